This is an optimization exercise on Yosys and OpenROAD, whose aim is small area, a short achievable clock period and few clock cycles per item, not a production implementation. Function was checked by simulation only, so behaviour that the tests miss may differ from the original. Order is by start time. A run may have started before the one above it ended, and the first run may already hold edits. Not every run is shown, and edits may drop behaviour that the tests do not exercise.

**flow/config.mk**
```make
export PLATFORM = sky130hd
export DESIGN_NAME = ir_volts_to_distance_loglog_core
export DESIGN_NICKNAME = ir_volts_to_distance_loglog_core
export VERILOG_FILES = /design/flow/design.v
export SDC_FILE = /design/flow/constraint.sdc
export NUM_CORES = 4
export LEC_CHECK = 0
export CAP_MARGIN = 20
export CORE_MARGIN = 2
export CORE_UTILIZATION = 40
export SLEW_MARGIN = 20
```
**flow/constraint.sdc**
```tcl
create_clock -name core_clock -period 7.0 [get_ports {clk}]
set_input_delay 1.4000 -clock core_clock [delete_from_list [all_inputs] [get_ports {clk}]]
set_output_delay 1.4000 -clock core_clock [all_outputs]
set_load 0.01 [all_outputs]
```
**flow/design.v**
```verilog
package ivdll_pkg;
    localparam int ANCHOR_COUNT      = 6;
    localparam int SEG_W             = 3;
    localparam int PIPE_STAGES       = 11;
    localparam int LOG_TABLE_ENTRIES = 64;
    localparam logic [14:0] DIST_MIN  = 15'd2560;
    localparam logic [14:0] DIST_MAX  = 15'd20480;
    localparam logic [17:0] DELTA_MAX = 18'd196607;
    localparam logic [1:0] ST_INTERP = 2'd0;
    localparam logic [1:0] ST_FAR    = 2'd1;
    localparam logic [1:0] ST_NEAR   = 2'd2;
    localparam logic REG_FAR_THRESHOLD  = 1'b0;
    localparam logic REG_NEAR_THRESHOLD = 1'b1;
    localparam logic [8*16-1:0] ANCHOR_V = {
        16'd7373, 16'd7373, 16'd7373, 16'd9830, 16'd14746, 16'd19661,
        16'd26214, 16'd49152
    };
    localparam logic [8*15-1:0] ANCHOR_D = {
        15'd20480, 15'd20480, 15'd20480, 15'd15360, 15'd10240, 15'd7680,
        15'd5120, 15'd2560
    };
    localparam logic [8*13-1:0] SEG_SLOPE = {
        13'd4096, 13'd4096, 13'd4096, 13'd4096, 13'd4096, 13'd4096,
        13'd5773, 13'd4517
    };
    localparam logic [8*21-1:0] ANCHOR_LOG = {
        21'd2021656, 21'd2021656, 21'd2021656, 21'd2048849, 21'd2087192, 21'd17238,
        21'd44435, 21'd103872
    };
    localparam logic [128*17-1:0] LOG_TAB = {
        17'd0, 17'd0, 17'd0, 17'd0, 17'd0, 17'd0,
        17'd0, 17'd0, 17'd0, 17'd0, 17'd0, 17'd0,
        17'd0, 17'd0, 17'd0, 17'd0, 17'd0, 17'd0,
        17'd0, 17'd0, 17'd0, 17'd0, 17'd0, 17'd0,
        17'd0, 17'd0, 17'd0, 17'd0, 17'd0, 17'd0,
        17'd0, 17'd0, 17'd0, 17'd0, 17'd0, 17'd0,
        17'd0, 17'd0, 17'd0, 17'd0, 17'd0, 17'd0,
        17'd0, 17'd0, 17'd0, 17'd0, 17'd0, 17'd0,
        17'd0, 17'd0, 17'd0, 17'd0, 17'd0, 17'd0,
        17'd0, 17'd0, 17'd0, 17'd0, 17'd0, 17'd0,
        17'd0, 17'd0, 17'd0, 17'd65536, 17'd64794, 17'd64047,
        17'd63294, 17'd62534, 17'd61769, 17'd60997, 17'd60219, 17'd59434,
        17'd58643, 17'd57845, 17'd57040, 17'd56229, 17'd55410, 17'd54584,
        17'd53751, 17'd52911, 17'd52063, 17'd51207, 17'd50344, 17'd49472,
        17'd48593, 17'd47705, 17'd46809, 17'd45904, 17'd44990, 17'd44068,
        17'd43137, 17'd42196, 17'd41246, 17'd40286, 17'd39316, 17'd38336,
        17'd37346, 17'd36346, 17'd35334, 17'd34312, 17'd33279, 17'd32234,
        17'd31178, 17'd30109, 17'd29029, 17'd27936, 17'd26830, 17'd25711,
        17'd24579, 17'd23433, 17'd22272, 17'd21098, 17'd19909, 17'd18704,
        17'd17484, 17'd16248, 17'd14996, 17'd13727, 17'd12440, 17'd11136,
        17'd9814, 17'd8473, 17'd7112, 17'd5732, 17'd4331, 17'd2909,
        17'd1466, 17'd0
    };
    localparam logic [128*17-1:0] EXP_TAB = {
        17'd0, 17'd0, 17'd0, 17'd0, 17'd0, 17'd0,
        17'd0, 17'd0, 17'd0, 17'd0, 17'd0, 17'd0,
        17'd0, 17'd0, 17'd0, 17'd0, 17'd0, 17'd0,
        17'd0, 17'd0, 17'd0, 17'd0, 17'd0, 17'd0,
        17'd0, 17'd0, 17'd0, 17'd0, 17'd0, 17'd0,
        17'd0, 17'd0, 17'd0, 17'd0, 17'd0, 17'd0,
        17'd0, 17'd0, 17'd0, 17'd0, 17'd0, 17'd0,
        17'd0, 17'd0, 17'd0, 17'd0, 17'd0, 17'd0,
        17'd0, 17'd0, 17'd0, 17'd0, 17'd0, 17'd0,
        17'd0, 17'd0, 17'd0, 17'd0, 17'd0, 17'd0,
        17'd0, 17'd0, 17'd0, 17'd65536, 17'd64830, 17'd64132,
        17'd63441, 17'd62757, 17'd62081, 17'd61413, 17'd60751, 17'd60097,
        17'd59449, 17'd58809, 17'd58176, 17'd57549, 17'd56929, 17'd56316,
        17'd55709, 17'd55109, 17'd54515, 17'd53928, 17'd53347, 17'd52773,
        17'd52204, 17'd51642, 17'd51085, 17'd50535, 17'd49991, 17'd49452,
        17'd48920, 17'd48393, 17'd47871, 17'd47356, 17'd46846, 17'd46341,
        17'd45842, 17'd45348, 17'd44859, 17'd44376, 17'd43898, 17'd43425,
        17'd42958, 17'd42495, 17'd42037, 17'd41584, 17'd41136, 17'd40693,
        17'd40255, 17'd39821, 17'd39392, 17'd38968, 17'd38548, 17'd38133,
        17'd37722, 17'd37316, 17'd36914, 17'd36516, 17'd36123, 17'd35734,
        17'd35349, 17'd34968, 17'd34591, 17'd34219, 17'd33850, 17'd33486,
        17'd33125, 17'd32768
    };
endpackage
module ivdll_lerp #(
    parameter int FRAC_W = 15
) (
    input  logic                 clk,
    input  logic                 en_a,
    input  logic                 en_b,
    input  logic [16:0]          base,
    input  logic [16:0]          diff,
    input  logic [FRAC_W-1:0]    frac,
    output logic [16:0]          result
);
    localparam int PROD_W = 17 + FRAC_W;
    logic [PROD_W-1:0] prod_next;
    logic [PROD_W-1:0] prod_reg;
    logic [16:0]       base_reg;
    logic [PROD_W:0]   rnd;
    logic [16:0]       result_next;
    logic [16:0]       result_reg;
    assign prod_next = PROD_W'(diff) * PROD_W'(frac);
    always_ff @(posedge clk)
    begin
        if (en_a)
        begin
            prod_reg <= prod_next;
            base_reg <= base;
        end
    end
    assign rnd         = {1'b0, prod_reg} + ((PROD_W + 1)'(1) << (FRAC_W - 1));
    assign result_next = base_reg + 17'(rnd >> FRAC_W);
    always_ff @(posedge clk)
    begin
        if (en_b)
            result_reg <= result_next;
    end
    assign result = result_reg;
endmodule
module ir_volts_to_distance_loglog_core (
    input  logic        clk,
    input  logic        rst_n,
    input  logic        cfg_we,
    input  logic        cfg_index,
    input  logic [15:0] cfg_data,
    input  logic        sample_valid,
    output logic        sample_ready,
    input  logic [15:0] voltage,
    output logic        result_valid,
    input  logic        result_ready,
    output logic [14:0] distance,
    output logic [1:0]  range_status
);
    localparam int LOG_TABLE_ENTRIES = ivdll_pkg::LOG_TABLE_ENTRIES;
    localparam int NS = ivdll_pkg::PIPE_STAGES;
    localparam int NA = ivdll_pkg::ANCHOR_COUNT;
    localparam int SW = ivdll_pkg::SEG_W;
    localparam int LW = $clog2(LOG_TABLE_ENTRIES + 1);
    localparam logic [LW-1:0] N_L = LW'(LOG_TABLE_ENTRIES);
    logic [15:0] far_thr_reg;
    logic [15:0] near_thr_reg;
    always_ff @(posedge clk or negedge rst_n)
    begin
        if (!rst_n)
        begin
            far_thr_reg  <= 16'd6554;
            near_thr_reg <= 16'd45875;
        end
        else if (cfg_we)
        begin
            if (cfg_index == ivdll_pkg::REG_FAR_THRESHOLD)
                far_thr_reg  <= cfg_data;
            else
                near_thr_reg <= cfg_data;
        end
    end
    logic [NS:1]   vld_reg;
    logic [NS:1]   vld_next;
    logic [NS+1:1] adv;
    logic [NS:0]   vld_in;
    assign adv[NS+1] = result_ready;
    assign vld_in    = {vld_reg, sample_valid};
    for (genvar s = 1; s <= NS; s++)
    begin : g_ctl
        assign adv[s]      = !vld_reg[s] || adv[s+1];
        assign vld_next[s] = adv[s] ? vld_in[s-1] : vld_reg[s];
    end
    always_ff @(posedge clk or negedge rst_n)
    begin
        if (!rst_n)
            vld_reg <= '0;
        else
            vld_reg <= vld_next;
    end
    assign sample_ready = adv[1];
    assign result_valid = vld_reg[NS];
    logic                     seg_found;
    logic [SW-1:0]            seg_next;
    logic [3:0]               p_next;
    logic [15:0]              x_next;
    logic [1:0]               st_next;
    always_comb
    begin
        seg_found = 1'b0;
        seg_next  = '0;
        for (int i = NA - 2; i >= 0; i--)
        begin
            if (voltage <= ivdll_pkg::ANCHOR_V[i*16 +: 16] && voltage >= ivdll_pkg::ANCHOR_V[(i + 1)*16 +: 16])
            begin
                seg_found = 1'b1;
                seg_next  = SW'(i);
            end
        end
    end
    always_comb
    begin
        p_next = '0;
        for (int b = 0; b < 16; b++)
        begin
            if (voltage[b])
                p_next = 4'(b);
        end
    end
    assign x_next = voltage << (4'd15 - p_next);
    always_comb
    begin
        if (voltage <= far_thr_reg)
            st_next = ivdll_pkg::ST_FAR;
        else if (voltage >= near_thr_reg)
            st_next = ivdll_pkg::ST_NEAR;
        else if (!seg_found)
            st_next = (voltage > ivdll_pkg::ANCHOR_V[15:0]) ? ivdll_pkg::ST_NEAR
                                                         : ivdll_pkg::ST_FAR;
        else
            st_next = ivdll_pkg::ST_INTERP;
    end
    logic [SW-1:0]            s1_seg_reg;
    logic [3:0]               s1_p_reg;
    logic [14:0]              s1_f_reg;
    logic [1:0]               s1_st_reg;
    always_ff @(posedge clk)
    begin
        if (adv[1])
        begin
            s1_seg_reg <= seg_next;
            s1_p_reg   <= p_next;
            s1_f_reg   <= x_next[14:0];
            s1_st_reg  <= st_next;
        end
    end
    logic [15+LW-1:0] t1;
    logic [LW-1:0]    idx1;
    logic [LW-1:0]    idx1_p1;
    logic [16:0]      lbase_next;
    logic [16:0]      ldiff_next;
    assign t1         = (15 + LW)'(s1_f_reg) * (15 + LW)'(N_L);
    assign idx1       = t1[15+LW-1:15];
    assign idx1_p1    = idx1 + LW'(1);
    assign lbase_next = ivdll_pkg::LOG_TAB[idx1*17 +: 17];
    assign ldiff_next = ivdll_pkg::LOG_TAB[idx1_p1*17 +: 17] - ivdll_pkg::LOG_TAB[idx1*17 +: 17];
    logic [SW-1:0]            s2_seg_reg;
    logic [3:0]               s2_p_reg;
    logic [16:0]              s2_base_reg;
    logic [16:0]              s2_diff_reg;
    logic [14:0]              s2_r_reg;
    logic [1:0]               s2_st_reg;
    always_ff @(posedge clk)
    begin
        if (adv[2])
        begin
            s2_seg_reg  <= s1_seg_reg;
            s2_p_reg    <= s1_p_reg;
            s2_base_reg <= lbase_next;
            s2_diff_reg <= ldiff_next;
            s2_r_reg    <= t1[14:0];
            s2_st_reg   <= s1_st_reg;
        end
    end
        logic [16:0]          s4_frac;
    ivdll_lerp #(
        .FRAC_W (15)
    ) u_log_lerp (
        .clk    (clk),
        .en_a   (adv[3]),
        .en_b   (adv[4]),
        .base   (s2_base_reg),
        .diff   (s2_diff_reg),
        .frac   (s2_r_reg),
        .result (s4_frac)
    );
    logic [SW-1:0]            s3_seg_reg;
    logic [3:0]               s3_p_reg;
    logic [1:0]               s3_st_reg;
    logic [SW-1:0]            s4_seg_reg;
    logic [3:0]               s4_p_reg;
    logic [1:0]               s4_st_reg;
    always_ff @(posedge clk)
    begin
        if (adv[3])
        begin
            s3_seg_reg <= s2_seg_reg;
            s3_p_reg   <= s2_p_reg;
            s3_st_reg  <= s2_st_reg;
        end
        if (adv[4])
        begin
            s4_seg_reg <= s3_seg_reg;
            s4_p_reg   <= s3_p_reg;
            s4_st_reg  <= s3_st_reg;
        end
    end
    logic signed [20:0] s4_alog;
    logic signed [4:0]  p_s;
    logic signed [20:0] lg;
    logic [21:0]        dl_s;
    logic [20:0]        dl_next;
    assign s4_alog = $signed(ivdll_pkg::ANCHOR_LOG[s4_seg_reg*21 +: 21]);
    assign p_s     = $signed({1'b0, s4_p_reg}) - 5'sd14;
    assign lg      = $signed({p_s, 16'h0000}) + $signed({4'b0000, s4_frac});
    assign dl_s    = {s4_alog[20], s4_alog} - {lg[20], lg};
    assign dl_next = dl_s[21] ? '0 : dl_s[20:0];
    logic [SW-1:0]            s5_seg_reg;
    logic [20:0]              s5_dl_reg;
    logic [1:0]               s5_st_reg;
    always_ff @(posedge clk)
    begin
        if (adv[5])
        begin
            s5_seg_reg <= s4_seg_reg;
            s5_dl_reg  <= dl_next;
            s5_st_reg  <= s4_st_reg;
        end
    end
    logic [33:0] sprod_next;
    assign sprod_next = 34'(ivdll_pkg::SEG_SLOPE[s5_seg_reg*13 +: 13]) * 34'(s5_dl_reg);
    logic [SW-1:0]            s6_seg_reg;
    logic [33:0]              s6_prod_reg;
    logic [1:0]               s6_st_reg;
    always_ff @(posedge clk)
    begin
        if (adv[6])
        begin
            s6_seg_reg  <= s5_seg_reg;
            s6_prod_reg <= sprod_next;
            s6_st_reg   <= s5_st_reg;
        end
    end
    logic [34:0]      drnd;
    logic [22:0]      dfull;
    logic [17:0]      delta;
    logic [16+LW-1:0] t2;
    logic [LW-1:0]    idx2;
    logic [LW-1:0]    idx2_p1;
    logic [16:0]      ebase_next;
    logic [16:0]      ediff_next;
    assign drnd    = {1'b0, s6_prod_reg} + 35'd2048;
    assign dfull   = drnd[34:12];
    assign delta   = (dfull > 23'(ivdll_pkg::DELTA_MAX)) ? ivdll_pkg::DELTA_MAX
                                                         : dfull[17:0];
    assign t2         = (16 + LW)'(delta[15:0]) * (16 + LW)'(N_L);
    assign idx2       = t2[16+LW-1:16];
    assign idx2_p1    = idx2 + LW'(1);
    assign ebase_next = ivdll_pkg::EXP_TAB[idx2*17 +: 17];
    assign ediff_next = ivdll_pkg::EXP_TAB[idx2_p1*17 +: 17] - ivdll_pkg::EXP_TAB[idx2*17 +: 17];
    logic [SW-1:0]            s7_seg_reg;
    logic [1:0]               s7_ip_reg;
    logic [16:0]              s7_base_reg;
    logic [16:0]              s7_diff_reg;
    logic [15:0]              s7_r_reg;
    logic [1:0]               s7_st_reg;
    always_ff @(posedge clk)
    begin
        if (adv[7])
        begin
            s7_seg_reg  <= s6_seg_reg;
            s7_ip_reg   <= delta[17:16];
            s7_base_reg <= ebase_next;
            s7_diff_reg <= ediff_next;
            s7_r_reg    <= t2[15:0];
            s7_st_reg   <= s6_st_reg;
        end
    end
        logic [16:0]          s9_exp;
    ivdll_lerp #(
        .FRAC_W (16)
    ) u_exp_lerp (
        .clk    (clk),
        .en_a   (adv[8]),
        .en_b   (adv[9]),
        .base   (s7_base_reg),
        .diff   (s7_diff_reg),
        .frac   (s7_r_reg),
        .result (s9_exp)
    );
    logic [SW-1:0]            s8_seg_reg;
    logic [1:0]               s8_ip_reg;
    logic [1:0]               s8_st_reg;
    logic [SW-1:0]            s9_seg_reg;
    logic [1:0]               s9_ip_reg;
    logic [1:0]               s9_st_reg;
    always_ff @(posedge clk)
    begin
        if (adv[8])
        begin
            s8_seg_reg <= s7_seg_reg;
            s8_ip_reg  <= s7_ip_reg;
            s8_st_reg  <= s7_st_reg;
        end
        if (adv[9])
        begin
            s9_seg_reg <= s8_seg_reg;
            s9_ip_reg  <= s8_ip_reg;
            s9_st_reg  <= s8_st_reg;
        end
    end
    logic [31:0] dprod_next;
    assign dprod_next = 32'(ivdll_pkg::ANCHOR_D[s9_seg_reg*15 +: 15]) * 32'(s9_exp);
    logic [31:0]              s10_prod_reg;
    logic [1:0]               s10_ip_reg;
    logic [1:0]               s10_st_reg;
    always_ff @(posedge clk)
    begin
        if (adv[10])
        begin
            s10_prod_reg <= dprod_next;
            s10_ip_reg   <= s9_ip_reg;
            s10_st_reg   <= s9_st_reg;
        end
    end
    logic [32:0]              srnd;
    logic [19:0]              scaled;
    logic [14:0]              dist_next;
    logic [14:0]              dist_reg;
    logic [1:0]               st_out_reg;
    assign srnd   = {1'b0, s10_prod_reg} + 33'd16384;
    assign scaled = 20'(srnd[32:15]) << s10_ip_reg;
    always_comb
    begin
        case (s10_st_reg)
            ivdll_pkg::ST_FAR:  dist_next = ivdll_pkg::DIST_MAX;
            ivdll_pkg::ST_NEAR: dist_next = ivdll_pkg::DIST_MIN;
            default:
            begin
                if (scaled < 20'(ivdll_pkg::DIST_MIN))
                    dist_next = ivdll_pkg::DIST_MIN;
                else if (scaled > 20'(ivdll_pkg::DIST_MAX))
                    dist_next = ivdll_pkg::DIST_MAX;
                else
                    dist_next = scaled[14:0];
            end
        endcase
    end
    always_ff @(posedge clk)
    begin
        if (adv[11])
        begin
            dist_reg   <= dist_next;
            st_out_reg <= s10_st_reg;
        end
    end
    assign distance     = dist_reg;
    assign range_status = st_out_reg;
endmodule
```
**flow/run.sh**
```bash
#!/bin/bash
# synth_recipe.tcl (not shown) runs the flow's synth.tcl, then flattens the netlist and writes it again
# the make line also repeats each setting of config.mk as NAME=value (left out here)
make -C /OpenROAD-flow-scripts/flow DESIGN_CONFIG=/design/flow/config.mk WORK_HOME=/design/flow/orfs CLKGATE_MAP_FILE= SYNTH_SCRIPT=/design/flow/synth_recipe.tcl finish
```
==> impl_results.md, run 1 <==
- Status: no timing/DRC/antenna violations
- Gr ovfl total: 0
- Syn Inst Count: 4761
- Top Family by Delay on Critical Path: adder cells
- Port Buffers: 56
- Arr. time, crit path: 6.80 ns
- TNS Setup: 0 ns
- Worst setup SP type: flop
- RSZ-0062 raised after global routing: false
- Area Growth Syn to Fin: 8.60%
- N_diodes: 0
- Max-slew violations: 0
- Slew @ Worst Pin: 0.968 ns
- Initial antenna violation count: 0
- Multi-input gate area: 0.0293 mm^2
- First-pass GRT wire length: 188000 um
- TritonCTS clock tree: built
- Cell depth of the worst flop-to-flop path: 22
- Cell Area, Synth: 0.0443 mm^2
- Drt pass-1 iters: 6
- CP required: 7.37 ns
- Routed WL per cell: 18.4 um
- Largest net degree at the start of global routing: 90
- YS warnings: 3
- Hold Vio Cnt, Final: 0
- Number of global-route vias before repair: 34900
- Hpwl dp: 89000 um
- Min-Delay Endpoint: u_log_lerp.base_reg[7]
- Boundary pin count: 57
- Syn Area/Cell: 9.30 um^2
- Reg clk slew, reported paths: 0.07 ns
- CTS H-Tree Depth: 2
- CP cell instances: nor2_1, buf_4, nand2_1, or2_2, fa_1, inv_1, fa_1, fa_1, inv_1, fa_1, fa_1, inv_1, ha_1, a21o_1, a21o_1, a21o_1, o21ai_0, a211oi_1, o21ai_0, a21boi_0, o21a_1, o31a_1
- Setup Skew: 0.0355 ns
- Origin of the critical flop-to-flop path: s5_seg_reg[1]
- Worst hold path type: flop to flop
- Syn_nets: 5681
- Placed inst area: 0.0465 mm^2
- Final period util: 92.0%
- Finished layout cell area: 0.0481 mm^2
- Buf/Inv on CP: 4
- Hold buffer count at cts: 0
- Crit Path Max Fanout: 27
- Worst r2r dst: s6_prod_reg[30]
- Die area: 0.113 mm^2
- Relative slew slack: 35.4%
- Async SR Flop Fraction: 10.9%
- Yosys reg bits: 393
- Worst Hold Launch: s2_base_reg[7]
- Largest register FFs: 23
- Final WS setup: 0.560 ns
- Final antenna-violating net count: 0
- Slowest-stage cell, CP: fa_1
- Top_reg_cell synth: edfxtp_1
- Drt drc: 0
- Clock Sink Count: 393
- GRT Overall Usage: 20.5%
- Vias per std cell: 5.41
- Nets: 5655
- Final setup violation count: 0
- First DRT Iteration DRCs: 2725
- WHS Path Cells: 0
- Crit Path Class: flop to flop
- Post-Route WL: 115000 um
- Place WS: 0.370 ns
- Yosys cell types: 99
- Fraction of layout cells with a size suffix above 1: 5.80%
- CP Capture Type: flop
- Crit path depth: 22
- Core Region: 0.110 mm^2
- Delay of the slowest critical-path stage: 0.54 ns
- CTS buffer count: 47
- Core Rows: 122
- Crit path time final: 6.44 ns
- Number of synthesized flops with an enable pin: 350
- Max Buffers Root-to-Sink: 3
- Worst skew pair latency: 0.61 ns
- Chip width: 337 um
- Die Ht: 337 um
- Root buf cell: clkbuf_16
- FILL cells: 10900
- Sequential area share after synthesis: 26.2%
- Register area: 0.0116 mm^2
- GPL Wtd Cong: 0.973
- Initial core utilization: 40.2%
- Via count: 33900
- # Max-Cap Violations: 0
- Reg2reg setup slack: 0.56 ns
- Max Fclk: 155 MHz
- Critical path's most frequent cell: fa_1
==> worst register-to-register path: cells and delay by family, from the launching register on <==
family          cells  cell delay, ns
compound gates      9            1.84
simple gates        3            0.65
fa+ha+maj           6            2.88
buf+inv             4            0.41
flops               1            0.40
==> cell families after synthesis <==
kind of cell,share of synthesized area (%)
adders and majority gates,31.9
DFF,26.2
muxes,1.59
buffers and inverters,7.88
and+or+nand+nor,15.4
xor gates and xnor gates,3.96
AOI/OAI and AO/OA,13.0
==> area by class of cell <==
class	instances	area share, %
Clock buffer	55	2.55
Clock inverter	31	0.692
Inverter	690	5.39
Multi-Input combinational cell	3460	60.8
Sequential cell	393	24.1
Tap cell	1488	3.87
Timing Repair Buffer	143	2.51
==> worst max-delay path by stage <==
stage	endpoint	slack, ns	startpoint
6_report	s6_prod_reg[30]	0.56	s5_seg_reg[1]
5_1_grt	s7_diff_reg[14]	0.02	s6_prod_reg[15]
4_1_cts	s6_prod_reg[33]	0.36	s5_seg_reg[1]
3_5_place_dp	s6_prod_reg[33]	0.37	s5_seg_reg[1]
3_3_place_gp	s6_prod_reg[33]	0.39	s5_seg_reg[1]
2_1_floorplan	s6_prod_reg[33]	0.67	s5_seg_reg[1]
==> layout by cell type (no fill, tap or decap), drive strengths merged, types with 60 or more instances in the layout <==
| cell type | netlist | layout |
|---|---|---|
| nor2 | 254 | 254 |
| edfxtp | 350 | 350 |
| a21oi | 245 | 245 |
| xnor2 | 136 | 136 |
| ha | 468 | 468 |
| xor2 | 64 | 64 |
| inv | 687 | 691 |
| buf | 38 | 88 |
| and2 | 170 | 170 |
| nand2 | 566 | 566 |
| nor3 | 84 | 84 |
| o21ai | 195 | 195 |
| a31oi | 60 | 60 |
| nand3 | 102 | 102 |
| fa | 414 | 414 |
==> synthesized netlist by cell type, drive strengths merged (12+ instances only) <==
library cell  number  area share [%]
a211o             16            0.32
a211oi            46            0.80
a21o              44            0.75
a21oi            245             2.8
a221oi            17            0.34
a311oi            12            0.24
a31oi             60            0.85
and2             170             2.4
and3              30            0.42
and4              14            0.28
buf               38            0.49
clkbuf           179             1.5
dfrtp             27             1.5
dfstp             16            0.95
edfxtp           350              24
fa               414              19
ha               468              13
inv              687             5.8
mux2              20            0.51
mux2i             39            0.88
nand2            566             4.8
nand2b            44            0.62
nand3            102             1.2
nand4             37            0.56
nor2             254             2.2
nor2b             32            0.45
nor3              84            0.95
nor4              16            0.27
o211ai            31            0.53
o21a              33            0.56
o21ai            195             2.2
o21bai            15            0.25
o22ai             18            0.29
o31a              13            0.26
o31ai             17            0.29
or2               35            0.49
or3               17            0.24
xnor2            136             2.7
xor2              64             1.3
==> timing repair <==
action,4_1_cts,5_1_grt
resized for setup,0,2
setup buffers,0,0
endpoints found under the hold margin,0,0
setup endpoints to repair,0,2
==> routing by layer <==
metal | GRT usage (%) | vias to the layer above | wire [um]
li1 | - | 16100 | -
met1 | 25.8 | 16500 | 48500
met2 | 35.8 | 1010 | 56300
met3 | 2.67 | 244 | 6000
met4 | 7.94 | 0 | 4490
met5 | 0 | - | 0
==> metrics by stage <==
step / cells / hold slack (ns) / utilization, %
6_report: 6260 / 0.408 / 43.6
5_1_grt: 6260 / 0.414 / 43.6
4_1_cts: 6260 / 0.411 / 43.6
3_5_place_dp: 6174 / 0.405 / 42.2
3_3_place_gp: 6174 / 0.400 / 42.2
2_1_floorplan: 4761 / 0.400 / -
Testbench counts, summed over its fixed seeds: cycles 16,088, items 16,000.
Power of run 1 is not shown: default switching activity piles up to over one toggle a cycle in this logic, so the estimate is an artifact.
==> run 2: changes to the inputs <==
==> flow/design.v (replaced) <==
package ivdll_pkg;
    localparam logic [14:0] DIST_MIN  = 15'd2560;
    localparam logic [14:0] DIST_MAX  = 15'd20480;
    localparam logic [1:0] ST_INTERP = 2'd0;
    localparam logic [1:0] ST_FAR    = 2'd1;
    localparam logic [1:0] ST_NEAR   = 2'd2;
    localparam logic [15:0] AV0 = 16'd49152;
    localparam logic [15:0] AV1 = 16'd26214;
    localparam logic [15:0] AV2 = 16'd19661;
    localparam logic [15:0] AV3 = 16'd14746;
    localparam logic [15:0] AV4 = 16'd9830;
    localparam logic [15:0] AV5 = 16'd7373;
    function automatic logic [26:0] log_tab(input logic [5:0] i);
        case (i)
            6'd0: log_tab = {16'd0, 11'd1466};
            6'd1: log_tab = {16'd1466, 11'd1443};
            6'd2: log_tab = {16'd2909, 11'd1422};
            6'd3: log_tab = {16'd4331, 11'd1401};
            6'd4: log_tab = {16'd5732, 11'd1380};
            6'd5: log_tab = {16'd7112, 11'd1361};
            6'd6: log_tab = {16'd8473, 11'd1341};
            6'd7: log_tab = {16'd9814, 11'd1322};
            6'd8: log_tab = {16'd11136, 11'd1304};
            6'd9: log_tab = {16'd12440, 11'd1287};
            6'd10: log_tab = {16'd13727, 11'd1269};
            6'd11: log_tab = {16'd14996, 11'd1252};
            6'd12: log_tab = {16'd16248, 11'd1236};
            6'd13: log_tab = {16'd17484, 11'd1220};
            6'd14: log_tab = {16'd18704, 11'd1205};
            6'd15: log_tab = {16'd19909, 11'd1189};
            6'd16: log_tab = {16'd21098, 11'd1174};
            6'd17: log_tab = {16'd22272, 11'd1161};
            6'd18: log_tab = {16'd23433, 11'd1146};
            6'd19: log_tab = {16'd24579, 11'd1132};
            6'd20: log_tab = {16'd25711, 11'd1119};
            6'd21: log_tab = {16'd26830, 11'd1106};
            6'd22: log_tab = {16'd27936, 11'd1093};
            6'd23: log_tab = {16'd29029, 11'd1080};
            6'd24: log_tab = {16'd30109, 11'd1069};
            6'd25: log_tab = {16'd31178, 11'd1056};
            6'd26: log_tab = {16'd32234, 11'd1045};
            6'd27: log_tab = {16'd33279, 11'd1033};
            6'd28: log_tab = {16'd34312, 11'd1022};
            6'd29: log_tab = {16'd35334, 11'd1012};
            6'd30: log_tab = {16'd36346, 11'd1000};
            6'd31: log_tab = {16'd37346, 11'd990};
            6'd32: log_tab = {16'd38336, 11'd980};
            6'd33: log_tab = {16'd39316, 11'd970};
            6'd34: log_tab = {16'd40286, 11'd960};
            6'd35: log_tab = {16'd41246, 11'd950};
            6'd36: log_tab = {16'd42196, 11'd941};
            6'd37: log_tab = {16'd43137, 11'd931};
            6'd38: log_tab = {16'd44068, 11'd922};
            6'd39: log_tab = {16'd44990, 11'd914};
            6'd40: log_tab = {16'd45904, 11'd905};
            6'd41: log_tab = {16'd46809, 11'd896};
            6'd42: log_tab = {16'd47705, 11'd888};
            6'd43: log_tab = {16'd48593, 11'd879};
            6'd44: log_tab = {16'd49472, 11'd872};
            6'd45: log_tab = {16'd50344, 11'd863};
            6'd46: log_tab = {16'd51207, 11'd856};
            6'd47: log_tab = {16'd52063, 11'd848};
            6'd48: log_tab = {16'd52911, 11'd840};
            6'd49: log_tab = {16'd53751, 11'd833};
            6'd50: log_tab = {16'd54584, 11'd826};
            6'd51: log_tab = {16'd55410, 11'd819};
            6'd52: log_tab = {16'd56229, 11'd811};
            6'd53: log_tab = {16'd57040, 11'd805};
            6'd54: log_tab = {16'd57845, 11'd798};
            6'd55: log_tab = {16'd58643, 11'd791};
            6'd56: log_tab = {16'd59434, 11'd785};
            6'd57: log_tab = {16'd60219, 11'd778};
            6'd58: log_tab = {16'd60997, 11'd772};
            6'd59: log_tab = {16'd61769, 11'd765};
            6'd60: log_tab = {16'd62534, 11'd760};
            6'd61: log_tab = {16'd63294, 11'd753};
            6'd62: log_tab = {16'd64047, 11'd747};
            6'd63: log_tab = {16'd64794, 11'd742};
            default: log_tab = '0;
        endcase
    endfunction
    function automatic logic [24:0] exp_tab(input logic [5:0] i);
        case (i)
            6'd0: exp_tab = {15'd0, 10'd357};
            6'd1: exp_tab = {15'd357, 10'd361};
            6'd2: exp_tab = {15'd718, 10'd364};
            6'd3: exp_tab = {15'd1082, 10'd369};
            6'd4: exp_tab = {15'd1451, 10'd372};
            6'd5: exp_tab = {15'd1823, 10'd377};
            6'd6: exp_tab = {15'd2200, 10'd381};
            6'd7: exp_tab = {15'd2581, 10'd385};
            6'd8: exp_tab = {15'd2966, 10'd389};
            6'd9: exp_tab = {15'd3355, 10'd393};
            6'd10: exp_tab = {15'd3748, 10'd398};
            6'd11: exp_tab = {15'd4146, 10'd402};
            6'd12: exp_tab = {15'd4548, 10'd406};
            6'd13: exp_tab = {15'd4954, 10'd411};
            6'd14: exp_tab = {15'd5365, 10'd415};
            6'd15: exp_tab = {15'd5780, 10'd420};
            6'd16: exp_tab = {15'd6200, 10'd424};
            6'd17: exp_tab = {15'd6624, 10'd429};
            6'd18: exp_tab = {15'd7053, 10'd434};
            6'd19: exp_tab = {15'd7487, 10'd438};
            6'd20: exp_tab = {15'd7925, 10'd443};
            6'd21: exp_tab = {15'd8368, 10'd448};
            6'd22: exp_tab = {15'd8816, 10'd453};
            6'd23: exp_tab = {15'd9269, 10'd458};
            6'd24: exp_tab = {15'd9727, 10'd463};
            6'd25: exp_tab = {15'd10190, 10'd467};
            6'd26: exp_tab = {15'd10657, 10'd473};
            6'd27: exp_tab = {15'd11130, 10'd478};
            6'd28: exp_tab = {15'd11608, 10'd483};
            6'd29: exp_tab = {15'd12091, 10'd489};
            6'd30: exp_tab = {15'd12580, 10'd494};
            6'd31: exp_tab = {15'd13074, 10'd499};
            6'd32: exp_tab = {15'd13573, 10'd505};
            6'd33: exp_tab = {15'd14078, 10'd510};
            6'd34: exp_tab = {15'd14588, 10'd515};
            6'd35: exp_tab = {15'd15103, 10'd522};
            6'd36: exp_tab = {15'd15625, 10'd527};
            6'd37: exp_tab = {15'd16152, 10'd532};
            6'd38: exp_tab = {15'd16684, 10'd539};
            6'd39: exp_tab = {15'd17223, 10'd544};
            6'd40: exp_tab = {15'd17767, 10'd550};
            6'd41: exp_tab = {15'd18317, 10'd557};
            6'd42: exp_tab = {15'd18874, 10'd562};
            6'd43: exp_tab = {15'd19436, 10'd569};
            6'd44: exp_tab = {15'd20005, 10'd574};
            6'd45: exp_tab = {15'd20579, 10'd581};
            6'd46: exp_tab = {15'd21160, 10'd587};
            6'd47: exp_tab = {15'd21747, 10'd594};
            6'd48: exp_tab = {15'd22341, 10'd600};
            6'd49: exp_tab = {15'd22941, 10'd607};
            6'd50: exp_tab = {15'd23548, 10'd613};
            6'd51: exp_tab = {15'd24161, 10'd620};
            6'd52: exp_tab = {15'd24781, 10'd627};
            6'd53: exp_tab = {15'd25408, 10'd633};
            6'd54: exp_tab = {15'd26041, 10'd640};
            6'd55: exp_tab = {15'd26681, 10'd648};
            6'd56: exp_tab = {15'd27329, 10'd654};
            6'd57: exp_tab = {15'd27983, 10'd662};
            6'd58: exp_tab = {15'd28645, 10'd668};
            6'd59: exp_tab = {15'd29313, 10'd676};
            6'd60: exp_tab = {15'd29989, 10'd684};
            6'd61: exp_tab = {15'd30673, 10'd691};
            6'd62: exp_tab = {15'd31364, 10'd698};
            6'd63: exp_tab = {15'd32062, 10'd706};
            default: exp_tab = '0;
        endcase
    endfunction
endpackage
module ivdll_lerp #(
    parameter int BASE_W = 16,
    parameter int DIFF_W = 11,
    parameter int FRAC_W = 9,
    parameter int OUT_W  = 17
) (
    input  logic [BASE_W-1:0] base,
    input  logic [DIFF_W-1:0] diff,
    input  logic [FRAC_W-1:0] frac,
    output logic [OUT_W-1:0]  result
);
    localparam int SUM_W = OUT_W + FRAC_W;
    logic [SUM_W-1:0] sum;
    assign sum    = (SUM_W'(base) << FRAC_W) + SUM_W'(diff) * SUM_W'(frac)
                  + (SUM_W'(1) << (FRAC_W - 1));
    assign result = sum[SUM_W-1:FRAC_W];
endmodule
module ir_volts_to_distance_loglog_core (
    input  logic        clk,
    input  logic        rst_n,
    input  logic        cfg_we,
    input  logic        cfg_index,
    input  logic [15:0] cfg_data,
    input  logic        sample_valid,
    output logic        sample_ready,
    input  logic [15:0] voltage,
    output logic        result_valid,
    input  logic        result_ready,
    output logic [14:0] distance,
    output logic [1:0]  range_status
);
    localparam int NS = 5;
    logic [15:0] far_thr_reg;
    logic [15:0] near_thr_reg;
    always_ff @(posedge clk or negedge rst_n)
    begin
        if (!rst_n)
        begin
            far_thr_reg  <= 16'd6554;
            near_thr_reg <= 16'd45875;
        end
        else if (cfg_we)
        begin
            if (cfg_index == 1'b0)
                far_thr_reg  <= cfg_data;
            else
                near_thr_reg <= cfg_data;
        end
    end
    logic [NS:1] vld_reg;
    logic        adv;
    assign adv = result_ready || !vld_reg[NS];
    always_ff @(posedge clk or negedge rst_n)
    begin
        if (!rst_n)
            vld_reg <= '0;
        else if (adv)
            vld_reg <= {vld_reg[NS-1:1], sample_valid};
    end
    assign sample_ready = adv;
    assign result_valid = vld_reg[NS];
    logic [2:0]  cmb_next;
    logic [14:0] f_next;
    logic [1:0]  st_next;
    always_comb
    begin
        if (voltage >= ivdll_pkg::AV1)
            cmb_next = voltage[15] ? 3'd0 : 3'd1;
        else if (voltage >= ivdll_pkg::AV2)
            cmb_next = 3'd2;
        else if (voltage >= ivdll_pkg::AV3)
            cmb_next = voltage[14] ? 3'd3 : 3'd4;
        else if (voltage >= ivdll_pkg::AV4)
            cmb_next = 3'd5;
        else
            cmb_next = voltage[13] ? 3'd6 : 3'd7;
        if (voltage[15])
            f_next = voltage[14:0];
        else if (voltage[14])
            f_next = {voltage[13:0], 1'b0};
        else if (voltage[13])
            f_next = {voltage[12:0], 2'b0};
        else
            f_next = {voltage[11:0], 3'b0};
        if (voltage <= far_thr_reg)
            st_next = ivdll_pkg::ST_FAR;
        else if (voltage >= near_thr_reg)
            st_next = ivdll_pkg::ST_NEAR;
        else if (voltage > ivdll_pkg::AV0)
            st_next = ivdll_pkg::ST_NEAR;
        else if (voltage < ivdll_pkg::AV5)
            st_next = ivdll_pkg::ST_FAR;
        else
            st_next = ivdll_pkg::ST_INTERP;
    end
    logic [2:0]  s1_cmb_reg;
    logic [14:0] s1_f_reg;
    logic [1:0]  s1_st_reg;
    always_ff @(posedge clk)
    begin
        if (adv)
        begin
            s1_cmb_reg <= cmb_next;
            s1_f_reg   <= f_next;
            s1_st_reg  <= st_next;
        end
    end
    logic [26:0] ltab;
    logic [16:0] fr_next;
    assign ltab = ivdll_pkg::log_tab(s1_f_reg[14:9]);
    ivdll_lerp #(
        .BASE_W (16),
        .DIFF_W (11),
        .FRAC_W (9),
        .OUT_W  (17)
    ) u_log_lerp (
        .base   (ltab[26:11]),
        .diff   (ltab[10:0]),
        .frac   (s1_f_reg[8:0]),
        .result (fr_next)
    );
    logic [2:0]  s2_cmb_reg;
    logic [16:0] s2_fr_reg;
    logic [1:0]  s2_st_reg;
    always_ff @(posedge clk)
    begin
        if (adv)
        begin
            s2_cmb_reg <= s1_cmb_reg;
            s2_fr_reg  <= fr_next;
            s2_st_reg  <= s1_st_reg;
        end
    end
    logic [16:0] c_log;
    logic [15:0] dl;
    logic [28:0] sprod;
    logic [16:0] delta_next;
    always_comb
    begin
        case (s2_cmb_reg)
            3'd0:    c_log = 17'd38336;
            3'd1:    c_log = 17'd103872;
            3'd2:    c_log = 17'd44435;
            3'd3:    c_log = 17'd17238;
            3'd4:    c_log = 17'd82774;
            3'd5:    c_log = 17'd55576;
            3'd6:    c_log = 17'd17233;
            default: c_log = 17'd82769;
        endcase
        dl = 16'(c_log - s2_fr_reg);
        case (s2_cmb_reg)
            3'd0, 3'd1: sprod = 29'(dl) * 29'd4517 + 29'd2048;
            3'd2:       sprod = 29'(dl) * 29'd5773 + 29'd2048;
            default:    sprod = {1'b0, dl, 12'd0};
        endcase
        delta_next = sprod[28:12];
    end
    logic [2:0]  s3_cmb_reg;
    logic [16:0] s3_delta_reg;
    logic [1:0]  s3_st_reg;
    always_ff @(posedge clk)
    begin
        if (adv)
        begin
            s3_cmb_reg   <= s2_cmb_reg;
            s3_delta_reg <= delta_next;
            s3_st_reg    <= s2_st_reg;
        end
    end
    logic [24:0] etab;
    logic [15:0] exm_next;
    assign etab = ivdll_pkg::exp_tab(s3_delta_reg[15:10]);
    ivdll_lerp #(
        .BASE_W (15),
        .DIFF_W (10),
        .FRAC_W (10),
        .OUT_W  (16)
    ) u_exp_lerp (
        .base   (etab[24:10]),
        .diff   (etab[9:0]),
        .frac   (s3_delta_reg[9:0]),
        .result (exm_next)
    );
    logic [2:0]  s4_cmb_reg;
    logic        s4_ip_reg;
    logic [15:0] s4_exm_reg;
    logic [1:0]  s4_st_reg;
    always_ff @(posedge clk)
    begin
        if (adv)
        begin
            s4_cmb_reg <= s3_cmb_reg;
            s4_ip_reg  <= s3_delta_reg[16];
            s4_exm_reg <= exm_next;
            s4_st_reg  <= s3_st_reg;
        end
    end
    logic [16:0] ex;
    logic [19:0] q5;
    logic [21:0] m;
    logic [14:0] scaled;
    logic [14:0] dist_next;
    always_comb
    begin
        ex = 17'd32768 + 17'(s4_exm_reg);
        q5 = 20'(ex) * 20'd5;
        case (s4_cmb_reg)
            3'd0, 3'd1: m = 22'(q5);
            3'd2:       m = 22'(q5) << 1;
            3'd3, 3'd4: m = 22'(q5) * 22'd3;
            3'd5:       m = 22'(q5) << 2;
            default:    m = (22'(q5) * 22'd3) << 1;
        endcase
        scaled = 15'(((m + 22'd32) >> 6) << s4_ip_reg);
        case (s4_st_reg)
            ivdll_pkg::ST_FAR:  dist_next = ivdll_pkg::DIST_MAX;
            ivdll_pkg::ST_NEAR: dist_next = ivdll_pkg::DIST_MIN;
            default:            dist_next = scaled;
        endcase
    end
    logic [14:0] dist_reg;
    logic [1:0]  st_out_reg;
    always_ff @(posedge clk)
    begin
        if (adv)
        begin
            dist_reg   <= dist_next;
            st_out_reg <= s4_st_reg;
        end
    end
    assign distance     = dist_reg;
    assign range_status = st_out_reg;
endmodule
==> run 2 against run 1 <==
  * Now fails the layout checks on setup timing
  * Cell count shrank 24%
  * Worst setup slack got worse by 1.5 ns
  * Register-to-register slack lost 1.5 ns
  * Die area decreased by 34%
  * Synthesized area shrank 34%
  * Via count decreased by 23%
  * Clock skew down 0.019 ns
  * Critical path type unchanged
  * Highest routed layer unchanged
==> impl_results.md, run 2 <==
- Xor-xnor portion of the synthesized cell area: 2.87% (-1.1 points)
- Fail Reasons: setup timing
- Reg clk slew, reported paths: 0.09 ns (+0.02 ns)
- Largest net degree at the start of global routing: 56 (-38%)
- Boundary pin count: 57 (unchanged)
- Die Ht: 275 um (-18%)
- GRT Overall Usage: 23.3% (+2.8 points)
- Number of synthesized flops with an enable pin: 102 (-71%)
- Synthesized-area fraction occupied by adder cells: 35.9% (+4.0 points)
- WHS Path Cells: 0 (unchanged)
- Top cells by count, synth: 471 x inv_1, 440 x ha_1, 361 x nand2_1, 250 x fa_1, 235 x nor2_1
- Simple-gate area share of the yosys netlist: 15.3% (-0.071 points)
- Reg2reg setup slack: -0.98 ns (-1.54 ns)
- Worst hold path type: flop to flop
- Mux cell area share after synthesis: 1.66% (+0.069 points)
- Syn_nets: 4160 (-27%)
- Slowest-stage cell, CP: fa_1
- Port Buffers: 56 (unchanged)
- Gr ovfl total: 0 (unchanged)
- Root buf cell: clkbuf_16
- Final period util: 114% (+22 points)
- # Max-Cap Violations: 0 (unchanged)
- First-pass GRT wire length: 140000 um (-25%)
- Origin of the critical flop-to-flop path: s2_cmb_reg[2]
- Nets: 4541 (-20%)
- Finished layout cell area: 0.0378 mm^2 (-21%)
- TritonCTS clock tree: built
- Final setup violation count: 33 (+33)
- Top cells by area, synth: ha_1 19%, fa_1 17%, edfxtp_1 10%
- FILL cells: 6608 (-39%)
- Synth area leader: ha_1
- Cell Area, Synth: 0.0293 mm^2 (-34%)
- Status: complete, but fails checks
- Yosys reg bits: 191 (-51%)
- Sequential area share after synthesis: 17.2% (-9.0 points)
- Core Rows: 99 (-19%)
- Syn Area/Cell: 8.53 um^2 (-8.3%)
- Final WS setup: -0.982 ns (-1.54 ns)
- Critical path's most frequent cell: fa_1
- Largest family of logic cells by synthesized area: adder cells
- Post-synth top area share: 18.8% (-4.9 points)
- Placed inst area: 0.0342 mm^2 (-26%)
- Vias per std cell: 5.48 (+1.3%)
- Yosys cell types: 108 (+9.1%)
- Top Family by Delay on Critical Path: adder cells
- Die area: 0.0754 mm^2 (-34%)
- YS warnings: 1 (-2)
- Routed WL per cell: 18.6 um (+1.2%)
- Worst skew pair latency: 0.50 ns (-0.11 ns)
- Via count: 26200 (-23%)
- Drt drc: 0 (unchanged)
- GPL Wtd Cong: 0.979 (+0.59%)
- Async SR Flop Fraction: 19.4% (+8.4 points)
- Final antenna-violating net count: 0 (unchanged)
- Syn Inst Count: 3432 (-28%)
- Post-Route WL: 89100 um (-23%)
- First DRT Iteration DRCs: 2164 (-21%)
- Worst setup SP type: flop
- CP required: 7.40 ns (+0.03 ns)
- Clock Sink Count: 191 (-51%)
- Max-slew violations: 0 (unchanged)
- Area Growth Syn to Fin: 29.0%
- Delay of the slowest critical-path stage: 0.54 ns (about the same)
- TNS Setup: -24.73 ns (-24.73 ns)
- Min-Delay Endpoint: s2_st_reg[1]
- Number of global-route vias before repair: 25600 (-27%)
- Chip width: 275 um (-18%)
- Slew @ Worst Pin: 0.980 ns (+0.0114 ns)
- Setup Skew: 0.0164 ns (-0.0191 ns)
- Top-count cell post-synth: inv_1
- Arr. time, crit path: 8.38 ns (+1.58 ns)
- CTS buffer count: 17 (-64%)
- Initial antenna violation count: 0 (unchanged)
- Hold Vio Cnt, Final: 0 (unchanged)
- Crit Path Max Fanout: 6 (-78%)
- Buf/Inv on CP: 8 (+4)
- Crit path time final: 7.98 ns (+1.54 ns)
- Max Fclk: 125 MHz (-19%)
- Relative slew slack: 34.7% (-0.69 points)
- Top_reg_cell synth: edfxtp_1
- Hold buffer count at cts: 0 (unchanged)
- Worst Hold Launch: s1_st_reg[1]
- Crit Path Class: flop to flop
- Cell depth of the worst flop-to-flop path: 34 (+55%)
- Core Region: 0.0727 mm^2 (-34%)
- Worst r2r dst: etab[16]
- RSZ-0062 raised after global routing: true
- CP Capture Type: flop
- Initial core utilization: 40.3% (+0.094 points)
- CTS H-Tree Depth: 4 (+2)
- Post-synthesis compound-gate area fraction: 18.5% (+5.5 points)
- Max Buffers Root-to-Sink: 2 (-1)
- Drt pass-1 iters: 6 (unchanged)
- Hpwl dp: 69000 um (-22%)
-- run 2: timing repair --
item	in CTS	in global routing
resized for setup	166	251
cloned	8	3
setup endpoints to repair	37	41
setup buffers	60	53
pin swaps	46	143
-- run 2: through the flow --
step           setup slack, ns  hold slack [ns]  utilization, %  std cells
2_1_floorplan           -0.649            0.400               -       3432
3_5_place_dp             -1.31            0.405            47.1       4658
4_1_cts                 -0.902            0.424            49.8       4749
5_1_grt                  -1.19            0.429            51.9       4785
3_3_place_gp             -1.22            0.401            47.1       4658
6_report                -0.982            0.424            51.9       4786
-- run 2: worst max-delay path by stage --
stage | depth (start not counted) | slack [ns] | start | end
3_5_place_dp | 31 | -1.31 | s2_cmb_reg[2] | etab[21]
6_report | 34 | -0.98 | s2_cmb_reg[2] | etab[16]
4_1_cts | 40 | -0.90 | s2_cmb_reg[2] | etab[13]
5_1_grt | 32 | -1.19 | s2_cmb_reg[2] | etab[16]
3_3_place_gp | 31 | -1.22 | s2_cmb_reg[2] | etab[21]
2_1_floorplan | 36 | -0.65 | s2_cmb_reg[1] | etab[17]
-- run 2: logic make-up after synthesis --
kind of cell | after synthesis
and+or+nand+nor | 967
AOI/OAI and AO/OA | 795
adders and majority gates | 690
buffers and inverters | 649
DFF | 191
xor gates and xnor gates | 95
muxes | 45
-- run 2: layout make-up --
class / count / area (um^2) / share of cell area, %
multi-input cells: 2593 / 24300 / 64.3
repair buffers: 533 / 4790 / 12.7
clock buffers: 17 / 425 / 1.13
clock inverters: 15 / 193 / 0.510
flip-flops and latches: 191 / 5050 / 13.4
diodes: 1 / 2.50 / 0.00663
inverters: 477 / 1830 / 4.85
well taps: 959 / 1200 / 3.18
-- run 2: routing by layer --
layer | GRT usage [%] | share of wire (%) | routed length [um]
met2 | 38.5 | 48 | 42500
met5 | 0 | 0 | 0
met1 | 31.9 | 45 | 40100
met3 | 2.72 | 4.6 | 4090
met4 | 7.49 | 2.8 | 2460
Testbench counts for the RTL of run 2, summed over its fixed seeds: cycles 16,040, items 16,000.
Power of run 2 is left out for the same reason.
==> run 3: changes to the inputs <==
==> flow/design.v (replaced) <==
package ivdll_pkg;
    localparam logic [14:0] DIST_MIN  = 15'd2560;
    localparam logic [14:0] DIST_MAX  = 15'd20480;
    localparam logic [1:0] ST_INTERP = 2'd0;
    localparam logic [1:0] ST_FAR    = 2'd1;
    localparam logic [1:0] ST_NEAR   = 2'd2;
    localparam logic [15:0] AV0 = 16'd49152;
    localparam logic [15:0] AV1 = 16'd26214;
    localparam logic [15:0] AV2 = 16'd19661;
    localparam logic [15:0] AV3 = 16'd14746;
    localparam logic [15:0] AV4 = 16'd9830;
    localparam logic [15:0] AV5 = 16'd7373;
    localparam logic [64*27-1:0] LOG_TAB = {
        {16'd64794, 11'd742}, {16'd64047, 11'd747}, {16'd63294, 11'd753}, {16'd62534, 11'd760},
        {16'd61769, 11'd765}, {16'd60997, 11'd772}, {16'd60219, 11'd778}, {16'd59434, 11'd785},
        {16'd58643, 11'd791}, {16'd57845, 11'd798}, {16'd57040, 11'd805}, {16'd56229, 11'd811},
        {16'd55410, 11'd819}, {16'd54584, 11'd826}, {16'd53751, 11'd833}, {16'd52911, 11'd840},
        {16'd52063, 11'd848}, {16'd51207, 11'd856}, {16'd50344, 11'd863}, {16'd49472, 11'd872},
        {16'd48593, 11'd879}, {16'd47705, 11'd888}, {16'd46809, 11'd896}, {16'd45904, 11'd905},
        {16'd44990, 11'd914}, {16'd44068, 11'd922}, {16'd43137, 11'd931}, {16'd42196, 11'd941},
        {16'd41246, 11'd950}, {16'd40286, 11'd960}, {16'd39316, 11'd970}, {16'd38336, 11'd980},
        {16'd37346, 11'd990}, {16'd36346, 11'd1000}, {16'd35334, 11'd1012}, {16'd34312, 11'd1022},
        {16'd33279, 11'd1033}, {16'd32234, 11'd1045}, {16'd31178, 11'd1056}, {16'd30109, 11'd1069},
        {16'd29029, 11'd1080}, {16'd27936, 11'd1093}, {16'd26830, 11'd1106}, {16'd25711, 11'd1119},
        {16'd24579, 11'd1132}, {16'd23433, 11'd1146}, {16'd22272, 11'd1161}, {16'd21098, 11'd1174},
        {16'd19909, 11'd1189}, {16'd18704, 11'd1205}, {16'd17484, 11'd1220}, {16'd16248, 11'd1236},
        {16'd14996, 11'd1252}, {16'd13727, 11'd1269}, {16'd12440, 11'd1287}, {16'd11136, 11'd1304},
        {16'd9814, 11'd1322}, {16'd8473, 11'd1341}, {16'd7112, 11'd1361}, {16'd5732, 11'd1380},
        {16'd4331, 11'd1401}, {16'd2909, 11'd1422}, {16'd1466, 11'd1443}, {16'd0, 11'd1466}
    };
    localparam logic [64*25-1:0] EXP_TAB = {
        {15'd32062, 10'd706}, {15'd31364, 10'd698}, {15'd30673, 10'd691}, {15'd29989, 10'd684},
        {15'd29313, 10'd676}, {15'd28645, 10'd668}, {15'd27983, 10'd662}, {15'd27329, 10'd654},
        {15'd26681, 10'd648}, {15'd26041, 10'd640}, {15'd25408, 10'd633}, {15'd24781, 10'd627},
        {15'd24161, 10'd620}, {15'd23548, 10'd613}, {15'd22941, 10'd607}, {15'd22341, 10'd600},
        {15'd21747, 10'd594}, {15'd21160, 10'd587}, {15'd20579, 10'd581}, {15'd20005, 10'd574},
        {15'd19436, 10'd569}, {15'd18874, 10'd562}, {15'd18317, 10'd557}, {15'd17767, 10'd550},
        {15'd17223, 10'd544}, {15'd16684, 10'd539}, {15'd16152, 10'd532}, {15'd15625, 10'd527},
        {15'd15103, 10'd522}, {15'd14588, 10'd515}, {15'd14078, 10'd510}, {15'd13573, 10'd505},
        {15'd13074, 10'd499}, {15'd12580, 10'd494}, {15'd12091, 10'd489}, {15'd11608, 10'd483},
        {15'd11130, 10'd478}, {15'd10657, 10'd473}, {15'd10190, 10'd467}, {15'd9727, 10'd463},
        {15'd9269, 10'd458}, {15'd8816, 10'd453}, {15'd8368, 10'd448}, {15'd7925, 10'd443},
        {15'd7487, 10'd438}, {15'd7053, 10'd434}, {15'd6624, 10'd429}, {15'd6200, 10'd424},
        {15'd5780, 10'd420}, {15'd5365, 10'd415}, {15'd4954, 10'd411}, {15'd4548, 10'd406},
        {15'd4146, 10'd402}, {15'd3748, 10'd398}, {15'd3355, 10'd393}, {15'd2966, 10'd389},
        {15'd2581, 10'd385}, {15'd2200, 10'd381}, {15'd1823, 10'd377}, {15'd1451, 10'd372},
        {15'd1082, 10'd369}, {15'd718, 10'd364}, {15'd357, 10'd361}, {15'd0, 10'd357}
    };
endpackage
module ivdll_lerp #(
    parameter int BASE_W = 16,
    parameter int DIFF_W = 11,
    parameter int FRAC_W = 9,
    parameter int OUT_W  = 17
) (
    input  logic [BASE_W-1:0] base,
    input  logic [DIFF_W-1:0] diff,
    input  logic [FRAC_W-1:0] frac,
    output logic [OUT_W-1:0]  result
);
    localparam int SUM_W = OUT_W + FRAC_W;
    logic [SUM_W-1:0] sum;
    assign sum    = (SUM_W'(base) << FRAC_W) + SUM_W'(diff) * SUM_W'(frac)
                  + (SUM_W'(1) << (FRAC_W - 1));
    assign result = sum[SUM_W-1:FRAC_W];
endmodule
module ir_volts_to_distance_loglog_core (
    input  logic        clk,
    input  logic        rst_n,
    input  logic        cfg_we,
    input  logic        cfg_index,
    input  logic [15:0] cfg_data,
    input  logic        sample_valid,
    output logic        sample_ready,
    input  logic [15:0] voltage,
    output logic        result_valid,
    input  logic        result_ready,
    output logic [14:0] distance,
    output logic [1:0]  range_status
);
    localparam int NS = 6;
    logic [15:0] far_thr_reg;
    logic [15:0] near_thr_reg;
    always_ff @(posedge clk or negedge rst_n)
    begin
        if (!rst_n)
        begin
            far_thr_reg  <= 16'd6554;
            near_thr_reg <= 16'd45875;
        end
        else if (cfg_we)
        begin
            if (cfg_index == 1'b0)
                far_thr_reg  <= cfg_data;
            else
                near_thr_reg <= cfg_data;
        end
    end
    logic [NS:1] vld_reg;
    logic        adv;
    assign adv = result_ready || !vld_reg[NS];
    always_ff @(posedge clk or negedge rst_n)
    begin
        if (!rst_n)
            vld_reg <= '0;
        else if (adv)
            vld_reg <= {vld_reg[NS-1:1], sample_valid};
    end
    assign sample_ready = adv;
    assign result_valid = vld_reg[NS];
    logic [2:0]  cmb_next;
    logic [14:0] f_next;
    logic [1:0]  st_next;
    logic [26:0] ltab;
    always_comb
    begin
        if (voltage >= ivdll_pkg::AV1)
            cmb_next = voltage[15] ? 3'd0 : 3'd1;
        else if (voltage >= ivdll_pkg::AV2)
            cmb_next = 3'd2;
        else if (voltage >= ivdll_pkg::AV3)
            cmb_next = voltage[14] ? 3'd3 : 3'd4;
        else if (voltage >= ivdll_pkg::AV4)
            cmb_next = 3'd5;
        else
            cmb_next = voltage[13] ? 3'd6 : 3'd7;
        if (voltage[15])
            f_next = voltage[14:0];
        else if (voltage[14])
            f_next = {voltage[13:0], 1'b0};
        else if (voltage[13])
            f_next = {voltage[12:0], 2'b0};
        else
            f_next = {voltage[11:0], 3'b0};
        if (voltage <= far_thr_reg)
            st_next = ivdll_pkg::ST_FAR;
        else if (voltage >= near_thr_reg)
            st_next = ivdll_pkg::ST_NEAR;
        else if (voltage > ivdll_pkg::AV0)
            st_next = ivdll_pkg::ST_NEAR;
        else if (voltage < ivdll_pkg::AV5)
            st_next = ivdll_pkg::ST_FAR;
        else
            st_next = ivdll_pkg::ST_INTERP;
    end
    assign ltab = ivdll_pkg::LOG_TAB[f_next[14:9]*27 +: 27];
    logic [2:0]  s1_cmb_reg;
    logic [15:0] s1_base_reg;
    logic [10:0] s1_diff_reg;
    logic [8:0]  s1_r_reg;
    logic [1:0]  s1_st_reg;
    always_ff @(posedge clk)
    begin
        if (adv)
        begin
            s1_cmb_reg  <= cmb_next;
            s1_base_reg <= ltab[26:11];
            s1_diff_reg <= ltab[10:0];
            s1_r_reg    <= f_next[8:0];
            s1_st_reg   <= st_next;
        end
    end
    logic [16:0] c_log;
    logic [25:0] dl_sum;
    logic [15:0] dl_next;
    always_comb
    begin
        case (s1_cmb_reg)
            3'd0:    c_log = 17'd38336;
            3'd1:    c_log = 17'd103872;
            3'd2:    c_log = 17'd44435;
            3'd3:    c_log = 17'd17238;
            3'd4:    c_log = 17'd82774;
            3'd5:    c_log = 17'd55576;
            3'd6:    c_log = 17'd17233;
            default: c_log = 17'd82769;
        endcase
    end
    assign dl_sum  = (26'(c_log) << 9) + 26'd255 - (26'(s1_base_reg) << 9)
                   - 26'(s1_diff_reg) * 26'(s1_r_reg);
    assign dl_next = dl_sum[24:9];
    logic [2:0]  s2_cmb_reg;
    logic [15:0] s2_dl_reg;
    logic [1:0]  s2_st_reg;
    always_ff @(posedge clk)
    begin
        if (adv)
        begin
            s2_cmb_reg <= s1_cmb_reg;
            s2_dl_reg  <= dl_next;
            s2_st_reg  <= s1_st_reg;
        end
    end
    logic        sg0;
    logic        sg1;
    logic        sg01;
    logic [28:0] dlx;
    logic [28:0] sl_sum;
    logic [16:0] delta_next;
    assign sg0  = (s2_cmb_reg == 3'd0) || (s2_cmb_reg == 3'd1);
    assign sg1  = (s2_cmb_reg == 3'd2);
    assign sg01 = sg0 || sg1;
    assign dlx  = 29'(s2_dl_reg);
    assign sl_sum = (dlx << 12) + 29'd2048
                  + (sg01 ? (dlx << 7) : 29'd0)
                  + (sg01 ? (dlx << 2) : 29'd0)
                  + (sg01 ? dlx : 29'd0)
                  + (sg0 ? (dlx << 8) : (sg1 ? (dlx << 10) : 29'd0))
                  + (sg0 ? (dlx << 5) : (sg1 ? (dlx << 9) : 29'd0))
                  + (sg1 ? (dlx << 3) : 29'd0);
    assign delta_next = sl_sum[28:12];
    logic [2:0]  s3_cmb_reg;
    logic [16:0] s3_delta_reg;
    logic [1:0]  s3_st_reg;
    always_ff @(posedge clk)
    begin
        if (adv)
        begin
            s3_cmb_reg   <= s2_cmb_reg;
            s3_delta_reg <= delta_next;
            s3_st_reg    <= s2_st_reg;
        end
    end
    logic [24:0] etab;
    assign etab = ivdll_pkg::EXP_TAB[s3_delta_reg[15:10]*25 +: 25];
    logic [2:0]  s4_cmb_reg;
    logic        s4_ip_reg;
    logic [14:0] s4_base_reg;
    logic [9:0]  s4_diff_reg;
    logic [9:0]  s4_r_reg;
    logic [1:0]  s4_st_reg;
    always_ff @(posedge clk)
    begin
        if (adv)
        begin
            s4_cmb_reg  <= s3_cmb_reg;
            s4_ip_reg   <= s3_delta_reg[16];
            s4_base_reg <= etab[24:10];
            s4_diff_reg <= etab[9:0];
            s4_r_reg    <= s3_delta_reg[9:0];
            s4_st_reg   <= s3_st_reg;
        end
    end
    logic [15:0] exm_next;
    ivdll_lerp #(
        .BASE_W (15),
        .DIFF_W (10),
        .FRAC_W (10),
        .OUT_W  (16)
    ) u_exp_lerp (
        .base   (s4_base_reg),
        .diff   (s4_diff_reg),
        .frac   (s4_r_reg),
        .result (exm_next)
    );
    logic [2:0]  s5_cmb_reg;
    logic        s5_ip_reg;
    logic [15:0] s5_exm_reg;
    logic [1:0]  s5_st_reg;
    always_ff @(posedge clk)
    begin
        if (adv)
        begin
            s5_cmb_reg <= s4_cmb_reg;
            s5_ip_reg  <= s4_ip_reg;
            s5_exm_reg <= exm_next;
            s5_st_reg  <= s4_st_reg;
        end
    end
    logic [16:0] ex;
    logic [22:0] op_a;
    logic [22:0] op_b;
    logic        neg;
    logic [22:0] m_sum;
    logic [14:0] dist_next;
    assign ex = {s5_exm_reg[15], !s5_exm_reg[15], s5_exm_reg[14:0]};
    always_comb
    begin
        neg = 1'b0;
        case (s5_cmb_reg)
            3'd0, 3'd1:
            begin
                op_a = 23'(ex) << 2;
                op_b = 23'(ex);
            end
            3'd2:
            begin
                op_a = 23'(ex) << 3;
                op_b = 23'(ex) << 1;
            end
            3'd3, 3'd4:
            begin
                op_a = 23'(ex) << 4;
                op_b = ~(23'(ex));
                neg  = 1'b1;
            end
            3'd5:
            begin
                op_a = 23'(ex) << 4;
                op_b = 23'(ex) << 2;
            end
            default:
            begin
                op_a = 23'(ex) << 5;
                op_b = ~(23'(ex) << 1);
                neg  = 1'b1;
            end
        endcase
    end
    assign m_sum = op_a + op_b + {17'd0, 1'b1, 4'd0, neg};
    always_comb
    begin
        if (s5_st_reg == ivdll_pkg::ST_FAR)
            dist_next = ivdll_pkg::DIST_MAX;
        else if (s5_st_reg == ivdll_pkg::ST_NEAR)
            dist_next = ivdll_pkg::DIST_MIN;
        else if (s5_ip_reg)
            dist_next = 15'd5120;
        else
            dist_next = m_sum[20:6];
    end
    logic [14:0] dist_reg;
    logic [1:0]  st_out_reg;
    always_ff @(posedge clk)
    begin
        if (adv)
        begin
            dist_reg   <= dist_next;
            st_out_reg <= s5_st_reg;
        end
    end
    assign distance     = dist_reg;
    assign range_status = st_out_reg;
endmodule
==> run 3 against run 2 <==
  * The run now finishes clean
  * Die area decreased by 14%
  * Critical path depth decreased by 14
  * Worst hold slack got worse by 0.016 ns
  * Maximum frequency increased by 32%
  * Worst setup slack improved by 1.9 ns
  * Final area decreased by 28%
  * Clock skew increased by 0.019 ns
  * Largest cell class unchanged
==> impl_results.md, run 3 <==
- Max Buffers Root-to-Sink: 3 (+1)
- N_diodes: 0 (-1)
- Top cells by count, synth: 406 x inv_1, 318 x nand2_1, 288 x ha_1, 217 x fa_1, 191 x a21oi_1
- Crit Path Class: flop to flop
- Gr ovfl total: 0 (unchanged)
- Max-slew violations: 0 (unchanged)
- CTS H-Tree Depth: 1 (-3)
- Number of synthesized flops with an enable pin: 164 (+61%)
- GPL Wtd Cong: 0.906 (-7.5%)
- Syn Area/Cell: 8.80 um^2 (+3.1%)
- Setup Skew: 0.0349 ns (+0.0185 ns)
- Drt pass-1 iters: 7 (+1)
- Post-synth top area share: 19.6% (+0.78 points)
- Hold buffer count at cts: 0 (unchanged)
- Via count: 19800 (-24%)
- Commonest non-fill, non-tap cell in the layout: inv_1
- Arr. time, crit path: 6.31 ns (-2.07 ns)
- Boundary pin count: 57 (unchanged)
- Syn_nets: 3402 (-18%)
- Synth area leader: edfxtp_1
- Area Growth Syn to Fin: 7.86%
- FILL cells: 6140 (-7.1%)
- Relative slew slack: 27.6% (-7.1 points)
- Delay of the slowest critical-path stage: 0.67 ns (+0.13 ns)
- Syn Inst Count: 2859 (-17%)
- Die Ht: 255 um (-7.2%)
- Worst setup SP type: flop
- Slowest-stage cell, CP: nor3b_2
- CTS buffer count: 25 (+8)
- Crit path time final: 6.03 ns (-1.95 ns)
- Drt drc: 0 (unchanged)
- Worst hold path type: flop to flop
- Initial core utilization: 40.6% (+0.34 points)
- Largest register FFs: 17
- Commonest non-fill, non-tap cells in the layout: 406 x inv_1, 318 x nand2_1, 288 x ha_1, 217 x fa_1, 191 x a21oi_1
- Largest net degree at the start of global routing: 118 (+110%)
- Clock Sink Count: 202 (+5.8%)
- Post-CTS Setup Inserts: 0 (-100%)
- Crit Path Max Fanout: 14 (+8)
- Top Family by Delay on Critical Path: adder cells
- Number of global-route vias before repair: 19800 (-23%)
- Async SR Flop Fraction: 18.8% (-0.56 points)
- Port Buffers: 56 (unchanged)
- Yosys cell types: 86 (-20%)
- Post-Route WL: 63700 um (-29%)
- Chip width: 255 um (-7.2%)
- Final antenna-violating net count: 0 (unchanged)
- Core Rows: 91 (-8.1%)
- Root buf cell: clkbuf_16
- First-pass GRT wire length: 104000 um (-26%)
- Status: no timing/DRC/antenna violations
- Top-count cell post-synth: inv_1
- Sequential area share after synthesis: 23.4% (+6.2 points)
- Nets: 3334 (-27%)
- Final WS setup: 0.968 ns (+1.95 ns)
- Reg clk slew, reported paths: 0.06 ns (-0.03 ns)
- TNS Setup: 0 ns (+24.73 ns)
- GRT Overall Usage: 19.7% (-3.6 points)
- CP cell instances: nor3b_2, buf_4, nand2_1, fa_1, inv_1, fa_1, fa_1, inv_1, fa_1, inv_1, ha_1, a21o_1, a21oi_1, o21ai_0, a21oi_1, nor2b_1, o31ai_1, nand2b_1, a21oi_1, xnor2_1
- # Max-Cap Violations: 0 (unchanged)
- First DRT Iteration DRCs: 1608 (-26%)
- Cell Area, Synth: 0.0252 mm^2 (-14%)
- Die area: 0.0649 mm^2 (-14%)
- Routed WL per cell: 17.5 um (-6.3%)
- Slew @ Worst Pin: 1.09 ns (+0.106 ns)
- Final period util: 86.2% (-28 points)
- Buf/Inv on CP: 4 (-4)
- Max Fclk: 166 MHz (+32%)
- YS warnings: 1 (unchanged)
- Fraction of layout cells with a size suffix above 1: 5.55%
- Initial antenna violation count: 0 (unchanged)
- Worst skew pair latency: 0.56 ns (+0.06 ns)
- RSZ-0062 raised after global routing: false
- Top_reg_cell synth: edfxtp_1
- TritonCTS clock tree: built
- Hold Slack: 0.408 ns (-0.0155 ns)
- Final setup violation count: 0 (-100%)
- Yosys reg bits: 202 (+5.8%)
- Hold Vio Cnt, Final: 0 (unchanged)
- CP required: 7.28 ns (-0.12 ns)
- Place WS: 1.01 ns (+2.32 ns)
- Core Region: 0.0619 mm^2 (-15%)
- Hpwl dp: 49100 um (-29%)
- Top cells by area, synth: edfxtp_1 20%, fa_1 17%, ha_1 14%
- Vias per std cell: 5.43 (-0.88%)
- Critical path's most frequent cell: fa_1
- Post-CTS Resized: 0 (-100%)
- CP Capture Type: flop
run 3: cell types whose count changed after synthesis, moves of 14 or more:
cell / before / now
inv_1: 471 / 406
a21oi_1: 168 / 191
nand2_1: 361 / 318
nor2_1: 235 / 189
nand3_1: 57 / 27
fa_1: 250 / 217
a31oi_1: 38 / 23
dfxtp_1: 52 / 0
o21a_1: 33 / 16
edfxtp_1: 102 / 164
or3_1: 21 / 4
xnor2_1: 61 / 25
and2_1: 98 / 112
ha_1: 440 / 288
run 3: cells by family after synthesis:
logic type               after synthesis  share of synthesized area (%)
AND/OR/NAND/NOR                      808                           14.8
AO/OA/AOI/OAI                        639                           16.1
buffers and inverters                590                           9.00
adder cells (fa/ha/maj)              506                           31.6
flip-flops                           202                           23.4
multiplexers                          62                           3.16
XOR/XNOR                              52                           1.81
run 3: layout make-up:
type                    instances  area (um^2)  area share, %
multi-input cells            2067        17000           62.8
clock inverters                16          155          0.572
clock buffers                  30          654           2.41
flip-flops and latches        202         5900           21.7
well taps                     837         1050           3.86
repair buffers                 86          793           2.92
inverters                     409         1540           5.66
run 3: metal layers:
metal,track usage [%],share of wire (%)
met3,1.96,4.2
met2,35.3,50
met4,5.11,2.5
met5,0,0
met1,25.4,43
run 3: path summary, 6_finish.rpt:
path | start | to | slack [ns] | depth (start not counted)
max in group asynchronous | rst_n | vld_reg[6] | 5.48 | 1
hold reg to reg | s3_st_reg[1] | s4_st_reg[1] | 0.41 | 0
setup reg to reg | s2_cmb_reg[2] | s3_delta_reg[9] | 0.97 | 20
min in group asynchronous | rst_n | far_thr_reg[9] | 0.97 | 1
setup / recovery | s2_cmb_reg[2] | s3_delta_reg[9] | 0.97 | 20
hold / removal | s3_st_reg[1] | s4_st_reg[1] | 0.41 | 0
run 3: per-stage QoR:
stage / instance area, um^2 / instances / utilization (%)
global route: 27100 / 3647 / 43.8
detailed placement: 26300 / 3601 / 42.5
CTS: 27100 / 3647 / 43.8
finish: 27100 / 3647 / 43.8
global placement: 26300 / 3601 / 42.5
floorplan: 25200 / 2859 / -
Testbench counts for the RTL of run 3, summed over its fixed seeds: cycles 16,048, items 16,000.
Power of run 3 is left out for the same reason.
==> run 4: changes to the inputs <==
--- a/flow/design.v
+++ b/flow/design.v
@@ -78,7 +78,7 @@
     output logic [14:0] distance,
     output logic [1:0]  range_status
 );
-    localparam int NS = 6;
+    localparam int NS = 7;
     logic [15:0] far_thr_reg;
     logic [15:0] near_thr_reg;
     always_ff @(posedge clk or negedge rst_n)
@@ -111,7 +111,6 @@
     logic [2:0]  cmb_next;
     logic [14:0] f_next;
     logic [1:0]  st_next;
-    logic [26:0] ltab;
     always_comb
     begin
         if (voltage >= ivdll_pkg::AV1)
@@ -143,26 +142,23 @@
         else
             st_next = ivdll_pkg::ST_INTERP;
     end
-    assign ltab = ivdll_pkg::LOG_TAB[f_next[14:9]*27 +: 27];
     logic [2:0]  s1_cmb_reg;
-    logic [15:0] s1_base_reg;
-    logic [10:0] s1_diff_reg;
-    logic [8:0]  s1_r_reg;
+    logic [14:0] s1_f_reg;
     logic [1:0]  s1_st_reg;
     always_ff @(posedge clk)
     begin
         if (adv)
         begin
-            s1_cmb_reg  <= cmb_next;
-            s1_base_reg <= ltab[26:11];
-            s1_diff_reg <= ltab[10:0];
-            s1_r_reg    <= f_next[8:0];
-            s1_st_reg   <= st_next;
+            s1_cmb_reg <= cmb_next;
+            s1_f_reg   <= f_next;
+            s1_st_reg  <= st_next;
         end
     end
+    logic [26:0] ltab;
     logic [16:0] c_log;
-    logic [25:0] dl_sum;
-    logic [15:0] dl_next;
+    logic [16:0] x_next;
+    logic [2:0]  k_next;
+    assign ltab = ivdll_pkg::LOG_TAB[s1_f_reg[14:9]*27 +: 27];
     always_comb
     begin
         case (s1_cmb_reg)
@@ -175,70 +171,95 @@
             3'd6:    c_log = 17'd17233;
             default: c_log = 17'd82769;
         endcase
+        case (s1_cmb_reg)
+            3'd0, 3'd1: k_next = 3'd0;
+            3'd2:       k_next = 3'd1;
+            3'd3, 3'd4: k_next = 3'd2;
+            3'd5:       k_next = 3'd3;
+            default:    k_next = 3'd4;
+        endcase
     end
-    assign dl_sum  = (26'(c_log) << 9) + 26'd255 - (26'(s1_base_reg) << 9)
-                   - 26'(s1_diff_reg) * 26'(s1_r_reg);
-    assign dl_next = dl_sum[24:9];
-    logic [2:0]  s2_cmb_reg;
-    logic [15:0] s2_dl_reg;
+    assign x_next = c_log - 17'(ltab[26:11]);
+    logic [2:0]  s2_seg_reg;
+    logic [16:0] s2_x_reg;
+    logic [10:0] s2_diff_reg;
+    logic [8:0]  s2_r_reg;
     logic [1:0]  s2_st_reg;
     always_ff @(posedge clk)
     begin
         if (adv)
         begin
-            s2_cmb_reg <= s1_cmb_reg;
-            s2_dl_reg  <= dl_next;
-            s2_st_reg  <= s1_st_reg;
+            s2_seg_reg  <= k_next;
+            s2_x_reg    <= x_next;
+            s2_diff_reg <= ltab[10:0];
+            s2_r_reg    <= s1_f_reg[8:0];
+            s2_st_reg   <= s1_st_reg;
+        end
+    end
+    logic [25:0] dl_sum;
+    logic [15:0] dl_next;
+    assign dl_sum  = (26'(s2_x_reg) << 9) + 26'd255 - 26'(s2_diff_reg) * 26'(s2_r_reg);
+    assign dl_next = dl_sum[24:9];
+    logic [2:0]  s3_seg_reg;
+    logic        s3_sg0_reg;
+    logic        s3_sg1_reg;
+    logic [15:0] s3_dl_reg;
+    logic [1:0]  s3_st_reg;
+    always_ff @(posedge clk)
+    begin
+        if (adv)
+        begin
+            s3_seg_reg <= s2_seg_reg;
+            s3_sg0_reg <= (s2_seg_reg == 3'd0);
+            s3_sg1_reg <= (s2_seg_reg == 3'd1);
+            s3_dl_reg  <= dl_next;
+            s3_st_reg  <= s2_st_reg;
         end
     end
-    logic        sg0;
-    logic        sg1;
     logic        sg01;
     logic [28:0] dlx;
     logic [28:0] sl_sum;
     logic [16:0] delta_next;
-    assign sg0  = (s2_cmb_reg == 3'd0) || (s2_cmb_reg == 3'd1);
-    assign sg1  = (s2_cmb_reg == 3'd2);
-    assign sg01 = sg0 || sg1;
-    assign dlx  = 29'(s2_dl_reg);
+    assign sg01 = s3_sg0_reg || s3_sg1_reg;
+    assign dlx  = 29'(s3_dl_reg);
     assign sl_sum = (dlx << 12) + 29'd2048
                   + (sg01 ? (dlx << 7) : 29'd0)
                   + (sg01 ? (dlx << 2) : 29'd0)
                   + (sg01 ? dlx : 29'd0)
-                  + (sg0 ? (dlx << 8) : (sg1 ? (dlx << 10) : 29'd0))
-                  + (sg0 ? (dlx << 5) : (sg1 ? (dlx << 9) : 29'd0))
-                  + (sg1 ? (dlx << 3) : 29'd0);
+                  + (s3_sg0_reg ? (dlx << 8) : (s3_sg1_reg ? (dlx << 10) : 29'd0))
+                  + (s3_sg0_reg ? (dlx << 5) : (s3_sg1_reg ? (dlx << 9) : 29'd0))
+                  + (s3_sg1_reg ? (dlx << 3) : 29'd0);
     assign delta_next = sl_sum[28:12];
-    logic [2:0]  s3_cmb_reg;
-    logic [16:0] s3_delta_reg;
-    logic [1:0]  s3_st_reg;
+    logic [2:0]  s4_seg_reg;
+    logic [16:0] s4_delta_reg;
+    logic [1:0]  s4_st_reg;
     always_ff @(posedge clk)
     begin
         if (adv)
         begin
-            s3_cmb_reg   <= s2_cmb_reg;
-            s3_delta_reg <= delta_next;
-            s3_st_reg    <= s2_st_reg;
+            s4_seg_reg   <= s3_seg_reg;
+            s4_delta_reg <= delta_next;
+            s4_st_reg    <= s3_st_reg;
         end
     end
     logic [24:0] etab;
-    assign etab = ivdll_pkg::EXP_TAB[s3_delta_reg[15:10]*25 +: 25];
-    logic [2:0]  s4_cmb_reg;
-    logic        s4_ip_reg;
-    logic [14:0] s4_base_reg;
-    logic [9:0]  s4_diff_reg;
-    logic [9:0]  s4_r_reg;
-    logic [1:0]  s4_st_reg;
+    assign etab = ivdll_pkg::EXP_TAB[s4_delta_reg[15:10]*25 +: 25];
+    logic [2:0]  s5_seg_reg;
+    logic        s5_ip_reg;
+    logic [14:0] s5_base_reg;
+    logic [9:0]  s5_diff_reg;
+    logic [9:0]  s5_r_reg;
+    logic [1:0]  s5_st_reg;
     always_ff @(posedge clk)
     begin
         if (adv)
         begin
-            s4_cmb_reg  <= s3_cmb_reg;
-            s4_ip_reg   <= s3_delta_reg[16];
-            s4_base_reg <= etab[24:10];
-            s4_diff_reg <= etab[9:0];
-            s4_r_reg    <= s3_delta_reg[9:0];
-            s4_st_reg   <= s3_st_reg;
+            s5_seg_reg  <= s4_seg_reg;
+            s5_ip_reg   <= s4_delta_reg[16];
+            s5_base_reg <= etab[24:10];
+            s5_diff_reg <= etab[9:0];
+            s5_r_reg    <= s4_delta_reg[9:0];
+            s5_st_reg   <= s4_st_reg;
         end
     end
     logic [15:0] exm_next;
@@ -248,73 +269,56 @@
         .FRAC_W (10),
         .OUT_W  (16)
     ) u_exp_lerp (
-        .base   (s4_base_reg),
-        .diff   (s4_diff_reg),
-        .frac   (s4_r_reg),
+        .base   (s5_base_reg),
+        .diff   (s5_diff_reg),
+        .frac   (s5_r_reg),
         .result (exm_next)
     );
-    logic [2:0]  s5_cmb_reg;
-    logic        s5_ip_reg;
-    logic [15:0] s5_exm_reg;
-    logic [1:0]  s5_st_reg;
+    logic [4:0]  s6_k_reg;
+    logic        s6_far_reg;
+    logic        s6_near_reg;
+    logic        s6_ip_reg;
+    logic [15:0] s6_exm_reg;
+    logic [1:0]  s6_st_reg;
     always_ff @(posedge clk)
     begin
         if (adv)
         begin
-            s5_cmb_reg <= s4_cmb_reg;
-            s5_ip_reg  <= s4_ip_reg;
-            s5_exm_reg <= exm_next;
-            s5_st_reg  <= s4_st_reg;
+            s6_k_reg    <= 5'(1) << s5_seg_reg;
+            s6_far_reg  <= (s5_st_reg == ivdll_pkg::ST_FAR);
+            s6_near_reg <= (s5_st_reg == ivdll_pkg::ST_NEAR);
+            s6_ip_reg   <= s5_ip_reg && (s5_st_reg == ivdll_pkg::ST_INTERP);
+            s6_exm_reg  <= exm_next;
+            s6_st_reg   <= s5_st_reg;
         end
     end
     logic [16:0] ex;
+    logic [22:0] ex23;
     logic [22:0] op_a;
     logic [22:0] op_b;
     logic        neg;
     logic [22:0] m_sum;
     logic [14:0] dist_next;
-    assign ex = {s5_exm_reg[15], !s5_exm_reg[15], s5_exm_reg[14:0]};
-    always_comb
-    begin
-        neg = 1'b0;
-        case (s5_cmb_reg)
-            3'd0, 3'd1:
-            begin
-                op_a = 23'(ex) << 2;
-                op_b = 23'(ex);
-            end
-            3'd2:
-            begin
-                op_a = 23'(ex) << 3;
-                op_b = 23'(ex) << 1;
-            end
-            3'd3, 3'd4:
-            begin
-                op_a = 23'(ex) << 4;
-                op_b = ~(23'(ex));
-                neg  = 1'b1;
-            end
-            3'd5:
-            begin
-                op_a = 23'(ex) << 4;
-                op_b = 23'(ex) << 2;
-            end
-            default:
-            begin
-                op_a = 23'(ex) << 5;
-                op_b = ~(23'(ex) << 1);
-                neg  = 1'b1;
-            end
-        endcase
-    end
+    assign ex   = {s6_exm_reg[15], !s6_exm_reg[15], s6_exm_reg[14:0]};
+    assign ex23 = 23'(ex);
+    assign op_a = ({23{s6_k_reg[0]}} & (ex23 << 2))
+                | ({23{s6_k_reg[1]}} & (ex23 << 3))
+                | ({23{s6_k_reg[2] | s6_k_reg[3]}} & (ex23 << 4))
+                | ({23{s6_k_reg[4]}} & (ex23 << 5));
+    assign op_b = ({23{s6_k_reg[0]}} & ex23)
+                | ({23{s6_k_reg[1]}} & (ex23 << 1))
+                | ({23{s6_k_reg[2]}} & ~ex23)
+                | ({23{s6_k_reg[3]}} & (ex23 << 2))
+                | ({23{s6_k_reg[4]}} & ~(ex23 << 1));
+    assign neg  = s6_k_reg[2] || s6_k_reg[4];
     assign m_sum = op_a + op_b + {17'd0, 1'b1, 4'd0, neg};
     always_comb
     begin
-        if (s5_st_reg == ivdll_pkg::ST_FAR)
+        if (s6_far_reg)
             dist_next = ivdll_pkg::DIST_MAX;
-        else if (s5_st_reg == ivdll_pkg::ST_NEAR)
+        else if (s6_near_reg)
             dist_next = ivdll_pkg::DIST_MIN;
-        else if (s5_ip_reg)
+        else if (s6_ip_reg)
             dist_next = 15'd5120;
         else
             dist_next = m_sum[20:6];
@@ -326,7 +330,7 @@
         if (adv)
         begin
             dist_reg   <= dist_next;
-            st_out_reg <= s5_st_reg;
+            st_out_reg <= s6_st_reg;
         end
     end
     assign distance     = dist_reg;
==> run 4 against run 3 <==
  * Critical path type unchanged
  * Sequential share of layout area rose by 3.1 points
  * Via count fell by 5.5%
  * Die area fell by 1.0%
  * Final area fell by 0.51%
  * Critical path depth fell by 2
  * Synthesized cell count fell by 6.6%
  * Highest routed layer unchanged
  * Register-to-register slack improved by 0.07 ns
  * Synthesized area fell by 1.0%
  * Cell count fell by 4.4%
==> impl_results.md, run 4 <==
- Top cells by count, synth: 359 x inv_1, 280 x ha_1, 276 x nand2_1, 213 x fa_1, 190 x edfxtp_1
- Area Growth Syn to Fin: 8.43%
- Port Buffers: 56 (unchanged)
- Final period util: 85.1% (-1.1 points)
- Crit path time final: 5.96 ns (-0.0743 ns)
- GRT Overall Usage: 18.6% (-1.1 points)
- # Max-Cap Violations: 0 (unchanged)
- GPL Wtd Cong: 0.878 (-3.1%)
- RSZ-0062 raised after global routing: false
- CP Capture Type: flop
- Sequential area share after synthesis: 26.9% (+3.5 points)
- CTS buffer count: 28 (+12%)
- YS warnings: 1 (unchanged)
- Syn Inst Count: 2670 (-6.6%)
- Initial core utilization: 40.4% (-0.20 points)
- Reg2reg setup slack: 1.04 ns (+0.07 ns)
- Chip width: 253 um (-0.51%)
- Fraction of layout cells with a size suffix above 1: 5.09% (-0.46 points)
- Hold Vio Cnt, Final: 0 (unchanged)
- Post-CTS Setup Inserts: 0 (unchanged)
- Synth area leader: edfxtp_1
- Gr ovfl total: 0 (unchanged)
- Die Ht: 253 um (-0.51%)
- Worst skew pair latency: 0.56 ns (about the same)
- Initial antenna violation count: 0 (unchanged)
- TritonCTS clock tree: built
- Crit Path Class: flop to flop
- Hpwl dp: 45700 um (-7.0%)
- Met1 GRT Util: 25.7% (+0.25 points)
- Hold buffer count at cts: 0 (unchanged)
- Commonest non-fill, non-tap cell in the layout: inv_1
- Top cells by area, synth: edfxtp_1 23%, fa_1 17%, ha_1 14%
- Post-synth top area share: 22.9% (+3.3 points)
- Root buf cell: clkbuf_16
- Final antenna-violating net count: 0 (unchanged)
- Crit Path Max Fanout: 26 (+12)
- CP required: 7.29 ns (about the same)
- Via count: 18700 (-5.5%)
- Post-route insts no fill: 3488 (-4.4%)
- Slew @ Worst Pin: 1.00 ns (-0.0860 ns)
- Busiest metal layer after global routing: met2
- Reg clk slew, reported paths: 0.06 ns (about the same)
- Post-CTS Resized: 0 (unchanged)
- Syn_nets: 3201 (-5.9%)
- Max Fclk: 168 MHz (+1.2%)
- Max Buffers Root-to-Sink: 3 (unchanged)
- Core Rows: 91 (unchanged)
- Yosys reg bits: 229 (+13%)
- Placed cell count: 3436 (-4.6%)
- Top_reg_cell synth: edfxtp_1
- CTS H-Tree Depth: 1 (unchanged)
- Clock Sink Count: 229 (+13%)
- Largest net degree at the start of global routing: 84 (-29%)
- First-pass GRT wire length: 97500 um (-6.4%)
- Final setup violation count: 0 (unchanged)
- Global-route met2 utilization: 31.7% (-3.6 points)
- Number of synthesized flops with an enable pin: 190 (+16%)
- Yosys cell types: 78 (-9.3%)
- TNS Setup: 0 ns (unchanged)
- Worst setup SP type: flop
- Worst hold path type: flop to flop
- Vias per std cell: 5.37 (-1.2%)
- Routed WL per cell: 17.0 um (-2.5%)
- N_diodes: 0 (unchanged)
- First DRT Iteration DRCs: 1503 (-6.5%)
- Syn Area/Cell: 9.32 um^2 (+6.0%)
- Number of global-route vias before repair: 18800 (-4.8%)
- Cell Area, Synth: 0.0249 mm^2 (-1.0%)
- Largest register FFs: 17 (unchanged)
- Drt drc: 0 (unchanged)
- M3 GR Usage: 1.76% (-0.20 points)
- Die area: 0.0642 mm^2 (-1.0%)
- Relative slew slack: 33.3% (+5.7 points)
- Commonest non-fill, non-tap cells in the layout: 359 x inv_1, 280 x ha_1, 276 x nand2_1, 213 x fa_1, 190 x edfxtp_1
- Async SR Flop Fraction: 17.0% (-1.8 points)
- Post-Route WL: 59300 um (-6.8%)
- Boundary pin count: 57 (unchanged)
- Setup Skew: 0.0173 ns (-0.0177 ns)
- Arr. time, crit path: 6.24 ns (-0.07 ns)
- Core Region: 0.0616 mm^2 (-0.55%)
- Final core occ: 43.8% (about the same)
- Drt pass-1 iters: 6 (-1)
- Top-count cell post-synth: inv_1
- Nets: 3160 (-5.2%)
- Status: no timing/DRC/antenna violations
- Max-slew violations: 0 (unchanged)
[run 4: worst paths after layout]
path | from | to | cells past startpoint
worst max-delay path | s3_sg0_reg | s4_delta_reg[16] | 18
worst min-delay path | s4_delta_reg[2] | s5_r_reg[2] | 0
worst max register to register | s3_sg0_reg | s4_delta_reg[16] | 18
worst min register to register | s4_delta_reg[2] | s5_r_reg[2] | 0
max in group asynchronous | rst_n | near_thr_reg[14] | 1
min in group asynchronous | rst_n | near_thr_reg[3] | 1
[run 4: through the flow]
stage	hold slack (ns)	setup WS, ns	cell area [um^2]
after floorplan	0.400	1.58	24900
final	0.409	1.04	27000
after global routing	0.403	0.711	27000
after CTS	0.413	1.05	27000
after detailed placement	0.405	1.08	26100
after global placement	0.400	1.17	26100
[run 4: layout make-up]
cell class	count	area [um^2]
fill	5977	34600
multi-input combinational	1928	16300
sequential	229	6700
inverter	366	1370
tap	837	1050
clock buffer	41	816
timing repair buffer	76	706
clock inverter	11	92.6
[run 4: kinds of logic after synthesis]
kind of cell / count (synthesis) / share of synthesized area, %
simple gates: 737 / 14.1
fa+ha+maj: 493 / 31.2
mux: 42 / 2.26
buf+inv: 513 / 7.81
flops: 229 / 26.9
compound gates: 592 / 15.4
xor+xnor: 64 / 2.25
[run 4: layer usage]
layer	up-vias	wire length [um]
met5	-	0
met1	9178	27200
met3	72	2490
li1	9067	-
met2	406	28700
met4	0	948
[run 4: worst max-delay path, cell delays in order, from the launching register on]
cell,delay [ns]
edfxtp_1,0.69
or2_2,0.48
nand2_1,0.19
inv_1,0.09
fa_1,0.50
fa_1,0.54
inv_1,0.05
fa_1,0.49
fa_1,0.52
inv_1,0.05
ha_1,0.35
a21o_1,0.18
a21o_1,0.18
a21oi_1,0.32
a211oi_1,0.19
o31a_1,0.37
a21o_1,0.21
a21oi_1,0.18
xnor2_1,0.10
Testbench counts for the RTL of run 4, summed over its fixed seeds: cycles 16,056, items 16,000.
Power of run 4 is left out for the same reason.
==> run 5: changes to the inputs <==
--- a/flow/config.mk
+++ b/flow/config.mk
@@ -8,4 +8,5 @@
 export CAP_MARGIN = 20
 export CORE_MARGIN = 2
 export CORE_UTILIZATION = 40
+export SETUP_SLACK_MARGIN = 2.0
 export SLEW_MARGIN = 20
==> run 5 against run 4 <==
  * Still clean on timing, DRC and antenna
  * Die area unchanged
  * Register-to-register slack improved by 0.64 ns
  * First-iteration DRC count decreased by 13%
  * Worst hold slack got worse by 0.0032 ns
  * Critical path type unchanged
==> impl_results.md, run 5 <==
- Largest net degree at the start of global routing: 198 (+140%)
- CTS H-Tree Depth: 1 (unchanged)
- Setup Skew: 0.0260 ns (+0.00879 ns)
- Slew @ Worst Pin: 1.14 ns (+0.136 ns)
- Status: no timing/DRC/antenna violations
- Drt drc: 0 (unchanged)
- Final period util: 75.9% (-9.2 points)
- CP cell instances: and2_4, fa_1, inv_2, fa_1, fa_2, fa_1, inv_1, fa_1, inv_2, ha_4, a21oi_4, nand2_2, a221oi_4, buf_6, o21ai_4, o2bb2ai_2, o31a_1, buf_4, o21ai_2, nand2b_1
- Clock Sink Count: 229 (unchanged)
- Yosys reg bits: 229 (unchanged)
- Post-synth top area share: 22.9% (unchanged)
- Crit Path Max Fanout: 5 (-81%)
- Synth area leader: edfxtp_1
- GRT Overall Usage: 19.5% (+0.87 points)
- Max Fclk: 188 MHz (+12%)
- Via count: 19600 (+4.9%)
- Vias per std cell: 5.41 (+0.87%)
- Critical Path Start: s2_r_reg[5]
- Top cells by area, synth: edfxtp_1 23%, fa_1 17%, ha_1 14%
- Cell Area, Synth: 0.0249 mm^2 (unchanged)
- WHS Path Cells: 0 (unchanged)
- Nets: 3299 (+4.4%)
- Fraction of layout cells with a size suffix above 1: 15.7% (+11 points)
- Buf/Inv on CP: 5 (+2)
- Crit path time final: 5.32 ns (-0.641 ns)
- Core Rows: 91 (unchanged)
- Cell depth of the worst flop-to-flop path: 20 (+2)
- First DRT Iteration DRCs: 1304 (-13%)
- Reg2reg setup slack: 1.68 ns (+0.64 ns)
- Max-slew violations: 0 (unchanged)
- Commonest non-fill, non-tap cells in the layout: 344 x inv_1, 259 x ha_1, 253 x nand2_1, 205 x fa_1, 190 x edfxtp_1
- Hold Vio Cnt, Final: 0 (unchanged)
- Crit Path Class: flop to flop
- Post-Route WL: 62700 um (+5.6%)
- Worst setup SP type: flop
- Slowest-stage cell, CP: fa_1
- Final setup violation count: 0 (unchanged)
- Top_reg_cell synth: edfxtp_1
- Final antenna-violating net count: 0 (unchanged)
- CTS buffer count: 29 (+3.6%)
- First-pass GRT wire length: 102000 um (+4.5%)
- N_diodes: 0 (unchanged)
- Origin of the critical flop-to-flop path: s2_r_reg[5]
- RSZ-0062 raised after global routing: true
- Root buf cell: clkbuf_16
- Arr. time, crit path: 5.61 ns (-0.63 ns)
- Core Region: 0.0616 mm^2 (unchanged)
- Syn Inst Count: 2670 (unchanged)
- Routed WL per cell: 17.3 um (+1.5%)
- Port Buffers: 56 (unchanged)
- Critical path's most frequent cell: fa_1
- Boundary pin count: 57 (unchanged)
- Reg clk slew, reported paths: 0.06 ns (about the same)
- CP required: 7.30 ns (about the same)
- Hold buffer count at cts: 0 (unchanged)
- Number of global-route vias before repair: 20000 (+6.1%)
- Yosys cell types: 78 (unchanged)
- Worst skew pair latency: 0.57 ns (about the same)
- Area Growth Syn to Fin: 16.9%
- YS warnings: 1 (unchanged)
- Worst r2r dst: s3_dl_reg[13]
- Syn_nets: 3201 (unchanged)
- Initial core utilization: 40.4% (unchanged)
- Top Family by Delay on Critical Path: adder cells
- Async SR Flop Fraction: 17.0% (unchanged)
- Delay of the slowest critical-path stage: 0.54 ns (-0.15 ns)
- Top-count cell post-synth: inv_1
- Syn Area/Cell: 9.32 um^2 (unchanged)
- Number of synthesized flops with an enable pin: 190 (unchanged)
- Gr ovfl total: 0 (unchanged)
- Max Buffers Root-to-Sink: 3 (unchanged)
- CP Capture Type: flop
- Final core occ: 47.3% (+3.4 points)
- Crit path to: s3_dl_reg[13]
- Commonest non-fill, non-tap cell in the layout: inv_1
- Chip width: 253 um (unchanged)
- Worst hold path type: flop to flop
- Largest register FFs: 17 (unchanged)
- Drt pass-1 iters: 5 (-1)
- Top cells by count, synth: 359 x inv_1, 280 x ha_1, 276 x nand2_1, 213 x fa_1, 190 x edfxtp_1
- TNS Setup: 0 ns (unchanged)
- Crit path depth: 20 (+2)
- Hpwl dp: 45800 um (+0.20%)
- GPL Wtd Cong: 0.906 (+3.1%)
- Relative slew slack: 23.3% (-10 points)
- Sequential area share after synthesis: 26.9% (unchanged)
- Die area: 0.0642 mm^2 (unchanged)
- # Max-Cap Violations: 0 (unchanged)
- TritonCTS clock tree: built
- Initial antenna violation count: 1 (+1)
- Die Ht: 253 um (unchanged)
## run 5: cell types whose count changed in the layout (fill, tap and decap cells not counted), moves of 16 or more
cell	delta
ha_1	-21
ha_4	+16
a21oi_1	-18
and2_1	-23
buf_4	+104
buf_6	+27
nand2_1	-23
nand2_2	+17
and2_4	+23
## run 5: per-layer routing
layer / vias to the layer above / GRT usage (%) / part of all wire (%)
met4: 0 / 5.83 / 2.8
met3: 121 / 2.25 / 4.6
li1: 9354 / - / -
met1: 9573 / 24.8 / 43
met5: - / 0 / 0
met2: 595 / 34.6 / 50
## run 5: cell families after synthesis
group                    Yosys count  synth area share [%]
multiplexers                      42                  2.26
XOR/XNOR                          64                  2.25
adder cells (fa/ha/maj)          493                  31.2
AND/OR/NAND/NOR                  737                  14.1
buffers and inverters            513                  7.81
AO/OA/AOI/OAI                    592                  15.4
flip-flops                       229                  26.9
## run 5: what timing repair did
| action | in CTS | in global routing |
|---|---|---|
| setup buffers | 106 | 30 |
| cloned | 3 | 0 |
| gates resized for setup | 86 | 99 |
| pin swaps | 68 | 59 |
| endpoints found under the setup margin | 44 | 40 |
## run 5: worst register-to-register path, delay by kind of cell, from the launching register on
kind / cells / cell delay [ns]
adder cells (fa/ha/maj): 6 / 2.76
AO/OA/AOI/OAI: 6 / 1.01
flip-flops: 1 / 0.47
buffers and inverters: 5 / 0.46
AND/OR/NAND/NOR: 3 / 0.35
## run 5: how the worst min path moves through the flow
stage                 startpoint            to
floorplan            s1_f_reg[0]   s2_r_reg[0]
global placement     s1_f_reg[8]   s2_r_reg[8]
detailed placement   s1_f_reg[8]   s2_r_reg[8]
CTS                 s2_st_reg[0]  s3_st_reg[0]
global route        s2_st_reg[0]  s3_st_reg[0]
finish              s2_st_reg[0]  s3_st_reg[0]
## run 5: metrics by stage
step           setup WS, ns  cells  area, um^2  hold WS, ns
6_report               1.68   3628       29100        0.406
3_5_place_dp           1.17   3434       26300        0.405
4_1_cts                1.70   3597       28400        0.398
2_1_floorplan          1.85   2670       25300        0.400
5_1_grt                1.51   3628       29100        0.415
3_3_place_gp           1.35   3434       26300        0.401
## run 5: area by class of cell
class,instances,area (um^2)
inverter,366,1380
fill,5705,32500
multi-input combinational,1929,17100
clock inverter,23,272
tap,837,1050
timing repair buffer,213,1880
sequential,229,6700
clock buffer,31,733
Power of run 5 is left out for the same reason.
==> run 6: changes to the inputs <==
==> flow/design.v (replaced) <==
package ivdll_pkg;
    localparam logic [14:0] DIST_MIN  = 15'd2560;
    localparam logic [14:0] DIST_MAX  = 15'd20480;
    localparam logic [1:0] ST_INTERP = 2'd0;
    localparam logic [1:0] ST_FAR    = 2'd1;
    localparam logic [1:0] ST_NEAR   = 2'd2;
    localparam logic [15:0] AV0 = 16'd49152;
    localparam logic [15:0] AV1 = 16'd26214;
    localparam logic [15:0] AV2 = 16'd19661;
    localparam logic [15:0] AV3 = 16'd14746;
    localparam logic [15:0] AV4 = 16'd9830;
    localparam logic [15:0] AV5 = 16'd7373;
    localparam logic [64*27-1:0] LOG_TAB = {
        {16'd64794, 11'd742}, {16'd64047, 11'd747}, {16'd63294, 11'd753}, {16'd62534, 11'd760},
        {16'd61769, 11'd765}, {16'd60997, 11'd772}, {16'd60219, 11'd778}, {16'd59434, 11'd785},
        {16'd58643, 11'd791}, {16'd57845, 11'd798}, {16'd57040, 11'd805}, {16'd56229, 11'd811},
        {16'd55410, 11'd819}, {16'd54584, 11'd826}, {16'd53751, 11'd833}, {16'd52911, 11'd840},
        {16'd52063, 11'd848}, {16'd51207, 11'd856}, {16'd50344, 11'd863}, {16'd49472, 11'd872},
        {16'd48593, 11'd879}, {16'd47705, 11'd888}, {16'd46809, 11'd896}, {16'd45904, 11'd905},
        {16'd44990, 11'd914}, {16'd44068, 11'd922}, {16'd43137, 11'd931}, {16'd42196, 11'd941},
        {16'd41246, 11'd950}, {16'd40286, 11'd960}, {16'd39316, 11'd970}, {16'd38336, 11'd980},
        {16'd37346, 11'd990}, {16'd36346, 11'd1000}, {16'd35334, 11'd1012}, {16'd34312, 11'd1022},
        {16'd33279, 11'd1033}, {16'd32234, 11'd1045}, {16'd31178, 11'd1056}, {16'd30109, 11'd1069},
        {16'd29029, 11'd1080}, {16'd27936, 11'd1093}, {16'd26830, 11'd1106}, {16'd25711, 11'd1119},
        {16'd24579, 11'd1132}, {16'd23433, 11'd1146}, {16'd22272, 11'd1161}, {16'd21098, 11'd1174},
        {16'd19909, 11'd1189}, {16'd18704, 11'd1205}, {16'd17484, 11'd1220}, {16'd16248, 11'd1236},
        {16'd14996, 11'd1252}, {16'd13727, 11'd1269}, {16'd12440, 11'd1287}, {16'd11136, 11'd1304},
        {16'd9814, 11'd1322}, {16'd8473, 11'd1341}, {16'd7112, 11'd1361}, {16'd5732, 11'd1380},
        {16'd4331, 11'd1401}, {16'd2909, 11'd1422}, {16'd1466, 11'd1443}, {16'd0, 11'd1466}
    };
    localparam logic [64*25-1:0] EXP_TAB = {
        {15'd32062, 10'd706}, {15'd31364, 10'd698}, {15'd30673, 10'd691}, {15'd29989, 10'd684},
        {15'd29313, 10'd676}, {15'd28645, 10'd668}, {15'd27983, 10'd662}, {15'd27329, 10'd654},
        {15'd26681, 10'd648}, {15'd26041, 10'd640}, {15'd25408, 10'd633}, {15'd24781, 10'd627},
        {15'd24161, 10'd620}, {15'd23548, 10'd613}, {15'd22941, 10'd607}, {15'd22341, 10'd600},
        {15'd21747, 10'd594}, {15'd21160, 10'd587}, {15'd20579, 10'd581}, {15'd20005, 10'd574},
        {15'd19436, 10'd569}, {15'd18874, 10'd562}, {15'd18317, 10'd557}, {15'd17767, 10'd550},
        {15'd17223, 10'd544}, {15'd16684, 10'd539}, {15'd16152, 10'd532}, {15'd15625, 10'd527},
        {15'd15103, 10'd522}, {15'd14588, 10'd515}, {15'd14078, 10'd510}, {15'd13573, 10'd505},
        {15'd13074, 10'd499}, {15'd12580, 10'd494}, {15'd12091, 10'd489}, {15'd11608, 10'd483},
        {15'd11130, 10'd478}, {15'd10657, 10'd473}, {15'd10190, 10'd467}, {15'd9727, 10'd463},
        {15'd9269, 10'd458}, {15'd8816, 10'd453}, {15'd8368, 10'd448}, {15'd7925, 10'd443},
        {15'd7487, 10'd438}, {15'd7053, 10'd434}, {15'd6624, 10'd429}, {15'd6200, 10'd424},
        {15'd5780, 10'd420}, {15'd5365, 10'd415}, {15'd4954, 10'd411}, {15'd4548, 10'd406},
        {15'd4146, 10'd402}, {15'd3748, 10'd398}, {15'd3355, 10'd393}, {15'd2966, 10'd389},
        {15'd2581, 10'd385}, {15'd2200, 10'd381}, {15'd1823, 10'd377}, {15'd1451, 10'd372},
        {15'd1082, 10'd369}, {15'd718, 10'd364}, {15'd357, 10'd361}, {15'd0, 10'd357}
    };
endpackage
module ivdll_lerp #(
    parameter int BASE_W = 16,
    parameter int DIFF_W = 11,
    parameter int FRAC_W = 9,
    parameter int OUT_W  = 17
) (
    input  logic [BASE_W-1:0] base,
    input  logic [DIFF_W-1:0] diff,
    input  logic [FRAC_W-1:0] frac,
    output logic [OUT_W-1:0]  result
);
    localparam int SUM_W = OUT_W + FRAC_W;
    logic [SUM_W-1:0] sum;
    assign sum    = (SUM_W'(base) << FRAC_W) + SUM_W'(diff) * SUM_W'(frac)
                  + (SUM_W'(1) << (FRAC_W - 1));
    assign result = sum[SUM_W-1:FRAC_W];
endmodule
module ir_volts_to_distance_loglog_core (
    input  logic        clk,
    input  logic        rst_n,
    input  logic        cfg_we,
    input  logic        cfg_index,
    input  logic [15:0] cfg_data,
    input  logic        sample_valid,
    output logic        sample_ready,
    input  logic [15:0] voltage,
    output logic        result_valid,
    input  logic        result_ready,
    output logic [14:0] distance,
    output logic [1:0]  range_status
);
    localparam int NS = 10;
    logic [15:0] far_thr_reg;
    logic [15:0] near_thr_reg;
    always_ff @(posedge clk or negedge rst_n)
    begin
        if (!rst_n)
        begin
            far_thr_reg  <= 16'd6554;
            near_thr_reg <= 16'd45875;
        end
        else if (cfg_we)
        begin
            if (cfg_index == 1'b0)
                far_thr_reg  <= cfg_data;
            else
                near_thr_reg <= cfg_data;
        end
    end
    logic [NS:1] vld_reg;
    logic        adv;
    logic        skid_vld_reg;
    logic [15:0] skid_v_reg;
    logic        in_vld;
    logic [15:0] v_in;
    assign adv    = result_ready || !vld_reg[NS];
    assign in_vld = skid_vld_reg || sample_valid;
    assign v_in   = skid_vld_reg ? skid_v_reg : voltage;
    always_ff @(posedge clk or negedge rst_n)
    begin
        if (!rst_n)
        begin
            vld_reg      <= '0;
            skid_vld_reg <= 1'b0;
        end
        else
        begin
            if (adv)
                vld_reg <= {vld_reg[NS-1:1], in_vld};
            if (adv)
                skid_vld_reg <= 1'b0;
            else if (sample_valid)
                skid_vld_reg <= 1'b1;
        end
    end
    always_ff @(posedge clk)
    begin
        if (!adv && !skid_vld_reg)
            skid_v_reg <= voltage;
    end
    assign sample_ready = !skid_vld_reg;
    assign result_valid = vld_reg[NS];
    logic [1:0] st_next;
    always_comb
    begin
        if (v_in <= far_thr_reg)
            st_next = ivdll_pkg::ST_FAR;
        else if (v_in >= near_thr_reg)
            st_next = ivdll_pkg::ST_NEAR;
        else if (v_in > ivdll_pkg::AV0)
            st_next = ivdll_pkg::ST_NEAR;
        else if (v_in < ivdll_pkg::AV5)
            st_next = ivdll_pkg::ST_FAR;
        else
            st_next = ivdll_pkg::ST_INTERP;
    end
    logic [15:0] s1_v_reg;
    logic [1:0]  s1_st_reg;
    always_ff @(posedge clk)
    begin
        if (adv)
        begin
            s1_v_reg  <= v_in;
            s1_st_reg <= st_next;
        end
    end
    logic [2:0]  seg_next;
    logic [14:0] f_next;
    logic [26:0] ltab;
    always_comb
    begin
        if (s1_v_reg >= ivdll_pkg::AV1)
            seg_next = 3'd0;
        else if (s1_v_reg >= ivdll_pkg::AV2)
            seg_next = 3'd1;
        else if (s1_v_reg >= ivdll_pkg::AV3)
            seg_next = 3'd2;
        else if (s1_v_reg >= ivdll_pkg::AV4)
            seg_next = 3'd3;
        else
            seg_next = 3'd4;
        if (s1_v_reg[15])
            f_next = s1_v_reg[14:0];
        else if (s1_v_reg[14])
            f_next = {s1_v_reg[13:0], 1'b0};
        else if (s1_v_reg[13])
            f_next = {s1_v_reg[12:0], 2'b0};
        else
            f_next = {s1_v_reg[11:0], 3'b0};
    end
    assign ltab = ivdll_pkg::LOG_TAB[f_next[14:9]*27 +: 27];
    logic [2:0]  s2_seg_reg;
    logic [15:0] s2_base_reg;
    logic [10:0] s2_diff_reg;
    logic [8:0]  s2_r_reg;
    logic [1:0]  s2_st_reg;
    always_ff @(posedge clk)
    begin
        if (adv)
        begin
            s2_seg_reg  <= seg_next;
            s2_base_reg <= ltab[26:11];
            s2_diff_reg <= ltab[10:0];
            s2_r_reg    <= f_next[8:0];
            s2_st_reg   <= s1_st_reg;
        end
    end
    logic [24:0] kc;
    always_comb
    begin
        case (s2_seg_reg)
            3'd0: kc = 25'd18582782;
            3'd1: kc = 25'd21705470;
            3'd2: kc = 25'd7780606;
            3'd3: kc = 25'd27409662;
            default: kc = 25'd7778046;
        endcase
    end
    logic [24:0] la_r0;
    assign la_r0 = 25'({~({11{s2_r_reg[0]}} & s2_diff_reg)}) << 0;
    logic [24:0] la_r1;
    assign la_r1 = 25'({~({11{s2_r_reg[1]}} & s2_diff_reg)}) << 1;
    logic [24:0] la_r2;
    assign la_r2 = 25'({~({11{s2_r_reg[2]}} & s2_diff_reg)}) << 2;
    logic [24:0] la_r3;
    assign la_r3 = 25'({~({11{s2_r_reg[3]}} & s2_diff_reg)}) << 3;
    logic [24:0] la_r4;
    assign la_r4 = 25'({~({11{s2_r_reg[4]}} & s2_diff_reg)}) << 4;
    logic [24:0] la_r5;
    assign la_r5 = 25'({~({11{s2_r_reg[5]}} & s2_diff_reg)}) << 5;
    logic [24:0] la_r6;
    assign la_r6 = 25'({~({11{s2_r_reg[6]}} & s2_diff_reg)}) << 6;
    logic [24:0] la_r7;
    assign la_r7 = 25'({~({11{s2_r_reg[7]}} & s2_diff_reg)}) << 7;
    logic [24:0] la_r8;
    assign la_r8 = 25'({~({11{s2_r_reg[8]}} & s2_diff_reg)}) << 8;
    logic [24:0] la_r9;
    assign la_r9 = 25'({~s2_base_reg}) << 9;
    logic [24:0] la_r10;
    assign la_r10 = kc;
    logic [24:0] la_l1s0;
    logic [24:0] la_l1c0;
    logic [24:0] la_l1m0;
    assign la_l1s0 = la_r0 ^ la_r1 ^ la_r2;
    assign la_l1m0 = (la_r0 & la_r1) | (la_r0 & la_r2) | (la_r1 & la_r2);
    assign la_l1c0 = {la_l1m0[23:0], 1'b0};
    logic [24:0] la_l1s1;
    logic [24:0] la_l1c1;
    logic [24:0] la_l1m1;
    assign la_l1s1 = la_r3 ^ la_r4 ^ la_r5;
    assign la_l1m1 = (la_r3 & la_r4) | (la_r3 & la_r5) | (la_r4 & la_r5);
    assign la_l1c1 = {la_l1m1[23:0], 1'b0};
    logic [24:0] la_l1s2;
    logic [24:0] la_l1c2;
    logic [24:0] la_l1m2;
    assign la_l1s2 = la_r6 ^ la_r7 ^ la_r8;
    assign la_l1m2 = (la_r6 & la_r7) | (la_r6 & la_r8) | (la_r7 & la_r8);
    assign la_l1c2 = {la_l1m2[23:0], 1'b0};
    logic [24:0] la_l2s0;
    logic [24:0] la_l2c0;
    logic [24:0] la_l2m0;
    assign la_l2s0 = la_l1s0 ^ la_l1c0 ^ la_l1s1;
    assign la_l2m0 = (la_l1s0 & la_l1c0) | (la_l1s0 & la_l1s1) | (la_l1c0 & la_l1s1);
    assign la_l2c0 = {la_l2m0[23:0], 1'b0};
    logic [24:0] la_l2s1;
    logic [24:0] la_l2c1;
    logic [24:0] la_l2m1;
    assign la_l2s1 = la_l1c1 ^ la_l1s2 ^ la_l1c2;
    assign la_l2m1 = (la_l1c1 & la_l1s2) | (la_l1c1 & la_l1c2) | (la_l1s2 & la_l1c2);
    assign la_l2c1 = {la_l2m1[23:0], 1'b0};
    logic [24:0] la_l3s0;
    logic [24:0] la_l3c0;
    logic [24:0] la_l3m0;
    assign la_l3s0 = la_l2s0 ^ la_l2c0 ^ la_l2s1;
    assign la_l3m0 = (la_l2s0 & la_l2c0) | (la_l2s0 & la_l2s1) | (la_l2c0 & la_l2s1);
    assign la_l3c0 = {la_l3m0[23:0], 1'b0};
    logic [24:0] la_l3s1;
    logic [24:0] la_l3c1;
    logic [24:0] la_l3m1;
    assign la_l3s1 = la_l2c1 ^ la_r9 ^ la_r10;
    assign la_l3m1 = (la_l2c1 & la_r9) | (la_l2c1 & la_r10) | (la_r9 & la_r10);
    assign la_l3c1 = {la_l3m1[23:0], 1'b0};
    logic [24:0] la_l4s0;
    logic [24:0] la_l4c0;
    logic [24:0] la_l4m0;
    assign la_l4s0 = la_l3s0 ^ la_l3c0 ^ la_l3s1;
    assign la_l4m0 = (la_l3s0 & la_l3c0) | (la_l3s0 & la_l3s1) | (la_l3c0 & la_l3s1);
    assign la_l4c0 = {la_l4m0[23:0], 1'b0};
    logic [24:0] la_l5s0;
    logic [24:0] la_l5c0;
    logic [24:0] la_l5m0;
    assign la_l5s0 = la_l4s0 ^ la_l4c0 ^ la_l3c1;
    assign la_l5m0 = (la_l4s0 & la_l4c0) | (la_l4s0 & la_l3c1) | (la_l4c0 & la_l3c1);
    assign la_l5c0 = {la_l5m0[23:0], 1'b0};
    logic [9:0] la_lo;
    assign la_lo = {1'b0, la_l5s0[8:0]} + {1'b0, la_l5c0[8:0]};
    logic [2:0]  s3_seg_reg;
    logic [15:0] s3_s_reg;
    logic [15:0] s3_c_reg;
    logic        s3_ci_reg;
    logic [1:0]  s3_st_reg;
    always_ff @(posedge clk)
    begin
        if (adv)
        begin
            s3_seg_reg <= s2_seg_reg;
            s3_s_reg   <= la_l5s0[24:9];
            s3_c_reg   <= la_l5c0[24:9];
            s3_ci_reg  <= la_lo[9];
            s3_st_reg  <= s2_st_reg;
        end
    end
    logic [15:0] dl_next;
    assign dl_next = s3_s_reg + s3_c_reg + 16'(s3_ci_reg);
    logic [2:0]  s4_seg_reg;
    logic        s4_sg0_reg;
    logic        s4_sg1_reg;
    logic        s4_sg01_reg;
    logic [15:0] s4_dl_reg;
    logic [1:0]  s4_st_reg;
    always_ff @(posedge clk)
    begin
        if (adv)
        begin
            s4_seg_reg  <= s3_seg_reg;
            s4_sg0_reg  <= (s3_seg_reg == 3'd0);
            s4_sg1_reg  <= (s3_seg_reg == 3'd1);
            s4_sg01_reg <= (s3_seg_reg == 3'd0) || (s3_seg_reg == 3'd1);
            s4_dl_reg   <= dl_next;
            s4_st_reg   <= s3_st_reg;
        end
    end
    logic [28:0] sl_r0;
    assign sl_r0 = 29'(s4_dl_reg) << 12;
    logic [28:0] sl_r1;
    assign sl_r1 = {29{s4_sg01_reg}} & (29'(s4_dl_reg) << 7);
    logic [28:0] sl_r2;
    assign sl_r2 = {29{s4_sg01_reg}} & (29'(s4_dl_reg) << 2);
    logic [28:0] sl_r3;
    assign sl_r3 = {29{s4_sg01_reg}} & 29'(s4_dl_reg);
    logic [28:0] sl_r4;
    assign sl_r4 = ({29{s4_sg0_reg}} & (29'(s4_dl_reg) << 8)) | ({29{s4_sg1_reg}} & (29'(s4_dl_reg) << 10));
    logic [28:0] sl_r5;
    assign sl_r5 = ({29{s4_sg0_reg}} & (29'(s4_dl_reg) << 5)) | ({29{s4_sg1_reg}} & (29'(s4_dl_reg) << 9));
    logic [28:0] sl_r6;
    assign sl_r6 = {29{s4_sg1_reg}} & (29'(s4_dl_reg) << 3);
    logic [28:0] sl_r7;
    assign sl_r7 = 29'd2048;
    logic [28:0] sl_l1s0;
    logic [28:0] sl_l1c0;
    logic [28:0] sl_l1m0;
    assign sl_l1s0 = sl_r0 ^ sl_r1 ^ sl_r2;
    assign sl_l1m0 = (sl_r0 & sl_r1) | (sl_r0 & sl_r2) | (sl_r1 & sl_r2);
    assign sl_l1c0 = {sl_l1m0[27:0], 1'b0};
    logic [28:0] sl_l1s1;
    logic [28:0] sl_l1c1;
    logic [28:0] sl_l1m1;
    assign sl_l1s1 = sl_r3 ^ sl_r4 ^ sl_r5;
    assign sl_l1m1 = (sl_r3 & sl_r4) | (sl_r3 & sl_r5) | (sl_r4 & sl_r5);
    assign sl_l1c1 = {sl_l1m1[27:0], 1'b0};
    logic [28:0] sl_l2s0;
    logic [28:0] sl_l2c0;
    logic [28:0] sl_l2m0;
    assign sl_l2s0 = sl_l1s0 ^ sl_l1c0 ^ sl_l1s1;
    assign sl_l2m0 = (sl_l1s0 & sl_l1c0) | (sl_l1s0 & sl_l1s1) | (sl_l1c0 & sl_l1s1);
    assign sl_l2c0 = {sl_l2m0[27:0], 1'b0};
    logic [28:0] sl_l2s1;
    logic [28:0] sl_l2c1;
    logic [28:0] sl_l2m1;
    assign sl_l2s1 = sl_l1c1 ^ sl_r6 ^ sl_r7;
    assign sl_l2m1 = (sl_l1c1 & sl_r6) | (sl_l1c1 & sl_r7) | (sl_r6 & sl_r7);
    assign sl_l2c1 = {sl_l2m1[27:0], 1'b0};
    logic [28:0] sl_l3s0;
    logic [28:0] sl_l3c0;
    logic [28:0] sl_l3m0;
    assign sl_l3s0 = sl_l2s0 ^ sl_l2c0 ^ sl_l2s1;
    assign sl_l3m0 = (sl_l2s0 & sl_l2c0) | (sl_l2s0 & sl_l2s1) | (sl_l2c0 & sl_l2s1);
    assign sl_l3c0 = {sl_l3m0[27:0], 1'b0};
    logic [28:0] sl_l4s0;
    logic [28:0] sl_l4c0;
    logic [28:0] sl_l4m0;
    assign sl_l4s0 = sl_l3s0 ^ sl_l3c0 ^ sl_l2c1;
    assign sl_l4m0 = (sl_l3s0 & sl_l3c0) | (sl_l3s0 & sl_l2c1) | (sl_l3c0 & sl_l2c1);
    assign sl_l4c0 = {sl_l4m0[27:0], 1'b0};
    logic [12:0] sl_lo;
    assign sl_lo = {1'b0, sl_l4s0[11:0]} + {1'b0, sl_l4c0[11:0]};
    logic [2:0]  s5_seg_reg;
    logic [16:0] s5_s_reg;
    logic [16:0] s5_c_reg;
    logic        s5_ci_reg;
    logic [1:0]  s5_st_reg;
    always_ff @(posedge clk)
    begin
        if (adv)
        begin
            s5_seg_reg <= s4_seg_reg;
            s5_s_reg   <= sl_l4s0[28:12];
            s5_c_reg   <= sl_l4c0[28:12];
            s5_ci_reg  <= sl_lo[12];
            s5_st_reg  <= s4_st_reg;
        end
    end
    logic [16:0] delta_next;
    assign delta_next = s5_s_reg + s5_c_reg + 17'(s5_ci_reg);
    logic [2:0]  s6_seg_reg;
    logic [16:0] s6_delta_reg;
    logic [1:0]  s6_st_reg;
    always_ff @(posedge clk)
    begin
        if (adv)
        begin
            s6_seg_reg   <= s5_seg_reg;
            s6_delta_reg <= delta_next;
            s6_st_reg    <= s5_st_reg;
        end
    end
    logic [24:0] etab;
    assign etab = ivdll_pkg::EXP_TAB[s6_delta_reg[15:10]*25 +: 25];
    logic [2:0]  s7_seg_reg;
    logic        s7_ip_reg;
    logic [14:0] s7_base_reg;
    logic [9:0]  s7_diff_reg;
    logic [9:0]  s7_r_reg;
    logic [1:0]  s7_st_reg;
    always_ff @(posedge clk)
    begin
        if (adv)
        begin
            s7_seg_reg  <= s6_seg_reg;
            s7_ip_reg   <= s6_delta_reg[16];
            s7_base_reg <= etab[24:10];
            s7_diff_reg <= etab[9:0];
            s7_r_reg    <= s6_delta_reg[9:0];
            s7_st_reg   <= s6_st_reg;
        end
    end
    logic [25:0] le_r0;
    assign le_r0 = 26'({10{s7_r_reg[0]}} & s7_diff_reg) << 0;
    logic [25:0] le_r1;
    assign le_r1 = 26'({10{s7_r_reg[1]}} & s7_diff_reg) << 1;
    logic [25:0] le_r2;
    assign le_r2 = 26'({10{s7_r_reg[2]}} & s7_diff_reg) << 2;
    logic [25:0] le_r3;
    assign le_r3 = 26'({10{s7_r_reg[3]}} & s7_diff_reg) << 3;
    logic [25:0] le_r4;
    assign le_r4 = 26'({10{s7_r_reg[4]}} & s7_diff_reg) << 4;
    logic [25:0] le_r5;
    assign le_r5 = 26'({10{s7_r_reg[5]}} & s7_diff_reg) << 5;
    logic [25:0] le_r6;
    assign le_r6 = 26'({10{s7_r_reg[6]}} & s7_diff_reg) << 6;
    logic [25:0] le_r7;
    assign le_r7 = 26'({10{s7_r_reg[7]}} & s7_diff_reg) << 7;
    logic [25:0] le_r8;
    assign le_r8 = 26'({10{s7_r_reg[8]}} & s7_diff_reg) << 8;
    logic [25:0] le_r9;
    assign le_r9 = 26'({10{s7_r_reg[9]}} & s7_diff_reg) << 9;
    logic [25:0] le_r10;
    assign le_r10 = {1'b0, s7_base_reg, 10'd512};
    logic [25:0] le_l1s0;
    logic [25:0] le_l1c0;
    logic [25:0] le_l1m0;
    assign le_l1s0 = le_r0 ^ le_r1 ^ le_r2;
    assign le_l1m0 = (le_r0 & le_r1) | (le_r0 & le_r2) | (le_r1 & le_r2);
    assign le_l1c0 = {le_l1m0[24:0], 1'b0};
    logic [25:0] le_l1s1;
    logic [25:0] le_l1c1;
    logic [25:0] le_l1m1;
    assign le_l1s1 = le_r3 ^ le_r4 ^ le_r5;
    assign le_l1m1 = (le_r3 & le_r4) | (le_r3 & le_r5) | (le_r4 & le_r5);
    assign le_l1c1 = {le_l1m1[24:0], 1'b0};
    logic [25:0] le_l1s2;
    logic [25:0] le_l1c2;
    logic [25:0] le_l1m2;
    assign le_l1s2 = le_r6 ^ le_r7 ^ le_r8;
    assign le_l1m2 = (le_r6 & le_r7) | (le_r6 & le_r8) | (le_r7 & le_r8);
    assign le_l1c2 = {le_l1m2[24:0], 1'b0};
    logic [25:0] le_l2s0;
    logic [25:0] le_l2c0;
    logic [25:0] le_l2m0;
    assign le_l2s0 = le_l1s0 ^ le_l1c0 ^ le_l1s1;
    assign le_l2m0 = (le_l1s0 & le_l1c0) | (le_l1s0 & le_l1s1) | (le_l1c0 & le_l1s1);
    assign le_l2c0 = {le_l2m0[24:0], 1'b0};
    logic [25:0] le_l2s1;
    logic [25:0] le_l2c1;
    logic [25:0] le_l2m1;
    assign le_l2s1 = le_l1c1 ^ le_l1s2 ^ le_l1c2;
    assign le_l2m1 = (le_l1c1 & le_l1s2) | (le_l1c1 & le_l1c2) | (le_l1s2 & le_l1c2);
    assign le_l2c1 = {le_l2m1[24:0], 1'b0};
    logic [25:0] le_l3s0;
    logic [25:0] le_l3c0;
    logic [25:0] le_l3m0;
    assign le_l3s0 = le_l2s0 ^ le_l2c0 ^ le_l2s1;
    assign le_l3m0 = (le_l2s0 & le_l2c0) | (le_l2s0 & le_l2s1) | (le_l2c0 & le_l2s1);
    assign le_l3c0 = {le_l3m0[24:0], 1'b0};
    logic [25:0] le_l3s1;
    logic [25:0] le_l3c1;
    logic [25:0] le_l3m1;
    assign le_l3s1 = le_l2c1 ^ le_r9 ^ le_r10;
    assign le_l3m1 = (le_l2c1 & le_r9) | (le_l2c1 & le_r10) | (le_r9 & le_r10);
    assign le_l3c1 = {le_l3m1[24:0], 1'b0};
    logic [25:0] le_l4s0;
    logic [25:0] le_l4c0;
    logic [25:0] le_l4m0;
    assign le_l4s0 = le_l3s0 ^ le_l3c0 ^ le_l3s1;
    assign le_l4m0 = (le_l3s0 & le_l3c0) | (le_l3s0 & le_l3s1) | (le_l3c0 & le_l3s1);
    assign le_l4c0 = {le_l4m0[24:0], 1'b0};
    logic [25:0] le_l5s0;
    logic [25:0] le_l5c0;
    logic [25:0] le_l5m0;
    assign le_l5s0 = le_l4s0 ^ le_l4c0 ^ le_l3c1;
    assign le_l5m0 = (le_l4s0 & le_l4c0) | (le_l4s0 & le_l3c1) | (le_l4c0 & le_l3c1);
    assign le_l5c0 = {le_l5m0[24:0], 1'b0};
    logic [10:0] le_lo;
    assign le_lo = {1'b0, le_l5s0[9:0]} + {1'b0, le_l5c0[9:0]};
    logic [4:0]  s8_k_reg;
    logic        s8_far_reg;
    logic        s8_near_reg;
    logic        s8_ip_reg;
    logic [15:0] s8_s_reg;
    logic [15:0] s8_c_reg;
    logic        s8_ci_reg;
    logic [1:0]  s8_st_reg;
    always_ff @(posedge clk)
    begin
        if (adv)
        begin
            s8_k_reg    <= 5'(1) << s7_seg_reg;
            s8_far_reg  <= (s7_st_reg == ivdll_pkg::ST_FAR);
            s8_near_reg <= (s7_st_reg == ivdll_pkg::ST_NEAR);
            s8_ip_reg   <= s7_ip_reg && (s7_st_reg == ivdll_pkg::ST_INTERP);
            s8_s_reg    <= le_l5s0[25:10];
            s8_c_reg    <= le_l5c0[25:10];
            s8_ci_reg   <= le_lo[10];
            s8_st_reg   <= s7_st_reg;
        end
    end
    logic [15:0] exm_next;
    assign exm_next = s8_s_reg + s8_c_reg + 16'(s8_ci_reg);
    logic [4:0]  s9_k_reg;
    logic        s9_far_reg;
    logic        s9_near_reg;
    logic        s9_ip_reg;
    logic [15:0] s9_exm_reg;
    logic [1:0]  s9_st_reg;
    always_ff @(posedge clk)
    begin
        if (adv)
        begin
            s9_k_reg    <= s8_k_reg;
            s9_far_reg  <= s8_far_reg;
            s9_near_reg <= s8_near_reg;
            s9_ip_reg   <= s8_ip_reg;
            s9_exm_reg  <= exm_next;
            s9_st_reg   <= s8_st_reg;
        end
    end
    logic [16:0] ex;
    logic [22:0] ex23;
    logic [22:0] op_a;
    logic [22:0] op_b;
    logic        neg;
    logic [22:0] m_sum;
    logic [14:0] dist_next;
    assign ex   = {s9_exm_reg[15], !s9_exm_reg[15], s9_exm_reg[14:0]};
    assign ex23 = 23'(ex);
    assign op_a = ({23{s9_k_reg[0]}} & (ex23 << 2))
                | ({23{s9_k_reg[1]}} & (ex23 << 3))
                | ({23{s9_k_reg[2] | s9_k_reg[3]}} & (ex23 << 4))
                | ({23{s9_k_reg[4]}} & (ex23 << 5));
    assign op_b = ({23{s9_k_reg[0]}} & ex23)
                | ({23{s9_k_reg[1]}} & (ex23 << 1))
                | ({23{s9_k_reg[2]}} & ~ex23)
                | ({23{s9_k_reg[3]}} & (ex23 << 2))
                | ({23{s9_k_reg[4]}} & ~(ex23 << 1));
    assign neg  = s9_k_reg[2] || s9_k_reg[4];
    assign m_sum = op_a + op_b + {17'd0, 1'b1, 4'd0, neg};
    always_comb
    begin
        if (s9_far_reg)
            dist_next = ivdll_pkg::DIST_MAX;
        else if (s9_near_reg)
            dist_next = ivdll_pkg::DIST_MIN;
        else if (s9_ip_reg)
            dist_next = 15'd5120;
        else
            dist_next = m_sum[20:6];
    end
    logic [14:0] dist_reg;
    logic [1:0]  st_out_reg;
    always_ff @(posedge clk)
    begin
        if (adv)
        begin
            dist_reg   <= dist_next;
            st_out_reg <= s9_st_reg;
        end
    end
    assign distance     = dist_reg;
    assign range_status = st_out_reg;
endmodule
--- a/flow/config.mk
+++ b/flow/config.mk
@@ -8,5 +8,4 @@
 export CAP_MARGIN = 20
 export CORE_MARGIN = 2
 export CORE_UTILIZATION = 40
-export SETUP_SLACK_MARGIN = 2.0
 export SLEW_MARGIN = 20
==> run 6 against run 5 <==
  * Register-to-register slack gained 0.87 ns
  * Synthesized area grew 19%
  * Synthesized cell count is 8.2% higher
  * Worst hold slack better by 0.0035 ns
  * Still clean on timing, DRC and antenna
  * Core utilization fell by 3.0 points
  * Maximum frequency is 19% higher
  * Cell count rose by 6.3%
  * Clock skew grew 0.0052 ns
==> impl_results.md, run 6 <==
- Status: no timing/DRC/antenna violations
- CP Capture Type: flop
- Global-route met2 utilization: 29.7% (-4.9 points)
- Area Growth Syn to Fin: 9.38%
- Crit path time final: 4.45 ns (-0.866 ns)
- CP required: 7.29 ns (about the same)
- GPL Wtd Cong: 0.892 (-1.5%)
- Async SR Flop Fraction: 11.9% (-5.2 points)
- Clock Sink Count: 362 (+58%)
- Register area: 0.0107 mm^2 (+59%)
- Yosys cell types: 91 (+17%)
- Die area: 0.0763 mm^2 (+19%)
- Sequential area share after synthesis: 36.0% (+9.1 points)
- Commonest non-fill, non-tap cell in the layout: inv_1
- Post-synth top area share: 32.3% (+9.4 points)
- Slew @ Worst Pin: 1.01 ns (-0.129 ns)
- Top cells by area, synth: edfxtp_1 32%, fa_1 16%, ha_1 11%
- Hpwl dp: 52000 um (+14%)
- Routed WL per cell: 18.4 um (+6.3%)
- Largest net degree at the start of global routing: 161 (-19%)
- Core Rows: 99 (+8.8%)
- Core Region: 0.0732 mm^2 (+19%)
- FILL cells: 6835 (+20%)
- Number of global-route vias before repair: 21700 (+8.7%)
- Yosys reg bits: 362 (+58%)
- Initial antenna violation count: 1 (unchanged)
- Commonest non-fill, non-tap cells in the layout: 362 x inv_1, 319 x edfxtp_1, 305 x nand2_1, 264 x ha_1, 230 x fa_1
- Buf/Inv on CP: 1 (-4)
- M3 GR Usage: 2.95% (+0.70 points)
- Met1 GRT Util: 25.7% (+0.92 points)
- Relative slew slack: 32.9% (+9.6 points)
- Root buf cell: clkbuf_16
- Top cells by count, synth: 362 x inv_1, 319 x edfxtp_1, 305 x nand2_1, 264 x ha_1, 230 x fa_1
- Post-CTS Resized: 0 (-100%)
- Delay of the slowest critical-path stage: 1.01 ns (+0.47 ns)
- Final setup violation count: 0 (unchanged)
- Nets: 3395 (+2.9%)
- Max Buffers Root-to-Sink: 3 (unchanged)
- Slowest-stage cell, CP: edfxtp_1
- Post-CTS Setup Inserts: 0 (-100%)
- Hold buffer count at cts: 0 (unchanged)
- Drt drc: 0 (unchanged)
- Final period util: 63.6% (-12 points)
- TritonCTS clock tree: built
- Hold Vio Cnt, Final: 0 (unchanged)
- Top-count cell post-synth: inv_1
- Via count: 21100 (+7.6%)
- Busiest metal layer after global routing: met2
- Setup Skew: 0.0312 ns (+0.00519 ns)
- Arr. time, crit path: 4.74 ns (-0.87 ns)
- Boundary pin count: 57 (unchanged)
- Port Buffers: 56 (unchanged)
- Syn Inst Count: 2889 (+8.2%)
- Crit Path Class: flop to flop
- Gr ovfl total: 0 (unchanged)
- Fraction of layout cells with a size suffix above 1: 5.80% (-9.9 points)
- Synth area leader: edfxtp_1
- Number of synthesized flops with an enable pin: 319 (+68%)
- Worst setup SP type: flop
- Vias per std cell: 5.48 (+1.3%)
- Place WS: 2.69 ns (+1.52 ns)
- First-pass GRT wire length: 116000 um (+14%)
- Post-Route WL: 70800 um (+13%)
- Syn Area/Cell: 10.3 um^2 (+10%)
- First DRT Iteration DRCs: 1809 (+39%)
- CP cell instances: nor2b_1, a211oi_1, a21o_1, inv_1, ha_1, a21oi_1, a2111oi_0, nor3_1
- Max Fclk: 225 MHz (+19%)
- Top Family by Delay on Critical Path: compound AO/OA/AOI/OAI gates
- Final core occ: 44.3% (-3.0 points)
- Syn_nets: 3421 (+6.9%)
- Initial core utilization: 40.5% (+0.070 points)
- # Max-Cap Violations: 0 (unchanged)
- RSZ-0062 raised after global routing: false
- Chip width: 276 um (+9.0%)
- Top_reg_cell synth: edfxtp_1
- Die Ht: 276 um (+9.0%)
- Max-slew violations: 0 (unchanged)
- Worst skew pair latency: 0.59 ns (+0.02 ns)
- Final WS setup: 2.55 ns (+0.866 ns)
- Reg clk slew, reported paths: 0.07 ns (about the same)
- Worst hold path type: flop to flop
- CTS H-Tree Depth: 2 (+1)
- Cell Area, Synth: 0.0296 mm^2 (+19%)
- TNS Setup: 0 ns (unchanged)
- Final antenna-violating net count: 0 (unchanged)
- GRT Overall Usage: 18.5% (-0.92 points)
- Crit Path Max Fanout: 32 (+27)
- CTS buffer count: 44 (+52%)
- Multi-input gate area: 0.0170 mm^2 (-0.61%)
- YS warnings: 1 (unchanged)
- Drt pass-1 iters: 7 (+2)
run 6: cell count changes after synthesis, moves of 17 or more:
| cell | before | now |
|---|---|---|
| edfxtp_1 | 190 | 319 |
| and2_1 | 121 | 156 |
| nand2_1 | 276 | 305 |
| a22oi_1 | 54 | 30 |
| clkbuf_1 | 123 | 99 |
| nand3_1 | 39 | 19 |
| buf_2 | 9 | 27 |
| fa_1 | 213 | 230 |
run 6: layout make-up:
type / count / area share, %
well taps: 959 / 3.70
clock buffers: 59 / 3.64
diodes: 1 / 0.00772
flip-flops and latches: 362 / 32.9
inverters: 366 / 4.24
multi-input cells: 2015 / 52.4
clock inverters: 20 / 0.830
repair buffers: 74 / 2.21
run 6: metrics by stage:
| stage | std cells | hold slack [ns] | area (um^2) |
|---|---|---|---|
| after global placement | 3776 | 0.401 | 31000 |
| after CTS | 3855 | 0.412 | 32400 |
| after global routing | 3855 | 0.418 | 32400 |
| after detailed placement | 3776 | 0.405 | 31000 |
| after floorplan | 2889 | 0.400 | 29600 |
| final | 3856 | 0.409 | 32400 |
run 6: kinds of logic after synthesis:
group | after synthesis | synth area share [%]
buf+inv | 512 | 6.68
flops | 362 | 36.0
xor+xnor | 58 | 1.71
compound gates | 617 | 14.0
simple gates | 785 | 12.5
mux | 60 | 2.35
fa+ha+maj | 495 | 26.7
run 6: metal layers:
metal / wire length (um) / vias to the layer above / share of wire, %
li1: - / 9979 / -
met1: 32300 / 10400 / 46
met2: 32500 / 635 / 46
met3: 4080 / 124 / 5.8
met4: 1960 / 0 / 2.8
met5: 0 / - / 0
run 6: final timing paths:
path / start / to / slack [ns] / depth (start not counted)
max: s1_v_reg[14] / s2_diff_reg[5] / 2.55 / 8
min: s7_base_reg[14] / s8_s_reg[14] / 0.41 / 0
max reg2reg: s1_v_reg[14] / s2_diff_reg[5] / 2.55 / 8
min reg2reg: s7_base_reg[14] / s8_s_reg[14] / 0.41 / 0
max in group asynchronous: rst_n / vld_reg[8] / 5.44 / 1
min in group asynchronous: rst_n / skid_vld_reg / 0.97 / 1
Testbench counts for the RTL of run 6, summed over its fixed seeds: cycles 16,080, items 16,000.
Power of run 6 is left out for the same reason.
==> run 7: changes to the inputs <==
--- a/flow/design.v
+++ b/flow/design.v
@@ -129,7 +129,9 @@
     end
     assign sample_ready = !skid_vld_reg;
     assign result_valid = vld_reg[NS];
-    logic [1:0] st_next;
+    logic [1:0]  st_next;
+    logic [2:0]  seg_next;
+    logic [14:0] f_next;
     always_comb
     begin
         if (v_in <= far_thr_reg)
@@ -142,42 +144,39 @@
             st_next = ivdll_pkg::ST_FAR;
         else
             st_next = ivdll_pkg::ST_INTERP;
+        if (v_in >= ivdll_pkg::AV1)
+            seg_next = 3'd0;
+        else if (v_in >= ivdll_pkg::AV2)
+            seg_next = 3'd1;
+        else if (v_in >= ivdll_pkg::AV3)
+            seg_next = 3'd2;
+        else if (v_in >= ivdll_pkg::AV4)
+            seg_next = 3'd3;
+        else
+            seg_next = 3'd4;
+        if (v_in[15])
+            f_next = v_in[14:0];
+        else if (v_in[14])
+            f_next = {v_in[13:0], 1'b0};
+        else if (v_in[13])
+            f_next = {v_in[12:0], 2'b0};
+        else
+            f_next = {v_in[11:0], 3'b0};
     end
-    logic [15:0] s1_v_reg;
+    logic [2:0]  s1_seg_reg;
+    logic [14:0] s1_f_reg;
     logic [1:0]  s1_st_reg;
     always_ff @(posedge clk)
     begin
         if (adv)
         begin
-            s1_v_reg  <= v_in;
-            s1_st_reg <= st_next;
+            s1_seg_reg <= seg_next;
+            s1_f_reg   <= f_next;
+            s1_st_reg  <= st_next;
         end
     end
-    logic [2:0]  seg_next;
-    logic [14:0] f_next;
     logic [26:0] ltab;
-    always_comb
-    begin
-        if (s1_v_reg >= ivdll_pkg::AV1)
-            seg_next = 3'd0;
-        else if (s1_v_reg >= ivdll_pkg::AV2)
-            seg_next = 3'd1;
-        else if (s1_v_reg >= ivdll_pkg::AV3)
-            seg_next = 3'd2;
-        else if (s1_v_reg >= ivdll_pkg::AV4)
-            seg_next = 3'd3;
-        else
-            seg_next = 3'd4;
-        if (s1_v_reg[15])
-            f_next = s1_v_reg[14:0];
-        else if (s1_v_reg[14])
-            f_next = {s1_v_reg[13:0], 1'b0};
-        else if (s1_v_reg[13])
-            f_next = {s1_v_reg[12:0], 2'b0};
-        else
-            f_next = {s1_v_reg[11:0], 3'b0};
-    end
-    assign ltab = ivdll_pkg::LOG_TAB[f_next[14:9]*27 +: 27];
+    assign ltab = ivdll_pkg::LOG_TAB[s1_f_reg[14:9]*27 +: 27];
     logic [2:0]  s2_seg_reg;
     logic [15:0] s2_base_reg;
     logic [10:0] s2_diff_reg;
@@ -187,10 +186,10 @@
     begin
         if (adv)
         begin
-            s2_seg_reg  <= seg_next;
+            s2_seg_reg  <= s1_seg_reg;
             s2_base_reg <= ltab[26:11];
             s2_diff_reg <= ltab[10:0];
-            s2_r_reg    <= f_next[8:0];
+            s2_r_reg    <= s1_f_reg[8:0];
             s2_st_reg   <= s1_st_reg;
         end
     end
@@ -526,21 +525,33 @@
     logic [15:0] exm_next;
     assign exm_next = s8_s_reg + s8_c_reg + 16'(s8_ci_reg);
     logic [4:0]  s9_k_reg;
-    logic        s9_far_reg;
-    logic        s9_near_reg;
-    logic        s9_ip_reg;
     logic [15:0] s9_exm_reg;
     logic [1:0]  s9_st_reg;
     always_ff @(posedge clk)
     begin
         if (adv)
         begin
-            s9_k_reg    <= s8_k_reg;
-            s9_far_reg  <= s8_far_reg;
-            s9_near_reg <= s8_near_reg;
-            s9_ip_reg   <= s8_ip_reg;
-            s9_exm_reg  <= exm_next;
-            s9_st_reg   <= s8_st_reg;
+            if (s8_far_reg)
+            begin
+                s9_k_reg   <= 5'b10000;
+                s9_exm_reg <= 16'd10922;
+            end
+            else if (s8_near_reg)
+            begin
+                s9_k_reg   <= 5'b00001;
+                s9_exm_reg <= 16'd0;
+            end
+            else if (s8_ip_reg)
+            begin
+                s9_k_reg   <= 5'b00001;
+                s9_exm_reg <= 16'd32768;
+            end
+            else
+            begin
+                s9_k_reg   <= s8_k_reg;
+                s9_exm_reg <= exm_next;
+            end
+            s9_st_reg <= s8_st_reg;
         end
     end
     logic [16:0] ex;
@@ -563,17 +574,7 @@
                 | ({23{s9_k_reg[4]}} & ~(ex23 << 1));
     assign neg  = s9_k_reg[2] || s9_k_reg[4];
     assign m_sum = op_a + op_b + {17'd0, 1'b1, 4'd0, neg};
-    always_comb
-    begin
-        if (s9_far_reg)
-            dist_next = ivdll_pkg::DIST_MAX;
-        else if (s9_near_reg)
-            dist_next = ivdll_pkg::DIST_MIN;
-        else if (s9_ip_reg)
-            dist_next = 15'd5120;
-        else
-            dist_next = m_sum[20:6];
-    end
+    assign dist_next = m_sum[20:6];
     logic [14:0] dist_reg;
     logic [1:0]  st_out_reg;
     always_ff @(posedge clk)
==> run 7 against run 6 <==
  * First-iteration DRC count decreased by 11%
  * Highest routed layer unchanged
  * Routed wire length decreased by 7.3%
  * Non-clock buffer count increased by 1
  * Clock skew decreased by 0.015 ns
  * Sequential cell count decreased by 1
  * Critical endpoint is now dist_reg[13]
==> impl_results.md, run 7 <==
- Commonest non-fill, non-tap cells in the layout: 385 x inv_1, 318 x edfxtp_1, 282 x nand2_1, 266 x ha_1, 230 x fa_1
- Nets: 3350 (-1.3%)
- TritonCTS clock tree: built
- Worst hold path type: flop to flop
- Yosys reg bits: 361 (-0.28%)
- Area Growth Syn to Fin: 9.52%
- Max Fclk: 236 MHz (+5.0%)
- Max-slew violations: 0 (unchanged)
- Reg clk slew, reported paths: 0.06 ns (about the same)
- Initial antenna violation count: 1 (unchanged)
- Post-Route WL: 65600 um (-7.3%)
- Worst setup SP type: flop
- Crit Path Max Fanout: 20 (-38%)
- Number of synthesized flops with an enable pin: 318 (-0.31%)
- Final antenna-violating net count: 0 (unchanged)
- CTS H-Tree Depth: 2 (unchanged)
- Arr. time, crit path: 4.56 ns (-0.18 ns)
- Cell Area, Synth: 0.0292 mm^2 (-1.5%)
- Max Buffers Root-to-Sink: 3 (unchanged)
- Fraction of layout cells with a size suffix above 1: 5.62% (-0.18 points)
- TNS Setup: 0 ns (unchanged)
- Yosys cell types: 80 (-12%)
- Crit Path Class: flop to flop
- Gr ovfl total: 0 (unchanged)
- Top cells by area, synth: edfxtp_1 33%, fa_1 16%, ha_1 11%
- Number of global-route vias before repair: 20700 (-4.5%)
- Hold Vio Cnt, Final: 0 (unchanged)
- Finished layout cell area: 0.0320 mm^2 (-1.4%)
- Setup Skew: 0.0165 ns (-0.0148 ns)
- Port Buffers: 56 (unchanged)
- Top-count cell post-synth: inv_1
- Core Rows: 99 (unchanged)
- Final setup violation count: 0 (unchanged)
- Drt pass-1 iters: 7 (unchanged)
- Slew @ Worst Pin: 1.01 ns (+0.00161 ns)
- Placed inst area: 0.0306 mm^2 (-1.1%)
- Via count: 20500 (-3.2%)
- First-pass GRT wire length: 108000 um (-6.9%)
- Sequential area share after synthesis: 36.5% (+0.45 points)
- YS warnings: 1 (unchanged)
- GRT Overall Usage: 17.7% (-0.89 points)
- Core Region: 0.0726 mm^2 (-0.85%)
- Boundary pin count: 57 (unchanged)
- Syn_nets: 3360 (-1.8%)
- Top_reg_cell synth: edfxtp_1
- CP Capture Type: flop
- Top cells by count, synth: 385 x inv_1, 318 x edfxtp_1, 282 x nand2_1, 266 x ha_1, 230 x fa_1
- Worst skew pair latency: 0.57 ns (-0.02 ns)
- Async SR Flop Fraction: 11.9% (+0.033 points)
- Post-synth top area share: 32.7% (+0.39 points)
- GPL Wtd Cong: 0.876 (-1.8%)
- Post-CTS Setup Inserts: 0 (unchanged)
- Root buf cell: clkbuf_16
- Clock Sink Count: 361 (-0.28%)
- Synth area leader: edfxtp_1
- Commonest non-fill, non-tap cell in the layout: inv_1
- Relative slew slack: 32.7% (-0.18 points)
- First DRT Iteration DRCs: 1614 (-11%)
- Status: no timing/DRC/antenna violations
- CTS buffer count: 42 (-4.5%)
- Die Ht: 274 um (-0.75%)
- Final period util: 60.6% (-3.0 points)
- Chip width: 274 um (-0.75%)
- Drt drc: 0 (unchanged)
- Die area: 0.0751 mm^2 (-1.5%)
- Reg2reg setup slack: 2.76 ns (+0.21 ns)
- Syn Area/Cell: 10.3 um^2 (+0.69%)
- RSZ-0062 raised after global routing: false
- Largest net degree at the start of global routing: 165 (+2.5%)
- CP required: 7.32 ns (+0.03 ns)
- Hpwl dp: 49100 um (-5.6%)
- Hold buffer count at cts: 0 (unchanged)
- Post-CTS Resized: 0 (unchanged)
- # Max-Cap Violations: 0 (unchanged)
- Crit path time final: 4.24 ns (-0.211 ns)
- N_diodes: 0 (-1)
- Vias per std cell: 5.38 (-1.9%)
- Syn Inst Count: 2826 (-2.2%)
- Initial core utilization: 40.2% (-0.27 points)
- Routed WL per cell: 17.2 um (-6.1%)
==> run 7: final timing paths <==
kind	from	to	cells past startpoint
max	s9_k_reg[4]	dist_reg[13]	12
min	s6_delta_reg[8]	s7_r_reg[8]	0
max reg2reg	s9_k_reg[4]	dist_reg[13]	12
min reg2reg	s6_delta_reg[8]	s7_r_reg[8]	0
max in group asynchronous	rst_n	near_thr_reg[11]	1
min in group asynchronous	rst_n	near_thr_reg[3]	1
==> run 7: cell families after synthesis <==
kind of cell / share of synthesized area (%)
AOI/OAI and AO/OA: 12.6
muxes: 3.30
xor gates and xnor gates: 1.26
and+or+nand+nor: 12.5
DFF: 36.5
adders and majority gates: 27.2
buffers and inverters: 6.67
==> run 7: per-layer routing <==
layer  vias to the layer above  routed length [um]  part of all wire (%)  GRT usage (%)
li1                       9748                   -                     -              -
met1                     10000               29600                    45           23.8
met2                       580               31000                    47           29.2
met3                       108                2980                   4.5           2.39
met4                         0                2080                   3.2           6.29
met5                         -                   0                     0              0
==> run 7: critical path, cell delays in order, from the launching register on <==
cell      delay (ns)
edfxtp_1        0.78
clkinv_1        0.58
o22ai_1         0.31
a211o_1         0.14
ha_1            0.24
ha_1            0.28
nand2_1         0.05
o31a_1          0.30
nor3_1          0.39
o21ai_1         0.16
a21oi_2         0.33
nor4_1          0.09
or3_1           0.35
==> run 7: cell type report <==
class                      count  area (um^2)
fill                        6868        40600
multi-input combinational   1948        16600
sequential                   361        10600
inverter                     388         1460
tap                          959         1200
clock buffer                  56         1160
timing repair buffer          75          711
clock inverter                18          186
==> run 7: per-stage QoR <==
| stage | utilization (%) | hold slack (ns) | setup WS, ns | instances |
|---|---|---|---|---|
| finish | 44.0 | 0.414 | 2.76 | 3805 |
| global route | 44.0 | 0.420 | 2.48 | 3805 |
| CTS | 44.0 | 0.416 | 2.80 | 3805 |
| detailed placement | 42.2 | 0.405 | 2.61 | 3731 |
| global placement | 42.2 | 0.402 | 2.63 | 3731 |
| floorplan | - | 0.400 | 1.77 | 2826 |
Testbench counts for the RTL of run 7, summed over its fixed seeds: cycles 16,080, items 16,000.
Power of run 7 is left out for the same reason.
==> run 8: changes to the inputs <==
==> flow/flow/run.sh (new file) <==
#!/bin/bash
# The standard layout (standard.sh: ORFS from synthesis to the final
# layout, unchanged synthesis), with two placement/CTS options changed:
# ports are buffered with buf_2 cells, and CTS inserts no dummy loads.
set -euo pipefail
bash standard.sh \
    'BUFFER_PORTS_ARGS=-buffer_cell sky130_fd_sc_hd__buf_2' \
    'CTS_ARGS=-sink_clustering_enable -repair_clock_nets -dont_use_dummy_load' \
    finish > standard_flow.log 2>&1
==> flow/standard.sh (new file) <==
#!/bin/bash
# synth_recipe.tcl (not shown) runs the flow's synth.tcl, then flattens the netlist and writes it again
# the make line also repeats each setting of config.mk as NAME=value (left out here)
make -C /OpenROAD-flow-scripts/flow DESIGN_CONFIG=/design/flow/config.mk WORK_HOME=/design/flow/orfs CLKGATE_MAP_FILE= SYNTH_SCRIPT=/design/flow/synth_recipe.tcl "${@:-finish}"
removed: flow/run.sh
==> run 8 against run 7 <==
  * Still clean
  * Synthesized cell count unchanged
  * Register-to-register slack gained 0.05 ns
  * Core utilization fell by 0.80 points
  * Final area down 1.8%
  * Worst hold slack got worse by 0.0072 ns
  * Sequential share of layout area rose by 0.61 points
  * First-iteration DRC count fell by 1.1%
  * Worst setup slack improved by 0.054 ns
  * Maximum frequency increased by 1.3%
  * Clock skew rose by 0.050 ns
  * Via count shrank 0.75%
  * Non-clock buffer count shrank 2
==> impl_results.md, run 8 <==
- Status: no timing/DRC/antenna violations
- Syn_nets: 3360 (unchanged)
- GPL Wtd Cong: 0.889 (+1.5%)
- First-pass GRT wire length: 108000 um (-0.58%)
- Relative slew slack: 35.2% (+2.5 points)
- Slew @ Worst Pin: 0.971 ns (-0.0370 ns)
- Crit path time final: 4.19 ns (-0.0538 ns)
- Syn Area/Cell: 10.3 um^2 (unchanged)
- Nets: 3348 (-0.060%)
- Hpwl dp: 49800 um (+1.3%)
- Initial antenna violation count: 0 (-1)
- Drt drc: 0 (unchanged)
- RSZ-0062 raised after global routing: false
- Setup Skew: 0.0667 ns (+0.0502 ns)
- Max-slew violations: 0 (unchanged)
- Max Buffers Root-to-Sink: 3 (unchanged)
- TritonCTS clock tree: built
- Worst setup SP type: flop
- Final setup violation count: 0 (unchanged)
- Post-synth top area share: 32.7% (unchanged)
- Finished layout cell area: 0.0314 mm^2 (-1.8%)
- Place WS: 2.78 ns (+0.177 ns)
- Crit Path Class: flop to flop
- Sequential area share after synthesis: 36.5% (unchanged)
- Die area: 0.0751 mm^2 (unchanged)
- Final WS setup: 2.81 ns (+0.0538 ns)
- Core Region: 0.0726 mm^2 (unchanged)
- # Max-Cap Violations: 0 (unchanged)
- Clock Sink Count: 361 (unchanged)
- GRT Overall Usage: 17.6% (-0.059 points)
- Routed WL per cell: 17.4 um (+0.68%)
- Reg clk slew, reported paths: 0.06 ns (about the same)
- Area Growth Syn to Fin: 7.54%
- Syn Inst Count: 2826 (unchanged)
- Top cells by area, synth: edfxtp_1 33%, fa_1 16%, ha_1 11%
- Port Buffers: 56 (unchanged)
- Number of synthesized flops with an enable pin: 318 (unchanged)
- Yosys reg bits: 361 (unchanged)
- Post-CTS Setup Inserts: 0 (unchanged)
- Number of global-route vias before repair: 20600 (-0.61%)
- Root buf cell: clkbuf_16
- YS warnings: 1 (unchanged)
- Arr. time, crit path: 4.47 ns (-0.09 ns)
- Initial core utilization: 40.2% (unchanged)
- Hold Slack: 0.407 ns (-0.00722 ns)
- Commonest non-fill, non-tap cells in the layout: 385 x inv_1, 318 x edfxtp_1, 282 x nand2_1, 266 x ha_1, 230 x fa_1
- First DRT Iteration DRCs: 1596 (-1.1%)
- Crit Path Max Fanout: 10 (-50%)
- Top cells by count, synth: 385 x inv_1, 318 x edfxtp_1, 282 x nand2_1, 266 x ha_1, 230 x fa_1
- N_diodes: 0 (unchanged)
- Core Rows: 99 (unchanged)
- Boundary pin count: 57 (unchanged)
- CP Capture Type: flop
- Hold buffer count at cts: 0 (unchanged)
- Commonest non-fill, non-tap cell in the layout: inv_1
- CP required: 7.28 ns (-0.04 ns)
- CTS H-Tree Depth: 2 (unchanged)
- Top-count cell post-synth: inv_1
- Worst skew pair latency: 0.58 ns (about the same)
- Final antenna-violating net count: 0 (unchanged)
- Gr ovfl total: 0 (unchanged)
- Final period util: 59.8% (-0.77 points)
- Synth area leader: edfxtp_1
- Yosys cell types: 80 (unchanged)
- Async SR Flop Fraction: 11.9% (unchanged)
- Die Ht: 274 um (unchanged)
- Fraction of layout cells with a size suffix above 1: 7.11% (+1.5 points)
- TNS Setup: 0 ns (unchanged)
- Placed inst area: 0.0303 mm^2 (-0.94%)
- Largest net degree at the start of global routing: 165 (unchanged)
- Vias per std cell: 5.39 (+0.14%)
- Hold Vio Cnt, Final: 0 (unchanged)
- Worst hold path type: flop to flop
- Top_reg_cell synth: edfxtp_1
- Cell Area, Synth: 0.0292 mm^2 (unchanged)
- Via count: 20300 (-0.75%)
- Max Fclk: 239 MHz (+1.3%)
- Chip width: 274 um (unchanged)
- Drt pass-1 iters: 8 (+1)
- CTS buffer count: 42 (unchanged)
- Post-Route WL: 65500 um (-0.22%)
- Post-CTS Resized: 0 (unchanged)
## run 8: cell counts after synthesis
Identical to the previous run, type by type.
## run 8: kinds of logic after synthesis
group           count (synthesis)  share of synthesized area, %
mux                            76                          3.30
compound gates                568                          12.6
buf+inv                       517                          6.67
simple gates                  765                          12.5
fa+ha+maj                     497                          27.2
flops                         361                          36.5
xor+xnor                       42                          1.26
## run 8: layer usage
layer	vias to the layer above	track usage (%)	share of wire, %
met5	-	0	0
met1	9922	23.1	44
met3	134	2.25	4.3
met4	0	7.74	4.5
li1	9709	-	-
met2	557	29.2	47
## run 8: area by class of cell
type | count | area [um^2]
fill | 6969 | 41200
multi-input combinational | 1948 | 16600
sequential | 361 | 10600
inverter | 388 | 1460
tap | 959 | 1200
clock buffer | 42 | 1050
timing repair buffer | 73 | 420
## run 8: path summary, 6_finish.rpt
check,startpoint,end,slack [ns],cells past startpoint
setup / recovery,s7_diff_reg[2],s8_ci_reg,2.81,14
hold / removal,s8_st_reg[0],s9_st_reg[0],0.41,0
setup reg to reg,s7_diff_reg[2],s8_ci_reg,2.81,14
hold reg to reg,s8_st_reg[0],s9_st_reg[0],0.41,0
max in group asynchronous,rst_n,far_thr_reg[10],5.41,1
min in group asynchronous,rst_n,far_thr_reg[6],0.98,1
## run 8: worst max-delay path: stages, from the launching register on
cell and delay, ns:
edfxtp_1 0.52, and2_1 0.23, fa_1 0.53, inv_1 0.06, fa_1 0.49, fa_1 0.50
inv_1 0.05, fa_1 0.43, ha_1 0.30, ha_1 0.31, nand4_1 0.09, nor3_1 0.05
o21a_1 0.16, o21ai_0 0.15, nand2b_1 0.08
## run 8: metrics by stage
step / util (%) / std cells
floorplan: - / 2826
global placement: 41.8 / 3729
detailed placement: 41.8 / 3729
CTS: 43.2 / 3771
global route: 43.2 / 3771
finish: 43.2 / 3771
Power of run 8 is left out for the same reason.
==> run 9: changes to the inputs <==
--- a/flow/design.v
+++ b/flow/design.v
@@ -280,26 +280,24 @@
     assign la_l5s0 = la_l4s0 ^ la_l4c0 ^ la_l3c1;
     assign la_l5m0 = (la_l4s0 & la_l4c0) | (la_l4s0 & la_l3c1) | (la_l4c0 & la_l3c1);
     assign la_l5c0 = {la_l5m0[23:0], 1'b0};
-    logic [9:0] la_lo;
-    assign la_lo = {1'b0, la_l5s0[8:0]} + {1'b0, la_l5c0[8:0]};
     logic [2:0]  s3_seg_reg;
-    logic [15:0] s3_s_reg;
-    logic [15:0] s3_c_reg;
-    logic        s3_ci_reg;
+    logic [24:0] s3_s_reg;
+    logic [24:0] s3_c_reg;
     logic [1:0]  s3_st_reg;
     always_ff @(posedge clk)
     begin
         if (adv)
         begin
             s3_seg_reg <= s2_seg_reg;
-            s3_s_reg   <= la_l5s0[24:9];
-            s3_c_reg   <= la_l5c0[24:9];
-            s3_ci_reg  <= la_lo[9];
+            s3_s_reg   <= la_l5s0;
+            s3_c_reg   <= la_l5c0;
             s3_st_reg  <= s2_st_reg;
         end
     end
+    logic [24:0] dl_sum;
     logic [15:0] dl_next;
-    assign dl_next = s3_s_reg + s3_c_reg + 16'(s3_ci_reg);
+    assign dl_sum  = s3_s_reg + s3_c_reg;
+    assign dl_next = dl_sum[24:9];
     logic [2:0]  s4_seg_reg;
     logic        s4_sg0_reg;
     logic        s4_sg1_reg;
@@ -498,15 +496,12 @@
     assign le_l5s0 = le_l4s0 ^ le_l4c0 ^ le_l3c1;
     assign le_l5m0 = (le_l4s0 & le_l4c0) | (le_l4s0 & le_l3c1) | (le_l4c0 & le_l3c1);
     assign le_l5c0 = {le_l5m0[24:0], 1'b0};
-    logic [10:0] le_lo;
-    assign le_lo = {1'b0, le_l5s0[9:0]} + {1'b0, le_l5c0[9:0]};
     logic [4:0]  s8_k_reg;
     logic        s8_far_reg;
     logic        s8_near_reg;
     logic        s8_ip_reg;
-    logic [15:0] s8_s_reg;
-    logic [15:0] s8_c_reg;
-    logic        s8_ci_reg;
+    logic [25:0] s8_s_reg;
+    logic [25:0] s8_c_reg;
     logic [1:0]  s8_st_reg;
     always_ff @(posedge clk)
     begin
@@ -516,64 +511,72 @@
             s8_far_reg  <= (s7_st_reg == ivdll_pkg::ST_FAR);
             s8_near_reg <= (s7_st_reg == ivdll_pkg::ST_NEAR);
             s8_ip_reg   <= s7_ip_reg && (s7_st_reg == ivdll_pkg::ST_INTERP);
-            s8_s_reg    <= le_l5s0[25:10];
-            s8_c_reg    <= le_l5c0[25:10];
-            s8_ci_reg   <= le_lo[10];
+            s8_s_reg    <= le_l5s0;
+            s8_c_reg    <= le_l5c0;
             s8_st_reg   <= s7_st_reg;
         end
     end
-    logic [15:0] exm_next;
-    assign exm_next = s8_s_reg + s8_c_reg + 16'(s8_ci_reg);
-    logic [4:0]  s9_k_reg;
-    logic [15:0] s9_exm_reg;
+    logic [25:0] exm_sum;
+    logic [15:0] exm;
+    logic [4:0]  k;
+    logic [16:0] ex;
+    logic [22:0] ex23;
+    logic [22:0] op_a_next;
+    logic [22:0] op_b_next;
+    logic        neg_next;
+    assign exm_sum = s8_s_reg + s8_c_reg;
+    always_comb
+    begin
+        if (s8_far_reg)
+        begin
+            k   = 5'b10000;
+            exm = 16'd10922;
+        end
+        else if (s8_near_reg)
+        begin
+            k   = 5'b00001;
+            exm = 16'd0;
+        end
+        else if (s8_ip_reg)
+        begin
+            k   = 5'b00001;
+            exm = 16'd32768;
+        end
+        else
+        begin
+            k   = s8_k_reg;
+            exm = exm_sum[25:10];
+        end
+    end
+    assign ex   = {exm[15], !exm[15], exm[14:0]};
+    assign ex23 = 23'(ex);
+    assign op_a_next = ({23{k[0]}} & (ex23 << 2))
+                     | ({23{k[1]}} & (ex23 << 3))
+                     | ({23{k[2] | k[3]}} & (ex23 << 4))
+                     | ({23{k[4]}} & (ex23 << 5));
+    assign op_b_next = ({23{k[0]}} & ex23)
+                     | ({23{k[1]}} & (ex23 << 1))
+                     | ({23{k[2]}} & ~ex23)
+                     | ({23{k[3]}} & (ex23 << 2))
+                     | ({23{k[4]}} & ~(ex23 << 1));
+    assign neg_next  = k[2] || k[4];
+    logic [22:0] s9_op_a_reg;
+    logic [22:0] s9_op_b_reg;
+    logic        s9_neg_reg;
     logic [1:0]  s9_st_reg;
     always_ff @(posedge clk)
     begin
         if (adv)
         begin
-            if (s8_far_reg)
-            begin
-                s9_k_reg   <= 5'b10000;
-                s9_exm_reg <= 16'd10922;
-            end
-            else if (s8_near_reg)
-            begin
-                s9_k_reg   <= 5'b00001;
-                s9_exm_reg <= 16'd0;
-            end
-            else if (s8_ip_reg)
-            begin
-                s9_k_reg   <= 5'b00001;
-                s9_exm_reg <= 16'd32768;
-            end
-            else
-            begin
-                s9_k_reg   <= s8_k_reg;
-                s9_exm_reg <= exm_next;
-            end
-            s9_st_reg <= s8_st_reg;
+            s9_op_a_reg <= op_a_next;
+            s9_op_b_reg <= op_b_next;
+            s9_neg_reg  <= neg_next;
+            s9_st_reg   <= s8_st_reg;
         end
     end
-    logic [16:0] ex;
-    logic [22:0] ex23;
-    logic [22:0] op_a;
-    logic [22:0] op_b;
-    logic        neg;
     logic [22:0] m_sum;
     logic [14:0] dist_next;
-    assign ex   = {s9_exm_reg[15], !s9_exm_reg[15], s9_exm_reg[14:0]};
-    assign ex23 = 23'(ex);
-    assign op_a = ({23{s9_k_reg[0]}} & (ex23 << 2))
-                | ({23{s9_k_reg[1]}} & (ex23 << 3))
-                | ({23{s9_k_reg[2] | s9_k_reg[3]}} & (ex23 << 4))
-                | ({23{s9_k_reg[4]}} & (ex23 << 5));
-    assign op_b = ({23{s9_k_reg[0]}} & ex23)
-                | ({23{s9_k_reg[1]}} & (ex23 << 1))
-                | ({23{s9_k_reg[2]}} & ~ex23)
-                | ({23{s9_k_reg[3]}} & (ex23 << 2))
-                | ({23{s9_k_reg[4]}} & ~(ex23 << 1));
-    assign neg  = s9_k_reg[2] || s9_k_reg[4];
-    assign m_sum = op_a + op_b + {17'd0, 1'b1, 4'd0, neg};
+    assign m_sum     = s9_op_a_reg + s9_op_b_reg + {17'd0, 1'b1, 4'd0, s9_neg_reg};
     assign dist_next = m_sum[20:6];
     logic [14:0] dist_reg;
     logic [1:0]  st_out_reg;
==> run 9 against run 8 <==
  * Worst setup slack better by 0.19 ns
  * Die area up 3.4%
  * Core utilization is 0.39 points higher
  * Sequential cell count is 36 higher
  * Maximum frequency up 4.8%
  * Global-route usage rose by 0.081 points
  * Synthesized area grew 3.4%
==> impl_results.md, run 9 <==
- Worst setup SP type: flop
- Routed WL per cell: 17.8 um (+2.6%)
- CTS H-Tree Depth: 2 (unchanged)
- Yosys reg bits: 397 (+10%)
- Die Ht: 279 um (+1.7%)
- Largest net degree at the start of global routing: 166 (+0.61%)
- Core Rows: 100 (+1.0%)
- Sequential area share after synthesis: 38.9% (+2.4 points)
- First DRT Iteration DRCs: 1602 (+0.38%)
- Commonest non-fill, non-tap cells in the layout: 354 x edfxtp_1, 344 x inv_1, 333 x nand2_1, 268 x ha_1, 226 x fa_1
- Placed cell count: 3783 (+1.4%)
- Post-CTS Resized: 0 (unchanged)
- Number of global-route vias before repair: 21600 (+4.6%)
- Initial antenna violation count: 0 (unchanged)
- RSZ-0062 raised after global routing: false
- Worst hold path type: flop to flop
- Hold buffer count at cts: 0 (unchanged)
- CTS buffer count: 47 (+12%)
- Hold Vio Cnt, Final: 0 (unchanged)
- Reg clk slew, reported paths: 0.06 ns (about the same)
- Cell Area, Synth: 0.0302 mm^2 (+3.4%)
- Crit Path Max Fanout: 18 (+8)
- Post-Route WL: 68200 um (+4.2%)
- Drt pass-1 iters: 6 (-2)
- CP required: 7.31 ns (+0.03 ns)
- N_diodes: 0 (unchanged)
- Vias per std cell: 5.48 (+1.7%)
- Slew @ Worst Pin: 1.12 ns (+0.146 ns)
- First-pass GRT wire length: 113000 um (+4.9%)
- Die area: 0.0777 mm^2 (+3.4%)
- Post-CTS Setup Inserts: 0 (unchanged)
- Hpwl dp: 51400 um (+3.3%)
- Top_reg_cell synth: edfxtp_1
- Final setup violation count: 0 (unchanged)
- Root buf cell: clkbuf_16
- Arr. time, crit path: 4.30 ns (-0.17 ns)
- Syn Inst Count: 2872 (+1.6%)
- Top-count cell post-synth: edfxtp_1
- Max Buffers Root-to-Sink: 3 (unchanged)
- Syn Area/Cell: 10.5 um^2 (+1.8%)
- Gr ovfl total: 0 (unchanged)
- Nets: 3395 (+1.4%)
- Clock Sink Count: 397 (+10%)
- Final core occ: 43.6% (+0.39 points)
- Core Region: 0.0746 mm^2 (+2.7%)
- Yosys cell types: 84 (+5.0%)
- Crit path time final: 3.99 ns (-0.191 ns)
- Fraction of layout cells with a size suffix above 1: 7.10% (-0.017 points)
- Syn_nets: 3404 (+1.3%)
- Crit Path Class: flop to flop
- Final antenna-violating net count: 0 (unchanged)
- YS warnings: 1 (unchanged)
- GPL Wtd Cong: 0.881 (-0.94%)
- # Max-Cap Violations: 0 (unchanged)
- Final WS setup: 3.01 ns (+0.191 ns)
- Number of synthesized flops with an enable pin: 354 (+11%)
- Setup Skew: 0.0558 ns (-0.0109 ns)
- Max Fclk: 250 MHz (+4.8%)
- Boundary pin count: 57 (unchanged)
- Top cells by area, synth: edfxtp_1 35%, fa_1 15%, ha_1 11%
- Async SR Flop Fraction: 10.8% (-1.1 points)
- Worst skew pair latency: 0.58 ns (about the same)
- Via count: 21000 (+3.3%)
- Area Growth Syn to Fin: 7.79%
- Max-slew violations: 0 (unchanged)
- TritonCTS clock tree: built
- Post-synth top area share: 35.2% (+2.5 points)
- Place WS: 2.79 ns (+0.00317 ns)
- Initial core utilization: 40.5% (+0.27 points)
- Port Buffers: 56 (unchanged)
- CP Capture Type: flop
- Commonest non-fill, non-tap cell in the layout: edfxtp_1
- Relative slew slack: 25.3% (-9.9 points)
- Drt drc: 0 (unchanged)
- TNS Setup: 0 ns (unchanged)
- Top cells by count, synth: 354 x edfxtp_1, 344 x inv_1, 333 x nand2_1, 268 x ha_1, 226 x fa_1
- Post-route insts no fill: 3830 (+1.6%)
- GRT Overall Usage: 17.7% (+0.081 points)
- Final period util: 57.1% (-2.7 points)
- Status: no timing/DRC/antenna violations
- Synth area leader: edfxtp_1
- Chip width: 279 um (+1.7%)
## run 9: worst max-delay path, cell delays in order, from the launching register on
cell and delay (ns):
edfxtp_1 0.70, nand2_1 0.19, fa_1 0.56, inv_1 0.06
fa_1 0.53, inv_1 0.05, fa_1 0.44, fa_1 0.49
inv_1 0.04, ha_1 0.28, a21o_1 0.16, a21oi_1 0.14
o21ai_0 0.10
## run 9: logic make-up (layout without fill, tap and decap cells)
logic type               Yosys count  after routing  share of synthesized area [%]
flip-flops                       397            397                           38.9
AND/OR/NAND/NOR                  773            773                           11.7
buffers and inverters            486            475                           6.06
AO/OA/AOI/OAI                    590            590                           12.6
adder cells (fa/ha/maj)          496            496                           26.2
multiplexers                      73             73                           3.00
XOR/XNOR                          57             57                           1.65
## run 9: layer usage
metal / global-route usage [%] / wire, um
met4: 5.39 / 1640
met3: 2.47 / 3610
met1: 23.4 / 29700
met5: 0 / 0
met2: 30.1 / 33300
## run 9: final timing paths
kind | startpoint | to | slack [ns] | depth (start not counted)
setup / recovery | s4_sg0_reg | s5_ci_reg | 3.01 | 12
hold / removal | s4_st_reg[1] | s5_st_reg[1] | 0.41 | 0
setup reg to reg | s4_sg0_reg | s5_ci_reg | 3.01 | 12
hold reg to reg | s4_st_reg[1] | s5_st_reg[1] | 0.41 | 0
max in group asynchronous | rst_n | far_thr_reg[10] | 5.43 | 1
min in group asynchronous | rst_n | far_thr_reg[6] | 0.98 | 1
## run 9: through the flow
stage / area [um^2] / hold slack (ns)
6_report: 32500 / 0.411
5_1_grt: 32500 / 0.416
4_1_cts: 32500 / 0.413
3_5_place_dp: 31400 / 0.405
3_3_place_gp: 31400 / 0.401
2_1_floorplan: 30200 / 0.400
## run 9: cell type report
| type | count | area [um^2] |
|---|---|---|
| Fill cell | 7022 | 42000 |
| Multi-Input combinational cell | 1989 | 16600 |
| Timing Repair Buffer | 79 | 465 |
| Tap cell | 969 | 1210 |
| Clock buffer | 47 | 1180 |
| Inverter | 349 | 1310 |
| Sequential cell | 397 | 11700 |
Testbench counts for the RTL of run 9, summed over its fixed seeds: cycles 16,080, items 16,000.
Power of run 9 is left out for the same reason.
==> run 10: changes to the inputs <==
--- a/flow/design.v
+++ b/flow/design.v
@@ -368,26 +368,24 @@
     assign sl_l4s0 = sl_l3s0 ^ sl_l3c0 ^ sl_l2c1;
     assign sl_l4m0 = (sl_l3s0 & sl_l3c0) | (sl_l3s0 & sl_l2c1) | (sl_l3c0 & sl_l2c1);
     assign sl_l4c0 = {sl_l4m0[27:0], 1'b0};
-    logic [12:0] sl_lo;
-    assign sl_lo = {1'b0, sl_l4s0[11:0]} + {1'b0, sl_l4c0[11:0]};
     logic [2:0]  s5_seg_reg;
-    logic [16:0] s5_s_reg;
-    logic [16:0] s5_c_reg;
-    logic        s5_ci_reg;
+    logic [28:0] s5_s_reg;
+    logic [28:0] s5_c_reg;
     logic [1:0]  s5_st_reg;
     always_ff @(posedge clk)
     begin
         if (adv)
         begin
             s5_seg_reg <= s4_seg_reg;
-            s5_s_reg   <= sl_l4s0[28:12];
-            s5_c_reg   <= sl_l4c0[28:12];
-            s5_ci_reg  <= sl_lo[12];
+            s5_s_reg   <= sl_l4s0;
+            s5_c_reg   <= sl_l4c0;
             s5_st_reg  <= s4_st_reg;
         end
     end
+    logic [28:0] delta_sum;
     logic [16:0] delta_next;
-    assign delta_next = s5_s_reg + s5_c_reg + 17'(s5_ci_reg);
+    assign delta_sum  = s5_s_reg + s5_c_reg;
+    assign delta_next = delta_sum[28:12];
     logic [2:0]  s6_seg_reg;
     logic [16:0] s6_delta_reg;
     logic [1:0]  s6_st_reg;
==> flow/flow/run.sh (replaced) <==
#!/bin/bash
# The standard layout (standard.sh: ORFS from synthesis to the final
# layout), with these options changed: adders are mapped with Yosys's default
# Brent-Kung carry lookahead instead of Kogge-Stone, ports are buffered with
# buf_2 cells, and CTS inserts no dummy loads and clusters up to 40 sinks.
set -euo pipefail
bash standard.sh \
    'SYNTH_OPERATIONS_ARGS=-booth' \
    'BUFFER_PORTS_ARGS=-buffer_cell sky130_fd_sc_hd__buf_2' \
    'CTS_ARGS=-sink_clustering_enable -repair_clock_nets -dont_use_dummy_load -sink_clustering_size 40' \
    finish > standard_flow.log 2>&1
==> run 10 against run 9 <==
  * Global-route usage is 0.16 points lower
  * Sequential cell count is 13 higher
  * Sequential share of layout area is 0.79 points higher
  * First-iteration DRC count is 4.9% lower
  * Clock skew is 0.034 ns higher
  * Still clean on timing, DRC and antenna
  * Critical path depth is 1 higher
  * Die area is 1.1% higher
  * Maximum frequency is 1.3% higher
  * Final area is 1.1% higher
  * Routed wire length is 0.96% lower
  * Non-clock buffer count is 7 lower
  * Core utilization is 0.17 points lower
==> impl_results.md, run 10 <==
- Commonest non-fill, non-tap cell in the layout: edfxtp_1
- Worst setup SP type: flop
- TNS Setup: 0 ns (unchanged)
- Sequential area share after synthesis: 39.7% (+0.85 points)
- FILL cells: 6995 (-0.38%)
- Yosys reg bits: 410 (+3.3%)
- Critical Path Start: s8_s_reg[7]
- CP Capture Type: flop
- Top cells by area, synth: edfxtp_1 36%, fa_1 17%, ha_1 11%
- Max-slew violations: 0 (unchanged)
- Multi-input gate area: 0.0166 mm^2 (-0.28%)
- Largest register FFs: 24
- Top_reg_cell synth: edfxtp_1
- Number of global-route vias before repair: 20800 (-3.4%)
- Core Rows: 101 (+1.0%)
- Core Region: 0.0757 mm^2 (+1.5%)
- Commonest non-fill, non-tap cells in the layout: 367 x edfxtp_1, 352 x inv_1, 269 x ha_1, 260 x nand2_1, 253 x fa_1
- Arr. time, crit path: 4.26 ns (-0.04 ns)
- GRT Overall Usage: 17.5% (-0.16 points)
- Vias per std cell: 5.37 (-2.0%)
- Area Growth Syn to Fin: 7.77% (about the same)
- Drt pass-1 iters: 6 (unchanged)
- Origin of the critical flop-to-flop path: s8_s_reg[7]
- Final setup violation count: 0 (unchanged)
- Die Ht: 280 um (+0.55%)
- N_diodes: 0 (unchanged)
- Cell Area, Synth: 0.0305 mm^2 (+1.1%)
- Yosys cell types: 79 (-6.0%)
- Hold buffer count at cts: 0 (unchanged)
- Max Buffers Root-to-Sink: 3 (unchanged)
- Worst hold path type: flop to flop
- Initial antenna violation count: 0 (unchanged)
- Initial core utilization: 40.3% (-0.15 points)
- Final core occ: 43.5% (-0.17 points)
- Worst skew pair latency: 0.60 ns (+0.02 ns)
- Via count: 20200 (-4.0%)
- Post-Route WL: 67600 um (-0.96%)
- Syn Area/Cell: 11.0 um^2 (+4.8%)
- Post-CTS Setup Inserts: 0 (unchanged)
- Relative slew slack: 32.0% (+6.7 points)
- Chip width: 280 um (+0.55%)
- Port Buffers: 56 (unchanged)
- Crit path time final: 3.94 ns (-0.0513 ns)
- Routed WL per cell: 18.0 um (+1.0%)
- Root buf cell: clkbuf_16
- Worst Hold Launch: s6_delta_reg[8]
- Syn Inst Count: 2772 (-3.5%)
- CP required: 7.32 ns (about the same)
- Number of synthesized flops with an enable pin: 367 (+3.7%)
- Gr ovfl total: 0 (unchanged)
- Post-synth top area share: 36.1% (+0.89 points)
- Clock Sink Count: 410 (+3.3%)
- Top-count cell post-synth: edfxtp_1
- Reg clk slew, reported paths: 0.06 ns (about the same)
- Max Fclk: 254 MHz (+1.3%)
- Hpwl dp: 50700 um (-1.5%)
- CTS H-Tree Depth: 2 (unchanged)
- Top cells by count, synth: 367 x edfxtp_1, 352 x inv_1, 269 x ha_1, 260 x nand2_1, 253 x fa_1
- Synth area leader: edfxtp_1
- TritonCTS clock tree: built
- Crit Path Max Fanout: 7 (-11)
- Boundary pin count: 57 (unchanged)
- Final period util: 56.3% (-0.73 points)
- Post-route insts no fill: 3754 (-2.0%)
- Fraction of layout cells with a size suffix above 1: 7.71% (+0.61 points)
- Async SR Flop Fraction: 10.5% (-0.34 points)
- Hold Vio Cnt, Final: 0 (unchanged)
- Slew @ Worst Pin: 1.02 ns (-0.100 ns)
- First-pass GRT wire length: 111000 um (-1.5%)
- First DRT Iteration DRCs: 1524 (-4.9%)
- Largest net degree at the start of global routing: 181 (+9.0%)
- Placed cell count: 3707 (-2.0%)
- Register area: 0.0121 mm^2 (+3.3%)
- Syn_nets: 3332 (-2.1%)
- Die area: 0.0785 mm^2 (+1.1%)
- YS warnings: 1 (unchanged)
- Drt drc: 0 (unchanged)
- Post-CTS Resized: 0 (unchanged)
- Final antenna-violating net count: 0 (unchanged)
- Crit Path Class: flop to flop
- RSZ-0062 raised after global routing: false
- Status: no timing/DRC/antenna violations
- CTS buffer count: 47 (unchanged)
- Nets: 3338 (-1.7%)
- GPL Wtd Cong: 0.892 (+1.3%)
- # Max-Cap Violations: 0 (unchanged)
- Setup Skew: 0.0895 ns (+0.0337 ns)
==> run 10: cell count changes after synthesis, sizes merged, moves of 11 or more <==
cell	previous run	this run
fa	226	253
nor2	169	112
nand2	333	261
clkbuf	119	80
a31oi	29	18
edfxtp	354	367
inv	345	358
a311oi	18	6
xnor2	40	19
buf	18	35
mux2i	35	11
o21ai	165	145
and2	116	168
==> run 10: kinds of logic after synthesis <==
family,share of synthesized area (%)
and+or+nand+nor,11.4
buffers and inverters,5.97
DFF,39.7
xor gates and xnor gates,1.09
adders and majority gates,27.7
muxes,2.58
AOI/OAI and AO/OA,11.6
==> run 10: per-layer routing <==
metal / vias up / global-route usage, % / share of wire [%]
met3: 116 / 2.61 / 4.6
li1: 9573 / - / -
met5: - / 0 / 0
met4: 0 / 5.21 / 2.6
met1: 9979 / 23.4 / 44
met2: 489 / 29.5 / 48
==> run 10: final timing paths <==
path / endpoint / slack, ns / cells after the start
max reg2reg: s9_op_b_reg[9] / 3.06 / 13
min reg2reg: s7_r_reg[8] / 0.36 / 0
max in group asynchronous: far_thr_reg[9] / 5.48 / 1
min in group asynchronous: far_thr_reg[13] / 0.94 / 1
max: s9_op_b_reg[9] / 3.06 / 13
min: s7_r_reg[8] / 0.36 / 0
==> run 10: cell type report <==
type	instances	area share, %
timing repair buffer	72	1.29
clock buffer	47	3.58
tap	978	3.72
inverter	361	4.12
multi-input combinational	1886	50.5
sequential	410	36.8
==> run 10: stage by stage <==
| stage | instance area [um^2] | setup WS (ns) | hold slack, ns |
|---|---|---|---|
| CTS | 32900 | 3.08 | 0.346 |
| global route | 32900 | 2.61 | 0.376 |
| floorplan | 30500 | 1.30 | 0.400 |
| finish | 32900 | 3.06 | 0.364 |
| detailed placement | 31700 | 2.84 | 0.405 |
| global placement | 31700 | 2.83 | 0.402 |
==> run 10: worst max-delay path, cell delays in order, from the launching register on <==
cell       delay (ns)
edfxtp_1         0.36
ha_1             0.29
a31o_2           0.24
a21oi_1          0.20
o21ai_1          0.16
a31oi_1          0.30
nor2b_1          0.14
o21a_1           0.20
o41a_1           0.33
fa_1             0.56
a22oi_1          0.23
nor2_1           0.07
a2111oi_0        0.39
o21ai_0          0.18
Testbench counts for the RTL of run 10, summed over its fixed seeds: cycles 16,080, items 16,000.
Power of run 10 is left out for the same reason.
==> run 11: changes to the inputs <==
==> flow/flow/run.sh (replaced) <==
#!/bin/bash
# The standard layout (standard.sh: ORFS from synthesis to the final
# layout, unchanged synthesis), with two placement/CTS options changed:
# ports are buffered with buf_2 cells, and CTS inserts no dummy loads.
set -euo pipefail
bash standard.sh \
    'BUFFER_PORTS_ARGS=-buffer_cell sky130_fd_sc_hd__buf_2' \
    'CTS_ARGS=-sink_clustering_enable -repair_clock_nets -dont_use_dummy_load' \
    finish > standard_flow.log 2>&1
--- a/flow/config.mk
+++ b/flow/config.mk
@@ -8,4 +8,5 @@
 export CAP_MARGIN = 20
 export CORE_MARGIN = 2
 export CORE_UTILIZATION = 40
+export SETUP_SLACK_MARGIN = 3.4
 export SLEW_MARGIN = 20
==> run 11 against run 10 <==
  * Still clean
  * Cell count rose by 2.3%
  * Final area up 1.4%
  * Maximum frequency grew 9.4%
  * Global-route usage up 0.25 points
  * Die area down 0.71%
  * First-iteration DRC count increased by 15%
  * Largest cell class unchanged
==> impl_results.md, run 11 <==
- Status: no timing/DRC/antenna violations
- Slew @ Worst Pin: 1.06 ns (+0.0479 ns)
- Drt drc: 0 (unchanged)
- Relative slew slack: 28.8% (-3.2 points)
- Top-count cell post-synth: edfxtp_1
- Clock Sink Count: 410 (unchanged)
- Die area: 0.0780 mm^2 (-0.71%)
- Final antenna-violating net count: 0 (unchanged)
- Worst setup SP type: flop
- Root buf cell: clkbuf_16
- Via count: 20900 (+3.6%)
- Top_reg_cell synth: edfxtp_1
- CP required: 7.31 ns (about the same)
- RSZ-0062 raised after global routing: true
- Fraction of layout cells with a size suffix above 1: 11.0% (+3.3 points)
- Max Buffers Root-to-Sink: 3 (unchanged)
- Hold Vio Cnt, Final: 0 (unchanged)
- Chip width: 279 um (-0.35%)
- TNS Setup: 0 ns (unchanged)
- Arr. time, crit path: 3.91 ns (-0.35 ns)
- N_diodes: 0 (unchanged)
- Initial core utilization: 40.6% (+0.25 points)
- Post-Route WL: 68800 um (+1.8%)
- Boundary pin count: 57 (unchanged)
- Yosys reg bits: 410 (unchanged)
- Initial antenna violation count: 0 (unchanged)
- Nets: 3403 (+1.9%)
- Commonest non-fill, non-tap cells in the layout: 367 x edfxtp_1, 308 x nand2_1, 298 x inv_1, 269 x ha_1, 213 x fa_1
- Hold Slack: 0.400 ns (+0.0358 ns)
- GRT Overall Usage: 17.8% (+0.25 points)
- Final period util: 51.5% (-4.8 points)
- Cell Area, Synth: 0.0303 mm^2 (-0.72%)
- Worst hold path type: flop to flop
- Post-synth top area share: 36.4% (+0.26 points)
- Reg clk slew, reported paths: 0.06 ns (about the same)
- # Max-Cap Violations: 0 (unchanged)
- Syn Inst Count: 2818 (+1.7%)
- Core Region: 0.0747 mm^2 (-1.3%)
- Top cells by count, synth: 367 x edfxtp_1, 314 x nand2_1, 305 x inv_1, 269 x ha_1, 224 x fa_1
- Placed inst area: 0.0314 mm^2 (-0.92%)
- Gr ovfl total: 0 (unchanged)
- Largest net degree at the start of global routing: 182 (+0.55%)
- Sequential area share after synthesis: 40.0% (+0.29 points)
- Top cells by area, synth: edfxtp_1 36%, fa_1 15%, ha_1 11%
- Largest register FFs: 24 (unchanged)
- Syn_nets: 3349 (+0.51%)
- Max-slew violations: 0 (unchanged)
- Vias per std cell: 5.44 (+1.3%)
- CTS H-Tree Depth: 2 (unchanged)
- Crit Path Max Fanout: 8 (+1)
- Setup Skew: 0.0879 ns (-0.00157 ns)
- Worst skew pair latency: 0.63 ns (+0.03 ns)
- Finished layout cell area: 0.0333 mm^2 (+1.4%)
- Drt pass-1 iters: 6 (unchanged)
- CTS buffer count: 50 (+6.4%)
- WHS Path Cells: 0 (unchanged)
- Number of synthesized flops with an enable pin: 367 (unchanged)
- Final core occ: 44.6% (+1.2 points)
- Commonest non-fill, non-tap cell in the layout: edfxtp_1
- Number of global-route vias before repair: 21000 (+0.70%)
- Routed WL per cell: 17.9 um (-0.43%)
- Synth area leader: edfxtp_1
- Async SR Flop Fraction: 10.5% (unchanged)
- Crit Path Class: flop to flop
- Max Fclk: 277 MHz (+9.4%)
- Crit path time final: 3.60 ns (-0.339 ns)
- Yosys cell types: 88 (+11%)
- CP Capture Type: flop
- Area Growth Syn to Fin: 10.0%
- Port Buffers: 56 (unchanged)
- Hpwl dp: 50100 um (-1.2%)
- Die Ht: 279 um (-0.35%)
- Syn Area/Cell: 10.8 um^2 (-2.3%)
- YS warnings: 1 (unchanged)
- Core Rows: 100 (-0.99%)
- Cell depth of the worst flop-to-flop path: 11 (-2)
- Final setup violation count: 0 (unchanged)
- First DRT Iteration DRCs: 1748 (+15%)
- GPL Wtd Cong: 0.882 (-1.1%)
- TritonCTS clock tree: built
- First-pass GRT wire length: 112000 um (+0.85%)
==> run 11: cell types whose count changed after synthesis, sizes merged, moves of 16 or more <==
cell | before | now
fa | 253 | 224
nor3 | 39 | 23
clkbuf | 80 | 118
nor2 | 112 | 165
nand2 | 261 | 314
and2 | 168 | 128
inv | 358 | 305
mux2i | 11 | 32
xnor2 | 19 | 42
==> run 11: through the flow <==
stage / instances / setup WS, ns
final: 3839 / 3.40
after global routing: 3839 / 3.27
after CTS: 3805 / 3.36
after detailed placement: 3721 / 2.93
after global placement: 3721 / 2.97
after floorplan: 2818 / 3.42
==> run 11: path summary, 6_finish.rpt <==
| kind | from | endpoint | slack, ns |
|---|---|---|---|
| setup / recovery | s2_diff_reg[8] | s3_s_reg[8] | 3.40 |
| hold / removal | s6_delta_reg[16] | s7_ip_reg | 0.40 |
| setup reg to reg | s2_diff_reg[8] | s3_s_reg[8] | 3.40 |
| min in group asynchronous | rst_n | far_thr_reg[9] | 0.94 |
| hold reg to reg | s6_delta_reg[16] | s7_ip_reg | 0.40 |
| max in group asynchronous | rst_n | skid_vld_reg | 5.42 |
==> run 11: kinds of logic after synthesis <==
group | Yosys count | share of synthesized area, %
AOI/OAI and AO/OA | 570 | 12.1
xor gates and xnor gates | 57 | 1.67
DFF | 410 | 40.0
muxes | 69 | 2.80
adders and majority gates | 494 | 25.9
buffers and inverters | 448 | 5.62
and+or+nand+nor | 770 | 11.8
==> run 11: repair_timing <==
action                     in CTS  in global routing
hold buffers                    0                  0
gates resized for setup         8                 43
setup buffers                  34                 34
setup endpoints to repair      10                 42
pin swaps                      10                 36
==> run 11: metal layers <==
layer  vias up  share of wire [%]  wire length, um  track usage, %
li1       9908                  -                -               -
met1     10300                 45            30800            24.2
met2       600                 48            32700            29.5
met3       119                4.8             3310            2.39
met4         0                2.8             1930            5.40
met5         -                  0                0               0
==> run 11: worst max-delay path, stage by stage (launching register included) <==
cell	delay, ns
edfxtp_1	0.52
buf_4	0.17
nand2_2	0.05
fa_1	0.54
inv_1	0.05
fa_1	0.50
inv_2	0.05
fa_1	0.47
inv_1	0.05
fa_1	0.44
fa_1	0.49
inv_1	0.03
==> run 11: area by class of cell <==
| type | count | area (um^2) |
|---|---|---|
| fillers | 6865 | 41300 |
| multi-input cells | 1960 | 16600 |
| flip-flops and latches | 410 | 12100 |
| clock buffers | 50 | 1250 |
| well taps | 969 | 1210 |
| inverters | 309 | 1170 |
| repair buffers | 141 | 1010 |
Power of run 11 is left out for the same reason.
==> run 12: changes to the inputs <==
--- a/flow/config.mk
+++ b/flow/config.mk
@@ -8,5 +8,4 @@
 export CAP_MARGIN = 20
 export CORE_MARGIN = 2
 export CORE_UTILIZATION = 40
-export SETUP_SLACK_MARGIN = 3.4
 export SLEW_MARGIN = 20
==> run 12 against run 11 <==
  * Still clean
  * Global-route usage fell by 0.20 points
  * Die area did not move
  * Clock-buffer cell count fell by 2
  * Routed wire length fell by 1.9%
  * Sequential share of layout area rose by 0.79 points
  * Core utilization fell by 0.96 points
  * Synthesized area did not move
==> impl_results.md, run 12 <==
- Status: no timing/DRC/antenna violations
- Commonest non-fill, non-tap cells in the layout: 367 x edfxtp_1, 314 x nand2_1, 305 x inv_1, 269 x ha_1, 224 x fa_1
- Arr. time, crit path: 4.08 ns (+0.17 ns)
- Delay of the slowest critical-path stage: 1.00 ns (+0.46 ns)
- Post-CTS Setup Inserts: 0 (-100%)
- Initial core utilization: 40.6% (unchanged)
- Slew @ Worst Pin: 1.01 ns (-0.0519 ns)
- Core Rows: 100 (unchanged)
- Register area: 0.0121 mm^2 (about the same)
- Crit Path Class: flop to flop
- Top cells by count, synth: 367 x edfxtp_1, 314 x nand2_1, 305 x inv_1, 269 x ha_1, 224 x fa_1
- FILL cells: 6991 (+1.8%)
- Chip width: 279 um (unchanged)
- CP required: 7.35 ns (+0.04 ns)
- Max-slew violations: 0 (unchanged)
- Hpwl dp: 49900 um (-0.29%)
- Root buf cell: clkbuf_16
- TritonCTS clock tree: built
- Post-synth top area share: 36.4% (unchanged)
- Die area: 0.0780 mm^2 (unchanged)
- Max Buffers Root-to-Sink: 3 (unchanged)
- Top cells by area, synth: edfxtp_1 36%, fa_1 15%, ha_1 11%
- Async SR Flop Fraction: 10.5% (unchanged)
- GRT Overall Usage: 17.6% (-0.20 points)
- Final period util: 53.4% (+1.9 points)
- CP cell instances: mux2i_1, inv_1, ha_1, a21o_1, a21o_1, a21o_1, a21oi_1, nor2b_1, o21ai_0, nand2_1, o221ai_1, nor2_1
- # Max-Cap Violations: 0 (unchanged)
- CP Capture Type: flop
- First-pass GRT wire length: 112000 um (-0.35%)
- TNS Setup: 0 ns (unchanged)
- Hold buffer count at cts: 0 (unchanged)
- Buf/Inv on CP: 1 (-4)
- Final WS setup: 3.26 ns (-0.132 ns)
- Relative slew slack: 32.5% (+3.7 points)
- Hold Slack: 0.411 ns (+0.0110 ns)
- Cell Area, Synth: 0.0303 mm^2 (unchanged)
- Largest register FFs: 24 (unchanged)
- Final setup violation count: 0 (unchanged)
- Crit Path Max Fanout: 19 (+11)
- Nets: 3334 (-2.0%)
- Area Growth Syn to Fin: 7.69%
- Vias per std cell: 5.47 (+0.56%)
- Worst skew pair latency: 0.60 ns (-0.03 ns)
- Max Fclk: 268 MHz (-3.5%)
- Boundary pin count: 57 (unchanged)
- Clock Sink Count: 410 (unchanged)
- Number of global-route vias before repair: 20900 (-0.28%)
- RSZ-0062 raised after global routing: false
- CTS buffer count: 48 (-4.0%)
- Initial antenna violation count: 0 (unchanged)
- Worst hold path type: flop to flop
- Syn Inst Count: 2818 (unchanged)
- Top-count cell post-synth: edfxtp_1
- Crit path time final: 3.74 ns (+0.132 ns)
- Core Region: 0.0747 mm^2 (unchanged)
- Place WS: 2.90 ns (-0.0217 ns)
- Fraction of layout cells with a size suffix above 1: 7.32% (-3.7 points)
- Port Buffers: 56 (unchanged)
- Post-Route WL: 67500 um (-1.9%)
- Via count: 20600 (-1.2%)
- Sequential area share after synthesis: 40.0% (unchanged)
- YS warnings: 1 (unchanged)
- CTS H-Tree Depth: 2 (unchanged)
- GPL Wtd Cong: 0.880 (-0.19%)
- Syn_nets: 3349 (unchanged)
- Multi-input gate area: 0.0165 mm^2 (-0.54%)
- Reg clk slew, reported paths: 0.06 ns (about the same)
- Synth area leader: edfxtp_1
- N_diodes: 0 (unchanged)
- Die Ht: 279 um (unchanged)
- Largest net degree at the start of global routing: 136 (-25%)
- Drt drc: 0 (unchanged)
- Hold Vio Cnt, Final: 0 (unchanged)
- Syn Area/Cell: 10.8 um^2 (unchanged)
- Gr ovfl total: 0 (unchanged)
- Worst setup SP type: flop
- First DRT Iteration DRCs: 1751 (+0.17%)
- Slowest-stage cell, CP: dfrtp_1
- Top Family by Delay on Critical Path: compound AO/OA/AOI/OAI gates
- Drt pass-1 iters: 5 (-1)
- Final antenna-violating net count: 0 (unchanged)
- Number of synthesized flops with an enable pin: 367 (unchanged)
- Critical path's most frequent cell: a21o_1
- Top_reg_cell synth: edfxtp_1
- Yosys reg bits: 410 (unchanged)
- Yosys cell types: 88 (unchanged)
- Commonest non-fill, non-tap cell in the layout: edfxtp_1
- Setup Skew: 0.0747 ns (-0.0132 ns)
- Routed WL per cell: 17.9 um (about the same)
- Post-CTS Resized: 0 (-8)
-- run 12: cell counts after synthesis --
No cell type changed its count.
-- run 12: area by class of cell --
| type | count | area share (%) |
|---|---|---|
| Timing Repair Buffer | 74 | 1.35 |
| Tap cell | 969 | 3.72 |
| Clock buffer | 48 | 3.68 |
| Sequential cell | 410 | 37.1 |
| Inverter | 309 | 3.55 |
| Multi-Input combinational cell | 1960 | 50.6 |
-- run 12: worst register-to-register path: cells and delay by family (launching register included) --
| family | cells | cell delay, ns |
|---|---|---|
| AOI/OAI and AO/OA | 6 | 1.05 |
| adders and majority gates | 1 | 0.33 |
| and+or+nand+nor | 3 | 0.20 |
| buffers and inverters | 1 | 0.15 |
| DFF | 1 | 1.00 |
| muxes | 1 | 0.77 |
-- run 12: per-stage QoR --
stage	area [um^2]	cells	util, %
after floorplan	30300	2818	-
after global placement	31400	3722	42.1
after detailed placement	31400	3722	42.1
after CTS	32600	3770	43.7
after global routing	32600	3770	43.7
final	32600	3770	43.7
-- run 12: routing by layer --
metal	vias to the layer above	track usage [%]	part of all wire, %
met3	119	2.38	5.2
li1	9761	-	-
met4	0	5.60	2.8
met2	617	28.7	47
met1	10100	24.2	45
met5	-	0	0
-- run 12: cells by family after synthesis --
family / Yosys count / share of synthesized area [%]
flip-flops: 410 / 40.0
XOR/XNOR: 57 / 1.67
adder cells (fa/ha/maj): 494 / 25.9
buffers and inverters: 448 / 5.62
multiplexers: 69 / 2.80
AO/OA/AOI/OAI: 570 / 12.1
AND/OR/NAND/NOR: 770 / 11.8
-- run 12: final timing paths --
check	cells after the start	slack, ns	to	from
worst max-delay path	12	3.26	s1_st_reg[1]	skid_vld_reg
worst min-delay path	0	0.41	s7_r_reg[0]	s6_delta_reg[0]
worst max register to register	12	3.26	s1_st_reg[1]	skid_vld_reg
worst min register to register	0	0.41	s7_r_reg[0]	s6_delta_reg[0]
max in group asynchronous	1	5.45	vld_reg[3]	rst_n
min in group asynchronous	1	0.94	far_thr_reg[0]	rst_n
Power of run 12 is left out for the same reason.
==> run 13: changes to the inputs <==
--- a/flow/design.v
+++ b/flow/design.v
@@ -99,12 +99,7 @@
     logic [NS:1] vld_reg;
     logic        adv;
     logic        skid_vld_reg;
-    logic [15:0] skid_v_reg;
-    logic        in_vld;
-    logic [15:0] v_in;
-    assign adv    = result_ready || !vld_reg[NS];
-    assign in_vld = skid_vld_reg || sample_valid;
-    assign v_in   = skid_vld_reg ? skid_v_reg : voltage;
+    assign adv = result_ready || !vld_reg[NS];
     always_ff @(posedge clk or negedge rst_n)
     begin
         if (!rst_n)
@@ -115,18 +110,13 @@
         else
         begin
             if (adv)
-                vld_reg <= {vld_reg[NS-1:1], in_vld};
+                vld_reg <= {vld_reg[NS-1:1], skid_vld_reg || sample_valid};
             if (adv)
                 skid_vld_reg <= 1'b0;
             else if (sample_valid)
                 skid_vld_reg <= 1'b1;
         end
     end
-    always_ff @(posedge clk)
-    begin
-        if (!adv && !skid_vld_reg)
-            skid_v_reg <= voltage;
-    end
     assign sample_ready = !skid_vld_reg;
     assign result_valid = vld_reg[NS];
     logic [1:0]  st_next;
@@ -134,34 +124,46 @@
     logic [14:0] f_next;
     always_comb
     begin
-        if (v_in <= far_thr_reg)
+        if (voltage <= far_thr_reg)
             st_next = ivdll_pkg::ST_FAR;
-        else if (v_in >= near_thr_reg)
+        else if (voltage >= near_thr_reg)
             st_next = ivdll_pkg::ST_NEAR;
-        else if (v_in > ivdll_pkg::AV0)
+        else if (voltage > ivdll_pkg::AV0)
             st_next = ivdll_pkg::ST_NEAR;
-        else if (v_in < ivdll_pkg::AV5)
+        else if (voltage < ivdll_pkg::AV5)
             st_next = ivdll_pkg::ST_FAR;
         else
             st_next = ivdll_pkg::ST_INTERP;
-        if (v_in >= ivdll_pkg::AV1)
+        if (voltage >= ivdll_pkg::AV1)
             seg_next = 3'd0;
-        else if (v_in >= ivdll_pkg::AV2)
+        else if (voltage >= ivdll_pkg::AV2)
             seg_next = 3'd1;
-        else if (v_in >= ivdll_pkg::AV3)
+        else if (voltage >= ivdll_pkg::AV3)
             seg_next = 3'd2;
-        else if (v_in >= ivdll_pkg::AV4)
+        else if (voltage >= ivdll_pkg::AV4)
             seg_next = 3'd3;
         else
             seg_next = 3'd4;
-        if (v_in[15])
-            f_next = v_in[14:0];
-        else if (v_in[14])
-            f_next = {v_in[13:0], 1'b0};
-        else if (v_in[13])
-            f_next = {v_in[12:0], 2'b0};
+        if (voltage[15])
+            f_next = voltage[14:0];
+        else if (voltage[14])
+            f_next = {voltage[13:0], 1'b0};
+        else if (voltage[13])
+            f_next = {voltage[12:0], 2'b0};
         else
-            f_next = {v_in[11:0], 3'b0};
+            f_next = {voltage[11:0], 3'b0};
+    end
+    logic [2:0]  skid_seg_reg;
+    logic [14:0] skid_f_reg;
+    logic [1:0]  skid_st_reg;
+    always_ff @(posedge clk)
+    begin
+        if (!adv && !skid_vld_reg)
+        begin
+            skid_seg_reg <= seg_next;
+            skid_f_reg   <= f_next;
+            skid_st_reg  <= st_next;
+        end
     end
     logic [2:0]  s1_seg_reg;
     logic [14:0] s1_f_reg;
@@ -170,9 +172,9 @@
     begin
         if (adv)
         begin
-            s1_seg_reg <= seg_next;
-            s1_f_reg   <= f_next;
-            s1_st_reg  <= st_next;
+            s1_seg_reg <= skid_vld_reg ? skid_seg_reg : seg_next;
+            s1_f_reg   <= skid_vld_reg ? skid_f_reg : f_next;
+            s1_st_reg  <= skid_vld_reg ? skid_st_reg : st_next;
         end
     end
     logic [26:0] ltab;
--- a/flow/config.mk
+++ b/flow/config.mk
@@ -8,4 +8,5 @@
 export CAP_MARGIN = 20
 export CORE_MARGIN = 2
 export CORE_UTILIZATION = 40
+export SETUP_SLACK_MARGIN = 3.6
 export SLEW_MARGIN = 20
==> run 13 against run 12 <==
  * Synthesized area is 0.82% higher
  * Clock-buffer cell count shrank 1
  * Highest routed layer unchanged
  * Non-clock buffer count up 81
  * Global-route usage up 0.13 points
  * Worst hold slack improved by 0.00094 ns
  * Still clean on timing, DRC and antenna
==> impl_results.md, run 13 <==
- Max-slew violations: 0 (unchanged)
- Die area: 0.0786 mm^2 (+0.81%)
- Crit path time final: 3.64 ns (-0.0974 ns)
- Reg clk slew, reported paths: 0.06 ns (about the same)
- # Max-Cap Violations: 0 (unchanged)
- Initial antenna violation count: 0 (unchanged)
- Top cells by count, synth: 371 x edfxtp_1, 329 x nand2_1, 296 x inv_1, 269 x ha_1, 224 x fa_1
- Nets: 3420 (+2.6%)
- Cell Area, Synth: 0.0306 mm^2 (+0.82%)
- Yosys cell types: 86 (-2.3%)
- Multi-input gate area: 0.0169 mm^2 (+2.4%)
- Slew @ Worst Pin: 1.12 ns (+0.106 ns)
- Gr ovfl total: 0 (unchanged)
- Area Growth Syn to Fin: 10.6%
- Post-synth top area share: 36.5% (+0.097 points)
- First DRT Iteration DRCs: 1604 (-8.4%)
- Die Ht: 280 um (+0.40%)
- Yosys reg bits: 414 (+0.98%)
- Hpwl dp: 50500 um (+1.1%)
- Async SR Flop Fraction: 10.4% (-0.10 points)
- Status: no timing/DRC/antenna violations
- Max Buffers Root-to-Sink: 3 (unchanged)
- Boundary pin count: 57 (unchanged)
- Synth area leader: edfxtp_1
- Syn Area/Cell: 10.8 um^2 (+0.43%)
- Clock Sink Count: 414 (+0.98%)
- First-pass GRT wire length: 112000 um (+0.45%)
- Largest net degree at the start of global routing: 188 (+38%)
- Final period util: 52.0% (-1.4 points)
- Worst setup SP type: flop
- Number of global-route vias before repair: 21000 (+0.33%)
- CTS buffer count: 47 (-2.1%)
- Crit Path Class: flop to flop
- Worst hold path type: flop to flop
- Chip width: 280 um (+0.40%)
- Via count: 20900 (+1.4%)
- Commonest non-fill, non-tap cell in the layout: edfxtp_1
- N_diodes: 0 (unchanged)
- Sequential area share after synthesis: 40.1% (+0.067 points)
- Largest register FFs: 24 (unchanged)
- FILL cells: 7012 (+0.30%)
- Number of synthesized flops with an enable pin: 371 (+1.1%)
- YS warnings: 1 (unchanged)
- TritonCTS clock tree: built
- Hold Vio Cnt, Final: 0 (unchanged)
- GPL Wtd Cong: 0.867 (-1.5%)
- Hold buffer count at cts: 0 (unchanged)
- Final antenna-violating net count: 0 (unchanged)
- Placed inst area: 0.0317 mm^2 (+0.74%)
- CTS H-Tree Depth: 2 (unchanged)
- Fraction of layout cells with a size suffix above 1: 14.1% (+6.8 points)
- Port Buffers: 56 (unchanged)
- Root buf cell: clkbuf_16
- Register area: 0.0122 mm^2 (+0.99%)
- CP required: 7.28 ns (-0.07 ns)
- Routed WL per cell: 18.0 um (+0.55%)
- Drt drc: 0 (unchanged)
- Final setup violation count: 0 (unchanged)
- TNS Setup: 0 ns (unchanged)
- RSZ-0062 raised after global routing: true
- CP Capture Type: flop
- Crit Path Max Fanout: 7 (-12)
- Finished layout cell area: 0.0338 mm^2 (+3.6%)
- Top cells by area, synth: edfxtp_1 36%, fa_1 15%, ha_1 11%
- Final core occ: 44.6% (+0.89 points)
- Initial core utilization: 40.3% (-0.27 points)
- Max Fclk: 275 MHz (+2.7%)
- Core Rows: 101 (+1.0%)
- Arr. time, crit path: 3.92 ns (-0.16 ns)
- Core Region: 0.0758 mm^2 (+1.5%)
- Top-count cell post-synth: edfxtp_1
- Syn Inst Count: 2829 (+0.39%)
- GRT Overall Usage: 17.7% (+0.13 points)
- Drt pass-1 iters: 6 (+1)
- Commonest non-fill, non-tap cells in the layout: 371 x edfxtp_1, 311 x nand2_1, 273 x inv_1, 263 x ha_1, 188 x fa_1
- Syn_nets: 3360 (+0.33%)
- Vias per std cell: 5.41 (-1.1%)
- Worst skew pair latency: 0.58 ns (-0.02 ns)
- Top_reg_cell synth: edfxtp_1
- Post-Route WL: 69600 um (+3.1%)
- Relative slew slack: 24.9% (-7.6 points)
- Setup Skew: 0.0498 ns (-0.0249 ns)
==> run 13: changes by cell type after synthesis, sizes merged, moves of 12 or more <==
cell    previous run  this run
a211oi            33        18
a21o              37        22
mux2              27        46
nand2            314       330
nand3             45        33
nor2             165       143
nor3              23        40
o21ai            140       160
==> run 13: area by class of cell <==
cell class / count / area share [%]
inverters: 299 / 3.32
clock buffers: 47 / 3.48
well taps: 978 / 3.62
flip-flops and latches: 414 / 36.2
repair buffers: 155 / 3.36
multi-input cells: 1972 / 50.0
==> run 13: logic make-up after synthesis <==
kind of cell,Yosys count,synth area share (%)
flip-flops,414,40.1
buffers and inverters,443,5.53
adder cells (fa/ha/maj),494,25.7
XOR/XNOR,54,1.57
AND/OR/NAND/NOR,790,12.2
multiplexers,80,3.34
AO/OA/AOI/OAI,554,11.6
==> run 13: critical path: stages (launching register included) <==
cell and delay [ns]:
edfxtp_1 0.55, buf_4 0.19, nand2_2 0.06, fa_1 0.49, fa_1 0.51, inv_2 0.04
fa_1 0.50, fa_1 0.54, inv_1 0.06, fa_2 0.44
==> run 13: timing repair <==
item	4_1_cts	5_1_grt
pin swaps	24	49
resized for setup	33	78
setup buffers	57	28
endpoints found under the setup margin	38	48
==> run 13: through the flow <==
step | instances | hold WS, ns | setup WS [ns]
floorplan | 2829 | 0.400 | 3.57
global placement | 3733 | 0.401 | 3.34
detailed placement | 3733 | 0.405 | 3.29
CTS | 3837 | 0.416 | 3.38
global route | 3865 | 0.421 | 3.26
finish | 3865 | 0.412 | 3.36
==> run 13: final timing paths <==
check	from	endpoint	slack (ns)	cells after the start
max	s2_r_reg[6]	s3_s_reg[10]	3.36	9
min	s8_st_reg[1]	s9_st_reg[1]	0.41	0
max reg2reg	s2_r_reg[6]	s3_s_reg[10]	3.36	9
min reg2reg	s8_st_reg[1]	s9_st_reg[1]	0.41	0
max in group asynchronous	rst_n	vld_reg[3]	5.46	1
min in group asynchronous	rst_n	near_thr_reg[10]	0.96	1
==> run 13: layer usage <==
layer	share of wire, %	track usage (%)
met1	45	24.6
met5	0	0
met4	2.6	5.27
met3	5.0	2.31
met2	47	28.9
Testbench counts for the RTL of run 13, summed over its fixed seeds: cycles 16,080, items 16,000.
Power of run 13 is left out for the same reason.
==> run 14: changes to the inputs <==
--- a/flow/config.mk
+++ b/flow/config.mk
@@ -8,5 +8,5 @@
 export CAP_MARGIN = 20
 export CORE_MARGIN = 2
 export CORE_UTILIZATION = 40
-export SETUP_SLACK_MARGIN = 3.6
+export SETUP_SLACK_MARGIN = 3.8
 export SLEW_MARGIN = 20
==> run 14 against run 13 <==
  * Still clean on timing, DRC and antenna
  * Worst setup slack improved by 0.039 ns
  * Sequential cell count stayed put
  * Worst hold slack worse by 0.025 ns
  * Non-clock buffer count is 42 higher
  * Register-to-register slack better by 0.04 ns
  * Routed wire length is 1.5% higher
  * Sequential share of layout area decreased by 0.82 points
  * Maximum frequency increased by 1.1%
  * Via count increased by 0.47%
  * Clock skew grew 0.014 ns
  * Critical endpoint is now s3_s_reg[16]
==> impl_results.md, run 14 <==
- Status: no timing/DRC/antenna violations
- M3 GR Usage: 3.26% (+0.96 points)
- Origin of the critical flop-to-flop path: s2_r_reg[8]
- Syn Area/Cell: 10.8 um^2 (unchanged)
- Area Growth Syn to Fin: 13.2%
- Buf/Inv on CP: 5 (+2)
- Port Buffers: 56 (unchanged)
- Worst skew pair latency: 0.59 ns (about the same)
- Number of global-route vias before repair: 21200 (+1.1%)
- Largest net degree at the start of global routing: 183 (-2.7%)
- Synth area leader: edfxtp_1
- # Max-Cap Violations: 0 (unchanged)
- TritonCTS clock tree: built
- Top_reg_cell synth: edfxtp_1
- Hold buffer count at cts: 0 (unchanged)
- Fraction of layout cells with a size suffix above 1: 18.6% (+4.5 points)
- Hold Vio Cnt, Final: 0 (unchanged)
- First-pass GRT wire length: 113000 um (+1.1%)
- First DRT Iteration DRCs: 1550 (-3.4%)
- Clock Sink Count: 414 (unchanged)
- Critical Path Start: s2_r_reg[8]
- Largest register FFs: 24 (unchanged)
- Initial antenna violation count: 0 (unchanged)
- CP required: 7.30 ns (+0.02 ns)
- Drt drc: 0 (unchanged)
- Global-route met2 utilization: 29.1% (+0.25 points)
- Max Fclk: 278 MHz (+1.1%)
- RSZ-0062 raised after global routing: true
- Chip width: 280 um (unchanged)
- Async SR Flop Fraction: 10.4% (unchanged)
- Top-count cell post-synth: edfxtp_1
- Top cells by count, synth: 371 x edfxtp_1, 329 x nand2_1, 296 x inv_1, 269 x ha_1, 224 x fa_1
- CTS buffer count: 49 (+4.3%)
- Post-synth top area share: 36.5% (unchanged)
- Syn Inst Count: 2829 (unchanged)
- Final setup violation count: 0 (unchanged)
- Worst hold path type: flop to flop
- Commonest non-fill, non-tap cells in the layout: 371 x edfxtp_1, 289 x nand2_1, 258 x inv_1, 252 x ha_1, 169 x fa_1
- Crit path time final: 3.60 ns (-0.0393 ns)
- Arr. time, crit path: 3.90 ns (-0.02 ns)
- Routed WL per cell: 18.1 um (+0.30%)
- YS warnings: 1 (unchanged)
- Hpwl dp: 50200 um (-0.48%)
- FILL cells: 6906 (-1.5%)
- TNS Setup: 0 ns (unchanged)
- Top cells by area, synth: edfxtp_1 36%, fa_1 15%, ha_1 11%
- N_diodes: 0 (unchanged)
- Worst Hold Launch: s6_delta_reg[6]
- CP cell instances: buf_6, buf_6, and2_4, fa_1, inv_2, fa_2, fa_1, inv_1, fa_2, inv_2, fa_2
- Top Family by Delay on Critical Path: adder cells
- Core Region: 0.0758 mm^2 (unchanged)
- Yosys reg bits: 414 (unchanged)
- Post-Route WL: 70600 um (+1.5%)
- Via count: 21000 (+0.47%)
- GRT Overall Usage: 17.9% (+0.22 points)
- Setup Skew: 0.0636 ns (+0.0138 ns)
- Gr ovfl total: 0 (unchanged)
- Final antenna-violating net count: 0 (unchanged)
- Final period util: 51.4% (-0.56 points)
- CP Capture Type: flop
- CTS H-Tree Depth: 2 (unchanged)
- GPL Wtd Cong: 0.868 (+0.14%)
- Busiest metal layer after global routing: met2
- Reg clk slew, reported paths: 0.06 ns (about the same)
- Final core occ: 45.6% (+1.0 points)
- Delay of the slowest critical-path stage: 0.52 ns (-0.03 ns)
- Commonest non-fill, non-tap cell in the layout: edfxtp_1
- Sequential area share after synthesis: 40.1% (unchanged)
- Initial core utilization: 40.3% (unchanged)
- Max-slew violations: 0 (unchanged)
- Max Buffers Root-to-Sink: 3 (unchanged)
- Nets: 3465 (+1.3%)
- Met1 GRT Util: 24.2% (-0.40 points)
- Cell Area, Synth: 0.0306 mm^2 (unchanged)
- Vias per std cell: 5.37 (-0.68%)
- Crit Path Max Fanout: 4 (-3)
- Yosys cell types: 86 (unchanged)
- Die Ht: 280 um (unchanged)
- Critical path's most frequent cell: fa_2
- Core Rows: 101 (unchanged)
- Worst setup SP type: flop
- Relative slew slack: 32.0% (+7.1 points)
- Root buf cell: clkbuf_16
- Boundary pin count: 57 (unchanged)
- Slew @ Worst Pin: 1.02 ns (-0.102 ns)
- Number of synthesized flops with an enable pin: 371 (unchanged)
- Die area: 0.0786 mm^2 (unchanged)
- Slowest-stage cell, CP: fa_2
- Crit Path Class: flop to flop
- Syn_nets: 3360 (unchanged)
- Drt pass-1 iters: 5 (-1)
run 14: layout make-up:
| type | instances | area (um^2) | share of cell area [%] |
|---|---|---|---|
| Multi-Input combinational cell | 1972 | 17200 | 49.8 |
| Sequential cell | 414 | 12200 | 35.4 |
| Timing Repair Buffer | 197 | 1530 | 4.43 |
| Clock buffer | 49 | 1230 | 3.55 |
| Tap cell | 978 | 1220 | 3.54 |
| Inverter | 299 | 1130 | 3.26 |
| Timing Repair inverter | 1 | 5.00 | 0.0145 |
run 14: cells by family after synthesis:
| kind of cell | share of synthesized area, % |
|---|---|
| adder cells (fa/ha/maj) | 25.7 |
| buffers and inverters | 5.53 |
| flip-flops | 40.1 |
| AO/OA/AOI/OAI | 11.6 |
| XOR/XNOR | 1.57 |
| AND/OR/NAND/NOR | 12.2 |
| multiplexers | 3.34 |
run 14: repair_timing:
item / in CTS / in global routing
pin swaps: 79 / 77
resized for setup: 106 / 105
gates cloned: 1 / 2
endpoints found under the setup margin: 92 / 76
setup buffers: 102 / 26
run 14: worst paths after layout:
check | end | cells after the start | slack [ns]
setup reg to reg | s3_s_reg[16] | 11 | 3.40
hold reg to reg | s7_r_reg[6] | 0 | 0.39
max in group asynchronous | far_thr_reg[0] | 1 | 5.46
hold / removal | s7_r_reg[6] | 0 | 0.39
min in group asynchronous | near_thr_reg[11] | 1 | 0.95
setup / recovery | s3_s_reg[16] | 11 | 3.40
run 14: metrics by stage:
stage / instances / cell area [um^2] / hold WS [ns] / setup slack (ns)
6_report: 3910 / 34600 / 0.388 / 3.40
5_1_grt: 3910 / 34600 / 0.402 / 3.30
4_1_cts: 3881 / 34000 / 0.390 / 3.45
3_5_place_dp: 3729 / 31700 / 0.405 / 3.35
3_3_place_gp: 3729 / 31700 / 0.403 / 3.36
2_1_floorplan: 2829 / 30900 / 0.400 / 3.59
run 14: metal layers:
metal | vias to the layer above | wire (um)
met3 | 119 | 4040
met1 | 10200 | 31000
met2 | 615 | 33400
met5 | - | 0
li1 | 10000 | -
met4 | 0 | 2150
run 14: worst register-to-register path, stage by stage, from the launching register on:
cell and delay (ns):
edfxtp_1 0.50, buf_6 0.17, buf_6 0.11, and2_4 0.15
fa_1 0.51, inv_2 0.04, fa_2 0.33, fa_1 0.48
inv_1 0.05, fa_2 0.52, inv_2 0.04, fa_2 0.43
Power of run 14 is left out for the same reason.
==> run 15: changes to the inputs <==
--- a/flow/config.mk
+++ b/flow/config.mk
@@ -7,6 +7,7 @@
 export LEC_CHECK = 0
 export CAP_MARGIN = 20
 export CORE_MARGIN = 2
-export CORE_UTILIZATION = 40
-export SETUP_SLACK_MARGIN = 3.8
+export CORE_UTILIZATION = 65
+export PLACE_DENSITY = 0.75
+export SETUP_SLACK_MARGIN = 3.6
 export SLEW_MARGIN = 20
==> run 15 against run 14 <==
  * Core utilization rose by 27 points
  * Cell count fell by 10%
  * Non-clock buffer count fell by 18
  * Final area fell by 3.1%
  * Worst setup slack improved by 0.010 ns
  * Largest cell class unchanged
  * Sequential share of layout area rose by 1.1 points
  * Routed wire length rose by 5.8%
  * Still clean
==> impl_results.md, run 15 <==
- Clock Sink Count: 414 (unchanged)
- Gr ovfl total: 0 (unchanged)
- Crit Path Class: flop to flop
- RSZ-0062 raised after global routing: true
- Vias per std cell: 6.21 (+16%)
- Hold buffer count at cts: 0 (unchanged)
- TritonCTS clock tree: built
- TNS Setup: 0 ns (unchanged)
- Largest register FFs: 24 (unchanged)
- Die Ht: 221 um (-21%)
- Core Region: 0.0465 mm^2 (-39%)
- Crit path time final: 3.59 ns (-0.0103 ns)
- CP required: 7.26 ns (-0.04 ns)
- Syn Area/Cell: 10.8 um^2 (unchanged)
- N_diodes: 0 (unchanged)
- Hold Slack: 0.366 ns (-0.0216 ns)
- Max-slew violations: 0 (unchanged)
- Max Fclk: 279 MHz (+0.29%)
- CTS H-Tree Depth: 2 (unchanged)
- Slew @ Worst Pin: 0.941 ns (-0.0754 ns)
- Post-synth top area share: 36.5% (unchanged)
- Top cells by area, synth: edfxtp_1 36%, fa_1 15%, ha_1 11%
- Syn_nets: 3360 (unchanged)
- Arr. time, crit path: 3.85 ns (-0.05 ns)
- Max Buffers Root-to-Sink: 3 (unchanged)
- Nets: 3441 (-0.69%)
- CP Capture Type: flop
- GRT Overall Usage: 29.9% (+12 points)
- Final setup violation count: 0 (unchanged)
- Relative slew slack: 37.3% (+5.3 points)
- Initial core utilization: 65.8% (+25 points)
- Root buf cell: clkbuf_16
- Largest net degree at the start of global routing: 143 (-22%)
- Placed cell count: 3364 (-9.8%)
- First-pass GRT wire length: 117000 um (+2.8%)
- Top_reg_cell synth: edfxtp_1
- Cell Area, Synth: 0.0306 mm^2 (unchanged)
- First DRT Iteration DRCs: 1896 (+22%)
- Number of global-route vias before repair: 22000 (+3.7%)
- Area Growth Syn to Fin: 9.65%
- FILL cells: 3214 (-53%)
- Top cells by count, synth: 371 x edfxtp_1, 329 x nand2_1, 296 x inv_1, 269 x ha_1, 224 x fa_1
- Post-Route WL: 74700 um (+5.8%)
- Boundary pin count: 57 (unchanged)
- Drt pass-1 iters: 5 (unchanged)
- Initial antenna violation count: 0 (unchanged)
- Setup Skew: 0.0785 ns (+0.0148 ns)
- Synth area leader: edfxtp_1
- Syn Inst Count: 2829 (unchanged)
- Drt drc: 0 (unchanged)
- Yosys cell types: 86 (unchanged)
- Core Rows: 79 (-22%)
- Routed WL per cell: 21.3 um (+18%)
- # Max-Cap Violations: 0 (unchanged)
- Top-count cell post-synth: edfxtp_1
- YS warnings: 1 (unchanged)
- Status: no timing/DRC/antenna violations
- Worst skew pair latency: 0.58 ns (about the same)
- Hold Vio Cnt, Final: 0 (unchanged)
- Post-route insts no fill: 3515 (-10%)
- Final period util: 51.3% (-0.15 points)
- Reg clk slew, reported paths: 0.06 ns (about the same)
- Number of synthesized flops with an enable pin: 371 (unchanged)
- Worst hold path type: flop to flop
- Worst setup SP type: flop
- GPL Wtd Cong: 0.956 (+10%)
- Sequential area share after synthesis: 40.1% (unchanged)
- Via count: 21800 (+3.9%)
- Hpwl dp: 53000 um (+5.5%)
- Commonest non-fill, non-tap cells in the layout: 371 x edfxtp_1, 307 x nand2_1, 267 x inv_1, 260 x ha_1, 180 x fa_1
- Async SR Flop Fraction: 10.4% (unchanged)
- Crit Path Max Fanout: 6 (+2)
- Fraction of layout cells with a size suffix above 1: 15.7% (-2.9 points)
- Final antenna-violating net count: 0 (unchanged)
- Yosys reg bits: 414 (unchanged)
- Chip width: 221 um (-21%)
- CTS buffer count: 44 (-10%)
- Commonest non-fill, non-tap cell in the layout: edfxtp_1
- Die area: 0.0488 mm^2 (-38%)
- Port Buffers: 56 (unchanged)
[run 15: timing repair]
| item | CTS | global route |
|---|---|---|
| pin swaps | 42 | 64 |
| setup endpoints to repair | 37 | 48 |
| gates resized for setup | 45 | 98 |
| setup buffers | 62 | 45 |
[run 15: final cells by class]
cell class                 count  area (um^2)  share of cell area (%)
timing repair buffer         179         1300                    3.88
multi-input combinational   1972        17000                    50.7
tap                          607          759                    2.27
clock buffer                  44         1100                    3.29
sequential                   414        12200                    36.5
inverter                     299         1120                    3.35
[run 15: final timing paths]
check	from	to	cells past startpoint	slack (ns)
min	s1_f_reg[0]	s2_r_reg[0]	0	0.37
max	s2_diff_reg[8]	s3_s_reg[12]	8	3.41
min reg2reg	s1_f_reg[0]	s2_r_reg[0]	0	0.37
max in group asynchronous	rst_n	near_thr_reg[2]	1	5.44
max reg2reg	s2_diff_reg[8]	s3_s_reg[12]	8	3.41
min in group asynchronous	rst_n	near_thr_reg[10]	1	0.97
[run 15: layer usage]
metal	GRT usage (%)	share of wire, %	routed length, um	up-vias
met1	38.0	40	29900	10800
met4	12.1	4.5	3340	0
met5	0	0	0	-
met3	3.85	5.3	3980	238
li1	-	-	-	9982
met2	52.0	50	37500	834
[run 15: critical path: stages, from the launching register on]
cell	delay [ns]
edfxtp_1	0.49
buf_4	0.19
and2_1	0.15
fa_2	0.54
fa_1	0.44
fa_2	0.49
fa_1	0.57
inv_2	0.05
fa_2	0.41
[run 15: kinds of logic (layout without fill, tap and decap cells)]
kind of cell             Yosys count  in the layout  synth area share [%]
XOR/XNOR                          54             54                  1.57
multiplexers                      80             80                  3.34
adder cells (fa/ha/maj)          494            494                  25.7
AND/OR/NAND/NOR                  790            790                  12.2
buffers and inverters            443            522                  5.53
AO/OA/AOI/OAI                    554            554                  11.6
flip-flops                       414            414                  40.1
[run 15: metrics by stage]
step	setup WS, ns	util [%]	cell area, um^2
after floorplan	3.57	-	30700
after global placement	3.43	67.2	31200
after detailed placement	3.37	67.2	31200
after CTS	3.44	70.8	32900
after global routing	3.31	72.1	33500
final	3.41	72.1	33500
Power of run 15 is left out for the same reason.
==> run 16: changes to the inputs <==
--- a/flow/config.mk
+++ b/flow/config.mk
@@ -7,7 +7,5 @@
 export LEC_CHECK = 0
 export CAP_MARGIN = 20
 export CORE_MARGIN = 2
-export CORE_UTILIZATION = 65
-export PLACE_DENSITY = 0.75
-export SETUP_SLACK_MARGIN = 3.6
+export CORE_UTILIZATION = 40
 export SLEW_MARGIN = 20
==> run 16 against run 15 <==
  * Sequential cell count stayed put
  * Core utilization is 29 points lower
  * Clock-buffer cell count increased by 5
  * Maximum frequency fell by 2.9%
  * Sequential share of layout area grew 0.72 points
  * Via count fell by 5.3%
  * Worst setup slack worse by 0.11 ns
  * Non-clock buffer count shrank 108
  * First-iteration DRC count is 16% lower
  * Largest cell class unchanged
==> impl_results.md, run 16 <==
- Status: no timing/DRC/antenna violations
- Gr ovfl total: 0 (unchanged)
- Top-count cell post-synth: edfxtp_1
- Die Ht: 280 um (+27%)
- Yosys cell types: 86 (unchanged)
- Top cells by area, synth: edfxtp_1 36%, fa_1 15%, ha_1 11%
- Port Buffers: 56 (unchanged)
- YS warnings: 1 (unchanged)
- Hold buffer count at cts: 0 (unchanged)
- Chip width: 280 um (+27%)
- CP Capture Type: flop
- CTS buffer count: 49 (+11%)
- First DRT Iteration DRCs: 1592 (-16%)
- Crit path time final: 3.70 ns (+0.107 ns)
- Initial core utilization: 40.3% (-25 points)
- Max Fclk: 271 MHz (-2.9%)
- Post-Route WL: 67700 um (-9.4%)
- Largest register FFs: 24 (unchanged)
- Slew @ Worst Pin: 1.16 ns (+0.217 ns)
- Post-CTS Resized: 0 (-100%)
- Commonest non-fill, non-tap cell in the layout: edfxtp_1
- Vias per std cell: 5.47 (-12%)
- Boundary pin count: 57 (unchanged)
- Commonest non-fill, non-tap cells in the layout: 371 x edfxtp_1, 329 x nand2_1, 296 x inv_1, 269 x ha_1, 224 x fa_1
- Largest net degree at the start of global routing: 126 (-12%)
- Drt drc: 0 (unchanged)
- Syn Inst Count: 2829 (unchanged)
- Area Growth Syn to Fin: 7.52%
- Routed WL per cell: 17.9 um (-16%)
- Reg2reg setup slack: 3.30 ns (-0.11 ns)
- Top cells by count, synth: 371 x edfxtp_1, 329 x nand2_1, 296 x inv_1, 269 x ha_1, 224 x fa_1
- Fraction of layout cells with a size suffix above 1: 8.27% (-7.5 points)
- Final period util: 52.8% (+1.5 points)
- Async SR Flop Fraction: 10.4% (unchanged)
- # Max-Cap Violations: 0 (unchanged)
- Yosys reg bits: 414 (unchanged)
- Crit Path Class: flop to flop
- Post-CTS Setup Inserts: 0 (-100%)
- Top_reg_cell synth: edfxtp_1
- Relative slew slack: 22.2% (-15 points)
- CP required: 7.29 ns (+0.03 ns)
- Max-slew violations: 0 (unchanged)
- Root buf cell: clkbuf_16
- Via count: 20700 (-5.3%)
- Nets: 3338 (-3.0%)
- Cell Area, Synth: 0.0306 mm^2 (unchanged)
- Hpwl dp: 50700 um (-4.3%)
- TNS Setup: 0 ns (unchanged)
- Reg clk slew, reported paths: 0.06 ns (about the same)
- Crit Path Max Fanout: 11 (+5)
- TritonCTS clock tree: built
- Worst hold path type: flop to flop
- GPL Wtd Cong: 0.877 (-8.3%)
- Post-synth top area share: 36.5% (unchanged)
- Die area: 0.0786 mm^2 (+61%)
- Number of global-route vias before repair: 20800 (-5.3%)
- Final antenna-violating net count: 0 (unchanged)
- CTS H-Tree Depth: 2 (unchanged)
- Worst skew pair latency: 0.59 ns (about the same)
- Core Rows: 101 (+28%)
- Worst setup SP type: flop
- Hold Vio Cnt, Final: 0 (unchanged)
- Synth area leader: edfxtp_1
- Drt pass-1 iters: 7 (+2)
- RSZ-0062 raised after global routing: false
- N_diodes: 0 (unchanged)
- Sequential area share after synthesis: 40.1% (unchanged)
- First-pass GRT wire length: 111000 um (-4.4%)
- Number of synthesized flops with an enable pin: 371 (unchanged)
- Syn Area/Cell: 10.8 um^2 (unchanged)
- GRT Overall Usage: 17.5% (-12 points)
- Initial antenna violation count: 2 (+2)
- Arr. time, crit path: 3.99 ns (+0.14 ns)
- Setup Skew: 0.0634 ns (-0.0151 ns)
- Core Region: 0.0758 mm^2 (+63%)
- Max Buffers Root-to-Sink: 3 (unchanged)
- Clock Sink Count: 414 (unchanged)
- Syn_nets: 3360 (unchanged)
- Final setup violation count: 0 (unchanged)
run 16: area by class of cell:
| type | count | area (um^2) |
|---|---|---|
| repair buffers | 71 | 405 |
| well taps | 978 | 1220 |
| clock buffers | 49 | 1230 |
| fillers | 7091 | 43000 |
| flip-flops and latches | 414 | 12200 |
| inverters | 299 | 1120 |
| multi-input cells | 1972 | 16600 |
run 16: metal layers:
metal	up-vias	track usage, %	routed length, um
met5	-	0	0
met4	0	4.88	1750
met3	118	2.44	3680
met2	615	28.4	31400
met1	10200	24.4	30900
li1	9792	-	-
run 16: stage by stage:
step	hold slack [ns]	std cells	utilization [%]	area, um^2	setup slack [ns]
after floorplan	0.400	2829	-	30600	1.14
after global placement	0.403	3734	41.7	31600	3.29
after detailed placement	0.405	3734	41.7	31600	3.28
after CTS	0.406	3783	43.3	32800	3.29
after global routing	0.419	3783	43.3	32800	3.13
final	0.411	3783	43.3	32800	3.30
run 16: cells by family after synthesis:
group	Yosys count	synth area share (%)
flip-flops	414	40.1
AO/OA/AOI/OAI	554	11.6
buffers and inverters	443	5.53
adder cells (fa/ha/maj)	494	25.7
AND/OR/NAND/NOR	790	12.2
XOR/XNOR	54	1.57
multiplexers	80	3.34
run 16: path summary, 6_finish.rpt:
path / start / endpoint / cells past startpoint
min in group asynchronous: rst_n / far_thr_reg[0] / 1
worst min register to register: s6_st_reg[0] / s7_st_reg[0] / 0
max in group asynchronous: rst_n / far_thr_reg[15] / 1
worst max-delay path: s2_r_reg[6] / s3_s_reg[12] / 9
worst min-delay path: s6_st_reg[0] / s7_st_reg[0] / 0
worst max register to register: s2_r_reg[6] / s3_s_reg[12] / 9
run 16: critical path, cell delays in order (launching register included):
cell	delay [ns]
edfxtp_1	0.55
and2_1	0.25
fa_1	0.53
inv_1	0.05
fa_1	0.49
inv_1	0.05
fa_1	0.47
fa_1	0.54
inv_1	0.05
fa_1	0.45
Power of run 16 is left out for the same reason.
==> run 17: changes to the inputs <==
--- a/flow/design.v
+++ b/flow/design.v
@@ -98,26 +98,15 @@
     end
     logic [NS:1] vld_reg;
     logic        adv;
-    logic        skid_vld_reg;
     assign adv = result_ready || !vld_reg[NS];
     always_ff @(posedge clk or negedge rst_n)
     begin
         if (!rst_n)
-        begin
-            vld_reg      <= '0;
-            skid_vld_reg <= 1'b0;
-        end
-        else
-        begin
-            if (adv)
-                vld_reg <= {vld_reg[NS-1:1], skid_vld_reg || sample_valid};
-            if (adv)
-                skid_vld_reg <= 1'b0;
-            else if (sample_valid)
-                skid_vld_reg <= 1'b1;
-        end
+            vld_reg <= '0;
+        else if (adv)
+            vld_reg <= {vld_reg[NS-1:1], sample_valid};
     end
-    assign sample_ready = !skid_vld_reg;
+    assign sample_ready = adv;
     assign result_valid = vld_reg[NS];
     logic [1:0]  st_next;
     logic [2:0]  seg_next;
@@ -153,18 +142,6 @@
         else
             f_next = {voltage[11:0], 3'b0};
     end
-    logic [2:0]  skid_seg_reg;
-    logic [14:0] skid_f_reg;
-    logic [1:0]  skid_st_reg;
-    always_ff @(posedge clk)
-    begin
-        if (!adv && !skid_vld_reg)
-        begin
-            skid_seg_reg <= seg_next;
-            skid_f_reg   <= f_next;
-            skid_st_reg  <= st_next;
-        end
-    end
     logic [2:0]  s1_seg_reg;
     logic [14:0] s1_f_reg;
     logic [1:0]  s1_st_reg;
@@ -172,9 +149,9 @@
     begin
         if (adv)
         begin
-            s1_seg_reg <= skid_vld_reg ? skid_seg_reg : seg_next;
-            s1_f_reg   <= skid_vld_reg ? skid_f_reg : f_next;
-            s1_st_reg  <= skid_vld_reg ? skid_st_reg : st_next;
+            s1_seg_reg <= seg_next;
+            s1_f_reg   <= f_next;
+            s1_st_reg  <= st_next;
         end
     end
     logic [26:0] ltab;
==> run 17 against run 16 <==
  * Still clean on timing, DRC and antenna
  * Cell count fell by 1.7%
  * Final area fell by 3.1%
  * Non-clock buffer count rose by 2
  * Register-to-register slack got worse by 0.03 ns
  * Clock skew fell by 0.0045 ns
  * Worst hold slack got worse by 0.045 ns
  * Critical path depth fell by 6
  * Sequential share of layout area fell by 0.79 points
  * Worst setup slack got worse by 0.18 ns
  * Maximum frequency fell by 4.6%
  * Critical path type is now input pin to output port
  * Largest cell class unchanged
==> impl_results.md, run 17 <==
- Status: no timing/DRC/antenna violations
- Die Ht: 276 um (-1.5%)
- Async SR Flop Fraction: 10.7% (+0.30 points)
- CTS buffer count: 45 (-8.2%)
- Top_reg_cell synth: edfxtp_1
- Post-synth top area share: 35.6% (-0.91 points)
- Post-CTS Setup Inserts: 0 (unchanged)
- Origin of the critical flop-to-flop path: s2_r_reg[6]
- Reg clk slew, reported paths: 0.05 ns (about the same)
- Die area: 0.0763 mm^2 (-2.9%)
- CTS H-Tree Depth: 2 (unchanged)
- Via count: 20200 (-2.2%)
- Initial core utilization: 40.5% (+0.20 points)
- Max Fclk: 258 MHz (-4.6%)
- Yosys reg bits: 393 (-5.1%)
- Worst hold path type: flop to flop
- Crit path to: sample_ready
- Crit path time final: 3.88 ns (+0.180 ns)
- Syn Area/Cell: 10.6 um^2 (-1.6%)
- Number of synthesized flops with an enable pin: 351 (-5.4%)
- Commonest non-fill, non-tap cell in the layout: edfxtp_1
- Final setup violation count: 0 (unchanged)
- Largest net degree at the start of global routing: 127 (+0.79%)
- TNS Setup: 0 ns (unchanged)
- Arr. time, crit path: 2.48 ns (-1.51 ns)
- Commonest non-fill, non-tap cells in the layout: 351 x edfxtp_1, 329 x nand2_1, 295 x inv_1, 269 x ha_1, 224 x fa_1
- Hpwl dp: 49500 um (-2.4%)
- GRT Overall Usage: 17.5% (about the same)
- Setup Skew: 0.0589 ns (-0.00447 ns)
- Max-slew violations: 0 (unchanged)
- Nets: 3294 (-1.3%)
- Root buf cell: clkbuf_16
- Reg2reg setup slack: 3.27 ns (-0.03 ns)
- Crit Path Class: input pin to output port
- Drt drc: 0 (unchanged)
- # Max-Cap Violations: 0 (unchanged)
- Crit Path Max Fanout: 67 (+56)
- Hold buffer count at cts: 0 (unchanged)
- Worst setup SP type: input pin
- Hold Vio Cnt, Final: 0 (unchanged)
- Top cells by area, synth: edfxtp_1 36%, fa_1 15%, ha_1 11%
- First DRT Iteration DRCs: 1675 (+5.2%)
- Relative slew slack: 36.5% (+14 points)
- Drt pass-1 iters: 6 (-1)
- Post-Route WL: 66400 um (-1.9%)
- First-pass GRT wire length: 109000 um (-1.9%)
- Final antenna-violating net count: 0 (unchanged)
- Max Buffers Root-to-Sink: 3 (unchanged)
- Yosys cell types: 76 (-12%)
- TritonCTS clock tree: built
- N_diodes: 0 (unchanged)
- Gr ovfl total: 0 (unchanged)
- Placed inst area: 0.0307 mm^2 (-2.9%)
- Final period util: 55.4% (+2.6 points)
- Number of global-route vias before repair: 20600 (-0.96%)
- CP Capture Type: output port
- Chip width: 276 um (-1.5%)
- Finished layout cell area: 0.0318 mm^2 (-3.1%)
- Top cells by count, synth: 351 x edfxtp_1, 329 x nand2_1, 295 x inv_1, 269 x ha_1, 224 x fa_1
- Core Region: 0.0732 mm^2 (-3.5%)
- Area Growth Syn to Fin: 7.42% (about the same)
- YS warnings: 1 (unchanged)
- Sequential area share after synthesis: 39.2% (-0.88 points)
- Cell depth of the worst flop-to-flop path: 9 (unchanged)
- Largest register FFs: 24 (unchanged)
- Top-count cell post-synth: edfxtp_1
- RSZ-0062 raised after global routing: false
- Vias per std cell: 5.43 (-0.58%)
- Initial antenna violation count: 0 (-2)
- Syn Inst Count: 2789 (-1.4%)
- Boundary pin count: 57 (unchanged)
- Cell Area, Synth: 0.0296 mm^2 (-3.0%)
- Slew @ Worst Pin: 0.952 ns (-0.206 ns)
- Worst r2r dst: s3_s_reg[12]
- Critical Path Start: result_ready
- Fraction of layout cells with a size suffix above 1: 7.03% (-1.2 points)
- Synth area leader: edfxtp_1
- Worst skew pair latency: 0.57 ns (-0.02 ns)
- Syn_nets: 3320 (-1.2%)
- Routed WL per cell: 17.8 um (-0.27%)
- Port Buffers: 56 (unchanged)
- Core Rows: 99 (-2.0%)
- Clock Sink Count: 393 (-5.1%)
- GPL Wtd Cong: 0.879 (+0.24%)
- CP required: 5.60 ns (-1.69 ns)
- Post-CTS Resized: 0 (unchanged)
-- run 17: changes by cell type after synthesis, sizes merged, moves of 8 or more --
| cell | before | now |
|---|---|---|
| edfxtp | 371 | 351 |
| mux2 | 46 | 30 |
| nand3 | 33 | 42 |
| o21ai | 160 | 176 |
| a31oi | 24 | 16 |
| o211ai | 35 | 25 |
| xnor2 | 33 | 41 |
-- run 17: layout make-up --
cell class              count  area (um^2)
clock buffers              45         1130
multi-input cells        1954        16400
well taps                 959         1200
repair buffers             73          420
inverters                 296         1110
fillers                  6847        41400
flip-flops and latches    393        11600
-- run 17: per-layer routing --
metal  wire length [um]  global-route usage (%)  share of wire (%)
met3               3640                    2.53                5.5
met5                  0                       0                  0
met2              32200                    29.5                 49
met1              28600                    23.2                 43
met4               1940                    5.83                2.9
-- run 17: cells by family (layout without fill, tap and decap cells) --
kind of cell	count (synthesis)	after routing	synth area share, %
multiplexers	61	61	2.65
AND/OR/NAND/NOR	766	766	12.0
XOR/XNOR	61	61	1.80
buffers and inverters	442	414	5.62
adder cells (fa/ha/maj)	494	494	26.5
flip-flops	393	393	39.2
AO/OA/AOI/OAI	572	572	12.3
-- run 17: stage by stage --
stage | hold WS [ns] | instances | utilization, % | setup slack (ns)
4_1_cts | 0.361 | 3720 | 43.5 | 3.11
3_5_place_dp | 0.405 | 3675 | 42.0 | 2.94
6_report | 0.365 | 3720 | 43.5 | 3.12
5_1_grt | 0.371 | 3720 | 43.5 | 3.02
2_1_floorplan | 0.400 | 2789 | - | 1.50
3_3_place_gp | 0.401 | 3675 | 42.0 | 3.04
-- run 17: worst min-delay path by stage --
stage                        startpoint       endpoint  slack, ns  cells past startpoint
after floorplan             s1_f_reg[0]    s2_r_reg[0]       0.40                      0
after global placement     s6_st_reg[1]   s7_st_reg[1]       0.40                      0
after detailed placement    s1_f_reg[2]    s2_r_reg[2]       0.40                      0
after CTS                 s4_seg_reg[2]  s5_seg_reg[2]       0.36                      0
after global routing      s4_seg_reg[2]  s5_seg_reg[2]       0.37                      0
final                     s4_seg_reg[2]  s5_seg_reg[2]       0.37                      0
-- run 17: worst max-delay path, cell delays in order --
cell	delay [ns]
buf_2	0.07
nand2b_4	0.69
buf_2	0.27
Testbench counts for the RTL of run 17, summed over its fixed seeds: cycles 16,080, items 16,000.
Power of run 17 is left out for the same reason.
==> run 18: changes to the inputs <==
==> flow/flow/run.sh (replaced) <==
#!/bin/bash
# The standard layout (standard.sh: ORFS from synthesis to the final
# layout, unchanged synthesis), with two placement/CTS options changed:
# ports are buffered with buf_2 cells, and CTS inserts no dummy loads and clusters up to 20 sinks.
set -euo pipefail
bash standard.sh \
    'BUFFER_PORTS_ARGS=-buffer_cell sky130_fd_sc_hd__buf_2' \
    'CTS_ARGS=-sink_clustering_enable -repair_clock_nets -dont_use_dummy_load -sink_clustering_size 20 -sink_clustering_max_diameter 90' \
    finish > standard_flow.log 2>&1
==> run 18 against run 17 <==
  * Global-route usage shrank 0.22 points
  * Routed wire length decreased by 0.53%
  * Via count fell by 0.65%
  * Highest routed layer unchanged
  * Cell count is 0.54% lower
  * Clock-buffer cell count fell by 20
  * Register-to-register slack gained 0.05 ns
==> impl_results.md, run 18 <==
- Drt pass-1 iters: 6 (unchanged)
- Arr. time, crit path: 2.47 ns (about the same)
- Worst skew pair latency: 0.58 ns (about the same)
- Reg clk slew, reported paths: 0.08 ns (+0.03 ns)
- Gr ovfl total: 0 (unchanged)
- Worst hold path type: flop to flop
- Post-CTS Setup Inserts: 0 (unchanged)
- Cell Area, Synth: 0.0296 mm^2 (unchanged)
- Area Growth Syn to Fin: 5.73%
- Register area: 0.0116 mm^2 (unchanged)
- Reg2reg setup slack: 3.32 ns (+0.05 ns)
- Multi-input gate area: 0.0164 mm^2 (unchanged)
- Cell depth of the worst flop-to-flop path: 10 (+1)
- GRT Overall Usage: 17.3% (-0.22 points)
- Core Region: 0.0732 mm^2 (unchanged)
- Max Buffers Root-to-Sink: 3 (unchanged)
- Worst r2r dst: s3_s_reg[8]
- RSZ-0062 raised after global routing: false
- Buf/Inv on CP: 2 (unchanged)
- Relative slew slack: 36.0% (-0.47 points)
- Max Fclk: 258 MHz (+0.14%)
- Die Ht: 276 um (unchanged)
- Max-slew violations: 0 (unchanged)
- Crit Path Max Fanout: 67 (unchanged)
- Final period util: 55.3% (-0.077 points)
- Post-synth top area share: 35.6% (unchanged)
- TritonCTS clock tree: built
- CP required: 5.60 ns (about the same)
- Fraction of layout cells with a size suffix above 1: 6.35% (-0.68 points)
- Crit path time final: 3.87 ns (-0.00539 ns)
- Vias per std cell: 5.43 (-0.12%)
- Top cells by count, synth: 351 x edfxtp_1, 329 x nand2_1, 295 x inv_1, 269 x ha_1, 224 x fa_1
- Yosys reg bits: 393 (unchanged)
- CP Capture Type: output port
- Largest net degree at the start of global routing: 127 (unchanged)
- Min-Delay Endpoint: s4_st_reg[0]
- Number of global-route vias before repair: 20400 (-1.2%)
- Initial core utilization: 40.5% (unchanged)
- Sequential area share after synthesis: 39.2% (unchanged)
- Top Family by Delay on Critical Path: simple AND/OR/NAND/NOR gates
- N_diodes: 0 (unchanged)
- Slowest-stage cell, CP: nand2b_4
- First-pass GRT wire length: 109000 um (-0.61%)
- CP cell instances: buf_2, nand2b_4, buf_2
- Hold buffer count at cts: 0 (unchanged)
- Commonest non-fill, non-tap cells in the layout: 351 x edfxtp_1, 329 x nand2_1, 295 x inv_1, 269 x ha_1, 224 x fa_1
- Syn_nets: 3320 (unchanged)
- Initial antenna violation count: 0 (unchanged)
- Syn Inst Count: 2789 (unchanged)
- Nets: 3274 (-0.61%)
- Clock Sink Count: 393 (unchanged)
- Commonest non-fill, non-tap cell in the layout: edfxtp_1
- Slew @ Worst Pin: 0.959 ns (+0.00706 ns)
- Syn Area/Cell: 10.6 um^2 (unchanged)
- Core Rows: 99 (unchanged)
- Setup Skew: 0.0736 ns (+0.0147 ns)
- TNS Setup: 0 ns (unchanged)
- Final setup violation count: 0 (unchanged)
- Hold Vio Cnt, Final: 0 (unchanged)
- Crit Path Class: input pin to output port
- First DRT Iteration DRCs: 1588 (-5.2%)
- Largest register FFs: 24 (unchanged)
- Worst Hold Launch: s3_st_reg[0]
- Chip width: 276 um (unchanged)
- Critical path's most frequent cell: buf_2
- Delay of the slowest critical-path stage: 0.68 ns (about the same)
- Top cells by area, synth: edfxtp_1 36%, fa_1 15%, ha_1 11%
- WHS Path Cells: 0 (unchanged)
- Hpwl dp: 49500 um (unchanged)
- CTS H-Tree Depth: 1 (-1)
- Origin of the critical flop-to-flop path: s2_r_reg[0]
- YS warnings: 1 (unchanged)
- Post-Route WL: 66000 um (-0.53%)
- Port Buffers: 56 (unchanged)
- Top_reg_cell synth: edfxtp_1
- # Max-Cap Violations: 0 (unchanged)
- Routed WL per cell: 17.8 um (about the same)
- Number of synthesized flops with an enable pin: 351 (unchanged)
- Drt drc: 0 (unchanged)
- Status: no timing/DRC/antenna violations
- Die area: 0.0763 mm^2 (unchanged)
- Worst setup SP type: input pin
- Yosys cell types: 76 (unchanged)
- FILL cells: 6896 (+0.72%)
- Final antenna-violating net count: 0 (unchanged)
- Root buf cell: clkbuf_16
- Top-count cell post-synth: edfxtp_1
- GPL Wtd Cong: 0.879 (unchanged)
- Post-CTS Resized: 0 (unchanged)
- Async SR Flop Fraction: 10.7% (unchanged)
- Via count: 20100 (-0.65%)
- Boundary pin count: 57 (unchanged)
- CTS buffer count: 25 (-44%)
- Synth area leader: edfxtp_1
[run 18: final cells by class]
type                    count  area share [%]
clock buffers              25            2.00
inverters                 296            3.55
well taps                 959            3.83
repair buffers             73            1.34
flip-flops and latches    393            37.0
multi-input cells        1954            52.2
[run 18: metal layers]
layer	track usage, %	wire [um]	up-vias
met3	2.32	3470	102
met4	4.78	1780	0
met2	29.4	32100	566
met1	23.2	28700	9838
met5	0	0	-
li1	-	-	9579
[run 18: how the worst max path moves through the flow]
stage | to | cells past startpoint | start
final | sample_ready | 3 | result_ready
after global routing | sample_ready | 3 | result_ready
after global placement | s8_s_reg[15] | 4 | result_ready
after CTS | sample_ready | 3 | result_ready
after detailed placement | s8_s_reg[15] | 4 | result_ready
after floorplan | sample_ready | 2 | result_ready
[run 18: kinds of logic after synthesis]
kind of cell / synth area share (%)
mux: 2.65
flops: 39.2
xor+xnor: 1.80
buf+inv: 5.62
fa+ha+maj: 26.5
simple gates: 12.0
compound gates: 12.3
[run 18: through the flow]
stage                     hold WS, ns  std cells  area, um^2  setup WS [ns]  utilization [%]
after global routing            0.374       3700       31300           3.02             42.8
final                           0.369       3700       31300           3.13             42.8
after global placement          0.401       3675       30700           3.04             42.0
after detailed placement        0.405       3675       30700           2.94             42.0
after CTS                       0.352       3700       31300           3.11             42.8
after floorplan                 0.400       2789       29600           1.50                -
Power of run 18 is left out for the same reason.
==> run 19: changes to the inputs <==
--- a/flow/design.v
+++ b/flow/design.v
@@ -98,15 +98,26 @@
     end
     logic [NS:1] vld_reg;
     logic        adv;
+    logic        skid_vld_reg;
     assign adv = result_ready || !vld_reg[NS];
     always_ff @(posedge clk or negedge rst_n)
     begin
         if (!rst_n)
-            vld_reg <= '0;
-        else if (adv)
-            vld_reg <= {vld_reg[NS-1:1], sample_valid};
+        begin
+            vld_reg      <= '0;
+            skid_vld_reg <= 1'b0;
+        end
+        else
+        begin
+            if (adv)
+                vld_reg <= {vld_reg[NS-1:1], skid_vld_reg || sample_valid};
+            if (adv)
+                skid_vld_reg <= 1'b0;
+            else if (sample_valid)
+                skid_vld_reg <= 1'b1;
+        end
     end
-    assign sample_ready = adv;
+    assign sample_ready = !skid_vld_reg;
     assign result_valid = vld_reg[NS];
     logic [1:0]  st_next;
     logic [2:0]  seg_next;
@@ -142,6 +153,18 @@
         else
             f_next = {voltage[11:0], 3'b0};
     end
+    logic [2:0]  skid_seg_reg;
+    logic [14:0] skid_f_reg;
+    logic [1:0]  skid_st_reg;
+    always_ff @(posedge clk)
+    begin
+        if (!adv && !skid_vld_reg)
+        begin
+            skid_seg_reg <= seg_next;
+            skid_f_reg   <= f_next;
+            skid_st_reg  <= st_next;
+        end
+    end
     logic [2:0]  s1_seg_reg;
     logic [14:0] s1_f_reg;
     logic [1:0]  s1_st_reg;
@@ -149,9 +172,9 @@
     begin
         if (adv)
         begin
-            s1_seg_reg <= seg_next;
-            s1_f_reg   <= f_next;
-            s1_st_reg  <= st_next;
+            s1_seg_reg <= skid_vld_reg ? skid_seg_reg : seg_next;
+            s1_f_reg   <= skid_vld_reg ? skid_f_reg : f_next;
+            s1_st_reg  <= skid_vld_reg ? skid_st_reg : st_next;
         end
     end
     logic [26:0] ltab;
==> run 19 against run 18 <==
  * Clock-buffer cell count rose by 4
  * Core utilization shrank 0.15 points
  * Routed wire length up 1.6%
  * Maximum frequency increased by 4.4%
  * Worst setup slack better by 0.16 ns
  * Global-route usage is essentially flat
==> impl_results.md, run 19 <==
- Status: no timing/DRC/antenna violations
- Global-route met2 utilization: 28.5% (-0.93 points)
- Number of global-route vias before repair: 20800 (+1.7%)
- Crit Path Max Fanout: 11 (-84%)
- GRT Overall Usage: 17.3% (about the same)
- Hpwl dp: 50700 um (+2.5%)
- Commonest non-fill, non-tap cell in the layout: edfxtp_1
- TritonCTS clock tree: built
- Top cells by count, synth: 371 x edfxtp_1, 329 x nand2_1, 296 x inv_1, 269 x ha_1, 224 x fa_1
- GPL Wtd Cong: 0.877 (-0.24%)
- Critical Path Start: s2_r_reg[1]
- Critical path's most frequent cell: fa_1
- Max Buffers Root-to-Sink: 3 (unchanged)
- Cell Area, Synth: 0.0306 mm^2 (+3.1%)
- Syn Inst Count: 2829 (+1.4%)
- Final antenna-violating net count: 0 (unchanged)
- Met1 GRT Util: 24.3% (+1.2 points)
- Clock Sink Count: 414 (+5.3%)
- Cell depth of the worst flop-to-flop path: 10 (unchanged)
- Worst setup SP type: flop
- Hold Vio Cnt, Final: 0 (unchanged)
- Post-CTS Resized: 0 (unchanged)
- Initial antenna violation count: 1 (+1)
- Syn_nets: 3360 (+1.2%)
- Final WS setup: 3.29 ns (+0.164 ns)
- Yosys cell types: 86 (+13%)
- Yosys reg bits: 414 (+5.3%)
- Reg clk slew, reported paths: 0.08 ns (about the same)
- Top-count cell post-synth: edfxtp_1
- Async SR Flop Fraction: 10.4% (-0.30 points)
- Top_reg_cell synth: edfxtp_1
- Die area: 0.0786 mm^2 (+3.0%)
- Routed WL per cell: 17.8 um (about the same)
- Top cells by area, synth: edfxtp_1 36%, fa_1 15%, ha_1 11%
- Slew @ Worst Pin: 1.19 ns (+0.227 ns)
- Core Rows: 101 (+2.0%)
- Min-Delay Endpoint: s8_s_reg[22]
- Place WS: 3.28 ns (+0.340 ns)
- Final setup violation count: 0 (unchanged)
- Hold Slack: 0.386 ns (+0.0170 ns)
- Fraction of layout cells with a size suffix above 1: 7.61% (+1.3 points)
- Nets: 3318 (+1.3%)
- RSZ-0062 raised after global routing: false
- Commonest non-fill, non-tap cells in the layout: 371 x edfxtp_1, 329 x nand2_1, 296 x inv_1, 269 x ha_1, 224 x fa_1
- Crit Path Class: flop to flop
- Placed inst area: 0.0316 mm^2 (+3.0%)
- Gr ovfl total: 0 (unchanged)
- Via count: 20500 (+2.0%)
- Post-synth top area share: 36.5% (+0.91 points)
- Buf/Inv on CP: 4 (+2)
- Slowest-stage cell, CP: edfxtp_1
- Top Family by Delay on Critical Path: adder cells
- CP required: 7.34 ns (+1.74 ns)
- Arr. time, crit path: 4.05 ns (+1.58 ns)
- YS warnings: 1 (unchanged)
- Multi-input gate area: 0.0166 mm^2 (+1.6%)
- Worst skew pair latency: 0.61 ns (+0.03 ns)
- FILL cells: 7152 (+3.7%)
- Largest net degree at the start of global routing: 126 (-0.79%)
- CP Capture Type: flop
- Max Fclk: 270 MHz (+4.4%)
- N_diodes: 0 (unchanged)
- Root buf cell: clkbuf_16
- Vias per std cell: 5.44 (+0.25%)
- CP cell instances: nand2_1, fa_1, inv_1, fa_1, inv_1, fa_1, inv_1, fa_1, fa_1, inv_1
- Hold buffer count at cts: 0 (unchanged)
- Finished layout cell area: 0.0323 mm^2 (+3.2%)
- Sequential area share after synthesis: 40.1% (+0.88 points)
- WHS Path Cells: 0 (unchanged)
- Initial core utilization: 40.3% (-0.20 points)
- Boundary pin count: 57 (unchanged)
- Final period util: 52.9% (-2.3 points)
- Number of synthesized flops with an enable pin: 371 (+5.7%)
- Syn Area/Cell: 10.8 um^2 (+1.6%)
- Setup Skew: 0.0521 ns (-0.0215 ns)
- Max-slew violations: 0 (unchanged)
- Post-Route WL: 67100 um (+1.6%)
- M3 GR Usage: 1.87% (-0.44 points)
- Drt pass-1 iters: 6 (unchanged)
- Die Ht: 280 um (+1.5%)
- Worst Hold Launch: s7_base_reg[12]
- First DRT Iteration DRCs: 1550 (-2.4%)
- First-pass GRT wire length: 111000 um (+1.9%)
- CTS H-Tree Depth: 1 (unchanged)
- Post-CTS Setup Inserts: 0 (unchanged)
- Core Region: 0.0758 mm^2 (+3.6%)
- Port Buffers: 56 (unchanged)
- CTS buffer count: 29 (+16%)
- Origin of the critical flop-to-flop path: s2_r_reg[1]
- Busiest metal layer after global routing: met2
- Synth area leader: edfxtp_1
- Largest register FFs: 24 (unchanged)
- Worst r2r dst: s3_s_reg[8]
- Register area: 0.0122 mm^2 (+5.4%)
- Crit path time final: 3.71 ns (-0.164 ns)
- Drt drc: 0 (unchanged)
- Worst hold path type: flop to flop
- Delay of the slowest critical-path stage: 0.56 ns (-0.12 ns)
- # Max-Cap Violations: 0 (unchanged)
- Relative slew slack: 20.3% (-16 points)
- TNS Setup: 0 ns (unchanged)
- Chip width: 280 um (+1.5%)
- Area Growth Syn to Fin: 5.88%
- Reg2reg setup slack: 3.29 ns (-0.03 ns)
-- run 19: worst max path at each step --
stage | cells after the start | slack, ns | to
2_1_floorplan | 3 | 1.14 | skid_f_reg[0]
3_3_place_gp | 10 | 3.29 | s3_s_reg[8]
3_5_place_dp | 10 | 3.28 | s3_s_reg[8]
4_1_cts | 10 | 3.28 | s3_s_reg[8]
5_1_grt | 10 | 3.11 | s3_s_reg[8]
6_report | 10 | 3.29 | s3_s_reg[8]
-- run 19: logic make-up (layout without fill, tap and decap cells) --
| family | count (synthesis) | count (layout) | share of synthesized area [%] |
|---|---|---|---|
| AND/OR/NAND/NOR | 790 | 790 | 12.2 |
| adder cells (fa/ha/maj) | 494 | 494 | 25.7 |
| buffers and inverters | 443 | 399 | 5.53 |
| flip-flops | 414 | 414 | 40.1 |
| XOR/XNOR | 54 | 54 | 1.57 |
| AO/OA/AOI/OAI | 554 | 554 | 11.6 |
| multiplexers | 80 | 80 | 3.34 |
-- run 19: cell type report --
| type | instances | area share (%) |
|---|---|---|
| well taps | 978 | 3.78 |
| clock buffers | 29 | 2.24 |
| inverters | 299 | 3.47 |
| flip-flops and latches | 414 | 37.8 |
| multi-input cells | 1972 | 51.4 |
| repair buffers | 71 | 1.25 |
-- run 19: stage by stage --
stage               utilization, %  std cells
finish                        42.7       3763
floorplan                        -       2829
global placement              41.7       3734
global route                  42.7       3763
detailed placement            41.7       3734
CTS                           42.7       3763
-- run 19: routing by layer --
metal  up-vias  share of wire (%)  routed length [um]
met5         -                  0                   0
met4         0                2.4                1590
met3        96                4.7                3180
met2       550                 47               31400
met1     10100                 46               30900
li1       9753                  -                   -
Testbench counts for the RTL of run 19, summed over its fixed seeds: cycles 16,080, items 16,000.
Power of run 19 is left out for the same reason.
==> run 20: changes to the inputs <==
--- a/flow/design.v
+++ b/flow/design.v
@@ -98,26 +98,15 @@
     end
     logic [NS:1] vld_reg;
     logic        adv;
-    logic        skid_vld_reg;
     assign adv = result_ready || !vld_reg[NS];
     always_ff @(posedge clk or negedge rst_n)
     begin
         if (!rst_n)
-        begin
-            vld_reg      <= '0;
-            skid_vld_reg <= 1'b0;
-        end
-        else
-        begin
-            if (adv)
-                vld_reg <= {vld_reg[NS-1:1], skid_vld_reg || sample_valid};
-            if (adv)
-                skid_vld_reg <= 1'b0;
-            else if (sample_valid)
-                skid_vld_reg <= 1'b1;
-        end
+            vld_reg <= '0;
+        else if (adv)
+            vld_reg <= {vld_reg[NS-1:1], sample_valid};
     end
-    assign sample_ready = !skid_vld_reg;
+    assign sample_ready = adv;
     assign result_valid = vld_reg[NS];
     logic [1:0]  st_next;
     logic [2:0]  seg_next;
@@ -153,18 +142,6 @@
         else
             f_next = {voltage[11:0], 3'b0};
     end
-    logic [2:0]  skid_seg_reg;
-    logic [14:0] skid_f_reg;
-    logic [1:0]  skid_st_reg;
-    always_ff @(posedge clk)
-    begin
-        if (!adv && !skid_vld_reg)
-        begin
-            skid_seg_reg <= seg_next;
-            skid_f_reg   <= f_next;
-            skid_st_reg  <= st_next;
-        end
-    end
     logic [2:0]  s1_seg_reg;
     logic [14:0] s1_f_reg;
     logic [1:0]  s1_st_reg;
@@ -172,9 +149,9 @@
     begin
         if (adv)
         begin
-            s1_seg_reg <= skid_vld_reg ? skid_seg_reg : seg_next;
-            s1_f_reg   <= skid_vld_reg ? skid_f_reg : f_next;
-            s1_st_reg  <= skid_vld_reg ? skid_st_reg : st_next;
+            s1_seg_reg <= seg_next;
+            s1_f_reg   <= f_next;
+            s1_st_reg  <= st_next;
         end
     end
     logic [26:0] ltab;
--- a/flow/config.mk
+++ b/flow/config.mk
@@ -8,4 +8,5 @@
 export CAP_MARGIN = 20
 export CORE_MARGIN = 2
 export CORE_UTILIZATION = 40
+export SETUP_SLACK_MARGIN = 3.3
 export SLEW_MARGIN = 20
==> run 20 against run 19 <==
  * Still clean
  * First-iteration DRC count grew 7.7%
  * Synthesized area shrank 3.0%
  * Routed wire length shrank 0.27%
  * Worst hold slack is essentially flat
  * Worst setup slack gained 0.043 ns
==> impl_results.md, run 20 <==
- Core Region: 0.0732 mm^2 (-3.5%)
- Post-Route WL: 66900 um (-0.27%)
- Routed WL per cell: 17.9 um (+0.26%)
- Syn Inst Count: 2789 (-1.4%)
- # Max-Cap Violations: 0 (unchanged)
- First DRT Iteration DRCs: 1670 (+7.7%)
- Hold buffer count at cts: 0 (unchanged)
- Max-slew violations: 0 (unchanged)
- Top-count cell post-synth: edfxtp_1
- Sequential area share after synthesis: 39.2% (-0.88 points)
- Commonest non-fill, non-tap cell in the layout: edfxtp_1
- Arr. time, crit path: 3.92 ns (-0.13 ns)
- Hpwl dp: 49800 um (-1.9%)
- Setup Skew: 0.0429 ns (-0.00919 ns)
- CTS H-Tree Depth: 1 (unchanged)
- TNS Setup: 0 ns (unchanged)
- FILL cells: 6853 (-4.2%)
- First-pass GRT wire length: 109000 um (-1.7%)
- Boundary pin count: 57 (unchanged)
- Commonest non-fill, non-tap cells in the layout: 351 x edfxtp_1, 328 x nand2_1, 295 x inv_1, 269 x ha_1, 222 x fa_1
- Initial antenna violation count: 0 (-1)
- Root buf cell: clkbuf_16
- Fraction of layout cells with a size suffix above 1: 7.94% (+0.33 points)
- Crit path time final: 3.66 ns (-0.0429 ns)
- Syn Area/Cell: 10.6 um^2 (-1.6%)
- Post-synth top area share: 35.6% (-0.91 points)
- Crit Path Class: flop to flop
- Top cells by area, synth: edfxtp_1 36%, fa_1 15%, ha_1 11%
- Die area: 0.0763 mm^2 (-2.9%)
- Yosys cell types: 76 (-12%)
- Port Buffers: 56 (unchanged)
- Die Ht: 276 um (-1.5%)
- Syn_nets: 3320 (-1.2%)
- TritonCTS clock tree: built
- Largest register FFs: 24 (unchanged)
- Worst skew pair latency: 0.58 ns (-0.03 ns)
- YS warnings: 1 (unchanged)
- Status: no timing/DRC/antenna violations
- CP Capture Type: flop
- Origin of the critical flop-to-flop path: s2_r_reg[6]
- Gr ovfl total: 0 (unchanged)
- Max Fclk: 273 MHz (+1.2%)
- Slew @ Worst Pin: 0.977 ns (-0.208 ns)
- Chip width: 276 um (-1.5%)
- CP required: 7.26 ns (-0.08 ns)
- Drt drc: 0 (unchanged)
- Crit Path Max Fanout: 6 (-5)
- Cell Area, Synth: 0.0296 mm^2 (-3.0%)
- Drt pass-1 iters: 5 (-1)
- Final setup violation count: 0 (unchanged)
- Worst Hold Launch: s3_st_reg[1]
- Clock Sink Count: 393 (-5.1%)
- Nets: 3317 (-0.030%)
- Final antenna-violating net count: 0 (unchanged)
- Final period util: 52.3% (-0.61 points)
- Vias per std cell: 5.43 (-0.30%)
- Largest net degree at the start of global routing: 158 (+25%)
- Number of synthesized flops with an enable pin: 351 (-5.4%)
- Initial core utilization: 40.5% (+0.20 points)
- GPL Wtd Cong: 0.898 (+2.4%)
- CTS buffer count: 25 (-14%)
- N_diodes: 0 (unchanged)
- Hold Vio Cnt, Final: 0 (unchanged)
- Max Buffers Root-to-Sink: 3 (unchanged)
- Worst hold path type: flop to flop
- Top cells by count, synth: 351 x edfxtp_1, 329 x nand2_1, 295 x inv_1, 269 x ha_1, 224 x fa_1
- Relative slew slack: 34.8% (+14 points)
- Reg clk slew, reported paths: 0.08 ns (about the same)
- Number of global-route vias before repair: 20500 (-1.4%)
- GRT Overall Usage: 17.4% (+0.096 points)
- RSZ-0062 raised after global routing: true
- Synth area leader: edfxtp_1
- Core Rows: 99 (-2.0%)
- Async SR Flop Fraction: 10.7% (+0.30 points)
- Reg2reg setup slack: 3.34 ns (+0.04 ns)
- Top_reg_cell synth: edfxtp_1
- Area Growth Syn to Fin: 6.86%
- Via count: 20300 (-0.83%)
- Critical Path Start: s2_r_reg[6]
- Worst setup SP type: flop
- Yosys reg bits: 393 (-5.1%)
==> run 20: critical path, cell delays in order (launching register included) <==
cell      delay, ns
edfxtp_1       0.49
buf_4          0.17
nand2_1        0.07
fa_1           0.55
inv_1          0.05
fa_1           0.48
fa_1           0.52
fa_1           0.55
inv_1          0.05
fa_1           0.45
==> run 20: worst paths after layout <==
path                            cells after the start          endpoint
worst max-delay path                                9      s3_s_reg[11]
worst min-delay path                                0      s4_st_reg[1]
worst max register to register                      9      s3_s_reg[11]
worst min register to register                      0      s4_st_reg[1]
max in group asynchronous                           1  near_thr_reg[10]
min in group asynchronous                           1        vld_reg[1]
==> run 20: per-layer routing <==
metal	global-route usage, %	vias to the layer above	part of all wire [%]
li1	-	9665	-
met1	21.7	9998	41
met2	31.8	532	52
met3	1.65	114	3.8
met4	5.14	0	2.9
met5	0	-	0
==> run 20: kinds of logic after synthesis <==
group,count (synthesis),synth area share [%]
adder cells (fa/ha/maj),494,26.5
buffers and inverters,442,5.62
AND/OR/NAND/NOR,766,12.0
XOR/XNOR,61,1.80
multiplexers,61,2.65
AO/OA/AOI/OAI,572,12.3
flip-flops,393,39.2
==> run 20: through the flow <==
step | utilization, % | cell area (um^2) | setup WS, ns | cells | hold slack [ns]
6_report | 43.3 | 31700 | 3.34 | 3743 | 0.385
3_3_place_gp | 42.0 | 30700 | 3.31 | 3675 | 0.401
4_1_cts | 42.9 | 31400 | 3.29 | 3709 | 0.387
5_1_grt | 43.3 | 31700 | 3.23 | 3743 | 0.400
2_1_floorplan | - | 29700 | 3.13 | 2789 | 0.400
3_5_place_dp | 42.0 | 30700 | 3.28 | 3675 | 0.405
==> run 20: final cells by class <==
cell class                      count  area, um^2  share of cell area [%]
Clock buffer                       25         626                    1.97
Timing Repair Buffer              116         746                    2.35
Tap cell                          959        1200                    3.79
Inverter                          296        1110                    3.51
Sequential cell                   393       11600                    36.7
Multi-Input combinational cell   1954       16400                    51.7
==> run 20: timing repair <==
item,in CTS,in global routing
setup endpoints to repair,3,13
gates resized for setup,0,9
pin swaps,0,18
gates cloned,0,0
setup buffers,9,34
Testbench counts for the RTL of run 20, summed over its fixed seeds: cycles 16,080, items 16,000.
Power of run 20 is left out for the same reason.
==> run 21: changes to the inputs <==
--- a/flow/design.v
+++ b/flow/design.v
@@ -156,10 +156,27 @@
     end
     logic [26:0] ltab;
     assign ltab = ivdll_pkg::LOG_TAB[s1_f_reg[14:9]*27 +: 27];
+    logic [11:0] rp1;
+    logic [4:0]  one1;
+    logic [4:0]  two1;
+    logic [4:0]  neg1;
+    assign rp1 = {2'b00, s1_f_reg[8:0], 1'b0};
+    always_comb
+    begin
+        for (int k = 0; k < 5; k++)
+        begin
+            one1[k] = rp1[2*k+1] ^ rp1[2*k];
+            two1[k] = (rp1[2*k+2] & !rp1[2*k+1] & !rp1[2*k])
+                    | (!rp1[2*k+2] & rp1[2*k+1] & rp1[2*k]);
+            neg1[k] = !rp1[2*k+2] & (rp1[2*k+1] | rp1[2*k]);
+        end
+    end
     logic [2:0]  s2_seg_reg;
     logic [15:0] s2_base_reg;
     logic [10:0] s2_diff_reg;
-    logic [8:0]  s2_r_reg;
+    logic [4:0]  s2_one_reg;
+    logic [4:0]  s2_two_reg;
+    logic [4:0]  s2_neg_reg;
     logic [1:0]  s2_st_reg;
     always_ff @(posedge clk)
     begin
@@ -168,7 +185,9 @@
             s2_seg_reg  <= s1_seg_reg;
             s2_base_reg <= ltab[26:11];
             s2_diff_reg <= ltab[10:0];
-            s2_r_reg    <= s1_f_reg[8:0];
+            s2_one_reg  <= one1;
+            s2_two_reg  <= two1;
+            s2_neg_reg  <= neg1;
             s2_st_reg   <= s1_st_reg;
         end
     end
@@ -176,35 +195,40 @@
     always_comb
     begin
         case (s2_seg_reg)
-            3'd0: kc = 25'd18582782;
-            3'd1: kc = 25'd21705470;
-            3'd2: kc = 25'd7780606;
-            3'd3: kc = 25'd27409662;
-            default: kc = 25'd7778046;
+            3'd0: kc = 25'd18232063;
+            3'd1: kc = 25'd21354751;
+            3'd2: kc = 25'd7429887;
+            3'd3: kc = 25'd27058943;
+            default: kc = 25'd7427327;
         endcase
     end
+    logic [11:0] la_f0;
+    logic [11:0] la_f1;
+    logic [11:0] la_f2;
+    logic [11:0] la_f3;
+    logic [11:0] la_f4;
+    always_comb
+    begin
+        la_f0 = (({12{s2_one_reg[0]}} & {1'b0, s2_diff_reg}) | ({12{s2_two_reg[0]}} & {s2_diff_reg, 1'b0})) ^ {12{s2_neg_reg[0]}};
+        la_f1 = (({12{s2_one_reg[1]}} & {1'b0, s2_diff_reg}) | ({12{s2_two_reg[1]}} & {s2_diff_reg, 1'b0})) ^ {12{s2_neg_reg[1]}};
+        la_f2 = (({12{s2_one_reg[2]}} & {1'b0, s2_diff_reg}) | ({12{s2_two_reg[2]}} & {s2_diff_reg, 1'b0})) ^ {12{s2_neg_reg[2]}};
+        la_f3 = (({12{s2_one_reg[3]}} & {1'b0, s2_diff_reg}) | ({12{s2_two_reg[3]}} & {s2_diff_reg, 1'b0})) ^ {12{s2_neg_reg[3]}};
+        la_f4 = (({12{s2_one_reg[4]}} & {1'b0, s2_diff_reg}) | ({12{s2_two_reg[4]}} & {s2_diff_reg, 1'b0})) ^ {12{s2_neg_reg[4]}};
+    end
     logic [24:0] la_r0;
-    assign la_r0 = 25'({~({11{s2_r_reg[0]}} & s2_diff_reg)}) << 0;
+    assign la_r0 = 25'({~s2_neg_reg[0], la_f0}) << 0;
     logic [24:0] la_r1;
-    assign la_r1 = 25'({~({11{s2_r_reg[1]}} & s2_diff_reg)}) << 1;
+    assign la_r1 = (25'({~s2_neg_reg[1], la_f1}) << 2) | (25'(s2_neg_reg[0]) << 0);
     logic [24:0] la_r2;
-    assign la_r2 = 25'({~({11{s2_r_reg[2]}} & s2_diff_reg)}) << 2;
+    assign la_r2 = (25'({~s2_neg_reg[2], la_f2}) << 4) | (25'(s2_neg_reg[1]) << 2);
     logic [24:0] la_r3;
-    assign la_r3 = 25'({~({11{s2_r_reg[3]}} & s2_diff_reg)}) << 3;
+    assign la_r3 = (25'({~s2_neg_reg[3], la_f3}) << 6) | (25'(s2_neg_reg[2]) << 4);
     logic [24:0] la_r4;
-    assign la_r4 = 25'({~({11{s2_r_reg[4]}} & s2_diff_reg)}) << 4;
+    assign la_r4 = (25'({~s2_neg_reg[4], la_f4}) << 8) | (25'(s2_neg_reg[3]) << 6);
     logic [24:0] la_r5;
-    assign la_r5 = 25'({~({11{s2_r_reg[5]}} & s2_diff_reg)}) << 5;
+    assign la_r5 = (25'({~s2_base_reg}) << 9) | (25'(s2_neg_reg[4]) << 8);
     logic [24:0] la_r6;
-    assign la_r6 = 25'({~({11{s2_r_reg[6]}} & s2_diff_reg)}) << 6;
-    logic [24:0] la_r7;
-    assign la_r7 = 25'({~({11{s2_r_reg[7]}} & s2_diff_reg)}) << 7;
-    logic [24:0] la_r8;
-    assign la_r8 = 25'({~({11{s2_r_reg[8]}} & s2_diff_reg)}) << 8;
-    logic [24:0] la_r9;
-    assign la_r9 = 25'({~s2_base_reg}) << 9;
-    logic [24:0] la_r10;
-    assign la_r10 = kc;
+    assign la_r6 = kc;
     logic [24:0] la_l1s0;
     logic [24:0] la_l1c0;
     logic [24:0] la_l1m0;
@@ -217,48 +241,24 @@
     assign la_l1s1 = la_r3 ^ la_r4 ^ la_r5;
     assign la_l1m1 = (la_r3 & la_r4) | (la_r3 & la_r5) | (la_r4 & la_r5);
     assign la_l1c1 = {la_l1m1[23:0], 1'b0};
-    logic [24:0] la_l1s2;
-    logic [24:0] la_l1c2;
-    logic [24:0] la_l1m2;
-    assign la_l1s2 = la_r6 ^ la_r7 ^ la_r8;
-    assign la_l1m2 = (la_r6 & la_r7) | (la_r6 & la_r8) | (la_r7 & la_r8);
-    assign la_l1c2 = {la_l1m2[23:0], 1'b0};
     logic [24:0] la_l2s0;
     logic [24:0] la_l2c0;
     logic [24:0] la_l2m0;
     assign la_l2s0 = la_l1s0 ^ la_l1c0 ^ la_l1s1;
     assign la_l2m0 = (la_l1s0 & la_l1c0) | (la_l1s0 & la_l1s1) | (la_l1c0 & la_l1s1);
     assign la_l2c0 = {la_l2m0[23:0], 1'b0};
-    logic [24:0] la_l2s1;
-    logic [24:0] la_l2c1;
-    logic [24:0] la_l2m1;
-    assign la_l2s1 = la_l1c1 ^ la_l1s2 ^ la_l1c2;
-    assign la_l2m1 = (la_l1c1 & la_l1s2) | (la_l1c1 & la_l1c2) | (la_l1s2 & la_l1c2);
-    assign la_l2c1 = {la_l2m1[23:0], 1'b0};
     logic [24:0] la_l3s0;
     logic [24:0] la_l3c0;
     logic [24:0] la_l3m0;
-    assign la_l3s0 = la_l2s0 ^ la_l2c0 ^ la_l2s1;
-    assign la_l3m0 = (la_l2s0 & la_l2c0) | (la_l2s0 & la_l2s1) | (la_l2c0 & la_l2s1);
+    assign la_l3s0 = la_l2s0 ^ la_l2c0 ^ la_l1c1;
+    assign la_l3m0 = (la_l2s0 & la_l2c0) | (la_l2s0 & la_l1c1) | (la_l2c0 & la_l1c1);
     assign la_l3c0 = {la_l3m0[23:0], 1'b0};
-    logic [24:0] la_l3s1;
-    logic [24:0] la_l3c1;
-    logic [24:0] la_l3m1;
-    assign la_l3s1 = la_l2c1 ^ la_r9 ^ la_r10;
-    assign la_l3m1 = (la_l2c1 & la_r9) | (la_l2c1 & la_r10) | (la_r9 & la_r10);
-    assign la_l3c1 = {la_l3m1[23:0], 1'b0};
     logic [24:0] la_l4s0;
     logic [24:0] la_l4c0;
     logic [24:0] la_l4m0;
-    assign la_l4s0 = la_l3s0 ^ la_l3c0 ^ la_l3s1;
-    assign la_l4m0 = (la_l3s0 & la_l3c0) | (la_l3s0 & la_l3s1) | (la_l3c0 & la_l3s1);
+    assign la_l4s0 = la_l3s0 ^ la_l3c0 ^ la_r6;
+    assign la_l4m0 = (la_l3s0 & la_l3c0) | (la_l3s0 & la_r6) | (la_l3c0 & la_r6);
     assign la_l4c0 = {la_l4m0[23:0], 1'b0};
-    logic [24:0] la_l5s0;
-    logic [24:0] la_l5c0;
-    logic [24:0] la_l5m0;
-    assign la_l5s0 = la_l4s0 ^ la_l4c0 ^ la_l3c1;
-    assign la_l5m0 = (la_l4s0 & la_l4c0) | (la_l4s0 & la_l3c1) | (la_l4c0 & la_l3c1);
-    assign la_l5c0 = {la_l5m0[23:0], 1'b0};
     logic [2:0]  s3_seg_reg;
     logic [24:0] s3_s_reg;
     logic [24:0] s3_c_reg;
@@ -268,8 +268,8 @@
         if (adv)
         begin
             s3_seg_reg <= s2_seg_reg;
-            s3_s_reg   <= la_l5s0;
-            s3_c_reg   <= la_l5c0;
+            s3_s_reg   <= la_l4s0;
+            s3_c_reg   <= la_l4c0;
             s3_st_reg  <= s2_st_reg;
         end
     end
@@ -379,11 +379,29 @@
     end
     logic [24:0] etab;
     assign etab = ivdll_pkg::EXP_TAB[s6_delta_reg[15:10]*25 +: 25];
+    logic [10:0] rp2;
+    logic [4:0]  one2;
+    logic [4:0]  two2;
+    logic [4:0]  neg2;
+    assign rp2 = {s6_delta_reg[9:0], 1'b0};
+    always_comb
+    begin
+        for (int k = 0; k < 5; k++)
+        begin
+            one2[k] = rp2[2*k+1] ^ rp2[2*k];
+            two2[k] = (rp2[2*k+2] & !rp2[2*k+1] & !rp2[2*k])
+                    | (!rp2[2*k+2] & rp2[2*k+1] & rp2[2*k]);
+            neg2[k] = rp2[2*k+2] & !(rp2[2*k+1] & rp2[2*k]);
+        end
+    end
     logic [2:0]  s7_seg_reg;
     logic        s7_ip_reg;
     logic [14:0] s7_base_reg;
     logic [9:0]  s7_diff_reg;
-    logic [9:0]  s7_r_reg;
+    logic [4:0]  s7_one_reg;
+    logic [4:0]  s7_two_reg;
+    logic [4:0]  s7_neg_reg;
+    logic        s7_r9_reg;
     logic [1:0]  s7_st_reg;
     always_ff @(posedge clk)
     begin
@@ -393,32 +411,42 @@
             s7_ip_reg   <= s6_delta_reg[16];
             s7_base_reg <= etab[24:10];
             s7_diff_reg <= etab[9:0];
-            s7_r_reg    <= s6_delta_reg[9:0];
+            s7_one_reg  <= one2;
+            s7_two_reg  <= two2;
+            s7_neg_reg  <= neg2;
+            s7_r9_reg   <= s6_delta_reg[9];
             s7_st_reg   <= s6_st_reg;
         end
     end
+    logic [10:0] le_f0;
+    logic [10:0] le_f1;
+    logic [10:0] le_f2;
+    logic [10:0] le_f3;
+    logic [10:0] le_f4;
+    always_comb
+    begin
+        le_f0 = (({11{s7_one_reg[0]}} & {1'b0, s7_diff_reg}) | ({11{s7_two_reg[0]}} & {s7_diff_reg, 1'b0})) ^ {11{s7_neg_reg[0]}};
+        le_f1 = (({11{s7_one_reg[1]}} & {1'b0, s7_diff_reg}) | ({11{s7_two_reg[1]}} & {s7_diff_reg, 1'b0})) ^ {11{s7_neg_reg[1]}};
+        le_f2 = (({11{s7_one_reg[2]}} & {1'b0, s7_diff_reg}) | ({11{s7_two_reg[2]}} & {s7_diff_reg, 1'b0})) ^ {11{s7_neg_reg[2]}};
+        le_f3 = (({11{s7_one_reg[3]}} & {1'b0, s7_diff_reg}) | ({11{s7_two_reg[3]}} & {s7_diff_reg, 1'b0})) ^ {11{s7_neg_reg[3]}};
+        le_f4 = (({11{s7_one_reg[4]}} & {1'b0, s7_diff_reg}) | ({11{s7_two_reg[4]}} & {s7_diff_reg, 1'b0})) ^ {11{s7_neg_reg[4]}};
+    end
     logic [25:0] le_r0;
-    assign le_r0 = 26'({10{s7_r_reg[0]}} & s7_diff_reg) << 0;
+    assign le_r0 = 26'({~s7_neg_reg[0], le_f0}) << 0;
     logic [25:0] le_r1;
-    assign le_r1 = 26'({10{s7_r_reg[1]}} & s7_diff_reg) << 1;
+    assign le_r1 = (26'({~s7_neg_reg[1], le_f1}) << 2) | (26'(s7_neg_reg[0]) << 0);
     logic [25:0] le_r2;
-    assign le_r2 = 26'({10{s7_r_reg[2]}} & s7_diff_reg) << 2;
+    assign le_r2 = (26'({~s7_neg_reg[2], le_f2}) << 4) | (26'(s7_neg_reg[1]) << 2);
     logic [25:0] le_r3;
-    assign le_r3 = 26'({10{s7_r_reg[3]}} & s7_diff_reg) << 3;
+    assign le_r3 = (26'({~s7_neg_reg[3], le_f3}) << 6) | (26'(s7_neg_reg[2]) << 4);
     logic [25:0] le_r4;
-    assign le_r4 = 26'({10{s7_r_reg[4]}} & s7_diff_reg) << 4;
+    assign le_r4 = (26'({~s7_neg_reg[4], le_f4}) << 8) | (26'(s7_neg_reg[3]) << 6);
     logic [25:0] le_r5;
-    assign le_r5 = 26'({10{s7_r_reg[5]}} & s7_diff_reg) << 5;
+    assign le_r5 = (26'({10{s7_r9_reg}} & s7_diff_reg) << 10) | (26'(s7_neg_reg[4]) << 8);
     logic [25:0] le_r6;
-    assign le_r6 = 26'({10{s7_r_reg[6]}} & s7_diff_reg) << 6;
+    assign le_r6 = {1'b0, s7_base_reg, 10'd512};
     logic [25:0] le_r7;
-    assign le_r7 = 26'({10{s7_r_reg[7]}} & s7_diff_reg) << 7;
-    logic [25:0] le_r8;
-    assign le_r8 = 26'({10{s7_r_reg[8]}} & s7_diff_reg) << 8;
-    logic [25:0] le_r9;
-    assign le_r9 = 26'({10{s7_r_reg[9]}} & s7_diff_reg) << 9;
-    logic [25:0] le_r10;
-    assign le_r10 = {1'b0, s7_base_reg, 10'd512};
+    assign le_r7 = 26'd66410496;
     logic [25:0] le_l1s0;
     logic [25:0] le_l1c0;
     logic [25:0] le_l1m0;
@@ -431,12 +459,6 @@
     assign le_l1s1 = le_r3 ^ le_r4 ^ le_r5;
     assign le_l1m1 = (le_r3 & le_r4) | (le_r3 & le_r5) | (le_r4 & le_r5);
     assign le_l1c1 = {le_l1m1[24:0], 1'b0};
-    logic [25:0] le_l1s2;
-    logic [25:0] le_l1c2;
-    logic [25:0] le_l1m2;
-    assign le_l1s2 = le_r6 ^ le_r7 ^ le_r8;
-    assign le_l1m2 = (le_r6 & le_r7) | (le_r6 & le_r8) | (le_r7 & le_r8);
-    assign le_l1c2 = {le_l1m2[24:0], 1'b0};
     logic [25:0] le_l2s0;
     logic [25:0] le_l2c0;
     logic [25:0] le_l2m0;
@@ -446,8 +468,8 @@
     logic [25:0] le_l2s1;
     logic [25:0] le_l2c1;
     logic [25:0] le_l2m1;
-    assign le_l2s1 = le_l1c1 ^ le_l1s2 ^ le_l1c2;
-    assign le_l2m1 = (le_l1c1 & le_l1s2) | (le_l1c1 & le_l1c2) | (le_l1s2 & le_l1c2);
+    assign le_l2s1 = le_l1c1 ^ le_r6 ^ le_r7;
+    assign le_l2m1 = (le_l1c1 & le_r6) | (le_l1c1 & le_r7) | (le_r6 & le_r7);
     assign le_l2c1 = {le_l2m1[24:0], 1'b0};
     logic [25:0] le_l3s0;
     logic [25:0] le_l3c0;
@@ -455,24 +477,12 @@
     assign le_l3s0 = le_l2s0 ^ le_l2c0 ^ le_l2s1;
     assign le_l3m0 = (le_l2s0 & le_l2c0) | (le_l2s0 & le_l2s1) | (le_l2c0 & le_l2s1);
     assign le_l3c0 = {le_l3m0[24:0], 1'b0};
-    logic [25:0] le_l3s1;
-    logic [25:0] le_l3c1;
-    logic [25:0] le_l3m1;
-    assign le_l3s1 = le_l2c1 ^ le_r9 ^ le_r10;
-    assign le_l3m1 = (le_l2c1 & le_r9) | (le_l2c1 & le_r10) | (le_r9 & le_r10);
-    assign le_l3c1 = {le_l3m1[24:0], 1'b0};
     logic [25:0] le_l4s0;
     logic [25:0] le_l4c0;
     logic [25:0] le_l4m0;
-    assign le_l4s0 = le_l3s0 ^ le_l3c0 ^ le_l3s1;
-    assign le_l4m0 = (le_l3s0 & le_l3c0) | (le_l3s0 & le_l3s1) | (le_l3c0 & le_l3s1);
+    assign le_l4s0 = le_l3s0 ^ le_l3c0 ^ le_l2c1;
+    assign le_l4m0 = (le_l3s0 & le_l3c0) | (le_l3s0 & le_l2c1) | (le_l3c0 & le_l2c1);
     assign le_l4c0 = {le_l4m0[24:0], 1'b0};
-    logic [25:0] le_l5s0;
-    logic [25:0] le_l5c0;
-    logic [25:0] le_l5m0;
-    assign le_l5s0 = le_l4s0 ^ le_l4c0 ^ le_l3c1;
-    assign le_l5m0 = (le_l4s0 & le_l4c0) | (le_l4s0 & le_l3c1) | (le_l4c0 & le_l3c1);
-    assign le_l5c0 = {le_l5m0[24:0], 1'b0};
     logic [4:0]  s8_k_reg;
     logic        s8_far_reg;
     logic        s8_near_reg;
@@ -488,8 +498,8 @@
             s8_far_reg  <= (s7_st_reg == ivdll_pkg::ST_FAR);
             s8_near_reg <= (s7_st_reg == ivdll_pkg::ST_NEAR);
             s8_ip_reg   <= s7_ip_reg && (s7_st_reg == ivdll_pkg::ST_INTERP);
-            s8_s_reg    <= le_l5s0;
-            s8_c_reg    <= le_l5c0;
+            s8_s_reg    <= le_l4s0;
+            s8_c_reg    <= le_l4c0;
             s8_st_reg   <= s7_st_reg;
         end
     end
==> run 21 against run 20 <==
  * Synthesized cell count rose by 4.8%
  * Final area rose by 3.4%
  * First-iteration DRC count rose by 13%
==> impl_results.md, run 21 <==
- # Max-Cap Violations: 0 (unchanged)
- Largest family of logic cells by synthesized area: adder cells
- RSZ-0062 raised after global routing: false
- Core Region: 0.0771 mm^2 (+5.3%)
- Top_reg_cell synth: edfxtp_1
- Mux cell area share after synthesis: 3.01% (+0.36 points)
- Setup Skew: 0.0698 ns (+0.0269 ns)
- Commonest non-fill, non-tap cell in the layout: edfxtp_1
- Initial core utilization: 40.2% (-0.29 points)
- Nets: 3344 (+0.81%)
- Hold buffer count at cts: 0 (unchanged)
- Synth area leader: edfxtp_1
- Cell Area, Synth: 0.0310 mm^2 (+4.5%)
- Post-synth top area share: 36.4% (+0.88 points)
- CTS buffer count: 27 (+8.0%)
- Arr. time, crit path: 3.92 ns (about the same)
- Fraction of layout cells with a size suffix above 1: 6.91% (-1.0 points)
- CTS H-Tree Depth: 1 (unchanged)
- Reg2reg setup slack: 3.42 ns (+0.08 ns)
- Number of synthesized flops with an enable pin: 376 (+7.1%)
- Worst Hold Launch: s4_seg_reg[1]
- Origin of the critical flop-to-flop path: s4_sg1_reg
- Syn Inst Count: 2922 (+4.8%)
- Gr ovfl total: 0 (unchanged)
- Final setup violation count: 0 (unchanged)
- GRT Overall Usage: 17.2% (-0.22 points)
- Worst hold path type: flop to flop
- GPL Wtd Cong: 0.937 (+4.4%)
- Routed WL per cell: 17.7 um (-1.2%)
- CP required: 7.34 ns (+0.08 ns)
- Final antenna-violating net count: 0 (unchanged)
- Die Ht: 282 um (+2.2%)
- WHS Path Cells: 0 (unchanged)
- Syn_nets: 3413 (+2.8%)
- Post-synthesis compound-gate area fraction: 14.7% (+2.5 points)
- TritonCTS clock tree: built
- Yosys cell types: 89 (+17%)
- N_diodes: 0 (unchanged)
- CP cell instances: and2_1, or2_2, fa_1, inv_1, fa_1, fa_1, inv_1, fa_1
- Boundary pin count: 57 (unchanged)
- Initial antenna violation count: 0 (unchanged)
- Relative slew slack: 32.9% (-1.9 points)
- Crit path time final: 3.58 ns (-0.0841 ns)
- Vias per std cell: 5.48 (+0.93%)
- Worst setup SP type: flop
- Critical path's most frequent cell: fa_1
- YS warnings: 1 (unchanged)
- Post-Route WL: 68700 um (+2.7%)
- Cell depth of the worst flop-to-flop path: 8 (-1)
- Yosys reg bits: 418 (+6.4%)
- Hold Slack: 0.411 ns (+0.0258 ns)
- Drt drc: 0 (unchanged)
- Final period util: 51.1% (-1.2 points)
- Worst skew pair latency: 0.59 ns (about the same)
- First-pass GRT wire length: 111000 um (+2.2%)
- Drt pass-1 iters: 8 (+3)
- Hold Vio Cnt, Final: 0 (unchanged)
- Top-count cell post-synth: edfxtp_1
- Number of global-route vias before repair: 20800 (+1.5%)
- Die area: 0.0797 mm^2 (+4.5%)
- Critical Path Start: s4_sg1_reg
- CP Capture Type: flop
- Sequential area share after synthesis: 39.9% (+0.72 points)
- Simple-gate area share of the yosys netlist: 9.32% (-2.7 points)
- Worst r2r dst: s5_s_reg[11]
- Min-Delay Endpoint: s5_seg_reg[1]
- Max Buffers Root-to-Sink: 3 (unchanged)
- Port Buffers: 56 (unchanged)
- Clock Sink Count: 418 (+6.4%)
- Syn Area/Cell: 10.6 um^2 (-0.22%)
- Max-slew violations: 0 (unchanged)
- Max Fclk: 279 MHz (+2.3%)
- Commonest non-fill, non-tap cells in the layout: 376 x edfxtp_1, 298 x inv_1, 288 x ha_1, 249 x nand2_1, 165 x fa_1
- Hpwl dp: 50900 um (+2.3%)
- Delay of the slowest critical-path stage: 0.63 ns (+0.08 ns)
- Xor-xnor portion of the synthesized cell area: 4.91% (+3.1 points)
- Reg clk slew, reported paths: 0.08 ns (about the same)
- TNS Setup: 0 ns (unchanged)
- Slowest-stage cell, CP: edfxtp_1
- Async SR Flop Fraction: 10.0% (-0.64 points)
- Largest net degree at the start of global routing: 179 (+13%)
- Crit Path Max Fanout: 18 (+12)
- Slew @ Worst Pin: 1.01 ns (+0.0297 ns)
- Top cells by count, synth: 376 x edfxtp_1, 298 x inv_1, 288 x ha_1, 249 x nand2_1, 165 x fa_1
- Via count: 21300 (+4.9%)
- Top cells by area, synth: edfxtp_1 36%, ha_1 12%, fa_1 11%
- Chip width: 282 um (+2.2%)
- Core Rows: 102 (+3.0%)
- Synthesized-area fraction occupied by adder cells: 22.3% (-4.2 points)
- FILL cells: 7363 (+7.4%)
- First DRT Iteration DRCs: 1881 (+13%)
- Status: no timing/DRC/antenna violations
- Crit Path Class: flop to flop
- Root buf cell: clkbuf_16
- Area Growth Syn to Fin: 5.71%
run 21: final cells by class:
| cell class | instances | area [um^2] | area share (%) |
|---|---|---|---|
| clock buffers | 27 | 676 | 2.06 |
| multi-input cells | 2026 | 16800 | 51.4 |
| well taps | 1040 | 1300 | 3.97 |
| flip-flops and latches | 418 | 12400 | 37.7 |
| inverters | 306 | 1150 | 3.52 |
| repair buffers | 74 | 428 | 1.31 |
run 21: cell families (layout without fill, tap and decap cells):
logic type,after synthesis,after routing
AND/OR/NAND/NOR,633,633
multiplexers,75,75
buffers and inverters,478,407
adder cells (fa/ha/maj),454,454
flip-flops,418,418
AO/OA/AOI/OAI,691,691
XOR/XNOR,173,173
run 21: per-stage QoR:
stage	cells	setup slack (ns)	area (um^2)	util [%]
2_1_floorplan	2922	3.07	31000	-
5_1_grt	3891	3.32	32800	42.5
4_1_cts	3888	3.42	32700	42.5
6_report	3891	3.42	32800	42.5
3_3_place_gp	3861	3.40	32100	41.6
3_5_place_dp	3861	3.33	32100	41.6
run 21: worst max path at each step:
stage / end
final: s5_s_reg[11]
after global placement: dist_reg[10]
after floorplan: sample_ready
after CTS: s5_s_reg[11]
after global routing: s8_s_reg[10]
after detailed placement: dist_reg[13]
run 21: timing repair:
action | in CTS | in global routing
gates resized for setup | 1 | 1
setup buffers | 0 | 3
endpoints found under the setup margin | 1 | 2
pin swaps | 0 | 0
run 21: worst max-delay path: cells and delay by family, from the launching register on:
family                     cells  cell delay (ns)
and+or+nand+nor                2             0.60
DFF                            1             0.63
buffers and inverters          2             0.10
adders and majority gates      4             1.97
run 21: per-layer routing:
layer / wire, um / global-route usage (%)
met5: 0 / 0
met4: 1760 / 4.69
met3: 3820 / 2.02
met2: 32000 / 27.9
met1: 31100 / 24.2
Testbench counts for the RTL of run 21, summed over its fixed seeds: cycles 16,080, items 16,000.
Power of run 21 is left out for the same reason.

[port drivers added, routing unchanged]
The flow's constraints put no driver on any port. The routed layouts listed below were extracted and timed again, unchanged, in two steps.
Step 1 sets driving cells, clkbuf_16 on the clock port and buf_2 on the other inputs (assumed; they add their load-dependent delay and slew).
Step 2 also shifts input and output timing later by t, the mid clock arrival at the registers, as if the neighbouring blocks saw the same clock.
Three values: no drivers, after step 1, after step 2; two values: the first two.
run | t (ns) | setup WS [ns] | worst hold slack (ns) | slew at the worst register clock pin (ns)
run 1 | 0.655 | 0.560 / 0.560 / 0.560 | 0.408 / 0.408 / 0.408 | 0.07 / 0.07
run 3 | 0.597 | 0.968 / 0.968 / 0.968 | 0.408 / 0.408 / 0.408 | 0.06 / 0.06
run 4 | 0.609 | 1.042 / 1.042 / 1.042 | 0.409 / 0.409 / 0.409 | 0.06 / 0.06
run 5 | 0.612 | 1.684 / 1.684 / 1.684 | 0.406 / 0.406 / 0.406 | 0.06 / 0.06
run 6 | 0.639 | 2.550 / 2.550 / 2.550 | 0.409 / 0.409 / 0.409 | 0.07 / 0.07
run 7 | 0.620 | 2.761 / 2.761 / 2.579 | 0.414 / 0.414 / 0.414 | 0.06 / 0.06
run 8 | 0.605 | 2.815 / 2.815 / 2.815 | 0.407 / 0.407 / 0.407 | 0.06 / 0.06
run 9 | 0.608 | 3.006 / 3.006 / 2.816 | 0.411 / 0.411 / 0.411 | 0.06 / 0.06
run 10 | 0.616 | 3.057 / 3.057 / 2.860 | 0.364 / 0.364 / 0.364 | 0.06 / 0.06
run 11 | 0.639 | 3.396 / 3.396 / 2.965 | 0.400 / 0.400 / 0.400 | 0.06 / 0.06
run 12 | 0.625 | 3.264 / 3.264 / 2.948 | 0.411 / 0.411 / 0.411 | 0.06 / 0.06
run 13 | 0.621 | 3.362 / 3.362 / 3.362 | 0.412 / 0.412 / 0.412 | 0.06 / 0.06
run 14 | 0.619 | 3.401 / 3.401 / 3.401 | 0.388 / 0.388 / 0.388 | 0.06 / 0.06
run 15 | 0.605 | 3.411 / 3.411 / 3.378 | 0.366 / 0.366 / 0.366 | 0.07 / 0.07
run 16 | 0.623 | 3.304 / 3.304 / 3.304 | 0.411 / 0.411 / 0.411 | 0.06 / 0.06
run 17 | 0.608 | 3.124 / 3.099 / 2.994 | 0.365 / 0.365 / 0.365 | 0.06 / 0.06
run 18 | 0.611 | 3.130 / 3.105 / 2.984 | 0.369 / 0.369 / 0.369 | 0.09 / 0.09
run 19 | 0.639 | 3.294 / 3.294 / 3.294 | 0.386 / 0.386 / 0.386 | 0.09 / 0.09
run 20 | 0.606 | 3.337 / 3.337 / 3.190 | 0.385 / 0.385 / 0.385 | 0.09 / 0.09
run 21 | 0.627 | 3.421 / 3.421 / 3.256 | 0.411 / 0.411 / 0.411 | 0.08 / 0.08
After both steps setup and hold are still met in every run listed. The setup slack of run 11, which loses most, moves by 0.000 ns with the drivers and by -0.431 ns with both steps.
